Background: an optimization exercise with open tools, aiming at small area, a short achievable clock period and few clock cycles per item. Do not read the settings as production practice.
At most, simulation tests tie the RTL to the original design; equivalence was not proved.
Order is by start time. A run may have started before the one above it ended, and the first run may already hold edits.
Not every run is shown, and edits may drop behaviour that the tests do not exercise.
For runs 3 to 5, 13, 22 and 23, only the layout was checked, not whether the RTL still works.
Power is estimated from default activity; no workload was simulated.

## flow/design.v

```verilog
module alu_arbiter_alu (
    input  logic [2:0]  op_i,
    input  logic [31:0] src1_i,
    input  logic [31:0] src2_i,
    output logic [31:0] res_o
);
    logic [4:0] shamt;
    assign shamt = src2_i[4:0];
    always_comb begin
        res_o = 32'd0;
        case (op_i)
            3'b000:  res_o = src1_i & src2_i;
            3'b001:  res_o = src1_i ^ src2_i;
            3'b010:  res_o = src1_i << shamt;
            3'b011:  res_o = src1_i + src2_i;
            3'b100:  res_o = src1_i - src2_i;
            3'b101:  res_o = src1_i * src2_i;
            3'b110:  res_o = src1_i + src2_i;
            3'b111:  res_o = 32'($signed(src1_i) >>> shamt);
            default: res_o = 32'd0;
        endcase
    end
endmodule
module alu_arbiter #(
    parameter int unsigned MUL_LAT = 3
) (
    input  logic        clk_i,
    input  logic        rst_i,
    input  logic        req0_valid_i,
    output logic        req0_ready_o,
    input  logic [2:0]  req0_op_i,
    input  logic [31:0] req0_src1_i,
    input  logic [31:0] req0_src2_i,
    input  logic        req1_valid_i,
    output logic        req1_ready_o,
    input  logic [2:0]  req1_op_i,
    input  logic [31:0] req1_src1_i,
    input  logic [31:0] req1_src2_i,
    output logic        rsp_valid_o,
    input  logic        rsp_ready_i,
    output logic        rsp_id_o,
    output logic [31:0] rsp_result_o,
    output logic        busy_o
);
    localparam logic [2:0] OP_MUL = 3'b101;
    typedef enum logic [1:0] {
        IDLE = 2'd0,
        EXEC = 2'd1,
        DONE = 2'd2
    } state_t;
    state_t      state_q;
    state_t      state_d;
    logic        last_grant_q;
    logic        grant;
    logic        accept;
    logic        exec_done;
    logic [2:0]  sel_op;
    logic [31:0] sel_src1;
    logic [31:0] sel_src2;
    logic [3:0]  cnt_load;
    logic [2:0]  op_q;
    logic [31:0] src1_q;
    logic [31:0] src2_q;
    logic        id_q;
    logic [3:0]  cnt_q;
    logic [31:0] alu_res;
    always_comb begin
        grant = 1'b0;
        if (req0_valid_i && req1_valid_i) begin
            grant = ~last_grant_q;
        end else if (req1_valid_i) begin
            grant = 1'b1;
        end else begin
            grant = 1'b0;
        end
    end
    assign sel_op   = grant ? req1_op_i   : req0_op_i;
    assign sel_src1 = grant ? req1_src1_i : req0_src1_i;
    assign sel_src2 = grant ? req1_src2_i : req0_src2_i;
    assign cnt_load = (sel_op == OP_MUL) ? 4'(MUL_LAT - 1) : 4'd0;
    always_ff @(posedge clk_i or posedge rst_i) begin
        if (rst_i) begin
            state_q <= IDLE;
        end else begin
            state_q <= state_d;
        end
    end
    always_comb begin
        state_d      = state_q;
        req0_ready_o = 1'b0;
        req1_ready_o = 1'b0;
        accept       = 1'b0;
        exec_done    = 1'b0;
        case (state_q)
            IDLE: begin
                if (req0_valid_i || req1_valid_i) begin
                    accept = 1'b1;
                    if (grant) begin
                        req1_ready_o = 1'b1;
                    end else begin
                        req0_ready_o = 1'b1;
                    end
                    state_d = EXEC;
                end
            end
            EXEC: begin
                if (cnt_q == 4'd0) begin
                    exec_done = 1'b1;
                    state_d   = DONE;
                end
            end
            DONE: begin
                if (rsp_ready_i) begin
                    state_d = IDLE;
                end
            end
            default: begin
                state_d = IDLE;
            end
        endcase
    end
    always_ff @(posedge clk_i or posedge rst_i) begin
        if (rst_i) begin
            op_q         <= 3'd0;
            src1_q       <= 32'd0;
            src2_q       <= 32'd0;
            id_q         <= 1'b0;
            last_grant_q <= 1'b1;
            cnt_q        <= 4'd0;
        end else begin
            if (accept) begin
                op_q         <= sel_op;
                src1_q       <= sel_src1;
                src2_q       <= sel_src2;
                id_q         <= grant;
                last_grant_q <= grant;
                cnt_q        <= cnt_load;
            end else if ((state_q == EXEC) && (cnt_q != 4'd0)) begin
                cnt_q <= cnt_q - 4'd1;
            end
        end
    end
    always_ff @(posedge clk_i or posedge rst_i) begin
        if (rst_i) begin
            rsp_result_o <= 32'd0;
            rsp_id_o     <= 1'b0;
        end else if (exec_done) begin
            rsp_result_o <= alu_res;
            rsp_id_o     <= id_q;
        end
    end
    alu_arbiter_alu u_alu (
        .op_i   (op_q),
        .src1_i (src1_q),
        .src2_i (src2_q),
        .res_o  (alu_res)
    );
    assign rsp_valid_o = (state_q == DONE);
    assign busy_o      = (state_q != IDLE);
endmodule
```

## flow/run.sh

```bash
#!/bin/bash
# synth_recipe.tcl (not shown) runs the flow's synth.tcl, then flattens the netlist and writes it again
# the make line also repeats each setting of config.mk as NAME=value (left out here)
make -C /OpenROAD-flow-scripts/flow DESIGN_CONFIG=/design/flow/config.mk WORK_HOME=/design/flow/orfs CLKGATE_MAP_FILE= SYNTH_SCRIPT=/design/flow/synth_recipe.tcl finish
```

## flow/config.mk

```make
export PLATFORM = sky130hd
export DESIGN_NAME = alu_arbiter
export DESIGN_NICKNAME = alu_arbiter
export VERILOG_FILES = /design/flow/design.v
export SDC_FILE = /design/flow/constraint.sdc
export NUM_CORES = 4
export LEC_CHECK = 0
export CAP_MARGIN = 20
export CORE_MARGIN = 2
export CORE_UTILIZATION = 40
export SLEW_MARGIN = 20
```

## flow/constraint.sdc

```tcl
create_clock -name core_clock -period 9.0 [get_ports {clk_i}]
set_input_delay 1.8000 -clock core_clock [delete_from_list [all_inputs] [get_ports {clk_i}]]
set_output_delay 1.8000 -clock core_clock [all_outputs]
set_load 0.01 [all_outputs]
```

==> run_results.csv, run 1 <==
group,metric,value,unit
floorplan,pin_count,176,
sta,fin_worst_skew,0.02194,ns
finish,mostFrequentLayoutCells,"fa_1 (409), inv_1 (405), nand2_1 (385), and2_1 (302), ha_1 (188)",
global_routing,antenna_found_initial,4,
critical_path,max_stage_delay,1.02,ns
logic_synthesis,postSynthRegisterBits,108,
floorplan,die_y,265.0,um
global_routing,grt_first_pass_wirelength,153400,um
detailed_routing,drc,0,
critical_path,endpoint_kind,"flop",
floorplan,core_area,67280,um^2
finish,final_design_instance_area_without_fill,30280,um^2
clock_network,cts_tree,"done",
logic_synthesis,synth_area_per_cell,8.658,um^2
logic_synthesis,yosys-mux-area-fraction,8.919,%
finish,drive_above_1_share,6.117,%
hold_path,hold_path.class,"flop to flop",
clock_network,path_clk_slew,0.09,ns
critical_path,critPathMostFrequentCell,"fa_1",
sta,max_freq,125.8,MHz
detailed_routing,drtAntennaViolNets,0,
clock_network,insertion_delay_to_the_later_sink_of_the_worst_skew_pair,0.41,ns
finish,synthToLayoutAreaGrowth,11.09,%
detailed_routing,wl_per_cell,24.44,um
global_routing,grt_max_degree,86,
logic_synthesis,synth-xor-area-share,4.467,%
clock_network,clock_tree.buffer_depth,2,
clock_network,numClockSinks,108,
job,maxCapViolCount,0,
logic_synthesis,syn-instance-count,3148,
finish,final_common_cell,"fa_1",
global_routing,groute.usage.overall,29.25,%
logic_synthesis,synth-edff-count,0,
critical_path,critical_path_start_end_classification,"flop to flop",
global_routing,grt_overflow_total,0,
sta,rsz0062_at_grt,"no",
sta,finalSetupViolations,0,
finish,num-nets-final,3935,
floorplan,die_w,265.0,um
sta,setup_tns_final,0,ns
floorplan,initial_utilization,40.51,%
logic_synthesis,yosys_most_used_dff,"dfrtp_1",
clock_network,htree_levels,3,
logic_synthesis,post_synth_instance_area,27260,um^2
global_routing,first_global_vias,23910,
logic_synthesis,synth.area.top_cells,"fa_1 (30%), dfrtp_1 (9.8%), ha_1 (8.6%)",
logic_synthesis,synth-seq-area-share,9.920,%
critical_path,crit_path_start_kind,"flop",
placement,half_perimeter_wire_length_after_placement,79550,um
critical_path,rrSetupSlack,1.05,ns
clock_network,cts.repair.resized,0,
logic_synthesis,synthDominantCellAreaShare,30.04,%
critical_path,crit_family,"adder cells",
sta,slew_viol_final,0,
clock_network,cts_post_setup_buffers_inserted,0,
logic_synthesis,synthesis.yosys.warnings,2,
detailed_routing,routed-via-count,23430,
logic_synthesis,synth_fa_ha_area_share,38.67,%
logic_synthesis,yosysTopAreaCell,"fa_1",
logic_synthesis,synth_fp_nets,3884,
logic_synthesis,async_reset_ff_share,100.0,%
placement,gp_congestion,0.9976,
sta,post-route-period-util,88.34,%
logic_synthesis,synthesized_area_fraction_occupied_by_ao_oa_aoi_and_oai_cells,11.83,%
placement,placedInstanceArea,29940,um^2
critical_path,crit_chain,"and2_1, fa_1, fa_1, fa_1, inv_1, fa_1, inv_1, fa_1, inv_1, fa_1, inv_1, fa_1, fa_1, ha_1, or3_1, a31oi_1, nor2_1, a21boi_1, a21boi_2, o21ai_1, o41ai_2, mux2i_1, a31oi_1, a211o_1",
finish,filler_cell_count,6711,
sta,timing_worst_slew_pin_value,1.107,ns
logic_synthesis,synth_simple_gate_area_share,17.32,%
logic_synthesis,largest_family_of_logic_cells_by_synthesized_area,"adder cells",
clock_network,cts_buffers,9,
clock_network,cts.root.buffer_cell,"clkbuf_16",
outcome,run_status,"finished clean",
logic_synthesis,ys_types,83,
critical_path,crit_buf_inv,4,
detailed_routing,drt-vias-per-instance,5.743,
sta,slew-limit-headroom,26.20,%
critical_path,crit_path_max_fanout,22,
clock_network,post_cts_hold_buffer_count,0,
floorplan,design.die.area,70240,um^2
detailed_routing,firstDrtPassIters,6,
critical_path,critical_path.slowest_cell,"dfrtp_1",
detailed_routing,dr_iter_0_viols,2316,
critical_path,required,9.31,ns
sta,fin_crit_period,7.951,ns
critical_path,cp_data_arrival_time,8.26,ns
floorplan,fp-row-count,95,
detailed_routing,routed_wirelength,99700,um
sta,finalHoldViolCount,0,
placement,port-buffer-count,175,
## tightest hold or removal path: cells and delay by family (launching register included)
| family | cells | cell delay [ns] |
|---|---|---|
| flip-flops | 1 | 0.34 |
| AND/OR/NAND/NOR | 1 | 0.05 |
| AO/OA/AOI/OAI | 1 | 0.06 |
## cells in the mapped netlist, drive strengths merged (4+ instances only)
| cell | count |
|---|---|
| nor3b | 5 |
| o31ai | 11 |
| a211oi | 23 |
| o21a | 13 |
| clkbuf | 195 |
| or3 | 14 |
| o41ai | 4 |
| nor2 | 149 |
| a21o | 20 |
| and2 | 302 |
| o221ai | 8 |
| xor2 | 42 |
| or4 | 5 |
| dfrtp | 107 |
| nand2b | 16 |
| a31oi | 10 |
| fa | 409 |
| or2 | 4 |
| xnor2 | 97 |
| nor2b | 12 |
| and3 | 6 |
| inv | 409 |
| buf | 28 |
| nand2 | 387 |
| a21oi | 122 |
| o22ai | 20 |
| a221oi | 17 |
| o211ai | 21 |
| o21bai | 10 |
| nand3 | 20 |
| mux4 | 50 |
| mux2i | 127 |
| nor3 | 37 |
| o21ai | 206 |
| a21boi | 5 |
| nand3b | 6 |
| ha | 188 |
## cell type report
| class | instances | area (um^2) | share of cell area [%] |
|---|---|---|---|
| flip-flops and latches | 108 | 2715 | 8.967 |
| repair buffers | 263 | 2425 | 8.009 |
| inverters | 409 | 1538 | 5.079 |
| clock buffers | 9 | 225.2 | 0.7438 |
| multi-input cells | 2408 | 22170 | 73.22 |
| well taps | 873 | 1092 | 3.608 |
| clock inverters | 7 | 106.4 | 0.3513 |
| diodes | 3 | 7.507 | 0.02479 |
## final timing paths
check,start,endpoint,cells past startpoint
worst max-delay path,src1_q[10]$_DFFE_PP0P_,rsp_result_o[30]$_DFFE_PP0P_,24
worst min-delay path,rsp_result_o[16]$_DFFE_PP0P_,rsp_result_o[16]$_DFFE_PP0P_,2
worst max register to register,src1_q[10]$_DFFE_PP0P_,rsp_result_o[30]$_DFFE_PP0P_,24
worst min register to register,rsp_result_o[16]$_DFFE_PP0P_,rsp_result_o[16]$_DFFE_PP0P_,2
max in group asynchronous,rst_i,src2_q[1]$_DFFE_PP0P_,3
min in group asynchronous,rst_i,state_q[0]$_DFFE_PP0P_,2
## metrics by stage
stage                     utilization, %  hold WS, ns  setup slack, ns  instances
after floorplan                        -       0.4395            1.367       3148
after global placement             44.50       0.4600            1.173       4061
after detailed placement           44.50       0.4664            1.110       4061
after CTS                          44.99       0.4917            1.086       4077
after global routing               44.99       0.5215           0.6634       4077
final                              45.00       0.4873            1.049       4080
## registers in the layout (all words and copies together), names as in the netlist
register,count
rsp_result_o,32
id_q,1
op_q,3
state_q,2
last_grant_q,1
cnt_q,4
src1_q,32
rsp_id_o,1
src2_q,32
## per-layer routing
metal | track usage [%] | wire length (um) | vias to the layer above
met5 | 0 | 12 | -
met4 | 12.66 | 4716 | 2
met3 | 5.045 | 8893 | 203
met2 | 44.39 | 43850 | 1196
met1 | 41.14 | 42220 | 11760
li1 | - | - | 10280
## cells by family (layout without fill, tap and decap cells)
kind of cell,after synthesis,count (layout)
AO/OA/AOI/OAI,520,520
XOR/XNOR,139,139
AND/OR/NAND/NOR,972,972
other,0,3
multiplexers,180,180
buffers and inverters,632,688
adder cells (fa/ha/maj),597,597
flip-flops,108,108
Testbench counts, summed over its fixed seeds: cycles 7,838, items 2,400.
Power of run 1 is left out: the tool's default activity adds up to more than one toggle a clock period on the data nets, which glitch-free logic cannot reach.
==> run 2: changes to the inputs <==
==> flow/design.v (replaced) <==
module alu_arbiter #(
    parameter int unsigned MUL_LAT = 3
) (
    input  logic        clk_i,
    input  logic        rst_i,
    input  logic        req0_valid_i,
    output logic        req0_ready_o,
    input  logic [2:0]  req0_op_i,
    input  logic [31:0] req0_src1_i,
    input  logic [31:0] req0_src2_i,
    input  logic        req1_valid_i,
    output logic        req1_ready_o,
    input  logic [2:0]  req1_op_i,
    input  logic [31:0] req1_src1_i,
    input  logic [31:0] req1_src2_i,
    output logic        rsp_valid_o,
    input  logic        rsp_ready_i,
    output logic        rsp_id_o,
    output logic [31:0] rsp_result_o,
    output logic        busy_o
);
    localparam logic [2:0] OP_AND = 3'b000;
    localparam logic [2:0] OP_XOR = 3'b001;
    localparam logic [2:0] OP_SLL = 3'b010;
    localparam logic [2:0] OP_SUB = 3'b100;
    localparam logic [2:0] OP_MUL = 3'b101;
    localparam logic [2:0] OP_SRA = 3'b111;
    logic        last_grant_q;    
    logic        ex_valid_q;      
    logic        ex_first_q;      
    logic [1:0]  ex_cnt_q;        
    logic [2:0]  ex_op_q;
    logic        ex_id_q;
    logic [31:0] ex_a_q;
    logic [31:0] ex_b_q;
    logic        rsp_valid_q;
    logic        rsp_id_q;
    logic [31:0] rsp_res_q;
    logic        out_free;        
    logic        ex_adv;          
    logic        ex_last;         
    logic        ex_done;
    logic        ex_free;         
    logic        grant;
    logic        accept;
    assign out_free = ~rsp_valid_q | rsp_ready_i;
    assign ex_adv   = ex_valid_q & out_free;
    assign ex_last  = (ex_op_q != OP_MUL) | (ex_cnt_q == 2'd0);
    assign ex_done  = ex_adv & ex_last;
    assign ex_free  = ~ex_valid_q | ex_done;
    assign grant  = req1_valid_i & (~req0_valid_i | ~last_grant_q);
    assign accept = (req0_valid_i | req1_valid_i) & ex_free;
    assign req0_ready_o = req0_valid_i & ~grant & ex_free;
    assign req1_ready_o = req1_valid_i &  grant & ex_free;
    logic [2:0]  sel_op;
    logic [31:0] sel_a;
    logic [31:0] sel_b;
    logic [1:0]  sel_cnt;
    assign sel_op = grant ? req1_op_i   : req0_op_i;
    assign sel_a  = grant ? req1_src1_i : req0_src1_i;
    assign sel_b  = grant ? req1_src2_i : req0_src2_i;
    always_comb begin
        if (sel_b[31:24] != 8'd0)      sel_cnt = 2'd3;
        else if (sel_b[23:16] != 8'd0) sel_cnt = 2'd2;
        else if (sel_b[15:8] != 8'd0)  sel_cnt = 2'd1;
        else                           sel_cnt = 2'd0;
    end
    always_ff @(posedge clk_i or posedge rst_i) begin
        if (rst_i) begin
            last_grant_q <= 1'b1;
            ex_valid_q   <= 1'b0;
            rsp_valid_q  <= 1'b0;
        end else begin
            if (accept) last_grant_q <= grant;
            if (ex_free) ex_valid_q <= accept;
            rsp_valid_q <= ex_done | (rsp_valid_q & ~rsp_ready_i);
        end
    end
    always_ff @(posedge clk_i) begin
        if (accept) begin
            ex_op_q    <= sel_op;
            ex_id_q    <= grant;
            ex_a_q     <= sel_a;
            ex_b_q     <= sel_b;
            ex_cnt_q   <= sel_cnt;
            ex_first_q <= 1'b1;
        end else if (ex_adv) begin
            ex_cnt_q   <= ex_cnt_q - 2'd1;
            ex_first_q <= 1'b0;
        end
    end
    logic        is_mul;
    logic        is_sub;
    logic [7:0]  mbyte;
    logic [31:0] acc_in;
    logic [31:0] sum;
    logic [4:0]  sh;
    logic [31:0] shl;
    logic [31:0] sra;
    logic [31:0] alu_res;
    assign is_mul = (ex_op_q == OP_MUL);
    assign is_sub = (ex_op_q == OP_SUB);
    assign sh     = ex_b_q[4:0];
    always_comb begin
        case (ex_cnt_q)
            2'd0: mbyte = ex_b_q[7:0];
            2'd1: mbyte = ex_b_q[15:8];
            2'd2: mbyte = ex_b_q[23:16];
            default: mbyte = ex_b_q[31:24];
        endcase
    end
    always_comb begin
        if (is_mul) acc_in = ex_first_q ? 32'd0 : {rsp_res_q[23:0], 8'd0};
        else        acc_in = is_sub ? ~ex_b_q : ex_b_q;
    end
    assign sum = acc_in + ex_a_q * (is_mul ? mbyte : 8'd1) + {31'd0, is_sub};
    assign shl = ex_a_q << sh;
    assign sra = 32'($signed(ex_a_q) >>> sh);
    always_comb begin
        case (ex_op_q)
            OP_AND:  alu_res = ex_a_q & ex_b_q;
            OP_XOR:  alu_res = ex_a_q ^ ex_b_q;
            OP_SLL:  alu_res = shl;
            OP_SRA:  alu_res = sra;
            default: alu_res = sum;
        endcase
    end
    always_ff @(posedge clk_i) begin
        if (ex_adv) begin
            rsp_res_q <= alu_res;
            rsp_id_q  <= ex_id_q;
        end
    end
    assign rsp_valid_o  = rsp_valid_q;
    assign rsp_id_o     = rsp_id_q;
    assign rsp_result_o = rsp_res_q;
    assign busy_o       = ex_valid_q | rsp_valid_q;
endmodule
==> run_results.csv, run 2 <==
group,metric,value,unit
outcome,run_status,"finished clean",
logic_synthesis,synthDominantCellAreaShare,21.45,%
critical_path,critical_path.startpoint,"ex_op_q[0]$_DFFE_PP_",
sta,timing_worst_slew_pin_value,1.167,ns
hold_path,hold_path.class,"flop to flop",
clock_network,insertion_delay_to_the_later_sink_of_the_worst_skew_pair,0.39,ns
finish,drive_above_1_share,11.68,%
logic_synthesis,postSynthRegisterBits,107,
logic_synthesis,synth_fa_ha_area_share,26.98,%
sta,finalSetupViolations,0,
detailed_routing,firstDrtPassIters,7,
logic_synthesis,synth_commonest_cells,"inv_1 (227), fa_1 (187), and2_1 (151)",
logic_synthesis,yosys-mux-area-fraction,17.82,%
global_routing,groute.usage.overall,26.94,%
finish,mostFrequentLayoutCells,"inv_1 (226), fa_1 (187), clkdlybuf4s50_1 (175), and2_1 (151), nand2_1 (135)",
logic_synthesis,async_reset_ff_share,2.804,%
detailed_routing,drc,0,
clock_network,post_cts_hold_buffer_count,0,
floorplan,die_w,212.9,um
detailed_routing,routed_wirelength,58970,um
clock_network,numClockSinks,107,
logic_synthesis,synthesized_area_fraction_occupied_by_ao_oa_aoi_and_oai_cells,11.37,%
finish,reg_top3,"ex_a_q x32, ex_b_q x32, rsp_res_q x32",
global_routing,grt_max_degree,69,
global_routing,antenna_found_initial,0,
logic_synthesis,synth_area_per_cell,9.903,um^2
clock_network,clock_tree.buffer_depth,2,
sta,slew_viol_final,0,
finish,final_common_cell,"inv_1",
sta,setup_tns_final,0,ns
critical_path,timing.rr.start,"ex_op_q[0]$_DFFE_PP_",
logic_synthesis,yosys_most_used_dff,"edfxtp_1",
critical_path,required,9.12,ns
finish,synthToLayoutAreaGrowth,14.21,%
sta,rsz0062_at_grt,"no",
detailed_routing,drt-vias-per-instance,5.761,
sta,slew-limit-headroom,22.13,%
floorplan,initial_utilization,40.51,%
floorplan,core_area,43080,um^2
pwr,ir_worst_vdd,169.5,uV
pwr,power_per_cell_area,350.3,nW/um^2
critical_path,cp_data_arrival_time,7.22,ns
placement,port-buffer-count,175,
logic_synthesis,synth-edff-count,103,
global_routing,grt_first_pass_wirelength,90500,um
detailed_routing,drtAntennaViolNets,0,
finish,num-nets-final,2264,
sta,fin_crit_period,7.108,ns
finish,finish.utilization,46.26,%
floorplan,design.die.area,45310,um^2
logic_synthesis,synth_fp_nets,2165,
critical_path,reg2regPathDepth,20,
logic_synthesis,synth-seq-area-share,18.28,%
logic_synthesis,synth.most_common_cell,"inv_1",
sta,max_freq,140.7,MHz
logic_synthesis,post_synth_instance_area,17450,um^2
floorplan,pin_count,176,
sta,post-route-period-util,78.98,%
clock_network,cts.root.buffer_cell,"clkbuf_16",
pwr,power_leakage,0.008565,uW
logic_synthesis,ys_types,89,
logic_synthesis,synth_simple_gate_area_share,13.32,%
sta,finalHoldViolCount,0,
clock_network,cts_buffers,9,
floorplan,die_y,212.9,um
logic_synthesis,synthesis.yosys.warnings,1,
sta,fin_worst_skew,0.01766,ns
critical_path,crit_path_max_fanout,19,
logic_synthesis,synth.area.top_cells,"fa_1 (21%), edfxtp_1 (18%), mux4_2 (6.1%)",
clock_network,cts_post_setup_buffers_inserted,0,
clock_network,path_clk_slew,0.09,ns
clock_network,cts_tree,"done",
critical_path,endpoint_kind,"flop",
critical_path,crit_path_start_kind,"flop",
logic_synthesis,synth-xor-area-share,3.442,%
critical_path,critical_path_start_end_classification,"flop to flop",
logic_synthesis,syn-instance-count,1762,
detailed_routing,wl_per_cell,24.06,um
critical_path,critical_path.endpoint,"rsp_res_q[31]$_DFFE_PP_",
logic_synthesis,yosysTopAreaCell,"fa_1",
global_routing,first_global_vias,14690,
job,maxCapViolCount,0,
clock_network,htree_levels,3,
detailed_routing,routed-via-count,14120,
placement,gp_congestion,0.9816,
critical_path,rrSetupSlack,1.89,ns
clock_network,cts.repair.resized,0,
logic_synthesis,largest_family_of_logic_cells_by_synthesized_area,"adder cells",
floorplan,fp-row-count,76,
global_routing,grt_overflow_total,0,
detailed_routing,dr_iter_0_viols,1254,
critical_path,critical_path.reg2reg.endpoint,"rsp_res_q[31]$_DFFE_PP_",
placement,half_perimeter_wire_length_after_placement,44750,um
finish,antennaDiodeCount,0,
run 2: changes by cell type after synthesis, sizes merged, moves of 78 or more:
cell and change:
edfxtp +103, dfrtp -105, xnor2 -78, fa -222, o21ai -140, inv -180
and2 -150, nor2 -87, nand2 -251, ha -111, clkbuf -110, mux2 +78
run 2: layout make-up:
cell class / count / area, um^2
Clock buffer: 10 / 229.0
Clock inverter: 6 / 53.80
Fill cell: 4061 / 23150
Inverter: 229 / 859.6
Multi-Input combinational cell: 1293 / 12770
Sequential cell: 107 / 3189
Tap cell: 585 / 732.0
Timing Repair Buffer: 221 / 2097
run 2: stage by stage:
step / instances / area, um^2 / total power [uW] / hold WS (ns) / worst slack, ns
2_1_floorplan: 1762 / 17450 / 4789 / 0.4003 / 3.042
3_3_place_gp: 2435 / 19650 / 6434 / 0.4081 / 2.066
3_5_place_dp: 2435 / 19650 / 6476 / 0.4149 / 1.876
4_1_cts: 2451 / 19930 / 6953 / 0.4290 / 1.862
5_1_grt: 2451 / 19930 / 7617 / 0.4456 / 1.413
6_report: 2451 / 19930 / 6980 / 0.4285 / 1.892
run 2: power breakdown:
part / leakage (uW) / internal (uW) / switching (uW) / total [uW]
clock: 0.000142 / 195 / 224 / 419
sequential: 0.00105 / 812 / 225 / 1040
combinational: 0.00738 / 2260 / 3270 / 5520
run 2: how the worst min path moves through the flow:
stage                      startpoint                 end  slack, ns  cells past startpoint
floorplan           ex_id_q$_DFFE_PP_  rsp_id_q$_DFFE_PP_       0.40                      0
global placement    ex_id_q$_DFFE_PP_  rsp_id_q$_DFFE_PP_       0.41                      0
detailed placement  ex_id_q$_DFFE_PP_  rsp_id_q$_DFFE_PP_       0.41                      0
CTS                 ex_id_q$_DFFE_PP_  rsp_id_q$_DFFE_PP_       0.43                      0
global route        ex_id_q$_DFFE_PP_  rsp_id_q$_DFFE_PP_       0.45                      0
finish              ex_id_q$_DFFE_PP_  rsp_id_q$_DFFE_PP_       0.43                      0
run 2: cell families after synthesis:
logic type,count (synthesis)
and+or+nand+nor,443
adders and majority gates,264
AOI/OAI and AO/OA,295
muxes,224
DFF,107
buffers and inverters,362
xor gates and xnor gates,67
run 2: per-layer routing:
layer	up-vias	track usage [%]	part of all wire [%]
met5	-	0	0
met4	0	8.729	3.2
met3	122	3.868	8.0
met2	663	43.46	47
met1	7110	37.36	42
li1	6225	-	-
run 2: critical path, cell delays in order, from the launching register on:
cell,delay [ns]
edfxtp_1,0.73
nor3b_4,0.89
buf_4,0.46
xor2_1,0.23
a21oi_1,0.13
fa_1,0.57
inv_1,0.06
fa_1,0.48
fa_1,0.55
inv_1,0.06
fa_1,0.48
inv_1,0.05
ha_1,0.36
nand2_1,0.08
nor2_1,0.29
o2111ai_1,0.30
a21oi_1,0.44
o21ai_2,0.15
o21ai_0,0.23
xnor2_1,0.14
o221ai_1,0.14
Testbench counts for the RTL of run 2, summed over its fixed seeds: cycles 3,186, items 2,400.
==> run 3: changes to the inputs <==
--- a/flow/design.v
+++ b/flow/design.v
@@ -91,37 +91,461 @@
     end
     logic        is_mul;
     logic        is_sub;
+    logic        is_add;
+    logic        is_sll;
+    logic        is_sra;
+    logic [7:0]  bsel;
     logic [7:0]  mbyte;
-    logic [31:0] acc_in;
+    logic [31:0] acc_t;
+    logic        cin;
+    logic [31:0] pp0, pp1, pp2, pp3, pp4, pp5, pp6, pp7;
+    logic [31:0] row_a, row_b;
     logic [31:0] sum;
     logic [4:0]  sh;
-    logic [31:0] shl;
-    logic [31:0] sra;
+    logic [31:0] sh_in;
+    logic [31:0] sh_l1, sh_l2, sh_l3, sh_l4, sh_out;
+    logic        fill;
+    logic [31:0] sh_rev;
     logic [31:0] alu_res;
     assign is_mul = (ex_op_q == OP_MUL);
     assign is_sub = (ex_op_q == OP_SUB);
+    assign is_add = (ex_op_q == 3'b011) | (ex_op_q == 3'b110) | is_sub;
+    assign is_sll = (ex_op_q == OP_SLL);
+    assign is_sra = (ex_op_q == OP_SRA);
     assign sh     = ex_b_q[4:0];
     always_comb begin
         case (ex_cnt_q)
-            2'd0: mbyte = ex_b_q[7:0];
-            2'd1: mbyte = ex_b_q[15:8];
-            2'd2: mbyte = ex_b_q[23:16];
-            default: mbyte = ex_b_q[31:24];
+            2'd0: bsel = ex_b_q[7:0];
+            2'd1: bsel = ex_b_q[15:8];
+            2'd2: bsel = ex_b_q[23:16];
+            default: bsel = ex_b_q[31:24];
         endcase
     end
+    assign mbyte = is_mul ? bsel : {7'd0, is_add};
+    assign acc_t = ({32{is_mul & ~ex_first_q}} & {rsp_res_q[23:0], 8'd0})
+                 | ({32{is_add}} & (ex_b_q ^ {32{is_sub}}));
+    assign cin   = is_sub;
+    assign pp0 = ex_a_q & {32{mbyte[0]}};
+    assign pp1 = ex_a_q & {32{mbyte[1]}};
+    assign pp2 = ex_a_q & {32{mbyte[2]}};
+    assign pp3 = ex_a_q & {32{mbyte[3]}};
+    assign pp4 = ex_a_q & {32{mbyte[4]}};
+    assign pp5 = ex_a_q & {32{mbyte[5]}};
+    assign pp6 = ex_a_q & {32{mbyte[6]}};
+    assign pp7 = ex_a_q & {32{mbyte[7]}};
+    logic t0, t1, t2, t3, t4, t5, t6, t7, t8, t9, t10, t11, t12, t13, t14, t15, t16, t17, t18, t19, t20, t21, t22, t23, t24, t25, t26, t27, t28, t29, t30, t31, t32, t33, t34, t35, t36, t37, t38, t39, t40, t41, t42, t43, t44, t45, t46, t47, t48, t49, t50, t51, t52, t53, t54, t55, t56, t57, t58, t59, t60, t61, t62, t63, t64, t65, t66, t67, t68, t69, t70, t71, t72, t73, t74, t75, t76, t77, t78, t79, t80, t81, t82, t83, t84, t85, t86, t87, t88, t89, t90, t91, t92, t93, t94, t95, t96, t97, t98, t99, t100, t101, t102, t103, t104, t105, t106, t107, t108, t109, t110, t111, t112, t113, t114, t115, t116, t117, t118, t119, t120, t121, t122, t123, t124, t125, t126, t127, t128, t129, t130, t131, t132, t133, t134, t135, t136, t137, t138, t139, t140, t141, t142, t143, t144, t145, t146, t147, t148, t149, t150, t151, t152, t153, t154, t155, t156, t157, t158, t159, t160, t161, t162, t163, t164, t165, t166, t167, t168, t169, t170, t171, t172, t173, t174, t175, t176, t177, t178, t179, t180, t181, t182, t183, t184, t185, t186, t187, t188, t189, t190, t191, t192, t193, t194, t195, t196, t197, t198, t199, t200, t201, t202, t203, t204, t205, t206, t207, t208, t209, t210, t211, t212, t213, t214, t215, t216, t217, t218, t219, t220, t221, t222, t223, t224, t225, t226, t227, t228, t229, t230, t231, t232, t233, t234, t235, t236, t237, t238, t239, t240, t241, t242, t243, t244, t245, t246, t247, t248, t249, t250, t251, t252, t253, t254, t255, t256, t257, t258, t259, t260, t261, t262, t263, t264, t265, t266, t267, t268, t269, t270, t271, t272, t273, t274, t275, t276, t277, t278, t279, t280, t281, t282, t283, t284, t285, t286, t287, t288, t289, t290, t291, t292, t293, t294, t295, t296, t297, t298, t299, t300, t301, t302, t303, t304, t305, t306, t307, t308, t309, t310, t311, t312, t313, t314, t315, t316, t317, t318, t319, t320, t321, t322, t323, t324, t325, t326, t327, t328, t329, t330, t331, t332, t333, t334, t335, t336, t337, t338, t339, t340, t341, t342, t343, t344, t345, t346, t347, t348, t349, t350, t351, t352, t353, t354, t355, t356, t357, t358, t359, t360, t361, t362, t363, t364, t365, t366, t367, t368, t369, t370, t371, t372, t373, t374, t375, t376, t377, t378, t379, t380, t381, t382, t383, t384, t385, t386;
+    assign t0 = cin ^ acc_t[0] ^ pp0[0];
+    assign t1 = (cin & acc_t[0]) | (cin & pp0[0]) | (acc_t[0] & pp0[0]);
+    assign t2 = acc_t[1] ^ pp0[1] ^ pp1[0];
+    assign t3 = (acc_t[1] & pp0[1]) | (acc_t[1] & pp1[0]) | (pp0[1] & pp1[0]);
+    assign t4 = acc_t[2] ^ pp0[2] ^ pp1[1];
+    assign t5 = (acc_t[2] & pp0[2]) | (acc_t[2] & pp1[1]) | (pp0[2] & pp1[1]);
+    assign t6 = pp2[0] ^ t3 ^ t4;
+    assign t7 = (pp2[0] & t3) | (pp2[0] & t4) | (t3 & t4);
+    assign t8 = acc_t[3] ^ pp0[3] ^ pp1[2];
+    assign t9 = (acc_t[3] & pp0[3]) | (acc_t[3] & pp1[2]) | (pp0[3] & pp1[2]);
+    assign t10 = pp2[1] ^ pp3[0] ^ t5;
+    assign t11 = (pp2[1] & pp3[0]) | (pp2[1] & t5) | (pp3[0] & t5);
+    assign t12 = t8 ^ t10 ^ t7;
+    assign t13 = (t8 & t10) | (t8 & t7) | (t10 & t7);
+    assign t14 = acc_t[4] ^ pp0[4] ^ pp1[3];
+    assign t15 = (acc_t[4] & pp0[4]) | (acc_t[4] & pp1[3]) | (pp0[4] & pp1[3]);
+    assign t16 = pp2[2] ^ pp3[1] ^ pp4[0];
+    assign t17 = (pp2[2] & pp3[1]) | (pp2[2] & pp4[0]) | (pp3[1] & pp4[0]);
+    assign t18 = t9 ^ t14 ^ t16;
+    assign t19 = (t9 & t14) | (t9 & t16) | (t14 & t16);
+    assign t20 = t11 ^ t18 ^ t13;
+    assign t21 = (t11 & t18) | (t11 & t13) | (t18 & t13);
+    assign t22 = acc_t[5] ^ pp0[5] ^ pp1[4];
+    assign t23 = (acc_t[5] & pp0[5]) | (acc_t[5] & pp1[4]) | (pp0[5] & pp1[4]);
+    assign t24 = pp2[3] ^ pp3[2] ^ pp4[1];
+    assign t25 = (pp2[3] & pp3[2]) | (pp2[3] & pp4[1]) | (pp3[2] & pp4[1]);
+    assign t26 = pp5[0] ^ t15 ^ t17;
+    assign t27 = (pp5[0] & t15) | (pp5[0] & t17) | (t15 & t17);
+    assign t28 = t22 ^ t24 ^ t19;
+    assign t29 = (t22 & t24) | (t22 & t19) | (t24 & t19);
+    assign t30 = t26 ^ t28 ^ t21;
+    assign t31 = (t26 & t28) | (t26 & t21) | (t28 & t21);
+    assign t32 = acc_t[6] ^ pp0[6] ^ pp1[5];
+    assign t33 = (acc_t[6] & pp0[6]) | (acc_t[6] & pp1[5]) | (pp0[6] & pp1[5]);
+    assign t34 = pp2[4] ^ pp3[3] ^ pp4[2];
+    assign t35 = (pp2[4] & pp3[3]) | (pp2[4] & pp4[2]) | (pp3[3] & pp4[2]);
+    assign t36 = pp5[1] ^ pp6[0] ^ t23;
+    assign t37 = (pp5[1] & pp6[0]) | (pp5[1] & t23) | (pp6[0] & t23);
+    assign t38 = t25 ^ t32 ^ t34;
+    assign t39 = (t25 & t32) | (t25 & t34) | (t32 & t34);
+    assign t40 = t27 ^ t36 ^ t38;
+    assign t41 = (t27 & t36) | (t27 & t38) | (t36 & t38);
+    assign t42 = t29 ^ t40 ^ t31;
+    assign t43 = (t29 & t40) | (t29 & t31) | (t40 & t31);
+    assign t44 = acc_t[7] ^ pp0[7] ^ pp1[6];
+    assign t45 = (acc_t[7] & pp0[7]) | (acc_t[7] & pp1[6]) | (pp0[7] & pp1[6]);
+    assign t46 = pp2[5] ^ pp3[4] ^ pp4[3];
+    assign t47 = (pp2[5] & pp3[4]) | (pp2[5] & pp4[3]) | (pp3[4] & pp4[3]);
+    assign t48 = pp5[2] ^ pp6[1] ^ pp7[0];
+    assign t49 = (pp5[2] & pp6[1]) | (pp5[2] & pp7[0]) | (pp6[1] & pp7[0]);
+    assign t50 = t33 ^ t35 ^ t44;
+    assign t51 = (t33 & t35) | (t33 & t44) | (t35 & t44);
+    assign t52 = t46 ^ t48 ^ t37;
+    assign t53 = (t46 & t48) | (t46 & t37) | (t48 & t37);
+    assign t54 = t39 ^ t50 ^ t52;
+    assign t55 = (t39 & t50) | (t39 & t52) | (t50 & t52);
+    assign t56 = t41 ^ t54 ^ t43;
+    assign t57 = (t41 & t54) | (t41 & t43) | (t54 & t43);
+    assign t58 = acc_t[8] ^ pp0[8] ^ pp1[7];
+    assign t59 = (acc_t[8] & pp0[8]) | (acc_t[8] & pp1[7]) | (pp0[8] & pp1[7]);
+    assign t60 = pp2[6] ^ pp3[5] ^ pp4[4];
+    assign t61 = (pp2[6] & pp3[5]) | (pp2[6] & pp4[4]) | (pp3[5] & pp4[4]);
+    assign t62 = pp5[3] ^ pp6[2] ^ pp7[1];
+    assign t63 = (pp5[3] & pp6[2]) | (pp5[3] & pp7[1]) | (pp6[2] & pp7[1]);
+    assign t64 = t45 ^ t47 ^ t49;
+    assign t65 = (t45 & t47) | (t45 & t49) | (t47 & t49);
+    assign t66 = t58 ^ t60 ^ t62;
+    assign t67 = (t58 & t60) | (t58 & t62) | (t60 & t62);
+    assign t68 = t51 ^ t64 ^ t66;
+    assign t69 = (t51 & t64) | (t51 & t66) | (t64 & t66);
+    assign t70 = t53 ^ t68 ^ t55;
+    assign t71 = (t53 & t68) | (t53 & t55) | (t68 & t55);
+    assign t72 = acc_t[9] ^ pp0[9] ^ pp1[8];
+    assign t73 = (acc_t[9] & pp0[9]) | (acc_t[9] & pp1[8]) | (pp0[9] & pp1[8]);
+    assign t74 = pp2[7] ^ pp3[6] ^ pp4[5];
+    assign t75 = (pp2[7] & pp3[6]) | (pp2[7] & pp4[5]) | (pp3[6] & pp4[5]);
+    assign t76 = pp5[4] ^ pp6[3] ^ pp7[2];
+    assign t77 = (pp5[4] & pp6[3]) | (pp5[4] & pp7[2]) | (pp6[3] & pp7[2]);
+    assign t78 = t59 ^ t61 ^ t63;
+    assign t79 = (t59 & t61) | (t59 & t63) | (t61 & t63);
+    assign t80 = t72 ^ t74 ^ t76;
+    assign t81 = (t72 & t74) | (t72 & t76) | (t74 & t76);
+    assign t82 = t65 ^ t67 ^ t78;
+    assign t83 = (t65 & t67) | (t65 & t78) | (t67 & t78);
+    assign t84 = t80 ^ t69 ^ t82;
+    assign t85 = (t80 & t69) | (t80 & t82) | (t69 & t82);
+    assign t86 = acc_t[10] ^ pp0[10] ^ pp1[9];
+    assign t87 = (acc_t[10] & pp0[10]) | (acc_t[10] & pp1[9]) | (pp0[10] & pp1[9]);
+    assign t88 = pp2[8] ^ pp3[7] ^ pp4[6];
+    assign t89 = (pp2[8] & pp3[7]) | (pp2[8] & pp4[6]) | (pp3[7] & pp4[6]);
+    assign t90 = pp5[5] ^ pp6[4] ^ pp7[3];
+    assign t91 = (pp5[5] & pp6[4]) | (pp5[5] & pp7[3]) | (pp6[4] & pp7[3]);
+    assign t92 = t73 ^ t75 ^ t77;
+    assign t93 = (t73 & t75) | (t73 & t77) | (t75 & t77);
+    assign t94 = t86 ^ t88 ^ t90;
+    assign t95 = (t86 & t88) | (t86 & t90) | (t88 & t90);
+    assign t96 = t79 ^ t81 ^ t92;
+    assign t97 = (t79 & t81) | (t79 & t92) | (t81 & t92);
+    assign t98 = t94 ^ t83 ^ t96;
+    assign t99 = (t94 & t83) | (t94 & t96) | (t83 & t96);
+    assign t100 = acc_t[11] ^ pp0[11] ^ pp1[10];
+    assign t101 = (acc_t[11] & pp0[11]) | (acc_t[11] & pp1[10]) | (pp0[11] & pp1[10]);
+    assign t102 = pp2[9] ^ pp3[8] ^ pp4[7];
+    assign t103 = (pp2[9] & pp3[8]) | (pp2[9] & pp4[7]) | (pp3[8] & pp4[7]);
+    assign t104 = pp5[6] ^ pp6[5] ^ pp7[4];
+    assign t105 = (pp5[6] & pp6[5]) | (pp5[6] & pp7[4]) | (pp6[5] & pp7[4]);
+    assign t106 = t87 ^ t89 ^ t91;
+    assign t107 = (t87 & t89) | (t87 & t91) | (t89 & t91);
+    assign t108 = t100 ^ t102 ^ t104;
+    assign t109 = (t100 & t102) | (t100 & t104) | (t102 & t104);
+    assign t110 = t93 ^ t106 ^ t95;
+    assign t111 = (t93 & t106) | (t93 & t95) | (t106 & t95);
+    assign t112 = t108 ^ t97 ^ t110;
+    assign t113 = (t108 & t97) | (t108 & t110) | (t97 & t110);
+    assign t114 = acc_t[12] ^ pp0[12] ^ pp1[11];
+    assign t115 = (acc_t[12] & pp0[12]) | (acc_t[12] & pp1[11]) | (pp0[12] & pp1[11]);
+    assign t116 = pp2[10] ^ pp3[9] ^ pp4[8];
+    assign t117 = (pp2[10] & pp3[9]) | (pp2[10] & pp4[8]) | (pp3[9] & pp4[8]);
+    assign t118 = pp5[7] ^ pp6[6] ^ pp7[5];
+    assign t119 = (pp5[7] & pp6[6]) | (pp5[7] & pp7[5]) | (pp6[6] & pp7[5]);
+    assign t120 = t101 ^ t103 ^ t105;
+    assign t121 = (t101 & t103) | (t101 & t105) | (t103 & t105);
+    assign t122 = t114 ^ t116 ^ t118;
+    assign t123 = (t114 & t116) | (t114 & t118) | (t116 & t118);
+    assign t124 = t107 ^ t109 ^ t120;
+    assign t125 = (t107 & t109) | (t107 & t120) | (t109 & t120);
+    assign t126 = t122 ^ t111 ^ t124;
+    assign t127 = (t122 & t111) | (t122 & t124) | (t111 & t124);
+    assign t128 = acc_t[13] ^ pp0[13] ^ pp1[12];
+    assign t129 = (acc_t[13] & pp0[13]) | (acc_t[13] & pp1[12]) | (pp0[13] & pp1[12]);
+    assign t130 = pp2[11] ^ pp3[10] ^ pp4[9];
+    assign t131 = (pp2[11] & pp3[10]) | (pp2[11] & pp4[9]) | (pp3[10] & pp4[9]);
+    assign t132 = pp5[8] ^ pp6[7] ^ pp7[6];
+    assign t133 = (pp5[8] & pp6[7]) | (pp5[8] & pp7[6]) | (pp6[7] & pp7[6]);
+    assign t134 = t115 ^ t117 ^ t119;
+    assign t135 = (t115 & t117) | (t115 & t119) | (t117 & t119);
+    assign t136 = t128 ^ t130 ^ t132;
+    assign t137 = (t128 & t130) | (t128 & t132) | (t130 & t132);
+    assign t138 = t121 ^ t123 ^ t134;
+    assign t139 = (t121 & t123) | (t121 & t134) | (t123 & t134);
+    assign t140 = t136 ^ t125 ^ t138;
+    assign t141 = (t136 & t125) | (t136 & t138) | (t125 & t138);
+    assign t142 = acc_t[14] ^ pp0[14] ^ pp1[13];
+    assign t143 = (acc_t[14] & pp0[14]) | (acc_t[14] & pp1[13]) | (pp0[14] & pp1[13]);
+    assign t144 = pp2[12] ^ pp3[11] ^ pp4[10];
+    assign t145 = (pp2[12] & pp3[11]) | (pp2[12] & pp4[10]) | (pp3[11] & pp4[10]);
+    assign t146 = pp5[9] ^ pp6[8] ^ pp7[7];
+    assign t147 = (pp5[9] & pp6[8]) | (pp5[9] & pp7[7]) | (pp6[8] & pp7[7]);
+    assign t148 = t129 ^ t131 ^ t133;
+    assign t149 = (t129 & t131) | (t129 & t133) | (t131 & t133);
+    assign t150 = t142 ^ t144 ^ t146;
+    assign t151 = (t142 & t144) | (t142 & t146) | (t144 & t146);
+    assign t152 = t135 ^ t137 ^ t148;
+    assign t153 = (t135 & t137) | (t135 & t148) | (t137 & t148);
+    assign t154 = t150 ^ t139 ^ t152;
+    assign t155 = (t150 & t139) | (t150 & t152) | (t139 & t152);
+    assign t156 = acc_t[15] ^ pp0[15] ^ pp1[14];
+    assign t157 = (acc_t[15] & pp0[15]) | (acc_t[15] & pp1[14]) | (pp0[15] & pp1[14]);
+    assign t158 = pp2[13] ^ pp3[12] ^ pp4[11];
+    assign t159 = (pp2[13] & pp3[12]) | (pp2[13] & pp4[11]) | (pp3[12] & pp4[11]);
+    assign t160 = pp5[10] ^ pp6[9] ^ pp7[8];
+    assign t161 = (pp5[10] & pp6[9]) | (pp5[10] & pp7[8]) | (pp6[9] & pp7[8]);
+    assign t162 = t143 ^ t145 ^ t147;
+    assign t163 = (t143 & t145) | (t143 & t147) | (t145 & t147);
+    assign t164 = t156 ^ t158 ^ t160;
+    assign t165 = (t156 & t158) | (t156 & t160) | (t158 & t160);
+    assign t166 = t149 ^ t151 ^ t162;
+    assign t167 = (t149 & t151) | (t149 & t162) | (t151 & t162);
+    assign t168 = t164 ^ t153 ^ t166;
+    assign t169 = (t164 & t153) | (t164 & t166) | (t153 & t166);
+    assign t170 = acc_t[16] ^ pp0[16] ^ pp1[15];
+    assign t171 = (acc_t[16] & pp0[16]) | (acc_t[16] & pp1[15]) | (pp0[16] & pp1[15]);
+    assign t172 = pp2[14] ^ pp3[13] ^ pp4[12];
+    assign t173 = (pp2[14] & pp3[13]) | (pp2[14] & pp4[12]) | (pp3[13] & pp4[12]);
+    assign t174 = pp5[11] ^ pp6[10] ^ pp7[9];
+    assign t175 = (pp5[11] & pp6[10]) | (pp5[11] & pp7[9]) | (pp6[10] & pp7[9]);
+    assign t176 = t157 ^ t159 ^ t161;
+    assign t177 = (t157 & t159) | (t157 & t161) | (t159 & t161);
+    assign t178 = t170 ^ t172 ^ t174;
+    assign t179 = (t170 & t172) | (t170 & t174) | (t172 & t174);
+    assign t180 = t163 ^ t165 ^ t176;
+    assign t181 = (t163 & t165) | (t163 & t176) | (t165 & t176);
+    assign t182 = t178 ^ t167 ^ t180;
+    assign t183 = (t178 & t167) | (t178 & t180) | (t167 & t180);
+    assign t184 = acc_t[17] ^ pp0[17] ^ pp1[16];
+    assign t185 = (acc_t[17] & pp0[17]) | (acc_t[17] & pp1[16]) | (pp0[17] & pp1[16]);
+    assign t186 = pp2[15] ^ pp3[14] ^ pp4[13];
+    assign t187 = (pp2[15] & pp3[14]) | (pp2[15] & pp4[13]) | (pp3[14] & pp4[13]);
+    assign t188 = pp5[12] ^ pp6[11] ^ pp7[10];
+    assign t189 = (pp5[12] & pp6[11]) | (pp5[12] & pp7[10]) | (pp6[11] & pp7[10]);
+    assign t190 = t171 ^ t173 ^ t175;
+    assign t191 = (t171 & t173) | (t171 & t175) | (t173 & t175);
+    assign t192 = t184 ^ t186 ^ t188;
+    assign t193 = (t184 & t186) | (t184 & t188) | (t186 & t188);
+    assign t194 = t177 ^ t179 ^ t190;
+    assign t195 = (t177 & t179) | (t177 & t190) | (t179 & t190);
+    assign t196 = t192 ^ t181 ^ t194;
+    assign t197 = (t192 & t181) | (t192 & t194) | (t181 & t194);
+    assign t198 = acc_t[18] ^ pp0[18] ^ pp1[17];
+    assign t199 = (acc_t[18] & pp0[18]) | (acc_t[18] & pp1[17]) | (pp0[18] & pp1[17]);
+    assign t200 = pp2[16] ^ pp3[15] ^ pp4[14];
+    assign t201 = (pp2[16] & pp3[15]) | (pp2[16] & pp4[14]) | (pp3[15] & pp4[14]);
+    assign t202 = pp5[13] ^ pp6[12] ^ pp7[11];
+    assign t203 = (pp5[13] & pp6[12]) | (pp5[13] & pp7[11]) | (pp6[12] & pp7[11]);
+    assign t204 = t185 ^ t187 ^ t189;
+    assign t205 = (t185 & t187) | (t185 & t189) | (t187 & t189);
+    assign t206 = t198 ^ t200 ^ t202;
+    assign t207 = (t198 & t200) | (t198 & t202) | (t200 & t202);
+    assign t208 = t191 ^ t193 ^ t204;
+    assign t209 = (t191 & t193) | (t191 & t204) | (t193 & t204);
+    assign t210 = t206 ^ t195 ^ t208;
+    assign t211 = (t206 & t195) | (t206 & t208) | (t195 & t208);
+    assign t212 = acc_t[19] ^ pp0[19] ^ pp1[18];
+    assign t213 = (acc_t[19] & pp0[19]) | (acc_t[19] & pp1[18]) | (pp0[19] & pp1[18]);
+    assign t214 = pp2[17] ^ pp3[16] ^ pp4[15];
+    assign t215 = (pp2[17] & pp3[16]) | (pp2[17] & pp4[15]) | (pp3[16] & pp4[15]);
+    assign t216 = pp5[14] ^ pp6[13] ^ pp7[12];
+    assign t217 = (pp5[14] & pp6[13]) | (pp5[14] & pp7[12]) | (pp6[13] & pp7[12]);
+    assign t218 = t199 ^ t201 ^ t203;
+    assign t219 = (t199 & t201) | (t199 & t203) | (t201 & t203);
+    assign t220 = t212 ^ t214 ^ t216;
+    assign t221 = (t212 & t214) | (t212 & t216) | (t214 & t216);
+    assign t222 = t205 ^ t207 ^ t218;
+    assign t223 = (t205 & t207) | (t205 & t218) | (t207 & t218);
+    assign t224 = t220 ^ t209 ^ t222;
+    assign t225 = (t220 & t209) | (t220 & t222) | (t209 & t222);
+    assign t226 = acc_t[20] ^ pp0[20] ^ pp1[19];
+    assign t227 = (acc_t[20] & pp0[20]) | (acc_t[20] & pp1[19]) | (pp0[20] & pp1[19]);
+    assign t228 = pp2[18] ^ pp3[17] ^ pp4[16];
+    assign t229 = (pp2[18] & pp3[17]) | (pp2[18] & pp4[16]) | (pp3[17] & pp4[16]);
+    assign t230 = pp5[15] ^ pp6[14] ^ pp7[13];
+    assign t231 = (pp5[15] & pp6[14]) | (pp5[15] & pp7[13]) | (pp6[14] & pp7[13]);
+    assign t232 = t213 ^ t215 ^ t217;
+    assign t233 = (t213 & t215) | (t213 & t217) | (t215 & t217);
+    assign t234 = t226 ^ t228 ^ t230;
+    assign t235 = (t226 & t228) | (t226 & t230) | (t228 & t230);
+    assign t236 = t219 ^ t221 ^ t232;
+    assign t237 = (t219 & t221) | (t219 & t232) | (t221 & t232);
+    assign t238 = t234 ^ t223 ^ t236;
+    assign t239 = (t234 & t223) | (t234 & t236) | (t223 & t236);
+    assign t240 = acc_t[21] ^ pp0[21] ^ pp1[20];
+    assign t241 = (acc_t[21] & pp0[21]) | (acc_t[21] & pp1[20]) | (pp0[21] & pp1[20]);
+    assign t242 = pp2[19] ^ pp3[18] ^ pp4[17];
+    assign t243 = (pp2[19] & pp3[18]) | (pp2[19] & pp4[17]) | (pp3[18] & pp4[17]);
+    assign t244 = pp5[16] ^ pp6[15] ^ pp7[14];
+    assign t245 = (pp5[16] & pp6[15]) | (pp5[16] & pp7[14]) | (pp6[15] & pp7[14]);
+    assign t246 = t227 ^ t229 ^ t231;
+    assign t247 = (t227 & t229) | (t227 & t231) | (t229 & t231);
+    assign t248 = t240 ^ t242 ^ t244;
+    assign t249 = (t240 & t242) | (t240 & t244) | (t242 & t244);
+    assign t250 = t233 ^ t235 ^ t246;
+    assign t251 = (t233 & t235) | (t233 & t246) | (t235 & t246);
+    assign t252 = t248 ^ t237 ^ t250;
+    assign t253 = (t248 & t237) | (t248 & t250) | (t237 & t250);
+    assign t254 = acc_t[22] ^ pp0[22] ^ pp1[21];
+    assign t255 = (acc_t[22] & pp0[22]) | (acc_t[22] & pp1[21]) | (pp0[22] & pp1[21]);
+    assign t256 = pp2[20] ^ pp3[19] ^ pp4[18];
+    assign t257 = (pp2[20] & pp3[19]) | (pp2[20] & pp4[18]) | (pp3[19] & pp4[18]);
+    assign t258 = pp5[17] ^ pp6[16] ^ pp7[15];
+    assign t259 = (pp5[17] & pp6[16]) | (pp5[17] & pp7[15]) | (pp6[16] & pp7[15]);
+    assign t260 = t241 ^ t243 ^ t245;
+    assign t261 = (t241 & t243) | (t241 & t245) | (t243 & t245);
+    assign t262 = t254 ^ t256 ^ t258;
+    assign t263 = (t254 & t256) | (t254 & t258) | (t256 & t258);
+    assign t264 = t247 ^ t249 ^ t260;
+    assign t265 = (t247 & t249) | (t247 & t260) | (t249 & t260);
+    assign t266 = t262 ^ t251 ^ t264;
+    assign t267 = (t262 & t251) | (t262 & t264) | (t251 & t264);
+    assign t268 = acc_t[23] ^ pp0[23] ^ pp1[22];
+    assign t269 = (acc_t[23] & pp0[23]) | (acc_t[23] & pp1[22]) | (pp0[23] & pp1[22]);
+    assign t270 = pp2[21] ^ pp3[20] ^ pp4[19];
+    assign t271 = (pp2[21] & pp3[20]) | (pp2[21] & pp4[19]) | (pp3[20] & pp4[19]);
+    assign t272 = pp5[18] ^ pp6[17] ^ pp7[16];
+    assign t273 = (pp5[18] & pp6[17]) | (pp5[18] & pp7[16]) | (pp6[17] & pp7[16]);
+    assign t274 = t255 ^ t257 ^ t259;
+    assign t275 = (t255 & t257) | (t255 & t259) | (t257 & t259);
+    assign t276 = t268 ^ t270 ^ t272;
+    assign t277 = (t268 & t270) | (t268 & t272) | (t270 & t272);
+    assign t278 = t261 ^ t263 ^ t274;
+    assign t279 = (t261 & t263) | (t261 & t274) | (t263 & t274);
+    assign t280 = t276 ^ t265 ^ t278;
+    assign t281 = (t276 & t265) | (t276 & t278) | (t265 & t278);
+    assign t282 = acc_t[24] ^ pp0[24] ^ pp1[23];
+    assign t283 = (acc_t[24] & pp0[24]) | (acc_t[24] & pp1[23]) | (pp0[24] & pp1[23]);
+    assign t284 = pp2[22] ^ pp3[21] ^ pp4[20];
+    assign t285 = (pp2[22] & pp3[21]) | (pp2[22] & pp4[20]) | (pp3[21] & pp4[20]);
+    assign t286 = pp5[19] ^ pp6[18] ^ pp7[17];
+    assign t287 = (pp5[19] & pp6[18]) | (pp5[19] & pp7[17]) | (pp6[18] & pp7[17]);
+    assign t288 = t269 ^ t271 ^ t273;
+    assign t289 = (t269 & t271) | (t269 & t273) | (t271 & t273);
+    assign t290 = t282 ^ t284 ^ t286;
+    assign t291 = (t282 & t284) | (t282 & t286) | (t284 & t286);
+    assign t292 = t275 ^ t277 ^ t288;
+    assign t293 = (t275 & t277) | (t275 & t288) | (t277 & t288);
+    assign t294 = t290 ^ t279 ^ t292;
+    assign t295 = (t290 & t279) | (t290 & t292) | (t279 & t292);
+    assign t296 = acc_t[25] ^ pp0[25] ^ pp1[24];
+    assign t297 = (acc_t[25] & pp0[25]) | (acc_t[25] & pp1[24]) | (pp0[25] & pp1[24]);
+    assign t298 = pp2[23] ^ pp3[22] ^ pp4[21];
+    assign t299 = (pp2[23] & pp3[22]) | (pp2[23] & pp4[21]) | (pp3[22] & pp4[21]);
+    assign t300 = pp5[20] ^ pp6[19] ^ pp7[18];
+    assign t301 = (pp5[20] & pp6[19]) | (pp5[20] & pp7[18]) | (pp6[19] & pp7[18]);
+    assign t302 = t283 ^ t285 ^ t287;
+    assign t303 = (t283 & t285) | (t283 & t287) | (t285 & t287);
+    assign t304 = t296 ^ t298 ^ t300;
+    assign t305 = (t296 & t298) | (t296 & t300) | (t298 & t300);
+    assign t306 = t289 ^ t291 ^ t302;
+    assign t307 = (t289 & t291) | (t289 & t302) | (t291 & t302);
+    assign t308 = t304 ^ t293 ^ t306;
+    assign t309 = (t304 & t293) | (t304 & t306) | (t293 & t306);
+    assign t310 = acc_t[26] ^ pp0[26] ^ pp1[25];
+    assign t311 = (acc_t[26] & pp0[26]) | (acc_t[26] & pp1[25]) | (pp0[26] & pp1[25]);
+    assign t312 = pp2[24] ^ pp3[23] ^ pp4[22];
+    assign t313 = (pp2[24] & pp3[23]) | (pp2[24] & pp4[22]) | (pp3[23] & pp4[22]);
+    assign t314 = pp5[21] ^ pp6[20] ^ pp7[19];
+    assign t315 = (pp5[21] & pp6[20]) | (pp5[21] & pp7[19]) | (pp6[20] & pp7[19]);
+    assign t316 = t297 ^ t299 ^ t301;
+    assign t317 = (t297 & t299) | (t297 & t301) | (t299 & t301);
+    assign t318 = t310 ^ t312 ^ t314;
+    assign t319 = (t310 & t312) | (t310 & t314) | (t312 & t314);
+    assign t320 = t303 ^ t305 ^ t316;
+    assign t321 = (t303 & t305) | (t303 & t316) | (t305 & t316);
+    assign t322 = t318 ^ t307 ^ t320;
+    assign t323 = (t318 & t307) | (t318 & t320) | (t307 & t320);
+    assign t324 = acc_t[27] ^ pp0[27] ^ pp1[26];
+    assign t325 = (acc_t[27] & pp0[27]) | (acc_t[27] & pp1[26]) | (pp0[27] & pp1[26]);
+    assign t326 = pp2[25] ^ pp3[24] ^ pp4[23];
+    assign t327 = (pp2[25] & pp3[24]) | (pp2[25] & pp4[23]) | (pp3[24] & pp4[23]);
+    assign t328 = pp5[22] ^ pp6[21] ^ pp7[20];
+    assign t329 = (pp5[22] & pp6[21]) | (pp5[22] & pp7[20]) | (pp6[21] & pp7[20]);
+    assign t330 = t311 ^ t313 ^ t315;
+    assign t331 = (t311 & t313) | (t311 & t315) | (t313 & t315);
+    assign t332 = t324 ^ t326 ^ t328;
+    assign t333 = (t324 & t326) | (t324 & t328) | (t326 & t328);
+    assign t334 = t317 ^ t319 ^ t330;
+    assign t335 = (t317 & t319) | (t317 & t330) | (t319 & t330);
+    assign t336 = t332 ^ t321 ^ t334;
+    assign t337 = (t332 & t321) | (t332 & t334) | (t321 & t334);
+    assign t338 = acc_t[28] ^ pp0[28] ^ pp1[27];
+    assign t339 = (acc_t[28] & pp0[28]) | (acc_t[28] & pp1[27]) | (pp0[28] & pp1[27]);
+    assign t340 = pp2[26] ^ pp3[25] ^ pp4[24];
+    assign t341 = (pp2[26] & pp3[25]) | (pp2[26] & pp4[24]) | (pp3[25] & pp4[24]);
+    assign t342 = pp5[23] ^ pp6[22] ^ pp7[21];
+    assign t343 = (pp5[23] & pp6[22]) | (pp5[23] & pp7[21]) | (pp6[22] & pp7[21]);
+    assign t344 = t325 ^ t327 ^ t329;
+    assign t345 = (t325 & t327) | (t325 & t329) | (t327 & t329);
+    assign t346 = t338 ^ t340 ^ t342;
+    assign t347 = (t338 & t340) | (t338 & t342) | (t340 & t342);
+    assign t348 = t331 ^ t333 ^ t344;
+    assign t349 = (t331 & t333) | (t331 & t344) | (t333 & t344);
+    assign t350 = t346 ^ t335 ^ t348;
+    assign t351 = (t346 & t335) | (t346 & t348) | (t335 & t348);
+    assign t352 = acc_t[29] ^ pp0[29] ^ pp1[28];
+    assign t353 = (acc_t[29] & pp0[29]) | (acc_t[29] & pp1[28]) | (pp0[29] & pp1[28]);
+    assign t354 = pp2[27] ^ pp3[26] ^ pp4[25];
+    assign t355 = (pp2[27] & pp3[26]) | (pp2[27] & pp4[25]) | (pp3[26] & pp4[25]);
+    assign t356 = pp5[24] ^ pp6[23] ^ pp7[22];
+    assign t357 = (pp5[24] & pp6[23]) | (pp5[24] & pp7[22]) | (pp6[23] & pp7[22]);
+    assign t358 = t339 ^ t341 ^ t343;
+    assign t359 = (t339 & t341) | (t339 & t343) | (t341 & t343);
+    assign t360 = t352 ^ t354 ^ t356;
+    assign t361 = (t352 & t354) | (t352 & t356) | (t354 & t356);
+    assign t362 = t345 ^ t347 ^ t358;
+    assign t363 = (t345 & t347) | (t345 & t358) | (t347 & t358);
+    assign t364 = t360 ^ t349 ^ t362;
+    assign t365 = (t360 & t349) | (t360 & t362) | (t349 & t362);
+    assign t366 = acc_t[30] ^ pp0[30] ^ pp1[29];
+    assign t367 = (acc_t[30] & pp0[30]) | (acc_t[30] & pp1[29]) | (pp0[30] & pp1[29]);
+    assign t368 = pp2[28] ^ pp3[27] ^ pp4[26];
+    assign t369 = (pp2[28] & pp3[27]) | (pp2[28] & pp4[26]) | (pp3[27] & pp4[26]);
+    assign t370 = pp5[25] ^ pp6[24] ^ pp7[23];
+    assign t371 = (pp5[25] & pp6[24]) | (pp5[25] & pp7[23]) | (pp6[24] & pp7[23]);
+    assign t372 = t353 ^ t355 ^ t357;
+    assign t373 = (t353 & t355) | (t353 & t357) | (t355 & t357);
+    assign t374 = t366 ^ t368 ^ t370;
+    assign t375 = (t366 & t368) | (t366 & t370) | (t368 & t370);
+    assign t376 = t359 ^ t361 ^ t372;
+    assign t377 = (t359 & t361) | (t359 & t372) | (t361 & t372);
+    assign t378 = t374 ^ t363 ^ t376;
+    assign t379 = (t374 & t363) | (t374 & t376) | (t363 & t376);
+    assign t380 = acc_t[31] ^ pp0[31] ^ pp1[30];
+    assign t381 = pp2[29] ^ pp3[28] ^ pp4[27];
+    assign t382 = pp5[26] ^ pp6[25] ^ pp7[24];
+    assign t383 = t367 ^ t369 ^ t371;
+    assign t384 = t380 ^ t381 ^ t382;
+    assign t385 = t373 ^ t375 ^ t383;
+    assign t386 = t384 ^ t377 ^ t385;
+    assign row_a = {t379, t365, t351, t337, t323, t309, t295, t281, t267, t253, t239, t225, t211, t197, t183, t169, t155, t141, t127, t113, t99, t85, t84, t70, t56, t42, t30, t20, t12, t6, t1, t0};
+    assign row_b = {t386, t378, t364, t350, t336, t322, t308, t294, t280, t266, t252, t238, t224, t210, t196, t182, t168, t154, t140, t126, t112, t98, t71, t57, 1'b0, 1'b0, 1'b0, 1'b0, 1'b0, 1'b0, t2, 1'b0};
+    assign sum = row_a + row_b;
     always_comb begin
-        if (is_mul) acc_in = ex_first_q ? 32'd0 : {rsp_res_q[23:0], 8'd0};
-        else        acc_in = is_sub ? ~ex_b_q : ex_b_q;
+        for (int i = 0; i < 32; i++) begin
+            sh_in[i]  = is_sll ? ex_a_q[31 - i] : ex_a_q[i];
+        end
+    end
+    assign fill   = is_sra & ex_a_q[31];
+    assign sh_l1  = sh[0] ? {fill, sh_in[31:1]}           : sh_in;
+    assign sh_l2  = sh[1] ? {{2{fill}}, sh_l1[31:2]}      : sh_l1;
+    assign sh_l3  = sh[2] ? {{4{fill}}, sh_l2[31:4]}      : sh_l2;
+    assign sh_l4  = sh[3] ? {{8{fill}}, sh_l3[31:8]}      : sh_l3;
+    assign sh_out = sh[4] ? {{16{fill}}, sh_l4[31:16]}    : sh_l4;
+    always_comb begin
+        for (int i = 0; i < 32; i++) begin
+            sh_rev[i] = sh_out[31 - i];
+        end
     end
-    assign sum = acc_in + ex_a_q * (is_mul ? mbyte : 8'd1) + {31'd0, is_sub};
-    assign shl = ex_a_q << sh;
-    assign sra = 32'($signed(ex_a_q) >>> sh);
     always_comb begin
         case (ex_op_q)
             OP_AND:  alu_res = ex_a_q & ex_b_q;
             OP_XOR:  alu_res = ex_a_q ^ ex_b_q;
-            OP_SLL:  alu_res = shl;
-            OP_SRA:  alu_res = sra;
+            OP_SLL:  alu_res = sh_rev;
+            OP_SRA:  alu_res = sh_out;
             default: alu_res = sum;
         endcase
     end
--- a/flow/config.mk
+++ b/flow/config.mk
@@ -5,7 +5,9 @@
 export SDC_FILE = /design/flow/constraint.sdc
 export NUM_CORES = 4
 export LEC_CHECK = 0
+export ABC_CLOCK_PERIOD_IN_PS = 4000
 export CAP_MARGIN = 20
 export CORE_MARGIN = 2
 export CORE_UTILIZATION = 40
+export SETUP_SLACK_MARGIN = 4.5
 export SLEW_MARGIN = 20
==> run_results.csv, run 3 <==
group,metric,value,unit
logic_synthesis,synth-xor-area-share,3.853,%
critical_path,crit_path_max_fanout,6,
logic_synthesis,synth-seq-area-share,19.33,%
detailed_routing,routed-via-count,14000,
logic_synthesis,largest_family_of_logic_cells_by_synthesized_area,"adder cells",
logic_synthesis,async_reset_ff_share,2.804,%
logic_synthesis,yosys_most_used_dff,"edfxtp_1",
logic_synthesis,synthDominantCellAreaShare,22.94,%
detailed_routing,routed_wirelength,64090,um
placement,placedInstanceArea,18850,um^2
sta,max_freq,155.0,MHz
detailed_routing,dr_iter_0_viols,1515,
logic_synthesis,synth_area_per_cell,9.580,um^2
sta,timing_worst_slew_pin_value,1.139,ns
pwr,switching_share,51.15,%
sta,finalWorstSetupSlack,2.546,ns
finish,synthToLayoutAreaGrowth,25.59,%
critical_path,critPathMostFrequentCell,"fa_2",
placement,placed_cells_incl_taps,2347,
sta,slew_viol_final,0,
sta,fin_worst_skew,0.01451,ns
sta,rsz0062_at_grt,"yes",
detailed_routing,drtAntennaViolNets,0,
logic_synthesis,synth_simple_gate_area_share,13.64,%
sta,post-route-period-util,71.71,%
global_routing,first_global_vias,14640,
logic_synthesis,synth_fa_ha_area_share,27.62,%
detailed_routing,drt-vias-per-instance,5.715,
detailed_routing,drc,0,
sta,final_layout_worst_hold_slack,0.4218,ns
logic_synthesis,synth.most_common_cell,"inv_1",
clock_network,insertion_delay_to_the_later_sink_of_the_worst_skew_pair,0.38,ns
critical_path,required,9.08,ns
critical_path,crit_buf_inv,5,
finish,num-nets-final,2297,
clock_network,cts_tree,"done",
sta,fin_crit_period,6.454,ns
finish,area_of_combinational_cells_with_multiple_inputs,12430,um^2
critical_path,crit_chain,"buf_6, ha_4, a222oi_1, o21a_1, o21ai_4, buf_12, and2_4, fa_1, fa_2, fa_2, fa_2, inv_2, fa_2, inv_2, fa_2, inv_2, fa_2, o41ai_4, a21oi_4, o31ai_4, a41oi_2, o21ai_1, xnor2_1, a22oi_1",
critical_path,endpoint_kind,"flop",
clock_network,htree_levels,3,
finish,mostFrequentLayoutCells,"inv_1 (302), and2_1 (203), fa_1 (181), clkdlybuf4s50_1 (170), nand2_1 (111)",
logic_synthesis,yosys-mux-area-fraction,15.05,%
logic_synthesis,postSynthRegisterBits,107,
logic_synthesis,syn-instance-count,1722,
logic_synthesis,yosysTopAreaCell,"fa_1",
job,maxCapViolCount,0,
clock_network,cts_buffers,9,
clock_network,cts.root.buffer_cell,"clkbuf_16",
clock_network,numClockSinks,107,
critical_path,critical_path_start_end_classification,"flop to flop",
global_routing,grt_overflow_total,0,
logic_synthesis,synth_commonest_cells,"inv_1 (313), and2_1 (205), fa_1 (189)",
pwr,ir_worst_vdd,135.8,uV
clock_network,post_cts_hold_buffer_count,0,
logic_synthesis,synthesis.yosys.warnings,1,
floorplan,die_w,207.1,um
global_routing,antenna_found_initial,3,
pwr,clock_power_share,7.2,%
logic_synthesis,ys_types,77,
clock_network,path_clk_slew,0.08,ns
logic_synthesis,synth-edff-count,103,
global_routing,grt_first_pass_wirelength,95370,um
placement,dp_slack,1.808,ns
finish,final_design_instance_area_without_fill,20720,um^2
critical_path,cp_data_arrival_time,6.53,ns
detailed_routing,firstDrtPassIters,6,
logic_synthesis,post_synth_instance_area,16500,um^2
pwr,power_report.internal_total,2851,uW
placement,half_perimeter_wire_length_after_placement,45760,um
sta,setup_tns_final,0,ns
critical_path,critical_path.slowest_cell,"fa_1",
detailed_routing,wl_per_cell,26.17,um
global_routing,grt_max_degree,49,
pwr,power.combinational.fraction,74.8,%
logic_synthesis,synth_fp_nets,2111,
floorplan,initial_utilization,40.49,%
placement,port-buffer-count,175,
logic_synthesis,synth.area.top_cells,"fa_1 (23%), edfxtp_1 (19%), and2_1 (7.8%)",
floorplan,pin_count,176,
pwr,power.switching,2985,uW
finish,final_cell_count_no_fill,2449,
sta,slew-limit-headroom,23.27,%
floorplan,die_y,207.1,um
finish,final_common_cell,"inv_1",
clock_network,clock_tree.buffer_depth,2,
hold_path,hold_path.class,"flop to flop",
pwr,power_leakage,0.008714,uW
placement,gp_congestion,1.041,
global_routing,groute.usage.overall,29.92,%
pwr,seq_power_share,18.1,%
critical_path,max_stage_delay,0.50,ns
floorplan,fp-row-count,74,
finish,final-seq-area,3189,um^2
sta,finalSetupViolations,0,
outcome,run_status,"finished clean",
finish,drive_above_1_share,20.23,%
floorplan,design.die.area,42880,um^2
floorplan,core_area,40740,um^2
pwr,power_per_cell_area,281.7,nW/um^2
sta,finalHoldViolCount,0,
finish,reg_top3,"ex_a_q x32, ex_b_q x32, rsp_res_q x32",
logic_synthesis,synthesized_area_fraction_occupied_by_ao_oa_aoi_and_oai_cells,10.48,%
finish,filler_cell_count,3730,
critical_path,crit_path_start_kind,"flop",
critical_path,crit_family,"adder cells",
## run 3: path summary, 6_finish.rpt
check	startpoint	end	slack (ns)	cells after the start
worst max-delay path	ex_cnt_q[0]$_DFFE_PP_	rsp_res_q[24]$_DFFE_PP_	2.55	24
worst min-delay path	ex_id_q$_DFFE_PP_	rsp_id_q$_DFFE_PP_	0.42	0
worst max register to register	ex_cnt_q[0]$_DFFE_PP_	rsp_res_q[24]$_DFFE_PP_	2.55	24
worst min register to register	ex_id_q$_DFFE_PP_	rsp_id_q$_DFFE_PP_	0.42	0
max in group asynchronous	rst_i	last_grant_q$_DFFE_PP1P_	7.20	2
min in group asynchronous	rst_i	rsp_valid_q$_DFF_PP0_	1.58	2
## run 3: cells by family after synthesis
family | after synthesis
buffers and inverters | 427
AND/OR/NAND/NOR | 421
AO/OA/AOI/OAI | 260
adder cells (fa/ha/maj) | 251
multiplexers | 185
flip-flops | 107
XOR/XNOR | 71
## run 3: through the flow
stage	utilization [%]	total power, uW
final	50.86	5836
after CTS	50.01	5557
after global placement	46.26	4596
after floorplan	-	3284
after detailed placement	46.26	4609
after global routing	50.83	6164
## run 3: layer usage
layer  GRT usage [%]  vias to the layer above  wire [um]
li1                -                     6055          -
met2           48.14                      746      29490
met5               0                        -          0
met1           38.50                     7015      25480
met4           15.89                        0       4040
met3           5.367                      180       5075
## run 3: power by group through the flow
stage | logic, uW | clock network (uW) | registers, uW
after detailed placement | 3540 | 0 | 1060
after global placement | 3530 | 0 | 1070
after global routing | 4660 | 445 | 1060
after floorplan | 2390 | 0 | 896
final | 4360 | 418 | 1060
after CTS | 4090 | 425 | 1040
## run 3: repair_timing
| action | CTS | global route |
|---|---|---|
| cloned | 8 | 0 |
| setup buffers | 57 | 17 |
| resized for setup | 130 | 38 |
| endpoints found under the setup margin | 101 | 32 |
| pin swaps | 45 | 31 |
## run 3: area by class of cell
class,count,share of cell area (%)
clock buffer,9,1.087
inverter,316,5.761
tap,532,3.213
timing repair inverter,1,0.02416
sequential,107,15.39
clock inverter,7,0.3925
timing repair buffer,284,14.06
multi-input combinational,1189,60.02
antenna,4,0.04831
==> run 4: changes to the inputs <==
==> flow/design.v (replaced) <==
module alu_arbiter #(
    parameter int unsigned MUL_LAT = 3
) (
    input  logic        clk_i,
    input  logic        rst_i,
    input  logic        req0_valid_i,
    output logic        req0_ready_o,
    input  logic [2:0]  req0_op_i,
    input  logic [31:0] req0_src1_i,
    input  logic [31:0] req0_src2_i,
    input  logic        req1_valid_i,
    output logic        req1_ready_o,
    input  logic [2:0]  req1_op_i,
    input  logic [31:0] req1_src1_i,
    input  logic [31:0] req1_src2_i,
    output logic        rsp_valid_o,
    input  logic        rsp_ready_i,
    output logic        rsp_id_o,
    output logic [31:0] rsp_result_o,
    output logic        busy_o
);
    localparam logic [2:0] OP_AND = 3'b000;
    localparam logic [2:0] OP_XOR = 3'b001;
    localparam logic [2:0] OP_SLL = 3'b010;
    localparam logic [2:0] OP_SUB = 3'b100;
    localparam logic [2:0] OP_MUL = 3'b101;
    localparam logic [2:0] OP_SRA = 3'b111;
    logic        last_grant_q;    
    logic        ex_valid_q;      
    logic        ex_first_q;      
    logic        ex_bm1_q;        
    logic [2:0]  ex_op_q;
    logic        ex_id_q;
    logic [31:0] ex_a_q;          
    logic [31:0] ex_b_q;          
    logic        rsp_valid_q;
    logic        rsp_id_q;
    logic [31:0] rsp_res_q;
    logic        out_free;        
    logic        ex_adv;          
    logic        ex_last;         
    logic        ex_step;         
    logic        ex_done;
    logic        ex_free;         
    logic        grant;
    logic        accept;
    logic        ld0, ld1, hold;
    assign ex_last  = (ex_op_q != OP_MUL) | (ex_b_q[31:7] == 25'd0) | (ex_b_q[31:7] == {25{1'b1}});
    assign out_free = ~rsp_valid_q | rsp_ready_i;
    assign ex_adv   = ex_valid_q & out_free;
    assign ex_done  = ex_adv & ex_last;
    assign ex_step  = ex_adv & ~ex_last;
    assign ex_free  = ~ex_valid_q | ex_done;
    assign grant  = req1_valid_i & (~req0_valid_i | ~last_grant_q);
    assign accept = (req0_valid_i | req1_valid_i) & ex_free;
    assign req0_ready_o = req0_valid_i & ~grant & ex_free;
    assign req1_ready_o = req1_valid_i &  grant & ex_free;
    assign ld0  = req0_ready_o;
    assign ld1  = req1_ready_o;
    assign hold = ~accept & ~ex_step;
    always_ff @(posedge clk_i or posedge rst_i) begin
        if (rst_i) begin
            last_grant_q <= 1'b1;
            ex_valid_q   <= 1'b0;
            rsp_valid_q  <= 1'b0;
        end else begin
            if (accept) last_grant_q <= grant;
            if (ex_free) ex_valid_q <= accept;
            rsp_valid_q <= ex_done | (rsp_valid_q & ~rsp_ready_i);
        end
    end
    always_ff @(posedge clk_i) begin
        ex_a_q  <= ({32{ld0}} & req0_src1_i) | ({32{ld1}} & req1_src1_i)
                 | ({32{hold}} & ex_a_q) | ({32{ex_step}} & {ex_a_q[23:0], 8'd0});
        ex_b_q  <= ({32{ld0}} & req0_src2_i) | ({32{ld1}} & req1_src2_i)
                 | ({32{hold}} & ex_b_q) | ({32{ex_step}} & {{8{ex_b_q[31]}}, ex_b_q[31:8]});
        ex_op_q <= ({3{ld0}} & req0_op_i) | ({3{ld1}} & req1_op_i) | ({3{~accept}} & ex_op_q);
        ex_id_q <= (ld1) | (~accept & ex_id_q);
        ex_bm1_q   <= (ex_step & ex_b_q[7]) | (hold & ex_bm1_q);
        ex_first_q <= accept | (hold & ex_first_q);
    end
    logic        is_mul;
    logic        is_sub;
    logic        is_add;
    logic        is_and;
    logic        is_xor;
    logic        is_sll;
    logic        is_sra;
    logic        is_arr;          
    logic [8:0]  win;             
    logic [3:0]  b_one, b_two, b_neg;
    logic [3:0]  nb;
    logic [31:0] acc_t;
    logic [31:0] r0, r1, r2, r3;
    logic [31:0] row_a, row_b;
    logic [31:0] t_xor, t_and;
    logic [31:0] sum;
    logic [4:0]  sh;
    logic [31:0] sh_in;
    logic [31:0] sh_l1, sh_l2, sh_l3, sh_l4, sh_out;
    logic        fill;
    logic [31:0] s_sum, s_and, s_xor, s_sll, s_sra, s_hold;
    assign is_mul = (ex_op_q == OP_MUL);
    assign is_sub = (ex_op_q == OP_SUB);
    assign is_add = (ex_op_q == 3'b011) | (ex_op_q == 3'b110) | is_sub;
    assign is_and = (ex_op_q == OP_AND);
    assign is_xor = (ex_op_q == OP_XOR);
    assign is_sll = (ex_op_q == OP_SLL);
    assign is_sra = (ex_op_q == OP_SRA);
    assign is_arr = is_add | is_and | is_xor;
    assign sh     = ex_b_q[4:0];
    assign win = {ex_b_q[7:0], ex_bm1_q & ~ex_first_q};
    always_comb begin
        for (int j = 0; j < 4; j++) begin
            b_one[j] = is_mul & (win[2*j+1] ^ win[2*j]);
            b_two[j] = is_mul & ((win[2*j+2] & ~win[2*j+1] & ~win[2*j]) |
                                 (~win[2*j+2] & win[2*j+1] & win[2*j]));
            b_neg[j] = is_mul & win[2*j+2] & ~(win[2*j+1] & win[2*j]);
        end
        b_one[0] = b_one[0] | is_arr;
    end
    always_comb begin
        for (int i = 0; i < 32; i++) begin
            r0[i] = ((b_one[0] & ex_a_q[i]) | (b_two[0] & (i >= 1 ? ex_a_q[i-1] : 1'b0))) ^ b_neg[0];
            r1[i] = i < 2 ? 1'b0 :
                    ((b_one[1] & ex_a_q[i-2]) | (b_two[1] & (i >= 3 ? ex_a_q[i-3] : 1'b0))) ^ b_neg[1];
            r2[i] = i < 4 ? 1'b0 :
                    ((b_one[2] & ex_a_q[i-4]) | (b_two[2] & (i >= 5 ? ex_a_q[i-5] : 1'b0))) ^ b_neg[2];
            r3[i] = i < 6 ? 1'b0 :
                    ((b_one[3] & ex_a_q[i-6]) | (b_two[3] & (i >= 7 ? ex_a_q[i-7] : 1'b0))) ^ b_neg[3];
        end
    end
    assign nb = {b_neg[3:1], b_neg[0] | is_sub};
    assign acc_t = ({32{is_mul & ~ex_first_q}} & rsp_res_q)
                 | ({32{is_arr}} & (ex_b_q ^ {32{is_sub}}));
    logic t0, t1, t2, t3, t4, t5, t6, t7, t8, t9, t10, t11, t12, t13, t14, t15, t16, t17, t18, t19, t20, t21, t22, t23, t24, t25, t26, t27, t28, t29, t30, t31, t32, t33, t34, t35, t36, t37, t38, t39, t40, t41, t42, t43, t44, t45, t46, t47, t48, t49, t50, t51, t52, t53, t54, t55, t56, t57, t58, t59, t60, t61, t62, t63, t64, t65, t66, t67, t68, t69, t70, t71, t72, t73, t74, t75, t76, t77, t78, t79, t80, t81, t82, t83, t84, t85, t86, t87, t88, t89, t90, t91, t92, t93, t94, t95, t96, t97, t98, t99, t100, t101, t102, t103, t104, t105, t106, t107, t108, t109, t110, t111, t112, t113, t114, t115, t116, t117, t118, t119, t120, t121, t122, t123, t124, t125, t126, t127, t128, t129, t130, t131, t132, t133, t134, t135, t136, t137, t138, t139, t140, t141, t142, t143, t144, t145, t146, t147, t148, t149, t150, t151, t152, t153, t154, t155, t156, t157, t158, t159, t160, t161, t162, t163, t164, t165, t166, t167, t168, t169, t170, t171, t172, t173, t174, t175, t176, t177, t178, t179, t180, t181, t182, t183, t184, t185, t186, t187, t188, t189, t190, t191, t192, t193, t194, t195, t196, t197, t198, t199, t200, t201, t202, t203, t204, t205, t206, t207, t208, t209, t210, t211, t212, t213, t214, t215, t216, t217, t218, t219, t220, t221, t222, t223, t224, t225, t226, t227, t228;
    assign t0 = acc_t[0] ^ nb[0];
    assign t1 = acc_t[0] & nb[0];
    assign t2 = acc_t[1] ^ r0[1];
    assign t3 = acc_t[1] & r0[1];
    assign t4 = acc_t[2] ^ r0[2] ^ r1[2];
    assign t5 = (acc_t[2] & r0[2]) | (acc_t[2] & r1[2]) | (r0[2] & r1[2]);
    assign t6 = nb[1] ^ t3;
    assign t7 = nb[1] & t3;
    assign t8 = acc_t[3] ^ r0[3] ^ r1[3];
    assign t9 = (acc_t[3] & r0[3]) | (acc_t[3] & r1[3]) | (r0[3] & r1[3]);
    assign t10 = t5 ^ t8;
    assign t11 = t5 & t8;
    assign t12 = acc_t[4] ^ r0[4] ^ r1[4];
    assign t13 = (acc_t[4] & r0[4]) | (acc_t[4] & r1[4]) | (r0[4] & r1[4]);
    assign t14 = nb[2] ^ r2[4] ^ t9;
    assign t15 = (nb[2] & r2[4]) | (nb[2] & t9) | (r2[4] & t9);
    assign t16 = t12 ^ t11;
    assign t17 = t12 & t11;
    assign t18 = acc_t[5] ^ r0[5] ^ r1[5];
    assign t19 = (acc_t[5] & r0[5]) | (acc_t[5] & r1[5]) | (r0[5] & r1[5]);
    assign t20 = r2[5] ^ t13 ^ t18;
    assign t21 = (r2[5] & t13) | (r2[5] & t18) | (t13 & t18);
    assign t22 = t15 ^ t20;
    assign t23 = t15 & t20;
    assign t24 = acc_t[6] ^ r0[6] ^ r1[6];
    assign t25 = (acc_t[6] & r0[6]) | (acc_t[6] & r1[6]) | (r0[6] & r1[6]);
    assign t26 = nb[3] ^ r2[6] ^ r3[6];
    assign t27 = (nb[3] & r2[6]) | (nb[3] & r3[6]) | (r2[6] & r3[6]);
    assign t28 = t19 ^ t24 ^ t26;
    assign t29 = (t19 & t24) | (t19 & t26) | (t24 & t26);
    assign t30 = t21 ^ t28;
    assign t31 = t21 & t28;
    assign t32 = acc_t[7] ^ r0[7] ^ r1[7];
    assign t33 = (acc_t[7] & r0[7]) | (acc_t[7] & r1[7]) | (r0[7] & r1[7]);
    assign t34 = r2[7] ^ r3[7] ^ t25;
    assign t35 = (r2[7] & r3[7]) | (r2[7] & t25) | (r3[7] & t25);
    assign t36 = t27 ^ t32 ^ t29;
    assign t37 = (t27 & t32) | (t27 & t29) | (t32 & t29);
    assign t38 = t34 ^ t31;
    assign t39 = t34 & t31;
    assign t40 = acc_t[8] ^ r0[8] ^ r1[8];
    assign t41 = (acc_t[8] & r0[8]) | (acc_t[8] & r1[8]) | (r0[8] & r1[8]);
    assign t42 = r2[8] ^ r3[8] ^ t33;
    assign t43 = (r2[8] & r3[8]) | (r2[8] & t33) | (r3[8] & t33);
    assign t44 = t40 ^ t35 ^ t42;
    assign t45 = (t40 & t35) | (t40 & t42) | (t35 & t42);
    assign t46 = t37 ^ t44;
    assign t47 = t37 & t44;
    assign t48 = acc_t[9] ^ r0[9] ^ r1[9];
    assign t49 = (acc_t[9] & r0[9]) | (acc_t[9] & r1[9]) | (r0[9] & r1[9]);
    assign t50 = r2[9] ^ r3[9] ^ t41;
    assign t51 = (r2[9] & r3[9]) | (r2[9] & t41) | (r3[9] & t41);
    assign t52 = t48 ^ t43 ^ t50;
    assign t53 = (t48 & t43) | (t48 & t50) | (t43 & t50);
    assign t54 = t45 ^ t52;
    assign t55 = t45 & t52;
    assign t56 = acc_t[10] ^ r0[10] ^ r1[10];
    assign t57 = (acc_t[10] & r0[10]) | (acc_t[10] & r1[10]) | (r0[10] & r1[10]);
    assign t58 = r2[10] ^ r3[10] ^ t49;
    assign t59 = (r2[10] & r3[10]) | (r2[10] & t49) | (r3[10] & t49);
    assign t60 = t56 ^ t51 ^ t58;
    assign t61 = (t56 & t51) | (t56 & t58) | (t51 & t58);
    assign t62 = t53 ^ t60;
    assign t63 = t53 & t60;
    assign t64 = acc_t[11] ^ r0[11] ^ r1[11];
    assign t65 = (acc_t[11] & r0[11]) | (acc_t[11] & r1[11]) | (r0[11] & r1[11]);
    assign t66 = r2[11] ^ r3[11] ^ t57;
    assign t67 = (r2[11] & r3[11]) | (r2[11] & t57) | (r3[11] & t57);
    assign t68 = t64 ^ t59 ^ t66;
    assign t69 = (t64 & t59) | (t64 & t66) | (t59 & t66);
    assign t70 = t61 ^ t68;
    assign t71 = t61 & t68;
    assign t72 = acc_t[12] ^ r0[12] ^ r1[12];
    assign t73 = (acc_t[12] & r0[12]) | (acc_t[12] & r1[12]) | (r0[12] & r1[12]);
    assign t74 = r2[12] ^ r3[12] ^ t65;
    assign t75 = (r2[12] & r3[12]) | (r2[12] & t65) | (r3[12] & t65);
    assign t76 = t72 ^ t67 ^ t74;
    assign t77 = (t72 & t67) | (t72 & t74) | (t67 & t74);
    assign t78 = t69 ^ t76;
    assign t79 = t69 & t76;
    assign t80 = acc_t[13] ^ r0[13] ^ r1[13];
    assign t81 = (acc_t[13] & r0[13]) | (acc_t[13] & r1[13]) | (r0[13] & r1[13]);
    assign t82 = r2[13] ^ r3[13] ^ t73;
    assign t83 = (r2[13] & r3[13]) | (r2[13] & t73) | (r3[13] & t73);
    assign t84 = t80 ^ t75 ^ t82;
    assign t85 = (t80 & t75) | (t80 & t82) | (t75 & t82);
    assign t86 = t77 ^ t84;
    assign t87 = t77 & t84;
    assign t88 = acc_t[14] ^ r0[14] ^ r1[14];
    assign t89 = (acc_t[14] & r0[14]) | (acc_t[14] & r1[14]) | (r0[14] & r1[14]);
    assign t90 = r2[14] ^ r3[14] ^ t81;
    assign t91 = (r2[14] & r3[14]) | (r2[14] & t81) | (r3[14] & t81);
    assign t92 = t88 ^ t83 ^ t90;
    assign t93 = (t88 & t83) | (t88 & t90) | (t83 & t90);
    assign t94 = t85 ^ t92;
    assign t95 = t85 & t92;
    assign t96 = acc_t[15] ^ r0[15] ^ r1[15];
    assign t97 = (acc_t[15] & r0[15]) | (acc_t[15] & r1[15]) | (r0[15] & r1[15]);
    assign t98 = r2[15] ^ r3[15] ^ t89;
    assign t99 = (r2[15] & r3[15]) | (r2[15] & t89) | (r3[15] & t89);
    assign t100 = t96 ^ t91 ^ t98;
    assign t101 = (t96 & t91) | (t96 & t98) | (t91 & t98);
    assign t102 = t93 ^ t100;
    assign t103 = t93 & t100;
    assign t104 = acc_t[16] ^ r0[16] ^ r1[16];
    assign t105 = (acc_t[16] & r0[16]) | (acc_t[16] & r1[16]) | (r0[16] & r1[16]);
    assign t106 = r2[16] ^ r3[16] ^ t97;
    assign t107 = (r2[16] & r3[16]) | (r2[16] & t97) | (r3[16] & t97);
    assign t108 = t104 ^ t99 ^ t106;
    assign t109 = (t104 & t99) | (t104 & t106) | (t99 & t106);
    assign t110 = t101 ^ t108;
    assign t111 = t101 & t108;
    assign t112 = acc_t[17] ^ r0[17] ^ r1[17];
    assign t113 = (acc_t[17] & r0[17]) | (acc_t[17] & r1[17]) | (r0[17] & r1[17]);
    assign t114 = r2[17] ^ r3[17] ^ t105;
    assign t115 = (r2[17] & r3[17]) | (r2[17] & t105) | (r3[17] & t105);
    assign t116 = t112 ^ t107 ^ t114;
    assign t117 = (t112 & t107) | (t112 & t114) | (t107 & t114);
    assign t118 = t109 ^ t116;
    assign t119 = t109 & t116;
    assign t120 = acc_t[18] ^ r0[18] ^ r1[18];
    assign t121 = (acc_t[18] & r0[18]) | (acc_t[18] & r1[18]) | (r0[18] & r1[18]);
    assign t122 = r2[18] ^ r3[18] ^ t113;
    assign t123 = (r2[18] & r3[18]) | (r2[18] & t113) | (r3[18] & t113);
    assign t124 = t120 ^ t115 ^ t122;
    assign t125 = (t120 & t115) | (t120 & t122) | (t115 & t122);
    assign t126 = t117 ^ t124;
    assign t127 = t117 & t124;
    assign t128 = acc_t[19] ^ r0[19] ^ r1[19];
    assign t129 = (acc_t[19] & r0[19]) | (acc_t[19] & r1[19]) | (r0[19] & r1[19]);
    assign t130 = r2[19] ^ r3[19] ^ t121;
    assign t131 = (r2[19] & r3[19]) | (r2[19] & t121) | (r3[19] & t121);
    assign t132 = t128 ^ t123 ^ t130;
    assign t133 = (t128 & t123) | (t128 & t130) | (t123 & t130);
    assign t134 = t125 ^ t132;
    assign t135 = t125 & t132;
    assign t136 = acc_t[20] ^ r0[20] ^ r1[20];
    assign t137 = (acc_t[20] & r0[20]) | (acc_t[20] & r1[20]) | (r0[20] & r1[20]);
    assign t138 = r2[20] ^ r3[20] ^ t129;
    assign t139 = (r2[20] & r3[20]) | (r2[20] & t129) | (r3[20] & t129);
    assign t140 = t136 ^ t131 ^ t138;
    assign t141 = (t136 & t131) | (t136 & t138) | (t131 & t138);
    assign t142 = t133 ^ t140;
    assign t143 = t133 & t140;
    assign t144 = acc_t[21] ^ r0[21] ^ r1[21];
    assign t145 = (acc_t[21] & r0[21]) | (acc_t[21] & r1[21]) | (r0[21] & r1[21]);
    assign t146 = r2[21] ^ r3[21] ^ t137;
    assign t147 = (r2[21] & r3[21]) | (r2[21] & t137) | (r3[21] & t137);
    assign t148 = t144 ^ t139 ^ t146;
    assign t149 = (t144 & t139) | (t144 & t146) | (t139 & t146);
    assign t150 = t141 ^ t148;
    assign t151 = t141 & t148;
    assign t152 = acc_t[22] ^ r0[22] ^ r1[22];
    assign t153 = (acc_t[22] & r0[22]) | (acc_t[22] & r1[22]) | (r0[22] & r1[22]);
    assign t154 = r2[22] ^ r3[22] ^ t145;
    assign t155 = (r2[22] & r3[22]) | (r2[22] & t145) | (r3[22] & t145);
    assign t156 = t152 ^ t147 ^ t154;
    assign t157 = (t152 & t147) | (t152 & t154) | (t147 & t154);
    assign t158 = t149 ^ t156;
    assign t159 = t149 & t156;
    assign t160 = acc_t[23] ^ r0[23] ^ r1[23];
    assign t161 = (acc_t[23] & r0[23]) | (acc_t[23] & r1[23]) | (r0[23] & r1[23]);
    assign t162 = r2[23] ^ r3[23] ^ t153;
    assign t163 = (r2[23] & r3[23]) | (r2[23] & t153) | (r3[23] & t153);
    assign t164 = t160 ^ t155 ^ t162;
    assign t165 = (t160 & t155) | (t160 & t162) | (t155 & t162);
    assign t166 = t157 ^ t164;
    assign t167 = t157 & t164;
    assign t168 = acc_t[24] ^ r0[24] ^ r1[24];
    assign t169 = (acc_t[24] & r0[24]) | (acc_t[24] & r1[24]) | (r0[24] & r1[24]);
    assign t170 = r2[24] ^ r3[24] ^ t161;
    assign t171 = (r2[24] & r3[24]) | (r2[24] & t161) | (r3[24] & t161);
    assign t172 = t168 ^ t163 ^ t170;
    assign t173 = (t168 & t163) | (t168 & t170) | (t163 & t170);
    assign t174 = t165 ^ t172;
    assign t175 = t165 & t172;
    assign t176 = acc_t[25] ^ r0[25] ^ r1[25];
    assign t177 = (acc_t[25] & r0[25]) | (acc_t[25] & r1[25]) | (r0[25] & r1[25]);
    assign t178 = r2[25] ^ r3[25] ^ t169;
    assign t179 = (r2[25] & r3[25]) | (r2[25] & t169) | (r3[25] & t169);
    assign t180 = t176 ^ t171 ^ t178;
    assign t181 = (t176 & t171) | (t176 & t178) | (t171 & t178);
    assign t182 = t173 ^ t180;
    assign t183 = t173 & t180;
    assign t184 = acc_t[26] ^ r0[26] ^ r1[26];
    assign t185 = (acc_t[26] & r0[26]) | (acc_t[26] & r1[26]) | (r0[26] & r1[26]);
    assign t186 = r2[26] ^ r3[26] ^ t177;
    assign t187 = (r2[26] & r3[26]) | (r2[26] & t177) | (r3[26] & t177);
    assign t188 = t184 ^ t179 ^ t186;
    assign t189 = (t184 & t179) | (t184 & t186) | (t179 & t186);
    assign t190 = t181 ^ t188;
    assign t191 = t181 & t188;
    assign t192 = acc_t[27] ^ r0[27] ^ r1[27];
    assign t193 = (acc_t[27] & r0[27]) | (acc_t[27] & r1[27]) | (r0[27] & r1[27]);
    assign t194 = r2[27] ^ r3[27] ^ t185;
    assign t195 = (r2[27] & r3[27]) | (r2[27] & t185) | (r3[27] & t185);
    assign t196 = t192 ^ t187 ^ t194;
    assign t197 = (t192 & t187) | (t192 & t194) | (t187 & t194);
    assign t198 = t189 ^ t196;
    assign t199 = t189 & t196;
    assign t200 = acc_t[28] ^ r0[28] ^ r1[28];
    assign t201 = (acc_t[28] & r0[28]) | (acc_t[28] & r1[28]) | (r0[28] & r1[28]);
    assign t202 = r2[28] ^ r3[28] ^ t193;
    assign t203 = (r2[28] & r3[28]) | (r2[28] & t193) | (r3[28] & t193);
    assign t204 = t200 ^ t195 ^ t202;
    assign t205 = (t200 & t195) | (t200 & t202) | (t195 & t202);
    assign t206 = t197 ^ t204;
    assign t207 = t197 & t204;
    assign t208 = acc_t[29] ^ r0[29] ^ r1[29];
    assign t209 = (acc_t[29] & r0[29]) | (acc_t[29] & r1[29]) | (r0[29] & r1[29]);
    assign t210 = r2[29] ^ r3[29] ^ t201;
    assign t211 = (r2[29] & r3[29]) | (r2[29] & t201) | (r3[29] & t201);
    assign t212 = t208 ^ t203 ^ t210;
    assign t213 = (t208 & t203) | (t208 & t210) | (t203 & t210);
    assign t214 = t205 ^ t212;
    assign t215 = t205 & t212;
    assign t216 = acc_t[30] ^ r0[30] ^ r1[30];
    assign t217 = (acc_t[30] & r0[30]) | (acc_t[30] & r1[30]) | (r0[30] & r1[30]);
    assign t218 = r2[30] ^ r3[30] ^ t209;
    assign t219 = (r2[30] & r3[30]) | (r2[30] & t209) | (r3[30] & t209);
    assign t220 = t216 ^ t211 ^ t218;
    assign t221 = (t216 & t211) | (t216 & t218) | (t211 & t218);
    assign t222 = t213 ^ t220;
    assign t223 = t213 & t220;
    assign t224 = acc_t[31] ^ r0[31] ^ r1[31];
    assign t225 = (acc_t[31] & r0[31]) | (acc_t[31] & r1[31]) | (r0[31] & r1[31]);
    assign t226 = r2[31] ^ r3[31] ^ t217;
    assign t227 = t224 ^ t219 ^ t226;
    assign t228 = t221 ^ t227;
    assign row_a = {t223, t215, t207, t199, t191, t183, t175, t167, t159, t151, t143, t135, t127, t119, t111, t103, t95, t87, t79, t71, t63, t55, t47, t39, t36, t23, t17, t14, t7, t4, t1, r0[0]};
    assign row_b = {t228, t222, t214, t206, t198, t190, t182, t174, t166, t158, t150, t142, t134, t126, t118, t110, t102, t94, t86, t78, t70, t62, t54, t46, t38, t30, t22, t16, t10, t6, t2, t0};
    assign t_xor = {t224, t216, t208, t200, t192, t184, t176, t168, t160, t152, t144, t136, t128, t120, t112, t104, t96, t88, t80, t72, t64, t56, t48, t40, t32, t24, t18, t12, t8, t4, t2, ex_a_q[0] ^ ex_b_q[0]};
    assign t_and = {t225, t217, t209, t201, t193, t185, t177, t169, t161, t153, t145, t137, t129, t121, t113, t105, t97, t89, t81, t73, t65, t57, t49, t41, t33, t25, t19, t13, t9, t5, t3, ex_a_q[0] & ex_b_q[0]};
    assign sum = row_a + row_b;
    always_comb begin
        for (int i = 0; i < 32; i++) begin
            sh_in[i] = is_sll ? ex_a_q[31 - i] : ex_a_q[i];
        end
    end
    assign fill   = is_sra & ex_a_q[31];
    assign sh_l1  = sh[0] ? {fill, sh_in[31:1]}           : sh_in;
    assign sh_l2  = sh[1] ? {{2{fill}}, sh_l1[31:2]}      : sh_l1;
    assign sh_l3  = sh[2] ? {{4{fill}}, sh_l2[31:4]}      : sh_l2;
    assign sh_l4  = sh[3] ? {{8{fill}}, sh_l3[31:8]}      : sh_l3;
    assign sh_out = sh[4] ? {{16{fill}}, sh_l4[31:16]}    : sh_l4;
    assign s_sum  = {32{ex_adv & (is_add | is_mul)}};
    assign s_and  = {32{ex_adv & is_and}};
    assign s_xor  = {32{ex_adv & is_xor}};
    assign s_sll  = {32{ex_adv & is_sll}};
    assign s_sra  = {32{ex_adv & is_sra}};
    assign s_hold = {32{~ex_adv}};
    always_ff @(posedge clk_i) begin
        for (int i = 0; i < 32; i++) begin
            rsp_res_q[i] <= (s_sum[i] & sum[i]) | (s_and[i] & t_and[i]) | (s_xor[i] & t_xor[i])
                          | (s_sll[i] & sh_out[31 - i]) | (s_sra[i] & sh_out[i])
                          | (s_hold[i] & rsp_res_q[i]);
        end
        rsp_id_q <= (ex_adv & ex_id_q) | (~ex_adv & rsp_id_q);
    end
    assign rsp_valid_o  = rsp_valid_q;
    assign rsp_id_o     = rsp_id_q;
    assign rsp_result_o = rsp_res_q;
    assign busy_o       = ex_valid_q | rsp_valid_q;
endmodule
--- a/flow/config.mk
+++ b/flow/config.mk
@@ -9,5 +9,5 @@
 export CAP_MARGIN = 20
 export CORE_MARGIN = 2
 export CORE_UTILIZATION = 40
-export SETUP_SLACK_MARGIN = 4.5
+export SETUP_SLACK_MARGIN = 4.6
 export SLEW_MARGIN = 20
==> run_results.csv, run 4 <==
group,metric,value,unit
outcome,run_status,"finished clean",
critical_path,timing.rr.start,"ex_op_q[2]$_DFF_P_",
finish,drive_above_1_share,27.59,%
logic_synthesis,yosysTopAreaCell,"dfxtp_1",
finish,synthToLayoutAreaGrowth,39.73,%
floorplan,fp-row-count,67,
clock_network,cts.root.buffer_cell,"clkbuf_16",
logic_synthesis,synth.area.top_cells,"dfxtp_1 (15%), fa_1 (12%), a22oi_1 (8.2%)",
floorplan,die_w,189.3,um
placement,port-buffer-count,175,
job,maxCapViolCount,0,
detailed_routing,drt-vias-per-instance,6.749,
logic_synthesis,synth_fp_nets,1849,
sta,finalHoldViolCount,0,
logic_synthesis,synth-edff-count,1,
hold_path,hold_path.class,"flop to flop",
global_routing,antenna_found_initial,1,
floorplan,initial_utilization,40.77,%
floorplan,pin_count,176,
clock_network,numClockSinks,106,
global_routing,first_global_vias,14890,
clock_network,path_clk_slew,0.10,ns
floorplan,design.die.area,35850,um^2
logic_synthesis,synth-seq-area-share,15.64,%
critical_path,required,9.32,ns
hold_path,hold-path-cell-count,0,
global_routing,grt_max_degree,70,
finish,antennaDiodeCount,0,
logic_synthesis,syn-instance-count,1562,
sta,slew_viol_final,0,
clock_network,htree_levels,3,
global_routing,grt_first_pass_wirelength,95530,um
logic_synthesis,synthDominantCellAreaShare,14.86,%
clock_network,post_cts_hold_buffer_count,0,
global_routing,grtUsageMet3,10.71,%
critical_path,endpoint_kind,"flop",
finish,num-nets-final,2065,
logic_synthesis,synth.most_common_cell,"nand2_1",
logic_synthesis,synth_commonest_cells,"nand2_1 (182), a22oi_1 (150), clkbuf_1 (126)",
finish,reg_top3,"ex_a_q x32, ex_b_q x32, rsp_res_q x32",
finish,final_common_cell,"nand2_1",
critical_path,cp_data_arrival_time,5.65,ns
critical_path,reg2regPathDepth,22,
logic_synthesis,post_synth_instance_area,13740,um^2
detailed_routing,drc,0,
detailed_routing,dr_iter_0_viols,2210,
placement,half_perimeter_wire_length_after_placement,43190,um
critical_path,critical_path.reg2reg.endpoint,"rsp_res_q[29]$_DFF_P_",
floorplan,core_area,33700,um^2
critical_path,crit_path_max_fanout,8,
logic_synthesis,postSynthRegisterBits,106,
sta,setup_tns_final,0,ns
clock_network,cts_tree,"done",
hold_path,worst_hold_launch,"ex_id_q$_DFF_P_",
detailed_routing,drtAntennaViolNets,0,
critical_path,critical_path_start_end_classification,"flop to flop",
critical_path,crit_path_start_kind,"flop",
global_routing,top_usage_layer,"met2",
placement,gp_congestion,0.9648,
sta,slew-limit-headroom,28.01,%
global_routing,grt_overflow_total,0,
detailed_routing,routed-via-count,15060,
sta,timing_worst_slew_pin_value,1.080,ns
logic_synthesis,yosys_most_used_dff,"dfxtp_1",
detailed_routing,routed_wirelength,64320,um
sta,fin_worst_skew,0.02154,ns
logic_synthesis,synth_area_per_cell,8.796,um^2
logic_synthesis,synthesis.yosys.warnings,1,
logic_synthesis,ys_types,75,
clock_network,insertion_delay_to_the_later_sink_of_the_worst_skew_pair,0.39,ns
sta,finalSetupViolations,0,
clock_network,cts_buffers,9,
sta,max_freq,187.7,MHz
sta,fin_crit_period,5.328,ns
finish,mostFrequentLayoutCells,"nand2_1 (177), clkdlybuf4s50_1 (171), buf_4 (130), a22oi_1 (123), dfxtp_1 (94)",
sta,rsz0062_at_grt,"yes",
global_routing,gr-usage-met2,52.62,%
sta,post-route-period-util,59.20,%
detailed_routing,firstDrtPassIters,10,
floorplan,die_y,189.3,um
detailed_routing,wl_per_cell,28.83,um
critical_path,rrSetupSlack,3.67,ns
global_routing,groute.usage.overall,35.33,%
global_routing,grtUsageMet1,45.52,%
logic_synthesis,async_reset_ff_share,2.830,%
clock_network,clock_tree.buffer_depth,2,
## run 4: changes by cell type after synthesis, moves of 16 or more
| cell | change |
|---|---|
| xnor2_1 | +28 |
| xor2_1 | +79 |
| a22oi_1 | +135 |
| mux2i_1 | -16 |
| edfxtp_1 | -102 |
| o21ai_0 | -16 |
| dfxtp_1 | +101 |
| and2_1 | -196 |
| nand2_1 | +66 |
| clkbuf_1 | +48 |
| a222oi_1 | +75 |
| mux2_2 | -76 |
| inv_1 | -232 |
| fa_1 | -108 |
## run 4: area by class of cell
type / count / area (um^2)
clock inverter: 7 / 111.4
inverter: 82 / 331.6
sequential: 106 / 2178
fill: 2888 / 14500
clock buffer: 9 / 225.2
timing repair inverter: 1 / 8.758
multi-input combinational: 1218 / 12070
timing repair buffer: 360 / 3709
tap: 448 / 560.5
## run 4: worst max path at each step
stage | from | end | slack [ns] | depth (start not counted)
floorplan | ex_op_q[2]$_DFF_P_ | rsp_res_q[29]$_DFF_P_ | 3.41 | 24
global placement | ex_op_q[0]$_DFF_P_ | rsp_res_q[29]$_DFF_P_ | 2.71 | 21
detailed placement | ex_op_q[0]$_DFF_P_ | rsp_res_q[29]$_DFF_P_ | 2.61 | 21
CTS | ex_b_q[0]$_DFF_P_ | rsp_res_q[29]$_DFF_P_ | 3.71 | 20
global route | ex_op_q[2]$_DFF_P_ | rsp_res_q[29]$_DFF_P_ | 3.52 | 22
finish | ex_op_q[2]$_DFF_P_ | rsp_res_q[29]$_DFF_P_ | 3.67 | 22
## run 4: through the flow
stage                     setup slack [ns]  instance area, um^2  cells  hold slack, ns  utilization, %
after CTS                            3.712                18790   2214          0.4493           55.74
after floorplan                      3.411                14170   1562          0.4090               -
final                                3.672                19200   2231          0.4582           56.97
after detailed placement             2.613                16190   2076          0.4375           48.03
after global routing                 3.520                19200   2231          0.4884           56.97
after global placement               2.710                16190   2076          0.4139           48.03
## run 4: worst max-delay path, cell delays in order, from the launching register on
cell and delay, ns:
dfxtp_4 0.39, nor3b_4 0.28, a21oi_4 0.07, buf_12 0.14, a21o_4 0.22, buf_12 0.15, buf_6 0.12, a22oi_2 0.18
xor2_1 0.25, fa_2 0.28, inv_2 0.05, fa_1 0.45, fa_1 0.56, ha_4 0.22, ha_4 0.28, nand2_4 0.08
a21oi_4 0.04, a221oi_2 0.30, o21ai_4 0.12, a31o_4 0.25, a221o_1 0.35, a2111o_1 0.38, o211ai_1 0.09
## run 4: cell families (layout without fill, tap and decap cells)
group	after synthesis	after routing	synth area share [%]
AO/OA/AOI/OAI	469	470	25.87
AND/OR/NAND/NOR	322	325	10.81
buffers and inverters	242	459	6.894
XOR/XNOR	177	177	11.28
adder cells (fa/ha/maj)	148	148	17.90
flip-flops	106	106	15.64
multiplexers	98	98	11.60
## run 4: what timing repair did
action,4_1_cts,5_1_grt
gates cloned,16,0
resized for setup,229,62
pin swaps,140,58
setup endpoints to repair,31,29
setup buffers,106,17
## run 4: routing by layer
metal  share of wire (%)  vias up
li1                    -     6295
met2                  42     1209
met5               0.022        -
met1                  38     7322
met4                 6.3        2
met3                  13      229
Power of run 4 is left out: the tool's default activity adds up to more than one toggle a clock period on the data nets, which glitch-free logic cannot reach.
==> run 5: changes to the inputs <==
--- a/flow/config.mk
+++ b/flow/config.mk
@@ -5,9 +5,7 @@
 export SDC_FILE = /design/flow/constraint.sdc
 export NUM_CORES = 4
 export LEC_CHECK = 0
-export ABC_CLOCK_PERIOD_IN_PS = 4000
 export CAP_MARGIN = 20
 export CORE_MARGIN = 2
 export CORE_UTILIZATION = 40
-export SETUP_SLACK_MARGIN = 4.6
 export SLEW_MARGIN = 20
==> run_results.csv, run 5 <==
group,metric,value,unit
outcome,run_status,"finished clean",
global_routing,grt_max_degree,70,
finish,final_common_cell,"nand2_1",
detailed_routing,firstDrtPassIters,13,
global_routing,grt_first_pass_wirelength,84720,um
critical_path,timing.rr.start,"ex_b_q[0]$_DFF_P_",
placement,gp_congestion,0.9627,
finish,synthToLayoutAreaGrowth,17.59,%
logic_synthesis,largest_family_of_logic_cells_by_synthesized_area,"compound AO/OA/AOI/OAI gates",
finish,drive_above_1_share,8.831,%
detailed_routing,met2_wirelength_from_detailed_routing,23710,um
hold_path,hold-path-cell-count,0,
critical_path,max_stage_delay,0.75,ns
detailed_routing,routed_wirelength,56160,um
critical_path,reg2regPathDepth,22,
clock_network,cts_buffers,9,
logic_synthesis,synth_simple_gate_area_share,10.81,%
finish,finish.utilization,47.94,%
detailed_routing,drt-vias-per-instance,6.581,
critical_path,critical_path_start_end_classification,"flop to flop",
detailed_routing,wl_per_cell,26.87,um
sta,finalHoldViolCount,0,
clock_network,cts_post_setup_buffers_inserted,0,
hold_path,hold_path.class,"flop to flop",
global_routing,groute.usage.overall,31.30,%
clock_network,path_clk_slew,0.09,ns
finish,antennaDiodeCount,0,
sta,finalSetupViolations,0,
job,maxCapViolCount,0,
clock_network,cts.repair.resized,0,
logic_synthesis,ys_types,75,
critical_path,endpoint_kind,"flop",
sta,rsz0062_at_grt,"no",
sta,max_freq,140.7,MHz
sta,fin_worst_skew,0.02777,ns
finish,filler_cell_count,3230,
sta,fin_crit_period,7.109,ns
floorplan,initial_utilization,40.77,%
sta,slew_viol_final,0,
floorplan,die_w,189.3,um
detailed_routing,routed.top_layer,"met4",
clock_network,cts.root.buffer_cell,"clkbuf_16",
logic_synthesis,synth_fa_ha_area_share,17.90,%
logic_synthesis,synth_fp_nets,1849,
detailed_routing,drtAntennaViolNets,0,
critical_path,critical_path.slowest_cell,"and2_1",
finish,num-nets-final,1924,
sta,setup_tns_final,0,ns
clock_network,numClockSinks,106,
floorplan,pin_count,176,
detailed_routing,met3WireLength,6937,um
clock_network,cts_tree,"done",
floorplan,design.die.area,35850,um^2
logic_synthesis,synth_area_per_cell,8.796,um^2
clock_network,htree_levels,3,
logic_synthesis,synth-edff-count,1,
logic_synthesis,synth_commonest_cells,"nand2_1 (182), a22oi_1 (150), clkbuf_1 (126)",
logic_synthesis,synthesis.yosys.warnings,1,
critical_path,crit_path_start_kind,"flop",
critical_path,crit_chain,"buf_4, inv_2, nand2_1, o22ai_1, and2_1, buf_4, a22oi_1, xor2_1, fa_1, inv_1, fa_1, fa_1, ha_1, ha_1, o21ai_0, a21oi_1, a221oi_1, o21ai_1, a31o_2, a221o_1, a2111o_1, o211ai_1",
critical_path,rrSetupSlack,1.89,ns
logic_synthesis,synth-seq-area-share,15.64,%
critical_path,required,9.32,ns
finish,mostFrequentLayoutCells,"nand2_1 (182), clkdlybuf4s50_1 (175), a22oi_1 (150), dfxtp_1 (101), xor2_1 (97)",
detailed_routing,drc,0,
floorplan,die_y,189.3,um
finish,final-seq-area,2150,um^2
logic_synthesis,yosys-mux-area-fraction,11.60,%
logic_synthesis,async_reset_ff_share,2.830,%
logic_synthesis,synthDominantCellAreaShare,14.86,%
global_routing,grt_overflow_total,0,
logic_synthesis,post_synth_instance_area,13740,um^2
clock_network,clock_tree.buffer_depth,2,
clock_network,insertion_delay_to_the_later_sink_of_the_worst_skew_pair,0.40,ns
placement,half_perimeter_wire_length_after_placement,41790,um
logic_synthesis,synthesized_area_fraction_occupied_by_ao_oa_aoi_and_oai_cells,25.87,%
logic_synthesis,synth.area.top_cells,"dfxtp_1 (15%), fa_1 (12%), a22oi_1 (8.2%)",
clock_network,post_cts_hold_buffer_count,0,
critical_path,cp_data_arrival_time,7.43,ns
critical_path,crit_path_max_fanout,28,
logic_synthesis,yosysTopAreaCell,"dfxtp_1",
logic_synthesis,yosys_most_used_dff,"dfxtp_1",
logic_synthesis,synth-xor-area-share,11.28,%
detailed_routing,dr_iter_0_viols,1979,
sta,slew-limit-headroom,37.00,%
global_routing,antenna_found_initial,0,
detailed_routing,met1_length,22870,um
critical_path,critical_path.reg2reg.endpoint,"rsp_res_q[29]$_DFF_P_",
critical_path,critPathMostFrequentCell,"fa_1",
logic_synthesis,postSynthRegisterBits,106,
finish,reg_top3,"ex_a_q x32, ex_b_q x32, rsp_res_q x32",
floorplan,core_area,33700,um^2
detailed_routing,routed-via-count,13750,
logic_synthesis,syn-instance-count,1562,
sta,timing_worst_slew_pin_value,0.9436,ns
hold_path,worst_hold_launch,"ex_id_q$_DFF_P_",
placement,port-buffer-count,175,
finish,area_of_combinational_cells_with_multiple_inputs,10730,um^2
sta,post-route-period-util,78.99,%
floorplan,fp-row-count,67,
logic_synthesis,synth.most_common_cell,"nand2_1",
global_routing,first_global_vias,13550,
## run 5: cell types whose count changed in the layout (fill, tap and decap cells not counted), sizes merged
cell / change
dlymetal6s2s: -1
a21o: -1
nand2: -2
inv: +3
buf: -130
and2: -1
bufbuf: -9
bufinv: -1
clkdlybuf4s50: +4
clkinv: -3
## run 5: layout make-up
type	count	area share (%)
Multi-Input combinational cell	1214	66.38
Sequential cell	106	13.30
Timing Repair Buffer	224	13.12
Tap cell	448	3.469
Inverter	82	1.905
Clock buffer	9	1.394
Clock inverter	7	0.4259
## run 5: routing by layer
metal | vias to the layer above | global-route usage [%]
met5 | - | 0
met4 | 0 | 14.79
met3 | 136 | 7.303
met2 | 996 | 46.79
met1 | 6609 | 42.65
li1 | 6013 | -
## run 5: critical path: cells and delay by family (launching register included)
kind / cells / cell delay [ns]
AO/OA/AOI/OAI: 10 / 2.41
XOR/XNOR: 1 / 0.21
adder cells (fa/ha/maj): 5 / 2.06
buffers and inverters: 4 / 1.15
flip-flops: 1 / 0.30
AND/OR/NAND/NOR: 2 / 0.89
## run 5: worst max path at each step
stage,slack (ns),endpoint,start,cells after the start
2_1_floorplan,2.77,rsp_res_q[29]$_DFF_P_,ex_b_q[1]$_DFF_P_,22
3_3_place_gp,2.03,rsp_res_q[29]$_DFF_P_,ex_b_q[0]$_DFF_P_,22
3_5_place_dp,1.93,rsp_res_q[29]$_DFF_P_,ex_b_q[0]$_DFF_P_,22
4_1_cts,1.90,rsp_res_q[29]$_DFF_P_,ex_b_q[0]$_DFF_P_,22
5_1_grt,1.39,rsp_res_q[29]$_DFF_P_,ex_b_q[0]$_DFF_P_,22
6_report,1.89,rsp_res_q[29]$_DFF_P_,ex_b_q[0]$_DFF_P_,22
## run 5: kinds of logic after synthesis
family,after synthesis
compound gates,469
simple gates,322
buf+inv,242
xor+xnor,177
fa+ha+maj,148
flops,106
mux,98
## run 5: stage by stage
step / cells / worst slack, ns / instance area [um^2] / hold slack [ns]
CTS: 2090 / 1.898 / 16160 / 0.4486
floorplan: 1562 / 2.774 / 13740 / 0.4090
global route: 2090 / 1.387 / 16160 / 0.4784
detailed placement: 2074 / 1.928 / 15860 / 0.4425
global placement: 2074 / 2.026 / 15860 / 0.4133
finish: 2090 / 1.891 / 16160 / 0.4534
Power of run 5 is left out for the same reason.
==> run 6: changes to the inputs <==
--- a/flow/design.v
+++ b/flow/design.v
@@ -19,17 +19,50 @@
     output logic [31:0] rsp_result_o,
     output logic        busy_o
 );
-    localparam logic [2:0] OP_AND = 3'b000;
-    localparam logic [2:0] OP_XOR = 3'b001;
-    localparam logic [2:0] OP_SLL = 3'b010;
-    localparam logic [2:0] OP_SUB = 3'b100;
-    localparam logic [2:0] OP_MUL = 3'b101;
-    localparam logic [2:0] OP_SRA = 3'b111;
+    localparam int D_MUL = 0;    
+    localparam int D_SUB = 1;    
+    localparam int D_ARR = 2;    
+    localparam int D_SUM = 3;    
+    localparam int D_AND = 4;    
+    localparam int D_XOR = 5;    
+    localparam int D_SLL = 6;    
+    localparam int D_SRA = 7;    
+    function automatic logic [7:0] decode(input logic [2:0] op);
+        logic [7:0] d;
+        d[D_MUL] = (op == 3'b101);
+        d[D_SUB] = (op == 3'b100);
+        d[D_ARR] = (op == 3'b000) | (op == 3'b001) | (op == 3'b011) | (op == 3'b100) | (op == 3'b110);
+        d[D_SUM] = (op == 3'b011) | (op == 3'b100) | (op == 3'b101) | (op == 3'b110);
+        d[D_AND] = (op == 3'b000);
+        d[D_XOR] = (op == 3'b001);
+        d[D_SLL] = (op == 3'b010);
+        d[D_SRA] = (op == 3'b111);
+        decode = d;
+    endfunction
+    function automatic logic [11:0] booth(input logic [8:0] w);
+        logic [11:0] b;
+        for (int j = 0; j < 4; j++) begin
+            b[j]     = w[2*j+1] ^ w[2*j];
+            b[4 + j] = (w[2*j+2] & ~w[2*j+1] & ~w[2*j]) | (~w[2*j+2] & w[2*j+1] & w[2*j]);
+            b[8 + j] = w[2*j+2] & ~(w[2*j+1] & w[2*j]);
+        end
+        booth = b;
+    endfunction
+    function automatic logic [11:0] first_digits(input logic [7:0] d, input logic [7:0] b);
+        logic [11:0] r;
+        r = booth({b, 1'b0}) & {12{d[D_MUL]}};
+        r[0] = r[0] | d[D_ARR];
+        first_digits = r;
+    endfunction
+    function automatic logic top_equal(input logic [24:0] x);
+        top_equal = (x == 25'd0) | (x == {25{1'b1}});
+    endfunction
     logic        last_grant_q;    
     logic        ex_valid_q;      
     logic        ex_first_q;      
-    logic        ex_bm1_q;        
-    logic [2:0]  ex_op_q;
+    logic        ex_lastm_q;      
+    logic [7:0]  ex_d_q;          
+    logic [11:0] ex_bd_q;         
     logic        ex_id_q;
     logic [31:0] ex_a_q;          
     logic [31:0] ex_b_q;          
@@ -45,7 +78,7 @@
     logic        grant;
     logic        accept;
     logic        ld0, ld1, hold;
-    assign ex_last  = (ex_op_q != OP_MUL) | (ex_b_q[31:7] == 25'd0) | (ex_b_q[31:7] == {25{1'b1}});
+    assign ex_last  = ~ex_d_q[D_MUL] | ex_lastm_q;
     assign out_free = ~rsp_valid_q | rsp_ready_i;
     assign ex_adv   = ex_valid_q & out_free;
     assign ex_done  = ex_adv & ex_last;
@@ -69,26 +102,26 @@
             rsp_valid_q <= ex_done | (rsp_valid_q & ~rsp_ready_i);
         end
     end
+    logic [7:0]  d0, d1;
+    logic [11:0] f0, f1, bn;
+    assign d0 = decode(req0_op_i);
+    assign d1 = decode(req1_op_i);
+    assign f0 = first_digits(d0, req0_src2_i[7:0]);
+    assign f1 = first_digits(d1, req1_src2_i[7:0]);
+    assign bn = booth(ex_b_q[15:7]);
     always_ff @(posedge clk_i) begin
         ex_a_q  <= ({32{ld0}} & req0_src1_i) | ({32{ld1}} & req1_src1_i)
                  | ({32{hold}} & ex_a_q) | ({32{ex_step}} & {ex_a_q[23:0], 8'd0});
         ex_b_q  <= ({32{ld0}} & req0_src2_i) | ({32{ld1}} & req1_src2_i)
                  | ({32{hold}} & ex_b_q) | ({32{ex_step}} & {{8{ex_b_q[31]}}, ex_b_q[31:8]});
-        ex_op_q <= ({3{ld0}} & req0_op_i) | ({3{ld1}} & req1_op_i) | ({3{~accept}} & ex_op_q);
-        ex_id_q <= (ld1) | (~accept & ex_id_q);
-        ex_bm1_q   <= (ex_step & ex_b_q[7]) | (hold & ex_bm1_q);
+        ex_bd_q <= ({12{ld0}} & f0) | ({12{ld1}} & f1)
+                 | ({12{hold}} & ex_bd_q) | ({12{ex_step}} & bn);
+        ex_d_q  <= ({8{ld0}} & d0) | ({8{ld1}} & d1) | ({8{~accept}} & ex_d_q);
+        ex_lastm_q <= (ld0 & top_equal(req0_src2_i[31:7])) | (ld1 & top_equal(req1_src2_i[31:7]))
+                    | (hold & ex_lastm_q) | (ex_step & top_equal({{8{ex_b_q[31]}}, ex_b_q[31:15]}));
+        ex_id_q    <= ld1 | (~accept & ex_id_q);
         ex_first_q <= accept | (hold & ex_first_q);
     end
-    logic        is_mul;
-    logic        is_sub;
-    logic        is_add;
-    logic        is_and;
-    logic        is_xor;
-    logic        is_sll;
-    logic        is_sra;
-    logic        is_arr;          
-    logic [8:0]  win;             
-    logic [3:0]  b_one, b_two, b_neg;
     logic [3:0]  nb;
     logic [31:0] acc_t;
     logic [31:0] r0, r1, r2, r3;
@@ -100,25 +133,11 @@
     logic [31:0] sh_l1, sh_l2, sh_l3, sh_l4, sh_out;
     logic        fill;
     logic [31:0] s_sum, s_and, s_xor, s_sll, s_sra, s_hold;
-    assign is_mul = (ex_op_q == OP_MUL);
-    assign is_sub = (ex_op_q == OP_SUB);
-    assign is_add = (ex_op_q == 3'b011) | (ex_op_q == 3'b110) | is_sub;
-    assign is_and = (ex_op_q == OP_AND);
-    assign is_xor = (ex_op_q == OP_XOR);
-    assign is_sll = (ex_op_q == OP_SLL);
-    assign is_sra = (ex_op_q == OP_SRA);
-    assign is_arr = is_add | is_and | is_xor;
-    assign sh     = ex_b_q[4:0];
-    assign win = {ex_b_q[7:0], ex_bm1_q & ~ex_first_q};
-    always_comb begin
-        for (int j = 0; j < 4; j++) begin
-            b_one[j] = is_mul & (win[2*j+1] ^ win[2*j]);
-            b_two[j] = is_mul & ((win[2*j+2] & ~win[2*j+1] & ~win[2*j]) |
-                                 (~win[2*j+2] & win[2*j+1] & win[2*j]));
-            b_neg[j] = is_mul & win[2*j+2] & ~(win[2*j+1] & win[2*j]);
-        end
-        b_one[0] = b_one[0] | is_arr;
-    end
+    logic [3:0]  b_one, b_two, b_neg;
+    assign b_one = ex_bd_q[3:0];
+    assign b_two = ex_bd_q[7:4];
+    assign b_neg = ex_bd_q[11:8];
+    assign sh    = ex_b_q[4:0];
     always_comb begin
         for (int i = 0; i < 32; i++) begin
             r0[i] = ((b_one[0] & ex_a_q[i]) | (b_two[0] & (i >= 1 ? ex_a_q[i-1] : 1'b0))) ^ b_neg[0];
@@ -130,9 +149,9 @@
                     ((b_one[3] & ex_a_q[i-6]) | (b_two[3] & (i >= 7 ? ex_a_q[i-7] : 1'b0))) ^ b_neg[3];
         end
     end
-    assign nb = {b_neg[3:1], b_neg[0] | is_sub};
-    assign acc_t = ({32{is_mul & ~ex_first_q}} & rsp_res_q)
-                 | ({32{is_arr}} & (ex_b_q ^ {32{is_sub}}));
+    assign nb = {b_neg[3:1], b_neg[0] | ex_d_q[D_SUB]};
+    assign acc_t = ({32{ex_d_q[D_MUL] & ~ex_first_q}} & rsp_res_q)
+                 | ({32{ex_d_q[D_ARR]}} & (ex_b_q ^ {32{ex_d_q[D_SUB]}}));
     logic t0, t1, t2, t3, t4, t5, t6, t7, t8, t9, t10, t11, t12, t13, t14, t15, t16, t17, t18, t19, t20, t21, t22, t23, t24, t25, t26, t27, t28, t29, t30, t31, t32, t33, t34, t35, t36, t37, t38, t39, t40, t41, t42, t43, t44, t45, t46, t47, t48, t49, t50, t51, t52, t53, t54, t55, t56, t57, t58, t59, t60, t61, t62, t63, t64, t65, t66, t67, t68, t69, t70, t71, t72, t73, t74, t75, t76, t77, t78, t79, t80, t81, t82, t83, t84, t85, t86, t87, t88, t89, t90, t91, t92, t93, t94, t95, t96, t97, t98, t99, t100, t101, t102, t103, t104, t105, t106, t107, t108, t109, t110, t111, t112, t113, t114, t115, t116, t117, t118, t119, t120, t121, t122, t123, t124, t125, t126, t127, t128, t129, t130, t131, t132, t133, t134, t135, t136, t137, t138, t139, t140, t141, t142, t143, t144, t145, t146, t147, t148, t149, t150, t151, t152, t153, t154, t155, t156, t157, t158, t159, t160, t161, t162, t163, t164, t165, t166, t167, t168, t169, t170, t171, t172, t173, t174, t175, t176, t177, t178, t179, t180, t181, t182, t183, t184, t185, t186, t187, t188, t189, t190, t191, t192, t193, t194, t195, t196, t197, t198, t199, t200, t201, t202, t203, t204, t205, t206, t207, t208, t209, t210, t211, t212, t213, t214, t215, t216, t217, t218, t219, t220, t221, t222, t223, t224, t225, t226, t227, t228;
     assign t0 = acc_t[0] ^ nb[0];
     assign t1 = acc_t[0] & nb[0];
@@ -370,20 +389,20 @@
     assign sum = row_a + row_b;
     always_comb begin
         for (int i = 0; i < 32; i++) begin
-            sh_in[i] = is_sll ? ex_a_q[31 - i] : ex_a_q[i];
+            sh_in[i] = ex_d_q[D_SLL] ? ex_a_q[31 - i] : ex_a_q[i];
         end
     end
-    assign fill   = is_sra & ex_a_q[31];
+    assign fill   = ex_d_q[D_SRA] & ex_a_q[31];
     assign sh_l1  = sh[0] ? {fill, sh_in[31:1]}           : sh_in;
     assign sh_l2  = sh[1] ? {{2{fill}}, sh_l1[31:2]}      : sh_l1;
     assign sh_l3  = sh[2] ? {{4{fill}}, sh_l2[31:4]}      : sh_l2;
     assign sh_l4  = sh[3] ? {{8{fill}}, sh_l3[31:8]}      : sh_l3;
     assign sh_out = sh[4] ? {{16{fill}}, sh_l4[31:16]}    : sh_l4;
-    assign s_sum  = {32{ex_adv & (is_add | is_mul)}};
-    assign s_and  = {32{ex_adv & is_and}};
-    assign s_xor  = {32{ex_adv & is_xor}};
-    assign s_sll  = {32{ex_adv & is_sll}};
-    assign s_sra  = {32{ex_adv & is_sra}};
+    assign s_sum  = {32{ex_adv & ex_d_q[D_SUM]}};
+    assign s_and  = {32{ex_adv & ex_d_q[D_AND]}};
+    assign s_xor  = {32{ex_adv & ex_d_q[D_XOR]}};
+    assign s_sll  = {32{ex_adv & ex_d_q[D_SLL]}};
+    assign s_sra  = {32{ex_adv & ex_d_q[D_SRA]}};
     assign s_hold = {32{~ex_adv}};
     always_ff @(posedge clk_i) begin
         for (int i = 0; i < 32; i++) begin
--- a/flow/config.mk
+++ b/flow/config.mk
@@ -5,7 +5,9 @@
 export SDC_FILE = /design/flow/constraint.sdc
 export NUM_CORES = 4
 export LEC_CHECK = 0
+export ABC_CLOCK_PERIOD_IN_PS = 4000
 export CAP_MARGIN = 20
 export CORE_MARGIN = 2
 export CORE_UTILIZATION = 40
+export SETUP_SLACK_MARGIN = 4.6
 export SLEW_MARGIN = 20
==> run_results.csv, run 6 <==
group,metric,value,unit
critical_path,crit_path_max_fanout,7,
clock_network,path_clk_slew,0.07,ns
detailed_routing,routed_wirelength,64960,um
detailed_routing,drc,0,
finish,antennaDiodeCount,0,
global_routing,antenna_found_initial,1,
placement,gp_congestion,0.9626,
global_routing,groute.usage.overall,33.15,%
clock_network,clock_tree.buffer_depth,2,
logic_synthesis,synth.area.top_cells,"dfxtp_1 (16%), fa_1 (11%), a22oi_1 (8.1%)",
detailed_routing,drt-vias-per-instance,6.400,
clock_network,numClockSinks,123,
floorplan,design.die.area,39270,um^2
clock_network,cts.root.buffer_cell,"clkbuf_16",
logic_synthesis,postSynthRegisterBits,123,
clock_network,insertion_delay_to_the_later_sink_of_the_worst_skew_pair,0.45,ns
logic_synthesis,syn-instance-count,1822,
critical_path,crit_path_start_kind,"flop",
clock_network,htree_levels,4,
sta,rsz0062_at_grt,"yes",
logic_synthesis,synth-seq-area-share,16.50,%
critical_path,critical_path.slowest_cell,"fa_1",
floorplan,die_y,198.2,um
clock_network,cts_buffers,17,
sta,finalSetupViolations,0,
sta,slew-limit-headroom,36.25,%
logic_synthesis,synth_commonest_cells,"nand2_1 (224), a22oi_1 (162), clkbuf_1 (126)",
logic_synthesis,synth.most_common_cell,"nand2_1",
finish,num-nets-final,2225,
sta,fin_worst_skew,0.01770,ns
clock_network,cts_tree,"done",
critical_path,critical_path_start_end_classification,"flop to flop",
detailed_routing,firstDrtPassIters,9,
finish,reg_top3,"ex_a_q x32, ex_b_q x32, rsp_res_q x32",
sta,fin_crit_period,4.885,ns
outcome,run_status,"finished clean",
sta,max_freq,204.7,MHz
global_routing,grt_max_degree,73,
detailed_routing,wl_per_cell,26.45,um
floorplan,pin_count,176,
floorplan,initial_utilization,40.32,%
placement,port-buffer-count,175,
sta,setup_tns_final,0,ns
critical_path,crit_chain,"buf_12, a22oi_2, xor2_2, fa_2, inv_2, fa_1, fa_1, ha_4, ha_4, a21o_1, a21o_1, a2111o_1, nor2_4, o41ai_4, buf_4, buf_6, a21oi_4, buf_6, nor3_1, a31oi_1, o21ai_1",
logic_synthesis,async_reset_ff_share,2.439,%
floorplan,die_w,198.2,um
logic_synthesis,synth-edff-count,1,
placement,half_perimeter_wire_length_after_placement,46350,um
clock_network,post_cts_hold_buffer_count,0,
finish,drive_above_1_share,18.71,%
finish,mostFrequentLayoutCells,"nand2_1 (221), clkdlybuf4s50_1 (170), a22oi_1 (144), nor2_1 (102), xor2_1 (83)",
global_routing,first_global_vias,15440,
hold_path,hold_path.class,"flop to flop",
finish,synthToLayoutAreaGrowth,28.39,%
logic_synthesis,yosysTopAreaCell,"dfxtp_1",
critical_path,max_stage_delay,0.49,ns
critical_path,cp_data_arrival_time,5.20,ns
logic_synthesis,yosys_most_used_dff,"dfxtp_1",
sta,slew_viol_final,0,
sta,timing_worst_slew_pin_value,0.9562,ns
detailed_routing,routed-via-count,15720,
logic_synthesis,synthesis.yosys.warnings,1,
detailed_routing,drtAntennaViolNets,0,
global_routing,grt_overflow_total,0,
critical_path,endpoint_kind,"flop",
finish,final_common_cell,"nand2_1",
floorplan,fp-row-count,71,
global_routing,grt_first_pass_wirelength,97790,um
critical_path,required,9.32,ns
sta,post-route-period-util,54.28,%
logic_synthesis,synth_fp_nets,2115,
floorplan,core_area,37400,um^2
logic_synthesis,ys_types,79,
logic_synthesis,post_synth_instance_area,15080,um^2
job,maxCapViolCount,0,
sta,finalHoldViolCount,0,
detailed_routing,dr_iter_0_viols,1993,
logic_synthesis,synth_area_per_cell,8.276,um^2
logic_synthesis,synthDominantCellAreaShare,15.80,%
[run 6: cell count changes after synthesis, moves of 21 or more]
| cell | change |
|---|---|
| nor2_1 | +76 |
| nand2_1 | +42 |
| mux4_2 | -26 |
| a21oi_1 | +22 |
| mux2_2 | +23 |
| a222oi_1 | -21 |
| nand3_1 | +26 |
[run 6: logic make-up after synthesis]
| group | after synthesis | synth area share [%] |
|---|---|---|
| adders and majority gates | 154 | 16.81 |
| buffers and inverters | 262 | 7.069 |
| muxes | 91 | 9.052 |
| DFF | 123 | 16.50 |
| and+or+nand+nor | 486 | 14.36 |
| AOI/OAI and AO/OA | 529 | 25.92 |
| xor gates and xnor gates | 177 | 10.28 |
[run 6: layout make-up]
type | count | area [um^2]
Tap cell | 511 | 639.4
Multi-Input combinational cell | 1437 | 12440
Sequential cell | 123 | 2571
Clock buffer | 17 | 425.4
Timing Repair Buffer | 265 | 2804
Fill cell | 3389 | 18040
Clock inverter | 15 | 125.1
Inverter | 86 | 335.3
Timing Repair inverter | 2 | 17.52
[run 6: through the flow]
| step | hold WS (ns) | setup slack (ns) | cells | utilization [%] | area, um^2 |
|---|---|---|---|---|---|
| CTS | 0.4411 | 4.179 | 2445 | 50.94 | 19050 |
| floorplan | 0.4090 | 4.582 | 1822 | - | 15390 |
| finish | 0.4391 | 4.115 | 2456 | 51.76 | 19360 |
| global route | 0.4680 | 3.976 | 2456 | 51.76 | 19360 |
| global placement | 0.4230 | 2.615 | 2365 | 45.88 | 17160 |
| detailed placement | 0.4347 | 2.601 | 2365 | 45.88 | 17160 |
[run 6: critical path, delay by kind of cell, from the launching register on]
family                     cells  cell delay, ns
xor gates and xnor gates       1            0.12
AOI/OAI and AO/OA              8            1.53
adders and majority gates      5            1.83
DFF                            1            0.38
buffers and inverters          5            0.65
and+or+nand+nor                2            0.27
[run 6: what timing repair did]
action / in CTS / in global routing
gates cloned: 8 / 1
pin swaps: 65 / 33
setup buffers: 40 / 10
setup endpoints to repair: 38 / 24
resized for setup: 183 / 40
[run 6: metal layers]
metal / share of wire [%] / vias up / GRT usage [%]
met2: 44 / 999 / 50.79
met3: 11 / 151 / 8.261
li1: - / 6953 / -
met4: 4.7 / 2 / 15.12
met1: 41 / 7613 / 43.89
met5: 0.014 / - / 0
[run 6: final timing paths]
| check | from | to | slack [ns] | depth (start not counted) |
|---|---|---|---|---|
| setup / recovery | ex_bd_q[1]$_DFF_P_ | rsp_res_q[27]$_DFF_P_ | 4.11 | 21 |
| hold / removal | ex_id_q$_DFF_P_ | flop | 0.44 | 0 |
| min in group asynchronous | rst_i | rsp_valid_q$_DFF_PP0_ | 1.51 | 2 |
| max in group asynchronous | rst_i | last_grant_q$_DFFE_PP1P_ | 7.27 | 2 |
| setup reg to reg | ex_bd_q[1]$_DFF_P_ | rsp_res_q[27]$_DFF_P_ | 4.11 | 21 |
| hold reg to reg | ex_id_q$_DFF_P_ | flop | 0.44 | 0 |
Testbench counts for the RTL of run 6, summed over its fixed seeds: cycles 3,103, items 2,400.
Power of run 6 is left out for the same reason.
==> run 7: changes to the inputs <==
--- a/flow/config.mk
+++ b/flow/config.mk
@@ -9,5 +9,5 @@
 export CAP_MARGIN = 20
 export CORE_MARGIN = 2
 export CORE_UTILIZATION = 40
-export SETUP_SLACK_MARGIN = 4.6
+export SETUP_SLACK_MARGIN = 5
 export SLEW_MARGIN = 20
==> run_results.csv, run 7 <==
group,metric,value,unit
clock_network,cts.root.buffer_cell,"clkbuf_16",
critical_path,required,9.32,ns
critical_path,critical_path_start_end_classification,"flop to flop",
floorplan,core_area,37400,um^2
critical_path,crit_cells,21,
critical_path,critical_path.reg2reg.endpoint,"rsp_res_q[23]$_DFF_P_",
sta,final_layout_worst_hold_slack,0.4395,ns
floorplan,initial_utilization,40.32,%
hold_path,hold_path.class,"flop to flop",
critical_path,timing.rr.start,"ex_bd_q[1]$_DFF_P_",
global_routing,antenna_found_initial,1,
placement,port-buffer-count,175,
detailed_routing,drc,0,
sta,post-route-period-util,53.95,%
global_routing,grt_max_degree,73,
logic_synthesis,synth_commonest_cells,"nand2_1 (224), a22oi_1 (162), clkbuf_1 (126)",
clock_network,cts_tree,"done",
finish,antennaDiodeCount,0,
detailed_routing,drtAntennaViolNets,0,
sta,slew-limit-headroom,19.18,%
critical_path,crit_family,"adder cells",
global_routing,first_global_vias,15210,
logic_synthesis,synth.most_common_cell,"nand2_1",
logic_synthesis,yosysTopAreaCell,"dfxtp_1",
logic_synthesis,async_reset_ff_share,2.439,%
detailed_routing,routed_wirelength,65430,um
finish,reg_top3,"ex_a_q x32, ex_b_q x32, rsp_res_q x32",
job,maxCapViolCount,0,
logic_synthesis,synth.area.top_cells,"dfxtp_1 (16%), fa_1 (11%), a22oi_1 (8.1%)",
logic_synthesis,synth-seq-area-share,16.50,%
floorplan,design.die.area,39270,um^2
sta,rsz0062_at_grt,"yes",
logic_synthesis,synthDominantCellAreaShare,15.80,%
sta,setup_tns_final,0,ns
logic_synthesis,synth-edff-count,1,
finish,drive_above_1_share,20.33,%
sta,max_freq,205.9,MHz
clock_network,numClockSinks,123,
critical_path,crit_chain,"buf_12, buf_8, a22oi_2, xor2_2, fa_2, inv_2, fa_2, fa_1, ha_4, ha_4, a21o_1, a21o_1, a2111o_1, nor2_4, o41ai_4, buf_6, buf_6, a21oi_4, xnor2_1, nor2_1, a211o_1",
global_routing,grt_overflow_total,0,
floorplan,pin_count,176,
detailed_routing,drt-vias-per-instance,6.457,
critical_path,crit_path_max_fanout,7,
clock_network,cts_buffers,17,
finish,finish.utilization,52.30,%
floorplan,die_w,198.2,um
finish,filler_cell_count,3439,
sta,slew_viol_final,0,
finish,synthToLayoutAreaGrowth,29.70,%
floorplan,die_y,198.2,um
critical_path,critical_path.slowest_cell,"fa_1",
critical_path,cp_data_arrival_time,5.18,ns
clock_network,clock_tree.buffer_depth,2,
finish,final-seq-area,2579,um^2
critical_path,critical_path.endpoint,"rsp_res_q[23]$_DFF_P_",
detailed_routing,dr_iter_0_viols,2222,
placement,gp_congestion,0.9657,
placement,half_perimeter_wire_length_after_placement,46400,um
sta,finalHoldViolCount,0,
critical_path,crit_buf_inv,5,
logic_synthesis,synth_area_per_cell,8.276,um^2
finish,final_common_cell,"nand2_1",
finish,mostFrequentLayoutCells,"nand2_1 (218), clkdlybuf4s50_1 (170), a22oi_1 (141), nor2_1 (101), xor2_1 (88)",
sta,fin_worst_skew,0.01143,ns
clock_network,insertion_delay_to_the_later_sink_of_the_worst_skew_pair,0.43,ns
logic_synthesis,yosys_most_used_dff,"dfxtp_1",
global_routing,grt_first_pass_wirelength,97350,um
clock_network,htree_levels,4,
detailed_routing,routed-via-count,15940,
finish,num-nets-final,2238,
outcome,run_status,"finished clean",
logic_synthesis,postSynthRegisterBits,123,
critical_path,critical_path.startpoint,"ex_bd_q[1]$_DFF_P_",
hold_path,worst_hold_launch,"ex_id_q$_DFF_P_",
critical_path,rrSetupSlack,4.14,ns
logic_synthesis,synthesis.yosys.warnings,1,
logic_synthesis,synth_fp_nets,2115,
detailed_routing,firstDrtPassIters,10,
critical_path,crit_path_start_kind,"flop",
sta,timing_worst_slew_pin_value,1.197,ns
finish,area_of_combinational_cells_with_multiple_inputs,12550,um^2
global_routing,groute.usage.overall,33.06,%
logic_synthesis,post_synth_instance_area,15080,um^2
sta,fin_crit_period,4.856,ns
logic_synthesis,syn-instance-count,1822,
clock_network,path_clk_slew,0.07,ns
clock_network,post_cts_hold_buffer_count,0,
sta,finalSetupViolations,0,
detailed_routing,wl_per_cell,26.50,um
critical_path,reg2regPathDepth,21,
critical_path,endpoint_kind,"flop",
critical_path,max_stage_delay,0.50,ns
floorplan,fp-row-count,71,
logic_synthesis,ys_types,79,
==> run 7: cell counts after synthesis <==
No cell type changed its count.
==> run 7: routing by layer <==
| metal | vias to the layer above | track usage (%) | share of wire [%] |
|---|---|---|---|
| met5 | - | 0 | 0.017 |
| met4 | 2 | 12.53 | 4.1 |
| met3 | 153 | 6.268 | 10 |
| met2 | 1013 | 52.07 | 45 |
| met1 | 7789 | 44.82 | 41 |
| li1 | 6985 | - | - |
==> run 7: how the worst min path moves through the flow <==
| stage | to | slack (ns) | depth (start not counted) |
|---|---|---|---|
| 2_1_floorplan | flop | 0.41 | 0 |
| 3_3_place_gp | flop | 0.42 | 0 |
| 3_5_place_dp | flop | 0.43 | 0 |
| 4_1_cts | flop | 0.44 | 0 |
| 5_1_grt | flop | 0.46 | 0 |
| 6_report | flop | 0.44 | 0 |
==> run 7: final cells by class <==
class,instances,area share [%]
clock buffers,17,2.175
clock inverters,15,0.7165
inverters,86,1.714
multi-input cells,1437,64.14
flip-flops and latches,123,13.18
well taps,511,3.269
repair buffers,278,14.71
repair inverters,2,0.08956
==> run 7: cell families after synthesis <==
group                      Yosys count  share of synthesized area [%]
and+or+nand+nor                    486                          14.36
adders and majority gates          154                          16.81
buffers and inverters              262                          7.069
DFF                                123                          16.50
xor gates and xnor gates           177                          10.28
AOI/OAI and AO/OA                  529                          25.92
muxes                               91                          9.052
==> run 7: stage by stage <==
step | cell area [um^2] | setup WS [ns] | instances
2_1_floorplan | 15580 | 4.583 | 1822
3_3_place_gp | 17260 | 2.608 | 2361
3_5_place_dp | 17260 | 2.589 | 2361
4_1_cts | 19120 | 4.204 | 2450
5_1_grt | 19560 | 4.030 | 2469
6_report | 19560 | 4.144 | 2469
==> run 7: what timing repair did <==
item                       4_1_cts  5_1_grt
setup endpoints to repair      111       93
cloned                           7        0
gates resized for setup        172       57
pin swaps                       51       57
setup buffers                   50       19
hold endpoints to repair         0        0
Power of run 7 is left out for the same reason.
==> run 8: changes to the inputs <==
==> flow/flow/run.sh (new file) <==
#!/bin/bash
# Standard layout, with the port buffers made from the smallest buffer cell
# (buffer_ports -buffer_cell) instead of the default choice. The make output
# goes to make.log; each ORFS step keeps its own log under orfs/logs.
set -euo pipefail
bash standard.sh "BUFFER_PORTS_ARGS=-buffer_cell sky130_fd_sc_hd__buf_1" finish > make.log 2>&1
==> flow/standard.sh (new file) <==
#!/bin/bash
# synth_recipe.tcl (not shown) runs the flow's synth.tcl, then flattens the netlist and writes it again
# the make line also repeats each setting of config.mk as NAME=value (left out here)
make -C /OpenROAD-flow-scripts/flow DESIGN_CONFIG=/design/flow/config.mk WORK_HOME=/design/flow/orfs CLKGATE_MAP_FILE= SYNTH_SCRIPT=/design/flow/synth_recipe.tcl "${@:-finish}"
removed: flow/run.sh
==> run_results.csv, run 8 <==
group,metric,value,unit
finish,final_common_cell,"nand2_1",
global_routing,first_global_vias,14980,
critical_path,required,9.34,ns
finish,reg_top3,"ex_a_q x32, ex_b_q x32, rsp_res_q x32",
clock_network,clock_tree.buffer_depth,2,
clock_network,post_cts_hold_buffer_count,0,
logic_synthesis,synth_commonest_cells,"nand2_1 (224), a22oi_1 (162), clkbuf_1 (126)",
clock_network,cts.root.buffer_cell,"clkbuf_16",
logic_synthesis,synthDominantCellAreaShare,15.80,%
logic_synthesis,synth_fp_nets,2115,
sta,slew_viol_final,0,
critical_path,cp_data_arrival_time,5.15,ns
clock_network,cts_buffers,17,
global_routing,grt_overflow_total,0,
hold_path,worst_hold_launch,"ex_id_q$_DFF_P_",
logic_synthesis,synth_area_per_cell,8.276,um^2
logic_synthesis,postSynthRegisterBits,123,
critical_path,critical_path.slowest_cell,"dfxtp_4",
detailed_routing,firstDrtPassIters,9,
detailed_routing,drtAntennaViolNets,0,
logic_synthesis,synth.most_common_cell,"nand2_1",
clock_network,cts_tree,"done",
detailed_routing,dr_iter_0_viols,2391,
finish,synthToLayoutAreaGrowth,24.44,%
finish,antennaDiodeCount,0,
placement,port-buffer-count,175,
job,maxCapViolCount,0,
critical_path,crit_path_max_fanout,14,
logic_synthesis,post_synth_instance_area,15080,um^2
clock_network,htree_levels,4,
global_routing,antenna_found_initial,2,
clock_network,numClockSinks,123,
logic_synthesis,ys_types,79,
critical_path,timing.rr.start,"ex_a_q[7]$_DFF_P_",
critical_path,crit_buf_inv,2,
finish,drive_above_1_share,21.91,%
critical_path,max_stage_delay,0.51,ns
floorplan,initial_utilization,40.32,%
floorplan,pin_count,176,
sta,fin_crit_period,4.809,ns
placement,placed_cells_incl_taps,2362,
critical_path,reg2regPathDepth,18,
detailed_routing,drc,0,
logic_synthesis,synth.area.top_cells,"dfxtp_1 (16%), fa_1 (11%), a22oi_1 (8.1%)",
global_routing,groute.usage.overall,32.66,%
critical_path,crit_chain,"a22oi_2, xor2_1, fa_2, inv_2, fa_1, fa_1, ha_4, ha_4, a21o_1, a21o_1, a2111o_1, nor2_4, o41ai_4, buf_6, a211o_1, a31oi_2, o41a_1, nand3_1",
finish,final_design_instance_area_without_fill,18770,um^2
clock_network,insertion_delay_to_the_later_sink_of_the_worst_skew_pair,0.45,ns
hold_path,hold-path-cell-count,0,
logic_synthesis,synth-seq-area-share,16.50,%
floorplan,fp-row-count,71,
floorplan,core_area,37400,um^2
sta,finalHoldViolCount,0,
placement,placedInstanceArea,16180,um^2
critical_path,critical_path.reg2reg.endpoint,"rsp_res_q[29]$_DFF_P_",
hold_path,hold_path.class,"flop to flop",
critical_path,crit_path_start_kind,"flop",
placement,gp_congestion,1.010,
critical_path,critical_path_start_end_classification,"flop to flop",
sta,rsz0062_at_grt,"yes",
detailed_routing,routed-via-count,15960,
sta,fin_worst_skew,0.01648,ns
sta,finalSetupViolations,0,
sta,setup_tns_final,0,ns
detailed_routing,wl_per_cell,26.19,um
sta,finalWorstSetupSlack,4.191,ns
critical_path,rrSetupSlack,4.19,ns
logic_synthesis,synthesis.yosys.warnings,1,
outcome,run_status,"finished clean",
critical_path,endpoint_kind,"flop",
placement,half_perimeter_wire_length_after_placement,45710,um
logic_synthesis,yosys_most_used_dff,"dfxtp_1",
floorplan,die_w,198.2,um
floorplan,design.die.area,39270,um^2
global_routing,grt_first_pass_wirelength,95970,um
sta,max_freq,208.0,MHz
logic_synthesis,yosysTopAreaCell,"dfxtp_1",
clock_network,path_clk_slew,0.07,ns
sta,post-route-period-util,53.43,%
logic_synthesis,syn-instance-count,1822,
finish,num-nets-final,2247,
finish,mostFrequentLayoutCells,"nand2_1 (215), buf_1 (173), a22oi_1 (132), nor2_1 (102), xor2_1 (89)",
finish,final_cell_count_no_fill,2478,
sta,slew-limit-headroom,34.85,%
placement,dp_slack,3.128,ns
floorplan,die_y,198.2,um
critical_path,crit_family,"adder cells",
detailed_routing,routed_wirelength,64890,um
logic_synthesis,synth-edff-count,1,
sta,timing_worst_slew_pin_value,0.9773,ns
detailed_routing,drt-vias-per-instance,6.441,
logic_synthesis,async_reset_ff_share,2.439,%
global_routing,grt_max_degree,73,
## run 8: changes by cell type in the layout (fill, tap and decap cells not counted), sizes merged
cell,delta
buf,+180
clkdlybuf4s50,-170
clkbuf,+4
inv,-4
bufinv,+2
dlygate4sd2,-2
bufbuf,-1
clkinv,-1
nand2,+1
## run 8: layer usage
metal,wire length [um],part of all wire (%),up-vias,track usage (%)
met4,3111,4.8,4,13.45
li1,-,-,7014,-
met2,28210,43,1107,50.72
met1,25690,40,7662,43.35
met5,26,0.040,-,0
met3,7854,12,173,7.954
## run 8: timing repair
action / in CTS / in global routing
cloned: 9 / 0
setup buffers: 48 / 27
endpoints found under the hold margin: 0 / 0
endpoints found under the setup margin: 109 / 36
pin swaps: 62 / 52
resized for setup: 182 / 70
## run 8: area by class of cell
type                    instances  area [um^2]
flip-flops and latches        123         2577
clock inverters                12        165.2
well taps                     511        639.4
inverters                      86        335.3
clock buffers                  20        436.7
repair buffers                286         1898
repair inverters                2        17.52
multi-input cells            1438        12700
fillers                      3534        18630
## run 8: how the worst max path moves through the flow
stage / from / endpoint / slack [ns] / cells past startpoint
6_report: ex_a_q[7]$_DFF_P_ / rsp_res_q[29]$_DFF_P_ / 4.19 / 18
5_1_grt: ex_bd_q[1]$_DFF_P_ / rsp_res_q[19]$_DFF_P_ / 4.06 / 21
4_1_cts: ex_bd_q[1]$_DFF_P_ / rsp_res_q[29]$_DFF_P_ / 4.26 / 19
3_5_place_dp: rsp_ready_i / req0_ready_o / 3.13 / 7
3_3_place_gp: rsp_ready_i / req0_ready_o / 3.16 / 7
2_1_floorplan: ex_d_q[1]$_DFF_P_ / rsp_res_q[23]$_DFF_P_ / 4.58 / 19
## run 8: cells by family (layout without fill, tap and decap cells)
group                      Yosys count  in the layout  synth area share [%]
AOI/OAI and AO/OA                  529            529                 25.92
and+or+nand+nor                    486            487                 14.36
buffers and inverters              262            406                 7.069
xor gates and xnor gates           177            177                 10.28
adders and majority gates          154            154                 16.81
DFF                                123            123                 16.50
muxes                               91             91                 9.052
## run 8: metrics by stage
stage / utilization, % / hold slack [ns]
2_1_floorplan: - / 0.4090
3_3_place_gp: 43.25 / 0.4213
3_5_place_dp: 43.25 / 0.4352
4_1_cts: 48.71 / 0.4515
5_1_grt: 50.18 / 0.4579
6_report: 50.18 / 0.4521
Power of run 8 is left out for the same reason.
==> run 9: changes to the inputs <==
==> flow/flow/run.sh (replaced) <==
#!/bin/bash
# Standard synthesis and layout; the port buffers are made from the smallest
# buffer cell (buffer_ports -buffer_cell) instead of the default choice.
# make's output goes to synth.log and layout.log; each ORFS step keeps its
# own log under orfs/logs.
set -euo pipefail
bash standard.sh synth > synth.log 2>&1
bash standard.sh "BUFFER_PORTS_ARGS=-buffer_cell sky130_fd_sc_hd__buf_1" finish > layout.log 2>&1
--- a/flow/config.mk
+++ b/flow/config.mk
@@ -5,6 +5,7 @@
 export SDC_FILE = /design/flow/constraint.sdc
 export NUM_CORES = 4
 export LEC_CHECK = 0
+export ABC_AREA = 1
 export ABC_CLOCK_PERIOD_IN_PS = 4000
 export CAP_MARGIN = 20
 export CORE_MARGIN = 2
==> run_results.csv, run 9 <==
group,metric,value,unit
critical_path,endpoint_kind,"output pin",
logic_synthesis,synth_area_per_cell,6.598,um^2
sta,post-route-period-util,48.88,%
floorplan,initial_utilization,40.55,%
logic_synthesis,synth.most_common_cell,"nand2_1",
clock_network,clock_tree.buffer_depth,2,
sta,slew-limit-headroom,47.84,%
sta,fin_worst_skew,0.01264,ns
sta,finalHoldViolCount,0,
finish,num-nets-final,2879,
floorplan,die_w,201.9,um
sta,max_freq,227.3,MHz
critical_path,timing.rr.start,"ex_d_q[1]$_DFF_P_",
global_routing,gr-usage-met2,53.82,%
global_routing,top_usage_layer,"met2",
finish,drive_above_1_share,25.05,%
finish,reg_top3,"ex_a_q x32, ex_b_q x32, rsp_res_q x32",
floorplan,core_area,38650,um^2
sta,fin_crit_period,4.399,ns
global_routing,grt_overflow_total,0,
clock_network,cts_tree,"done",
placement,port-buffer-count,175,
global_routing,grtUsageMet1,47.25,%
critical_path,required,7.20,ns
finish,area_of_combinational_cells_with_multiple_inputs,13560,um^2
finish,final_design_instance_area_without_fill,20880,um^2
finish,mostFrequentLayoutCells,"nand2_1 (443), nand3_1 (331), inv_1 (186), buf_1 (171), xor2_1 (114)",
hold_path,worst_hold_launch,"ex_id_q$_DFF_P_",
finish,final_common_cell,"nand2_1",
global_routing,grt_max_degree,71,
global_routing,grtUsageMet3,6.998,%
logic_synthesis,yosysTopAreaCell,"dfxtp_1",
critical_path,critical_path.reg2reg.endpoint,"rsp_res_q[14]$_DFF_P_",
detailed_routing,wl_per_cell,24.29,um
detailed_routing,drtAntennaViolNets,0,
logic_synthesis,synth-edff-count,1,
clock_network,cts_buffers,17,
logic_synthesis,synth.area.top_cells,"dfxtp_1 (15%), nand2_1 (13%), nand3_1 (12%)",
detailed_routing,routed-via-count,19210,
critical_path,cp_data_arrival_time,2.60,ns
sta,timing_worst_slew_pin_value,0.7814,ns
logic_synthesis,yosys_most_used_dff,"dfxtp_1",
logic_synthesis,postSynthRegisterBits,123,
critical_path,crit_path_max_fanout,2,
outcome,run_status,"finished clean",
finish,final-seq-area,2539,um^2
critical_path,reg2regPathDepth,22,
placement,gp_congestion,1.033,
hold_path,hold_path.class,"flop to flop",
logic_synthesis,synthDominantCellAreaShare,15.20,%
clock_network,path_clk_slew,0.06,ns
detailed_routing,drt-vias-per-instance,6.162,
logic_synthesis,synthesis.yosys.warnings,1,
critical_path,crit_path_start_kind,"input port",
placement,placedInstanceArea,16580,um^2
floorplan,pin_count,176,
floorplan,design.die.area,40770,um^2
sta,slew_viol_final,0,
detailed_routing,dr_iter_0_viols,2563,
sta,setup_tns_final,0,ns
critical_path,critical_path.startpoint,"rsp_ready_i",
clock_network,cts.root.buffer_cell,"clkbuf_16",
sta,finalSetupViolations,0,
logic_synthesis,syn-instance-count,2375,
logic_synthesis,ys_types,54,
logic_synthesis,synth_fp_nets,2668,
sta,rsz0062_at_grt,"yes",
critical_path,rrSetupSlack,4.65,ns
floorplan,die_y,201.9,um
placement,half_perimeter_wire_length_after_placement,53240,um
logic_synthesis,synth-seq-area-share,15.88,%
logic_synthesis,async_reset_ff_share,2.439,%
global_routing,first_global_vias,18080,
clock_network,htree_levels,4,
hold_path,hold-path-cell-count,0,
global_routing,groute.usage.overall,35.99,%
detailed_routing,drc,0,
detailed_routing,routed_wirelength,75710,um
global_routing,grt_first_pass_wirelength,111600,um
critical_path,critical_path_start_end_classification,"input port to output pin",
finish,antennaDiodeCount,0,
logic_synthesis,post_synth_instance_area,15670,um^2
finish,filler_cell_count,3701,
global_routing,antenna_found_initial,0,
job,maxCapViolCount,0,
sta,final_layout_worst_hold_slack,0.4354,ns
finish,synthToLayoutAreaGrowth,33.24,%
detailed_routing,firstDrtPassIters,6,
floorplan,fp-row-count,72,
logic_synthesis,synth_commonest_cells,"nand2_1 (540), nand3_1 (361), inv_1 (250)",
clock_network,insertion_delay_to_the_later_sink_of_the_worst_skew_pair,0.46,ns
clock_network,numClockSinks,123,
[run 9: worst max path at each step]
| stage | endpoint | cells after the start |
|---|---|---|
| 4_1_cts | req0_ready_o | 9 |
| 2_1_floorplan | req1_ready_o | 8 |
| 6_report | req1_ready_o | 9 |
| 5_1_grt | rsp_res_q[14]$_DFF_P_ | 22 |
| 3_3_place_gp | req1_ready_o | 8 |
| 3_5_place_dp | req1_ready_o | 8 |
[run 9: stage by stage]
step                      utilization [%]  setup WS, ns  instances
final                               54.02         4.601       3117
after CTS                           51.44         4.640       3080
after global routing                54.02         4.535       3117
after floorplan                         -         4.593       2375
after global placement              42.89         3.279       2956
after detailed placement            42.89         3.275       2956
[run 9: worst max-delay path, stage by stage]
cell and delay [ns]:
buf_8 0.08, inv_8 0.03, nand2_8 0.06, nand2_8 0.05, o21ai_4 0.19, buf_6 0.15, nand2_8 0.07, inv_16 0.06
buf_6 0.09
[run 9: cell families after synthesis]
kind of cell	count (synthesis)	synth area share, %
multiplexers	1	0.07186
AO/OA/AOI/OAI	395	17.52
XOR/XNOR	118	6.595
adder cells (fa/ha/maj)	154	16.18
AND/OR/NAND/NOR	1165	32.96
flip-flops	123	15.88
buffers and inverters	419	10.80
[run 9: final cells by class]
class                           instances  area share [%]
Clock buffer                           18           2.055
Clock inverter                         14          0.8869
Inverter                              289           6.154
Multi-Input combinational cell       1834           64.93
Sequential cell                       123           12.16
Tap cell                              518           3.104
Timing Repair Buffer                  314           10.43
Timing Repair inverter                  7          0.2757
[run 9: repair_timing]
| action | in CTS | in global routing |
|---|---|---|
| setup buffers | 78 | 35 |
| endpoints found under the setup margin | 29 | 30 |
| pin swaps | 141 | 152 |
| hold buffers | 0 | 0 |
| gates resized for setup | 451 | 189 |
| gates cloned | 14 | 2 |
[run 9: per-layer routing]
metal / up-vias / part of all wire [%]
li1: 8612 / -
met1: 9042 / 40
met2: 1289 / 42
met3: 263 / 10
met4: 0 / 7.8
met5: - / 0
Power of run 9 is left out for the same reason.
==> run 10: changes to the inputs <==
--- a/flow/config.mk
+++ b/flow/config.mk
@@ -5,10 +5,10 @@
 export SDC_FILE = /design/flow/constraint.sdc
 export NUM_CORES = 4
 export LEC_CHECK = 0
-export ABC_AREA = 1
 export ABC_CLOCK_PERIOD_IN_PS = 4000
 export CAP_MARGIN = 20
 export CORE_MARGIN = 2
-export CORE_UTILIZATION = 40
+export CORE_UTILIZATION = 65
+export PLACE_DENSITY = 0.75
 export SETUP_SLACK_MARGIN = 5
 export SLEW_MARGIN = 20
==> run_results.csv, run 10 <==
group,metric,value,unit
critical_path,crit_cells,18,
global_routing,top_usage_layer,"met2",
clock_network,insertion_delay_to_the_later_sink_of_the_worst_skew_pair,0.44,ns
finish,mostFrequentLayoutCells,"nand2_1 (219), buf_1 (172), a22oi_1 (141), nor2_1 (101), dfxtp_1 (80)",
logic_synthesis,synth_commonest_cells,"nand2_1 (224), a22oi_1 (162), clkbuf_1 (126)",
finish,finish.utilization,80.03,%
clock_network,path_clk_slew,0.07,ns
hold_path,hold-path-cell-count,0,
placement,gp_congestion,1.069,
logic_synthesis,yosysTopAreaCell,"dfxtp_1",
floorplan,pin_count,176,
finish,reg_top3,"ex_a_q x32, ex_b_q x32, rsp_res_q x32",
critical_path,crit_path_max_fanout,14,
finish,synthToLayoutAreaGrowth,20.53,%
critical_path,critical_path.endpoint,"rsp_res_q[29]$_DFF_P_",
logic_synthesis,synthesis.yosys.warnings,1,
logic_synthesis,syn-instance-count,1822,
critical_path,endpoint_kind,"flop",
critical_path,reg2regPathDepth,18,
detailed_routing,routed-via-count,16910,
job,maxCapViolCount,0,
critical_path,crit_chain,"a22oi_2, xor2_1, fa_2, inv_2, fa_1, fa_1, ha_4, ha_4, nand4_1, nor3_1, a2111o_1, nor2_4, o41ai_4, buf_4, a211o_1, a31oi_2, o41a_1, nand3_1",
finish,final_common_cell,"nand2_1",
critical_path,rrSetupSlack,3.97,ns
floorplan,die_w,156.3,um
floorplan,core_area,22710,um^2
outcome,run_status,"finished clean",
global_routing,grtUsageMet3,19.30,%
clock_network,cts.root.buffer_cell,"clkbuf_16",
detailed_routing,routed_wirelength,64030,um
detailed_routing,drt-vias-per-instance,7.561,
floorplan,initial_utilization,66.40,%
logic_synthesis,async_reset_ff_share,2.439,%
critical_path,crit_buf_inv,2,
logic_synthesis,synth-seq-area-share,16.50,%
logic_synthesis,synth.most_common_cell,"nand2_1",
critical_path,cp_data_arrival_time,5.41,ns
logic_synthesis,synth.area.top_cells,"dfxtp_1 (16%), fa_1 (11%), a22oi_1 (8.1%)",
placement,port-buffer-count,175,
floorplan,fp-row-count,55,
critical_path,max_stage_delay,0.60,ns
sta,setup_tns_final,0,ns
global_routing,grt_overflow_total,0,
logic_synthesis,synth_fp_nets,2115,
sta,fin_crit_period,5.034,ns
hold_path,hold_path.class,"flop to flop",
sta,fin_worst_skew,0.01369,ns
critical_path,required,9.38,ns
logic_synthesis,synth_area_per_cell,8.276,um^2
critical_path,critical_path_start_end_classification,"flop to flop",
sta,finalHoldViolCount,0,
detailed_routing,dr_iter_0_viols,3077,
finish,drive_above_1_share,19.95,%
clock_network,clock_tree.buffer_depth,2,
finish,final-seq-area,2590,um^2
sta,finalSetupViolations,0,
detailed_routing,drc,0,
clock_network,post_cts_hold_buffer_count,0,
critical_path,crit_path_start_kind,"flop",
finish,final_cell_count_no_fill,2236,
sta,max_freq,198.7,MHz
logic_synthesis,postSynthRegisterBits,123,
clock_network,numClockSinks,123,
sta,post-route-period-util,55.93,%
floorplan,design.die.area,24430,um^2
logic_synthesis,yosys_most_used_dff,"dfxtp_1",
clock_network,cts_buffers,17,
critical_path,critical_path.slowest_cell,"fa_1",
critical_path,critical_path.reg2reg.endpoint,"rsp_res_q[29]$_DFF_P_",
detailed_routing,wl_per_cell,28.64,um
placement,placed_cells_incl_taps,2131,
logic_synthesis,synthDominantCellAreaShare,15.80,%
detailed_routing,drtAntennaViolNets,0,
critical_path,crit_family,"adder cells",
critical_path,critical_path.startpoint,"ex_a_q[6]$_DFF_P_",
global_routing,antenna_found_initial,1,
logic_synthesis,post_synth_instance_area,15080,um^2
global_routing,grtUsageMet1,61.50,%
sta,timing_worst_slew_pin_value,1.235,ns
finish,area_of_combinational_cells_with_multiple_inputs,12570,um^2
sta,slew-limit-headroom,16.60,%
finish,filler_cell_count,1476,
finish,num-nets-final,2230,
clock_network,htree_levels,4,
placement,half_perimeter_wire_length_after_placement,41880,um
global_routing,groute.usage.overall,51.08,%
critical_path,timing.rr.start,"ex_a_q[6]$_DFF_P_",
floorplan,die_y,156.3,um
clock_network,cts_tree,"done",
global_routing,first_global_vias,15960,
global_routing,grt_first_pass_wirelength,94420,um
sta,slew_viol_final,0,
sta,rsz0062_at_grt,"yes",
logic_synthesis,synth-edff-count,1,
logic_synthesis,ys_types,79,
global_routing,grt_max_degree,72,
global_routing,gr-usage-met2,76.30,%
detailed_routing,firstDrtPassIters,15,
run 10: cell types whose count changed after synthesis, moves of 32 or more:
| cell | delta |
|---|---|
| a221oi_1 | -43 |
| o22ai_1 | -111 |
| a222oi_1 | +57 |
| inv_1 | -166 |
| a22oi_1 | +162 |
| mux2i_1 | +32 |
| xnor2_1 | +78 |
| clkbuf_1 | +67 |
| nand3_1 | -313 |
| nor2_1 | -33 |
| nand2_1 | -316 |
run 10: timing repair:
item | CTS | global route
setup endpoints to repair | 101 | 38
pin swaps | 56 | 41
gates resized for setup | 176 | 48
endpoints found under the hold margin | 0 | 0
setup buffers | 39 | 25
cloned | 6 | 1
run 10: area by class of cell:
type,count,share of cell area (%)
antenna,1,0.01377
clock buffer,17,2.341
clock inverter,15,0.9156
inverter,86,1.790
multi-input combinational,1438,69.19
sequential,123,14.25
tap,285,1.962
timing repair buffer,271,9.542
run 10: per-layer routing:
metal | part of all wire [%] | vias up
li1 | - | 6960
met1 | 33 | 7845
met4 | 8.7 | 0
met5 | 0 | -
met3 | 16 | 461
met2 | 42 | 1640
run 10: cell families after synthesis:
logic type / after synthesis / synth area share (%)
flip-flops: 123 / 16.50
AND/OR/NAND/NOR: 486 / 14.36
XOR/XNOR: 177 / 10.28
multiplexers: 91 / 9.052
adder cells (fa/ha/maj): 154 / 16.81
AO/OA/AOI/OAI: 529 / 25.92
buffers and inverters: 262 / 7.069
run 10: worst min-delay path by stage:
stage	from	endpoint	slack, ns
floorplan	ex_id_q$_DFF_P_	flop	0.41
global placement	ex_id_q$_DFF_P_	flop	0.42
detailed placement	ex_d_q[2]$_DFF_P_	ex_d_q[2]$_DFF_P_	0.44
CTS	ex_d_q[2]$_DFF_P_	ex_d_q[2]$_DFF_P_	0.45
global route	ex_id_q$_DFF_P_	flop	0.46
finish	ex_id_q$_DFF_P_	flop	0.45
run 10: through the flow:
step / setup WS [ns] / area (um^2) / hold slack [ns]
global placement: 3.252 / 15850 / 0.4150
CTS: 4.214 / 17700 / 0.4460
finish: 3.966 / 18170 / 0.4547
detailed placement: 3.199 / 15850 / 0.4351
global route: 3.883 / 18170 / 0.4609
floorplan: 4.583 / 15580 / 0.4090
Power of run 10 is left out for the same reason.
==> run 11: changes to the inputs <==
==> flow/config.mk (replaced) <==
export PLATFORM = sky130hd
export DESIGN_NAME = alu_arbiter
export DESIGN_NICKNAME = alu_arbiter
export VERILOG_FILES = /design/flow/design.v
export SDC_FILE = /design/flow/constraint.sdc
export NUM_CORES = 4
export LEC_CHECK = 0
export ABC_AREA = 1
export ABC_CLOCK_PERIOD_IN_PS = 4000
export CAP_MARGIN = 20
export CORE_MARGIN = 2
export CORE_UTILIZATION = 40
export SETUP_SLACK_MARGIN = 4.55
export SLEW_MARGIN = 20
==> run_results.csv, run 11 <==
group,metric,value,unit
critical_path,critical_path.slowest_cell,"o21ai_4",
logic_synthesis,synthesized_area_fraction_occupied_by_ao_oa_aoi_and_oai_cells,17.52,%
logic_synthesis,largest_family_of_logic_cells_by_synthesized_area,"simple AND/OR/NAND/NOR gates",
hold_path,hold_path.class,"flop to flop",
critical_path,cp_data_arrival_time,2.65,ns
logic_synthesis,synth.most_common_cell,"nand2_1",
detailed_routing,firstDrtPassIters,6,
global_routing,gr-usage-met2,50.63,%
critical_path,endpoint_kind,"output pin",
sta,fin_crit_period,4.454,ns
finish,synthToLayoutAreaGrowth,21.19,%
floorplan,initial_utilization,40.55,%
hold_path,hold-path-cell-count,0,
placement,placed_cells_incl_taps,2958,
logic_synthesis,syn-instance-count,2375,
detailed_routing,dr_iter_0_viols,2488,
critical_path,rrSetupSlack,4.58,ns
clock_network,cts.root.buffer_cell,"clkbuf_16",
logic_synthesis,synth_fp_nets,2668,
critical_path,max_stage_delay,0.22,ns
critical_path,crit_path_max_fanout,2,
clock_network,clock_tree.buffer_depth,2,
global_routing,grt_first_pass_wirelength,105900,um
sta,slew-limit-headroom,46.36,%
critical_path,critical_path.reg2reg.endpoint,"rsp_res_q[31]$_DFF_P_",
global_routing,grt_max_degree,71,
placement,port-buffer-count,175,
job,maxCapViolCount,0,
sta,post-route-period-util,49.49,%
sta,setup_tns_final,0,ns
sta,slew_viol_final,0,
floorplan,pin_count,176,
detailed_routing,routed_wirelength,72230,um
logic_synthesis,synth-seq-area-share,15.88,%
clock_network,cts_tree,"done",
logic_synthesis,synth.area.top_cells,"dfxtp_1 (15%), nand2_1 (13%), nand3_1 (12%)",
global_routing,grtUsageMet1,45.65,%
finish,mostFrequentLayoutCells,"nand2_1 (509), nand3_1 (348), inv_1 (227), buf_1 (173), o22ai_1 (124)",
placement,gp_congestion,1.006,
detailed_routing,drt-vias-per-instance,6.134,
global_routing,grtUsageMet3,7.304,%
clock_network,path_clk_slew,0.07,ns
global_routing,first_global_vias,17480,
floorplan,fp-row-count,72,
logic_synthesis,async_reset_ff_share,2.439,%
finish,num-nets-final,2808,
critical_path,crit_chain,"buf_1, inv_2, nand2_4, nand2_8, o21ai_4, buf_12, nand2_8, inv_16, buf_6",
clock_network,numClockSinks,123,
finish,reg_top3,"ex_a_q x32, ex_b_q x32, rsp_res_q x32",
detailed_routing,routed-via-count,18690,
critical_path,required,7.20,ns
logic_synthesis,synth-xor-area-share,6.595,%
sta,max_freq,224.5,MHz
logic_synthesis,synthesis.yosys.warnings,1,
logic_synthesis,post_synth_instance_area,15670,um^2
critical_path,reg2regPathDepth,23,
detailed_routing,drc,0,
finish,final_cell_count_no_fill,3047,
detailed_routing,wl_per_cell,23.70,um
floorplan,die_y,201.9,um
logic_synthesis,synth_simple_gate_area_share,32.96,%
finish,final_common_cell,"nand2_1",
global_routing,groute.usage.overall,33.92,%
global_routing,top_usage_layer,"met2",
sta,fin_worst_skew,0.01583,ns
critical_path,critical_path_start_end_classification,"input port to output pin",
sta,timing_worst_slew_pin_value,0.8036,ns
outcome,run_status,"finished clean",
floorplan,core_area,38650,um^2
clock_network,htree_levels,4,
placement,placedInstanceArea,16530,um^2
logic_synthesis,synth_fa_ha_area_share,16.18,%
placement,half_perimeter_wire_length_after_placement,53220,um
logic_synthesis,synth-edff-count,1,
logic_synthesis,yosys_most_used_dff,"dfxtp_1",
clock_network,cts_buffers,17,
critical_path,crit_path_start_kind,"input port",
logic_synthesis,synthDominantCellAreaShare,15.20,%
critical_path,timing.rr.start,"ex_d_q[1]$_DFF_P_",
global_routing,grt_overflow_total,0,
logic_synthesis,postSynthRegisterBits,123,
finish,drive_above_1_share,14.44,%
floorplan,die_w,201.9,um
finish,final_design_instance_area_without_fill,18990,um^2
sta,finalHoldViolCount,0,
logic_synthesis,yosysTopAreaCell,"dfxtp_1",
critical_path,critPathMostFrequentCell,"nand2_8",
logic_synthesis,yosys-mux-area-fraction,0.07186,%
sta,rsz0062_at_grt,"yes",
global_routing,antenna_found_initial,2,
logic_synthesis,synth_area_per_cell,6.598,um^2
logic_synthesis,ys_types,54,
floorplan,design.die.area,40770,um^2
sta,finalSetupViolations,0,
hold_path,worst_hold_launch,"ex_id_q$_DFF_P_",
logic_synthesis,synth_commonest_cells,"nand2_1 (540), nand3_1 (361), inv_1 (250)",
detailed_routing,drtAntennaViolNets,0,
clock_network,insertion_delay_to_the_later_sink_of_the_worst_skew_pair,0.45,ns
==> run 11: cell types whose count changed after synthesis, moves of 57 or more <==
cell / previous run / this run
o22ai_1: 15 / 126
a222oi_1: 57 / 0
nand3_1: 48 / 361
clkbuf_1: 126 / 59
xnor2_1: 81 / 3
nand2_1: 224 / 540
inv_1: 84 / 250
a22oi_1: 162 / 0
==> run 11: cells by family after synthesis <==
| logic type | Yosys count |
|---|---|
| compound gates | 395 |
| xor+xnor | 118 |
| fa+ha+maj | 154 |
| buf+inv | 419 |
| flops | 123 |
| mux | 1 |
| simple gates | 1165 |
==> run 11: how the worst max path moves through the flow <==
stage                           start                    end  slack, ns  cells after the start
floorplan                 rsp_ready_i           req1_ready_o       4.56                      8
global placement          rsp_ready_i           req1_ready_o       3.37                      8
detailed placement        rsp_ready_i           req1_ready_o       3.33                      8
CTS                 ex_d_q[1]$_DFF_P_  rsp_res_q[25]$_DFF_P_       4.54                     21
global route        ex_d_q[1]$_DFF_P_  rsp_res_q[31]$_DFF_P_       4.46                     23
finish                    rsp_ready_i           req0_ready_o       4.55                      9
==> run 11: area by class of cell <==
class | instances | area (um^2)
diodes | 1 | 2.502
fillers | 3861 | 19660
clock buffers | 18 | 439.2
inverters | 289 | 1209
repair inverters | 5 | 42.54
flip-flops and latches | 123 | 2514
multi-input cells | 1834 | 12520
repair buffers | 245 | 1469
well taps | 518 | 648.1
clock inverters | 14 | 150.1
==> run 11: critical path: cells and delay by family <==
family,cells,cell delay (ns)
buffers and inverters,5,0.42
AND/OR/NAND/NOR,3,0.22
AO/OA/AOI/OAI,1,0.22
==> run 11: timing repair <==
item | in CTS | in global routing
setup endpoints to repair | 28 | 28
cloned | 8 | 3
resized for setup | 128 | 185
setup buffers | 17 | 28
pin swaps | 11 | 78
hold buffers | 0 | 0
==> run 11: per-stage QoR <==
stage / hold WS [ns] / setup slack [ns] / util, %
after global placement: 0.4184 / 3.366 / 42.78
after CTS: 0.4463 / 4.536 / 46.29
after floorplan: 0.4086 / 4.556 / -
after global routing: 0.4715 / 4.459 / 49.13
final: 0.4465 / 4.546 / 49.14
after detailed placement: 0.4372 / 3.331 / 42.78
==> run 11: routing by layer <==
metal / part of all wire (%) / wire length (um)
met3: 11 / 7779
met1: 41 / 29560
met5: 0.0097 / 7
met2: 42 / 30190
met4: 6.5 / 4686
Power of run 11 is left out for the same reason.
==> run 12: changes to the inputs <==
--- a/flow/config.mk
+++ b/flow/config.mk
@@ -10,5 +10,5 @@
 export CAP_MARGIN = 20
 export CORE_MARGIN = 2
 export CORE_UTILIZATION = 40
-export SETUP_SLACK_MARGIN = 4.55
+export SETUP_SLACK_MARGIN = 4.3
 export SLEW_MARGIN = 20
==> run_results.csv, run 12 <==
group,metric,value,unit
floorplan,die_y,201.9,um
logic_synthesis,synth_fp_nets,2668,
sta,finalHoldViolCount,0,
floorplan,pin_count,176,
detailed_routing,drt-vias-per-instance,6.044,
logic_synthesis,async_reset_ff_share,2.439,%
critical_path,crit_path_start_kind,"input port",
clock_network,cts_tree,"done",
clock_network,insertion_delay_to_the_later_sink_of_the_worst_skew_pair,0.45,ns
placement,half_perimeter_wire_length_after_placement,54430,um
global_routing,grt_max_degree,71,
logic_synthesis,synth-seq-area-share,15.88,%
logic_synthesis,synth.most_common_cell,"nand2_1",
finish,filler_cell_count,4010,
hold_path,hold_path.class,"flop to flop",
sta,slew-limit-headroom,50.16,%
critical_path,crit_family,"buffers and inverters",
clock_network,cts_buffers,17,
global_routing,first_global_vias,16950,
logic_synthesis,synth-edff-count,1,
logic_synthesis,synth_area_per_cell,6.598,um^2
sta,post-route-period-util,51.20,%
critical_path,crit_path_max_fanout,11,
finish,final_common_cell,"nand2_1",
detailed_routing,routed.top_layer,"met4",
finish,mostFrequentLayoutCells,"nand2_1 (529), nand3_1 (360), inv_1 (247), buf_1 (175), o22ai_1 (126)",
detailed_routing,routed_wirelength,71240,um
global_routing,antenna_found_initial,2,
floorplan,initial_utilization,40.55,%
critical_path,critical_path_start_end_classification,"input port to output pin",
sta,final_layout_worst_hold_slack,0.4414,ns
critical_path,cp_data_arrival_time,2.81,ns
floorplan,design.die.area,40770,um^2
logic_synthesis,postSynthRegisterBits,123,
logic_synthesis,synth_commonest_cells,"nand2_1 (540), nand3_1 (361), inv_1 (250)",
detailed_routing,drc,0,
sta,fin_worst_skew,0.01920,ns
logic_synthesis,synthesis.yosys.warnings,1,
sta,max_freq,217.0,MHz
sta,slew_viol_final,0,
placement,gp_congestion,1.004,
detailed_routing,met1_length,30190,um
detailed_routing,firstDrtPassIters,8,
critical_path,endpoint_kind,"output pin",
logic_synthesis,syn-instance-count,2375,
critical_path,critical_path.slowest_cell,"o21ai_4",
critical_path,max_stage_delay,0.26,ns
clock_network,numClockSinks,123,
logic_synthesis,ys_types,54,
sta,fin_crit_period,4.608,ns
clock_network,cts.root.buffer_cell,"clkbuf_16",
sta,timing_worst_slew_pin_value,0.7449,ns
clock_network,clock_tree.buffer_depth,2,
critical_path,required,7.20,ns
detailed_routing,met3WireLength,7314,um
global_routing,grt_first_pass_wirelength,105200,um
critical_path,crit_buf_inv,5,
detailed_routing,routed-via-count,18270,
finish,finish.utilization,46.58,%
finish,drive_above_1_share,9.069,%
floorplan,fp-row-count,72,
logic_synthesis,yosys_most_used_dff,"dfxtp_1",
detailed_routing,drtAntennaViolNets,0,
finish,reg_top3,"ex_a_q x32, ex_b_q x32, rsp_res_q x32",
logic_synthesis,yosysTopAreaCell,"dfxtp_1",
floorplan,core_area,38650,um^2
job,maxCapViolCount,0,
logic_synthesis,post_synth_instance_area,15670,um^2
outcome,run_status,"finished clean",
clock_network,htree_levels,4,
clock_network,path_clk_slew,0.07,ns
sta,setup_tns_final,0,ns
sta,rsz0062_at_grt,"yes",
finish,num-nets-final,2783,
detailed_routing,wl_per_cell,23.57,um
floorplan,die_w,201.9,um
sta,finalSetupViolations,0,
placement,port-buffer-count,175,
detailed_routing,met2_wirelength_from_detailed_routing,30340,um
global_routing,groute.usage.overall,33.90,%
logic_synthesis,synthDominantCellAreaShare,15.20,%
detailed_routing,dr_iter_0_viols,2404,
clock_network,post_cts_hold_buffer_count,0,
logic_synthesis,synth.area.top_cells,"dfxtp_1 (15%), nand2_1 (13%), nand3_1 (12%)",
critical_path,crit_chain,"buf_1, inv_1, nand2_4, nand2_8, o21ai_4, buf_12, nand2_8, inv_16, buf_1",
finish,synthToLayoutAreaGrowth,14.88,%
global_routing,grt_overflow_total,0,
[run 12: cell counts after synthesis]
Identical to the previous run, type by type.
[run 12: routing by layer]
metal / global-route usage, % / vias up
li1: - / 8414
met3: 5.966 / 140
met5: 0 / -
met1: 47.29 / 8599
met4: 14.99 / 0
met2: 51.09 / 1117
[run 12: worst reg2reg max path, delay by kind of cell, from the launching register on]
kind | cells | cell delay, ns
adder cells (fa/ha/maj) | 5 | 2.00
AND/OR/NAND/NOR | 9 | 1.07
buffers and inverters | 6 | 0.76
flip-flops | 1 | 0.40
AO/OA/AOI/OAI | 1 | 0.15
[run 12: path summary, 6_finish.rpt]
check	start	end	slack, ns	cells past startpoint
setup / recovery	rsp_ready_i	req0_ready_o	4.39	9
hold / removal	ex_id_q$_DFF_P_	flop	0.44	0
setup reg to reg	ex_d_q[1]$_DFF_P_	rsp_res_q[20]$_DFF_P_	4.45	21
hold reg to reg	ex_id_q$_DFF_P_	flop	0.44	0
max in group asynchronous	rst_i	last_grant_q$_DFFE_PP1P_	7.61	2
min in group asynchronous	rst_i	rsp_valid_q$_DFF_PP0_	1.17	2
[run 12: final cells by class]
class / count / area, um^2 / area share, %
timing repair buffer: 220 / 1104 / 6.130
sequential: 123 / 2502 / 13.90
clock inverter: 15 / 185.2 / 1.029
timing repair inverter: 5 / 38.79 / 0.2155
inverter: 289 / 1195 / 6.637
multi-input combinational: 1834 / 11900 / 66.10
antenna: 2 / 5.005 / 0.02780
clock buffer: 17 / 425.4 / 2.363
tap: 518 / 648.1 / 3.600
[run 12: through the flow]
step           std cells  setup WS, ns  area, um^2
2_1_floorplan       2375         4.522       15670
3_3_place_gp        2959         3.303       16540
3_5_place_dp        2959         3.280       16540
4_1_cts             3005         4.300       17430
5_1_grt             3021         4.269       18000
6_report            3023         4.392       18000
[run 12: what timing repair did]
item	4_1_cts	5_1_grt
setup endpoints to repair	25	27
setup buffers	9	13
gates resized for setup	48	97
cloned	5	3
pin swaps	3	5
[run 12: logic make-up after synthesis]
logic type	Yosys count	share of synthesized area, %
AND/OR/NAND/NOR	1165	32.96
multiplexers	1	0.07186
XOR/XNOR	118	6.595
buffers and inverters	419	10.80
adder cells (fa/ha/maj)	154	16.18
AO/OA/AOI/OAI	395	17.52
flip-flops	123	15.88
Power of run 12 is left out for the same reason.
==> run 13: changes to the inputs <==
--- a/flow/design.v
+++ b/flow/design.v
@@ -60,7 +60,7 @@
     logic        last_grant_q;    
     logic        ex_valid_q;      
     logic        ex_first_q;      
-    logic        ex_lastm_q;      
+    logic        ex_last_q;       
     logic [7:0]  ex_d_q;          
     logic [11:0] ex_bd_q;         
     logic        ex_id_q;
@@ -78,19 +78,22 @@
     logic        grant;
     logic        accept;
     logic        ld0, ld1, hold;
-    assign ex_last  = ~ex_d_q[D_MUL] | ex_lastm_q;
+    logic        free_now, free_rdy;
+    assign ex_last  = ex_last_q;
     assign out_free = ~rsp_valid_q | rsp_ready_i;
     assign ex_adv   = ex_valid_q & out_free;
     assign ex_done  = ex_adv & ex_last;
     assign ex_step  = ex_adv & ~ex_last;
-    assign ex_free  = ~ex_valid_q | ex_done;
+    assign free_now = ~ex_valid_q | (ex_last_q & ~rsp_valid_q);
+    assign free_rdy = ex_valid_q & ex_last_q;
+    assign ex_free  = free_now | (free_rdy & rsp_ready_i);
     assign grant  = req1_valid_i & (~req0_valid_i | ~last_grant_q);
     assign accept = (req0_valid_i | req1_valid_i) & ex_free;
     assign req0_ready_o = req0_valid_i & ~grant & ex_free;
     assign req1_ready_o = req1_valid_i &  grant & ex_free;
-    assign ld0  = req0_ready_o;
-    assign ld1  = req1_ready_o;
-    assign hold = ~accept & ~ex_step;
+    assign ld0  = ex_free & ~grant;
+    assign ld1  = ex_free & grant;
+    assign hold = ~ex_free & ~ex_step;
     always_ff @(posedge clk_i or posedge rst_i) begin
         if (rst_i) begin
             last_grant_q <= 1'b1;
@@ -116,11 +119,12 @@
                  | ({32{hold}} & ex_b_q) | ({32{ex_step}} & {{8{ex_b_q[31]}}, ex_b_q[31:8]});
         ex_bd_q <= ({12{ld0}} & f0) | ({12{ld1}} & f1)
                  | ({12{hold}} & ex_bd_q) | ({12{ex_step}} & bn);
-        ex_d_q  <= ({8{ld0}} & d0) | ({8{ld1}} & d1) | ({8{~accept}} & ex_d_q);
-        ex_lastm_q <= (ld0 & top_equal(req0_src2_i[31:7])) | (ld1 & top_equal(req1_src2_i[31:7]))
-                    | (hold & ex_lastm_q) | (ex_step & top_equal({{8{ex_b_q[31]}}, ex_b_q[31:15]}));
-        ex_id_q    <= ld1 | (~accept & ex_id_q);
-        ex_first_q <= accept | (hold & ex_first_q);
+        ex_d_q  <= ({8{ld0}} & d0) | ({8{ld1}} & d1) | ({8{~ex_free}} & ex_d_q);
+        ex_last_q  <= (ld0 & (~d0[D_MUL] | top_equal(req0_src2_i[31:7])))
+                    | (ld1 & (~d1[D_MUL] | top_equal(req1_src2_i[31:7])))
+                    | (hold & ex_last_q) | (ex_step & top_equal({{8{ex_b_q[31]}}, ex_b_q[31:15]}));
+        ex_id_q    <= ld1 | (~ex_free & ex_id_q);
+        ex_first_q <= ex_free | (hold & ex_first_q);
     end
     logic [3:0]  nb;
     logic [31:0] acc_t;
--- a/flow/config.mk
+++ b/flow/config.mk
@@ -10,5 +10,5 @@
 export CAP_MARGIN = 20
 export CORE_MARGIN = 2
 export CORE_UTILIZATION = 40
-export SETUP_SLACK_MARGIN = 4.3
+export SETUP_SLACK_MARGIN = 4.45
 export SLEW_MARGIN = 20
==> run_results.csv, run 13 <==
group,metric,value,unit
logic_synthesis,syn-instance-count,2377,
sta,finalHoldViolCount,0,
finish,mostFrequentLayoutCells,"nand2_1 (581), nand3_1 (336), inv_1 (229), buf_1 (173), o22ai_1 (140)",
detailed_routing,drt-vias-per-instance,6.127,
clock_network,cts_tree,"done",
logic_synthesis,synthDominantCellAreaShare,14.85,%
placement,half_perimeter_wire_length_after_placement,54630,um
critical_path,crit_path_start_kind,"flop",
global_routing,antenna_found_initial,1,
sta,finalWorstSetupSlack,4.536,ns
detailed_routing,drc,0,
clock_network,numClockSinks,123,
global_routing,top_usage_layer,"met2",
logic_synthesis,post_synth_instance_area,15910,um^2
sta,fin_crit_period,4.464,ns
detailed_routing,routed-via-count,18780,
floorplan,design.die.area,41390,um^2
logic_synthesis,synth_area_per_cell,6.694,um^2
global_routing,grtUsageMet3,8.229,%
floorplan,pin_count,176,
finish,filler_cell_count,4101,
clock_network,insertion_delay_to_the_later_sink_of_the_worst_skew_pair,0.46,ns
sta,timing_worst_slew_pin_value,0.9843,ns
detailed_routing,firstDrtPassIters,8,
floorplan,die_w,203.4,um
floorplan,initial_utilization,40.33,%
placement,dp_slack,3.557,ns
logic_synthesis,yosys_most_used_dff,"dfxtp_1",
sta,rsz0062_at_grt,"yes",
job,maxCapViolCount,0,
critical_path,crit_path_max_fanout,8,
finish,antennaDiodeCount,0,
finish,synthToLayoutAreaGrowth,18.38,%
sta,fin_worst_skew,0.01981,ns
global_routing,grt_overflow_total,0,
global_routing,grtUsageMet1,45.77,%
critical_path,cp_data_arrival_time,4.79,ns
global_routing,grt_max_degree,42,
clock_network,path_clk_slew,0.06,ns
sta,setup_tns_final,0,ns
finish,num-nets-final,2821,
logic_synthesis,synth-edff-count,2,
finish,drive_above_1_share,14.68,%
floorplan,fp-row-count,73,
logic_synthesis,postSynthRegisterBits,123,
logic_synthesis,ys_types,60,
sta,post-route-period-util,49.60,%
hold_path,hold_path.class,"flop to flop",
sta,slew_viol_final,0,
finish,reg_top3,"ex_a_q x32, ex_b_q x32, rsp_res_q x32",
logic_synthesis,synth_commonest_cells,"nand2_1 (599), nand3_1 (338), inv_1 (248)",
clock_network,cts.root.buffer_cell,"clkbuf_16",
global_routing,grt_first_pass_wirelength,107800,um
critical_path,critical_path.slowest_cell,"fa_1",
clock_network,cts_buffers,17,
sta,finalSetupViolations,0,
finish,final_cell_count_no_fill,3066,
global_routing,gr-usage-met2,51.52,%
logic_synthesis,synth.most_common_cell,"nand2_1",
floorplan,die_y,203.4,um
global_routing,groute.usage.overall,34.75,%
critical_path,endpoint_kind,"flop",
global_routing,first_global_vias,17590,
clock_network,post_cts_hold_buffer_count,0,
critical_path,critical_path_start_end_classification,"flop to flop",
sta,max_freq,224.0,MHz
placement,port-buffer-count,175,
detailed_routing,wl_per_cell,23.94,um
logic_synthesis,synth-seq-area-share,15.70,%
logic_synthesis,synth_fp_nets,2670,
logic_synthesis,synthesis.yosys.warnings,1,
detailed_routing,routed_wirelength,73410,um
critical_path,max_stage_delay,0.57,ns
clock_network,clock_tree.buffer_depth,2,
finish,final_common_cell,"nand2_1",
outcome,run_status,"finished clean",
placement,gp_congestion,1.082,
critical_path,critPathMostFrequentCell,"nand2_1",
logic_synthesis,yosysTopAreaCell,"dfxtp_1",
finish,finish.utilization,47.74,%
detailed_routing,drtAntennaViolNets,0,
sta,slew-limit-headroom,34.22,%
floorplan,core_area,39460,um^2
placement,placed_cells_incl_taps,2966,
critical_path,crit_chain,"buf_12, clkinvlp_4, buf_12, o22ai_1, xor2_1, fa_1, inv_1, fa_1, fa_1, ha_4, ha_4, nand2_1, inv_1, nand2_1, inv_1, nand2_1, o21bai_1, nand3_1, nand2_1, nand3_1, nand4_1",
detailed_routing,dr_iter_0_viols,2429,
logic_synthesis,async_reset_ff_share,2.439,%
clock_network,htree_levels,4,
critical_path,required,9.32,ns
logic_synthesis,synth.area.top_cells,"dfxtp_1 (15%), nand2_1 (14%), nand3_1 (11%)",
run 13: layout make-up:
cell class	instances	area [um^2]	area share (%)
Multi-Input combinational cell	1836	12460	66.14
Sequential cell	123	2542	13.50
Clock inverter	13	127.6	0.6776
Timing Repair inverter	7	52.55	0.2790
Inverter	294	1239	6.576
Clock buffer	19	452.9	2.405
Timing Repair Buffer	249	1306	6.935
Tap cell	525	656.9	3.487
run 13: final timing paths:
path,from,endpoint,slack [ns],cells after the start
worst max-delay path,ex_bd_q[1]$_DFF_P_,rsp_res_q[26]$_DFF_P_,4.54,21
worst max register to register,ex_bd_q[1]$_DFF_P_,rsp_res_q[26]$_DFF_P_,4.54,21
max in group asynchronous,rst_i,last_grant_q$_DFFE_PP1P_,7.61,2
worst min-delay path,flop,flop,0.47,0
worst min register to register,flop,flop,0.47,0
min in group asynchronous,rst_i,ex_valid_q$_DFFE_PP0P_,1.18,2
run 13: cells by family after synthesis:
kind of cell	Yosys count	share of synthesized area, %
AND/OR/NAND/NOR	1188	34.02
buffers and inverters	422	11.33
AO/OA/AOI/OAI	361	15.90
adder cells (fa/ha/maj)	154	15.93
XOR/XNOR	128	7.046
flip-flops	123	15.70
multiplexers	1	0.07077
run 13: metal layers:
| layer | routed length, um | up-vias |
|---|---|---|
| li1 | - | 8453 |
| met2 | 30850 | 1280 |
| met4 | 5044 | 2 |
| met1 | 29340 | 8805 |
| met3 | 8154 | 244 |
| met5 | 15 | - |
run 13: timing repair:
item | 4_1_cts | 5_1_grt
setup buffers | 42 | 14
pin swaps | 5 | 38
endpoints found under the hold margin | 0 | 0
endpoints found under the setup margin | 28 | 25
resized for setup | 107 | 138
gates cloned | 12 | 0
run 13: through the flow:
stage	area, um^2	hold slack [ns]
2_1_floorplan	15910	0.4003
3_3_place_gp	16670	0.4438
3_5_place_dp	16670	0.4063
4_1_cts	18030	0.4529
5_1_grt	18840	0.4677
6_report	18840	0.4656
run 13: critical path, delay by kind of cell (launching register included):
family,cells,cell delay [ns]
compound gates,2,0.36
simple gates,7,0.74
flops,1,0.41
xor+xnor,1,0.11
buf+inv,6,0.70
fa+ha+maj,5,2.00
Power of run 13 is left out for the same reason.
==> run 14: changes to the inputs <==
==> flow/design.v: back to that of run 6 <==
==> run_results.csv, run 14 <==
group,metric,value,unit
outcome,run_status,"finished clean",
floorplan,die_y,201.9,um
detailed_routing,dr_iter_0_viols,2436,
sta,slew-limit-headroom,47.71,%
finish,reg_top3,"ex_a_q x32, ex_b_q x32, rsp_res_q x32",
finish,synthToLayoutAreaGrowth,16.74,%
finish,filler_cell_count,3982,
clock_network,cts_tree,"done",
floorplan,pin_count,176,
global_routing,antenna_found_initial,0,
logic_synthesis,async_reset_ff_share,2.439,%
finish,antennaDiodeCount,0,
floorplan,design.die.area,40770,um^2
finish,drive_above_1_share,10.55,%
critical_path,critical_path_start_end_classification,"input port to output pin",
sta,slew_viol_final,0,
detailed_routing,routed-via-count,18390,
logic_synthesis,synth_area_per_cell,6.598,um^2
hold_path,hold_path.class,"flop to flop",
sta,setup_tns_final,0,ns
global_routing,gr-usage-met2,51.29,%
critical_path,crit_path_max_fanout,3,
sta,max_freq,221.5,MHz
floorplan,die_w,201.9,um
logic_synthesis,postSynthRegisterBits,123,
sta,timing_worst_slew_pin_value,0.7816,ns
global_routing,grt_max_degree,71,
logic_synthesis,synthesis.yosys.warnings,1,
finish,num-nets-final,2783,
sta,fin_worst_skew,0.01192,ns
global_routing,grtUsageMet3,6.433,%
logic_synthesis,ys_types,54,
global_routing,first_global_vias,17090,
placement,half_perimeter_wire_length_after_placement,54430,um
floorplan,fp-row-count,72,
logic_synthesis,synthDominantCellAreaShare,15.20,%
finish,final_cell_count_no_fill,3021,
job,maxCapViolCount,0,
floorplan,initial_utilization,40.55,%
placement,placedInstanceArea,16540,um^2
logic_synthesis,synth-seq-area-share,15.88,%
detailed_routing,routed_wirelength,71700,um
sta,finalSetupViolations,0,
clock_network,insertion_delay_to_the_later_sink_of_the_worst_skew_pair,0.45,ns
logic_synthesis,synth.most_common_cell,"nand2_1",
logic_synthesis,syn-instance-count,2375,
global_routing,grt_overflow_total,0,
clock_network,post_cts_hold_buffer_count,0,
logic_synthesis,yosys_most_used_dff,"dfxtp_1",
critical_path,required,7.20,ns
logic_synthesis,synth_commonest_cells,"nand2_1 (540), nand3_1 (361), inv_1 (250)",
sta,post-route-period-util,50.16,%
critical_path,endpoint_kind,"output pin",
placement,placed_cells_incl_taps,2959,
clock_network,cts_buffers,17,
clock_network,cts.root.buffer_cell,"clkbuf_16",
critical_path,crit_path_start_kind,"input port",
clock_network,numClockSinks,123,
floorplan,core_area,38650,um^2
logic_synthesis,synth.area.top_cells,"dfxtp_1 (15%), nand2_1 (13%), nand3_1 (12%)",
detailed_routing,drt-vias-per-instance,6.087,
global_routing,groute.usage.overall,34.29,%
clock_network,htree_levels,4,
sta,fin_crit_period,4.515,ns
detailed_routing,drc,0,
sta,rsz0062_at_grt,"yes",
detailed_routing,wl_per_cell,23.73,um
placement,gp_congestion,1.004,
detailed_routing,firstDrtPassIters,8,
global_routing,grtUsageMet1,47.48,%
global_routing,top_usage_layer,"met2",
logic_synthesis,post_synth_instance_area,15670,um^2
global_routing,grt_first_pass_wirelength,106200,um
detailed_routing,drtAntennaViolNets,0,
placement,port-buffer-count,175,
logic_synthesis,synth-edff-count,1,
logic_synthesis,synth_fp_nets,2668,
finish,mostFrequentLayoutCells,"nand2_1 (524), nand3_1 (358), inv_1 (240), buf_1 (173), o22ai_1 (126)",
clock_network,path_clk_slew,0.07,ns
finish,final_design_instance_area_without_fill,18290,um^2
logic_synthesis,yosysTopAreaCell,"dfxtp_1",
critical_path,cp_data_arrival_time,2.71,ns
clock_network,clock_tree.buffer_depth,2,
finish,final_common_cell,"nand2_1",
sta,finalHoldViolCount,0,
==> run 14: final cells by class <==
type                    instances  area [um^2]  share of cell area (%)
clock inverters                15        185.2                   1.012
flip-flops and latches        123         2504                   13.69
well taps                     518        648.1                   3.543
inverters                     289         1192                   6.518
repair buffers                220         1131                   6.183
multi-input cells            1834        12170                   66.50
repair inverters                5        42.54                  0.2325
clock buffers                  17        425.4                   2.325
==> run 14: cell families after synthesis <==
kind of cell    synth area share (%)
xor+xnor                       6.595
mux                          0.07186
buf+inv                        10.80
flops                          15.88
compound gates                 17.52
fa+ha+maj                      16.18
simple gates                   32.96
==> run 14: final timing paths <==
check / end / slack (ns) / cells past startpoint / from
max: req0_ready_o / 4.49 / 9 / rsp_ready_i
min: flop / 0.44 / 0 / ex_id_q$_DFF_P_
max reg2reg: rsp_res_q[30]$_DFF_P_ / 4.57 / 17 / ex_a_q[25]$_DFF_P_
min reg2reg: flop / 0.44 / 0 / ex_id_q$_DFF_P_
max in group asynchronous: last_grant_q$_DFFE_PP1P_ / 7.61 / 2 / rst_i
min in group asynchronous: rsp_valid_q$_DFF_PP0_ / 1.18 / 2 / rst_i
==> run 14: per-layer routing <==
layer,wire length (um),up-vias,share of wire (%)
met5,0,-,0
met4,3716,0,5.2
met3,7190,165,10
met2,30280,1171,42
met1,30520,8632,43
li1,-,8422,-
==> run 14: critical path: stages <==
cell and delay, ns:
buf_1 0.09, inv_2 0.04, nand2_4 0.08, nand2_8 0.06, o21ai_4 0.27, buf_12 0.15, nand2_8 0.08, inv_16 0.07
buf_6 0.09
==> run 14: through the flow <==
step	hold slack, ns	setup slack [ns]	utilization (%)
finish	0.4402	4.485	47.34
CTS	0.4403	4.400	45.57
global placement	0.4206	3.303	42.79
global route	0.4500	4.419	47.34
detailed placement	0.4286	3.280	42.79
floorplan	0.4086	4.522	-
==> run 14: repair_timing <==
item,in CTS,in global routing
setup endpoints to repair,27,25
cloned,7,1
pin swaps,5,23
gates resized for setup,82,121
setup buffers,11,11
Testbench counts for the RTL of run 14, summed over its fixed seeds: cycles 3,103, items 2,400.
Power of run 14 is left out for the same reason.
==> run 15: changes to the inputs <==
--- a/flow/config.mk
+++ b/flow/config.mk
@@ -10,5 +10,7 @@
 export CAP_MARGIN = 20
 export CORE_MARGIN = 2
 export CORE_UTILIZATION = 40
+export CTS_BUF_LIST = sky130_fd_sc_hd__clkbuf_4 sky130_fd_sc_hd__clkbuf_8
+export CTS_CLUSTER_SIZE = 30
 export SETUP_SLACK_MARGIN = 4.45
 export SLEW_MARGIN = 20
==> run_results.csv, run 15 <==
group,metric,value,unit
clock_network,clock_tree.buffer_depth,2,
global_routing,groute.usage.overall,34.18,%
detailed_routing,firstDrtPassIters,6,
logic_synthesis,post_synth_instance_area,15670,um^2
clock_network,cts_tree,"done",
clock_network,cts.root.buffer_cell,"clkbuf_8",
sta,post-route-period-util,50.10,%
finish,reg_top3,"ex_a_q x32, ex_b_q x32, rsp_res_q x32",
critical_path,required,7.20,ns
sta,fin_crit_period,4.509,ns
global_routing,antenna_found_initial,0,
finish,filler_cell_count,4019,
logic_synthesis,async_reset_ff_share,2.439,%
finish,synthToLayoutAreaGrowth,15.99,%
logic_synthesis,synth.most_common_cell,"nand2_1",
clock_network,cts_buffers,17,
logic_synthesis,synthDominantCellAreaShare,15.20,%
detailed_routing,drc,0,
finish,area_of_combinational_cells_with_multiple_inputs,12210,um^2
critical_path,crit_path_max_fanout,3,
critical_path,reg2regPathDepth,21,
global_routing,grt_overflow_total,0,
sta,finalHoldViolCount,0,
floorplan,fp-row-count,72,
critical_path,cp_data_arrival_time,2.71,ns
hold_path,hold-path-cell-count,0,
logic_synthesis,synth_commonest_cells,"nand2_1 (540), nand3_1 (361), inv_1 (250)",
critical_path,endpoint_kind,"output pin",
sta,finalSetupViolations,0,
logic_synthesis,postSynthRegisterBits,123,
global_routing,grt_max_degree,71,
floorplan,die_w,201.9,um
finish,mostFrequentLayoutCells,"nand2_1 (524), nand3_1 (356), inv_1 (240), buf_1 (174), o22ai_1 (126)",
critical_path,critical_path_start_end_classification,"input port to output pin",
critical_path,timing.rr.start,"ex_d_q[1]$_DFF_P_",
logic_synthesis,synth-edff-count,1,
finish,final_design_instance_area_without_fill,18180,um^2
floorplan,die_y,201.9,um
finish,final_common_cell,"nand2_1",
finish,antennaDiodeCount,0,
finish,num-nets-final,2787,
critical_path,crit_path_start_kind,"input port",
detailed_routing,drt-vias-per-instance,6.056,
floorplan,core_area,38650,um^2
detailed_routing,drtAntennaViolNets,0,
sta,max_freq,221.8,MHz
sta,timing_worst_slew_pin_value,0.7608,ns
critical_path,critical_path.reg2reg.endpoint,"rsp_res_q[20]$_DFF_P_",
placement,port-buffer-count,175,
finish,final-seq-area,2506,um^2
sta,fin_worst_skew,0.02368,ns
logic_synthesis,syn-instance-count,2375,
clock_network,numClockSinks,123,
placement,gp_congestion,1.004,
job,maxCapViolCount,0,
logic_synthesis,ys_types,54,
placement,half_perimeter_wire_length_after_placement,54430,um
logic_synthesis,synth.area.top_cells,"dfxtp_1 (15%), nand2_1 (13%), nand3_1 (12%)",
sta,rsz0062_at_grt,"yes",
sta,slew-limit-headroom,49.10,%
global_routing,grt_first_pass_wirelength,105900,um
detailed_routing,routed-via-count,18320,
logic_synthesis,synthesis.yosys.warnings,1,
hold_path,worst_hold_launch,"ex_id_q$_DFF_P_",
hold_path,hold_path.class,"flop to flop",
clock_network,htree_levels,4,
outcome,run_status,"finished clean",
sta,setup_tns_final,0,ns
critical_path,rrSetupSlack,4.59,ns
floorplan,initial_utilization,40.55,%
detailed_routing,wl_per_cell,23.69,um
floorplan,design.die.area,40770,um^2
global_routing,first_global_vias,17090,
placement,placedInstanceArea,16540,um^2
floorplan,pin_count,176,
logic_synthesis,synth-seq-area-share,15.88,%
logic_synthesis,yosys_most_used_dff,"dfxtp_1",
sta,slew_viol_final,0,
logic_synthesis,yosysTopAreaCell,"dfxtp_1",
logic_synthesis,synth_fp_nets,2668,
detailed_routing,dr_iter_0_viols,2189,
clock_network,path_clk_slew,0.10,ns
logic_synthesis,synth_area_per_cell,6.598,um^2
detailed_routing,routed_wirelength,71670,um
finish,drive_above_1_share,10.81,%
clock_network,insertion_delay_to_the_later_sink_of_the_worst_skew_pair,0.49,ns
## run 15: area by class of cell
cell class	instances	share of cell area [%]
tap	518	3.566
timing repair inverter	5	0.2340
sequential	123	13.79
clock inverter	15	1.019
timing repair buffer	224	6.367
inverter	289	6.574
clock buffer	17	1.287
multi-input combinational	1834	67.16
## run 15: routing by layer
layer | part of all wire, % | GRT usage (%) | wire (um)
met2 | 42 | 51.01 | 30080
met1 | 43 | 47.48 | 30690
met5 | 0 | 0 | 0
met3 | 10 | 6.417 | 7181
met4 | 5.2 | 16.07 | 3714
## run 15: critical path: stages
cell and delay (ns):
buf_1 0.14, a21boi_2 0.34, nor2_2 0.11, nand2_8 0.14, inv_16 0.04, buf_2 0.13
## run 15: worst max-delay path by stage
stage / start / end
floorplan: rsp_ready_i / req0_ready_o
global placement: rsp_ready_i / req0_ready_o
detailed placement: rsp_ready_i / req0_ready_o
CTS: rsp_ready_i / req0_ready_o
global route: ex_d_q[1]$_DFF_P_ / rsp_res_q[24]$_DFF_P_
finish: req1_valid_i / req0_ready_o
## run 15: repair_timing
action                                 CTS  global route
setup endpoints to repair               27            25
setup buffers                           11            15
hold buffers                             0             0
pin swaps                                6            23
gates resized for setup                 89           119
endpoints found under the hold margin    0             0
gates cloned                             7             1
## run 15: cells by family after synthesis
logic type	count (synthesis)	share of synthesized area [%]
xor+xnor	118	6.595
mux	1	0.07186
simple gates	1165	32.96
flops	123	15.88
fa+ha+maj	154	16.18
buf+inv	419	10.80
compound gates	395	17.52
## run 15: stage by stage
step / hold WS [ns] / setup WS (ns) / utilization, % / instances
after floorplan: 0.4086 / 4.522 / - / 2375
after global placement: 0.4206 / 3.303 / 42.79 / 2959
after detailed placement: 0.4286 / 3.280 / 42.79 / 2959
after CTS: 0.4481 / 4.444 / 45.12 / 3009
after global routing: 0.4585 / 4.437 / 47.03 / 3025
final: 0.4503 / 4.491 / 47.03 / 3025
Power of run 15 is left out for the same reason.
==> run 16: changes to the inputs <==
--- a/flow/config.mk
+++ b/flow/config.mk
@@ -10,7 +10,8 @@
 export CAP_MARGIN = 20
 export CORE_MARGIN = 2
 export CORE_UTILIZATION = 40
-export CTS_BUF_LIST = sky130_fd_sc_hd__clkbuf_4 sky130_fd_sc_hd__clkbuf_8
-export CTS_CLUSTER_SIZE = 30
+export CTS_BUF_LIST = sky130_fd_sc_hd__clkbuf_8
+export CTS_CLUSTER_DIAMETER = 100
+export CTS_CLUSTER_SIZE = 40
 export SETUP_SLACK_MARGIN = 4.45
 export SLEW_MARGIN = 20
==> run_results.csv, run 16 <==
group,metric,value,unit
logic_synthesis,synthesis.yosys.warnings,1,
sta,max_freq,221.8,MHz
sta,final_layout_worst_hold_slack,0.4503,ns
global_routing,grt_overflow_total,0,
logic_synthesis,postSynthRegisterBits,123,
logic_synthesis,synth-seq-area-share,15.88,%
finish,num-nets-final,2787,
critical_path,timing.rr.start,"ex_d_q[1]$_DFF_P_",
global_routing,grt_first_pass_wirelength,105900,um
hold_path,hold_path.class,"flop to flop",
global_routing,antenna_found_initial,0,
floorplan,fp-row-count,72,
global_routing,grtUsageMet1,47.48,%
finish,final-seq-area,2506,um^2
clock_network,clock_tree.buffer_depth,2,
global_routing,gr-usage-met2,51.01,%
clock_network,cts_buffers,17,
logic_synthesis,synthDominantCellAreaShare,15.20,%
critical_path,cp_data_arrival_time,2.71,ns
floorplan,die_y,201.9,um
logic_synthesis,syn-instance-count,2375,
floorplan,initial_utilization,40.55,%
finish,synthToLayoutAreaGrowth,15.99,%
logic_synthesis,post_synth_instance_area,15670,um^2
logic_synthesis,yosysTopAreaCell,"dfxtp_1",
global_routing,top_usage_layer,"met2",
finish,reg_top3,"ex_a_q x32, ex_b_q x32, rsp_res_q x32",
global_routing,first_global_vias,17090,
sta,finalHoldViolCount,0,
clock_network,cts.root.buffer_cell,"clkbuf_8",
finish,area_of_combinational_cells_with_multiple_inputs,12210,um^2
critical_path,max_stage_delay,0.34,ns
sta,post-route-period-util,50.10,%
critical_path,endpoint_kind,"output pin",
critical_path,crit_path_max_fanout,3,
critical_path,critical_path.slowest_cell,"a21boi_2",
logic_synthesis,synth_commonest_cells,"nand2_1 (540), nand3_1 (361), inv_1 (250)",
detailed_routing,drc,0,
detailed_routing,wl_per_cell,23.69,um
finish,final_common_cell,"nand2_1",
sta,timing_worst_slew_pin_value,0.7608,ns
detailed_routing,firstDrtPassIters,6,
critical_path,critical_path.reg2reg.endpoint,"rsp_res_q[20]$_DFF_P_",
clock_network,insertion_delay_to_the_later_sink_of_the_worst_skew_pair,0.49,ns
detailed_routing,drtAntennaViolNets,0,
floorplan,pin_count,176,
sta,finalWorstSetupSlack,4.491,ns
hold_path,hold-path-cell-count,0,
clock_network,numClockSinks,123,
critical_path,reg2regPathDepth,21,
sta,rsz0062_at_grt,"yes",
floorplan,die_w,201.9,um
logic_synthesis,synth_fp_nets,2668,
logic_synthesis,synth-edff-count,1,
logic_synthesis,async_reset_ff_share,2.439,%
critical_path,crit_path_start_kind,"input port",
critical_path,crit_family,"compound AO/OA/AOI/OAI gates",
logic_synthesis,synth.area.top_cells,"dfxtp_1 (15%), nand2_1 (13%), nand3_1 (12%)",
global_routing,grt_max_degree,71,
outcome,run_status,"finished clean",
global_routing,grtUsageMet3,6.417,%
floorplan,core_area,38650,um^2
finish,mostFrequentLayoutCells,"nand2_1 (524), nand3_1 (356), inv_1 (240), buf_1 (174), o22ai_1 (126)",
critical_path,critical_path_start_end_classification,"input port to output pin",
critical_path,crit_chain,"buf_1, a21boi_2, nor2_2, nand2_8, inv_16, buf_2",
job,maxCapViolCount,0,
logic_synthesis,synth_area_per_cell,6.598,um^2
critical_path,critical_path.startpoint,"req1_valid_i",
placement,gp_congestion,1.004,
sta,slew_viol_final,0,
clock_network,cts_tree,"done",
logic_synthesis,ys_types,54,
logic_synthesis,synth.most_common_cell,"nand2_1",
detailed_routing,routed_wirelength,71670,um
clock_network,htree_levels,4,
finish,drive_above_1_share,10.81,%
placement,port-buffer-count,175,
detailed_routing,dr_iter_0_viols,2189,
critical_path,crit_buf_inv,3,
sta,setup_tns_final,0,ns
sta,finalSetupViolations,0,
sta,fin_crit_period,4.509,ns
finish,antennaDiodeCount,0,
finish,filler_cell_count,4019,
placement,dp_slack,3.280,ns
clock_network,path_clk_slew,0.10,ns
detailed_routing,drt-vias-per-instance,6.056,
sta,slew-limit-headroom,49.10,%
critical_path,required,7.20,ns
floorplan,design.die.area,40770,um^2
global_routing,groute.usage.overall,34.18,%
hold_path,worst_hold_launch,"ex_id_q$_DFF_P_",
critical_path,rrSetupSlack,4.59,ns
logic_synthesis,yosys_most_used_dff,"dfxtp_1",
detailed_routing,routed-via-count,18320,
placement,half_perimeter_wire_length_after_placement,54430,um
sta,fin_worst_skew,0.02368,ns
[run 16: cell counts in the layout (fill, tap and decap cells not counted)]
No cell type changed its count.
[run 16: kinds of logic (layout without fill, tap and decap cells)]
logic type,Yosys count,in the layout,synth area share [%]
adder cells (fa/ha/maj),154,154,16.18
flip-flops,123,123,15.88
buffers and inverters,419,550,10.80
AND/OR/NAND/NOR,1165,1166,32.96
multiplexers,1,1,0.07186
AO/OA/AOI/OAI,395,395,17.52
XOR/XNOR,118,118,6.595
[run 16: cell type report]
cell class | instances | share of cell area [%]
timing repair inverter | 5 | 0.2340
timing repair buffer | 224 | 6.367
tap | 518 | 3.566
inverter | 289 | 6.574
sequential | 123 | 13.79
multi-input combinational | 1834 | 67.16
clock buffer | 17 | 1.287
clock inverter | 15 | 1.019
[run 16: repair_timing]
item,in CTS,in global routing
setup buffers,11,15
cloned,7,1
setup endpoints to repair,27,25
hold buffers,0,0
pin swaps,6,23
gates resized for setup,89,119
[run 16: worst max path at each step]
| stage | endpoint | slack [ns] | cells after the start |
|---|---|---|---|
| 6_report | req0_ready_o | 4.49 | 6 |
| 5_1_grt | rsp_res_q[24]$_DFF_P_ | 4.44 | 21 |
| 4_1_cts | req0_ready_o | 4.44 | 9 |
| 3_5_place_dp | req0_ready_o | 3.28 | 8 |
| 3_3_place_gp | req0_ready_o | 3.30 | 8 |
| 2_1_floorplan | req0_ready_o | 4.52 | 7 |
[run 16: metal layers]
metal | vias up | part of all wire (%)
met1 | 8602 | 43
met3 | 148 | 10
li1 | 8418 | -
met5 | - | 0
met2 | 1150 | 42
met4 | 0 | 5.2
[run 16: per-stage QoR]
step | utilization [%] | std cells | area [um^2]
detailed placement | 42.79 | 2959 | 16540
CTS | 45.12 | 3009 | 17440
finish | 47.03 | 3025 | 18180
global placement | 42.79 | 2959 | 16540
floorplan | - | 2375 | 15670
global route | 47.03 | 3025 | 18180
Power of run 16 is left out for the same reason.
==> run 17: changes to the inputs <==
--- a/flow/config.mk
+++ b/flow/config.mk
@@ -10,8 +10,6 @@
 export CAP_MARGIN = 20
 export CORE_MARGIN = 2
 export CORE_UTILIZATION = 40
-export CTS_BUF_LIST = sky130_fd_sc_hd__clkbuf_8
-export CTS_CLUSTER_DIAMETER = 100
-export CTS_CLUSTER_SIZE = 40
 export SETUP_SLACK_MARGIN = 4.45
 export SLEW_MARGIN = 20
+export TNS_END_PERCENT = 10
==> run_results.csv, run 17 <==
group,metric,value,unit
global_routing,grt_overflow_total,0,
sta,max_freq,220.3,MHz
critical_path,crit_path_start_kind,"input port",
clock_network,cts_buffers,17,
clock_network,insertion_delay_to_the_later_sink_of_the_worst_skew_pair,0.45,ns
sta,post-route-period-util,50.43,%
sta,slew-limit-headroom,49.60,%
hold_path,hold_path.class,"flop to flop",
floorplan,pin_count,176,
logic_synthesis,synth.most_common_cell,"nand2_1",
clock_network,htree_levels,4,
logic_synthesis,synthDominantCellAreaShare,15.20,%
floorplan,die_w,201.9,um
clock_network,numClockSinks,123,
detailed_routing,wl_per_cell,23.76,um
logic_synthesis,synthesis.yosys.warnings,1,
critical_path,crit_path_max_fanout,3,
finish,mostFrequentLayoutCells,"nand2_1 (524), nand3_1 (357), inv_1 (241), buf_1 (174), o22ai_1 (126)",
placement,port-buffer-count,175,
finish,reg_top3,"ex_a_q x32, ex_b_q x32, rsp_res_q x32",
global_routing,grt_first_pass_wirelength,105900,um
critical_path,timing.rr.start,"ex_a_q[24]$_DFF_P_",
sta,fin_crit_period,4.539,ns
global_routing,first_global_vias,17050,
finish,drive_above_1_share,10.53,%
sta,timing_worst_slew_pin_value,0.7533,ns
finish,final_common_cell,"nand2_1",
critical_path,rrSetupSlack,4.52,ns
sta,finalWorstSetupSlack,4.461,ns
sta,finalHoldViolCount,0,
logic_synthesis,ys_types,54,
critical_path,critical_path.reg2reg.endpoint,"rsp_res_q[30]$_DFF_P_",
placement,gp_congestion,1.004,
clock_network,path_clk_slew,0.07,ns
finish,synthToLayoutAreaGrowth,16.72,%
detailed_routing,dr_iter_0_viols,2466,
detailed_routing,firstDrtPassIters,8,
clock_network,cts.root.buffer_cell,"clkbuf_16",
global_routing,groute.usage.overall,34.23,%
detailed_routing,drc,0,
detailed_routing,drt-vias-per-instance,6.058,
logic_synthesis,synth.area.top_cells,"dfxtp_1 (15%), nand2_1 (13%), nand3_1 (12%)",
critical_path,reg2regPathDepth,18,
sta,fin_worst_skew,0.01508,ns
outcome,run_status,"finished clean",
critical_path,required,7.20,ns
finish,filler_cell_count,3979,
global_routing,grt_max_degree,71,
logic_synthesis,synth-seq-area-share,15.88,%
floorplan,die_y,201.9,um
placement,dp_slack,3.280,ns
logic_synthesis,async_reset_ff_share,2.439,%
logic_synthesis,yosysTopAreaCell,"dfxtp_1",
logic_synthesis,synth-edff-count,1,
finish,final-seq-area,2504,um^2
global_routing,antenna_found_initial,0,
sta,setup_tns_final,0,ns
logic_synthesis,postSynthRegisterBits,123,
logic_synthesis,synth_area_per_cell,6.598,um^2
detailed_routing,routed-via-count,18330,
finish,antennaDiodeCount,0,
logic_synthesis,synth_fp_nets,2668,
finish,num-nets-final,2788,
critical_path,cp_data_arrival_time,2.74,ns
hold_path,hold-path-cell-count,0,
clock_network,cts_tree,"done",
finish,finish.utilization,47.33,%
critical_path,critical_path_start_end_classification,"input port to output pin",
sta,rsz0062_at_grt,"yes",
logic_synthesis,synth_commonest_cells,"nand2_1 (540), nand3_1 (361), inv_1 (250)",
critical_path,endpoint_kind,"output pin",
finish,area_of_combinational_cells_with_multiple_inputs,12140,um^2
floorplan,initial_utilization,40.55,%
sta,slew_viol_final,0,
clock_network,clock_tree.buffer_depth,2,
floorplan,design.die.area,40770,um^2
detailed_routing,routed_wirelength,71900,um
logic_synthesis,post_synth_instance_area,15670,um^2
logic_synthesis,yosys_most_used_dff,"dfxtp_1",
job,maxCapViolCount,0,
logic_synthesis,syn-instance-count,2375,
sta,finalSetupViolations,0,
placement,half_perimeter_wire_length_after_placement,54430,um
detailed_routing,drtAntennaViolNets,0,
hold_path,worst_hold_launch,"ex_id_q$_DFF_P_",
floorplan,fp-row-count,72,
floorplan,core_area,38650,um^2
==> run 17: cell count changes in the layout (fill, tap and decap cells not counted), moves of 2 or more <==
cell / previous run / this run
ha_1: 39 / 44
clkinv_2: 6 / 9
inv_4: 14 / 10
a21oi_2: 14 / 16
buf_6: 5 / 3
buf_4: 36 / 38
ha_4: 34 / 29
clkbuf_16: 1 / 18
clkinvlp_4: 5 / 7
clkbuf_8: 17 / 0
inv_2: 17 / 15
==> run 17: cells by family (layout without fill, tap and decap cells) <==
family,count (synthesis),after routing,share of synthesized area (%)
flip-flops,123,123,15.88
XOR/XNOR,118,118,6.595
AND/OR/NAND/NOR,1165,1166,32.96
AO/OA/AOI/OAI,395,395,17.52
adder cells (fa/ha/maj),154,154,16.18
multiplexers,1,1,0.07186
buffers and inverters,419,551,10.80
==> run 17: area by class of cell <==
| cell class | instances | area share, % |
|---|---|---|
| clock buffers | 17 | 2.326 |
| clock inverters | 15 | 1.012 |
| inverters | 289 | 6.513 |
| multi-input cells | 1834 | 66.37 |
| flip-flops and latches | 123 | 13.69 |
| well taps | 518 | 3.544 |
| repair buffers | 224 | 6.287 |
| repair inverters | 6 | 0.2600 |
==> run 17: repair_timing <==
action                     CTS  global route
pin swaps                    4            16
setup endpoints to repair   27            28
setup buffers               11            15
cloned                       7             2
gates resized for setup     53           141
hold buffers                 0             0
==> run 17: worst max path at each step <==
stage,depth (start not counted),endpoint,from
2_1_floorplan,7,req0_ready_o,rsp_ready_i
3_3_place_gp,8,req0_ready_o,rsp_ready_i
3_5_place_dp,8,req0_ready_o,rsp_ready_i
4_1_cts,21,rsp_res_q[14]$_DFF_P_,ex_d_q[1]$_DFF_P_
5_1_grt,18,rsp_res_q[24]$_DFF_P_,ex_a_q[4]$_DFF_P_
6_report,9,req0_ready_o,rsp_ready_i
==> run 17: critical path, cell delays in order <==
cell	delay (ns)
buf_1	0.07
inv_1	0.06
nand2_4	0.08
nand2_8	0.06
o21ai_4	0.27
buf_12	0.15
nand2_8	0.07
inv_16	0.06
clkbuf_2	0.12
==> run 17: through the flow <==
stage               cell area, um^2  cells  hold slack, ns
floorplan                     15670   2375          0.4086
global placement              16540   2959          0.4206
detailed placement            16540   2959          0.4286
CTS                           17500   3009          0.4403
global route                  18290   3026          0.4500
finish                        18290   3026          0.4404
==> run 17: routing by layer <==
metal | vias to the layer above | global-route usage, % | part of all wire, %
li1 | 8418 | - | -
met1 | 8565 | 47.42 | 42
met2 | 1185 | 51.28 | 42
met3 | 165 | 6.095 | 10
met4 | 0 | 16.57 | 5.2
met5 | - | 0 | 0
Power of run 17 is left out for the same reason.
==> run 18: changes to the inputs <==
==> flow/flow/run.sh (replaced) <==
#!/bin/bash
# Standard synthesis, then the standard layout with the settings below
# passed to make. make's output goes to synth.log and layout.log; each ORFS
# step keeps its own log under orfs/logs.
set -euo pipefail
bash standard.sh synth > synth.log 2>&1
args=(
  "BUFFER_PORTS_ARGS=-buffer_cell sky130_fd_sc_hd__buf_1"
  "CTS_ARGS=-sink_clustering_enable -repair_clock_nets -dont_use_dummy_load -root_buf sky130_fd_sc_hd__clkbuf_8 -buf_list {sky130_fd_sc_hd__clkbuf_4 sky130_fd_sc_hd__clkbuf_8}"
)
bash standard.sh "${args[@]}" finish > layout.log 2>&1
--- a/flow/config.mk
+++ b/flow/config.mk
@@ -12,4 +12,3 @@
 export CORE_UTILIZATION = 40
 export SETUP_SLACK_MARGIN = 4.45
 export SLEW_MARGIN = 20
-export TNS_END_PERCENT = 10
==> run_results.csv, run 18 <==
group,metric,value,unit
critical_path,critical_path_start_end_classification,"input port to output pin",
sta,post-route-period-util,49.85,%
logic_synthesis,synth-edff-count,1,
job,maxCapViolCount,0,
detailed_routing,firstDrtPassIters,6,
critical_path,cp_data_arrival_time,2.69,ns
clock_network,clock_tree.buffer_depth,2,
detailed_routing,drt-vias-per-instance,6.113,
logic_synthesis,synth-seq-area-share,15.88,%
placement,port-buffer-count,175,
finish,mostFrequentLayoutCells,"nand2_1 (525), nand3_1 (355), inv_1 (241), buf_1 (173), o22ai_1 (126)",
critical_path,max_stage_delay,0.34,ns
critical_path,crit_chain,"buf_1, a21boi_2, nor2_2, nand2_8, inv_16, clkbuf_2",
clock_network,cts_tree,"done",
critical_path,endpoint_kind,"output pin",
global_routing,grt_first_pass_wirelength,106300,um
floorplan,design.die.area,40770,um^2
finish,num-nets-final,2790,
outcome,run_status,"finished clean",
sta,finalWorstSetupSlack,4.513,ns
logic_synthesis,postSynthRegisterBits,123,
critical_path,crit_path_start_kind,"input port",
floorplan,die_w,201.9,um
global_routing,groute.usage.overall,34.34,%
clock_network,cts_buffers,17,
clock_network,numClockSinks,123,
sta,timing_worst_slew_pin_value,0.7626,ns
logic_synthesis,async_reset_ff_share,2.439,%
floorplan,initial_utilization,40.55,%
detailed_routing,dr_iter_0_viols,2402,
detailed_routing,routed_wirelength,71880,um
placement,dp_slack,3.280,ns
global_routing,first_global_vias,17090,
critical_path,crit_path_max_fanout,2,
sta,rsz0062_at_grt,"yes",
critical_path,critical_path.slowest_cell,"a21boi_2",
clock_network,path_clk_slew,0.10,ns
sta,finalHoldViolCount,0,
global_routing,antenna_found_initial,0,
critical_path,required,7.20,ns
sta,slew_viol_final,0,
finish,antennaDiodeCount,0,
logic_synthesis,synth_fp_nets,2668,
floorplan,core_area,38650,um^2
logic_synthesis,syn-instance-count,2375,
clock_network,insertion_delay_to_the_later_sink_of_the_worst_skew_pair,0.49,ns
floorplan,die_y,201.9,um
logic_synthesis,synthesis.yosys.warnings,1,
clock_network,cts.root.buffer_cell,"clkbuf_8",
logic_synthesis,synth_area_per_cell,6.598,um^2
sta,setup_tns_final,0,ns
floorplan,pin_count,176,
detailed_routing,drc,0,
detailed_routing,drtAntennaViolNets,0,
logic_synthesis,post_synth_instance_area,15670,um^2
global_routing,grt_max_degree,71,
placement,half_perimeter_wire_length_after_placement,54430,um
finish,drive_above_1_share,10.94,%
logic_synthesis,yosys_most_used_dff,"dfxtp_1",
logic_synthesis,synth.area.top_cells,"dfxtp_1 (15%), nand2_1 (13%), nand3_1 (12%)",
finish,final_common_cell,"nand2_1",
logic_synthesis,synth.most_common_cell,"nand2_1",
logic_synthesis,yosysTopAreaCell,"dfxtp_1",
sta,fin_crit_period,4.487,ns
hold_path,hold_path.class,"flop to flop",
sta,finalSetupViolations,0,
clock_network,htree_levels,4,
placement,gp_congestion,1.004,
logic_synthesis,ys_types,54,
sta,fin_worst_skew,0.04381,ns
finish,reg_top3,"ex_a_q x32, ex_b_q x32, rsp_res_q x32",
detailed_routing,wl_per_cell,23.86,um
sta,max_freq,222.9,MHz
logic_synthesis,synth_commonest_cells,"nand2_1 (540), nand3_1 (361), inv_1 (250)",
floorplan,fp-row-count,72,
sta,slew-limit-headroom,48.98,%
global_routing,grt_overflow_total,0,
finish,synthToLayoutAreaGrowth,15.42,%
logic_synthesis,synthDominantCellAreaShare,15.20,%
detailed_routing,routed-via-count,18420,
run 18: cell counts after synthesis:
No cell type changed its count.
run 18: critical path, delay by kind of cell:
family	cells	cell delay (ns)
AO/OA/AOI/OAI	1	0.34
buffers and inverters	3	0.29
AND/OR/NAND/NOR	2	0.24
run 18: cells by family (layout without fill, tap and decap cells):
family          after synthesis  after routing  synth area share (%)
simple gates               1165           1166                 32.96
buf+inv                     419            538                 10.80
compound gates              395            395                 17.52
fa+ha+maj                   154            154                 16.18
flops                       123            123                 15.88
xor+xnor                    118            118                 6.595
mux                           1              1               0.07186
run 18: final timing paths:
check	startpoint	endpoint	slack, ns	depth (start not counted)
max	req1_valid_i	req0_ready_o	4.51	6
min	ex_id_q$_DFF_P_	flop	0.45	0
max reg2reg	ex_bd_q[9]$_DFF_P_	rsp_res_q[26]$_DFF_P_	4.53	17
min reg2reg	ex_id_q$_DFF_P_	flop	0.45	0
max in group asynchronous	rst_i	last_grant_q$_DFFE_PP1P_	7.67	2
min in group asynchronous	rst_i	ex_valid_q$_DFFE_PP0N_	1.12	2
run 18: metal layers:
layer / global-route usage [%] / wire length, um / up-vias / part of all wire [%]
met5: 0 / 0 / - / 0
met4: 15.89 / 3728 / 0 / 5.2
met3: 6.256 / 7111 / 175 / 9.9
met2: 51.49 / 30310 / 1116 / 42
met1: 47.71 / 30730 / 8713 / 43
li1: - / - / 8414 / -
run 18: what timing repair did:
action / CTS / global route
gates resized for setup: 107 / 109
gates cloned: 8 / 1
pin swaps: 5 / 25
hold buffers: 0 / 0
setup buffers: 12 / 16
endpoints found under the setup margin: 27 / 26
run 18: final cells by class:
class / count / area [um^2]
sequential: 123 / 2506
fill: 4035 / 20560
clock buffer: 17 / 234.0
inverter: 289 / 1200
timing repair inverter: 5 / 42.54
tap: 518 / 648.1
timing repair buffer: 227 / 1189
multi-input combinational: 1834 / 12270
run 18: per-stage QoR:
stage / area (um^2) / utilization [%] / instances / hold WS (ns)
3_3_place_gp: 16540 / 42.79 / 2959 / 0.4206
4_1_cts: 17430 / 45.10 / 2996 / 0.4481
5_1_grt: 18090 / 46.80 / 3013 / 0.4585
3_5_place_dp: 16540 / 42.79 / 2959 / 0.4286
2_1_floorplan: 15670 / - / 2375 / 0.4086
6_report: 18090 / 46.80 / 3013 / 0.4479
Power of run 18 is left out for the same reason.
==> run 19: changes to the inputs <==
==> flow/flow/run.sh (replaced) <==
#!/bin/bash
# Standard synthesis and layout; the port buffers are made from the smallest
# buffer cell (buffer_ports -buffer_cell) instead of the default choice.
# make's output goes to synth.log and layout.log; each ORFS step keeps its
# own log under orfs/logs.
set -euo pipefail
bash standard.sh synth > synth.log 2>&1
bash standard.sh "BUFFER_PORTS_ARGS=-buffer_cell sky130_fd_sc_hd__buf_1" finish > layout.log 2>&1
--- a/flow/config.mk
+++ b/flow/config.mk
@@ -6,7 +6,7 @@
 export NUM_CORES = 4
 export LEC_CHECK = 0
 export ABC_AREA = 1
-export ABC_CLOCK_PERIOD_IN_PS = 4000
+export ABC_CLOCK_PERIOD_IN_PS = 6000
 export CAP_MARGIN = 20
 export CORE_MARGIN = 2
 export CORE_UTILIZATION = 40
==> run_results.csv, run 19 <==
group,metric,value,unit
sta,finalHoldViolCount,0,
sta,slew_viol_final,0,
logic_synthesis,synth-xor-area-share,6.595,%
global_routing,grt_overflow_total,0,
sta,fin_crit_period,4.515,ns
sta,max_freq,221.5,MHz
logic_synthesis,synth_fa_ha_area_share,16.18,%
logic_synthesis,synth.most_common_cell,"nand2_1",
logic_synthesis,postSynthRegisterBits,123,
floorplan,fp-row-count,72,
sta,finalWorstSetupSlack,4.485,ns
floorplan,die_y,201.9,um
job,maxCapViolCount,0,
finish,mostFrequentLayoutCells,"nand2_1 (524), nand3_1 (358), inv_1 (240), buf_1 (173), o22ai_1 (126)",
logic_synthesis,synth-edff-count,1,
finish,final_common_cell,"nand2_1",
detailed_routing,routed-via-count,18390,
global_routing,antenna_found_initial,0,
logic_synthesis,synth_area_per_cell,6.598,um^2
sta,post-route-period-util,50.16,%
detailed_routing,routed_wirelength,71700,um
clock_network,insertion_delay_to_the_later_sink_of_the_worst_skew_pair,0.45,ns
placement,port-buffer-count,175,
global_routing,groute.usage.overall,34.29,%
detailed_routing,drc,0,
floorplan,die_w,201.9,um
critical_path,timing.rr.start,"ex_a_q[25]$_DFF_P_",
finish,final_cell_count_no_fill,3021,
floorplan,pin_count,176,
hold_path,worst_hold_launch,"ex_id_q$_DFF_P_",
sta,finalSetupViolations,0,
logic_synthesis,ys_types,54,
placement,half_perimeter_wire_length_after_placement,54430,um
outcome,run_status,"finished clean",
detailed_routing,dr_iter_0_viols,2436,
logic_synthesis,synth.area.top_cells,"dfxtp_1 (15%), nand2_1 (13%), nand3_1 (12%)",
finish,filler_cell_count,3982,
critical_path,cp_data_arrival_time,2.71,ns
logic_synthesis,async_reset_ff_share,2.439,%
logic_synthesis,yosysTopAreaCell,"dfxtp_1",
logic_synthesis,synth_commonest_cells,"nand2_1 (540), nand3_1 (361), inv_1 (250)",
placement,dp_slack,3.280,ns
critical_path,crit_path_max_fanout,3,
finish,antennaDiodeCount,0,
logic_synthesis,post_synth_instance_area,15670,um^2
placement,placed_cells_incl_taps,2959,
sta,timing_worst_slew_pin_value,0.7816,ns
critical_path,required,7.20,ns
logic_synthesis,syn-instance-count,2375,
critical_path,critical_path.startpoint,"rsp_ready_i",
clock_network,cts.root.buffer_cell,"clkbuf_16",
sta,fin_worst_skew,0.01192,ns
critical_path,rrSetupSlack,4.57,ns
detailed_routing,drtAntennaViolNets,0,
floorplan,initial_utilization,40.55,%
finish,synthToLayoutAreaGrowth,16.74,%
finish,num-nets-final,2783,
clock_network,htree_levels,4,
finish,drive_above_1_share,10.55,%
logic_synthesis,synth_simple_gate_area_share,32.96,%
detailed_routing,firstDrtPassIters,8,
detailed_routing,wl_per_cell,23.73,um
detailed_routing,drt-vias-per-instance,6.087,
critical_path,endpoint_kind,"output pin",
hold_path,hold_path.class,"flop to flop",
placement,gp_congestion,1.004,
logic_synthesis,synthesized_area_fraction_occupied_by_ao_oa_aoi_and_oai_cells,17.52,%
logic_synthesis,yosys-mux-area-fraction,0.07186,%
sta,rsz0062_at_grt,"yes",
clock_network,numClockSinks,123,
floorplan,design.die.area,40770,um^2
logic_synthesis,synthDominantCellAreaShare,15.20,%
logic_synthesis,synthesis.yosys.warnings,1,
sta,slew-limit-headroom,47.71,%
critical_path,crit_path_start_kind,"input port",
logic_synthesis,synth_fp_nets,2668,
critical_path,critical_path_start_end_classification,"input port to output pin",
clock_network,cts_buffers,17,
global_routing,first_global_vias,17090,
global_routing,grt_first_pass_wirelength,106200,um
clock_network,clock_tree.buffer_depth,2,
finish,reg_top3,"ex_a_q x32, ex_b_q x32, rsp_res_q x32",
clock_network,post_cts_hold_buffer_count,0,
finish,finish.utilization,47.34,%
logic_synthesis,synth-seq-area-share,15.88,%
clock_network,cts_tree,"done",
clock_network,path_clk_slew,0.07,ns
global_routing,grt_max_degree,71,
logic_synthesis,largest_family_of_logic_cells_by_synthesized_area,"simple AND/OR/NAND/NOR gates",
sta,setup_tns_final,0,ns
floorplan,core_area,38650,um^2
logic_synthesis,yosys_most_used_dff,"dfxtp_1",
==> run 19: cell counts after synthesis <==
No cell type changed its count.
==> run 19: layer usage <==
| layer | GRT usage (%) | share of wire [%] | vias to the layer above | routed length [um] |
|---|---|---|---|---|
| met1 | 47.48 | 43 | 8632 | 30520 |
| met5 | 0 | 0 | - | 0 |
| met3 | 6.433 | 10 | 165 | 7190 |
| li1 | - | - | 8422 | - |
| met4 | 16.31 | 5.2 | 0 | 3716 |
| met2 | 51.29 | 42 | 1171 | 30280 |
==> run 19: kinds of logic (layout without fill, tap and decap cells) <==
| logic type | after synthesis | in the layout |
|---|---|---|
| adders and majority gates | 154 | 154 |
| DFF | 123 | 123 |
| AOI/OAI and AO/OA | 395 | 395 |
| muxes | 1 | 1 |
| buffers and inverters | 419 | 546 |
| and+or+nand+nor | 1165 | 1166 |
| xor gates and xnor gates | 118 | 118 |
==> run 19: what timing repair did <==
item                       in CTS  in global routing
setup buffers                  11                 11
setup endpoints to repair      27                 25
gates resized for setup        82                121
pin swaps                       5                 23
cloned                          7                  1
==> run 19: through the flow <==
| stage | cell area, um^2 | hold slack, ns |
|---|---|---|
| 4_1_cts | 17610 | 0.4403 |
| 6_report | 18290 | 0.4402 |
| 3_5_place_dp | 16540 | 0.4286 |
| 5_1_grt | 18290 | 0.4500 |
| 2_1_floorplan | 15670 | 0.4086 |
| 3_3_place_gp | 16540 | 0.4206 |
==> run 19: path summary, 6_finish.rpt <==
kind,cells after the start,to
min,0,flop
min in group asynchronous,2,rsp_valid_q$_DFF_PP0_
min reg2reg,0,flop
max in group asynchronous,2,last_grant_q$_DFFE_PP1P_
max,9,req0_ready_o
max reg2reg,17,rsp_res_q[30]$_DFF_P_
==> run 19: critical path: stages <==
cell     delay (ns)
buf_1          0.09
inv_2          0.04
nand2_4        0.08
nand2_8        0.06
o21ai_4        0.27
buf_12         0.15
nand2_8        0.08
inv_16         0.07
buf_6          0.09
==> run 19: layout make-up <==
cell class | instances | area, um^2 | area share (%)
tap | 518 | 648.1 | 3.543
sequential | 123 | 2504 | 13.69
inverter | 289 | 1192 | 6.518
timing repair buffer | 220 | 1131 | 6.183
clock inverter | 15 | 185.2 | 1.012
timing repair inverter | 5 | 42.54 | 0.2325
clock buffer | 17 | 425.4 | 2.325
multi-input combinational | 1834 | 12170 | 66.50
Power of run 19 is left out for the same reason.
==> run 20: changes to the inputs <==
--- a/flow/config.mk
+++ b/flow/config.mk
@@ -6,9 +6,10 @@
 export NUM_CORES = 4
 export LEC_CHECK = 0
 export ABC_AREA = 1
-export ABC_CLOCK_PERIOD_IN_PS = 6000
+export ABC_CLOCK_PERIOD_IN_PS = 4000
 export CAP_MARGIN = 20
 export CORE_MARGIN = 2
 export CORE_UTILIZATION = 40
+export GPL_TIMING_DRIVEN = 0
 export SETUP_SLACK_MARGIN = 4.45
 export SLEW_MARGIN = 20
==> run_results.csv, run 20 <==
group,metric,value,unit
hold_path,hold-path-cell-count,0,
critical_path,max_stage_delay,0.27,ns
clock_network,insertion_delay_to_the_later_sink_of_the_worst_skew_pair,0.46,ns
finish,filler_cell_count,4035,
finish,antennaDiodeCount,0,
logic_synthesis,synth.area.top_cells,"dfxtp_1 (15%), nand2_1 (13%), nand3_1 (12%)",
detailed_routing,wl_per_cell,25.90,um
sta,finalHoldViolCount,0,
global_routing,gr-usage-met2,60.30,%
logic_synthesis,async_reset_ff_share,2.439,%
clock_network,clock_tree.buffer_depth,2,
critical_path,cp_data_arrival_time,2.73,ns
finish,synthToLayoutAreaGrowth,20.54,%
sta,finalSetupViolations,0,
clock_network,path_clk_slew,0.07,ns
clock_network,htree_levels,4,
logic_synthesis,synthesis.yosys.warnings,1,
detailed_routing,drc,0,
global_routing,grt_overflow_total,0,
floorplan,core_area,38650,um^2
placement,dp_slack,3.668,ns
sta,post-route-period-util,50.39,%
critical_path,crit_chain,"buf_1, a21boi_2, nor2_1, nand2_4, inv_8, buf_12, buf_6",
logic_synthesis,synth_fa_ha_area_share,16.18,%
finish,reg_top3,"ex_a_q x32, ex_b_q x32, rsp_res_q x32",
floorplan,design.die.area,40770,um^2
logic_synthesis,synth_area_per_cell,6.598,um^2
logic_synthesis,synth.most_common_cell,"nand2_1",
critical_path,crit_path_start_kind,"input port",
critical_path,reg2regPathDepth,17,
logic_synthesis,synth_fp_nets,2668,
hold_path,hold_path.class,"flop to flop",
logic_synthesis,synth-xor-area-share,6.595,%
detailed_routing,dr_iter_0_viols,2079,
floorplan,fp-row-count,72,
detailed_routing,drtAntennaViolNets,0,
logic_synthesis,largest_family_of_logic_cells_by_synthesized_area,"simple AND/OR/NAND/NOR gates",
logic_synthesis,ys_types,54,
logic_synthesis,synth-seq-area-share,15.88,%
critical_path,crit_buf_inv,4,
finish,mostFrequentLayoutCells,"nand2_1 (522), nand3_1 (354), inv_1 (235), buf_1 (184), o22ai_1 (124)",
sta,fin_crit_period,4.535,ns
logic_synthesis,synth_simple_gate_area_share,32.96,%
clock_network,numClockSinks,123,
finish,final_design_instance_area_without_fill,18890,um^2
critical_path,required,7.20,ns
finish,final-seq-area,2512,um^2
critical_path,critical_path_start_end_classification,"input port to output pin",
clock_network,cts_tree,"done",
global_routing,grt_first_pass_wirelength,118000,um
clock_network,post_cts_hold_buffer_count,0,
global_routing,top_usage_layer,"met2",
logic_synthesis,yosysTopAreaCell,"dfxtp_1",
detailed_routing,firstDrtPassIters,8,
critical_path,endpoint_kind,"output pin",
logic_synthesis,syn-instance-count,2375,
finish,drive_above_1_share,13.90,%
placement,half_perimeter_wire_length_after_placement,66730,um
sta,rsz0062_at_grt,"yes",
floorplan,initial_utilization,40.55,%
critical_path,crit_family,"buffers and inverters",
sta,fin_worst_skew,0.01509,ns
detailed_routing,routed_wirelength,81080,um
critical_path,crit_cells,7,
sta,finalWorstSetupSlack,4.465,ns
logic_synthesis,synthDominantCellAreaShare,15.20,%
logic_synthesis,postSynthRegisterBits,123,
global_routing,grt_max_degree,17,
clock_network,cts.root.buffer_cell,"clkbuf_16",
critical_path,critical_path.slowest_cell,"a21boi_2",
clock_network,cts_buffers,17,
sta,slew-limit-headroom,41.91,%
global_routing,groute.usage.overall,39.22,%
logic_synthesis,synth_commonest_cells,"nand2_1 (540), nand3_1 (361), inv_1 (250)",
detailed_routing,routed-via-count,18930,
logic_synthesis,yosys-mux-area-fraction,0.07186,%
outcome,run_status,"finished clean",
floorplan,die_w,201.9,um
global_routing,antenna_found_initial,0,
global_routing,first_global_vias,18280,
floorplan,pin_count,176,
sta,setup_tns_final,0,ns
logic_synthesis,synth-edff-count,1,
logic_synthesis,synthesized_area_fraction_occupied_by_ao_oa_aoi_and_oai_cells,17.52,%
finish,num-nets-final,2892,
placement,port-buffer-count,175,
critical_path,crit_path_max_fanout,2,
finish,area_of_combinational_cells_with_multiple_inputs,12280,um^2
job,maxCapViolCount,0,
global_routing,grtUsageMet1,50.93,%
logic_synthesis,post_synth_instance_area,15670,um^2
floorplan,die_y,201.9,um
sta,timing_worst_slew_pin_value,0.8714,ns
placement,placedInstanceArea,16980,um^2
placement,gp_congestion,1.035,
global_routing,grtUsageMet3,8.401,%
sta,slew_viol_final,0,
finish,final_common_cell,"nand2_1",
logic_synthesis,yosys_most_used_dff,"dfxtp_1",
detailed_routing,drt-vias-per-instance,6.047,
sta,max_freq,220.5,MHz
==> run 20: changes by cell type in the layout (fill, tap and decap cells not counted), sizes merged <==
cell      change
buf          +63
bufbuf        -1
bufinv        +1
clkbuf       +54
clkinv        +5
clkinvlp      +1
inv          -13
nand2         -1
==> run 20: per-layer routing <==
metal  wire (um)  up-vias  part of all wire (%)
met5           0        -                     0
met4        5008        0                   6.2
met3        7729      207                   9.5
met2       34740     1092                    43
met1       33600     9015                    41
li1            -     8614                     -
==> run 20: logic make-up (layout without fill, tap and decap cells) <==
kind of cell             after synthesis  count (layout)
AO/OA/AOI/OAI                        395             395
XOR/XNOR                             118             118
adder cells (fa/ha/maj)              154             154
buffers and inverters                419             656
flip-flops                           123             123
multiplexers                           1               1
AND/OR/NAND/NOR                     1165            1165
==> run 20: cell type report <==
cell class,instances,share of cell area [%]
inverters,289,6.253
clock inverters,14,0.8346
well taps,518,3.431
multi-input cells,1833,65.01
repair buffers,205,4.822
plain buffers,130,4.074
flip-flops and latches,123,13.30
clock buffers,18,2.272
==> run 20: what timing repair did <==
action | CTS | global route
setup endpoints to repair | 27 | 25
setup buffers | 11 | 19
pin swaps | 6 | 42
gates resized for setup | 152 | 171
==> run 20: worst paths after layout <==
| kind | from | endpoint | slack (ns) |
|---|---|---|---|
| setup / recovery | req1_valid_i | req0_ready_o | 4.47 |
| hold / removal | ex_id_q$_DFF_P_ | flop | 0.44 |
| setup reg to reg | ex_bd_q[2]$_DFF_P_ | rsp_res_q[13]$_DFF_P_ | 4.59 |
| hold reg to reg | ex_id_q$_DFF_P_ | flop | 0.44 |
| max in group asynchronous | rst_i | last_grant_q$_DFFE_PP1P_ | 7.61 |
| min in group asynchronous | rst_i | rsp_valid_q$_DFF_PP0_ | 1.17 |
==> run 20: worst register-to-register path, stage by stage (launching register included) <==
cell,delay [ns]
dfxtp_1,0.49
clkinv_2,0.27
clkbuf_2,0.31
o22ai_1,0.25
xor2_1,0.23
fa_1,0.46
fa_1,0.56
ha_4,0.24
ha_4,0.26
nand2_1,0.13
inv_1,0.07
nand2_1,0.14
nor2_1,0.07
nor2_1,0.13
nand2_2,0.12
or2_2,0.29
nand3_1,0.13
nand4_1,0.13
==> run 20: metrics by stage <==
step | std cells | hold slack [ns] | utilization (%)
after floorplan | 2375 | 0.4086 | -
after global placement | 3068 | 0.4195 | 43.92
after detailed placement | 3068 | 0.4324 | 43.92
after CTS | 3111 | 0.4462 | 46.90
after global routing | 3130 | 0.4606 | 48.88
final | 3130 | 0.4423 | 48.88
Power of run 20 is left out for the same reason.
==> run 21: changes to the inputs <==
--- a/flow/config.mk
+++ b/flow/config.mk
@@ -9,7 +9,6 @@
 export ABC_CLOCK_PERIOD_IN_PS = 4000
 export CAP_MARGIN = 20
 export CORE_MARGIN = 2
-export CORE_UTILIZATION = 40
-export GPL_TIMING_DRIVEN = 0
+export CORE_UTILIZATION = 50
 export SETUP_SLACK_MARGIN = 4.45
 export SLEW_MARGIN = 20
==> run_results.csv, run 21 <==
group,metric,value,unit
sta,rsz0062_at_grt,"yes",
critical_path,crit_chain,"buf_1, inv_1, nand2_4, nand2_8, o21ai_4, nand2_8, inv_16, buf_1",
detailed_routing,routed-via-count,18560,
finish,antennaDiodeCount,0,
sta,max_freq,222.4,MHz
detailed_routing,drt-vias-per-instance,6.396,
clock_network,path_clk_slew,0.06,ns
hold_path,hold_path.class,"flop to flop",
hold_path,hold-path-cell-count,0,
outcome,run_status,"finished clean",
logic_synthesis,synth-seq-area-share,15.88,%
global_routing,first_global_vias,17320,
floorplan,die_w,181.0,um
placement,port-buffer-count,175,
critical_path,crit_path_max_fanout,17,
floorplan,design.die.area,32770,um^2
critical_path,critical_path_start_end_classification,"input port to output pin",
clock_network,htree_levels,4,
clock_network,cts_tree,"done",
sta,timing_worst_slew_pin_value,0.7629,ns
clock_network,cts_buffers,17,
placement,half_perimeter_wire_length_after_placement,52350,um
detailed_routing,routed_wirelength,69340,um
detailed_routing,wl_per_cell,23.89,um
job,maxCapViolCount,0,
logic_synthesis,synthDominantCellAreaShare,15.20,%
detailed_routing,drc,0,
critical_path,cp_data_arrival_time,2.70,ns
global_routing,grt_overflow_total,0,
global_routing,groute.usage.overall,41.19,%
global_routing,grt_max_degree,71,
finish,mostFrequentLayoutCells,"nand2_1 (519), nand3_1 (358), inv_1 (241), buf_1 (174), o22ai_1 (126)",
logic_synthesis,synth_fp_nets,2668,
clock_network,insertion_delay_to_the_later_sink_of_the_worst_skew_pair,0.46,ns
clock_network,cts.root.buffer_cell,"clkbuf_16",
finish,reg_top3,"ex_a_q x32, ex_b_q x32, rsp_res_q x32",
logic_synthesis,syn-instance-count,2375,
critical_path,max_stage_delay,0.23,ns
critical_path,reg2regPathDepth,22,
floorplan,die_y,181.0,um
logic_synthesis,synth_area_per_cell,6.598,um^2
detailed_routing,dr_iter_0_viols,2237,
global_routing,grt_first_pass_wirelength,102900,um
sta,setup_tns_final,0,ns
logic_synthesis,synth.area.top_cells,"dfxtp_1 (15%), nand2_1 (13%), nand3_1 (12%)",
finish,final_common_cell,"nand2_1",
critical_path,endpoint_kind,"output pin",
sta,post-route-period-util,49.96,%
global_routing,antenna_found_initial,0,
sta,finalSetupViolations,0,
logic_synthesis,yosys_most_used_dff,"dfxtp_1",
logic_synthesis,synth.most_common_cell,"nand2_1",
critical_path,critical_path.slowest_cell,"o21ai_4",
floorplan,pin_count,176,
logic_synthesis,yosysTopAreaCell,"dfxtp_1",
logic_synthesis,post_synth_instance_area,15670,um^2
finish,num-nets-final,2786,
critical_path,crit_path_start_kind,"input port",
placement,gp_congestion,0.9724,
clock_network,clock_tree.buffer_depth,2,
logic_synthesis,ys_types,54,
sta,slew-limit-headroom,49.07,%
sta,fin_worst_skew,0.01557,ns
critical_path,required,7.20,ns
logic_synthesis,synth-edff-count,1,
logic_synthesis,synth_commonest_cells,"nand2_1 (540), nand3_1 (361), inv_1 (250)",
clock_network,post_cts_hold_buffer_count,0,
detailed_routing,drtAntennaViolNets,0,
floorplan,core_area,30750,um^2
floorplan,initial_utilization,50.96,%
finish,filler_cell_count,3040,
detailed_routing,firstDrtPassIters,6,
sta,fin_crit_period,4.497,ns
logic_synthesis,async_reset_ff_share,2.439,%
logic_synthesis,postSynthRegisterBits,123,
floorplan,fp-row-count,64,
clock_network,numClockSinks,123,
sta,slew_viol_final,0,
sta,finalHoldViolCount,0,
finish,drive_above_1_share,11.41,%
logic_synthesis,synthesis.yosys.warnings,1,
finish,synthToLayoutAreaGrowth,16.27,%
[run 21: final timing paths]
| check | start | end | slack (ns) |
|---|---|---|---|
| max in group asynchronous | rst_i | last_grant_q$_DFFE_PP1P_ | 7.63 |
| min in group asynchronous | rst_i | rsp_valid_q$_DFF_PP0_ | 1.16 |
| max reg2reg | ex_d_q[1]$_DFF_P_ | rsp_res_q[17]$_DFF_P_ | 4.53 |
| min reg2reg | ex_id_q$_DFF_P_ | flop | 0.44 |
| max | rsp_ready_i | req1_ready_o | 4.50 |
| min | ex_id_q$_DFF_P_ | flop | 0.44 |
[run 21: critical path, delay by kind of cell]
kind                   cells  cell delay, ns
AND/OR/NAND/NOR            3            0.26
AO/OA/AOI/OAI              1            0.23
buffers and inverters      4            0.39
[run 21: cell families after synthesis]
kind of cell             count (synthesis)  synth area share (%)
AO/OA/AOI/OAI                          395                 17.52
AND/OR/NAND/NOR                       1165                 32.96
multiplexers                             1               0.07186
flip-flops                             123                 15.88
XOR/XNOR                               118                 6.595
adder cells (fa/ha/maj)                154                 16.18
buffers and inverters                  419                 10.80
[run 21: layout make-up]
class / count / area, um^2 / area share (%)
Multi-Input combinational cell: 1834 / 12220 / 67.09
Inverter: 289 / 1194 / 6.551
Timing Repair Buffer: 224 / 1147 / 6.297
Sequential cell: 123 / 2515 / 13.80
Clock buffer: 18 / 429.2 / 2.355
Tap cell: 396 / 495.5 / 2.719
Timing Repair inverter: 4 / 32.53 / 0.1785
Clock inverter: 14 / 183.9 / 1.009
[run 21: metal layers]
layer  part of all wire [%]  wire (um)  up-vias  GRT usage (%)
met3                     12       8363      186          9.413
li1                       -          -     8408              -
met1                     40      27590     8702          55.02
met5                      0          0        -              0
met4                    5.4       3728        0          20.26
met2                     43      29650     1266          62.74
[run 21: what timing repair did]
item                       4_1_cts  5_1_grt
gates cloned                     6        1
setup buffers                   15       12
setup endpoints to repair       27       26
pin swaps                        7       41
resized for setup              104      129
[run 21: metrics by stage]
| stage | utilization, % | cells | worst slack [ns] | hold WS (ns) | instance area, um^2 |
|---|---|---|---|---|---|
| 2_1_floorplan | - | 2375 | 4.522 | 0.4086 | 15670 |
| 3_3_place_gp | 53.26 | 2836 | 3.342 | 0.4193 | 16380 |
| 3_5_place_dp | 53.26 | 2836 | 3.314 | 0.4251 | 16380 |
| 4_1_cts | 56.93 | 2889 | 4.369 | 0.4419 | 17500 |
| 5_1_grt | 59.25 | 2902 | 4.391 | 0.4466 | 18220 |
| 6_report | 59.25 | 2902 | 4.503 | 0.4420 | 18220 |
Power of run 21 is left out for the same reason.
==> run 22: changes to the inputs <==
--- a/flow/design.v
+++ b/flow/design.v
@@ -386,7 +386,125 @@
     assign row_b = {t228, t222, t214, t206, t198, t190, t182, t174, t166, t158, t150, t142, t134, t126, t118, t110, t102, t94, t86, t78, t70, t62, t54, t46, t38, t30, t22, t16, t10, t6, t2, t0};
     assign t_xor = {t224, t216, t208, t200, t192, t184, t176, t168, t160, t152, t144, t136, t128, t120, t112, t104, t96, t88, t80, t72, t64, t56, t48, t40, t32, t24, t18, t12, t8, t4, t2, ex_a_q[0] ^ ex_b_q[0]};
     assign t_and = {t225, t217, t209, t201, t193, t185, t177, t169, t161, t153, t145, t137, t129, t121, t113, t105, t97, t89, t81, t73, t65, t57, t49, t41, t33, t25, t19, t13, t9, t5, t3, ex_a_q[0] & ex_b_q[0]};
-    assign sum = row_a + row_b;
+    logic [31:0] pg_g, pg_p;
+    logic cg0, cp0, cg1, cp1, cg2, cp2, cg3, cp3, cg4, cp4, cg5, cp5, cg6, cp6, cg7, cp7, cg8, cp8, cg9, cp9, cg10, cp10, cg11, cp11, cg12, cp12, cg13, cp13, cg14, cp14, cg15, cp15, cg16, cp16, cg17, cp17, cg18, cp18, cg19, cp19, cg20, cp20, cg21, cp21, cg22, cp22, cg23, cp23, cg24, cp24, cg25, cp25, cg26, cp26, cg27, cp27, cg28, cp28, cg29, cp29, cg30, cp30, cg31, cp31, cg32, cp32, cg33, cp33, cg34, cp34, cg35, cp35, cg36, cp36, cg37, cp37, cg38, cp38, cg39, cp39, cg40, cp40, cg41, cp41, cg42, cp42, cg43, cp43, cg44, cp44, cg45, cp45, cg46, cp46, cg47, cp47, cg48, cp48, cg49, cp49, cg50, cp50, cg51, cp51, cg52, cp52, cg53, cp53, cg54, cp54, cg55, cp55, cg56, cp56;
+    assign pg_g = row_a & row_b;
+    assign pg_p = row_a ^ row_b;
+    assign cg0 = pg_g[1] | (pg_p[1] & pg_g[0]);
+    assign cp0 = pg_p[1] & pg_p[0];
+    assign cg1 = pg_g[3] | (pg_p[3] & pg_g[2]);
+    assign cp1 = pg_p[3] & pg_p[2];
+    assign cg2 = pg_g[5] | (pg_p[5] & pg_g[4]);
+    assign cp2 = pg_p[5] & pg_p[4];
+    assign cg3 = pg_g[7] | (pg_p[7] & pg_g[6]);
+    assign cp3 = pg_p[7] & pg_p[6];
+    assign cg4 = pg_g[9] | (pg_p[9] & pg_g[8]);
+    assign cp4 = pg_p[9] & pg_p[8];
+    assign cg5 = pg_g[11] | (pg_p[11] & pg_g[10]);
+    assign cp5 = pg_p[11] & pg_p[10];
+    assign cg6 = pg_g[13] | (pg_p[13] & pg_g[12]);
+    assign cp6 = pg_p[13] & pg_p[12];
+    assign cg7 = pg_g[15] | (pg_p[15] & pg_g[14]);
+    assign cp7 = pg_p[15] & pg_p[14];
+    assign cg8 = pg_g[17] | (pg_p[17] & pg_g[16]);
+    assign cp8 = pg_p[17] & pg_p[16];
+    assign cg9 = pg_g[19] | (pg_p[19] & pg_g[18]);
+    assign cp9 = pg_p[19] & pg_p[18];
+    assign cg10 = pg_g[21] | (pg_p[21] & pg_g[20]);
+    assign cp10 = pg_p[21] & pg_p[20];
+    assign cg11 = pg_g[23] | (pg_p[23] & pg_g[22]);
+    assign cp11 = pg_p[23] & pg_p[22];
+    assign cg12 = pg_g[25] | (pg_p[25] & pg_g[24]);
+    assign cp12 = pg_p[25] & pg_p[24];
+    assign cg13 = pg_g[27] | (pg_p[27] & pg_g[26]);
+    assign cp13 = pg_p[27] & pg_p[26];
+    assign cg14 = pg_g[29] | (pg_p[29] & pg_g[28]);
+    assign cp14 = pg_p[29] & pg_p[28];
+    assign cg15 = pg_g[31] | (pg_p[31] & pg_g[30]);
+    assign cp15 = pg_p[31] & pg_p[30];
+    assign cg16 = cg1 | (cp1 & cg0);
+    assign cp16 = cp1 & cp0;
+    assign cg17 = cg3 | (cp3 & cg2);
+    assign cp17 = cp3 & cp2;
+    assign cg18 = cg5 | (cp5 & cg4);
+    assign cp18 = cp5 & cp4;
+    assign cg19 = cg7 | (cp7 & cg6);
+    assign cp19 = cp7 & cp6;
+    assign cg20 = cg9 | (cp9 & cg8);
+    assign cp20 = cp9 & cp8;
+    assign cg21 = cg11 | (cp11 & cg10);
+    assign cp21 = cp11 & cp10;
+    assign cg22 = cg13 | (cp13 & cg12);
+    assign cp22 = cp13 & cp12;
+    assign cg23 = cg15 | (cp15 & cg14);
+    assign cp23 = cp15 & cp14;
+    assign cg24 = cg17 | (cp17 & cg16);
+    assign cp24 = cp17 & cp16;
+    assign cg25 = cg19 | (cp19 & cg18);
+    assign cp25 = cp19 & cp18;
+    assign cg26 = cg21 | (cp21 & cg20);
+    assign cp26 = cp21 & cp20;
+    assign cg27 = cg23 | (cp23 & cg22);
+    assign cp27 = cp23 & cp22;
+    assign cg28 = cg25 | (cp25 & cg24);
+    assign cp28 = cp25 & cp24;
+    assign cg29 = cg27 | (cp27 & cg26);
+    assign cp29 = cp27 & cp26;
+    assign cg30 = cg29 | (cp29 & cg28);
+    assign cp30 = cp29 & cp28;
+    assign cg31 = cg26 | (cp26 & cg28);
+    assign cp31 = cp26 & cp28;
+    assign cg32 = cg18 | (cp18 & cg24);
+    assign cp32 = cp18 & cp24;
+    assign cg33 = cg20 | (cp20 & cg28);
+    assign cp33 = cp20 & cp28;
+    assign cg34 = cg22 | (cp22 & cg31);
+    assign cp34 = cp22 & cp31;
+    assign cg35 = cg2 | (cp2 & cg16);
+    assign cp35 = cp2 & cp16;
+    assign cg36 = cg4 | (cp4 & cg24);
+    assign cp36 = cp4 & cp24;
+    assign cg37 = cg6 | (cp6 & cg32);
+    assign cp37 = cp6 & cp32;
+    assign cg38 = cg8 | (cp8 & cg28);
+    assign cp38 = cp8 & cp28;
+    assign cg39 = cg10 | (cp10 & cg33);
+    assign cp39 = cp10 & cp33;
+    assign cg40 = cg12 | (cp12 & cg31);
+    assign cp40 = cp12 & cp31;
+    assign cg41 = cg14 | (cp14 & cg34);
+    assign cp41 = cp14 & cp34;
+    assign cg42 = pg_g[2] | (pg_p[2] & cg0);
+    assign cp42 = pg_p[2] & cp0;
+    assign cg43 = pg_g[4] | (pg_p[4] & cg16);
+    assign cp43 = pg_p[4] & cp16;
+    assign cg44 = pg_g[6] | (pg_p[6] & cg35);
+    assign cp44 = pg_p[6] & cp35;
+    assign cg45 = pg_g[8] | (pg_p[8] & cg24);
+    assign cp45 = pg_p[8] & cp24;
+    assign cg46 = pg_g[10] | (pg_p[10] & cg36);
+    assign cp46 = pg_p[10] & cp36;
+    assign cg47 = pg_g[12] | (pg_p[12] & cg32);
+    assign cp47 = pg_p[12] & cp32;
+    assign cg48 = pg_g[14] | (pg_p[14] & cg37);
+    assign cp48 = pg_p[14] & cp37;
+    assign cg49 = pg_g[16] | (pg_p[16] & cg28);
+    assign cp49 = pg_p[16] & cp28;
+    assign cg50 = pg_g[18] | (pg_p[18] & cg38);
+    assign cp50 = pg_p[18] & cp38;
+    assign cg51 = pg_g[20] | (pg_p[20] & cg33);
+    assign cp51 = pg_p[20] & cp33;
+    assign cg52 = pg_g[22] | (pg_p[22] & cg39);
+    assign cp52 = pg_p[22] & cp39;
+    assign cg53 = pg_g[24] | (pg_p[24] & cg31);
+    assign cp53 = pg_p[24] & cp31;
+    assign cg54 = pg_g[26] | (pg_p[26] & cg40);
+    assign cp54 = pg_p[26] & cp40;
+    assign cg55 = pg_g[28] | (pg_p[28] & cg34);
+    assign cp55 = pg_p[28] & cp34;
+    assign cg56 = pg_g[30] | (pg_p[30] & cg41);
+    assign cp56 = pg_p[30] & cp41;
+    assign sum = pg_p ^ {cg56, cg41, cg55, cg34, cg54, cg40, cg53, cg31, cg52, cg39, cg51, cg33, cg50, cg38, cg49, cg28, cg48, cg37, cg47, cg32, cg46, cg36, cg45, cg24, cg44, cg35, cg43, cg16, cg42, cg0, pg_g[0], 1'b0};
     always_comb begin
         for (int i = 0; i < 32; i++) begin
             sh_in[i] = ex_d_q[D_SLL] ? ex_a_q[31 - i] : ex_a_q[i];
==> flow/flow/run.sh (replaced) <==
#!/bin/bash
# Standard synthesis, then the standard layout with the settings below
# passed to make. make's output goes to synth.log and layout.log; each ORFS
# step keeps its own log under orfs/logs.
set -euo pipefail
bash standard.sh synth > synth.log 2>&1
args=(
  "BUFFER_PORTS_ARGS=-buffer_cell sky130_fd_sc_hd__buf_1"
  "CTS_ARGS=-sink_clustering_enable -repair_clock_nets -dont_use_dummy_load -root_buf sky130_fd_sc_hd__clkbuf_8 -buf_list {sky130_fd_sc_hd__clkbuf_4 sky130_fd_sc_hd__clkbuf_8}"
)
bash standard.sh "${args[@]}" finish > layout.log 2>&1
--- a/flow/config.mk
+++ b/flow/config.mk
@@ -9,6 +9,6 @@
 export ABC_CLOCK_PERIOD_IN_PS = 4000
 export CAP_MARGIN = 20
 export CORE_MARGIN = 2
-export CORE_UTILIZATION = 50
+export CORE_UTILIZATION = 40
 export SETUP_SLACK_MARGIN = 4.45
 export SLEW_MARGIN = 20
==> run_results.csv, run 22 <==
group,metric,value,unit
clock_network,cts_buffers,17,
finish,drive_above_1_share,16.64,%
global_routing,antenna_found_initial,0,
critical_path,critical_path.reg2reg.endpoint,"rsp_res_q[17]$_DFF_P_",
global_routing,grt_first_pass_wirelength,98600,um
logic_synthesis,yosys_most_used_dff,"dfxtp_1",
sta,timing_worst_slew_pin_value,0.7624,ns
finish,antennaDiodeCount,0,
detailed_routing,drt-vias-per-instance,6.252,
floorplan,initial_utilization,40.60,%
logic_synthesis,synth_commonest_cells,"nand2_1 (419), nand3_1 (345), inv_1 (214)",
sta,post-route-period-util,57.13,%
logic_synthesis,synth-edff-count,1,
critical_path,required,9.31,ns
floorplan,core_area,36610,um^2
clock_network,numClockSinks,123,
placement,gp_congestion,0.9938,
clock_network,path_clk_slew,0.10,ns
detailed_routing,drtAntennaViolNets,0,
sta,slew_viol_final,0,
floorplan,design.die.area,38720,um^2
critical_path,crit_path_start_kind,"flop",
critical_path,reg2regPathDepth,24,
job,maxCapViolCount,0,
finish,final_common_cell,"nand2_1",
sta,fin_worst_skew,0.03725,ns
finish,filler_cell_count,3688,
logic_synthesis,syn-instance-count,2125,
clock_network,clock_tree.buffer_depth,2,
sta,rsz0062_at_grt,"yes",
critical_path,cp_data_arrival_time,5.45,ns
floorplan,pin_count,176,
detailed_routing,drc,0,
detailed_routing,routed-via-count,17210,
finish,num-nets-final,2592,
sta,fin_crit_period,5.142,ns
logic_synthesis,async_reset_ff_share,2.439,%
logic_synthesis,yosysTopAreaCell,"dfxtp_1",
logic_synthesis,synthDominantCellAreaShare,16.03,%
critical_path,timing.rr.start,"ex_bd_q[5]$_DFF_P_",
clock_network,insertion_delay_to_the_later_sink_of_the_worst_skew_pair,0.48,ns
clock_network,htree_levels,4,
critical_path,rrSetupSlack,3.86,ns
sta,setup_tns_final,0,ns
global_routing,groute.usage.overall,33.83,%
floorplan,fp-row-count,70,
floorplan,die_w,196.8,um
logic_synthesis,synth_fp_nets,2431,
logic_synthesis,synth.area.top_cells,"dfxtp_1 (16%), fa_1 (13%), nand3_1 (12%)",
global_routing,first_global_vias,16130,
finish,reg_top3,"ex_a_q x32, ex_b_q x32, rsp_res_q x32",
hold_path,hold_path.class,"flop to flop",
sta,max_freq,194.5,MHz
logic_synthesis,synth-seq-area-share,16.74,%
placement,half_perimeter_wire_length_after_placement,49000,um
finish,final_design_instance_area_without_fill,17900,um^2
sta,slew-limit-headroom,49.05,%
logic_synthesis,ys_types,49,
detailed_routing,dr_iter_0_viols,2055,
critical_path,critical_path_start_end_classification,"flop to flop",
global_routing,grt_max_degree,68,
clock_network,post_cts_hold_buffer_count,0,
detailed_routing,wl_per_cell,24.47,um
detailed_routing,firstDrtPassIters,8,
clock_network,cts.root.buffer_cell,"clkbuf_8",
clock_network,cts_tree,"done",
critical_path,crit_path_max_fanout,6,
logic_synthesis,synth_area_per_cell,6.996,um^2
logic_synthesis,synth.most_common_cell,"nand2_1",
placement,placedInstanceArea,15830,um^2
logic_synthesis,synthesis.yosys.warnings,1,
detailed_routing,routed_wirelength,67330,um
critical_path,endpoint_kind,"flop",
finish,mostFrequentLayoutCells,"nand2_1 (403), nand3_1 (341), inv_1 (193), buf_1 (174), o22ai_1 (137)",
global_routing,grt_overflow_total,0,
sta,finalSetupViolations,0,
finish,synthToLayoutAreaGrowth,20.44,%
hold_path,worst_hold_launch,"ex_id_q$_DFF_P_",
placement,port-buffer-count,175,
floorplan,die_y,196.8,um
logic_synthesis,postSynthRegisterBits,123,
sta,finalHoldViolCount,0,
logic_synthesis,post_synth_instance_area,14870,um^2
outcome,run_status,"finished clean",
hold_path,hold-path-cell-count,0,
## run 22: changes by cell type after synthesis, moves of 16 or more
cell / delta
nand4_1: -30
a221oi_1: -28
nor2_1: -55
a21oi_1: -16
nand2_1: -121
o22ai_1: +29
nand3_1: -16
inv_1: -36
## run 22: worst max path at each step
stage | start | endpoint | slack [ns] | cells past startpoint
detailed placement | ex_d_q[0]$_DFF_P_ | rsp_res_q[31]$_DFF_P_ | 3.28 | 33
floorplan | ex_d_q[1]$_DFF_P_ | rsp_res_q[31]$_DFF_P_ | 4.30 | 33
global route | ex_bd_q[1]$_DFF_P_ | rsp_res_q[31]$_DFF_P_ | 3.76 | 30
finish | ex_bd_q[5]$_DFF_P_ | rsp_res_q[17]$_DFF_P_ | 3.86 | 24
CTS | ex_a_q[26]$_DFF_P_ | rsp_res_q[31]$_DFF_P_ | 3.93 | 25
global placement | ex_d_q[0]$_DFF_P_ | rsp_res_q[31]$_DFF_P_ | 3.35 | 33
## run 22: final cells by class
cell class / instances / area, um^2 / area share, %
clock buffers: 17 / 234.0 / 1.307
inverters: 258 / 1152 / 6.436
multi-input cells: 1614 / 11680 / 65.23
flip-flops and latches: 123 / 2552 / 14.26
well taps: 468 / 585.6 / 3.270
repair buffers: 270 / 1684 / 9.406
repair inverters: 2 / 17.52 / 0.09783
## run 22: cell families after synthesis
group           Yosys count  synth area share (%)
fa+ha+maj               167                 18.90
flops                   123                 16.74
simple gates            923                 27.48
xor+xnor                128                 7.541
buf+inv                 389                 10.99
compound gates          395                 18.34
## run 22: through the flow
| stage | utilization (%) | std cells | hold WS [ns] | worst slack [ns] |
|---|---|---|---|---|
| 2_1_floorplan | - | 2125 | 0.4086 | 4.298 |
| 3_3_place_gp | 43.24 | 2663 | 0.4179 | 3.352 |
| 3_5_place_dp | 43.24 | 2663 | 0.4301 | 3.285 |
| 4_1_cts | 46.71 | 2722 | 0.4535 | 3.932 |
| 5_1_grt | 48.91 | 2752 | 0.4724 | 3.761 |
| 6_report | 48.91 | 2752 | 0.4475 | 3.858 |
## run 22: critical path, stage by stage (launching register included)
cell and delay [ns]:
dfxtp_2 0.34, inv_4 0.09, buf_12 0.15, buf_12 0.14, o22ai_2 0.07, xor2_1 0.17, fa_2 0.39, inv_2 0.06
fa_1 0.42, fa_1 0.60, ha_4 0.22, ha_4 0.24, a21oi_4 0.17, o21ai_2 0.09, a21oi_2 0.17, nand2_4 0.11
buf_6 0.12, buf_6 0.10, buf_6 0.10, fa_2 0.33, or2_2 0.28, nand2_1 0.07, nor2_1 0.06, a211oi_2 0.34
nand3_1 0.13
## run 22: routing by layer
layer  wire length, um  share of wire, %  global-route usage, %  up-vias
li1                  -                 -                      -     7649
met1             26160                39                  44.02     8192
met2             29810                44                  53.59     1163
met3              7800                12                  7.957      201
met4              3560               5.3                  14.59        0
met5                 0                 0                      0        -
## run 22: timing repair
item | in CTS | in global routing
endpoints found under the setup margin | 28 | 25
cloned | 6 | 2
setup buffers | 36 | 28
gates resized for setup | 178 | 110
pin swaps | 48 | 61
Power of run 22 is left out for the same reason.
==> run 23: changes to the inputs <==
--- a/flow/design.v
+++ b/flow/design.v
@@ -132,7 +132,7 @@
     logic [31:0] sh_in;
     logic [31:0] sh_l1, sh_l2, sh_l3, sh_l4, sh_out;
     logic        fill;
-    logic [31:0] s_sum, s_and, s_xor, s_sll, s_sra, s_hold;
+    logic [31:0] s_sum, s_and, s_xor, s_sll, s_sra;
     logic [3:0]  b_one, b_two, b_neg;
     assign b_one = ex_bd_q[3:0];
     assign b_two = ex_bd_q[7:4];
@@ -387,11 +387,10 @@
     assign t_xor = {t224, t216, t208, t200, t192, t184, t176, t168, t160, t152, t144, t136, t128, t120, t112, t104, t96, t88, t80, t72, t64, t56, t48, t40, t32, t24, t18, t12, t8, t4, t2, ex_a_q[0] ^ ex_b_q[0]};
     assign t_and = {t225, t217, t209, t201, t193, t185, t177, t169, t161, t153, t145, t137, t129, t121, t113, t105, t97, t89, t81, t73, t65, t57, t49, t41, t33, t25, t19, t13, t9, t5, t3, ex_a_q[0] & ex_b_q[0]};
     logic [31:0] pg_g, pg_p;
-    logic cg0, cp0, cg1, cp1, cg2, cp2, cg3, cp3, cg4, cp4, cg5, cp5, cg6, cp6, cg7, cp7, cg8, cp8, cg9, cp9, cg10, cp10, cg11, cp11, cg12, cp12, cg13, cp13, cg14, cp14, cg15, cp15, cg16, cp16, cg17, cp17, cg18, cp18, cg19, cp19, cg20, cp20, cg21, cp21, cg22, cp22, cg23, cp23, cg24, cp24, cg25, cp25, cg26, cp26, cg27, cp27, cg28, cp28, cg29, cp29, cg30, cp30, cg31, cp31, cg32, cp32, cg33, cp33, cg34, cp34, cg35, cp35, cg36, cp36, cg37, cp37, cg38, cp38, cg39, cp39, cg40, cp40, cg41, cp41, cg42, cp42, cg43, cp43, cg44, cp44, cg45, cp45, cg46, cp46, cg47, cp47, cg48, cp48, cg49, cp49, cg50, cp50, cg51, cp51, cg52, cp52, cg53, cp53, cg54, cp54, cg55, cp55, cg56, cp56;
+    logic cg0, cg1, cp1, cg2, cp2, cg3, cp3, cg4, cp4, cg5, cp5, cg6, cp6, cg7, cp7, cg8, cp8, cg9, cp9, cg10, cp10, cg11, cp11, cg12, cp12, cg13, cp13, cg14, cp14, cg15, cp15, cg16, cg17, cg18, cp18, cg19, cp19, cg20, cp20, cg21, cp21, cg22, cp22, cg23, cp23, cg24, cp24, cg25, cp25, cg26, cp26, cg27, cp27, cg28, cp28, cg29, cp29, cg30, cp30, cg31, cp31, cg32, cg33, cg34, cg35, cg36, cp36, cg37, cp37, cg38, cp38, cg39, cp39, cg40, cp40, cg41, cp41, cg42, cp42, cg43, cp43, cg44, cp44, cg45, cp45, cg46, cp46, cg47, cp47, cg48, cg49, cg50, cg51, cg52, cg53, cg54, cg55, cg56, cp56, cg57, cp57, cg58, cp58, cg59, cp59, cg60, cp60, cg61, cp61, cg62, cp62, cg63, cp63, cg64, cg65, cg66, cg67, cg68, cg69, cg70, cg71, cg72, cg73, cg74, cg75, cg76, cg77, cg78, cg79;
     assign pg_g = row_a & row_b;
     assign pg_p = row_a ^ row_b;
     assign cg0 = pg_g[1] | (pg_p[1] & pg_g[0]);
-    assign cp0 = pg_p[1] & pg_p[0];
     assign cg1 = pg_g[3] | (pg_p[3] & pg_g[2]);
     assign cp1 = pg_p[3] & pg_p[2];
     assign cg2 = pg_g[5] | (pg_p[5] & pg_g[4]);
@@ -422,89 +421,105 @@
     assign cp14 = pg_p[29] & pg_p[28];
     assign cg15 = pg_g[31] | (pg_p[31] & pg_g[30]);
     assign cp15 = pg_p[31] & pg_p[30];
-    assign cg16 = cg1 | (cp1 & cg0);
-    assign cp16 = cp1 & cp0;
-    assign cg17 = cg3 | (cp3 & cg2);
-    assign cp17 = cp3 & cp2;
-    assign cg18 = cg5 | (cp5 & cg4);
-    assign cp18 = cp5 & cp4;
-    assign cg19 = cg7 | (cp7 & cg6);
-    assign cp19 = cp7 & cp6;
-    assign cg20 = cg9 | (cp9 & cg8);
-    assign cp20 = cp9 & cp8;
-    assign cg21 = cg11 | (cp11 & cg10);
-    assign cp21 = cp11 & cp10;
-    assign cg22 = cg13 | (cp13 & cg12);
-    assign cp22 = cp13 & cp12;
-    assign cg23 = cg15 | (cp15 & cg14);
-    assign cp23 = cp15 & cp14;
-    assign cg24 = cg17 | (cp17 & cg16);
-    assign cp24 = cp17 & cp16;
-    assign cg25 = cg19 | (cp19 & cg18);
-    assign cp25 = cp19 & cp18;
-    assign cg26 = cg21 | (cp21 & cg20);
-    assign cp26 = cp21 & cp20;
-    assign cg27 = cg23 | (cp23 & cg22);
-    assign cp27 = cp23 & cp22;
-    assign cg28 = cg25 | (cp25 & cg24);
-    assign cp28 = cp25 & cp24;
-    assign cg29 = cg27 | (cp27 & cg26);
-    assign cp29 = cp27 & cp26;
-    assign cg30 = cg29 | (cp29 & cg28);
-    assign cp30 = cp29 & cp28;
-    assign cg31 = cg26 | (cp26 & cg28);
-    assign cp31 = cp26 & cp28;
-    assign cg32 = cg18 | (cp18 & cg24);
-    assign cp32 = cp18 & cp24;
-    assign cg33 = cg20 | (cp20 & cg28);
-    assign cp33 = cp20 & cp28;
-    assign cg34 = cg22 | (cp22 & cg31);
-    assign cp34 = cp22 & cp31;
-    assign cg35 = cg2 | (cp2 & cg16);
-    assign cp35 = cp2 & cp16;
-    assign cg36 = cg4 | (cp4 & cg24);
-    assign cp36 = cp4 & cp24;
-    assign cg37 = cg6 | (cp6 & cg32);
-    assign cp37 = cp6 & cp32;
-    assign cg38 = cg8 | (cp8 & cg28);
-    assign cp38 = cp8 & cp28;
-    assign cg39 = cg10 | (cp10 & cg33);
-    assign cp39 = cp10 & cp33;
-    assign cg40 = cg12 | (cp12 & cg31);
-    assign cp40 = cp12 & cp31;
-    assign cg41 = cg14 | (cp14 & cg34);
-    assign cp41 = cp14 & cp34;
-    assign cg42 = pg_g[2] | (pg_p[2] & cg0);
-    assign cp42 = pg_p[2] & cp0;
-    assign cg43 = pg_g[4] | (pg_p[4] & cg16);
-    assign cp43 = pg_p[4] & cp16;
-    assign cg44 = pg_g[6] | (pg_p[6] & cg35);
-    assign cp44 = pg_p[6] & cp35;
-    assign cg45 = pg_g[8] | (pg_p[8] & cg24);
-    assign cp45 = pg_p[8] & cp24;
-    assign cg46 = pg_g[10] | (pg_p[10] & cg36);
-    assign cp46 = pg_p[10] & cp36;
-    assign cg47 = pg_g[12] | (pg_p[12] & cg32);
-    assign cp47 = pg_p[12] & cp32;
-    assign cg48 = pg_g[14] | (pg_p[14] & cg37);
-    assign cp48 = pg_p[14] & cp37;
-    assign cg49 = pg_g[16] | (pg_p[16] & cg28);
-    assign cp49 = pg_p[16] & cp28;
-    assign cg50 = pg_g[18] | (pg_p[18] & cg38);
-    assign cp50 = pg_p[18] & cp38;
-    assign cg51 = pg_g[20] | (pg_p[20] & cg33);
-    assign cp51 = pg_p[20] & cp33;
-    assign cg52 = pg_g[22] | (pg_p[22] & cg39);
-    assign cp52 = pg_p[22] & cp39;
-    assign cg53 = pg_g[24] | (pg_p[24] & cg31);
-    assign cp53 = pg_p[24] & cp31;
-    assign cg54 = pg_g[26] | (pg_p[26] & cg40);
-    assign cp54 = pg_p[26] & cp40;
-    assign cg55 = pg_g[28] | (pg_p[28] & cg34);
-    assign cp55 = pg_p[28] & cp34;
-    assign cg56 = pg_g[30] | (pg_p[30] & cg41);
-    assign cp56 = pg_p[30] & cp41;
-    assign sum = pg_p ^ {cg56, cg41, cg55, cg34, cg54, cg40, cg53, cg31, cg52, cg39, cg51, cg33, cg50, cg38, cg49, cg28, cg48, cg37, cg47, cg32, cg46, cg36, cg45, cg24, cg44, cg35, cg43, cg16, cg42, cg0, pg_g[0], 1'b0};
+    assign cg16 = pg_g[2] | (pg_p[2] & cg0);
+    assign cg17 = cg1 | (cp1 & cg0);
+    assign cg18 = pg_g[6] | (pg_p[6] & cg2);
+    assign cp18 = pg_p[6] & cp2;
+    assign cg19 = cg3 | (cp3 & cg2);
+    assign cp19 = cp3 & cp2;
+    assign cg20 = pg_g[10] | (pg_p[10] & cg4);
+    assign cp20 = pg_p[10] & cp4;
+    assign cg21 = cg5 | (cp5 & cg4);
+    assign cp21 = cp5 & cp4;
+    assign cg22 = pg_g[14] | (pg_p[14] & cg6);
+    assign cp22 = pg_p[14] & cp6;
+    assign cg23 = cg7 | (cp7 & cg6);
+    assign cp23 = cp7 & cp6;
+    assign cg24 = pg_g[18] | (pg_p[18] & cg8);
+    assign cp24 = pg_p[18] & cp8;
+    assign cg25 = cg9 | (cp9 & cg8);
+    assign cp25 = cp9 & cp8;
+    assign cg26 = pg_g[22] | (pg_p[22] & cg10);
+    assign cp26 = pg_p[22] & cp10;
+    assign cg27 = cg11 | (cp11 & cg10);
+    assign cp27 = cp11 & cp10;
+    assign cg28 = pg_g[26] | (pg_p[26] & cg12);
+    assign cp28 = pg_p[26] & cp12;
+    assign cg29 = cg13 | (cp13 & cg12);
+    assign cp29 = cp13 & cp12;
+    assign cg30 = pg_g[30] | (pg_p[30] & cg14);
+    assign cp30 = pg_p[30] & cp14;
+    assign cg31 = cg15 | (cp15 & cg14);
+    assign cp31 = cp15 & cp14;
+    assign cg32 = pg_g[4] | (pg_p[4] & cg17);
+    assign cg33 = cg2 | (cp2 & cg17);
+    assign cg34 = cg18 | (cp18 & cg17);
+    assign cg35 = cg19 | (cp19 & cg17);
+    assign cg36 = pg_g[12] | (pg_p[12] & cg21);
+    assign cp36 = pg_p[12] & cp21;
+    assign cg37 = cg6 | (cp6 & cg21);
+    assign cp37 = cp6 & cp21;
+    assign cg38 = cg22 | (cp22 & cg21);
+    assign cp38 = cp22 & cp21;
+    assign cg39 = cg23 | (cp23 & cg21);
+    assign cp39 = cp23 & cp21;
+    assign cg40 = pg_g[20] | (pg_p[20] & cg25);
+    assign cp40 = pg_p[20] & cp25;
+    assign cg41 = cg10 | (cp10 & cg25);
+    assign cp41 = cp10 & cp25;
+    assign cg42 = cg26 | (cp26 & cg25);
+    assign cp42 = cp26 & cp25;
+    assign cg43 = cg27 | (cp27 & cg25);
+    assign cp43 = cp27 & cp25;
+    assign cg44 = pg_g[28] | (pg_p[28] & cg29);
+    assign cp44 = pg_p[28] & cp29;
+    assign cg45 = cg14 | (cp14 & cg29);
+    assign cp45 = cp14 & cp29;
+    assign cg46 = cg30 | (cp30 & cg29);
+    assign cp46 = cp30 & cp29;
+    assign cg47 = cg31 | (cp31 & cg29);
+    assign cp47 = cp31 & cp29;
+    assign cg48 = pg_g[8] | (pg_p[8] & cg35);
+    assign cg49 = cg4 | (cp4 & cg35);
+    assign cg50 = cg20 | (cp20 & cg35);
+    assign cg51 = cg21 | (cp21 & cg35);
+    assign cg52 = cg36 | (cp36 & cg35);
+    assign cg53 = cg37 | (cp37 & cg35);
+    assign cg54 = cg38 | (cp38 & cg35);
+    assign cg55 = cg39 | (cp39 & cg35);
+    assign cg56 = pg_g[24] | (pg_p[24] & cg43);
+    assign cp56 = pg_p[24] & cp43;
+    assign cg57 = cg12 | (cp12 & cg43);
+    assign cp57 = cp12 & cp43;
+    assign cg58 = cg28 | (cp28 & cg43);
+    assign cp58 = cp28 & cp43;
+    assign cg59 = cg29 | (cp29 & cg43);
+    assign cp59 = cp29 & cp43;
+    assign cg60 = cg44 | (cp44 & cg43);
+    assign cp60 = cp44 & cp43;
+    assign cg61 = cg45 | (cp45 & cg43);
+    assign cp61 = cp45 & cp43;
+    assign cg62 = cg46 | (cp46 & cg43);
+    assign cp62 = cp46 & cp43;
+    assign cg63 = cg47 | (cp47 & cg43);
+    assign cp63 = cp47 & cp43;
+    assign cg64 = pg_g[16] | (pg_p[16] & cg55);
+    assign cg65 = cg8 | (cp8 & cg55);
+    assign cg66 = cg24 | (cp24 & cg55);
+    assign cg67 = cg25 | (cp25 & cg55);
+    assign cg68 = cg40 | (cp40 & cg55);
+    assign cg69 = cg41 | (cp41 & cg55);
+    assign cg70 = cg42 | (cp42 & cg55);
+    assign cg71 = cg43 | (cp43 & cg55);
+    assign cg72 = cg56 | (cp56 & cg55);
+    assign cg73 = cg57 | (cp57 & cg55);
+    assign cg74 = cg58 | (cp58 & cg55);
+    assign cg75 = cg59 | (cp59 & cg55);
+    assign cg76 = cg60 | (cp60 & cg55);
+    assign cg77 = cg61 | (cp61 & cg55);
+    assign cg78 = cg62 | (cp62 & cg55);
+    assign cg79 = cg63 | (cp63 & cg55);
+    assign sum = pg_p ^ {cg78, cg77, cg76, cg75, cg74, cg73, cg72, cg71, cg70, cg69, cg68, cg67, cg66, cg65, cg64, cg55, cg54, cg53, cg52, cg51, cg50, cg49, cg48, cg35, cg34, cg33, cg32, cg17, cg16, cg0, pg_g[0], 1'b0};
     always_comb begin
         for (int i = 0; i < 32; i++) begin
             sh_in[i] = ex_d_q[D_SLL] ? ex_a_q[31 - i] : ex_a_q[i];
@@ -516,19 +531,21 @@
     assign sh_l3  = sh[2] ? {{4{fill}}, sh_l2[31:4]}      : sh_l2;
     assign sh_l4  = sh[3] ? {{8{fill}}, sh_l3[31:8]}      : sh_l3;
     assign sh_out = sh[4] ? {{16{fill}}, sh_l4[31:16]}    : sh_l4;
-    assign s_sum  = {32{ex_adv & ex_d_q[D_SUM]}};
-    assign s_and  = {32{ex_adv & ex_d_q[D_AND]}};
-    assign s_xor  = {32{ex_adv & ex_d_q[D_XOR]}};
-    assign s_sll  = {32{ex_adv & ex_d_q[D_SLL]}};
-    assign s_sra  = {32{ex_adv & ex_d_q[D_SRA]}};
-    assign s_hold = {32{~ex_adv}};
-    always_ff @(posedge clk_i) begin
+    logic [31:0] alu_res;
+    assign s_sum  = {32{ex_d_q[D_SUM]}};
+    assign s_and  = {32{ex_d_q[D_AND]}};
+    assign s_xor  = {32{ex_d_q[D_XOR]}};
+    assign s_sll  = {32{ex_d_q[D_SLL]}};
+    assign s_sra  = {32{ex_d_q[D_SRA]}};
+    always_comb begin
         for (int i = 0; i < 32; i++) begin
-            rsp_res_q[i] <= (s_sum[i] & sum[i]) | (s_and[i] & t_and[i]) | (s_xor[i] & t_xor[i])
-                          | (s_sll[i] & sh_out[31 - i]) | (s_sra[i] & sh_out[i])
-                          | (s_hold[i] & rsp_res_q[i]);
+            alu_res[i] = (s_sum[i] & sum[i]) | (s_and[i] & t_and[i]) | (s_xor[i] & t_xor[i])
+                       | (s_sll[i] & sh_out[31 - i]) | (s_sra[i] & sh_out[i]);
         end
-        rsp_id_q <= (ex_adv & ex_id_q) | (~ex_adv & rsp_id_q);
+    end
+    always_ff @(posedge clk_i) begin
+        rsp_res_q <= ex_adv ? alu_res : rsp_res_q;
+        rsp_id_q  <= ex_adv ? ex_id_q : rsp_id_q;
     end
     assign rsp_valid_o  = rsp_valid_q;
     assign rsp_id_o     = rsp_id_q;
==> run_results.csv, run 23 <==
group,metric,value,unit
sta,finalSetupViolations,0,
sta,rsz0062_at_grt,"yes",
logic_synthesis,synth_area_per_cell,7.005,um^2
critical_path,crit_path_max_fanout,6,
detailed_routing,routed-via-count,17570,
detailed_routing,routed_wirelength,71140,um
sta,slew_viol_final,0,
clock_network,post_cts_hold_buffer_count,0,
detailed_routing,wl_per_cell,24.93,um
floorplan,initial_utilization,40.69,%
placement,port-buffer-count,175,
global_routing,first_global_vias,16270,
critical_path,critical_path.slowest_cell,"fa_1",
global_routing,groute.usage.overall,34.89,%
global_routing,grt_overflow_total,0,
detailed_routing,drtAntennaViolNets,0,
sta,timing_worst_slew_pin_value,1.102,ns
logic_synthesis,async_reset_ff_share,2.439,%
critical_path,crit_family,"adder cells",
job,maxCapViolCount,0,
sta,max_freq,214.9,MHz
clock_network,cts.root.buffer_cell,"clkbuf_8",
sta,fin_worst_skew,0.04299,ns
detailed_routing,firstDrtPassIters,6,
hold_path,hold_path.class,"flop to flop",
global_routing,antenna_found_initial,1,
detailed_routing,dr_iter_0_viols,2253,
finish,reg_top3,"ex_a_q x32, ex_b_q x32, rsp_res_q x32",
finish,mostFrequentLayoutCells,"nand2_1 (421), nand3_1 (322), inv_1 (199), buf_1 (173), o22ai_1 (139)",
logic_synthesis,ys_types,59,
detailed_routing,drc,0,
logic_synthesis,post_synth_instance_area,15360,um^2
critical_path,crit_path_start_kind,"flop",
sta,slew-limit-headroom,26.06,%
clock_network,clock_tree.buffer_depth,2,
finish,final_common_cell,"nand2_1",
finish,synthToLayoutAreaGrowth,19.02,%
logic_synthesis,synth.area.top_cells,"dfxtp_1 (11%), fa_1 (11%), nand2_1 (11%)",
logic_synthesis,syn-instance-count,2193,
sta,finalHoldViolCount,0,
logic_synthesis,synth_commonest_cells,"nand2_1 (448), nand3_1 (333), inv_1 (223)",
global_routing,grt_first_pass_wirelength,102900,um
logic_synthesis,synthesis.yosys.warnings,1,
critical_path,critPathMostFrequentCell,"fa_1",
clock_network,cts_buffers,17,
critical_path,critical_path_start_end_classification,"flop to flop",
critical_path,cp_data_arrival_time,4.83,ns
logic_synthesis,synth-edff-count,33,
critical_path,crit_chain,"inv_2, nor2_4, buf_6, clkbuf_16, buf_4, a32o_1, inv_1, fa_1, inv_1, fa_1, fa_1, ha_1, ha_4, nand2_2, nor2_4, nand2_4, nor3_2, nand2_2, nand2_1, nand2_1, nand3_2, nand4_1",
critical_path,crit_buf_inv,6,
floorplan,die_w,200.0,um
floorplan,die_y,200.0,um
floorplan,design.die.area,39990,um^2
critical_path,max_stage_delay,0.52,ns
floorplan,fp-row-count,71,
critical_path,required,9.18,ns
sta,post-route-period-util,51.70,%
logic_synthesis,postSynthRegisterBits,123,
outcome,run_status,"finished clean",
logic_synthesis,synthDominantCellAreaShare,11.34,%
sta,setup_tns_final,0,ns
floorplan,pin_count,176,
logic_synthesis,yosys_most_used_dff,"dfxtp_1",
logic_synthesis,synth-seq-area-share,18.28,%
placement,gp_congestion,0.9747,
logic_synthesis,synth_fp_nets,2489,
detailed_routing,drt-vias-per-instance,6.158,
logic_synthesis,synth.most_common_cell,"nand2_1",
clock_network,numClockSinks,123,
placement,half_perimeter_wire_length_after_placement,52450,um
global_routing,grt_max_degree,68,
clock_network,insertion_delay_to_the_later_sink_of_the_worst_skew_pair,0.48,ns
logic_synthesis,yosysTopAreaCell,"dfxtp_1",
critical_path,rrSetupSlack,4.35,ns
sta,fin_crit_period,4.653,ns
critical_path,endpoint_kind,"flop",
finish,num-nets-final,2639,
clock_network,cts_tree,"done",
clock_network,path_clk_slew,0.08,ns
clock_network,htree_levels,4,
finish,drive_above_1_share,16.53,%
floorplan,core_area,37760,um^2
## run 23: per-stage QoR
| stage | hold WS, ns | setup WS [ns] | util, % | std cells | cell area [um^2] |
|---|---|---|---|---|---|
| finish | 0.4456 | 4.347 | 48.43 | 2853 | 18280 |
| global route | 0.4639 | 4.200 | 48.42 | 2852 | 18280 |
| CTS | 0.4399 | 4.365 | 46.76 | 2830 | 17660 |
| detailed placement | 0.4209 | 3.441 | 43.54 | 2772 | 16440 |
| global placement | 0.4153 | 3.504 | 43.54 | 2772 | 16440 |
| floorplan | 0.4086 | 4.450 | - | 2193 | 15740 |
## run 23: layout make-up
type                            instances  area (um^2)
Clock buffer                           17        234.0
Inverter                              264         1146
Multi-Input combinational cell       1677        11860
Tap cell                              511        639.4
Fill cell                            3836        19470
Timing Repair inverter                  5        42.54
Timing Repair Buffer                  255         1510
Sequential cell                       123         2850
Antenna cell                            1        2.502
## run 23: final timing paths
path	start	end	depth (start not counted)
min in group asynchronous	rst_i	ex_valid_q$_DFFE_PP0N_	2
worst max-delay path	ex_d_q[0]$_DFF_P_	rsp_res_q[30]$_DFFE_PP_	22
worst max register to register	ex_d_q[0]$_DFF_P_	rsp_res_q[30]$_DFFE_PP_	22
max in group asynchronous	rst_i	last_grant_q$_DFFE_PP1P_	2
worst min-delay path	ex_id_q$_DFF_P_	rsp_id_q$_DFFE_PP_	0
worst min register to register	ex_id_q$_DFF_P_	rsp_id_q$_DFFE_PP_	0
## run 23: what timing repair did
action | CTS | global route
setup buffers | 31 | 20
pin swaps | 36 | 50
setup endpoints to repair | 26 | 22
endpoints found under the hold margin | 0 | 0
resized for setup | 154 | 110
cloned | 10 | 2
## run 23: layer usage
| metal | track usage [%] | up-vias | wire, um |
|---|---|---|---|
| met5 | 0 | - | 0 |
| met4 | 21.23 | 0 | 4939 |
| met3 | 5.360 | 192 | 7205 |
| met2 | 51.68 | 1112 | 29630 |
| met1 | 47.81 | 8388 | 29360 |
| li1 | - | 7878 | - |
## run 23: cell families after synthesis
kind of cell | count (synthesis) | share of synthesized area [%]
AOI/OAI and AO/OA | 400 | 17.32
DFF | 123 | 18.28
and+or+nand+nor | 1001 | 29.98
muxes | 1 | 0.07330
adders and majority gates | 157 | 16.94
buffers and inverters | 395 | 10.78
xor gates and xnor gates | 116 | 6.613
Power of run 23 is left out for the same reason.
==> run 24: changes to the inputs <==
--- a/flow/design.v
+++ b/flow/design.v
@@ -132,7 +132,7 @@
     logic [31:0] sh_in;
     logic [31:0] sh_l1, sh_l2, sh_l3, sh_l4, sh_out;
     logic        fill;
-    logic [31:0] s_sum, s_and, s_xor, s_sll, s_sra;
+    logic [31:0] s_sum, s_and, s_xor, s_sll, s_sra, s_hold;
     logic [3:0]  b_one, b_two, b_neg;
     assign b_one = ex_bd_q[3:0];
     assign b_two = ex_bd_q[7:4];
@@ -531,21 +531,19 @@
     assign sh_l3  = sh[2] ? {{4{fill}}, sh_l2[31:4]}      : sh_l2;
     assign sh_l4  = sh[3] ? {{8{fill}}, sh_l3[31:8]}      : sh_l3;
     assign sh_out = sh[4] ? {{16{fill}}, sh_l4[31:16]}    : sh_l4;
-    logic [31:0] alu_res;
-    assign s_sum  = {32{ex_d_q[D_SUM]}};
-    assign s_and  = {32{ex_d_q[D_AND]}};
-    assign s_xor  = {32{ex_d_q[D_XOR]}};
-    assign s_sll  = {32{ex_d_q[D_SLL]}};
-    assign s_sra  = {32{ex_d_q[D_SRA]}};
-    always_comb begin
+    assign s_sum  = {32{ex_adv & ex_d_q[D_SUM]}};
+    assign s_and  = {32{ex_adv & ex_d_q[D_AND]}};
+    assign s_xor  = {32{ex_adv & ex_d_q[D_XOR]}};
+    assign s_sll  = {32{ex_adv & ex_d_q[D_SLL]}};
+    assign s_sra  = {32{ex_adv & ex_d_q[D_SRA]}};
+    assign s_hold = {32{~ex_adv}};
+    always_ff @(posedge clk_i) begin
         for (int i = 0; i < 32; i++) begin
-            alu_res[i] = (s_sum[i] & sum[i]) | (s_and[i] & t_and[i]) | (s_xor[i] & t_xor[i])
-                       | (s_sll[i] & sh_out[31 - i]) | (s_sra[i] & sh_out[i]);
+            rsp_res_q[i] <= (s_sum[i] & sum[i]) | (s_and[i] & t_and[i]) | (s_xor[i] & t_xor[i])
+                          | (s_sll[i] & sh_out[31 - i]) | (s_sra[i] & sh_out[i])
+                          | (s_hold[i] & rsp_res_q[i]);
         end
-    end
-    always_ff @(posedge clk_i) begin
-        rsp_res_q <= ex_adv ? alu_res : rsp_res_q;
-        rsp_id_q  <= ex_adv ? ex_id_q : rsp_id_q;
+        rsp_id_q <= (ex_adv & ex_id_q) | (~ex_adv & rsp_id_q);
     end
     assign rsp_valid_o  = rsp_valid_q;
     assign rsp_id_o     = rsp_id_q;
--- a/flow/config.mk
+++ b/flow/config.mk
@@ -10,5 +10,5 @@
 export CAP_MARGIN = 20
 export CORE_MARGIN = 2
 export CORE_UTILIZATION = 40
-export SETUP_SLACK_MARGIN = 4.45
+export SETUP_SLACK_MARGIN = 4.6
 export SLEW_MARGIN = 20
==> run_results.csv, run 24 <==
group,metric,value,unit
outcome,run_status,"finished clean",
logic_synthesis,synth.area.top_cells,"dfxtp_1 (16%), nand2_1 (12%), nand3_1 (12%)",
logic_synthesis,synth_fp_nets,2520,
detailed_routing,routed.top_layer,"met4",
sta,max_freq,222.1,MHz
logic_synthesis,synth-seq-area-share,16.67,%
floorplan,core_area,36700,um^2
logic_synthesis,async_reset_ff_share,2.439,%
sta,timing_worst_slew_pin_value,0.9350,ns
logic_synthesis,syn-instance-count,2224,
detailed_routing,drc,0,
sta,post-route-period-util,50.02,%
hold_path,worst_hold_launch,"ex_id_q$_DFF_P_",
logic_synthesis,synth_area_per_cell,6.713,um^2
finish,synthToLayoutAreaGrowth,20.24,%
hold_path,hold_path.class,"flop to flop",
logic_synthesis,synth_commonest_cells,"nand2_1 (486), nand3_1 (350), inv_1 (222)",
detailed_routing,dr_iter_0_viols,2240,
floorplan,initial_utilization,40.69,%
clock_network,cts.root.buffer_cell,"clkbuf_8",
detailed_routing,routed_wirelength,70230,um
finish,num-nets-final,2687,
floorplan,fp-row-count,70,
logic_synthesis,ys_types,47,
critical_path,reg2regPathDepth,19,
clock_network,path_clk_slew,0.09,ns
floorplan,design.die.area,38890,um^2
detailed_routing,met1_length,28340,um
clock_network,htree_levels,4,
critical_path,crit_path_max_fanout,6,
detailed_routing,drtAntennaViolNets,0,
floorplan,die_y,197.2,um
logic_synthesis,synthDominantCellAreaShare,15.96,%
clock_network,numClockSinks,123,
sta,finalHoldViolCount,0,
placement,half_perimeter_wire_length_after_placement,50130,um
global_routing,first_global_vias,17000,
critical_path,timing.rr.start,"ex_bd_q[4]$_DFF_P_",
logic_synthesis,synth-edff-count,1,
critical_path,cp_data_arrival_time,4.86,ns
finish,antennaDiodeCount,0,
global_routing,grt_overflow_total,0,
logic_synthesis,synthesis.yosys.warnings,1,
hold_path,hold-path-cell-count,0,
critical_path,rrSetupSlack,4.50,ns
finish,drive_above_1_share,14.06,%
logic_synthesis,synth.most_common_cell,"nand2_1",
sta,setup_tns_final,0,ns
sta,fin_crit_period,4.502,ns
sta,slew-limit-headroom,37.60,%
detailed_routing,drt-vias-per-instance,6.258,
sta,slew_viol_final,0,
sta,fin_worst_skew,0.02925,ns
global_routing,groute.usage.overall,35.96,%
detailed_routing,firstDrtPassIters,19,
clock_network,cts_tree,"done",
critical_path,critical_path_start_end_classification,"flop to flop",
clock_network,cts_buffers,17,
critical_path,required,9.36,ns
floorplan,die_w,197.2,um
critical_path,critical_path.reg2reg.endpoint,"rsp_res_q[16]$_DFF_P_",
global_routing,antenna_found_initial,0,
clock_network,post_cts_hold_buffer_count,0,
finish,reg_top3,"ex_a_q x32, ex_b_q x32, rsp_res_q x32",
job,maxCapViolCount,0,
detailed_routing,met2_wirelength_from_detailed_routing,30080,um
detailed_routing,routed-via-count,17880,
global_routing,grt_first_pass_wirelength,105300,um
floorplan,pin_count,176,
sta,finalSetupViolations,0,
global_routing,grt_max_degree,67,
logic_synthesis,postSynthRegisterBits,123,
clock_network,insertion_delay_to_the_later_sink_of_the_worst_skew_pair,0.48,ns
finish,mostFrequentLayoutCells,"nand2_1 (470), nand3_1 (349), inv_1 (205), buf_1 (172), o22ai_1 (116)",
placement,gp_congestion,0.9797,
finish,finish.utilization,48.92,%
critical_path,endpoint_kind,"flop",
detailed_routing,met3WireLength,7293,um
logic_synthesis,post_synth_instance_area,14930,um^2
clock_network,clock_tree.buffer_depth,2,
sta,rsz0062_at_grt,"yes",
critical_path,crit_path_start_kind,"flop",
detailed_routing,wl_per_cell,24.58,um
logic_synthesis,yosys_most_used_dff,"dfxtp_1",
finish,final_common_cell,"nand2_1",
logic_synthesis,yosysTopAreaCell,"dfxtp_1",
placement,port-buffer-count,175,
run 24: changes by cell type after synthesis, sizes merged, moves of 7 or more:
cell and change:
dfxtp +32, edfxtp -32, a221oi +28, nand2 +23, nand4 +17, a21oi -13, o22ai -7
run 24: repair_timing:
action / in CTS / in global routing
gates cloned: 14 / 3
resized for setup: 174 / 74
setup buffers: 57 / 11
endpoints found under the setup margin: 35 / 24
endpoints found under the hold margin: 0 / 0
pin swaps: 35 / 27
run 24: worst max-delay path: stages, from the launching register on:
cell	delay (ns)
dfxtp_4	0.40
clkinvlp_4	0.20
buf_4	0.19
o22ai_2	0.09
xor2_1	0.21
fa_1	0.48
fa_1	0.52
inv_1	0.04
ha_2	0.19
ha_4	0.22
ha_4	0.27
nand2_1	0.07
nor2_1	0.12
nand3_1	0.14
nand2_4	0.15
nand2_1	0.11
nand2_4	0.10
fa_2	0.46
a221oi_2	0.32
nand3_1	0.10
run 24: metrics by stage:
step,setup WS [ns],area [um^2],instances,hold slack (ns)
3_5_place_dp,2.850,15980,2755,0.4217
3_3_place_gp,2.904,15980,2755,0.4107
6_report,4.498,17950,2857,0.4473
4_1_cts,4.520,17520,2843,0.4518
2_1_floorplan,4.612,15260,2224,0.4086
5_1_grt,4.373,17950,2857,0.4686
run 24: how the worst max path moves through the flow:
stage | start | endpoint | cells past startpoint
after detailed placement | rsp_ready_i | req0_ready_o | 8
after global routing | ex_bd_q[4]$_DFF_P_ | rsp_res_q[16]$_DFF_P_ | 19
after global placement | rsp_ready_i | req0_ready_o | 8
after CTS | rsp_ready_i | req1_ready_o | 9
final | ex_bd_q[4]$_DFF_P_ | rsp_res_q[16]$_DFF_P_ | 19
after floorplan | ex_bd_q[8]$_DFF_P_ | rsp_res_q[17]$_DFF_P_ | 22
run 24: final cells by class:
| cell class | instances | area [um^2] |
|---|---|---|
| clock buffer | 17 | 234.0 |
| inverter | 265 | 1172 |
| timing repair inverter | 13 | 102.6 |
| tap | 468 | 585.6 |
| timing repair buffer | 265 | 1607 |
| sequential | 123 | 2550 |
| multi-input combinational | 1706 | 11700 |
| fill | 3734 | 18750 |
run 24: layer usage:
| layer | vias up | GRT usage [%] |
|---|---|---|
| met5 | - | 0 |
| met4 | 0 | 18.69 |
| met3 | 235 | 6.164 |
| met2 | 1194 | 55.53 |
| met1 | 8435 | 48.16 |
| li1 | 8015 | - |
run 24: logic make-up after synthesis:
family	count (synthesis)	share of synthesized area, %
adder cells (fa/ha/maj)	157	17.43
XOR/XNOR	120	7.039
buffers and inverters	397	10.62
AND/OR/NAND/NOR	1036	30.66
multiplexers	1	0.07542
AO/OA/AOI/OAI	390	17.51
flip-flops	123	16.67
Testbench counts for the RTL of run 24, summed over its fixed seeds: cycles 3,103, items 2,400.
Power of run 24 is left out for the same reason.
==> run 25: changes to the inputs <==
--- a/flow/config.mk
+++ b/flow/config.mk
@@ -10,5 +10,5 @@
 export CAP_MARGIN = 20
 export CORE_MARGIN = 2
 export CORE_UTILIZATION = 40
-export SETUP_SLACK_MARGIN = 4.6
+export SETUP_SLACK_MARGIN = 4.45
 export SLEW_MARGIN = 20
==> run_results.csv, run 25 <==
group,metric,value,unit
placement,port-buffer-count,175,
global_routing,groute.usage.overall,34.96,%
critical_path,critical_path.reg2reg.endpoint,"rsp_res_q[31]$_DFF_P_",
finish,filler_cell_count,3761,
detailed_routing,drtAntennaViolNets,0,
detailed_routing,routed-via-count,17750,
global_routing,grtUsageMet1,45.87,%
job,maxCapViolCount,0,
detailed_routing,drt-vias-per-instance,6.238,
finish,drive_above_1_share,12.20,%
sta,fin_crit_period,4.509,ns
detailed_routing,dr_iter_0_viols,2162,
floorplan,core_area,36700,um^2
placement,half_perimeter_wire_length_after_placement,49670,um
hold_path,hold_path.class,"flop to flop",
finish,reg_top3,"ex_a_q x32, ex_b_q x32, rsp_res_q x32",
global_routing,grt_first_pass_wirelength,102300,um
logic_synthesis,synth.area.top_cells,"dfxtp_1 (16%), nand2_1 (12%), nand3_1 (12%)",
critical_path,critical_path_start_end_classification,"flop to flop",
global_routing,first_global_vias,16900,
critical_path,timing.rr.start,"ex_bd_q[5]$_DFF_P_",
clock_network,cts.root.buffer_cell,"clkbuf_8",
floorplan,fp-row-count,70,
global_routing,grt_overflow_total,0,
sta,fin_worst_skew,0.03090,ns
detailed_routing,drc,0,
sta,slew_viol_final,0,
logic_synthesis,synth_fp_nets,2520,
logic_synthesis,synthesis.yosys.warnings,1,
logic_synthesis,yosys_most_used_dff,"dfxtp_1",
logic_synthesis,synth_commonest_cells,"nand2_1 (486), nand3_1 (350), inv_1 (222)",
outcome,run_status,"finished clean",
critical_path,cp_data_arrival_time,4.81,ns
critical_path,required,9.30,ns
finish,mostFrequentLayoutCells,"nand2_1 (471), nand3_1 (350), inv_1 (206), buf_1 (172), o22ai_1 (124)",
finish,final-seq-area,2549,um^2
logic_synthesis,synth-seq-area-share,16.67,%
clock_network,numClockSinks,123,
global_routing,gr-usage-met2,53.56,%
clock_network,cts_tree,"done",
logic_synthesis,async_reset_ff_share,2.439,%
floorplan,design.die.area,38890,um^2
placement,gp_congestion,0.9548,
global_routing,antenna_found_initial,2,
sta,finalHoldViolCount,0,
global_routing,grtUsageMet3,7.581,%
logic_synthesis,yosysTopAreaCell,"dfxtp_1",
critical_path,endpoint_kind,"flop",
floorplan,die_y,197.2,um
finish,area_of_combinational_cells_with_multiple_inputs,11490,um^2
floorplan,initial_utilization,40.69,%
finish,antennaDiodeCount,0,
clock_network,clock_tree.buffer_depth,2,
sta,timing_worst_slew_pin_value,0.9279,ns
clock_network,cts_buffers,17,
logic_synthesis,postSynthRegisterBits,123,
sta,finalSetupViolations,0,
clock_network,post_cts_hold_buffer_count,0,
critical_path,rrSetupSlack,4.49,ns
clock_network,path_clk_slew,0.08,ns
finish,num-nets-final,2675,
finish,final_common_cell,"nand2_1",
sta,max_freq,221.8,MHz
sta,setup_tns_final,0,ns
clock_network,insertion_delay_to_the_later_sink_of_the_worst_skew_pair,0.47,ns
sta,rsz0062_at_grt,"yes",
floorplan,pin_count,176,
logic_synthesis,synth_area_per_cell,6.713,um^2
finish,synthToLayoutAreaGrowth,17.72,%
critical_path,critical_path.startpoint,"ex_bd_q[5]$_DFF_P_",
global_routing,top_usage_layer,"met2",
detailed_routing,firstDrtPassIters,6,
critical_path,critical_path.endpoint,"rsp_res_q[31]$_DFF_P_",
logic_synthesis,synthDominantCellAreaShare,15.96,%
detailed_routing,wl_per_cell,24.24,um
sta,slew-limit-headroom,38.07,%
floorplan,die_w,197.2,um
logic_synthesis,post_synth_instance_area,14930,um^2
sta,post-route-period-util,50.10,%
logic_synthesis,syn-instance-count,2224,
global_routing,grt_max_degree,67,
critical_path,crit_path_max_fanout,10,
logic_synthesis,synth-edff-count,1,
critical_path,crit_path_start_kind,"flop",
logic_synthesis,synth.most_common_cell,"nand2_1",
critical_path,reg2regPathDepth,23,
clock_network,htree_levels,4,
detailed_routing,routed_wirelength,68970,um
logic_synthesis,ys_types,47,
run 25: cell count changes in the layout (fill, tap and decap cells not counted), moves of 4 or more:
| cell | delta |
|---|---|
| a21oi_2 | -6 |
| a21oi_1 | +5 |
| ha_4 | -5 |
| dfxtp_2 | -7 |
| dfxtp_1 | +5 |
| buf_4 | -4 |
| o22ai_1 | +8 |
| xor2_2 | -4 |
| clkinv_2 | +4 |
| ha_1 | +6 |
| o22ai_2 | -7 |
| clkinv_4 | -6 |
| xor2_1 | +4 |
| buf_12 | -8 |
run 25: how the worst min path moves through the flow:
stage | from | endpoint | slack, ns | depth (start not counted)
2_1_floorplan | ex_id_q$_DFF_P_ | flop | 0.41 | 0
3_3_place_gp | ex_id_q$_DFF_P_ | flop | 0.41 | 0
3_5_place_dp | ex_id_q$_DFF_P_ | flop | 0.43 | 0
4_1_cts | ex_id_q$_DFF_P_ | flop | 0.44 | 0
5_1_grt | ex_id_q$_DFF_P_ | flop | 0.47 | 0
6_report | ex_id_q$_DFF_P_ | flop | 0.44 | 0
run 25: worst max-delay path, stage by stage, from the launching register on:
cell and delay (ns):
dfxtp_4 0.38, clkinvlp_4 0.21, buf_6 0.20, buf_4 0.15, o22ai_1 0.13, xor2_1 0.12
fa_2 0.44, inv_1 0.09, fa_1 0.43, fa_1 0.49, ha_1 0.35, ha_4 0.27
nand2_2 0.10, inv_1 0.06, nand2_1 0.07, nand2_2 0.10, nand2_2 0.10, nand2_4 0.10
nand2_1 0.08, nand2_1 0.05, a21oi_1 0.13, nand2_1 0.06, nand3_1 0.10, nand4_1 0.15
run 25: cell families (layout without fill, tap and decap cells):
kind of cell,Yosys count,after routing,share of synthesized area (%)
AND/OR/NAND/NOR,1036,1038,30.66
buffers and inverters,397,548,10.62
AO/OA/AOI/OAI,390,390,17.51
adder cells (fa/ha/maj),157,157,17.43
flip-flops,123,123,16.67
XOR/XNOR,120,120,7.039
multiplexers,1,1,0.07542
run 25: final cells by class:
cell class | instances | area share, %
Clock buffer | 17 | 1.331
Inverter | 265 | 6.549
Multi-Input combinational cell | 1706 | 65.38
Sequential cell | 123 | 14.50
Tap cell | 468 | 3.332
Timing Repair Buffer | 258 | 8.564
Timing Repair inverter | 8 | 0.3417
run 25: stage by stage:
stage / util [%] / std cells / setup slack, ns / hold WS [ns] / instance area (um^2)
floorplan: - / 2224 / 4.453 / 0.4086 / 15070
global placement: 43.17 / 2760 / 2.885 / 0.4107 / 15840
detailed placement: 43.17 / 2760 / 2.825 / 0.4280 / 15840
CTS: 46.51 / 2831 / 4.440 / 0.4403 / 17070
global route: 47.89 / 2845 / 4.323 / 0.4711 / 17580
finish: 47.89 / 2845 / 4.491 / 0.4371 / 17580
run 25: routing by layer:
metal | share of wire [%] | up-vias
met1 | 40 | 8336
met2 | 43 | 1171
met5 | 0 | -
met4 | 6.0 | 0
met3 | 11 | 245
li1 | - | 7995
run 25: timing repair:
action	in CTS	in global routing
cloned	13	3
endpoints found under the hold margin	0	0
endpoints found under the setup margin	26	22
resized for setup	141	82
setup buffers	41	11
pin swaps	23	28
Power of run 25 is left out for the same reason.
==> run 26: changes to the inputs <==
--- a/flow/design.v
+++ b/flow/design.v
@@ -117,8 +117,10 @@
         ex_bd_q <= ({12{ld0}} & f0) | ({12{ld1}} & f1)
                  | ({12{hold}} & ex_bd_q) | ({12{ex_step}} & bn);
         ex_d_q  <= ({8{ld0}} & d0) | ({8{ld1}} & d1) | ({8{~accept}} & ex_d_q);
-        ex_lastm_q <= (ld0 & top_equal(req0_src2_i[31:7])) | (ld1 & top_equal(req1_src2_i[31:7]))
-                    | (hold & ex_lastm_q) | (ex_step & top_equal({{8{ex_b_q[31]}}, ex_b_q[31:15]}));
+        ex_lastm_q <= (ld0 & (top_equal(req0_src2_i[31:7]) | (req0_src1_i[23:0] == 24'd0)))
+                    | (ld1 & (top_equal(req1_src2_i[31:7]) | (req1_src1_i[23:0] == 24'd0)))
+                    | (hold & ex_lastm_q)
+                    | (ex_step & (top_equal({{8{ex_b_q[31]}}, ex_b_q[31:15]}) | (ex_a_q[15:0] == 16'd0)));
         ex_id_q    <= ld1 | (~accept & ex_id_q);
         ex_first_q <= accept | (hold & ex_first_q);
     end
==> run_results.csv, run 26 <==
group,metric,value,unit
outcome,run_status,"finished clean",
logic_synthesis,yosysTopAreaCell,"dfxtp_1",
detailed_routing,routed_wirelength,71030,um
logic_synthesis,synth.area.top_cells,"dfxtp_1 (16%), nand3_1 (12%), nand2_1 (12%)",
clock_network,cts_tree,"done",
critical_path,critical_path_start_end_classification,"input port to output pin",
global_routing,grt_overflow_total,0,
placement,half_perimeter_wire_length_after_placement,51720,um
critical_path,cp_data_arrival_time,2.70,ns
logic_synthesis,ys_types,53,
sta,setup_tns_final,0,ns
clock_network,htree_levels,4,
logic_synthesis,syn-instance-count,2240,
critical_path,crit_chain,"buf_1, inv_1, nand2_4, nand2_8, o21ai_4, buf_6, nand3_4, clkinv_8, buf_6",
finish,num-nets-final,2689,
global_routing,antenna_found_initial,0,
sta,post-route-period-util,49.97,%
floorplan,fp-row-count,71,
logic_synthesis,synth_area_per_cell,6.756,um^2
floorplan,die_w,198.5,um
logic_synthesis,post_synth_instance_area,15130,um^2
critical_path,max_stage_delay,0.20,ns
clock_network,cts_buffers,17,
clock_network,insertion_delay_to_the_later_sink_of_the_worst_skew_pair,0.49,ns
global_routing,first_global_vias,16970,
logic_synthesis,synth-edff-count,1,
critical_path,critical_path.slowest_cell,"o21ai_4",
floorplan,pin_count,176,
finish,reg_top3,"ex_a_q x32, ex_b_q x32, rsp_res_q x32",
finish,drive_above_1_share,13.51,%
finish,mostFrequentLayoutCells,"nand2_1 (443), nand3_1 (354), inv_1 (213), buf_1 (172), o22ai_1 (132)",
finish,final_common_cell,"nand2_1",
job,maxCapViolCount,0,
hold_path,hold_path.class,"flop to flop",
global_routing,grt_first_pass_wirelength,105200,um
detailed_routing,dr_iter_0_viols,2309,
placement,port-buffer-count,175,
logic_synthesis,postSynthRegisterBits,123,
critical_path,crit_path_max_fanout,2,
clock_network,clock_tree.buffer_depth,2,
clock_network,cts.root.buffer_cell,"clkbuf_8",
finish,synthToLayoutAreaGrowth,18.69,%
clock_network,numClockSinks,123,
logic_synthesis,synth.most_common_cell,"nand2_1",
placement,gp_congestion,0.9943,
floorplan,design.die.area,39400,um^2
critical_path,crit_buf_inv,5,
global_routing,groute.usage.overall,35.66,%
logic_synthesis,synth_commonest_cells,"nand2_1 (465), nand3_1 (357), inv_1 (232)",
sta,fin_crit_period,4.498,ns
floorplan,core_area,37490,um^2
sta,slew_viol_final,0,
logic_synthesis,yosys_most_used_dff,"dfxtp_1",
logic_synthesis,synthDominantCellAreaShare,15.74,%
logic_synthesis,synth-seq-area-share,16.44,%
floorplan,initial_utilization,40.37,%
detailed_routing,routed-via-count,18010,
sta,max_freq,222.3,MHz
finish,final_design_instance_area_without_fill,17960,um^2
sta,fin_worst_skew,0.04770,ns
detailed_routing,drt-vias-per-instance,6.205,
logic_synthesis,async_reset_ff_share,2.439,%
logic_synthesis,synth_fp_nets,2536,
detailed_routing,drtAntennaViolNets,0,
global_routing,grt_max_degree,65,
finish,antennaDiodeCount,0,
critical_path,critPathMostFrequentCell,"buf_6",
sta,finalSetupViolations,0,
sta,rsz0062_at_grt,"yes",
logic_synthesis,synthesis.yosys.warnings,1,
critical_path,endpoint_kind,"output pin",
sta,slew-limit-headroom,31.11,%
detailed_routing,drc,0,
critical_path,rrSetupSlack,4.51,ns
critical_path,crit_path_start_kind,"input port",
critical_path,required,7.20,ns
clock_network,path_clk_slew,0.09,ns
placement,placedInstanceArea,16110,um^2
critical_path,crit_family,"buffers and inverters",
sta,finalHoldViolCount,0,
detailed_routing,wl_per_cell,24.48,um
detailed_routing,firstDrtPassIters,9,
floorplan,die_y,198.5,um
sta,timing_worst_slew_pin_value,1.032,ns
==> run 26: changes by cell type after synthesis, sizes merged, moves of 8 or more <==
cell    change
nand2      -20
buf        -13
clkbuf     +13
inv         +8
nor4       +12
==> run 26: layer usage <==
| metal | track usage (%) | wire, um | vias to the layer above |
|---|---|---|---|
| met5 | 0 | 0 | - |
| met4 | 17.72 | 4068 | 0 |
| met3 | 8.274 | 8050 | 210 |
| met2 | 54.58 | 30370 | 1190 |
| met1 | 47.10 | 28550 | 8538 |
| li1 | - | - | 8068 |
==> run 26: kinds of logic (layout without fill, tap and decap cells) <==
kind of cell             count (synthesis)  in the layout  share of synthesized area, %
XOR/XNOR                               118            118                         6.829
adder cells (fa/ha/maj)                157            157                         17.20
buffers and inverters                  406            554                         10.76
AO/OA/AOI/OAI                          395            395                         17.86
AND/OR/NAND/NOR                       1040           1043                         30.83
multiplexers                             1              1                       0.07441
flip-flops                             123            123                         16.44
==> run 26: final timing paths <==
| check | startpoint | to | depth (start not counted) |
|---|---|---|---|
| setup / recovery | rsp_ready_i | req0_ready_o | 9 |
| hold / removal | ex_id_q$_DFF_P_ | ex_id_q$_DFF_P_ | 2 |
| setup reg to reg | ex_bd_q[9]$_DFF_P_ | rsp_res_q[17]$_DFF_P_ | 18 |
| hold reg to reg | ex_id_q$_DFF_P_ | ex_id_q$_DFF_P_ | 2 |
| max in group asynchronous | rst_i | last_grant_q$_DFFE_PP1P_ | 2 |
| min in group asynchronous | rst_i | ex_valid_q$_DFFE_PP0N_ | 2 |
==> run 26: repair_timing <==
action,in CTS,in global routing
cloned,12,0
gates resized for setup,146,108
hold buffers,0,0
pin swaps,22,48
setup endpoints to repair,26,21
setup buffers,32,21
==> run 26: final cells by class <==
type,instances,area (um^2)
multi-input cells,1714,11820
flip-flops and latches,123,2549
repair inverters,6,50.05
fillers,3898,19530
repair buffers,257,1509
clock buffers,17,234.0
well taps,511,639.4
inverters,274,1165
==> run 26: worst min-delay path, delay by kind of cell, from the launching register on <==
family / cells / cell delay, ns
flops: 1 / 0.33
simple gates: 2 / 0.11
==> run 26: metrics by stage <==
stage | hold slack (ns) | cells | utilization [%] | worst slack, ns
after floorplan | 0.4086 | 2240 | - | 4.456
after global placement | 0.4206 | 2820 | 42.96 | 2.782
after detailed placement | 0.4405 | 2820 | 42.96 | 2.773
after CTS | 0.4718 | 2881 | 46.23 | 4.453
after global routing | 0.5002 | 2902 | 47.91 | 4.348
final | 0.4709 | 2902 | 47.91 | 4.502
Testbench counts for the RTL of run 26, summed over its fixed seeds: cycles 2,984, items 2,400.
Power of run 26 is left out for the same reason.
==> run 27: changes to the inputs <==
--- a/flow/config.mk
+++ b/flow/config.mk
@@ -10,5 +10,5 @@
 export CAP_MARGIN = 20
 export CORE_MARGIN = 2
 export CORE_UTILIZATION = 40
-export SETUP_SLACK_MARGIN = 4.45
+export SETUP_SLACK_MARGIN = 4.3
 export SLEW_MARGIN = 20
==> run_results.csv, run 27 <==
group,metric,value,unit
sta,finalSetupViolations,0,
job,maxCapViolCount,0,
global_routing,grt_first_pass_wirelength,103600,um
finish,final_common_cell,"nand2_1",
floorplan,die_y,198.5,um
sta,rsz0062_at_grt,"yes",
sta,slew_viol_final,0,
logic_synthesis,ys_types,53,
detailed_routing,routed_wirelength,70520,um
finish,mostFrequentLayoutCells,"nand2_1 (450), nand3_1 (354), inv_1 (225), buf_1 (174), o22ai_1 (133)",
clock_network,clock_tree.buffer_depth,2,
logic_synthesis,synth.area.top_cells,"dfxtp_1 (16%), nand3_1 (12%), nand2_1 (12%)",
clock_network,htree_levels,4,
logic_synthesis,synth_area_per_cell,6.756,um^2
detailed_routing,drtAntennaViolNets,0,
sta,fin_worst_skew,0.04389,ns
finish,antennaDiodeCount,0,
sta,slew-limit-headroom,30.78,%
logic_synthesis,postSynthRegisterBits,123,
sta,finalHoldViolCount,0,
logic_synthesis,yosysTopAreaCell,"dfxtp_1",
logic_synthesis,yosys_most_used_dff,"dfxtp_1",
placement,half_perimeter_wire_length_after_placement,51250,um
finish,drive_above_1_share,11.34,%
clock_network,cts_tree,"done",
clock_network,insertion_delay_to_the_later_sink_of_the_worst_skew_pair,0.49,ns
hold_path,hold_path.class,"flop to flop",
sta,setup_tns_final,0,ns
logic_synthesis,post_synth_instance_area,15130,um^2
critical_path,crit_chain,"inv_1, o22ai_1, xor2_1, fa_1, fa_1, ha_4, ha_1, nand2_1, inv_1, nand2_1, nor3_2, nand2_2, nand2_4, fa_2, a221oi_2, nand3_1",
floorplan,core_area,37490,um^2
detailed_routing,firstDrtPassIters,6,
critical_path,critical_path.slowest_cell,"dfxtp_1",
floorplan,pin_count,176,
placement,placed_cells_incl_taps,2819,
critical_path,crit_buf_inv,2,
sta,fin_crit_period,4.667,ns
logic_synthesis,async_reset_ff_share,2.439,%
global_routing,antenna_found_initial,0,
clock_network,numClockSinks,123,
finish,num-nets-final,2678,
clock_network,path_clk_slew,0.10,ns
finish,synthToLayoutAreaGrowth,16.84,%
global_routing,first_global_vias,16810,
floorplan,initial_utilization,40.37,%
clock_network,cts_buffers,17,
critical_path,required,9.33,ns
detailed_routing,routed-via-count,17890,
floorplan,fp-row-count,71,
finish,final_cell_count_no_fill,2891,
detailed_routing,drc,0,
outcome,run_status,"finished clean",
logic_synthesis,synth-seq-area-share,16.44,%
critical_path,crit_path_max_fanout,10,
clock_network,cts.root.buffer_cell,"clkbuf_8",
detailed_routing,wl_per_cell,24.39,um
logic_synthesis,synthDominantCellAreaShare,15.74,%
detailed_routing,dr_iter_0_viols,2582,
critical_path,endpoint_kind,"flop",
global_routing,grt_overflow_total,0,
placement,port-buffer-count,175,
critical_path,crit_family,"adder cells",
detailed_routing,drt-vias-per-instance,6.187,
sta,post-route-period-util,51.85,%
logic_synthesis,syn-instance-count,2240,
sta,max_freq,214.3,MHz
critical_path,crit_path_start_kind,"flop",
logic_synthesis,synth.most_common_cell,"nand2_1",
critical_path,max_stage_delay,0.78,ns
sta,timing_worst_slew_pin_value,1.037,ns
logic_synthesis,synthesis.yosys.warnings,1,
global_routing,groute.usage.overall,35.06,%
global_routing,grt_max_degree,65,
logic_synthesis,synth_fp_nets,2536,
logic_synthesis,synth-edff-count,1,
placement,gp_congestion,1.002,
critical_path,cp_data_arrival_time,5.00,ns
finish,reg_top3,"ex_a_q x32, ex_b_q x32, rsp_res_q x32",
floorplan,die_w,198.5,um
logic_synthesis,synth_commonest_cells,"nand2_1 (465), nand3_1 (357), inv_1 (232)",
critical_path,critical_path_start_end_classification,"flop to flop",
floorplan,design.die.area,39400,um^2
==> run 27: cell count changes in the layout (fill, tap and decap cells not counted), moves of 5 or more <==
cell,previous run,this run
inv_1,213,225
inv_2,24,12
dfxtp_1,93,102
dfxtp_4,11,4
nand2_1,443,450
nand2_2,19,13
buf_12,10,5
==> run 27: cells by family (layout without fill, tap and decap cells) <==
| family | Yosys count | count (layout) | synth area share (%) |
|---|---|---|---|
| muxes | 1 | 1 | 0.07441 |
| and+or+nand+nor | 1040 | 1044 | 30.83 |
| buffers and inverters | 406 | 542 | 10.76 |
| xor gates and xnor gates | 118 | 118 | 6.829 |
| DFF | 123 | 123 | 16.44 |
| AOI/OAI and AO/OA | 395 | 395 | 17.86 |
| adders and majority gates | 157 | 157 | 17.20 |
==> run 27: worst paths after layout <==
kind	from	endpoint	slack [ns]	cells past startpoint
min in group asynchronous	rst_i	ex_valid_q$_DFFE_PP0N_	1.14	2
worst max-delay path	ex_a_q[0]$_DFF_P_	rsp_res_q[16]$_DFF_P_	4.33	16
worst min-delay path	ex_id_q$_DFF_P_	flop	0.46	0
worst max register to register	ex_a_q[0]$_DFF_P_	rsp_res_q[16]$_DFF_P_	4.33	16
max in group asynchronous	rst_i	last_grant_q$_DFFE_PP1P_	7.64	2
worst min register to register	ex_id_q$_DFF_P_	flop	0.46	0
==> run 27: timing repair <==
action,4_1_cts,5_1_grt
setup buffers,26,16
gates cloned,11,2
resized for setup,108,91
pin swaps,10,25
hold buffers,0,0
setup endpoints to repair,24,18
==> run 27: cell type report <==
class | instances | area [um^2]
Fill cell | 3885 | 19810
Multi-Input combinational cell | 1715 | 11760
Sequential cell | 123 | 2520
Timing Repair Buffer | 245 | 1329
Inverter | 274 | 1154
Tap cell | 511 | 639.4
Clock buffer | 17 | 234.0
Timing Repair inverter | 6 | 48.80
==> run 27: through the flow <==
stage / cell area [um^2] / hold slack, ns / setup slack, ns / utilization (%)
after floorplan: 15170 / 0.4086 / 4.305 / -
after global placement: 16040 / 0.4191 / 2.774 / 42.78
after detailed placement: 16040 / 0.4420 / 2.800 / 42.78
after CTS: 16920 / 0.4580 / 4.294 / 45.13
after global routing: 17680 / 0.4656 / 4.247 / 47.17
final: 17680 / 0.4569 / 4.333 / 47.17
==> run 27: worst register-to-register path, delay by kind of cell, from the launching register on <==
family          cells  cell delay [ns]
simple gates        6             0.57
xor+xnor            1             0.13
compound gates      2             0.57
fa+ha+maj           5             2.04
buf+inv             2             0.42
flops               1             0.78
==> run 27: metal layers <==
metal	vias to the layer above	GRT usage [%]	share of wire (%)
li1	8059	-	-
met1	8379	46.71	41
met2	1265	53.71	43
met3	183	8.579	12
met4	0	15.56	4.8
met5	-	0	0
Power of run 27 is left out for the same reason.
==> run 28: changes to the inputs <==
--- a/flow/config.mk
+++ b/flow/config.mk
@@ -7,8 +7,8 @@
 export LEC_CHECK = 0
 export ABC_AREA = 1
 export ABC_CLOCK_PERIOD_IN_PS = 4000
-export CAP_MARGIN = 20
+export CAP_MARGIN = 5
 export CORE_MARGIN = 2
 export CORE_UTILIZATION = 40
-export SETUP_SLACK_MARGIN = 4.3
-export SLEW_MARGIN = 20
+export SETUP_SLACK_MARGIN = 4.45
+export SLEW_MARGIN = 5
==> run_results.csv, run 28 <==
group,metric,value,unit
global_routing,top_usage_layer,"met2",
global_routing,grtUsageMet1,47.10,%
finish,area_of_combinational_cells_with_multiple_inputs,11820,um^2
placement,gp_congestion,0.9943,
hold_path,hold_path.class,"flop to flop",
finish,final_design_instance_area_without_fill,17960,um^2
floorplan,die_w,198.5,um
logic_synthesis,ys_types,53,
floorplan,die_y,198.5,um
clock_network,cts_buffers,17,
critical_path,cp_data_arrival_time,2.70,ns
finish,finish.utilization,47.91,%
finish,final-seq-area,2549,um^2
critical_path,endpoint_kind,"output pin",
global_routing,grt_overflow_total,0,
finish,final_common_cell,"nand2_1",
detailed_routing,wl_per_cell,24.48,um
detailed_routing,drc,0,
job,maxCapViolCount,0,
floorplan,pin_count,176,
global_routing,gr-usage-met2,54.58,%
detailed_routing,firstDrtPassIters,9,
clock_network,cts.root.buffer_cell,"clkbuf_8",
clock_network,post_cts_hold_buffer_count,0,
critical_path,required,7.20,ns
critical_path,crit_path_start_kind,"input port",
floorplan,initial_utilization,40.37,%
placement,dp_slack,2.773,ns
placement,port-buffer-count,175,
sta,setup_tns_final,0,ns
logic_synthesis,yosys_most_used_dff,"dfxtp_1",
detailed_routing,drt-vias-per-instance,6.205,
clock_network,cts_tree,"done",
sta,fin_worst_skew,0.04770,ns
global_routing,antenna_found_initial,0,
logic_synthesis,synth_fp_nets,2536,
sta,rsz0062_at_grt,"yes",
logic_synthesis,postSynthRegisterBits,123,
placement,half_perimeter_wire_length_after_placement,51720,um
finish,mostFrequentLayoutCells,"nand2_1 (443), nand3_1 (354), inv_1 (213), buf_1 (172), o22ai_1 (132)",
outcome,run_status,"finished clean",
sta,finalHoldViolCount,0,
critical_path,crit_path_max_fanout,2,
global_routing,grt_max_degree,65,
logic_synthesis,synthesis.yosys.warnings,1,
logic_synthesis,synth_area_per_cell,6.756,um^2
sta,finalSetupViolations,0,
logic_synthesis,async_reset_ff_share,2.439,%
floorplan,fp-row-count,71,
floorplan,design.die.area,39400,um^2
detailed_routing,routed_wirelength,71030,um
logic_synthesis,syn-instance-count,2240,
placement,placedInstanceArea,16110,um^2
clock_network,htree_levels,4,
sta,fin_crit_period,4.498,ns
logic_synthesis,synth.most_common_cell,"nand2_1",
global_routing,first_global_vias,16970,
sta,post-route-period-util,49.97,%
finish,drive_above_1_share,13.51,%
clock_network,numClockSinks,123,
sta,max_freq,222.3,MHz
sta,slew_viol_final,0,
sta,slew-limit-headroom,31.11,%
logic_synthesis,post_synth_instance_area,15130,um^2
finish,antennaDiodeCount,0,
logic_synthesis,synth-seq-area-share,16.44,%
logic_synthesis,synth_commonest_cells,"nand2_1 (465), nand3_1 (357), inv_1 (232)",
finish,filler_cell_count,3898,
logic_synthesis,synthDominantCellAreaShare,15.74,%
finish,synthToLayoutAreaGrowth,18.69,%
floorplan,core_area,37490,um^2
sta,timing_worst_slew_pin_value,1.032,ns
critical_path,critical_path_start_end_classification,"input port to output pin",
logic_synthesis,synth-edff-count,1,
detailed_routing,drtAntennaViolNets,0,
global_routing,groute.usage.overall,35.66,%
logic_synthesis,yosysTopAreaCell,"dfxtp_1",
finish,reg_top3,"ex_a_q x32, ex_b_q x32, rsp_res_q x32",
clock_network,clock_tree.buffer_depth,2,
global_routing,grt_first_pass_wirelength,105200,um
clock_network,insertion_delay_to_the_later_sink_of_the_worst_skew_pair,0.49,ns
detailed_routing,dr_iter_0_viols,2309,
logic_synthesis,synth.area.top_cells,"dfxtp_1 (16%), nand3_1 (12%), nand2_1 (12%)",
detailed_routing,routed-via-count,18010,
finish,num-nets-final,2689,
global_routing,grtUsageMet3,8.274,%
clock_network,path_clk_slew,0.09,ns
sta,finalWorstSetupSlack,4.502,ns
run 28: cell count changes in the layout (fill, tap and decap cells not counted), moves of 5 or more:
| cell | delta |
|---|---|
| nand2_2 | +6 |
| buf_12 | +5 |
| dfxtp_1 | -9 |
| inv_1 | -12 |
| dfxtp_4 | +7 |
| inv_2 | +12 |
| nand2_1 | -7 |
run 28: logic make-up after synthesis:
kind of cell,synth area share (%)
DFF,16.44
adders and majority gates,17.20
muxes,0.07441
AOI/OAI and AO/OA,17.86
xor gates and xnor gates,6.829
buffers and inverters,10.76
and+or+nand+nor,30.83
run 28: critical path: stages:
cell,delay (ns)
buf_1,0.08
inv_1,0.06
nand2_4,0.09
nand2_8,0.06
o21ai_4,0.20
buf_6,0.13
nand3_4,0.11
clkinv_8,0.08
buf_6,0.09
run 28: stage by stage:
| step | std cells | hold slack (ns) |
|---|---|---|
| CTS | 2881 | 0.4718 |
| finish | 2902 | 0.4709 |
| global placement | 2820 | 0.4206 |
| floorplan | 2240 | 0.4086 |
| global route | 2902 | 0.5002 |
| detailed placement | 2820 | 0.4405 |
run 28: routing by layer:
layer  up-vias  share of wire (%)
met5         -                  0
met3       210                 11
li1       8068                  -
met4         0                5.7
met1      8538                 40
met2      1190                 43
run 28: final timing paths:
path	from	end	slack, ns	cells after the start
min in group asynchronous	rst_i	ex_valid_q$_DFFE_PP0N_	1.14	2
min reg2reg	ex_id_q$_DFF_P_	ex_id_q$_DFF_P_	0.47	2
max reg2reg	ex_bd_q[9]$_DFF_P_	rsp_res_q[17]$_DFF_P_	4.51	18
min	ex_id_q$_DFF_P_	ex_id_q$_DFF_P_	0.47	2
max in group asynchronous	rst_i	last_grant_q$_DFFE_PP1P_	7.64	2
max	rsp_ready_i	req0_ready_o	4.50	9
run 28: cell type report:
type	instances	area share, %
clock buffers	17	1.303
inverters	274	6.485
multi-input cells	1714	65.78
flip-flops and latches	123	14.19
well taps	511	3.559
repair buffers	257	8.401
repair inverters	6	0.2786
run 28: repair_timing:
action	in CTS	in global routing
endpoints found under the setup margin	26	21
resized for setup	146	108
gates cloned	12	0
pin swaps	22	48
setup buffers	32	21
Power of run 28 is left out for the same reason.
==> run 29: changes to the inputs <==
--- a/flow/flow/run.sh
+++ b/flow/flow/run.sh
@@ -7,5 +7,6 @@
 args=(
   "BUFFER_PORTS_ARGS=-buffer_cell sky130_fd_sc_hd__buf_1"
   "CTS_ARGS=-sink_clustering_enable -repair_clock_nets -dont_use_dummy_load -root_buf sky130_fd_sc_hd__clkbuf_8 -buf_list {sky130_fd_sc_hd__clkbuf_4 sky130_fd_sc_hd__clkbuf_8}"
+  "DONT_USE_CELLS=sky130_fd_sc_hd__probe_p_8 sky130_fd_sc_hd__probec_p_8 sky130_fd_sc_hd__lpflow_* sky130_fd_sc_hd__ha_2 sky130_fd_sc_hd__ha_4"
 )
 bash standard.sh "${args[@]}" finish > layout.log 2>&1
--- a/flow/config.mk
+++ b/flow/config.mk
@@ -7,8 +7,8 @@
 export LEC_CHECK = 0
 export ABC_AREA = 1
 export ABC_CLOCK_PERIOD_IN_PS = 4000
-export CAP_MARGIN = 5
+export CAP_MARGIN = 20
 export CORE_MARGIN = 2
 export CORE_UTILIZATION = 40
 export SETUP_SLACK_MARGIN = 4.45
-export SLEW_MARGIN = 5
+export SLEW_MARGIN = 20
==> run_results.csv, run 29 <==
group,metric,value,unit
sta,post-route-period-util,50.92,%
finish,final_common_cell,"nand2_1",
critical_path,crit_buf_inv,5,
detailed_routing,dr_iter_0_viols,2616,
logic_synthesis,syn-instance-count,2240,
detailed_routing,routed-via-count,17920,
logic_synthesis,synth_area_per_cell,6.756,um^2
global_routing,first_global_vias,16760,
finish,mostFrequentLayoutCells,"nand2_1 (449), nand3_1 (353), inv_1 (214), buf_1 (172), o22ai_1 (131)",
placement,gp_congestion,1.015,
floorplan,design.die.area,39400,um^2
clock_network,numClockSinks,123,
logic_synthesis,ys_types,53,
global_routing,grt_max_degree,65,
critical_path,crit_chain,"buf_12, clkinvlp_4, buf_12, nand2_1, a32o_1, inv_1, fa_1, inv_1, fa_1, fa_1, ha_1, ha_1, nand2_1, nor2_1, a21oi_4, nand2_4, fa_2, xor2_1, a221oi_2, nand3_1",
critical_path,critical_path.startpoint,"ex_d_q[1]$_DFF_P_",
detailed_routing,firstDrtPassIters,7,
clock_network,cts_buffers,17,
sta,slew-limit-headroom,53.49,%
critical_path,critical_path.slowest_cell,"fa_1",
finish,num-nets-final,2691,
sta,timing_worst_slew_pin_value,0.6960,ns
critical_path,crit_family,"adder cells",
critical_path,max_stage_delay,0.49,ns
critical_path,timing.rr.start,"ex_d_q[1]$_DFF_P_",
logic_synthesis,post_synth_instance_area,15130,um^2
logic_synthesis,synthesis.yosys.warnings,1,
sta,fin_worst_skew,0.02827,ns
sta,setup_tns_final,0,ns
clock_network,clock_tree.buffer_depth,2,
floorplan,pin_count,176,
placement,port-buffer-count,175,
logic_synthesis,synth.most_common_cell,"nand2_1",
floorplan,core_area,37490,um^2
clock_network,htree_levels,4,
critical_path,crit_path_max_fanout,14,
detailed_routing,drc,0,
sta,slew_viol_final,0,
global_routing,grt_first_pass_wirelength,102400,um
detailed_routing,drtAntennaViolNets,0,
sta,max_freq,218.2,MHz
critical_path,cp_data_arrival_time,4.96,ns
global_routing,groute.usage.overall,34.76,%
detailed_routing,wl_per_cell,23.79,um
outcome,run_status,"finished clean",
logic_synthesis,synth_fp_nets,2536,
finish,synthToLayoutAreaGrowth,15.38,%
logic_synthesis,yosysTopAreaCell,"dfxtp_1",
hold_path,hold_path.class,"flop to flop",
finish,filler_cell_count,3933,
logic_synthesis,async_reset_ff_share,2.439,%
critical_path,required,9.38,ns
finish,drive_above_1_share,11.66,%
finish,reg_top3,"ex_a_q x32, ex_b_q x32, rsp_res_q x32",
floorplan,initial_utilization,40.37,%
sta,fin_crit_period,4.583,ns
critical_path,critPathMostFrequentCell,"fa_1",
global_routing,grt_overflow_total,0,
clock_network,path_clk_slew,0.08,ns
critical_path,critical_path_start_end_classification,"flop to flop",
clock_network,cts.root.buffer_cell,"clkbuf_8",
logic_synthesis,synth-edff-count,1,
logic_synthesis,synth_commonest_cells,"nand2_1 (465), nand3_1 (357), inv_1 (232)",
job,maxCapViolCount,0,
logic_synthesis,synthDominantCellAreaShare,15.74,%
detailed_routing,drt-vias-per-instance,6.170,
detailed_routing,routed_wirelength,69080,um
critical_path,crit_path_start_kind,"flop",
floorplan,die_y,198.5,um
floorplan,die_w,198.5,um
logic_synthesis,postSynthRegisterBits,123,
global_routing,antenna_found_initial,0,
logic_synthesis,yosys_most_used_dff,"dfxtp_1",
finish,antennaDiodeCount,0,
placement,half_perimeter_wire_length_after_placement,51050,um
sta,finalSetupViolations,0,
sta,finalHoldViolCount,0,
hold_path,worst_hold_launch,"ex_id_q$_DFF_P_",
clock_network,insertion_delay_to_the_later_sink_of_the_worst_skew_pair,0.50,ns
sta,rsz0062_at_grt,"yes",
logic_synthesis,synth.area.top_cells,"dfxtp_1 (16%), nand3_1 (12%), nand2_1 (12%)",
floorplan,fp-row-count,71,
critical_path,endpoint_kind,"flop",
clock_network,cts_tree,"done",
logic_synthesis,synth-seq-area-share,16.44,%
clock_network,post_cts_hold_buffer_count,0,
## run 29: final timing paths
kind	cells after the start	end	slack (ns)
worst max-delay path	20	rsp_res_q[17]$_DFF_P_	4.42
worst min-delay path	0	flop	0.44
worst max register to register	20	rsp_res_q[17]$_DFF_P_	4.42
worst min register to register	0	flop	0.44
max in group asynchronous	2	last_grant_q$_DFFE_PP1P_	7.64
min in group asynchronous	2	ex_valid_q$_DFFE_PP0N_	1.14
## run 29: through the flow
stage | cell area (um^2) | hold WS, ns | setup WS [ns] | instances | util, %
after CTS | 17020 | 0.4386 | 4.440 | 2878 | 45.40
final | 17460 | 0.4361 | 4.417 | 2904 | 46.58
after detailed placement | 16050 | 0.4251 | 3.550 | 2821 | 42.82
after floorplan | 15220 | 0.4086 | 4.453 | 2240 | -
after global routing | 17460 | 0.4622 | 4.280 | 2904 | 46.58
after global placement | 16050 | 0.4133 | 3.572 | 2821 | 42.82
## run 29: kinds of logic (layout without fill, tap and decap cells)
| family | count (synthesis) | in the layout | share of synthesized area (%) |
|---|---|---|---|
| AND/OR/NAND/NOR | 1040 | 1042 | 30.83 |
| buffers and inverters | 406 | 557 | 10.76 |
| AO/OA/AOI/OAI | 395 | 395 | 17.86 |
| adder cells (fa/ha/maj) | 157 | 157 | 17.20 |
| flip-flops | 123 | 123 | 16.44 |
| XOR/XNOR | 118 | 118 | 6.829 |
| multiplexers | 1 | 1 | 0.07441 |
## run 29: cell type report
type | instances | area (um^2) | area share (%)
clock buffer | 17 | 234.0 | 1.340
inverter | 274 | 1176 | 6.736
multi-input combinational | 1713 | 11330 | 64.88
sequential | 123 | 2524 | 14.45
tap | 511 | 639.4 | 3.662
timing repair buffer | 261 | 1514 | 8.671
timing repair inverter | 5 | 45.04 | 0.2580
## run 29: per-layer routing
| layer | global-route usage (%) | share of wire [%] | vias to the layer above | routed length, um |
|---|---|---|---|---|
| met5 | 0 | 0 | - | 0 |
| met2 | 53.13 | 43 | 1208 | 29400 |
| met1 | 47.08 | 41 | 8446 | 28360 |
| met4 | 13.24 | 4.6 | 0 | 3147 |
| met3 | 8.749 | 12 | 184 | 8166 |
| li1 | - | - | 8081 | - |
## run 29: timing repair
action                                  4_1_cts  5_1_grt
gates cloned                                 10        1
pin swaps                                    21       46
gates resized for setup                     114       81
setup buffers                                30       25
endpoints found under the setup margin       21       18
Power of run 29 is left out for the same reason.
==> run 30: changes to the inputs <==
--- a/flow/config.mk
+++ b/flow/config.mk
@@ -10,5 +10,5 @@
 export CAP_MARGIN = 20
 export CORE_MARGIN = 2
 export CORE_UTILIZATION = 40
-export SETUP_SLACK_MARGIN = 4.45
+export SETUP_SLACK_MARGIN = 4.55
 export SLEW_MARGIN = 20
==> run_results.csv, run 30 <==
group,metric,value,unit
hold_path,hold_path.class,"flop to flop",
critical_path,crit_path_start_kind,"flop",
logic_synthesis,async_reset_ff_share,2.439,%
critical_path,critical_path_start_end_classification,"flop to flop",
logic_synthesis,postSynthRegisterBits,123,
logic_synthesis,synthesis.yosys.warnings,1,
clock_network,post_cts_hold_buffer_count,0,
global_routing,antenna_found_initial,0,
global_routing,grt_overflow_total,0,
floorplan,pin_count,176,
critical_path,cp_data_arrival_time,4.91,ns
hold_path,holdPathEnd,"ex_id_q$_DFF_P_",
critical_path,max_stage_delay,0.52,ns
sta,fin_crit_period,4.565,ns
finish,reg_top3,"ex_a_q x32, ex_b_q x32, rsp_res_q x32",
critical_path,required,9.34,ns
detailed_routing,routed_wirelength,69710,um
placement,gp_congestion,1.001,
critical_path,crit_chain,"clkinvlp_4, buf_12, o22ai_2, xor2_1, fa_2, inv_1, fa_1, fa_1, ha_1, ha_1, nand2_2, inv_1, nand2_1, nand2_1, a21oi_4, nand2_4, fa_2, xor2_1, a221oi_2, nand3_1",
sta,finalHoldViolCount,0,
logic_synthesis,synth.area.top_cells,"dfxtp_1 (16%), nand3_1 (12%), nand2_1 (12%)",
finish,mostFrequentLayoutCells,"nand2_1 (446), nand3_1 (355), inv_1 (214), buf_1 (171), o22ai_1 (123)",
clock_network,insertion_delay_to_the_later_sink_of_the_worst_skew_pair,0.49,ns
global_routing,first_global_vias,16940,
sta,timing_worst_slew_pin_value,1.052,ns
floorplan,fp-row-count,71,
detailed_routing,firstDrtPassIters,9,
sta,rsz0062_at_grt,"yes",
logic_synthesis,synth_area_per_cell,6.756,um^2
sta,max_freq,219.0,MHz
sta,post-route-period-util,50.73,%
critical_path,critical_path.slowest_cell,"fa_1",
detailed_routing,routed-via-count,18080,
logic_synthesis,ys_types,53,
placement,port-buffer-count,175,
logic_synthesis,synth-seq-area-share,16.44,%
clock_network,numClockSinks,123,
logic_synthesis,synth-edff-count,1,
floorplan,core_area,37490,um^2
sta,setup_tns_final,0,ns
sta,finalSetupViolations,0,
clock_network,path_clk_slew,0.09,ns
sta,fin_worst_skew,0.03185,ns
hold_path,worst_hold_launch,"ex_id_q$_DFF_P_",
global_routing,grt_max_degree,65,
logic_synthesis,yosysTopAreaCell,"dfxtp_1",
global_routing,groute.usage.overall,35.10,%
finish,num-nets-final,2710,
finish,antennaDiodeCount,0,
logic_synthesis,synth.most_common_cell,"nand2_1",
clock_network,cts.root.buffer_cell,"clkbuf_8",
clock_network,cts_tree,"done",
logic_synthesis,yosys_most_used_dff,"dfxtp_1",
detailed_routing,dr_iter_0_viols,2347,
clock_network,cts_buffers,17,
critical_path,endpoint_kind,"flop",
logic_synthesis,synthDominantCellAreaShare,15.74,%
clock_network,clock_tree.buffer_depth,2,
critical_path,rrSetupSlack,4.43,ns
floorplan,design.die.area,39400,um^2
finish,final_common_cell,"nand2_1",
critical_path,reg2regPathDepth,20,
critical_path,crit_path_max_fanout,10,
clock_network,htree_levels,4,
detailed_routing,drtAntennaViolNets,0,
finish,synthToLayoutAreaGrowth,17.72,%
critical_path,timing.rr.start,"ex_bd_q[0]$_DFF_P_",
detailed_routing,drc,0,
logic_synthesis,syn-instance-count,2240,
logic_synthesis,synth_fp_nets,2536,
sta,slew_viol_final,0,
floorplan,initial_utilization,40.37,%
floorplan,die_w,198.5,um
logic_synthesis,post_synth_instance_area,15130,um^2
detailed_routing,wl_per_cell,23.85,um
global_routing,grt_first_pass_wirelength,103700,um
finish,drive_above_1_share,12.85,%
sta,slew-limit-headroom,29.63,%
critical_path,critical_path.reg2reg.endpoint,"rsp_res_q[17]$_DFF_P_",
detailed_routing,drt-vias-per-instance,6.186,
placement,half_perimeter_wire_length_after_placement,51030,um
floorplan,die_y,198.5,um
hold_path,hold-path-cell-count,2,
logic_synthesis,synth_commonest_cells,"nand2_1 (465), nand3_1 (357), inv_1 (232)",
outcome,run_status,"finished clean",
job,maxCapViolCount,0,
## run 30: worst max path at each step
stage / from / end / slack, ns / cells after the start
after detailed placement: rsp_ready_i / req1_ready_o / 3.05 / 8
after floorplan: rsp_ready_i / req0_ready_o / 4.53 / 8
after global placement: rsp_ready_i / req1_ready_o / 3.09 / 8
after CTS: ex_d_q[1]$_DFF_P_ / rsp_res_q[17]$_DFF_P_ / 4.51 / 20
final: ex_bd_q[0]$_DFF_P_ / rsp_res_q[17]$_DFF_P_ / 4.43 / 20
after global routing: ex_bd_q[0]$_DFF_P_ / rsp_res_q[16]$_DFF_P_ / 4.24 / 20
## run 30: cell type report
class | instances | area [um^2]
Inverter | 274 | 1192
Clock buffer | 17 | 234.0
Timing Repair inverter | 6 | 47.55
Multi-Input combinational cell | 1715 | 11450
Timing Repair Buffer | 277 | 1718
Fill cell | 3919 | 19670
Sequential cell | 123 | 2534
Tap cell | 511 | 639.4
## run 30: kinds of logic (layout without fill, tap and decap cells)
| kind of cell | after synthesis | after routing | synth area share, % |
|---|---|---|---|
| mux | 1 | 1 | 0.07441 |
| compound gates | 395 | 395 | 17.86 |
| flops | 123 | 123 | 16.44 |
| xor+xnor | 118 | 118 | 6.829 |
| simple gates | 1040 | 1044 | 30.83 |
| buf+inv | 406 | 574 | 10.76 |
| fa+ha+maj | 157 | 157 | 17.20 |
## run 30: worst max-delay path: cells and delay by family (launching register included)
kind,cells,cell delay (ns)
compound gates,3,0.54
flops,1,0.38
simple gates,5,0.44
xor+xnor,2,0.38
buf+inv,4,0.43
fa+ha+maj,6,2.23
## run 30: per-layer routing
metal / global-route usage [%] / share of wire, %
met4: 15.95 / 5.4
met2: 54.11 / 43
met5: 0 / 0
met1: 45.61 / 40
met3: 9.800 / 12
## run 30: stage by stage
step | cell area (um^2) | util (%) | setup slack, ns | hold slack (ns) | std cells
5_1_grt | 17810 | 47.52 | 4.240 | 0.5023 | 2923
3_3_place_gp | 16080 | 42.89 | 3.086 | 0.4177 | 2818
6_report | 17810 | 47.52 | 4.435 | 0.4591 | 2923
2_1_floorplan | 15300 | - | 4.534 | 0.4086 | 2240
3_5_place_dp | 16080 | 42.89 | 3.053 | 0.4332 | 2818
4_1_cts | 17480 | 46.63 | 4.512 | 0.4615 | 2901
## run 30: repair_timing
action / 4_1_cts / 5_1_grt
setup buffers: 53 / 21
resized for setup: 166 / 45
pin swaps: 43 / 24
gates cloned: 13 / 1
endpoints found under the setup margin: 28 / 21
Power of run 30 is left out for the same reason.
==> run 31: changes to the inputs <==
--- a/flow/flow/run.sh
+++ b/flow/flow/run.sh
@@ -7,6 +7,5 @@
 args=(
   "BUFFER_PORTS_ARGS=-buffer_cell sky130_fd_sc_hd__buf_1"
   "CTS_ARGS=-sink_clustering_enable -repair_clock_nets -dont_use_dummy_load -root_buf sky130_fd_sc_hd__clkbuf_8 -buf_list {sky130_fd_sc_hd__clkbuf_4 sky130_fd_sc_hd__clkbuf_8}"
-  "DONT_USE_CELLS=sky130_fd_sc_hd__probe_p_8 sky130_fd_sc_hd__probec_p_8 sky130_fd_sc_hd__lpflow_* sky130_fd_sc_hd__ha_2 sky130_fd_sc_hd__ha_4"
 )
 bash standard.sh "${args[@]}" finish > layout.log 2>&1
--- a/flow/config.mk
+++ b/flow/config.mk
@@ -5,10 +5,9 @@
 export SDC_FILE = /design/flow/constraint.sdc
 export NUM_CORES = 4
 export LEC_CHECK = 0
-export ABC_AREA = 1
 export ABC_CLOCK_PERIOD_IN_PS = 4000
 export CAP_MARGIN = 20
 export CORE_MARGIN = 2
 export CORE_UTILIZATION = 40
-export SETUP_SLACK_MARGIN = 4.55
+export SETUP_SLACK_MARGIN = 5
 export SLEW_MARGIN = 20
==> run_results.csv, run 31 <==
group,metric,value,unit
outcome,run_status,"finished clean",
floorplan,die_y,197.5,um
finish,num-nets-final,2208,
hold_path,hold_path.class,"flop to flop",
clock_network,insertion_delay_to_the_later_sink_of_the_worst_skew_pair,0.49,ns
detailed_routing,drt-vias-per-instance,6.768,
sta,slew_viol_final,0,
critical_path,timing.rr.start,"ex_bd_q[0]$_DFF_P_",
logic_synthesis,synth_fp_nets,2064,
critical_path,required,9.35,ns
logic_synthesis,yosys-mux-area-fraction,10.91,%
sta,setup_tns_final,0,ns
detailed_routing,firstDrtPassIters,12,
sta,fin_worst_skew,0.04034,ns
logic_synthesis,synth-seq-area-share,16.62,%
logic_synthesis,post_synth_instance_area,14970,um^2
sta,finalSetupViolations,0,
clock_network,path_clk_slew,0.10,ns
finish,mostFrequentLayoutCells,"nand2_1 (217), buf_1 (173), a22oi_1 (129), dfxtp_1 (87), xor2_1 (84)",
critical_path,cp_data_arrival_time,5.42,ns
logic_synthesis,syn-instance-count,1768,
critical_path,crit_chain,"buf_12, a22oi_2, xor2_1, fa_2, inv_2, fa_1, fa_1, ha_4, ha_4, and4_4, nand4_1, a211oi_4, or2_4, fa_2, a222oi_1, o21ai_1, a21oi_1, o221ai_1",
sta,timing_worst_slew_pin_value,1.156,ns
critical_path,reg2regPathDepth,18,
job,maxCapViolCount,0,
sta,max_freq,197.0,MHz
floorplan,die_w,197.5,um
critical_path,critical_path.reg2reg.endpoint,"rsp_res_q[16]$_DFF_P_",
detailed_routing,wl_per_cell,27.99,um
logic_synthesis,synthDominantCellAreaShare,15.91,%
global_routing,antenna_found_initial,2,
sta,post-route-period-util,56.41,%
critical_path,crit_path_start_kind,"flop",
logic_synthesis,synthesized_area_fraction_occupied_by_ao_oa_aoi_and_oai_cells,23.77,%
logic_synthesis,synthesis.yosys.warnings,1,
placement,gp_congestion,1.059,
logic_synthesis,yosysTopAreaCell,"dfxtp_1",
floorplan,fp-row-count,70,
global_routing,grt_overflow_total,0,
critical_path,endpoint_kind,"flop",
detailed_routing,drtAntennaViolNets,0,
sta,rsz0062_at_grt,"yes",
sta,slew-limit-headroom,22.93,%
sta,finalHoldViolCount,0,
hold_path,hold-path-cell-count,0,
critical_path,max_stage_delay,0.53,ns
logic_synthesis,ys_types,77,
logic_synthesis,synth_commonest_cells,"nand2_1 (221), a22oi_1 (159), clkbuf_1 (132)",
clock_network,clock_tree.buffer_depth,2,
floorplan,core_area,36700,um^2
logic_synthesis,synth_fa_ha_area_share,17.38,%
clock_network,numClockSinks,123,
placement,half_perimeter_wire_length_after_placement,46470,um
finish,area_of_combinational_cells_with_multiple_inputs,12700,um^2
clock_network,cts_tree,"done",
global_routing,first_global_vias,15620,
logic_synthesis,synth-xor-area-share,10.12,%
finish,final-seq-area,2549,um^2
global_routing,groute.usage.overall,33.78,%
logic_synthesis,postSynthRegisterBits,123,
clock_network,cts_buffers,17,
critical_path,critical_path.slowest_cell,"fa_1",
critical_path,rrSetupSlack,3.92,ns
global_routing,grt_first_pass_wirelength,98690,um
clock_network,post_cts_hold_buffer_count,0,
critical_path,critical_path_start_end_classification,"flop to flop",
global_routing,grt_max_degree,56,
finish,reg_top3,"ex_a_q x32, ex_b_q x32, rsp_res_q x32",
sta,fin_crit_period,5.077,ns
finish,final_common_cell,"nand2_1",
finish,synthToLayoutAreaGrowth,22.53,%
logic_synthesis,synth.area.top_cells,"dfxtp_1 (16%), fa_1 (11%), a22oi_1 (8.0%)",
placement,port-buffer-count,175,
logic_synthesis,synth_area_per_cell,8.468,um^2
hold_path,worst_hold_launch,"ex_id_q$_DFF_P_",
logic_synthesis,synth-edff-count,1,
logic_synthesis,synth.most_common_cell,"nand2_1",
floorplan,initial_utilization,40.80,%
detailed_routing,routed-via-count,16110,
detailed_routing,dr_iter_0_viols,2705,
critical_path,crit_path_max_fanout,6,
logic_synthesis,yosys_most_used_dff,"dfxtp_1",
floorplan,pin_count,176,
logic_synthesis,synth_simple_gate_area_share,14.24,%
finish,filler_cell_count,3455,
detailed_routing,routed_wirelength,66620,um
clock_network,cts.root.buffer_cell,"clkbuf_8",
logic_synthesis,async_reset_ff_share,2.439,%
detailed_routing,drc,0,
finish,drive_above_1_share,21.94,%
logic_synthesis,largest_family_of_logic_cells_by_synthesized_area,"compound AO/OA/AOI/OAI gates",
floorplan,design.die.area,38990,um^2
clock_network,htree_levels,4,
==> run 31: changes by cell type in the layout (fill, tap and decap cells not counted), moves of 39 or more <==
cell      previous run  this run
a221oi_1            50        10
a222oi_1             0        62
a22oi_1              2       129
ha_1                72        30
ha_4                 0        39
inv_1              214        66
mux2i_1              0        50
nand2_1            446       217
nand3_1            355        38
o22ai_1            123        16
xnor2_1              3        72
==> run 31: per-layer routing <==
metal | global-route usage [%] | wire length [um]
met2 | 50.97 | 28390
met3 | 8.742 | 8264
met4 | 19.66 | 4377
met1 | 43.60 | 25600
met5 | 0 | 0
==> run 31: area by class of cell <==
type / instances / share of cell area (%)
tap: 468 / 3.192
antenna: 2 / 0.02728
timing repair buffer: 289 / 10.11
timing repair inverter: 4 / 0.2728
inverter: 87 / 1.992
sequential: 123 / 13.89
multi-input combinational: 1390 / 69.23
clock buffer: 17 / 1.275
==> run 31: worst max-delay path by stage <==
| stage | from | to | slack (ns) | depth (start not counted) |
|---|---|---|---|---|
| after floorplan | rsp_ready_i | req1_ready_o | 4.57 | 7 |
| after global placement | ex_d_q[1]$_DFF_P_ | rsp_res_q[16]$_DFF_P_ | 3.50 | 17 |
| after detailed placement | ex_d_q[1]$_DFF_P_ | rsp_res_q[16]$_DFF_P_ | 3.40 | 17 |
| after CTS | ex_bd_q[0]$_DFF_P_ | rsp_res_q[16]$_DFF_P_ | 3.89 | 18 |
| after global routing | ex_bd_q[9]$_DFF_P_ | rsp_res_q[16]$_DFF_P_ | 3.80 | 17 |
| final | ex_bd_q[0]$_DFF_P_ | rsp_res_q[16]$_DFF_P_ | 3.92 | 18 |
==> run 31: timing repair <==
action                                  4_1_cts  5_1_grt
pin swaps                                    61       47
gates cloned                                  9        1
endpoints found under the setup margin       76       37
setup buffers                                52       14
gates resized for setup                     125       56
==> run 31: kinds of logic after synthesis <==
family          count (synthesis)
compound gates                480
xor+xnor                      173
fa+ha+maj                     157
buf+inv                       256
flops                         123
mux                           112
simple gates                  467
==> run 31: worst max-delay path: cells and delay by family (launching register included) <==
family,cells,cell delay (ns)
buffers and inverters,2,0.21
AND/OR/NAND/NOR,3,0.60
AO/OA/AOI/OAI,6,1.32
adder cells (fa/ha/maj),6,2.30
flip-flops,1,0.36
XOR/XNOR,1,0.12
==> run 31: per-stage QoR <==
step / utilization [%] / setup WS (ns) / instances / area (um^2) / hold slack, ns
after global routing: 49.98 / 3.805 / 2379 / 18340 / 0.4544
after detailed placement: 45.14 / 3.402 / 2285 / 16570 / 0.4209
after global placement: 45.14 / 3.504 / 2285 / 16570 / 0.4183
final: 49.99 / 3.923 / 2380 / 18350 / 0.4328
after CTS: 48.84 / 3.887 / 2363 / 17920 / 0.4383
after floorplan: - / 4.570 / 1768 / 16060 / 0.4081
Power of run 31 is left out for the same reason.
==> run 32: changes to the inputs <==
--- a/flow/config.mk
+++ b/flow/config.mk
@@ -5,9 +5,11 @@
 export SDC_FILE = /design/flow/constraint.sdc
 export NUM_CORES = 4
 export LEC_CHECK = 0
+export ABC_AREA = 1
 export ABC_CLOCK_PERIOD_IN_PS = 4000
 export CAP_MARGIN = 20
 export CORE_MARGIN = 2
-export CORE_UTILIZATION = 40
-export SETUP_SLACK_MARGIN = 5
+export CORE_UTILIZATION = 35
+export PLACE_DENSITY = 0.55
+export SETUP_SLACK_MARGIN = 4.45
 export SLEW_MARGIN = 20
==> run_results.csv, run 32 <==
group,metric,value,unit
critical_path,endpoint_kind,"output pin",
critical_path,reg2regPathDepth,22,
sta,slew-limit-headroom,53.35,%
clock_network,numClockSinks,123,
floorplan,die_y,211.9,um
logic_synthesis,syn-instance-count,2240,
critical_path,critical_path_start_end_classification,"input port to output pin",
finish,synthToLayoutAreaGrowth,18.44,%
critical_path,cp_data_arrival_time,2.71,ns
detailed_routing,routed-via-count,17700,
floorplan,design.die.area,44920,um^2
critical_path,crit_path_max_fanout,5,
finish,drive_above_1_share,12.65,%
floorplan,die_w,211.9,um
global_routing,first_global_vias,16750,
hold_path,hold_path.class,"flop to flop",
clock_network,clock_tree.buffer_depth,2,
job,maxCapViolCount,0,
critical_path,critical_path.reg2reg.endpoint,"rsp_res_q[17]$_DFF_P_",
logic_synthesis,post_synth_instance_area,15130,um^2
clock_network,insertion_delay_to_the_later_sink_of_the_worst_skew_pair,0.51,ns
logic_synthesis,async_reset_ff_share,2.439,%
floorplan,fp-row-count,76,
clock_network,cts.root.buffer_cell,"clkbuf_8",
clock_network,htree_levels,4,
global_routing,antenna_found_initial,0,
detailed_routing,drt-vias-per-instance,5.969,
clock_network,cts_buffers,17,
logic_synthesis,synth.area.top_cells,"dfxtp_1 (16%), nand3_1 (12%), nand2_1 (12%)",
placement,gp_congestion,1.006,
global_routing,groute.usage.overall,31.66,%
global_routing,grt_max_degree,65,
critical_path,critical_path.endpoint,"req1_ready_o",
logic_synthesis,synth_commonest_cells,"nand2_1 (465), nand3_1 (357), inv_1 (232)",
logic_synthesis,synth-seq-area-share,16.44,%
logic_synthesis,synthesis.yosys.warnings,1,
detailed_routing,drc,0,
sta,finalHoldViolCount,0,
floorplan,initial_utilization,35.29,%
sta,fin_worst_skew,0.04236,ns
sta,timing_worst_slew_pin_value,0.6997,ns
critical_path,required,7.20,ns
critical_path,critical_path.startpoint,"req0_valid_i",
finish,final_common_cell,"nand2_1",
finish,num-nets-final,2678,
sta,post-route-period-util,50.08,%
critical_path,rrSetupSlack,4.51,ns
finish,reg_top3,"ex_a_q x32, ex_b_q x32, rsp_res_q x32",
placement,dp_slack,3.509,ns
detailed_routing,dr_iter_0_viols,2020,
floorplan,pin_count,176,
detailed_routing,routed_wirelength,71630,um
critical_path,crit_path_start_kind,"input port",
detailed_routing,drtAntennaViolNets,0,
sta,max_freq,221.9,MHz
finish,antennaDiodeCount,0,
logic_synthesis,synth_fp_nets,2536,
finish,area_of_combinational_cells_with_multiple_inputs,11790,um^2
detailed_routing,firstDrtPassIters,7,
finish,mostFrequentLayoutCells,"nand2_1 (448), nand3_1 (354), inv_1 (214), buf_1 (172), o22ai_1 (128)",
sta,final_layout_worst_hold_slack,0.4440,ns
sta,setup_tns_final,0,ns
sta,finalWorstSetupSlack,4.493,ns
sta,fin_crit_period,4.507,ns
finish,filler_cell_count,4605,
outcome,run_status,"finished clean",
sta,finalSetupViolations,0,
logic_synthesis,synthDominantCellAreaShare,15.74,%
sta,rsz0062_at_grt,"yes",
global_routing,grt_overflow_total,0,
floorplan,core_area,42890,um^2
logic_synthesis,ys_types,53,
hold_path,worst_hold_launch,"ex_id_q$_DFF_P_",
clock_network,post_cts_hold_buffer_count,0,
logic_synthesis,yosysTopAreaCell,"dfxtp_1",
sta,slew_viol_final,0,
logic_synthesis,postSynthRegisterBits,123,
clock_network,path_clk_slew,0.07,ns
logic_synthesis,yosys_most_used_dff,"dfxtp_1",
placement,half_perimeter_wire_length_after_placement,53590,um
clock_network,cts_tree,"done",
critical_path,timing.rr.start,"ex_d_q[1]$_DFF_P_",
detailed_routing,wl_per_cell,24.16,um
global_routing,grt_first_pass_wirelength,105700,um
logic_synthesis,synth.most_common_cell,"nand2_1",
finish,final-seq-area,2526,um^2
placement,port-buffer-count,175,
logic_synthesis,synth-edff-count,1,
logic_synthesis,synth_area_per_cell,6.756,um^2
[run 32: how the worst min path moves through the flow]
stage	cells past startpoint	slack, ns	endpoint
floorplan	0	0.41	flop
global placement	0	0.42	flop
detailed placement	0	0.42	flop
CTS	0	0.44	flop
global route	0	0.45	flop
finish	0	0.44	flop
[run 32: cell families after synthesis]
kind of cell	Yosys count	share of synthesized area (%)
and+or+nand+nor	1040	30.83
buffers and inverters	406	10.76
AOI/OAI and AO/OA	395	17.86
adders and majority gates	157	17.20
DFF	123	16.44
xor gates and xnor gates	118	6.829
muxes	1	0.07441
[run 32: area by class of cell]
type	instances	share of cell area, %
flip-flops and latches	123	14.09
well taps	585	4.084
inverters	274	6.478
repair inverters	5	0.2373
multi-input cells	1713	65.77
clock buffers	17	1.305
repair buffers	248	8.035
[run 32: worst max-delay path, stage by stage]
cell and delay, ns:
buf_2 0.20, inv_2 0.07, o21ai_4 0.22, inv_2 0.14, nand2_8 0.12, inv_16 0.04, clkbuf_2 0.12
[run 32: stage by stage]
step / cell area (um^2) / utilization [%] / cells
3_3_place_gp: 16200 / 37.77 / 2894
4_1_cts: 17290 / 40.32 / 2953
3_5_place_dp: 16210 / 37.80 / 2895
6_report: 17920 / 41.79 / 2965
2_1_floorplan: 15280 / - / 2240
5_1_grt: 17920 / 41.79 / 2965
[run 32: timing repair]
action / CTS / global route
pin swaps: 21 / 43
setup buffers: 31 / 12
endpoints found under the setup margin: 24 / 22
gates resized for setup: 120 / 111
cloned: 10 / 0
[run 32: metal layers]
metal / global-route usage [%] / vias up / part of all wire (%)
li1: - / 8052 / -
met1: 42.73 / 8438 / 42
met2: 47.95 / 1066 / 43
met3: 7.937 / 143 / 10
met4: 13.14 / 0 / 4.8
met5: 0 / - / 0
Power of run 32 is left out for the same reason.
==> run 33: changes to the inputs <==
--- a/flow/flow/run.sh
+++ b/flow/flow/run.sh
@@ -7,5 +7,6 @@
 args=(
   "BUFFER_PORTS_ARGS=-buffer_cell sky130_fd_sc_hd__buf_1"
   "CTS_ARGS=-sink_clustering_enable -repair_clock_nets -dont_use_dummy_load -root_buf sky130_fd_sc_hd__clkbuf_8 -buf_list {sky130_fd_sc_hd__clkbuf_4 sky130_fd_sc_hd__clkbuf_8}"
+  "DONT_USE_CELLS=sky130_fd_sc_hd__probe_p_8 sky130_fd_sc_hd__probec_p_8 sky130_fd_sc_hd__lpflow_* sky130_fd_sc_hd__ha_2 sky130_fd_sc_hd__ha_4"
 )
 bash standard.sh "${args[@]}" finish > layout.log 2>&1
==> run_results.csv, run 33 <==
group,metric,value,unit
outcome,run_status,"finished clean",
global_routing,grtUsageMet3,7.714,%
clock_network,insertion_delay_to_the_later_sink_of_the_worst_skew_pair,0.47,ns
critical_path,crit_path_max_fanout,2,
placement,placed_cells_incl_taps,2894,
clock_network,cts.root.buffer_cell,"clkbuf_8",
detailed_routing,drc,0,
detailed_routing,routed-via-count,18060,
finish,area_of_combinational_cells_with_multiple_inputs,11510,um^2
floorplan,design.die.area,44920,um^2
critical_path,crit_path_start_kind,"input port",
clock_network,path_clk_slew,0.09,ns
placement,port-buffer-count,175,
clock_network,post_cts_hold_buffer_count,0,
critical_path,critical_path_start_end_classification,"input port to output pin",
sta,finalSetupViolations,0,
logic_synthesis,postSynthRegisterBits,123,
sta,rsz0062_at_grt,"yes",
global_routing,grtUsageMet1,42.84,%
clock_network,cts_tree,"done",
critical_path,endpoint_kind,"output pin",
sta,timing_worst_slew_pin_value,1.061,ns
detailed_routing,drt-vias-per-instance,6.025,
sta,fin_worst_skew,0.04072,ns
finish,reg_top3,"ex_a_q x32, ex_b_q x32, rsp_res_q x32",
global_routing,grt_first_pass_wirelength,107700,um
sta,fin_crit_period,4.526,ns
finish,final-seq-area,2565,um^2
floorplan,pin_count,176,
detailed_routing,drtAntennaViolNets,0,
detailed_routing,dr_iter_0_viols,2159,
logic_synthesis,synth_commonest_cells,"nand2_1 (465), nand3_1 (357), inv_1 (232)",
global_routing,top_usage_layer,"met2",
logic_synthesis,ys_types,53,
detailed_routing,firstDrtPassIters,9,
sta,max_freq,220.9,MHz
logic_synthesis,synth-edff-count,1,
global_routing,antenna_found_initial,0,
logic_synthesis,synthDominantCellAreaShare,15.74,%
logic_synthesis,post_synth_instance_area,15130,um^2
clock_network,htree_levels,4,
global_routing,groute.usage.overall,32.04,%
global_routing,grt_overflow_total,0,
hold_path,hold_path.class,"flop to flop",
clock_network,numClockSinks,123,
floorplan,die_w,211.9,um
floorplan,die_y,211.9,um
floorplan,fp-row-count,76,
placement,half_perimeter_wire_length_after_placement,53350,um
detailed_routing,routed_wirelength,73550,um
logic_synthesis,yosys_most_used_dff,"dfxtp_1",
sta,finalHoldViolCount,0,
finish,final_common_cell,"nand2_1",
critical_path,cp_data_arrival_time,2.73,ns
global_routing,first_global_vias,17190,
logic_synthesis,synthesis.yosys.warnings,1,
placement,dp_slack,3.260,ns
finish,final_cell_count_no_fill,2998,
global_routing,gr-usage-met2,48.93,%
finish,num-nets-final,2710,
logic_synthesis,synth.area.top_cells,"dfxtp_1 (16%), nand3_1 (12%), nand2_1 (12%)",
floorplan,initial_utilization,35.29,%
floorplan,core_area,42890,um^2
logic_synthesis,yosysTopAreaCell,"dfxtp_1",
job,maxCapViolCount,0,
logic_synthesis,synth_fp_nets,2536,
finish,drive_above_1_share,14.14,%
finish,mostFrequentLayoutCells,"nand2_1 (445), nand3_1 (355), inv_1 (201), buf_1 (172), o22ai_1 (120)",
placement,gp_congestion,0.9674,
sta,finalWorstSetupSlack,4.474,ns
logic_synthesis,syn-instance-count,2240,
sta,setup_tns_final,0,ns
logic_synthesis,synth-seq-area-share,16.44,%
finish,synthToLayoutAreaGrowth,19.07,%
clock_network,cts_buffers,17,
logic_synthesis,async_reset_ff_share,2.439,%
detailed_routing,wl_per_cell,24.53,um
sta,slew-limit-headroom,29.22,%
logic_synthesis,synth_area_per_cell,6.756,um^2
global_routing,grt_max_degree,65,
clock_network,clock_tree.buffer_depth,2,
sta,slew_viol_final,0,
finish,filler_cell_count,4527,
logic_synthesis,synth.most_common_cell,"nand2_1",
critical_path,required,7.20,ns
sta,post-route-period-util,50.29,%
-- run 33: cell counts after synthesis --
Identical to the previous run, type by type.
-- run 33: metrics by stage --
step | util [%] | hold WS (ns) | area, um^2
2_1_floorplan | - | 0.4086 | 15220
3_3_place_gp | 37.61 | 0.4132 | 16130
3_5_place_dp | 37.64 | 0.4318 | 16140
4_1_cts | 40.45 | 0.4443 | 17350
5_1_grt | 42.01 | 0.4625 | 18020
6_report | 42.01 | 0.4409 | 18020
-- run 33: worst paths after layout --
kind / start / slack (ns) / endpoint / cells after the start
max in group asynchronous: rst_i / 7.62 / last_grant_q$_DFFE_PP1P_ / 2
worst min register to register: ex_id_q$_DFF_P_ / 0.44 / flop / 0
worst min-delay path: ex_id_q$_DFF_P_ / 0.44 / flop / 0
worst max register to register: ex_a_q[5]$_DFF_P_ / 4.53 / rsp_res_q[16]$_DFF_P_ / 18
worst max-delay path: rsp_ready_i / 4.47 / req0_ready_o / 10
min in group asynchronous: rst_i / 1.16 / rsp_valid_q$_DFF_PP0_ / 2
-- run 33: final cells by class --
cell class	count	area share [%]
tap	585	4.062
timing repair inverter	5	0.2083
sequential	123	14.24
antenna	1	0.01389
timing repair buffer	280	9.763
clock buffer	17	1.299
multi-input combinational	1713	63.86
inverter	274	6.555
-- run 33: repair_timing --
item / 4_1_cts / 5_1_grt
setup endpoints to repair: 26 / 19
setup buffers: 43 / 29
gates resized for setup: 144 / 129
gates cloned: 11 / 2
pin swaps: 26 / 84
-- run 33: worst max-delay path, stage by stage --
cell and delay, ns:
buf_1 0.07, inv_1 0.04, nand2_2 0.08, nand2_4 0.06, buf_12 0.13, o21ai_4 0.14, buf_6 0.13, nand3_4 0.11
clkinv_8 0.08, buf_6 0.09
-- run 33: logic make-up (layout without fill, tap and decap cells) --
logic type	after synthesis	count (layout)	synth area share, %
fa+ha+maj	157	157	17.20
buf+inv	406	576	10.76
mux	1	1	0.07441
compound gates	395	395	17.86
simple gates	1040	1042	30.83
xor+xnor	118	118	6.829
flops	123	123	16.44
other cells	0	1	0
-- run 33: per-layer routing --
metal  up-vias  part of all wire (%)  wire length (um)
li1       8126                     -                 -
met1      8592                    41             30060
met2      1181                    43             31900
met3       163                    11              8140
met4         0                   4.7              3447
met5         -                     0                 0
Power of run 33 is left out for the same reason.
==> run 34: changes to the inputs <==
--- a/flow/flow/run.sh
+++ b/flow/flow/run.sh
@@ -7,6 +7,5 @@
 args=(
   "BUFFER_PORTS_ARGS=-buffer_cell sky130_fd_sc_hd__buf_1"
   "CTS_ARGS=-sink_clustering_enable -repair_clock_nets -dont_use_dummy_load -root_buf sky130_fd_sc_hd__clkbuf_8 -buf_list {sky130_fd_sc_hd__clkbuf_4 sky130_fd_sc_hd__clkbuf_8}"
-  "DONT_USE_CELLS=sky130_fd_sc_hd__probe_p_8 sky130_fd_sc_hd__probec_p_8 sky130_fd_sc_hd__lpflow_* sky130_fd_sc_hd__ha_2 sky130_fd_sc_hd__ha_4"
 )
 bash standard.sh "${args[@]}" finish > layout.log 2>&1
--- a/flow/config.mk
+++ b/flow/config.mk
@@ -11,5 +11,5 @@
 export CORE_MARGIN = 2
 export CORE_UTILIZATION = 35
 export PLACE_DENSITY = 0.55
-export SETUP_SLACK_MARGIN = 4.45
+export SETUP_SLACK_MARGIN = 4.5
 export SLEW_MARGIN = 20
==> run_results.csv, run 34 <==
group,metric,value,unit
critical_path,critical_path_start_end_classification,"flop to flop",
finish,final_common_cell,"nand2_1",
logic_synthesis,yosysTopAreaCell,"dfxtp_1",
detailed_routing,wl_per_cell,24.43,um
logic_synthesis,synth-edff-count,1,
hold_path,hold_path.class,"flop to flop",
logic_synthesis,synth.most_common_cell,"nand2_1",
detailed_routing,routed-via-count,17910,
sta,finalHoldViolCount,0,
floorplan,die_w,211.9,um
sta,slew-limit-headroom,27.68,%
critical_path,critical_path.startpoint,"ex_bd_q[1]$_DFF_P_",
detailed_routing,drc,0,
sta,rsz0062_at_grt,"yes",
sta,max_freq,216.3,MHz
critical_path,crit_path_max_fanout,12,
sta,post-route-period-util,51.38,%
sta,timing_worst_slew_pin_value,1.081,ns
sta,fin_crit_period,4.624,ns
logic_synthesis,synth_commonest_cells,"nand2_1 (465), nand3_1 (357), inv_1 (232)",
placement,port-buffer-count,175,
clock_network,cts_tree,"done",
detailed_routing,drtAntennaViolNets,0,
placement,gp_congestion,0.9860,
logic_synthesis,postSynthRegisterBits,123,
global_routing,first_global_vias,16860,
logic_synthesis,synthesis.yosys.warnings,1,
logic_synthesis,yosys_most_used_dff,"dfxtp_1",
global_routing,grt_overflow_total,0,
finish,synthToLayoutAreaGrowth,19.35,%
logic_synthesis,syn-instance-count,2240,
finish,mostFrequentLayoutCells,"nand2_1 (449), nand3_1 (352), inv_1 (214), buf_1 (172), o22ai_1 (129)",
logic_synthesis,synth_area_per_cell,6.756,um^2
finish,filler_cell_count,4521,
clock_network,insertion_delay_to_the_later_sink_of_the_worst_skew_pair,0.47,ns
global_routing,top_usage_layer,"met2",
critical_path,required,9.31,ns
floorplan,pin_count,176,
critical_path,crit_path_start_kind,"flop",
placement,half_perimeter_wire_length_after_placement,53120,um
logic_synthesis,post_synth_instance_area,15130,um^2
logic_synthesis,ys_types,53,
global_routing,groute.usage.overall,32.01,%
finish,num-nets-final,2684,
critical_path,reg2regPathDepth,21,
logic_synthesis,synth-seq-area-share,16.44,%
critical_path,critical_path.endpoint,"rsp_res_q[17]$_DFF_P_",
critical_path,cp_data_arrival_time,4.93,ns
global_routing,grt_first_pass_wirelength,106900,um
detailed_routing,firstDrtPassIters,6,
logic_synthesis,async_reset_ff_share,2.439,%
sta,slew_viol_final,0,
finish,drive_above_1_share,13.37,%
global_routing,grtUsageMet1,43.72,%
clock_network,path_clk_slew,0.09,ns
critical_path,critical_path.reg2reg.endpoint,"rsp_res_q[17]$_DFF_P_",
clock_network,numClockSinks,123,
outcome,run_status,"finished clean",
logic_synthesis,synth.area.top_cells,"dfxtp_1 (16%), nand3_1 (12%), nand2_1 (12%)",
critical_path,timing.rr.start,"ex_bd_q[1]$_DFF_P_",
floorplan,fp-row-count,76,
finish,antennaDiodeCount,0,
logic_synthesis,synth_fp_nets,2536,
floorplan,core_area,42890,um^2
floorplan,die_y,211.9,um
clock_network,cts.root.buffer_cell,"clkbuf_8",
critical_path,endpoint_kind,"flop",
critical_path,rrSetupSlack,4.38,ns
detailed_routing,drt-vias-per-instance,6.028,
placement,placedInstanceArea,16240,um^2
floorplan,initial_utilization,35.29,%
detailed_routing,dr_iter_0_viols,2095,
global_routing,grtUsageMet3,6.097,%
clock_network,cts_buffers,17,
job,maxCapViolCount,0,
sta,setup_tns_final,0,ns
finish,reg_top3,"ex_a_q x32, ex_b_q x32, rsp_res_q x32",
clock_network,htree_levels,4,
sta,finalSetupViolations,0,
global_routing,grt_max_degree,65,
global_routing,antenna_found_initial,0,
clock_network,clock_tree.buffer_depth,2,
global_routing,gr-usage-met2,49.00,%
floorplan,design.die.area,44920,um^2
logic_synthesis,synthDominantCellAreaShare,15.74,%
sta,fin_worst_skew,0.02901,ns
finish,final_design_instance_area_without_fill,18060,um^2
detailed_routing,routed_wirelength,72590,um
[run 34: changes by cell type in the layout (fill, tap and decap cells not counted), moves of 5 or more]
| cell | delta |
|---|---|
| ha_1 | -39 |
| ha_4 | +38 |
| buf_4 | -20 |
| inv_1 | +13 |
| inv_2 | -12 |
| o22ai_1 | +9 |
| clkinv_2 | +7 |
| dfxtp_1 | +6 |
| dfxtp_4 | -6 |
| o22ai_2 | -5 |
[run 34: worst min-delay path by stage]
stage	from	to	slack (ns)	cells after the start
2_1_floorplan	ex_id_q$_DFF_P_	flop	0.41	0
3_3_place_gp	ex_id_q$_DFF_P_	flop	0.42	0
3_5_place_dp	ex_id_q$_DFF_P_	flop	0.42	0
4_1_cts	ex_id_q$_DFF_P_	flop	0.45	0
5_1_grt	ex_id_q$_DFF_P_	flop	0.46	0
6_report	ex_id_q$_DFF_P_	flop	0.45	0
[run 34: layer usage]
layer	vias to the layer above	part of all wire, %	wire, um
met3	179	10	7515
met1	8582	42	30160
met4	0	4.9	3586
met5	-	0	0
met2	1074	43	31330
li1	8074	-	-
[run 34: area by class of cell]
type	count	area (um^2)	area share, %
tap	585	732.0	4.053
sequential	123	2542	14.08
timing repair buffer	251	1449	8.022
multi-input combinational	1714	11890	65.85
inverter	274	1154	6.387
clock buffer	17	234.0	1.295
timing repair inverter	7	57.56	0.3187
[run 34: cells by family (layout without fill, tap and decap cells)]
kind of cell | count (synthesis) | count (layout) | synth area share, %
XOR/XNOR | 118 | 118 | 6.829
multiplexers | 1 | 1 | 0.07441
flip-flops | 123 | 123 | 16.44
buffers and inverters | 406 | 549 | 10.76
AND/OR/NAND/NOR | 1040 | 1043 | 30.83
AO/OA/AOI/OAI | 395 | 395 | 17.86
adder cells (fa/ha/maj) | 157 | 157 | 17.20
[run 34: through the flow]
stage	util [%]	hold WS [ns]	instances	setup WS [ns]
after floorplan	-	0.4086	2240	4.500
after global placement	37.88	0.4217	2893	3.116
after detailed placement	37.88	0.4199	2893	3.094
after CTS	40.92	0.4489	2958	4.501
after global routing	42.11	0.4606	2971	4.206
final	42.11	0.4493	2971	4.376
[run 34: timing repair]
action | in CTS | in global routing
pin swaps | 31 | 35
hold buffers | 0 | 0
setup buffers | 36 | 12
setup endpoints to repair | 25 | 21
gates cloned | 12 | 0
hold endpoints to repair | 0 | 0
resized for setup | 166 | 75
[run 34: worst max-delay path, stage by stage, from the launching register on]
cell and delay (ns):
dfxtp_4 0.37, clkinvlp_4 0.10, buf_12 0.16, buf_4 0.14, o22ai_2 0.14, xor2_1 0.11
fa_2 0.43, inv_2 0.07, fa_1 0.43, fa_1 0.61, ha_4 0.22, ha_4 0.23
nand2_2 0.08, inv_1 0.04, nand2_1 0.07, nand2_2 0.07, a21oi_4 0.14, nand2_4 0.07
fa_2 0.38, xor2_1 0.16, a221oi_2 0.29, nand3_1 0.14
Power of run 34 is left out for the same reason.

==> separate check: timing with driven ports <==
No port has a modelled driver above. Below, the same layouts with a new extraction and two added sets of constraints.
Step 1 sets driving cells, clkbuf_16 on the clock port and buf_2 on the other inputs (assumed; they add their load-dependent delay and slew).
Step 2 moves the port delays by t, midway between the first and last clock arrival at a register: inputs arrive t later, outputs are due t later. That takes back most of the time a late clock gives input paths.
a / b / c = ideal ports / drivers / drivers and shift; a / b = the first two.
| run | shift t [ns] | setup slack, ns | cell pins on the clock port's net |
|---|---|---|---|
| run 1 | 0.464 | 1.049 / 1.049 / 1.049 | 1 |
| run 2 | 0.433 | 1.892 / 1.892 / 1.892 | 1 |
| run 3 | 0.419 | 2.546 / 2.546 / 2.546 | 1 |
| run 4 | 0.431 | 3.672 / 3.672 / 3.672 | 1 |
| run 5 | 0.439 | 1.891 / 1.891 / 1.891 | 1 |
| run 6 | 0.495 | 4.115 / 4.115 / 4.115 | 1 |
| run 7 | 0.483 | 4.144 / 4.144 / 4.144 | 1 |
| run 8 | 0.488 | 4.191 / 4.191 / 4.191 | 1 |
| run 9 | 0.504 | 4.601 / 4.551 / 4.551 | 1 |
| run 10 | 0.485 | 3.966 / 3.966 / 3.966 | 1 |
| run 11 | 0.503 | 4.546 / 4.524 / 4.406 | 1 |
| run 12 | 0.498 | 4.392 / 4.369 / 4.369 | 1 |
| run 13 | 0.508 | 4.536 / 4.536 / 4.536 | 1 |
| run 14 | 0.501 | 4.485 / 4.462 / 4.390 | 1 |
| run 15 | 0.533 | 4.491 / 4.469 / 4.469 | 1 |
| run 16 | 0.533 | 4.491 / 4.469 / 4.469 | 1 |
| run 17 | 0.500 | 4.461 / 4.437 / 4.437 | 1 |
| run 18 | 0.522 | 4.513 / 4.491 / 4.439 | 1 |
| run 19 | 0.501 | 4.485 / 4.462 / 4.390 | 1 |
| run 20 | 0.508 | 4.465 / 4.444 / 4.444 | 1 |
| run 21 | 0.502 | 4.503 / 4.477 / 4.477 | 1 |
| run 22 | 0.511 | 3.858 / 3.858 / 3.858 | 1 |
| run 23 | 0.502 | 4.347 / 4.347 / 4.347 | 1 |
| run 24 | 0.510 | 4.498 / 4.498 / 4.046 | 1 |
| run 25 | 0.506 | 4.491 / 4.484 / 4.043 | 1 |
| run 26 | 0.516 | 4.502 / 4.480 / 4.480 | 1 |
| run 27 | 0.517 | 4.333 / 4.322 / 4.322 | 1 |
| run 28 | 0.516 | 4.502 / 4.480 / 4.480 | 1 |
| run 29 | 0.538 | 4.417 / 4.417 / 4.192 | 1 |
| run 30 | 0.518 | 4.435 / 4.435 / 4.127 | 1 |
| run 31 | 0.521 | 3.923 / 3.923 / 3.923 | 1 |
| run 32 | 0.540 | 4.493 / 4.473 / 4.397 | 1 |
| run 33 | 0.502 | 4.474 / 4.451 / 4.298 | 1 |
| run 34 | 0.502 | 4.376 / 4.376 / 4.145 | 1 |
After both steps every run listed still meets setup and hold. For run 24, which loses most, drivers alone change the setup slack by 0.000 ns; drivers and shift together by -0.452 ns.
